This is an optimization exercise on Yosys and OpenROAD, whose aim is small area, a short achievable clock period and few clock cycles per item, not a production implementation.
At most, simulation tests tie the RTL to the original design; equivalence was not proved.
Order is by start time. A run may have started before the one above it ended, and the first run may already hold edits.
The series may have gaps, and a smaller design here may also do less where the tests do not look.
For runs 9, 11, 17, 18 and 26 to 29, only the layout was checked, not whether the RTL still works.
Power figures rest on the tool's default switching activity, not on a simulated workload.

**design/flow/config.mk**
```make
export PLATFORM = sky130hd
export DESIGN_NAME = midpoint_ellipse_points
export DESIGN_NICKNAME = midpoint_ellipse_points
export VERILOG_FILES = /design/flow/design.v
export SDC_FILE = /design/flow/constraint.sdc
export NUM_CORES = 4
export LEC_CHECK = 0
export CAP_MARGIN = 20
export CORE_MARGIN = 2
export CORE_UTILIZATION = 40
export SLEW_MARGIN = 20
```
**design/flow/constraint.sdc**
```tcl
create_clock -name core_clock -period 9.0 [get_ports {clk}]
set_input_delay 1.8000 -clock core_clock [delete_from_list [all_inputs] [get_ports {clk}]]
set_output_delay 1.8000 -clock core_clock [all_outputs]
set_load 0.01 [all_outputs]
```
**design/flow/design.v**
```verilog
package mep_pkg;
    localparam int RADIUS_W = 5;
    localparam int FIELD_W  = 10;
    localparam int STEP_W   = 6;
    localparam int SQ_W     = 2 * RADIUS_W;
    localparam int MUL_W    = 14;
    localparam int PROD_W   = 2 * MUL_W;
    localparam int G_W      = 19;
    localparam int D_W      = PROD_W;
    localparam int SUM_W    = 18;
    localparam int COORD_BITS_DEFAULT = 11;
    localparam int MAX_RESULTS = 64;
    localparam logic [STEP_W-1:0] CNT_LAST = STEP_W'(MAX_RESULTS - 1);
    localparam int CFG_IDX_W = 1;
    localparam logic [CFG_IDX_W-1:0] CFG_RADIUS_X = 1'b0;
    localparam logic [CFG_IDX_W-1:0] CFG_RADIUS_Y = 1'b1;
    localparam logic [RADIUS_W-1:0] RADIUS_X_RESET = 5'd5;
    localparam logic [RADIUS_W-1:0] RADIUS_Y_RESET = 5'd2;
    typedef enum logic [3:0] {
        OP_NONE   = 4'd0,
        OP_START  = 4'd1,
        OP_SQ_B   = 4'd2,
        OP_A2B    = 4'd3,
        OP_INIT   = 4'd4,
        OP_EMIT   = 4'd5,
        OP_STEP1  = 4'd6,
        OP_R2_SQ1 = 4'd7,
        OP_R2_M1  = 4'd8,
        OP_R2_SQ2 = 4'd9,
        OP_R2_M2  = 4'd10,
        OP_R2_M3  = 4'd11,
        OP_R2_FIN = 4'd12,
        OP_STEP2  = 4'd13
    } op_t;
    typedef struct packed {
        op_t  op;
        logic last;
    } cmd_t;
    typedef struct packed {
        logic px_lt_py;
        logic ey_zero;
    } status_t;
endpackage
import mep_pkg::*;
module mep_ctrl (
    input  logic    clk,
    input  logic    rst_n,
    input  logic    in_valid,
    output logic    in_ready,
    output logic    out_valid,
    input  logic    out_ready,
    input  mep_pkg::status_t status,
    output mep_pkg::cmd_t    cmd
);
    typedef enum logic [12:0] {
        S_IDLE    = 13'b0000000000001,
        S_SQ_B    = 13'b0000000000010,
        S_A2B     = 13'b0000000000100,
        S_INIT    = 13'b0000000001000,
        S_EMIT    = 13'b0000000010000,
        S_STEP1   = 13'b0000000100000,
        S_R2_SQ1  = 13'b0000001000000,
        S_R2_M1   = 13'b0000010000000,
        S_R2_SQ2  = 13'b0000100000000,
        S_R2_M2   = 13'b0001000000000,
        S_R2_M3   = 13'b0010000000000,
        S_R2_FIN  = 13'b0100000000000,
        S_STEP2   = 13'b1000000000000
    } state_t;
    state_t            state_reg, state_next;
    logic [STEP_W-1:0] cnt_reg, cnt_next;
    logic              region_two_reg, region_two_next;
    logic              out_valid_reg, out_valid_next;
    logic              slot_free, last_c;
    assign slot_free = !out_valid_reg || out_ready;
    assign last_c = (cnt_reg == CNT_LAST) ||
                    (status.ey_zero && (region_two_reg || !status.px_lt_py));
    always_comb
    begin
        state_next      = state_reg;
        cnt_next        = cnt_reg;
        region_two_next = region_two_reg;
        out_valid_next  = out_valid_reg && !out_ready;
        in_ready        = 1'b0;
        cmd.op          = OP_NONE;
        cmd.last        = 1'b0;
        case (state_reg)
            S_IDLE:
            begin
                in_ready = 1'b1;
                if (in_valid)
                begin
                    cmd.op          = OP_START;
                    cnt_next        = '0;
                    region_two_next = 1'b0;
                    state_next      = S_SQ_B;
                end
            end
            S_SQ_B:
            begin
                cmd.op     = OP_SQ_B;
                state_next = S_A2B;
            end
            S_A2B:
            begin
                cmd.op     = OP_A2B;
                state_next = S_INIT;
            end
            S_INIT:
            begin
                cmd.op     = OP_INIT;
                state_next = S_EMIT;
            end
            S_EMIT:
            begin
                if (slot_free)
                begin
                    cmd.op         = OP_EMIT;
                    cmd.last       = last_c;
                    out_valid_next = 1'b1;
                    cnt_next       = cnt_reg + STEP_W'(1);
                    if (last_c)
                    begin
                        state_next = S_IDLE;
                    end
                    else if (region_two_reg)
                    begin
                        state_next = S_STEP2;
                    end
                    else if (status.px_lt_py)
                    begin
                        state_next = S_STEP1;
                    end
                    else
                    begin
                        state_next = S_R2_SQ1;
                    end
                end
            end
            S_STEP1:
            begin
                cmd.op     = OP_STEP1;
                state_next = S_EMIT;
            end
            S_R2_SQ1:
            begin
                cmd.op          = OP_R2_SQ1;
                region_two_next = 1'b1;
                state_next      = S_R2_M1;
            end
            S_R2_M1:
            begin
                cmd.op     = OP_R2_M1;
                state_next = S_R2_SQ2;
            end
            S_R2_SQ2:
            begin
                cmd.op     = OP_R2_SQ2;
                state_next = S_R2_M2;
            end
            S_R2_M2:
            begin
                cmd.op     = OP_R2_M2;
                state_next = S_R2_M3;
            end
            S_R2_M3:
            begin
                cmd.op     = OP_R2_M3;
                state_next = S_R2_FIN;
            end
            S_R2_FIN:
            begin
                cmd.op     = OP_R2_FIN;
                state_next = S_STEP2;
            end
            S_STEP2:
            begin
                cmd.op     = OP_STEP2;
                state_next = S_EMIT;
            end
            default:
            begin
                state_next = S_IDLE;
            end
        endcase
    end
    always_ff @(posedge clk or negedge rst_n)
    begin
        if (!rst_n)
        begin
            state_reg      <= S_IDLE;
            cnt_reg        <= '0;
            region_two_reg <= 1'b0;
            out_valid_reg  <= 1'b0;
        end
        else
        begin
            state_reg      <= state_next;
            cnt_reg        <= cnt_next;
            region_two_reg <= region_two_next;
            out_valid_reg  <= out_valid_next;
        end
    end
    assign out_valid = out_valid_reg;
endmodule
import mep_pkg::*;
module mep_datapath #(
    parameter int COORD_BITS = COORD_BITS_DEFAULT
) (
    input  logic                  clk,
    input  logic                  rst_n,
    input  logic                  cfg_we,
    input  logic [CFG_IDX_W-1:0]  cfg_index,
    input  logic [RADIUS_W-1:0]   cfg_data,
    input  logic [FIELD_W-1:0]    center_x,
    input  logic [FIELD_W-1:0]    center_y,
    input  logic [FIELD_W-1:0]    shift_x,
    input  mep_pkg::cmd_t                  cmd,
    output mep_pkg::status_t               status,
    output logic [COORD_BITS-1:0] x_right,
    output logic [COORD_BITS-1:0] x_left,
    output logic [COORD_BITS-1:0] y_upper,
    output logic [COORD_BITS-1:0] y_lower,
    output logic                  last_point
);
    localparam logic signed [SUM_W-1:0] COORD_HI = SUM_W'((1 << (COORD_BITS - 1)) - 1);
    localparam logic signed [SUM_W-1:0] COORD_LO = ~COORD_HI;
    function automatic logic [COORD_BITS-1:0] sat_coord(input logic signed [SUM_W-1:0] v);
        logic signed [SUM_W-1:0] c;
        if (v > COORD_HI)
        begin
            c = COORD_HI;
        end
        else if (v < COORD_LO)
        begin
            c = COORD_LO;
        end
        else
        begin
            c = v;
        end
        sat_coord = c[COORD_BITS-1:0];
    endfunction
    logic [RADIUS_W-1:0] radius_x_reg, radius_y_reg;
    logic [FIELD_W-1:0]      cx_reg, cx_next, cy_reg, cy_next, sh_reg, sh_next;
    logic [RADIUS_W-1:0]     b_reg, b_next;
    logic [SQ_W-1:0]         a2_reg, a2_next, b2_reg, b2_next;
    logic [STEP_W-1:0]       ex_reg, ex_next, ey_reg, ey_next;
    logic signed [G_W-1:0]   px_reg, px_next, py_reg, py_next;
    logic signed [D_W-1:0]   d_reg, d_next;
    logic [PROD_W-1:0]       prod_reg, prod_next;
    logic [MUL_W-1:0]        mul_a, mul_b;
    logic [COORD_BITS-1:0] x_right_reg, x_right_next, x_left_reg, x_left_next;
    logic [COORD_BITS-1:0] y_upper_reg, y_upper_next, y_lower_reg, y_lower_next;
    logic                  last_point_reg, last_point_next;
    logic signed [G_W-1:0] b2_g, a2_g, px_inc, py_dec, prod_g;
    logic signed [D_W-1:0] b2_d, a2_d, px_inc_d, py_dec_d, prod_d;
    logic [STEP_W-1:0]     ey_m1;
    logic                  d_neg, d_pos;
    assign b2_g     = signed'({{(G_W - SQ_W - 1){1'b0}}, b2_reg, 1'b0});
    assign a2_g     = signed'({{(G_W - SQ_W - 1){1'b0}}, a2_reg, 1'b0});
    assign px_inc   = px_reg + b2_g;
    assign py_dec   = py_reg - a2_g;
    assign prod_g   = signed'(prod_reg[G_W-1:0]);
    assign b2_d     = signed'({{(D_W - SQ_W){1'b0}}, b2_reg});
    assign a2_d     = signed'({{(D_W - SQ_W){1'b0}}, a2_reg});
    assign px_inc_d = D_W'(px_inc);
    assign py_dec_d = D_W'(py_dec);
    assign prod_d   = signed'(prod_reg);
    assign ey_m1    = ey_reg - STEP_W'(1);
    assign d_neg    = d_reg[D_W-1];
    assign d_pos    = !d_reg[D_W-1] && (d_reg != '0);
    logic signed [SUM_W-1:0] cx_s, cy_s, sh_s, ex_s, ey_s;
    assign cx_s = {{(SUM_W - FIELD_W){cx_reg[FIELD_W-1]}}, cx_reg};
    assign cy_s = {{(SUM_W - FIELD_W){cy_reg[FIELD_W-1]}}, cy_reg};
    assign sh_s = {{(SUM_W - FIELD_W){1'b0}}, sh_reg};
    assign ex_s = {{(SUM_W - STEP_W){1'b0}}, ex_reg};
    assign ey_s = {{(SUM_W - STEP_W){1'b0}}, ey_reg};
    assign status.px_lt_py = (px_reg < py_reg);
    assign status.ey_zero  = (ey_reg == '0);
    always_ff @(posedge clk or negedge rst_n)
    begin
        if (!rst_n)
        begin
            radius_x_reg <= RADIUS_X_RESET;
            radius_y_reg <= RADIUS_Y_RESET;
        end
        else if (cfg_we)
        begin
            case (cfg_index)
                CFG_RADIUS_X: radius_x_reg <= cfg_data;
                CFG_RADIUS_Y: radius_y_reg <= cfg_data;
                default: ;
            endcase
        end
    end
    always_comb
    begin
        cx_next         = cx_reg;
        cy_next         = cy_reg;
        sh_next         = sh_reg;
        b_next          = b_reg;
        a2_next         = a2_reg;
        b2_next         = b2_reg;
        ex_next         = ex_reg;
        ey_next         = ey_reg;
        px_next         = px_reg;
        py_next         = py_reg;
        d_next          = d_reg;
        mul_a           = '0;
        mul_b           = '0;
        x_right_next    = x_right_reg;
        x_left_next     = x_left_reg;
        y_upper_next    = y_upper_reg;
        y_lower_next    = y_lower_reg;
        last_point_next = last_point_reg;
        case (cmd.op)
            OP_START:
            begin
                cx_next = center_x;
                cy_next = center_y;
                sh_next = shift_x;
                b_next  = radius_y_reg;
                ex_next = '0;
                ey_next = {{(STEP_W - RADIUS_W){1'b0}}, radius_y_reg};
                px_next = '0;
                mul_a   = MUL_W'(radius_x_reg);
                mul_b   = MUL_W'(radius_x_reg);
            end
            OP_SQ_B:
            begin
                a2_next = prod_reg[SQ_W-1:0];
                mul_a   = MUL_W'(b_reg);
                mul_b   = MUL_W'(b_reg);
            end
            OP_A2B:
            begin
                b2_next = prod_reg[SQ_W-1:0];
                mul_a   = MUL_W'(a2_reg);
                mul_b   = MUL_W'(b_reg);
            end
            OP_INIT:
            begin
                py_next = prod_g <<< 1;
                d_next  = (b2_d <<< 2) - (prod_d <<< 2) + a2_d;
            end
            OP_EMIT:
            begin
                x_right_next    = sat_coord(cx_s + ex_s + sh_s);
                x_left_next     = sat_coord(cx_s - ex_s + sh_s);
                y_upper_next    = sat_coord(cy_s + ey_s);
                y_lower_next    = sat_coord(cy_s - ey_s);
                last_point_next = cmd.last;
            end
            OP_STEP1:
            begin
                ex_next = ex_reg + STEP_W'(1);
                px_next = px_inc;
                if (d_neg)
                begin
                    d_next = d_reg + ((b2_d + px_inc_d) <<< 2);
                end
                else
                begin
                    ey_next = ey_m1;
                    py_next = py_dec;
                    d_next  = d_reg + ((b2_d - py_dec_d + px_inc_d) <<< 2);
                end
            end
            OP_R2_SQ1:
            begin
                mul_a = MUL_W'({ex_reg, 1'b1});
                mul_b = MUL_W'({ex_reg, 1'b1});
            end
            OP_R2_M1:
            begin
                mul_a = MUL_W'(b2_reg);
                mul_b = prod_reg[MUL_W-1:0];
            end
            OP_R2_SQ2:
            begin
                d_next = prod_d;
                mul_a  = MUL_W'(ey_m1);
                mul_b  = MUL_W'(ey_m1);
            end
            OP_R2_M2:
            begin
                mul_a = MUL_W'(a2_reg);
                mul_b = prod_reg[MUL_W-1:0];
            end
            OP_R2_M3:
            begin
                d_next = d_reg + (prod_d <<< 2);
                mul_a  = MUL_W'(a2_reg);
                mul_b  = MUL_W'(b2_reg);
            end
            OP_R2_FIN:
            begin
                d_next = d_reg - (prod_d <<< 2);
            end
            OP_STEP2:
            begin
                ey_next = ey_m1;
                py_next = py_dec;
                if (d_pos)
                begin
                    d_next = d_reg + ((a2_d - py_dec_d) <<< 2);
                end
                else
                begin
                    ex_next = ex_reg + STEP_W'(1);
                    px_next = px_inc;
                    d_next  = d_reg + ((a2_d - py_dec_d + px_inc_d) <<< 2);
                end
            end
            default: ;
        endcase
    end
    assign prod_next = mul_a * mul_b;
    always_ff @(posedge clk)
    begin
        cx_reg         <= cx_next;
        cy_reg         <= cy_next;
        sh_reg         <= sh_next;
        b_reg          <= b_next;
        a2_reg         <= a2_next;
        b2_reg         <= b2_next;
        ex_reg         <= ex_next;
        ey_reg         <= ey_next;
        px_reg         <= px_next;
        py_reg         <= py_next;
        d_reg          <= d_next;
        prod_reg       <= prod_next;
        x_right_reg    <= x_right_next;
        x_left_reg     <= x_left_next;
        y_upper_reg    <= y_upper_next;
        y_lower_reg    <= y_lower_next;
        last_point_reg <= last_point_next;
    end
    assign x_right    = x_right_reg;
    assign x_left     = x_left_reg;
    assign y_upper    = y_upper_reg;
    assign y_lower    = y_lower_reg;
    assign last_point = last_point_reg;
endmodule
import mep_pkg::*;
module midpoint_ellipse_points #(
    parameter int COORD_BITS = COORD_BITS_DEFAULT
) (
    input  logic                  clk,
    input  logic                  rst_n,
    input  logic                  cfg_we,
    input  logic [CFG_IDX_W-1:0]  cfg_index,
    input  logic [RADIUS_W-1:0]   cfg_data,
    input  logic                  in_valid,
    output logic                  in_ready,
    input  logic [FIELD_W-1:0]    center_x,
    input  logic [FIELD_W-1:0]    center_y,
    input  logic [FIELD_W-1:0]    shift_x,
    output logic                  out_valid,
    input  logic                  out_ready,
    output logic [COORD_BITS-1:0] x_right,
    output logic [COORD_BITS-1:0] x_left,
    output logic [COORD_BITS-1:0] y_upper,
    output logic [COORD_BITS-1:0] y_lower,
    output logic                  last_point
);
    mep_pkg::cmd_t    cmd;
    mep_pkg::status_t status;
    mep_ctrl u_ctrl (
        .clk       (clk),
        .rst_n     (rst_n),
        .in_valid  (in_valid),
        .in_ready  (in_ready),
        .out_valid (out_valid),
        .out_ready (out_ready),
        .status    (status),
        .cmd       (cmd)
    );
    mep_datapath #(
        .COORD_BITS (COORD_BITS)
    ) u_datapath (
        .clk        (clk),
        .rst_n      (rst_n),
        .cfg_we     (cfg_we),
        .cfg_index  (cfg_index),
        .cfg_data   (cfg_data),
        .center_x   (center_x),
        .center_y   (center_y),
        .shift_x    (shift_x),
        .cmd        (cmd),
        .status     (status),
        .x_right    (x_right),
        .x_left     (x_left),
        .y_upper    (y_upper),
        .y_lower    (y_lower),
        .last_point (last_point)
    );
endmodule
```
**design/flow/run.sh**
```bash
#!/bin/bash
# synth_recipe.tcl (not shown) runs the flow's synth.tcl, then flattens the netlist and writes it again
# the make line also repeats each setting of config.mk as NAME=value (left out here)
make -C /OpenROAD-flow-scripts/flow DESIGN_CONFIG=/design/flow/config.mk WORK_HOME=/design/flow/orfs CLKGATE_MAP_FILE= SYNTH_SCRIPT=/design/flow/synth_recipe.tcl finish
```
==> flow_metrics.env, run 1 <==
export IMPL_synth_comb_area_leader="adder cells"
export IMPL_wl_per_cell_um=19.9
export IMPL_fin_crit_sh_pct=94.2
export IMPL_grt_pass1_wl_um=110000
export IMPL_rows=89
export IMPL_path_common_cell="inv_1"
export IMPL_finClkSkew_ps=19.5
export IMPL_rr_startpoint="u_ctrl.state_reg[3]$_DFFE_PN0P_"
export IMPL_synthAdderAreaFrac_pct=24.1
export IMPL_final_hold_viol_count=0
export IMPL_synth_top_cell_area_share_pct=22.1
export IMPL_max_clock_freq_mhz=118
export IMPL_maxCapViolCount=0
export IMPL_min_delay_start="u_datapath.radius_y_reg[2]$_DFFE_PN0P_"
export IMPL_yosys_top_cells_area="edfxtp_1 22%, ha_1 13%, fa_1 11%"
export IMPL_ys_seq_area_share_pct=27.4
export IMPL_gr_usage_all_layers_pct=22.8
export IMPL_final_cell_mix="330 x inv_1, 268 x nor2_1, 245 x ha_1"
export IMPL_instances_no_fill=3552
export IMPL_die_width_um=248
export IMPL_setup_viol=0
export IMPL_crit_path_start="u_ctrl.state_reg[3]$_DFFE_PN0P_"
export IMPL_async_flop_share_pct=13.4
export IMPL_synth_xor_area_share_pct=8.28
export IMPL_power_density_nw_per_um2=306
export IMPL_setup_tns_final_ps=0
export IMPL_critPathRequiredTime_ps=9460
export IMPL_synth_cells=2683
export IMPL_critPathCaptureType="register"
export IMPL_largest_register_ffs=28
export IMPL_numPortBuffers=87
export IMPL_worst_pin_slew_ps=996
export IMPL_dieArea_um2=61600
export IMPL_ys_ff_latch=231
export IMPL_htree_levels=1
export IMPL_status="timing/DRC/antenna clean"
export IMPL_critPathArrivalTime_ps=8940
export IMPL_ys_warn_count=2
export IMPL_startpoint_type="register"
export IMPL_synth_simple_area_share_pct=16.1
export IMPL_synth_compound_area_share_pct=16.2
export IMPL_dp_cells=3501
export IMPL_mostFrequentLayoutCell="inv_1"
export IMPL_drive_gt1_share_pct=5.87
export IMPL_synth_area_mux_share_pct=1.06
export IMPL_vias=19800
export IMPL_ant_nets=0
export IMPL_post_cts_buffers=0
export IMPL_netlist_area_um2=23900
export IMPL_drtIter0Drc=1580
export IMPL_antenna_found_initial=0
export IMPL_yosysTopAreaCell="edfxtp_1"
export IMPL_hpwl_um=57500
export IMPL_cts_tree="built"
export IMPL_power_leakage_nw=11.8
export IMPL_start_util_pct=40.4
export IMPL_post_route_util_pct=45.3
export IMPL_gr_total_overflow=0
export IMPL_ir_drop_v=0.000195
export IMPL_diodes=0
export IMPL_gp_congestion=0.950
export IMPL_wl_um=70700
export IMPL_syn_to_final_growth_pct=12.1
export IMPL_synthFlopType="edfxtp_1"
export IMPL_grt_max_degree=51
export IMPL_drc_errors=0
export IMPL_fin_nets=3178
export IMPL_cts_sinks=231
export IMPL_clk_latency_ps=590
export IMPL_crit_fanout=6
export IMPL_die_h_um=248
export IMPL_core_area_um2=59000
export IMPL_clk_path_buf_depth=3
export IMPL_worst_slack_ps=520
export IMPL_slew_headroom_pct=33.6
export IMPL_synth_edff_count=176
export IMPL_io_pins=88
export IMPL_root_buffer="clkbuf_16"
export IMPL_numCtsBuffers=28
export IMPL_drv_slew=0
export IMPL_postSynthAreaPerCell_um2=8.90
export IMPL_clkTransAtPathRegs_ps=70
export IMPL_critPathMaxStageDelay_ps=590
export IMPL_hp_class="reg -> reg"
export IMPL_vias_per_cell=5.57
export IMPL_synth_cell_types=85
export IMPL_grt_pass1_vias=19700
export IMPL_period_needed_ps=8480
export IMPL_slowest_stage="or4_4"
export IMPL_dr_pass1_iters=5
export IMPL_dp_slack_ps=7.32
export IMPL_worst_setup_path_type="reg -> reg"
export IMPL_rsz0062_at_grt="false"
[critical path: cells and delay by family (launching register included)]
family / cells / cell delay (ps)
flip-flops: 1 / 420
buffers and inverters: 6 / 330
AO/OA/AOI/OAI: 10 / 2560
AND/OR/NAND/NOR: 6 / 2080
adder cells (fa/ha/maj): 6 / 2940
[cell type report]
cell class,count,area [um^2]
timing repair buffer,140,1270
tap,773,967
sequential,231,6550
clock inverter,12,140
multi-input combinational,2024,15700
fill,5729,32300
clock buffer,39,835
inverter,333,1250
[cell families (layout without fill, tap and decap cells)]
group | after synthesis | count (layout)
mux | 24 | 24
fa+ha+maj | 379 | 379
compound gates | 592 | 592
simple gates | 805 | 805
buf+inv | 428 | 524
xor+xnor | 224 | 224
flops | 231 | 231
[through the flow]
step	power, mW	area [um^2]	hold WS (ps)
2_1_floorplan	5.60	23900	424
3_3_place_gp	6.73	25800	476
3_5_place_dp	6.84	25800	472
4_1_cts	8.10	26700	493
5_1_grt	8.81	26800	501
6_report	8.18	26800	499
[worst paths after layout]
path / cells past startpoint / end / slack [ps]
min in group asynchronous: 2 / u_ctrl.state_reg[12]$_DFFE_PN0P_ / 1620
setup reg to reg: 28 / u_datapath.prod_reg[22]$_DFF_P_ / 520
hold reg to reg: 0 / u_datapath.b_reg[2]$_DFFE_PN_ / 500
hold / removal: 0 / u_datapath.b_reg[2]$_DFFE_PN_ / 500
setup / recovery: 28 / u_datapath.prod_reg[22]$_DFF_P_ / 520
max in group asynchronous: 2 / u_datapath.radius_x_reg[0]$_DFFE_PN1P_ / 7030
[power by group]
group	switching [mW]	internal (mW)
clock network	0.490	0.707
registers	0.144	1.39
logic	3.23	2.22
total	3.86	4.32
[routing by layer]
metal / wire, um / up-vias / global-route usage [%]
met5: 0 / - / 0
met3: 4800 / 105 / 2.91
met4: 1850 / 0 / 5.85
li1: - / 9466 / -
met1: 31800 / 9564 / 32.4
met2: 32200 / 643 / 36.6
[synth_stat cells, types with 12 or more instances]
cell	count
inv_1	332
nor2_1	269
ha_1	245
nand2_1	196
edfxtp_1	176
a21oi_1	165
xnor2_1	145
fa_1	134
o21ai_0	130
clkbuf_1	78
xor2_1	78
nor3_1	56
nand3_1	52
a21o_1	44
nand2b_1	35
nor2b_1	31
o21a_1	31
a22oi_1	29
dfrtp_1	27
or3_1	25
and3_1	24
dfxtp_1	24
o21bai_1	23
and2_1	20
a31oi_1	18
or2_2	18
nor4_1	17
a211oi_1	16
nand4_1	16
mux2i_1	13
a222oi_1	12
[repair_timing]
action	CTS	global route
endpoints found under the setup margin	0	2
hold buffers	0	0
gates resized for setup	0	2
Testbench counts, summed over its fixed seeds: cycles 143,334, points 61,632.
==> inputs of run 2 (changes only) <==
==> design/flow/design.v (replaced) <==
package mep_pkg;
    localparam int RADIUS_W = 5;
    localparam int FIELD_W  = 10;
    localparam int SQ_W     = 2 * RADIUS_W;
    localparam int M_W      = SQ_W + RADIUS_W;
    localparam int K_W      = 17;
    localparam int COORD_BITS_DEFAULT = 11;
    localparam int CFG_IDX_W = 1;
    localparam logic [RADIUS_W-1:0] RADIUS_X_RESET = 5'd5;
    localparam logic [RADIUS_W-1:0] RADIUS_Y_RESET = 5'd2;
endpackage
import mep_pkg::*;
module midpoint_ellipse_points #(
    parameter int COORD_BITS = COORD_BITS_DEFAULT
) (
    input  logic                  clk,
    input  logic                  rst_n,
    input  logic                  cfg_we,
    input  logic [CFG_IDX_W-1:0]  cfg_index,
    input  logic [RADIUS_W-1:0]   cfg_data,
    input  logic                  in_valid,
    output logic                  in_ready,
    input  logic [FIELD_W-1:0]    center_x,
    input  logic [FIELD_W-1:0]    center_y,
    input  logic [FIELD_W-1:0]    shift_x,
    output logic                  out_valid,
    input  logic                  out_ready,
    output logic [COORD_BITS-1:0] x_right,
    output logic [COORD_BITS-1:0] x_left,
    output logic [COORD_BITS-1:0] y_upper,
    output logic [COORD_BITS-1:0] y_lower,
    output logic                  last_point
);
    logic [RADIUS_W-1:0] ra_reg, rb_reg;
    always_ff @(posedge clk or negedge rst_n)
    begin
        if (!rst_n)
        begin
            ra_reg <= RADIUS_X_RESET;
            rb_reg <= RADIUS_Y_RESET;
        end
        else if (cfg_we)
        begin
            if (cfg_index == 1'b0) ra_reg <= cfg_data;
            else                   rb_reg <= cfg_data;
        end
    end
    logic                q_v, q_rdy;
    logic [FIELD_W-1:0]  q_cx, q_cy, q_sh;
    logic [SQ_W-1:0]     q_a2, q_b2;
    logic [RADIUS_W-1:0] q_b;
    logic [M_W-1:0]      q_m;
    logic                load;
    assign in_ready = !q_v;
    always_ff @(posedge clk or negedge rst_n)
    begin
        if (!rst_n)
        begin
            q_v   <= 1'b0;
            q_rdy <= 1'b0;
        end
        else
        begin
            if (!q_v)      q_v <= in_valid;
            else if (load) q_v <= 1'b0;
            q_rdy <= q_v && !load;
        end
    end
    always_ff @(posedge clk)
    begin
        if (!q_v)
        begin
            q_cx <= center_x;
            q_cy <= center_y;
            q_sh <= shift_x;
            q_a2 <= ra_reg * ra_reg;
            q_b2 <= rb_reg * rb_reg;
            q_b  <= rb_reg;
        end
        if (!q_rdy)
        begin
            q_m <= q_a2 * q_b;
        end
    end
    logic                       w_v, w_r2;
    logic [RADIUS_W-1:0]        w_ex, w_ey;
    logic signed [FIELD_W+1:0]  w_cxs;
    logic [FIELD_W-1:0]         w_cy;
    logic signed [K_W-1:0]      w_k, w_p, w_q;
    logic [SQ_W-1:0]            w_a2, w_b2;
    logic [SQ_W:0]              w_s;
    logic signed [K_W-1:0]      w_k1;
    logic signed [SQ_W:0]       w_c;
    logic o_v;
    logic out_en, cont1, ey0, trans, last, emit, step_s;
    assign cont1  = (w_q < w_k1);
    assign ey0    = (w_ey == '0);
    assign trans  = w_v && !w_r2 && !cont1 && !ey0;
    assign last   = ey0 && (w_r2 || !cont1);
    assign out_en = !o_v || out_ready;
    assign emit   = w_v && !trans && out_en;
    assign load   = q_rdy && (!w_v || (emit && last));
    assign step_s  = w_k[K_W-1] ^ w_r2;
    logic signed [K_W-1:0] a2_k, b2_k, m_k, s_k, c_k;
    assign a2_k = K_W'(q_a2);
    assign b2_k = K_W'(q_b2);
    assign m_k  = K_W'(q_m);
    logic signed [K_W-1:0] inc_p, inc_q;
    assign inc_p = w_r2 ? K_W'(w_a2) << 1 : K_W'(w_b2) << 1;
    assign inc_q = step_s ? inc_p : K_W'(w_s) << 1;
    always_ff @(posedge clk or negedge rst_n)
    begin
        if (!rst_n)
        begin
            w_v <= 1'b0;
        end
        else if (load)
        begin
            w_v <= 1'b1;
        end
        else if (emit && last)
        begin
            w_v <= 1'b0;
        end
    end
    always_ff @(posedge clk)
    begin
        if (load)
        begin
            w_r2  <= 1'b0;
            w_ex  <= '0;
            w_ey  <= q_b;
            w_cxs <= {{2{q_cx[FIELD_W-1]}}, q_cx} + {2'b00, q_sh};
            w_cy  <= q_cy;
            w_a2  <= q_a2;
            w_b2  <= q_b2;
            w_s   <= {1'b0, q_a2} + {1'b0, q_b2};
            w_k1  <= (a2_k << 1) + (b2_k << 1) + b2_k;
            w_c   <= (SQ_W+1)'(3 * (q_b2 >> 2)) - (SQ_W+1)'(q_a2 >> 2)
                     + (SQ_W+1)'({q_b2[0], 1'b0}) - (SQ_W+1)'(1);
            w_k   <= b2_k - m_k + K_W'(q_a2 >> 2);
            w_p   <= (b2_k << 1) + b2_k;
            w_q   <= (a2_k << 1) + (b2_k << 1) + b2_k - (m_k << 1);
        end
        else if (trans)
        begin
            w_r2 <= 1'b1;
            w_k  <= w_k - w_p + (w_q >>> 1) + K_W'(w_c);
            w_p  <= w_q - w_p + K_W'(w_a2);
            w_q  <= w_q + K_W'(w_a2) - K_W'(w_b2);
        end
        else if (emit && !last)
        begin
            w_k <= w_k + (step_s ? w_p : w_q);
            w_p <= w_p + inc_p;
            w_q <= w_q + inc_q;
            if (!w_r2)
            begin
                w_ex <= w_ex + 1'b1;
                if (!step_s) w_ey <= w_ey - 1'b1;
            end
            else
            begin
                w_ey <= w_ey - 1'b1;
                if (!step_s) w_ex <= w_ex + 1'b1;
            end
        end
    end
    logic signed [FIELD_W+1:0] xr_s, xl_s;
    logic [COORD_BITS-1:0]     x_right_reg, x_left_reg, y_upper_reg, y_lower_reg;
    logic                      last_point_reg;
    assign xr_s = w_cxs + {7'b0, w_ex};
    assign xl_s = w_cxs - {7'b0, w_ex};
    function automatic logic [COORD_BITS-1:0] sat_hi(input logic signed [FIELD_W+1:0] v);
        if (!v[FIELD_W+1] && v[FIELD_W]) sat_hi = {1'b0, {(COORD_BITS-1){1'b1}}};
        else                             sat_hi = v[COORD_BITS-1:0];
    endfunction
    always_ff @(posedge clk or negedge rst_n)
    begin
        if (!rst_n)
        begin
            o_v <= 1'b0;
        end
        else
        begin
            o_v <= emit || (o_v && !out_ready);
        end
    end
    always_ff @(posedge clk)
    begin
        if (emit)
        begin
            x_right_reg    <= sat_hi(xr_s);
            x_left_reg     <= sat_hi(xl_s);
            y_upper_reg    <= {w_cy[FIELD_W-1], w_cy} + {6'b0, w_ey};
            y_lower_reg    <= {w_cy[FIELD_W-1], w_cy} - {6'b0, w_ey};
            last_point_reg <= last;
        end
    end
    assign out_valid  = o_v;
    assign x_right    = x_right_reg;
    assign x_left     = x_left_reg;
    assign y_upper    = y_upper_reg;
    assign y_lower    = y_lower_reg;
    assign last_point = last_point_reg;
endmodule
==> run 2 against run 1 <==
Against the previous run:
- maximum frequency increased by 66%
- final cell count decreased by 13%
- utilization increased by 0.19 points
- count of clock-buffer cells in the layout increased by 1
- register-to-register slack improved by 3400 ps
- flip-flop and latch count increased by 29
- via count decreased by 16%
- first-iteration DRC count decreased by 44%
- global-route usage decreased by 2.8 points
- critical endpoint is now w_q[15]$_DFFE_PP_
- clock skew decreased by 3.8 ps
- synthesized cell count decreased by 17%
- setup slack improved by 3400 ps
==> flow_metrics.env, run 2 <==
export IMPL_fin_crit_sh_pct=56.9
export IMPL_clkTransAtPathRegs_ps=60
export IMPL_netlist_area_um2=22300
export IMPL_setup_viol=0
export IMPL_critPathCaptureType="register"
export IMPL_cts_hold_buf=0
export IMPL_core_area_um2=55200
export IMPL_drv_slew=0
export IMPL_max_clock_freq_mhz=195
export IMPL_critPathRequiredTime_ps=9320
export IMPL_grt_pass1_wl_um=90700
export IMPL_ys_ff_latch=260
export IMPL_final_cell_mix="287 x inv_1, 255 x ha_1, 240 x edfxtp_1"
export IMPL_root_buffer="clkbuf_16"
export IMPL_die_width_um=240
export IMPL_whs_ps=418
export IMPL_worst_setup_path_type="reg -> reg"
export IMPL_ant_nets=0
export IMPL_cts_tree="built"
export IMPL_dieArea_um2=57700
export IMPL_ys_seq_area_share_pct=34.4
export IMPL_synth_edff_count=240
export IMPL_fin_nets=2716
export IMPL_post_cts_buffers=0
export IMPL_yosys_top_cells_area="edfxtp_1 32%, ha_1 14%, fa_1 9.2%"
export IMPL_status="timing/DRC/antenna clean"
export IMPL_mostFrequentLayoutCell="inv_1"
export IMPL_maxCapViolCount=0
export IMPL_htree_levels=1
export IMPL_slew_headroom_pct=36.2
export IMPL_diodes=0
export IMPL_gp_congestion=0.863
export IMPL_vias=16600
export IMPL_yosysMostFrequentCell="inv_1"
export IMPL_rsz0062_at_grt="false"
export IMPL_finClkSkew_ps=15.6
export IMPL_final_hold_viol_count=0
export IMPL_ys_warn_count=1
export IMPL_grt_max_degree=74
export IMPL_clk_path_buf_depth=3
export IMPL_hp_class="reg -> reg"
export IMPL_antenna_found_initial=1
export IMPL_grt_pass1_vias=17100
export IMPL_gr_total_overflow=0
export IMPL_drtIter0Drc=878
export IMPL_gr_usage_all_layers_pct=20.0
export IMPL_async_flop_share_pct=5.38
export IMPL_synth_cells=2223
export IMPL_dr_pass1_iters=5
export IMPL_postSynthAreaPerCell_um2=10.0
export IMPL_numPortBuffers=87
export IMPL_post_route_util_pct=45.5
export IMPL_rows=86
export IMPL_synth_common_cells="288 x inv_1, 255 x ha_1, 240 x edfxtp_1"
export IMPL_syn_to_final_growth_pct=12.5
export IMPL_vias_per_cell=5.37
export IMPL_start_util_pct=40.5
export IMPL_yosysTopAreaCell="edfxtp_1"
export IMPL_clk_latency_ps=600
export IMPL_die_h_um=240
export IMPL_numCtsBuffers=31
export IMPL_synth_top_cell_area_share_pct=32.3
export IMPL_period_needed_ps=5120
export IMPL_cts_sinks=260
export IMPL_setup_tns_final_ps=0
export IMPL_synthFlopType="edfxtp_1"
export IMPL_crit_fanout=14
export IMPL_synth_cell_types=90
export IMPL_worst_pin_slew_ps=957
export IMPL_startpoint_type="register"
export IMPL_cts_resized=0
export IMPL_wl_um=57100
export IMPL_hpwl_um=44400
export IMPL_wl_per_cell_um=18.5
export IMPL_drive_gt1_share_pct=5.72
export IMPL_drc_errors=0
export IMPL_io_pins=88
export IMPL_critPathArrivalTime_ps=5440
## run 2: cell types whose count changed after synthesis, sizes merged, moves of 25 or more
cell,previous run,this run
nor2,269,139
nand2,196,123
edfxtp,176,240
clkbuf,78,27
inv,333,290
o21ai,132,89
and2,21,60
a21oi,165,132
fa,134,103
mux2,11,36
xor2,78,53
## run 2: final cells by class
class,count,area (um^2)
fillers,5150,30100
clock inverters,18,169
repair buffers,97,946
flip-flops and latches,260,7680
inverters,290,1090
multi-input cells,1637,13400
clock buffers,40,861
well taps,748,936
## run 2: worst max-delay path, cell delays in order (launching register included)
cell	delay [ps]
edfxtp_1	770
ha_1	320
ha_1	190
inv_1	70
fa_1	460
nor2b_1	130
o21ai_0	130
a21boi_0	250
nor2_1	100
ha_1	340
and3_1	190
a2111oi_1	810
o211ai_1	270
a221o_1	380
nand2_1	140
xnor2_1	90
nand2_1	80
o221ai_1	110
## run 2: final timing paths
kind / cells past startpoint / slack (ps) / start / endpoint
worst max-delay path: 17 / 3880 / q_b[0]$_DFFE_PN_ / w_q[15]$_DFFE_PP_
worst min-delay path: 0 / 420 / q_cy[5]$_DFFE_PN_ / w_cy[5]$_DFFE_PP_
worst max register to register: 17 / 3880 / q_b[0]$_DFFE_PN_ / w_q[15]$_DFFE_PP_
worst min register to register: 0 / 420 / q_cy[5]$_DFFE_PN_ / w_cy[5]$_DFFE_PP_
max in group asynchronous: 1 / 6850 / rst_n / ra_reg[4]$_DFFE_PN0P_
min in group asynchronous: 1 / 1650 / rst_n / q_v$_DFF_PN0_
## run 2: logic make-up after synthesis
kind of cell | after synthesis | synth area share, %
compound gates | 491 | 14.6
xor+xnor | 188 | 7.37
fa+ha+maj | 358 | 23.5
buf+inv | 330 | 5.60
flops | 260 | 34.4
mux | 40 | 1.99
other cells | 2 | 0.0336
simple gates | 554 | 12.5
## run 2: metrics by stage
step,setup slack [ps],std cells,instance area [um^2]
after floorplan,4600,2227,22300
after global placement,3710,3032,24100
after detailed placement,3660,3032,24100
after CTS,3850,3090,25100
after global routing,3330,3090,25100
final,3880,3090,25100
## run 2: layer usage
layer,track usage [%],part of all wire [%]
met1,27.1,46
met5,0,0
met4,5.16,2.1
met3,2.14,4.5
met2,34.2,48
Testbench counts for the RTL of run 2, summed over its fixed seeds: cycles 63,825, points 61,632.
Power of run 2 is not shown: default switching activity piles up to over one toggle a cycle in this logic, so the estimate is an artifact.
==> inputs of run 3 (changes only) <==
--- a/design/flow/design.v
+++ b/design/flow/design.v
@@ -4,6 +4,7 @@
     localparam int SQ_W     = 2 * RADIUS_W;
     localparam int M_W      = SQ_W + RADIUS_W;
     localparam int K_W      = 17;
+    localparam int T_W      = 16;
     localparam int COORD_BITS_DEFAULT = 11;
     localparam int CFG_IDX_W = 1;
     localparam logic [RADIUS_W-1:0] RADIUS_X_RESET = 5'd5;
@@ -46,40 +47,43 @@
         end
     end
     logic                q_v, q_rdy;
+    logic [2:0]          q_cnt;
     logic [FIELD_W-1:0]  q_cx, q_cy, q_sh;
     logic [SQ_W-1:0]     q_a2, q_b2;
     logic [RADIUS_W-1:0] q_b;
-    logic [M_W-1:0]      q_m;
+    logic signed [T_W-1:0] q_t;
     logic                load;
     assign in_ready = !q_v;
-    always_ff @(posedge clk or negedge rst_n)
-    begin
-        if (!rst_n)
-        begin
-            q_v   <= 1'b0;
-            q_rdy <= 1'b0;
+    assign q_rdy    = q_v && (q_cnt == 3'd5);
+    always_ff @(posedge clk or negedge rst_n)
+    begin
+        if (!rst_n)
+        begin
+            q_v <= 1'b0;
         end
         else
         begin
             if (!q_v)      q_v <= in_valid;
             else if (load) q_v <= 1'b0;
-            q_rdy <= q_v && !load;
         end
     end
     always_ff @(posedge clk)
     begin
         if (!q_v)
         begin
-            q_cx <= center_x;
-            q_cy <= center_y;
-            q_sh <= shift_x;
-            q_a2 <= ra_reg * ra_reg;
-            q_b2 <= rb_reg * rb_reg;
-            q_b  <= rb_reg;
-        end
-        if (!q_rdy)
-        begin
-            q_m <= q_a2 * q_b;
+            q_cx  <= center_x;
+            q_cy  <= center_y;
+            q_sh  <= shift_x;
+            q_a2  <= ra_reg * ra_reg;
+            q_b2  <= rb_reg * rb_reg;
+            q_b   <= rb_reg;
+            q_cnt <= 3'd0;
+            q_t   <= '0;
+        end
+        else if (q_cnt != 3'd5)
+        begin
+            q_cnt <= q_cnt + 3'd1;
+            q_t   <= (q_t <<< 1) - (q_b[3'd4 - q_cnt] ? T_W'(q_a2) : T_W'(0));
         end
     end
     logic                       w_v, w_r2;
@@ -89,11 +93,11 @@
     logic signed [K_W-1:0]      w_k, w_p, w_q;
     logic [SQ_W-1:0]            w_a2, w_b2;
     logic [SQ_W:0]              w_s;
-    logic signed [K_W-1:0]      w_k1;
+    logic signed [T_W-1:0]      w_g;
     logic signed [SQ_W:0]       w_c;
     logic o_v;
     logic out_en, cont1, ey0, trans, last, emit, step_s;
-    assign cont1  = (w_q < w_k1);
+    assign cont1  = w_g[T_W-1];
     assign ey0    = (w_ey == '0);
     assign trans  = w_v && !w_r2 && !cont1 && !ey0;
     assign last   = ey0 && (w_r2 || !cont1);
@@ -101,10 +105,10 @@
     assign emit   = w_v && !trans && out_en;
     assign load   = q_rdy && (!w_v || (emit && last));
     assign step_s  = w_k[K_W-1] ^ w_r2;
-    logic signed [K_W-1:0] a2_k, b2_k, m_k, s_k, c_k;
+    logic signed [K_W-1:0] a2_k, b2_k, t_k;
     assign a2_k = K_W'(q_a2);
     assign b2_k = K_W'(q_b2);
-    assign m_k  = K_W'(q_m);
+    assign t_k  = K_W'(q_t);
     logic signed [K_W-1:0] inc_p, inc_q;
     assign inc_p = w_r2 ? K_W'(w_a2) << 1 : K_W'(w_b2) << 1;
     assign inc_q = step_s ? inc_p : K_W'(w_s) << 1;
@@ -135,12 +139,12 @@
             w_a2  <= q_a2;
             w_b2  <= q_b2;
             w_s   <= {1'b0, q_a2} + {1'b0, q_b2};
-            w_k1  <= (a2_k << 1) + (b2_k << 1) + b2_k;
+            w_g   <= q_t;
             w_c   <= (SQ_W+1)'(3 * (q_b2 >> 2)) - (SQ_W+1)'(q_a2 >> 2)
                      + (SQ_W+1)'({q_b2[0], 1'b0}) - (SQ_W+1)'(1);
-            w_k   <= b2_k - m_k + K_W'(q_a2 >> 2);
+            w_k   <= b2_k + t_k + K_W'(q_a2 >> 2);
             w_p   <= (b2_k << 1) + b2_k;
-            w_q   <= (a2_k << 1) + (b2_k << 1) + b2_k - (m_k << 1);
+            w_q   <= (a2_k << 1) + (b2_k << 1) + b2_k + (t_k <<< 1);
         end
         else if (trans)
         begin
@@ -154,6 +158,7 @@
             w_k <= w_k + (step_s ? w_p : w_q);
             w_p <= w_p + inc_p;
             w_q <= w_q + inc_q;
+            w_g <= w_g + (step_s ? T_W'(w_b2) : T_W'(w_s));
             if (!w_r2)
             begin
                 w_ex <= w_ex + 1'b1;
--- a/design/flow/config.mk
+++ b/design/flow/config.mk
@@ -8,4 +8,5 @@
 export CAP_MARGIN = 20
 export CORE_MARGIN = 2
 export CORE_UTILIZATION = 40
+export SETUP_SLACK_MARGIN = 5
 export SLEW_MARGIN = 20
==> run 3 against run 2 <==
Against the previous run:
- still clean
- global-route usage up 0.062 points
- setup slack improved by 1100 ps
- critical path depth decreased by 3
- final area down 0.47%
==> flow_metrics.env, run 3 <==
export IMPL_wl_per_cell_um=18.9
export IMPL_stdcell_area_um2=25000
export IMPL_post_route_util_pct=46.7
export IMPL_crit_fanout=5
export IMPL_synth_cell_types=80
export IMPL_synth_common_cells="244 x inv_1, 240 x ha_1, 230 x edfxtp_1"
export IMPL_postSynthAreaPerCell_um2=10.0
export IMPL_gr_usage_all_layers_pct=20.1
export IMPL_top_usage_layer="met2"
export IMPL_fin_nets=2653
export IMPL_diodes=0
export IMPL_core_area_um2=53600
export IMPL_htree_levels=1
export IMPL_numCtsBuffers=31
export IMPL_cts_tree="built"
export IMPL_drv_slew=0
export IMPL_cts_hold_buf=0
export IMPL_drc_errors=0
export IMPL_ys_seq_area_share_pct=35.9
export IMPL_synth_cells=2146
export IMPL_ant_nets=0
export IMPL_critPathArrivalTime_ps=4320
export IMPL_drive_gt1_share_pct=10.6
export IMPL_hpwl_um=42800
export IMPL_clk_latency_ps=610
export IMPL_synth_top_cell_area_share_pct=32.0
export IMPL_async_flop_share_pct=4.85
export IMPL_antenna_found_initial=0
export IMPL_cts_sinks=268
export IMPL_grt_max_degree=80
export IMPL_die_width_um=236
export IMPL_grt_util_met1_pct=26.5
export IMPL_status="timing/DRC/antenna clean"
export IMPL_maxCapViolCount=0
export IMPL_vias=16100
export IMPL_setup_viol=0
export IMPL_io_pins=88
export IMPL_ys_ff_latch=268
export IMPL_grt_pass1_wl_um=88300
export IMPL_start_util_pct=40.2
export IMPL_period_needed_ps=3970
export IMPL_mostFrequentLayoutCell="ha_1"
export IMPL_wl_um=56900
export IMPL_rows=85
export IMPL_vias_per_cell=5.38
export IMPL_gp_congestion=0.876
export IMPL_clkTransAtPathRegs_ps=70
export IMPL_met2_usage_pct=34.3
export IMPL_synthFlopType="edfxtp_1"
export IMPL_fin_crit_sh_pct=44.2
export IMPL_gr_total_overflow=0
export IMPL_grtUsageMet3_pct=1.97
export IMPL_drtIter0Drc=1050
export IMPL_die_h_um=236
export IMPL_worst_pin_slew_ps=892
export IMPL_setup_tns_final_ps=0
export IMPL_numPortBuffers=87
export IMPL_ys_warn_count=1
export IMPL_root_buffer="clkbuf_16"
export IMPL_yosys_top_cells_area="edfxtp_1 32%, ha_1 14%, fa_1 8.4%"
export IMPL_final_cell_mix="232 x ha_1, 230 x inv_1, 230 x edfxtp_1"
export IMPL_slew_headroom_pct=40.5
export IMPL_critPathCaptureType="register"
export IMPL_critPathRequiredTime_ps=9340
export IMPL_grt_pass1_vias=16000
export IMPL_max_clock_freq_mhz=252
export IMPL_postPlaceCellArea_um2=23200
export IMPL_startpoint_type="register"
export IMPL_clk_path_buf_depth=3
export IMPL_final_hold_viol_count=0
export IMPL_yosysTopAreaCell="edfxtp_1"
export IMPL_yosysMostFrequentCell="inv_1"
export IMPL_netlist_area_um2=21600
export IMPL_worst_setup_path_type="reg -> reg"
export IMPL_synth_edff_count=230
export IMPL_finClkSkew_ps=14.5
export IMPL_rsz0062_at_grt="true"
export IMPL_syn_to_final_growth_pct=16.0
export IMPL_dieArea_um2=55800
export IMPL_hp_class="reg -> reg"
export IMPL_dr_pass1_iters=5
-- run 3: changes by cell type in the layout (fill, tap and decap cells not counted), sizes merged, moves of 21 or more --
cell   delta
inv      -47
nand2    +23
and2     -38
buf      +50
xor2     +24
nor3     -21
-- run 3: worst paths after layout --
| kind | slack (ps) | to | cells after the start | startpoint |
|---|---|---|---|---|
| max in group asynchronous | 6870 | ra_reg[1]$_DFFE_PN0P_ | 1 | rst_n |
| worst min-delay path | 420 | w_cy[2]$_DFFE_PP_ | 0 | q_cy[2]$_DFFE_PN_ |
| worst max register to register | 5030 | w_q[16]$_DFFE_PP_ | 14 | w_q[3]$_DFFE_PP_ |
| worst max-delay path | 5030 | w_q[16]$_DFFE_PP_ | 14 | w_q[3]$_DFFE_PP_ |
| worst min register to register | 420 | w_cy[2]$_DFFE_PP_ | 0 | q_cy[2]$_DFFE_PN_ |
| min in group asynchronous | 1640 | w_v$_DFFE_PN0P_ | 1 | rst_n |
-- run 3: cells by family after synthesis --
logic type	after synthesis	share of synthesized area, %
other cells	2	0.0348
simple gates	503	11.0
buf+inv	292	5.12
xor+xnor	211	8.57
flops	268	35.9
fa+ha+maj	330	22.3
mux	54	2.84
compound gates	486	14.3
-- run 3: critical path: stages, from the launching register on --
cell and delay [ps]:
edfxtp_1 420, inv_2 80, buf_4 160, fa_1 530
inv_1 40, ha_1 350, o21a_1 210, o31a_1 140
o41a_1 420, a311o_1 430, a221o_1 350, and2_4 180
and3_1 160, o21ai_1 140, nand4_1 90
-- run 3: per-stage QoR --
step / setup WS [ps] / hold WS [ps] / instances
6_report: 5030 / 421 / 3003
5_1_grt: 4820 / 429 / 3003
4_1_cts: 4890 / 422 / 2979
3_5_place_dp: 4210 / 405 / 2893
3_3_place_gp: 4310 / 404 / 2893
2_1_floorplan: 5010 / 400 / 2147
-- run 3: routing by layer --
metal | wire length (um) | vias up
li1 | - | 7830
met1 | 25100 | 7788
met2 | 27200 | 400
met3 | 2340 | 126
met4 | 2190 | 0
met5 | 0 | -
-- run 3: cell type report --
type / count / area, um^2
Tap cell: 696 / 871
Multi-Input combinational cell: 1587 / 13100
Fill cell: 4991 / 28600
Sequential cell: 268 / 7740
Clock inverter: 24 / 244
Timing Repair Buffer: 149 / 1380
Inverter: 245 / 933
Clock buffer: 34 / 787
-- run 3: repair_timing --
item / 4_1_cts / 5_1_grt
setup buffers: 28 / 23
gates cloned: 0 / 1
pin swaps: 16 / 26
gates resized for setup: 39 / 66
setup endpoints to repair: 131 / 105
Testbench counts for the RTL of run 3, summed over its fixed seeds: cycles 63,926, points 61,632.
Power of run 3 is left out for the same reason.
==> inputs of run 4 (changes only) <==
--- a/design/flow/config.mk
+++ b/design/flow/config.mk
@@ -8,5 +8,4 @@
 export CAP_MARGIN = 20
 export CORE_MARGIN = 2
 export CORE_UTILIZATION = 40
-export SETUP_SLACK_MARGIN = 5
 export SLEW_MARGIN = 20
==> run 4 against run 3 <==
Against the previous run:
- still clean on timing, DRC and antenna
- register-to-register slack got worse by 820 ps
- global-route usage fell by 0.38 points
- final area shrank 2.7%
- sequential share of layout area rose by 0.86 points
- final cell count decreased by 1.6%
- non-clock buffer count is 52 lower
- largest cell class unchanged
==> flow_metrics.env, run 4 <==
export IMPL_status="timing/DRC/antenna clean"
export IMPL_crit_fanout=32
export IMPL_multi_input_area_um2=12700
export IMPL_netlist_area_um2=21600
export IMPL_path_common_cell="a21oi_1"
export IMPL_setup_viol=0
export IMPL_drc_errors=0
export IMPL_postSynthAreaPerCell_um2=10.0
export IMPL_core_area_um2=53600
export IMPL_root_buffer="clkbuf_16"
export IMPL_cts_tree="built"
export IMPL_diodes=0
export IMPL_vias=15600
export IMPL_fin_nets=2605
export IMPL_io_pins=88
export IMPL_ff_latch_area_um2=7740
export IMPL_numPortBuffers=87
export IMPL_critPathMaxStageDelay_ps=570
export IMPL_worst_pin_slew_ps=960
export IMPL_yosysTopAreaCell="edfxtp_1"
export IMPL_synth_cell_types=80
export IMPL_gr_usage_all_layers_pct=19.7
export IMPL_grt_pass1_vias=15700
export IMPL_final_cell_mix="243 x inv_1, 239 x ha_1, 230 x edfxtp_1"
export IMPL_die_width_um=236
export IMPL_path_cells="buf_4 -> ha_2 -> buf_4 -> mux2_2 -> ha_1 -> a21oi_1 -> a21boi_0 -> o21ai_0 -> a21oi_1 -> a2111oi_2 -> o21ai_0 -> a2111o_1 -> a21oi_1 -> a211oi_1"
export IMPL_finClkSkew_ps=22.6
export IMPL_critPathArrivalTime_ps=5050
export IMPL_async_flop_share_pct=4.85
export IMPL_yosysMostFrequentCell="inv_1"
export IMPL_vias_per_cell=5.30
export IMPL_final_hold_viol_count=0
export IMPL_drv_slew=0
export IMPL_post_route_util_pct=45.4
export IMPL_rows=85
export IMPL_dr_pass1_iters=5
export IMPL_grt_pass1_wl_um=86400
export IMPL_gr_total_overflow=0
export IMPL_mostFrequentLayoutCell="inv_1"
export IMPL_startpoint_type="register"
export IMPL_clk_latency_ps=540
export IMPL_synth_cells=2146
export IMPL_hp_class="reg -> reg"
export IMPL_nFillCells=5048
export IMPL_ant_nets=0
export IMPL_period_needed_ps=4790
export IMPL_fin_crit_sh_pct=53.2
export IMPL_ys_seq_area_share_pct=35.9
export IMPL_worst_path_buf_inv=2
export IMPL_critPathCaptureType="register"
export IMPL_worst_setup_path_type="reg -> reg"
export IMPL_maxCapViolCount=0
export IMPL_numCtsBuffers=35
export IMPL_hpwl_um=41800
export IMPL_ys_warn_count=1
export IMPL_drive_gt1_share_pct=5.85
export IMPL_grt_max_degree=77
export IMPL_gp_congestion=0.842
export IMPL_post_cts_buffers=0
export IMPL_dieArea_um2=55800
export IMPL_slew_headroom_pct=36.0
export IMPL_start_util_pct=40.2
export IMPL_critPathRequiredTime_ps=9260
export IMPL_cts_hold_buf=0
export IMPL_drtIter0Drc=963
export IMPL_path_delay_family="compound AO/OA/AOI/OAI gates"
export IMPL_synth_top_cell_area_share_pct=32.0
export IMPL_cts_resized=0
export IMPL_max_clock_freq_mhz=209
export IMPL_syn_to_final_growth_pct=12.8
export IMPL_cts_sinks=268
export IMPL_clkTransAtPathRegs_ps=60
export IMPL_synthFlopType="edfxtp_1"
export IMPL_wl_per_cell_um=18.6
export IMPL_antenna_found_initial=0
export IMPL_wl_um=54900
export IMPL_rsz0062_at_grt="false"
export IMPL_htree_levels=2
export IMPL_synth_common_cells="244 x inv_1, 240 x ha_1, 230 x edfxtp_1"
export IMPL_slowest_stage="ha_2"
export IMPL_ys_ff_latch=268
export IMPL_synth_edff_count=230
export IMPL_clk_path_buf_depth=3
export IMPL_setup_tns_final_ps=0
export IMPL_yosys_top_cells_area="edfxtp_1 32%, ha_1 14%, fa_1 8.4%"
export IMPL_die_h_um=236
==> run 4: cell counts after synthesis <==
Identical to the previous run, type by type.
==> run 4: worst paths after layout <==
check | end | slack [ps] | cells past startpoint | from
setup reg to reg | w_k[15]$_DFFE_PP_ | 4210 | 14 | w_r2$_SDFFE_PP0P_
hold reg to reg | w_cy[4]$_DFFE_PP_ | 420 | 0 | q_cy[4]$_DFFE_PN_
min in group asynchronous | o_v$_DFF_PN0_ | 1730 | 1 | rst_n
setup / recovery | w_k[15]$_DFFE_PP_ | 4210 | 14 | w_r2$_SDFFE_PP0P_
hold / removal | w_cy[4]$_DFFE_PP_ | 420 | 0 | q_cy[4]$_DFFE_PN_
max in group asynchronous | ra_reg[1]$_DFFE_PN0P_ | 6730 | 1 | rst_n
==> run 4: cell type report <==
type / instances / share of cell area, %
multi-input cells: 1587 / 52.4
well taps: 696 / 3.58
repair buffers: 97 / 3.89
clock buffers: 47 / 3.87
flip-flops and latches: 268 / 31.8
inverters: 245 / 3.79
clock inverters: 14 / 0.674
==> run 4: layer usage <==
| layer | vias up | wire length [um] | track usage, % | share of wire (%) |
|---|---|---|---|---|
| met3 | 91 | 1970 | 2.61 | 3.6 |
| met5 | - | 0 | 0 | 0 |
| li1 | 7717 | - | - | - |
| met4 | 0 | 1720 | 6.60 | 3.1 |
| met2 | 301 | 26500 | 33.6 | 48 |
| met1 | 7536 | 24700 | 25.9 | 45 |
==> run 4: kinds of logic (layout without fill, tap and decap cells) <==
family / after synthesis / in the layout / synth area share [%]
AND/OR/NAND/NOR: 503 / 503 / 11.0
buffers and inverters: 292 / 403 / 5.12
flip-flops: 268 / 268 / 35.9
AO/OA/AOI/OAI: 486 / 486 / 14.3
XOR/XNOR: 211 / 211 / 8.57
other: 2 / 3 / 0.0348
multiplexers: 54 / 54 / 2.84
adder cells (fa/ha/maj): 330 / 330 / 22.3
==> run 4: through the flow <==
stage | cells | area [um^2] | setup slack, ps | hold WS, ps
after CTS | 2954 | 24300 | 4210 | 420
after floorplan | 2147 | 21600 | 3340 | 400
final | 2954 | 24300 | 4210 | 418
after global routing | 2954 | 24300 | 3870 | 433
after global placement | 2893 | 23200 | 3710 | 406
after detailed placement | 2893 | 23200 | 3750 | 406
Power of run 4 is left out for the same reason.
==> inputs of run 5 (changes only) <==
--- a/design/flow/design.v
+++ b/design/flow/design.v
@@ -96,35 +96,51 @@
     logic signed [T_W-1:0]      w_g;
     logic signed [SQ_W:0]       w_c;
     logic o_v;
-    logic out_en, cont1, ey0, trans, last, emit, step_s;
+    logic w_t2;
+    logic out_en, cont1, ey0, trans1, last, emit, step_s, step, adv;
     assign cont1  = w_g[T_W-1];
     assign ey0    = (w_ey == '0);
-    assign trans  = w_v && !w_r2 && !cont1 && !ey0;
+    assign trans1 = w_v && !w_r2 && !w_t2 && !cont1 && !ey0;
     assign last   = ey0 && (w_r2 || !cont1);
     assign out_en = !o_v || out_ready;
-    assign emit   = w_v && !trans && out_en;
+    assign emit   = w_v && !w_t2 && !trans1 && out_en;
+    assign step   = emit && !last;
+    assign adv    = step || trans1 || w_t2;
     assign load   = q_rdy && (!w_v || (emit && last));
-    assign step_s  = w_k[K_W-1] ^ w_r2;
+    assign step_s = w_k[K_W-1] ^ w_r2;
     logic signed [K_W-1:0] a2_k, b2_k, t_k;
     assign a2_k = K_W'(q_a2);
     assign b2_k = K_W'(q_b2);
     assign t_k  = K_W'(q_t);
     logic signed [K_W-1:0] inc_p, inc_q;
+    logic signed [K_W-1:0] k_op, p_opa, p_opb, q_op;
+    logic signed [T_W-1:0] g_opa, g_opb;
+    logic signed [K_W-1:0] k_sum, p_sum, q_sum;
+    logic signed [T_W-1:0] g_sum;
     assign inc_p = w_r2 ? K_W'(w_a2) << 1 : K_W'(w_b2) << 1;
     assign inc_q = step_s ? inc_p : K_W'(w_s) << 1;
-    always_ff @(posedge clk or negedge rst_n)
-    begin
-        if (!rst_n)
-        begin
-            w_v <= 1'b0;
-        end
-        else if (load)
-        begin
-            w_v <= 1'b1;
-        end
-        else if (emit && last)
-        begin
-            w_v <= 1'b0;
+    assign k_op  = (trans1 || w_t2) ? (w_t2 ? K_W'(w_g) : ~w_p) : (step_s ? w_p : w_q);
+    assign p_opa = trans1 ? w_q : w_p;
+    assign p_opb = trans1 ? ~w_p : (w_t2 ? K_W'(w_a2) : inc_p);
+    assign q_op  = trans1 ? K_W'(w_a2) : (w_t2 ? ~(K_W'(w_b2)) : inc_q);
+    assign g_opa = trans1 ? T_W'(w_q >>> 1) : w_g;
+    assign g_opb = trans1 ? T_W'(w_c) : (step_s ? T_W'(w_b2) : T_W'(w_s));
+    assign k_sum = w_k + k_op + K_W'(trans1);
+    assign p_sum = p_opa + p_opb + K_W'(trans1);
+    assign q_sum = w_q + q_op + K_W'(w_t2);
+    assign g_sum = g_opa + g_opb;
+    always_ff @(posedge clk or negedge rst_n)
+    begin
+        if (!rst_n)
+        begin
+            w_v  <= 1'b0;
+            w_t2 <= 1'b0;
+        end
+        else
+        begin
+            if (load)              w_v <= 1'b1;
+            else if (emit && last) w_v <= 1'b0;
+            w_t2 <= trans1;
         end
     end
     always_ff @(posedge clk)
@@ -146,28 +162,25 @@
             w_p   <= (b2_k << 1) + b2_k;
             w_q   <= (a2_k << 1) + (b2_k << 1) + b2_k + (t_k <<< 1);
         end
-        else if (trans)
-        begin
-            w_r2 <= 1'b1;
-            w_k  <= w_k - w_p + (w_q >>> 1) + K_W'(w_c);
-            w_p  <= w_q - w_p + K_W'(w_a2);
-            w_q  <= w_q + K_W'(w_a2) - K_W'(w_b2);
-        end
-        else if (emit && !last)
-        begin
-            w_k <= w_k + (step_s ? w_p : w_q);
-            w_p <= w_p + inc_p;
-            w_q <= w_q + inc_q;
-            w_g <= w_g + (step_s ? T_W'(w_b2) : T_W'(w_s));
-            if (!w_r2)
+        else if (adv)
+        begin
+            w_k <= k_sum;
+            w_p <= p_sum;
+            w_q <= q_sum;
+            w_g <= g_sum;
+            if (w_t2) w_r2 <= 1'b1;
+            if (step)
             begin
-                w_ex <= w_ex + 1'b1;
-                if (!step_s) w_ey <= w_ey - 1'b1;
-            end
-            else
-            begin
-                w_ey <= w_ey - 1'b1;
-                if (!step_s) w_ex <= w_ex + 1'b1;
+                if (!w_r2)
+                begin
+                    w_ex <= w_ex + 1'b1;
+                    if (!step_s) w_ey <= w_ey - 1'b1;
+                end
+                else
+                begin
+                    w_ey <= w_ey - 1'b1;
+                    if (!step_s) w_ex <= w_ex + 1'b1;
+                end
             end
         end
     end
--- a/design/flow/config.mk
+++ b/design/flow/config.mk
@@ -8,4 +8,5 @@
 export CAP_MARGIN = 20
 export CORE_MARGIN = 2
 export CORE_UTILIZATION = 40
+export SETUP_SLACK_MARGIN = 5
 export SLEW_MARGIN = 20
==> run 5 against run 4 <==
Against the previous run:
- final cell count down 1.6%
- first-iteration DRC count up 28%
- worst hold slack better by 3.5 ps
- die area down 8.4%
- area after synthesis down 8.5%
- critical path type unchanged
- largest cell class unchanged
==> flow_metrics.env, run 5 <==
export IMPL_status="timing/DRC/antenna clean"
export IMPL_synthFlopType="edfxtp_1"
export IMPL_io_pins=88
export IMPL_critPathRequiredTime_ps=9280
export IMPL_fin_nets=2495
export IMPL_drive_gt1_share_pct=15.6
export IMPL_grt_pass1_wl_um=81700
export IMPL_rows=81
export IMPL_root_buffer="clkbuf_16"
export IMPL_mostFrequentLayoutCell="nand2_1"
export IMPL_synth_cells=2042
export IMPL_hp_class="reg -> reg"
export IMPL_max_clock_freq_mhz=234
export IMPL_async_flop_share_pct=5.20
export IMPL_numPortBuffers=87
export IMPL_wl_um=53800
export IMPL_ys_seq_area_share_pct=39.3
export IMPL_fin_crit_sh_pct=47.6
export IMPL_synth_area_mux_share_pct=3.22
export IMPL_synth_compound_area_share_pct=15.8
export IMPL_path_cells="inv_2 -> ha_4 -> or4b_4 -> and3_4 -> nand2b_4 -> inv_8 -> fa_2 -> inv_1 -> fa_1 -> nand2b_4 -> a21oi_4 -> o21a_1 -> a31o_1 -> a211oi_2 -> o21bai_1 -> and3_1 -> or4_1"
export IMPL_dieArea_um2=51100
export IMPL_yosysTopAreaCell="edfxtp_1"
export IMPL_crit_fanout=37
export IMPL_numCtsBuffers=35
export IMPL_critPathMaxStageDelay_ps=540
export IMPL_ant_nets=0
export IMPL_slew_headroom_pct=29.4
export IMPL_setup_viol=0
export IMPL_gr_usage_all_layers_pct=20.7
export IMPL_finClkSkew_ps=28.1
export IMPL_drc_errors=0
export IMPL_postSynthAreaPerCell_um2=9.66
export IMPL_synth_simple_area_share_pct=13.9
export IMPL_final_cell_mix="258 x nand2_1, 230 x edfxtp_1, 173 x ha_1"
export IMPL_yosys_top_cells_area="edfxtp_1 35%, ha_1 12%, nand2_1 5.2%"
export IMPL_synth_xor_area_share_pct=7.28
export IMPL_dr_pass1_iters=5
export IMPL_slowest_stage="or4b_4"
export IMPL_vias=15800
export IMPL_worst_pin_slew_ps=1060
export IMPL_worst_setup_path_type="reg -> reg"
export IMPL_yosysMostFrequentCell="nand2_1"
export IMPL_die_width_um=226
export IMPL_setup_tns_final_ps=0
export IMPL_synth_top_cell_area_share_pct=35.0
export IMPL_htree_levels=2
export IMPL_gr_total_overflow=0
export IMPL_ys_ff_latch=269
export IMPL_wl_per_cell_um=18.5
export IMPL_final_hold_viol_count=0
export IMPL_core_area_um2=48800
export IMPL_critPathArrivalTime_ps=4560
export IMPL_synth_comb_area_leader="adder cells"
export IMPL_clk_latency_ps=560
export IMPL_synthAdderAreaFrac_pct=16.7
export IMPL_postPlaceCellArea_um2=21400
export IMPL_drtIter0Drc=1237
export IMPL_antenna_found_initial=2
export IMPL_synth_cell_types=80
export IMPL_clkTransAtPathRegs_ps=50
export IMPL_stdcell_area_um2=24300
export IMPL_start_util_pct=40.4
export IMPL_maxCapViolCount=0
export IMPL_path_common_cell="nand2b_4"
export IMPL_grt_max_degree=56
export IMPL_startpoint_type="register"
export IMPL_drv_slew=0
export IMPL_cts_tree="built"
export IMPL_gp_congestion=0.885
export IMPL_synth_common_cells="274 x nand2_1, 230 x edfxtp_1, 193 x ha_1"
export IMPL_ys_warn_count=1
export IMPL_hpwl_um=38000
export IMPL_critPathCaptureType="register"
export IMPL_netlist_area_um2=19700
export IMPL_syn_to_final_growth_pct=23.1
export IMPL_period_needed_ps=4280
export IMPL_vias_per_cell=5.43
export IMPL_clk_path_buf_depth=3
export IMPL_cts_sinks=269
export IMPL_rsz0062_at_grt="true"
export IMPL_die_h_um=226
export IMPL_grt_pass1_vias=15300
export IMPL_synth_edff_count=230
## run 5: cell types whose count changed in the layout (fill, tap and decap cells not counted), sizes merged, moves of 16 or more
cell,before,now
inv,248,128
ha,240,193
mux2i,5,23
buf,10,108
xnor2,134,103
fa,90,44
o21ai,108,158
xor2,77,61
nor3,33,16
nand2,146,276
## run 5: what timing repair did
item	in CTS	in global routing
setup endpoints to repair	137	32
setup buffers	55	39
cloned	8	0
hold endpoints to repair	0	0
hold buffers	0	0
gates resized for setup	97	112
pin swaps	44	76
## run 5: worst max-delay path: cells and delay by family (launching register included)
| family | cells | cell delay [ps] |
|---|---|---|
| AOI/OAI and AO/OA | 5 | 860 |
| and+or+nand+nor | 6 | 1750 |
| DFF | 1 | 420 |
| buffers and inverters | 3 | 290 |
| adders and majority gates | 3 | 690 |
## run 5: cell type report
class                   count  area [um^2]
clock inverters            14          134
flip-flops and latches    269         7760
well taps                 664          831
repair buffers            196         1910
diodes                      1         2.50
inverters                 128          504
clock buffers              49          970
fillers                  4393        24600
multi-input cells        1587        12200
## run 5: kinds of logic (layout without fill, tap and decap cells)
kind of cell    count (synthesis)  count (layout)
xor+xnor                      164             164
flops                         269             269
compound gates                509             509
other cells                     2               4
buf+inv                       192             387
mux                            58              58
simple gates                  611             616
fa+ha+maj                     237             237
## run 5: metal layers
layer | vias to the layer above | GRT usage, % | share of wire (%)
li1 | 7612 | - | -
met1 | 7599 | 28.3 | 45
met2 | 495 | 32.7 | 45
met3 | 94 | 4.35 | 7.2
met4 | 0 | 6.35 | 2.5
met5 | - | 0 | 0
## run 5: path summary, 6_finish.rpt
check | endpoint | depth (start not counted) | slack (ps) | start
worst min register to register | w_cy[7]$_DFFE_PP_ | 0 | 420 | q_cy[7]$_DFFE_PN_
worst max-delay path | w_k[16]$_DFFE_PP_ | 17 | 4720 | w_ey[0]$_DFFE_PP_
worst max register to register | w_k[16]$_DFFE_PP_ | 17 | 4720 | w_ey[0]$_DFFE_PP_
max in group asynchronous | w_t2$_DFF_PN0_ | 1 | 6520 | rst_n
worst min-delay path | w_cy[7]$_DFFE_PP_ | 0 | 420 | q_cy[7]$_DFFE_PN_
min in group asynchronous | rb_reg[4]$_DFFE_PN0P_ | 1 | 1800 | rst_n
## run 5: stage by stage
step / util, % / instances / hold WS [ps] / worst slack (ps)
after floorplan: - / 2043 / 400 / 4700
after global placement: 43.7 / 2741 / 402 / 3580
after detailed placement: 43.7 / 2742 / 405 / 3500
after CTS: 48.0 / 2868 / 422 / 4730
after global routing: 49.7 / 2907 / 422 / 4620
final: 49.7 / 2908 / 422 / 4720
Testbench counts for the RTL of run 5, summed over its fixed seeds: cycles 66,057, points 61,632.
Power of run 5 is not shown: the default activity estimate is doubtful for this run.
==> inputs of run 6 (changes only) <==
==> design/flow/flow/run.sh (new file) <==
#!/bin/bash
set -euo pipefail
bash standard.sh SETUP_SLACK_MARGIN=5.8 finish > standard_flow.log 2>&1
==> design/flow/standard.sh (new file) <==
#!/bin/bash
# synth_recipe.tcl (not shown) runs the flow's synth.tcl, then flattens the netlist and writes it again
# the make line also repeats each setting of config.mk as NAME=value (left out here)
make -C /OpenROAD-flow-scripts/flow DESIGN_CONFIG=/design/flow/config.mk WORK_HOME=/design/flow/orfs CLKGATE_MAP_FILE= SYNTH_SCRIPT=/design/flow/synth_recipe.tcl "${@:-finish}"
removed: design/flow/run.sh
==> run 6 against run 5 <==
Against the previous run:
- still clean on timing, DRC and antenna
- setup slack better by 150 ps
- sequential share of layout area shrank 2.0 points
- area after synthesis unchanged
- critical path depth increased by 4
- die area is the same
- maximum frequency rose by 3.7%
- final cell count grew 3.3%
- flip-flop and latch count did not move
- utilization grew 3.5 points
- synthesized cell count unchanged
- critical endpoint is now w_g[13]$_DFFE_PP_
- register-to-register slack better by 150 ps
==> flow_metrics.env, run 6 <==
export IMPL_synth_common_cells="274 x nand2_1, 230 x edfxtp_1, 193 x ha_1"
export IMPL_drive_gt1_share_pct=25.1
export IMPL_syn_to_final_growth_pct=31.6
export IMPL_cts_sinks=269
export IMPL_startpoint_type="register"
export IMPL_drc_errors=0
export IMPL_core_area_um2=48800
export IMPL_netlist_area_um2=19700
export IMPL_stdcell_area_um2=26000
export IMPL_root_buffer="clkbuf_16"
export IMPL_dr_pass1_iters=6
export IMPL_yosysMostFrequentCell="nand2_1"
export IMPL_critPathCaptureType="register"
export IMPL_async_flop_share_pct=5.20
export IMPL_synth_top_cell_area_share_pct=35.0
export IMPL_maxCapViolCount=0
export IMPL_setup_viol=0
export IMPL_synth_edff_count=230
export IMPL_numPortBuffers=87
export IMPL_period_needed_ps=4130
export IMPL_io_pins=88
export IMPL_synth_cells=2042
export IMPL_status="timing/DRC/antenna clean"
export IMPL_start_util_pct=40.4
export IMPL_synth_cell_types=80
export IMPL_whs_path_depth=0
export IMPL_worst_setup_path_type="reg -> reg"
export IMPL_dp_cells=2739
export IMPL_instances_no_fill=3005
export IMPL_cts_hold_buf=0
export IMPL_yosys_top_cells_area="edfxtp_1 35%, ha_1 12%, nand2_1 5.2%"
export IMPL_clk_path_buf_depth=3
export IMPL_worst_pin_slew_ps=859
export IMPL_crit_fanout=7
export IMPL_mostFrequentLayoutCell="nand2_1"
export IMPL_yosysTopAreaCell="edfxtp_1"
export IMPL_gp_congestion=0.881
export IMPL_numCtsBuffers=34
export IMPL_antenna_found_initial=1
export IMPL_gr_total_overflow=0
export IMPL_setup_tns_final_ps=0
export IMPL_cts_tree="built"
export IMPL_ant_nets=0
export IMPL_critPathRequiredTime_ps=9300
export IMPL_drtIter0Drc=1538
export IMPL_grt_max_degree=65
export IMPL_hp_class="reg -> reg"
export IMPL_final_cell_mix="244 x nand2_1, 230 x edfxtp_1, 157 x ha_1"
export IMPL_synthFlopType="edfxtp_1"
export IMPL_postSynthAreaPerCell_um2=9.66
export IMPL_final_hold_viol_count=0
export IMPL_wl_um=59700
export IMPL_grt_pass1_vias=15700
export IMPL_r2r_worst_path_cells=21
export IMPL_clkTransAtPathRegs_ps=60
export IMPL_max_clock_freq_mhz=242
export IMPL_rsz0062_at_grt="true"
export IMPL_clk_latency_ps=560
export IMPL_vias=16400
export IMPL_hpwl_um=37900
export IMPL_ys_seq_area_share_pct=39.3
export IMPL_die_width_um=226
export IMPL_ys_ff_latch=269
export IMPL_postPlaceCellArea_um2=21500
export IMPL_ys_warn_count=1
export IMPL_vias_per_cell=5.45
export IMPL_die_h_um=226
export IMPL_whs_ps=416
export IMPL_rows=81
export IMPL_fin_nets=2592
export IMPL_slew_headroom_pct=42.8
export IMPL_wl_per_cell_um=19.9
export IMPL_grt_pass1_wl_um=88200
export IMPL_htree_levels=2
export IMPL_critPathArrivalTime_ps=4420
export IMPL_gr_usage_all_layers_pct=22.4
export IMPL_dieArea_um2=51100
export IMPL_finClkSkew_ps=28.5
export IMPL_fin_crit_sh_pct=45.9
export IMPL_drv_slew=0
==> run 6: changes by cell type in the layout (fill, tap and decap cells not counted), moves of 12 or more <==
| cell | change |
|---|---|
| a21oi_1 | -25 |
| a21oi_2 | +20 |
| buf_4 | +64 |
| buf_6 | +12 |
| clkdlybuf4s50_1 | -49 |
| dlygate4sd2_1 | +47 |
| ha_1 | -16 |
| nand2_1 | -14 |
| nor2_1 | -13 |
| nor2_2 | +12 |
| o21ai_0 | -28 |
| o21ai_1 | +20 |
==> run 6: final cells by class <==
| class | count | area [um^2] |
|---|---|---|
| fillers | 4226 | 22900 |
| multi-input cells | 1589 | 12800 |
| flip-flops and latches | 269 | 7780 |
| repair buffers | 288 | 2860 |
| clock buffers | 51 | 976 |
| well taps | 664 | 831 |
| inverters | 128 | 526 |
| clock inverters | 11 | 100 |
| repair inverters | 4 | 42.5 |
| diodes | 1 | 2.50 |
==> run 6: logic make-up (layout without fill, tap and decap cells) <==
logic type | Yosys count | count (layout) | synth area share (%)
AND/OR/NAND/NOR | 611 | 618 | 13.9
AO/OA/AOI/OAI | 509 | 509 | 15.8
flip-flops | 269 | 269 | 39.3
adder cells (fa/ha/maj) | 237 | 237 | 16.7
buffers and inverters | 192 | 482 | 3.69
XOR/XNOR | 164 | 164 | 7.28
multiplexers | 58 | 58 | 3.22
other | 2 | 4 | 0.0381
==> run 6: final timing paths <==
kind | start | end | slack [ps]
worst max-delay path | w_ey[0]$_DFFE_PP_ | w_g[13]$_DFFE_PP_ | 4870
worst min-delay path | q_cy[1]$_DFFE_PN_ | w_cy[1]$_DFFE_PP_ | 420
worst max register to register | w_ey[0]$_DFFE_PP_ | w_g[13]$_DFFE_PP_ | 4870
worst min register to register | q_cy[1]$_DFFE_PN_ | w_cy[1]$_DFFE_PP_ | 420
max in group asynchronous | rst_n | q_v$_DFF_PN0_ | 7350
min in group asynchronous | rst_n | w_t2$_DFF_PN0_ | 1250
==> run 6: per-stage QoR <==
step           utilization [%]  setup slack (ps)
6_report                  53.1              4870
5_1_grt                   53.1              4740
4_1_cts                   50.2              4830
3_5_place_dp              44.1              3680
3_3_place_gp              44.0              3770
2_1_floorplan                -              4740
==> run 6: timing repair <==
action                     4_1_cts  5_1_grt
setup buffers                  113       68
pin swaps                       91      142
setup endpoints to repair      322      214
resized for setup              227      202
cloned                          19        3
==> run 6: routing by layer <==
layer  global-route usage, %  vias up  part of all wire, %
li1                        -     7812                    -
met1                    31.3     7907                   44
met2                    36.3      555                   47
met3                    3.30      118                  6.8
met4                    6.18        0                  2.6
met5                       0        -                    0
==> run 6: worst max-delay path: stages, from the launching register on <==
cell and delay [ps]:
edfxtp_1 430, inv_2 90, ha_1 130, or4b_4 500
and3_4 240, nand2b_4 150, buf_6 120, buf_8 120
buf_12 110, buf_16 110, a31oi_4 80, ha_4 180
buf_6 120, a211oi_4 210, nor2_2 80, o21a_1 220
a21bo_4 240, a221oi_4 250, buf_6 190, o21bai_4 60
xnor2_1 150, a21oi_1 80
Power of run 6 is not shown: the default activity estimate is doubtful for this run.
==> inputs of run 7 (changes only) <==
==> design/flow/design.v: back to that of run 3 <==
==> design/flow/run.sh (new file) <==
#!/bin/bash
# synth_recipe.tcl (not shown) runs the flow's synth.tcl, then flattens the netlist and writes it again
# the make line also repeats each setting of config.mk as NAME=value (left out here)
make -C /OpenROAD-flow-scripts/flow DESIGN_CONFIG=/design/flow/config.mk WORK_HOME=/design/flow/orfs CLKGATE_MAP_FILE= SYNTH_SCRIPT=/design/flow/synth_recipe.tcl finish
--- a/design/flow/config.mk
+++ b/design/flow/config.mk
@@ -7,6 +7,6 @@
 export LEC_CHECK = 0
 export CAP_MARGIN = 20
 export CORE_MARGIN = 2
-export CORE_UTILIZATION = 40
+export CORE_UTILIZATION = 70
 export SETUP_SLACK_MARGIN = 5
 export SLEW_MARGIN = 20
removed: design/flow/flow/run.sh
removed: design/flow/standard.sh
==> run 7 against run 6 <==
Against the previous run:
- largest cell class unchanged
- still clean
- critical endpoint is now w_q[15]$_DFFE_PP_
- register-to-register slack improved by 80 ps
- highest routed layer unchanged
- area after synthesis up 9.3%
- non-clock buffer count shrank 136
- critical path type unchanged
==> flow_metrics.env, run 7 <==
export IMPL_max_clock_freq_mhz=247
export IMPL_final_cell_mix="231 x inv_1, 230 x edfxtp_1, 229 x ha_1"
export IMPL_synthFlopType="edfxtp_1"
export IMPL_synth_cells=2146
export IMPL_drive_gt1_share_pct=11.6
export IMPL_numPortBuffers=87
export IMPL_netlist_area_um2=21600
export IMPL_async_flop_share_pct=4.85
export IMPL_fin_nets=2655
export IMPL_hp_class="reg -> reg"
export IMPL_gr_total_overflow=0
export IMPL_grt_max_degree=92
export IMPL_status="timing/DRC/antenna clean"
export IMPL_numCtsBuffers=29
export IMPL_io_pins=88
export IMPL_gp_congestion=0.927
export IMPL_dr_pass1_iters=6
export IMPL_core_area_um2=30400
export IMPL_ys_ff_latch=268
export IMPL_synth_edff_count=230
export IMPL_wl_met2_um=27100
export IMPL_clk_latency_ps=570
export IMPL_drv_slew=0
export IMPL_synth_cell_types=80
export IMPL_routed_wl_met3_um=4290
export IMPL_ys_warn_count=1
export IMPL_wl_met1_um=22300
export IMPL_mostFrequentLayoutCell="inv_1"
export IMPL_rows=64
export IMPL_path_cells="fa_1 -> inv_2 -> fa_2 -> nor2b_4 -> o21ai_2 -> a21boi_2 -> o21ai_2 -> a21boi_2 -> o21ai_1 -> nand2b_1 -> xor2_2 -> ha_4 -> nand2_2 -> o21a_1 -> o21ai_2 -> nand3_2 -> xnor2_2 -> o22ai_1 -> a21oi_1"
export IMPL_yosysMostFrequentCell="inv_1"
export IMPL_setup_viol=0
export IMPL_whs_ps=419
export IMPL_maxCapViolCount=0
export IMPL_worst_path_buf_inv=1
export IMPL_drc_errors=0
export IMPL_path_delay_family="adder cells"
export IMPL_startpoint_type="register"
export IMPL_crit_fanout=4
export IMPL_rsz0062_at_grt="true"
export IMPL_clk_path_buf_depth=3
export IMPL_finClkSkew_ps=14.3
export IMPL_hpwl_um=40500
export IMPL_wl_um=56400
export IMPL_yosysTopAreaCell="edfxtp_1"
export IMPL_clkTransAtPathRegs_ps=60
export IMPL_start_util_pct=70.9
export IMPL_vias=16800
export IMPL_critPathArrivalTime_ps=4350
export IMPL_root_buffer="clkbuf_16"
export IMPL_postSynthAreaPerCell_um2=10.0
export IMPL_die_width_um=180
export IMPL_ant_nets=0
export IMPL_vias_per_cell=6.22
export IMPL_slew_headroom_pct=39.6
export IMPL_period_needed_ps=4050
export IMPL_wl_per_cell_um=20.9
export IMPL_htree_levels=1
export IMPL_diodes=0
export IMPL_yosys_top_cells_area="edfxtp_1 32%, ha_1 14%, fa_1 8.4%"
export IMPL_worst_pin_slew_ps=906
export IMPL_gr_usage_all_layers_pct=34.4
export IMPL_die_h_um=180
export IMPL_critPathMaxStageDelay_ps=580
export IMPL_drtIter0Drc=1439
export IMPL_ys_seq_area_share_pct=35.9
export IMPL_synth_common_cells="244 x inv_1, 240 x ha_1, 230 x edfxtp_1"
export IMPL_critPathRequiredTime_ps=9300
export IMPL_antenna_found_initial=0
export IMPL_cts_sinks=268
export IMPL_final_hold_viol_count=0
export IMPL_dieArea_um2=32200
export IMPL_setup_tns_final_ps=0
export IMPL_synth_top_cell_area_share_pct=32.0
export IMPL_worst_setup_path_type="reg -> reg"
export IMPL_critPathCaptureType="register"
export IMPL_path_common_cell="o21ai_2"
export IMPL_syn_to_final_growth_pct=15.1
export IMPL_slowest_stage="fa_1"
export IMPL_cts_tree="built"
export IMPL_fin_crit_sh_pct=45.0
export IMPL_routed_top_layer="met4"
export IMPL_grt_pass1_vias=16800
export IMPL_grt_pass1_wl_um=88400
## run 7: cell types whose count changed in the layout (fill, tap and decap cells not counted), sizes merged, moves of 16 or more
cell	change
buf	-135
clkbuf	-17
clkdlybuf4s50	+49
dlygate4sd2	-47
fa	+46
ha	+47
inv	+116
mux2i	-18
nand2	-130
nor3	+17
o21ai	-50
xnor2	+31
xor2	+16
## run 7: worst paths after layout
path	endpoint	from	slack [ps]	depth (start not counted)
setup reg to reg	w_q[15]$_DFFE_PP_	q_b2[3]$_DFFE_PN_	4950	19
hold reg to reg	w_cy[6]$_DFFE_PP_	q_cy[6]$_DFFE_PN_	420	0
max in group asynchronous	ra_reg[1]$_DFFE_PN0P_	rst_n	6800	1
min in group asynchronous	o_v$_DFF_PN0_	rst_n	1690	1
setup / recovery	w_q[15]$_DFFE_PP_	q_b2[3]$_DFFE_PN_	4950	19
hold / removal	w_cy[6]$_DFFE_PP_	q_cy[6]$_DFFE_PN_	420	0
## run 7: final cells by class
class,instances,area [um^2]
clock buffer,35,821
clock inverter,19,198
multi-input combinational,1588,13200
tap,396,495
sequential,268,7740
fill,1938,5610
inverter,245,928
timing repair buffer,152,1440
## run 7: what timing repair did
action                     CTS  global route
pin swaps                   12            37
hold buffers                 0             0
gates resized for setup     61            65
setup endpoints to repair  139            95
cloned                       1             2
setup buffers               30            23
## run 7: metal layers
layer	vias to the layer above	track usage, %
met5	-	0
met4	0	14.4
met3	179	4.82
met2	743	57.8
met1	8062	45.0
li1	7829	-
## run 7: cells by family after synthesis
logic type	Yosys count	synth area share, %
compound gates	486	14.3
simple gates	503	11.0
other cells	2	0.0348
xor+xnor	211	8.57
fa+ha+maj	330	22.3
flops	268	35.9
mux	54	2.84
buf+inv	292	5.12
## run 7: stage by stage
stage               utilization (%)  instances  instance area [um^2]  worst slack (ps)
floorplan                         -       2147                 21600              5010
global placement               75.1       2593                 22900              3560
global route                   81.6       2703                 24800              4810
finish                         81.6       2703                 24800              4950
CTS                            80.0       2678                 24400              5000
detailed placement             75.1       2593                 22900              3520
## run 7: worst reg2reg max path: cells and delay by family (launching register included)
kind | cells | cell delay (ps)
AOI/OAI and AO/OA | 9 | 1230
xor gates and xnor gates | 2 | 310
adders and majority gates | 3 | 1250
buffers and inverters | 1 | 50
DFF | 1 | 480
and+or+nand+nor | 4 | 450
Testbench counts for the RTL of run 7, summed over its fixed seeds: cycles 63,926, points 61,632.
Power of run 7 is left out: the tool's default activity adds up to more than one toggle a clock period on the data nets, which glitch-free logic cannot reach.
==> inputs of run 8 (changes only) <==
--- a/design/flow/config.mk
+++ b/design/flow/config.mk
@@ -8,5 +8,7 @@
 export CAP_MARGIN = 20
 export CORE_MARGIN = 2
 export CORE_UTILIZATION = 70
+export CTS_CLUSTER_DIAMETER = 60
+export CTS_CLUSTER_SIZE = 30
 export SETUP_SLACK_MARGIN = 5
 export SLEW_MARGIN = 20
==> run 8 against run 7 <==
Against the previous run:
- synthesized cell count stayed put
- wire length decreased by 0.28%
- area after synthesis stayed put
- global-route usage shrank 0.20 points
- first-iteration DRC count grew 3.8%
- final area about the same
- utilization about the same
- setup slack got worse by 68 ps
- maximum frequency is 1.7% lower
- critical path type unchanged
- critical endpoint unchanged
==> flow_metrics.env, run 8 <==
export IMPL_status="timing/DRC/antenna clean"
export IMPL_numCtsBuffers=28
export IMPL_path_cells="fa_1 -> ha_4 -> nor2b_2 -> o21ai_2 -> a21boi_2 -> o21ai_2 -> a21boi_2 -> o21ai_1 -> nand2b_1 -> a21oi_1 -> nor2b_1 -> ha_2 -> nand2_1 -> o21ai_2 -> nand3_2 -> xnor2_2 -> o22ai_1 -> a21oi_1"
export IMPL_rsz0062_at_grt="true"
export IMPL_die_h_um=180
export IMPL_fin_nets=2655
export IMPL_wl_um=56200
export IMPL_core_area_um2=30400
export IMPL_yosys_top_cells_area="edfxtp_1 32%, ha_1 14%, fa_1 8.4%"
export IMPL_max_clock_freq_mhz=243
export IMPL_critPathArrivalTime_ps=4420
export IMPL_final_cell_mix="230 x edfxtp_1, 229 x inv_1, 227 x ha_1"
export IMPL_rows=64
export IMPL_synth_edff_count=230
export IMPL_mostFrequentLayoutCell="edfxtp_1"
export IMPL_synthFlopType="edfxtp_1"
export IMPL_cts_sinks=268
export IMPL_numPortBuffers=87
export IMPL_yosysTopAreaCell="edfxtp_1"
export IMPL_io_pins=88
export IMPL_diodes=0
export IMPL_clk_path_buf_depth=3
export IMPL_htree_levels=1
export IMPL_gr_total_overflow=0
export IMPL_dr_pass1_iters=5
export IMPL_critPathMaxStageDelay_ps=630
export IMPL_vias_per_cell=6.22
export IMPL_gr_usage_all_layers_pct=34.2
export IMPL_antenna_found_initial=0
export IMPL_drc_errors=0
export IMPL_synth_common_cells="244 x inv_1, 240 x ha_1, 230 x edfxtp_1"
export IMPL_start_util_pct=70.9
export IMPL_critPathRequiredTime_ps=9300
export IMPL_worst_setup_path_type="reg -> reg"
export IMPL_drive_gt1_share_pct=11.8
export IMPL_wl_per_cell_um=20.8
export IMPL_drv_slew=0
export IMPL_ys_seq_area_share_pct=35.9
export IMPL_drtIter0Drc=1493
export IMPL_vias=16800
export IMPL_async_flop_share_pct=4.85
export IMPL_fin_crit_sh_pct=45.8
export IMPL_worst_pin_slew_ps=920
export IMPL_dieArea_um2=32200
export IMPL_yosysMostFrequentCell="inv_1"
export IMPL_period_needed_ps=4120
export IMPL_clkTransAtPathRegs_ps=70
export IMPL_final_hold_viol_count=0
export IMPL_die_width_um=180
export IMPL_maxCapViolCount=0
export IMPL_grt_pass1_wl_um=88000
export IMPL_hp_class="reg -> reg"
export IMPL_ys_warn_count=1
export IMPL_grt_max_degree=92
export IMPL_hpwl_um=40500
export IMPL_synth_cells=2146
export IMPL_cts_hold_buf=0
export IMPL_netlist_area_um2=21600
export IMPL_crit_fanout=6
export IMPL_root_buffer="clkbuf_16"
export IMPL_setup_tns_final_ps=0
export IMPL_setup_viol=0
export IMPL_grt_pass1_vias=16700
export IMPL_gp_congestion=0.927
export IMPL_slowest_stage="fa_1"
export IMPL_syn_to_final_growth_pct=15.1
export IMPL_ys_ff_latch=268
export IMPL_critPathCaptureType="register"
export IMPL_synth_cell_types=80
export IMPL_startpoint_type="register"
export IMPL_clk_latency_ps=580
export IMPL_ant_nets=0
export IMPL_cts_tree="built"
export IMPL_slew_headroom_pct=38.7
export IMPL_synth_top_cell_area_share_pct=32.0
export IMPL_nFillCells=1945
export IMPL_postSynthAreaPerCell_um2=10.0
export IMPL_finClkSkew_ps=20.1
export IMPL_path_common_cell="o21ai_2"
[run 8: critical path: cells and delay by family (launching register included)]
| kind | cells | cell delay, ps |
|---|---|---|
| compound gates | 9 | 1320 |
| flops | 1 | 480 |
| xor+xnor | 1 | 190 |
| fa+ha+maj | 3 | 1270 |
| simple gates | 5 | 600 |
[run 8: path summary, 6_finish.rpt]
kind                                    from               endpoint  slack, ps  depth (start not counted)
max                        q_a2[3]$_DFFE_PN_      w_q[15]$_DFFE_PP_       4880                         18
min                        q_cy[6]$_DFFE_PN_      w_cy[6]$_DFFE_PP_        420                          0
max reg2reg                q_a2[3]$_DFFE_PN_      w_q[15]$_DFFE_PP_       4880                         18
min reg2reg                q_cy[6]$_DFFE_PN_      w_cy[6]$_DFFE_PP_        420                          0
max in group asynchronous              rst_n  rb_reg[0]$_DFFE_PN0P_       6800                          1
min in group asynchronous              rst_n          q_v$_DFF_PN0_       1680                          1
[run 8: cells by family after synthesis]
logic type	synth area share, %
AO/OA/AOI/OAI	14.3
XOR/XNOR	8.57
adder cells (fa/ha/maj)	22.3
buffers and inverters	5.12
flip-flops	35.9
multiplexers	2.84
other	0.0348
AND/OR/NAND/NOR	11.0
[run 8: cell type report]
class / count / area (um^2) / share of cell area [%]
Inverter: 245 / 928 / 3.74
Clock inverter: 21 / 233 / 0.938
Clock buffer: 31 / 754 / 3.04
Tap cell: 396 / 495 / 2.00
Sequential cell: 268 / 7740 / 31.2
Multi-Input combinational cell: 1587 / 13200 / 53.2
Timing Repair Buffer: 154 / 1470 / 5.90
[run 8: layer usage]
layer | GRT usage [%] | routed length (um)
met1 | 45.1 | 22400
met3 | 5.49 | 4420
met2 | 57.7 | 27400
met5 | 0 | 0
met4 | 11.7 | 2030
[run 8: timing repair]
| item | CTS | global route |
|---|---|---|
| endpoints found under the setup margin | 136 | 79 |
| gates cloned | 2 | 0 |
| pin swaps | 15 | 41 |
| gates resized for setup | 68 | 60 |
| setup buffers | 28 | 27 |
[run 8: per-stage QoR]
step / std cells / utilization [%] / worst slack [ps] / cell area, um^2 / hold slack, ps
2_1_floorplan: 2147 / - / 5010 / 21600 / 400
3_3_place_gp: 2593 / 75.1 / 3560 / 22900 / 404
3_5_place_dp: 2593 / 75.1 / 3520 / 22900 / 405
4_1_cts: 2675 / 80.1 / 5000 / 24400 / 422
5_1_grt: 2702 / 81.5 / 4730 / 24800 / 436
6_report: 2702 / 81.5 / 4880 / 24800 / 420
Power of run 8 is left out for the same reason.
==> inputs of run 9 (changes only) <==
--- a/design/flow/design.v
+++ b/design/flow/design.v
@@ -2,7 +2,6 @@
     localparam int RADIUS_W = 5;
     localparam int FIELD_W  = 10;
     localparam int SQ_W     = 2 * RADIUS_W;
-    localparam int M_W      = SQ_W + RADIUS_W;
     localparam int K_W      = 17;
     localparam int T_W      = 16;
     localparam int COORD_BITS_DEFAULT = 11;
@@ -46,13 +45,13 @@
             else                   rb_reg <= cfg_data;
         end
     end
-    logic                q_v, q_rdy;
-    logic [2:0]          q_cnt;
-    logic [FIELD_W-1:0]  q_cx, q_cy, q_sh;
-    logic [SQ_W-1:0]     q_a2, q_b2;
-    logic [RADIUS_W-1:0] q_b;
+    logic                  q_v, q_rdy;
+    logic [2:0]            q_cnt;
+    logic [FIELD_W-1:0]    q_cx, q_cy, q_sh;
+    logic [SQ_W-1:0]       q_a2, q_b2;
+    logic [RADIUS_W-1:0]   q_b;
     logic signed [T_W-1:0] q_t;
-    logic                load;
+    logic                  load;
     assign in_ready = !q_v;
     assign q_rdy    = q_v && (q_cnt == 3'd5);
     always_ff @(posedge clk or negedge rst_n)
@@ -83,48 +82,76 @@
         else if (q_cnt != 3'd5)
         begin
             q_cnt <= q_cnt + 3'd1;
-            q_t   <= (q_t <<< 1) - (q_b[3'd4 - q_cnt] ? T_W'(q_a2) : T_W'(0));
-        end
-    end
-    logic                       w_v, w_r2;
+            q_b   <= {q_b[RADIUS_W-2:0], q_b[RADIUS_W-1]};
+            q_t   <= (q_t <<< 1) - (q_b[RADIUS_W-1] ? T_W'(q_a2) : T_W'(0));
+        end
+    end
+    logic                       w_v, w_r2, w_sw1, w_sw2, w_ey0;
     logic [RADIUS_W-1:0]        w_ex, w_ey;
     logic signed [FIELD_W+1:0]  w_cxs;
     logic [FIELD_W-1:0]         w_cy;
-    logic signed [K_W-1:0]      w_k, w_p, w_q;
+    logic signed [K_W-1:0]      w_k, w_p, w_q, w_g;
     logic [SQ_W-1:0]            w_a2, w_b2;
     logic [SQ_W:0]              w_s;
-    logic signed [T_W-1:0]      w_g;
     logic signed [SQ_W:0]       w_c;
     logic o_v;
-    logic out_en, cont1, ey0, trans, last, emit, step_s;
-    assign cont1  = w_g[T_W-1];
-    assign ey0    = (w_ey == '0);
-    assign trans  = w_v && !w_r2 && !cont1 && !ey0;
-    assign last   = ey0 && (w_r2 || !cont1);
+    logic out_en, cont1, last, emit, step, adv, step_s, sw;
+    assign sw     = w_sw1 || w_sw2;
+    assign cont1  = w_g[K_W-1];
+    assign last   = w_ey0 && (w_r2 || !cont1);
     assign out_en = !o_v || out_ready;
-    assign emit   = w_v && !trans && out_en;
+    assign emit   = w_v && !sw && out_en;
+    assign step   = emit && !last;
+    assign adv    = step || sw;
     assign load   = q_rdy && (!w_v || (emit && last));
-    assign step_s  = w_k[K_W-1] ^ w_r2;
-    logic signed [K_W-1:0] a2_k, b2_k, t_k;
-    assign a2_k = K_W'(q_a2);
-    assign b2_k = K_W'(q_b2);
-    assign t_k  = K_W'(q_t);
-    logic signed [K_W-1:0] inc_p, inc_q;
-    assign inc_p = w_r2 ? K_W'(w_a2) << 1 : K_W'(w_b2) << 1;
-    assign inc_q = step_s ? inc_p : K_W'(w_s) << 1;
-    always_ff @(posedge clk or negedge rst_n)
-    begin
-        if (!rst_n)
-        begin
-            w_v <= 1'b0;
-        end
-        else if (load)
-        begin
-            w_v <= 1'b1;
-        end
-        else if (emit && last)
-        begin
-            w_v <= 1'b0;
+    assign step_s = w_k[K_W-1] ^ w_r2;
+    logic signed [K_W-1:0] a2_k, b2_k, s2_k, inc_p;
+    logic signed [K_W-1:0] k_a, k_b, p_a, q_a, q_b2s, g_a, g_b;
+    logic signed [K_W-1:0] k_n, p_n, q_n, g_n;
+    assign a2_k  = K_W'(w_a2);
+    assign b2_k  = K_W'(w_b2);
+    assign s2_k  = K_W'(w_s) <<< 1;
+    assign inc_p = w_r2 ? a2_k <<< 1 : b2_k <<< 1;
+    assign k_a   = w_k + w_p;
+    assign k_b   = w_k + (w_sw1 ? (w_q >>> 1) : w_q);
+    assign p_a   = (w_sw1 ? K_W'(w_c) : (w_sw2 ? w_g : w_p))
+                 + (w_sw1 ? ~w_p : (w_sw2 ? a2_k : inc_p)) + K_W'(w_sw1);
+    assign q_a   = w_q + (w_sw1 ? ~b2_k : (w_sw2 ? a2_k : inc_p)) + K_W'(w_sw1);
+    assign q_b2s = w_q + s2_k;
+    assign g_a   = (w_sw1 ? w_q : w_g) + (w_sw1 ? ~w_p : b2_k) + K_W'(w_sw1);
+    assign g_b   = w_g + K_W'(w_s);
+    assign k_n = w_sw1 ? k_b : (w_sw2 ? k_a : (step_s ? k_a : k_b));
+    assign p_n = p_a;
+    assign q_n = (sw || step_s) ? q_a : q_b2s;
+    assign g_n = (w_sw1 || step_s) ? g_a : g_b;
+    logic [RADIUS_W-1:0] ex_n, ey_n;
+    logic                ey_dec;
+    assign ey_dec = w_r2 || !step_s;
+    assign ex_n   = (!w_r2 || !step_s) ? w_ex + 1'b1 : w_ex;
+    assign ey_n   = ey_dec ? w_ey - 1'b1 : w_ey;
+    logic signed [K_W-1:0] qa2_k, qb2_k, qt_k;
+    assign qa2_k = K_W'(q_a2);
+    assign qb2_k = K_W'(q_b2);
+    assign qt_k  = K_W'(q_t);
+    always_ff @(posedge clk or negedge rst_n)
+    begin
+        if (!rst_n)
+        begin
+            w_v   <= 1'b0;
+            w_sw1 <= 1'b0;
+            w_sw2 <= 1'b0;
+        end
+        else
+        begin
+            if (load)              w_v <= 1'b1;
+            else if (emit && last) w_v <= 1'b0;
+            if (load)
+                w_sw1 <= (q_t == '0) && (q_b != '0);
+            else if (step)
+                w_sw1 <= !w_r2 && !g_n[K_W-1] && (ey_n != '0);
+            else
+                w_sw1 <= 1'b0;
+            w_sw2 <= w_sw1;
         end
     end
     always_ff @(posedge clk)
@@ -134,40 +161,31 @@
             w_r2  <= 1'b0;
             w_ex  <= '0;
             w_ey  <= q_b;
+            w_ey0 <= (q_b == '0);
             w_cxs <= {{2{q_cx[FIELD_W-1]}}, q_cx} + {2'b00, q_sh};
             w_cy  <= q_cy;
             w_a2  <= q_a2;
             w_b2  <= q_b2;
             w_s   <= {1'b0, q_a2} + {1'b0, q_b2};
-            w_g   <= q_t;
+            w_g   <= qt_k;
             w_c   <= (SQ_W+1)'(3 * (q_b2 >> 2)) - (SQ_W+1)'(q_a2 >> 2)
                      + (SQ_W+1)'({q_b2[0], 1'b0}) - (SQ_W+1)'(1);
-            w_k   <= b2_k + t_k + K_W'(q_a2 >> 2);
-            w_p   <= (b2_k << 1) + b2_k;
-            w_q   <= (a2_k << 1) + (b2_k << 1) + b2_k + (t_k <<< 1);
-        end
-        else if (trans)
-        begin
-            w_r2 <= 1'b1;
-            w_k  <= w_k - w_p + (w_q >>> 1) + K_W'(w_c);
-            w_p  <= w_q - w_p + K_W'(w_a2);
-            w_q  <= w_q + K_W'(w_a2) - K_W'(w_b2);
-        end
-        else if (emit && !last)
-        begin
-            w_k <= w_k + (step_s ? w_p : w_q);
-            w_p <= w_p + inc_p;
-            w_q <= w_q + inc_q;
-            w_g <= w_g + (step_s ? T_W'(w_b2) : T_W'(w_s));
-            if (!w_r2)
+            w_k   <= qb2_k + qt_k + K_W'(q_a2 >> 2);
+            w_p   <= (qb2_k <<< 1) + qb2_k;
+            w_q   <= (qa2_k <<< 1) + (qb2_k <<< 1) + qb2_k + (qt_k <<< 1);
+        end
+        else if (adv)
+        begin
+            w_k <= k_n;
+            w_p <= p_n;
+            w_q <= q_n;
+            w_g <= g_n;
+            if (w_sw2) w_r2 <= 1'b1;
+            if (step)
             begin
-                w_ex <= w_ex + 1'b1;
-                if (!step_s) w_ey <= w_ey - 1'b1;
-            end
-            else
-            begin
-                w_ey <= w_ey - 1'b1;
-                if (!step_s) w_ex <= w_ex + 1'b1;
+                w_ex  <= ex_n;
+                w_ey  <= ey_n;
+                w_ey0 <= (ey_n == '0);
             end
         end
     end
--- a/design/flow/config.mk
+++ b/design/flow/config.mk
@@ -7,8 +7,6 @@
 export LEC_CHECK = 0
 export CAP_MARGIN = 20
 export CORE_MARGIN = 2
-export CORE_UTILIZATION = 70
-export CTS_CLUSTER_DIAMETER = 60
-export CTS_CLUSTER_SIZE = 30
+export CORE_UTILIZATION = 40
 export SETUP_SLACK_MARGIN = 5
 export SLEW_MARGIN = 20
==> run 9 against run 8 <==
Against the previous run:
- register-to-register slack improved by 210 ps
- count of clock-buffer cells in the layout increased by 17
- final area grew 0.69%
- setup slack better by 210 ps
- via count increased by 4.6%
- area after synthesis grew 0.57%
- flip-flop and latch count up 5
- maximum frequency is 5.5% higher
- critical path depth fell by 2
==> flow_metrics.env, run 9 <==
export IMPL_grt_pass1_wl_um=95100
export IMPL_period_needed_ps=3900
export IMPL_antenna_found_initial=0
export IMPL_rsz0062_at_grt="true"
export IMPL_drv_slew=0
export IMPL_gr_usage_all_layers_pct=21.7
export IMPL_postSynthAreaPerCell_um2=9.46
export IMPL_max_clock_freq_mhz=256
export IMPL_critPathCaptureType="register"
export IMPL_ant_nets=0
export IMPL_wl_per_cell_um=19.9
export IMPL_critPathArrivalTime_ps=4300
export IMPL_cts_sinks=273
export IMPL_drc_errors=0
export IMPL_worst_pin_slew_ps=970
export IMPL_synth_top_cell_area_share_pct=32.3
export IMPL_yosysTopAreaCell="edfxtp_1"
export IMPL_ys_seq_area_share_pct=36.3
export IMPL_worst_setup_path_type="reg -> reg"
export IMPL_io_pins=88
export IMPL_syn_to_final_growth_pct=15.2
export IMPL_setup_tns_final_ps=0
export IMPL_numPortBuffers=87
export IMPL_drtIter0Drc=1444
export IMPL_path_delay_family="compound AO/OA/AOI/OAI gates"
export IMPL_worst_path_buf_inv=1
export IMPL_numCtsBuffers=35
export IMPL_netlist_area_um2=21700
export IMPL_crit_fanout=2
export IMPL_grt_max_degree=74
export IMPL_nFillCells=4989
export IMPL_core_area_um2=53700
export IMPL_vias_per_cell=5.65
export IMPL_die_h_um=237
export IMPL_synth_common_cells="233 x edfxtp_1, 231 x ha_1, 204 x nor2_1"
export IMPL_diodes=0
export IMPL_start_util_pct=40.4
export IMPL_critPathRequiredTime_ps=9390
export IMPL_path_cells="fa_1 -> buf_4 -> a21o_1 -> a21oi_2 -> o21ai_1 -> a21oi_1 -> o21ai_2 -> a21o_1 -> a21oi_2 -> xnor2_2 -> ha_1 -> or2_2 -> a21oi_2 -> a211oi_2 -> xnor2_2 -> a221oi_2"
export IMPL_critPathMaxStageDelay_ps=540
export IMPL_cts_hold_buf=0
export IMPL_final_cell_mix="233 x edfxtp_1, 229 x ha_1, 201 x nor2_1"
export IMPL_grt_pass1_vias=17500
export IMPL_synth_edff_count=233
export IMPL_status="timing/DRC/antenna clean"
export IMPL_yosys_top_cells_area="edfxtp_1 32%, ha_1 13%, xnor2_1 5.1%"
export IMPL_cts_tree="built"
export IMPL_clkTransAtPathRegs_ps=60
export IMPL_ys_ff_latch=273
export IMPL_path_common_cell="a21oi_2"
export IMPL_rows=85
export IMPL_vias=17600
export IMPL_clk_latency_ps=560
export IMPL_startpoint_type="register"
export IMPL_slew_headroom_pct=35.0
export IMPL_drive_gt1_share_pct=7.69
export IMPL_gr_total_overflow=0
export IMPL_wl_um=62000
export IMPL_hpwl_um=46700
export IMPL_root_buffer="clkbuf_16"
export IMPL_synth_cell_types=89
export IMPL_finClkSkew_ps=24.2
export IMPL_fin_crit_sh_pct=43.4
export IMPL_htree_levels=2
export IMPL_setup_viol=0
export IMPL_async_flop_share_pct=5.49
export IMPL_hp_class="reg -> reg"
export IMPL_gp_congestion=0.913
export IMPL_synth_cells=2292
export IMPL_slowest_stage="fa_1"
export IMPL_dieArea_um2=56100
export IMPL_fin_nets=2713
export IMPL_final_hold_viol_count=0
export IMPL_maxCapViolCount=0
export IMPL_dr_pass1_iters=6
export IMPL_synthFlopType="edfxtp_1"
export IMPL_clk_path_buf_depth=3
export IMPL_mostFrequentLayoutCell="edfxtp_1"
export IMPL_die_width_um=237
export IMPL_ys_warn_count=1
export IMPL_yosysMostFrequentCell="edfxtp_1"
run 9: cell types whose count changed after synthesis, moves of 22 or more:
cell,delta
fa_1,-43
a21oi_1,+36
o21ai_1,+22
mux2_2,-30
inv_1,-83
nand2_1,+51
nor2_1,+49
o21ai_0,+45
nor3_1,+23
mux2i_1,+25
run 9: timing repair:
item | CTS | global route
pin swaps | 8 | 19
setup endpoints to repair | 165 | 23
setup buffers | 17 | 10
cloned | 2 | 1
resized for setup | 35 | 31
run 9: final timing paths:
kind	slack (ps)	to	start	cells after the start
min reg2reg	420	w_cy[7]$_DFFE_PP_	q_cy[7]$_DFFE_PN_	0
max reg2reg	5100	w_q[14]$_DFFE_PP_	q_a2[2]$_DFFE_PN_	16
min	420	w_cy[7]$_DFFE_PP_	q_cy[7]$_DFFE_PN_	0
max	5100	w_q[14]$_DFFE_PP_	q_a2[2]$_DFFE_PN_	16
max in group asynchronous	6640	w_sw1$_DFF_PN0_	rst_n	1
min in group asynchronous	1740	rb_reg[3]$_DFFE_PN0P_	rst_n	1
run 9: routing by layer:
metal,vias up,track usage [%],part of all wire (%)
met5,-,0,0
met4,0,5.20,1.9
met3,84,3.80,7.4
met2,524,36.0,47
met1,8524,29.5,44
li1,8456,-,-
run 9: cells by family (layout without fill, tap and decap cells):
kind of cell    Yosys count  count (layout)  share of synthesized area [%]
simple gates            655             655                           13.9
compound gates          617             617                           17.9
fa+ha+maj               278             278                           17.7
flops                   273             273                           36.3
buf+inv                 226             351                           4.02
xor+xnor                193             193                           7.79
mux                      48              48                           2.32
other cells               2               3                         0.0346
run 9: worst reg2reg max path: stages (launching register included):
cell      delay [ps]
edfxtp_1         430
fa_1             540
buf_4            170
a21o_1           190
a21oi_2          170
o21ai_1           80
a21oi_1          250
o21ai_2          110
a21o_1           220
a21oi_2          180
xnor2_2          100
ha_1             310
or2_2            310
a21oi_2          150
a211oi_2          70
xnor2_2          190
a221oi_2         300
run 9: through the flow:
step	utilization, %	setup slack (ps)	cell area [um^2]	hold WS (ps)	instances
2_1_floorplan	-	4950	21700	400	2293
3_3_place_gp	43.4	3370	23300	404	3023
3_5_place_dp	43.4	3340	23300	409	3023
4_1_cts	46.1	4960	24700	420	3103
5_1_grt	46.5	4950	25000	430	3114
6_report	46.5	5100	25000	420	3114
run 9: cell type report:
cell class	count	area (um^2)	share of cell area (%)
multi-input cells	1794	13200	52.7
well taps	696	871	3.49
repair inverters	1	5.00	0.0200
repair buffers	126	1300	5.20
inverters	163	654	2.62
clock buffers	48	966	3.87
clock inverters	13	139	0.556
flip-flops and latches	273	7880	31.5
Power of run 9 is left out for the same reason.
==> inputs of run 10 (changes only) <==
==> design/flow/design.v: back to that of run 3 <==
==> design/flow/flow/run.sh (new file) <==
#!/bin/bash
# The standard layout, with plain buffers (sky130_fd_sc_hd__buf_2) on the ports
# instead of the delay cells buffer_ports picks by default.
set -euo pipefail
export BUFFER_PORTS_ARGS="-buffer_cell sky130_fd_sc_hd__buf_2"
bash standard.sh finish > standard_flow.log 2>&1
==> design/flow/standard.sh (new file) <==
#!/bin/bash
# synth_recipe.tcl (not shown) runs the flow's synth.tcl, then flattens the netlist and writes it again
# the make line also repeats each setting of config.mk as NAME=value (left out here)
make -C /OpenROAD-flow-scripts/flow DESIGN_CONFIG=/design/flow/config.mk WORK_HOME=/design/flow/orfs CLKGATE_MAP_FILE= SYNTH_SCRIPT=/design/flow/synth_recipe.tcl "${@:-finish}"
removed: design/flow/run.sh
==> run 10 against run 9 <==
Against the previous run:
- synthesized cell count fell by 6.4%
- final area fell by 1.2%
- via count fell by 8.7%
- first-iteration DRC count fell by 24%
- still clean on timing, DRC and antenna
- highest routed layer unchanged
- wire length fell by 8.5%
- count of clock-buffer cells in the layout fell by 5
- utilization fell by 0.45 points
- critical path depth rose by 1
- register-to-register slack got worse by 130 ps
==> flow_metrics.env, run 10 <==
export IMPL_status="timing/DRC/antenna clean"
export IMPL_grt_pass1_wl_um=88100
export IMPL_worst_pin_slew_ps=879
export IMPL_numPortBuffers=87
export IMPL_postSynthAreaPerCell_um2=10.0
export IMPL_cts_sinks=268
export IMPL_critPathCaptureType="register"
export IMPL_stdcell_area_um2=24700
export IMPL_drc_errors=0
export IMPL_setup_viol=0
export IMPL_synth_cell_types=80
export IMPL_period_needed_ps=4030
export IMPL_nFillCells=5082
export IMPL_vias_per_cell=5.34
export IMPL_ys_ff_latch=268
export IMPL_gr_total_overflow=0
export IMPL_synth_simple_area_share_pct=11.0
export IMPL_final_hold_viol_count=0
export IMPL_final_cell_mix="233 x ha_1, 230 x inv_1, 230 x edfxtp_1"
export IMPL_rows=85
export IMPL_post_route_util_pct=46.1
export IMPL_max_clock_freq_mhz=248
export IMPL_mostFrequentLayoutCell="ha_1"
export IMPL_synth_area_mux_share_pct=2.84
export IMPL_hp_class="reg -> reg"
export IMPL_gr_usage_all_layers_pct=20.0
export IMPL_start_util_pct=40.2
export IMPL_fin_crit_sh_pct=44.8
export IMPL_yosys_top_cells_area="edfxtp_1 32%, ha_1 14%, fa_1 8.4%"
export IMPL_ys_seq_area_share_pct=35.9
export IMPL_synth_cells=2146
export IMPL_ys_warn_count=1
export IMPL_r2r_slack_ps=4970
export IMPL_whs_path_depth=0
export IMPL_synth_common_cells="244 x inv_1, 240 x ha_1, 230 x edfxtp_1"
export IMPL_worst_setup_path_type="reg -> reg"
export IMPL_die_h_um=236
export IMPL_ant_nets=0
export IMPL_grtUsageMet3_pct=2.24
export IMPL_grt_util_met1_pct=27.2
export IMPL_yosysTopAreaCell="edfxtp_1"
export IMPL_root_buffer="clkbuf_16"
export IMPL_netlist_area_um2=21600
export IMPL_synth_compound_area_share_pct=14.3
export IMPL_rsz0062_at_grt="true"
export IMPL_clkTransAtPathRegs_ps=60
export IMPL_gp_congestion=0.860
export IMPL_top_usage_layer="met2"
export IMPL_crit_fanout=4
export IMPL_vias=16100
export IMPL_wl_um=56700
export IMPL_yosysMostFrequentCell="inv_1"
export IMPL_io_pins=88
export IMPL_postPlaceCellArea_um2=22800
export IMPL_cts_hold_buf=0
export IMPL_met2_usage_pct=34.0
export IMPL_maxCapViolCount=0
export IMPL_drtIter0Drc=1100
export IMPL_synth_top_cell_area_share_pct=32.0
export IMPL_htree_levels=2
export IMPL_synth_xor_area_share_pct=8.57
export IMPL_startpoint_type="register"
export IMPL_drive_gt1_share_pct=14.5
export IMPL_critPathArrivalTime_ps=4440
export IMPL_syn_to_final_growth_pct=14.5
export IMPL_core_area_um2=53600
export IMPL_critPathRequiredTime_ps=9410
export IMPL_finClkSkew_ps=23.7
export IMPL_dr_pass1_iters=5
export IMPL_r2r_worst_path_cells=17
export IMPL_dieArea_um2=55800
export IMPL_antenna_found_initial=2
export IMPL_clk_path_buf_depth=3
export IMPL_async_flop_share_pct=4.85
export IMPL_wl_per_cell_um=18.9
export IMPL_drv_slew=0
export IMPL_synthFlopType="edfxtp_1"
export IMPL_die_width_um=236
export IMPL_numCtsBuffers=34
export IMPL_fin_nets=2654
export IMPL_slew_headroom_pct=41.4
export IMPL_setup_tns_final_ps=0
export IMPL_grt_max_degree=84
export IMPL_hpwl_um=41700
export IMPL_synth_comb_area_leader="adder cells"
export IMPL_synth_edff_count=230
export IMPL_cts_tree="built"
export IMPL_grt_pass1_vias=15900
export IMPL_synthAdderAreaFrac_pct=22.3
export IMPL_clk_latency_ps=550
## run 10: area by class of cell
class                           count  area (um^2)  share of cell area (%)
Antenna cell                        2         5.00                  0.0203
Clock buffer                       43          906                    3.67
Clock inverter                     18          184                   0.745
Inverter                          245          938                    3.80
Multi-Input combinational cell   1588        13100                    53.0
Sequential cell                   268         7740                    31.3
Tap cell                          696          871                    3.53
Timing Repair Buffer              146          957                    3.88
## run 10: path summary, 6_finish.rpt
| check | from | endpoint |
|---|---|---|
| max | q_b2[4]$_DFFE_PN_ | w_q[16]$_DFFE_PP_ |
| max in group asynchronous | rst_n | ra_reg[0]$_DFFE_PN1P_ |
| min reg2reg | q_cy[7]$_DFFE_PN_ | w_cy[7]$_DFFE_PP_ |
| min | q_cy[7]$_DFFE_PN_ | w_cy[7]$_DFFE_PP_ |
| max reg2reg | q_b2[4]$_DFFE_PN_ | w_q[16]$_DFFE_PP_ |
| min in group asynchronous | rst_n | o_v$_DFF_PN0_ |
## run 10: what timing repair did
| action | CTS | global route |
|---|---|---|
| resized for setup | 59 | 50 |
| pin swaps | 27 | 21 |
| setup endpoints to repair | 114 | 92 |
| setup buffers | 27 | 20 |
| gates cloned | 2 | 1 |
## run 10: logic make-up after synthesis
| group | count (synthesis) |
|---|---|
| other | 2 |
| flip-flops | 268 |
| buffers and inverters | 292 |
| AO/OA/AOI/OAI | 486 |
| AND/OR/NAND/NOR | 503 |
| multiplexers | 54 |
| XOR/XNOR | 211 |
| adder cells (fa/ha/maj) | 330 |
## run 10: stage by stage
step	setup slack (ps)	hold WS [ps]	std cells
finish	4970	413	3006
global route	4780	422	3006
global placement	3980	408	2893
CTS	4890	416	2983
detailed placement	3980	405	2893
floorplan	5010	400	2147
## run 10: routing by layer
metal	share of wire, %	up-vias
met5	0	-
met4	2.3	0
met3	3.9	74
met2	49	354
met1	45	7813
li1	-	7815
## run 10: worst max-delay path, stage by stage (launching register included)
cell and delay (ps):
edfxtp_1 450, buf_4 190, fa_1 460, ha_1 360, inv_1 50, o21ai_1 170, a21oi_2 90, o21ai_0 260
a21oi_2 120, xnor2_1 140, ha_1 360, nand2_1 110, nor3_4 230, a21oi_1 120, o21ai_2 180, a21oi_1 110
or4_1 410, nand4_1 100
Testbench counts for the RTL of run 10, summed over its fixed seeds: cycles 63,926, points 61,632.
Power of run 10 is left out for the same reason.
==> inputs of run 11 (changes only) <==
==> design/flow/design.v: back to that of run 9 <==
==> design/flow/flow/run.sh (replaced) <==
#!/bin/bash
# The standard layout, with plain buffers on the ports instead of the delay cells
# buffer_ports picks by default, and timing repair aimed at a 3.4 ns period.
set -euo pipefail
export BUFFER_PORTS_ARGS="-buffer_cell sky130_fd_sc_hd__buf_2"
bash standard.sh SETUP_SLACK_MARGIN=5.6 finish > standard_flow.log 2>&1
--- a/design/flow/config.mk
+++ b/design/flow/config.mk
@@ -8,5 +8,4 @@
 export CAP_MARGIN = 20
 export CORE_MARGIN = 2
 export CORE_UTILIZATION = 40
-export SETUP_SLACK_MARGIN = 5
 export SLEW_MARGIN = 20
==> run 11 against run 10 <==
Against the previous run:
- still clean on timing, DRC and antenna
- global-route usage increased by 2.6 points
- clock skew about the same
- synthesized cell count increased by 6.8%
- flip-flop and latch count increased by 5
- final cell count increased by 6.5%
- count of clock-buffer cells in the layout increased by 1
- critical path type unchanged
- critical endpoint is now w_q[15]$_DFFE_PP_
- largest cell class unchanged
==> flow_metrics.env, run 11 <==
export IMPL_dp_cells=3022
export IMPL_synth_cell_types=89
export IMPL_numCtsBuffers=35
export IMPL_instances_no_fill=3201
export IMPL_setup_viol=0
export IMPL_worst_pin_slew_ps=865
export IMPL_grt_max_degree=79
export IMPL_dieArea_um2=56100
export IMPL_postSynthAreaPerCell_um2=9.46
export IMPL_status="timing/DRC/antenna clean"
export IMPL_slowest_stage="fa_1"
export IMPL_ant_nets=0
export IMPL_r2r_slack_ps=5030
export IMPL_cts_sinks=273
export IMPL_whs_path_depth=0
export IMPL_drtIter0Drc=1205
export IMPL_dr_pass1_iters=5
export IMPL_start_util_pct=40.4
export IMPL_maxCapViolCount=0
export IMPL_ys_seq_area_share_pct=36.3
export IMPL_hpwl_um=46300
export IMPL_die_h_um=237
export IMPL_fin_nets=2799
export IMPL_drc_errors=0
export IMPL_critPathMaxStageDelay_ps=620
export IMPL_cts_hold_buf=0
export IMPL_finClkSkew_ps=23.5
export IMPL_nFillCells=4868
export IMPL_synth_cells=2292
export IMPL_synthFlopType="edfxtp_1"
export IMPL_mostFrequentLayoutCell="edfxtp_1"
export IMPL_whs_ps=420
export IMPL_rsz0062_at_grt="true"
export IMPL_gr_usage_all_layers_pct=22.6
export IMPL_synth_edff_count=233
export IMPL_critPathArrivalTime_ps=4370
export IMPL_clk_path_buf_depth=3
export IMPL_die_width_um=237
export IMPL_htree_levels=2
export IMPL_max_clock_freq_mhz=252
export IMPL_io_pins=88
export IMPL_worst_setup_path_type="reg -> reg"
export IMPL_gr_total_overflow=0
export IMPL_vias_per_cell=5.67
export IMPL_clkTransAtPathRegs_ps=60
export IMPL_cts_tree="built"
export IMPL_period_needed_ps=3970
export IMPL_wl_per_cell_um=20.3
export IMPL_rows=85
export IMPL_setup_tns_final_ps=0
export IMPL_drive_gt1_share_pct=19.9
export IMPL_clk_latency_ps=560
export IMPL_path_cells="fa_1 -> ha_4 -> nor2b_4 -> o21ai_2 -> a21boi_2 -> o21ai_1 -> nand2b_1 -> a21o_1 -> a21oi_2 -> xnor2_1 -> ha_1 -> nand3_2 -> o31ai_4 -> nand3_2 -> a21oi_2 -> xor2_1 -> nor2_1 -> a31oi_1"
export IMPL_syn_to_final_growth_pct=20.9
export IMPL_startpoint_type="register"
export IMPL_critPathCaptureType="register"
export IMPL_async_flop_share_pct=5.49
export IMPL_synth_common_cells="233 x edfxtp_1, 231 x ha_1, 204 x nor2_1"
export IMPL_wl_um=65100
export IMPL_yosysTopAreaCell="edfxtp_1"
export IMPL_numPortBuffers=87
export IMPL_root_buffer="clkbuf_16"
export IMPL_fin_crit_sh_pct=44.1
export IMPL_synth_top_cell_area_share_pct=32.3
export IMPL_grt_pass1_wl_um=99400
export IMPL_yosys_top_cells_area="edfxtp_1 32%, ha_1 13%, xnor2_1 5.1%"
export IMPL_antenna_found_initial=0
export IMPL_r2r_worst_path_cells=18
export IMPL_crit_fanout=4
export IMPL_yosysMostFrequentCell="edfxtp_1"
export IMPL_gp_congestion=0.950
export IMPL_hp_class="reg -> reg"
export IMPL_final_hold_viol_count=0
export IMPL_netlist_area_um2=21700
export IMPL_vias=18100
export IMPL_core_area_um2=53700
export IMPL_ys_ff_latch=273
export IMPL_final_cell_mix="233 x edfxtp_1, 221 x ha_1, 194 x nor2_1"
export IMPL_grt_pass1_vias=17900
export IMPL_slew_headroom_pct=42.0
export IMPL_ys_warn_count=1
export IMPL_critPathRequiredTime_ps=9400
export IMPL_drv_slew=0
export IMPL_diodes=0
## run 11: changes by cell type after synthesis, moves of 9 or more
| cell | change |
|---|---|
| clkbuf_1 | +10 |
| ha_1 | -9 |
| nor3_1 | +23 |
| a21oi_1 | +36 |
| nand2_1 | +51 |
| nor2_1 | +49 |
| and3_1 | +10 |
| o21ai_0 | +45 |
| inv_1 | -83 |
| xor2_1 | -11 |
| mux2i_1 | +25 |
| mux2_2 | -30 |
| fa_1 | -43 |
| o21ai_1 | +22 |
## run 11: path summary, 6_finish.rpt
path | from | to
max | q_b2[3]$_DFFE_PN_ | w_q[15]$_DFFE_PP_
min | q_cy[3]$_DFFE_PN_ | w_cy[3]$_DFFE_PP_
max reg2reg | q_b2[3]$_DFFE_PN_ | w_q[15]$_DFFE_PP_
min reg2reg | q_cy[3]$_DFFE_PN_ | w_cy[3]$_DFFE_PP_
max in group asynchronous | rst_n | w_sw1$_DFF_PN0_
min in group asynchronous | rst_n | q_v$_DFF_PN0_
## run 11: what timing repair did
| action | in CTS | in global routing |
|---|---|---|
| setup buffers | 64 | 43 |
| gates resized for setup | 153 | 135 |
| gates cloned | 7 | 3 |
| setup endpoints to repair | 206 | 149 |
| pin swaps | 78 | 115 |
## run 11: area by class of cell
type / instances / area [um^2] / share of cell area, %
multi-input combinational: 1794 / 13900 / 52.9
sequential: 273 / 7890 / 30.1
timing repair buffer: 210 / 1770 / 6.73
clock buffer: 44 / 931 / 3.55
tap: 696 / 871 / 3.32
inverter: 163 / 668 / 2.55
clock inverter: 18 / 211 / 0.806
timing repair inverter: 3 / 22.5 / 0.0859
## run 11: per-stage QoR
step | utilization (%) | setup slack, ps | area (um^2)
2_1_floorplan | - | 4950 | 21800
3_3_place_gp | 42.7 | 4000 | 22900
3_5_place_dp | 42.7 | 4020 | 22900
4_1_cts | 47.1 | 5070 | 25300
5_1_grt | 48.8 | 4850 | 26200
6_report | 48.8 | 5030 | 26200
## run 11: metal layers
metal / track usage (%) / vias to the layer above / part of all wire [%]
met4: 5.70 / 0 / 2.3
met3: 2.73 / 103 / 6.2
li1: - / 8628 / -
met1: 32.2 / 8839 / 45
met5: 0 / - / 0
met2: 36.6 / 568 / 46
## run 11: kinds of logic after synthesis
kind of cell / count (synthesis) / share of synthesized area [%]
adders and majority gates: 278 / 17.7
xor gates and xnor gates: 193 / 7.79
DFF: 273 / 36.3
other: 2 / 0.0346
buffers and inverters: 226 / 4.02
muxes: 48 / 2.32
AOI/OAI and AO/OA: 617 / 17.9
and+or+nand+nor: 655 / 13.9
## run 11: worst max-delay path, delay by kind of cell, from the launching register on
family | cells | cell delay (ps)
adder cells (fa/ha/maj) | 3 | 1160
AO/OA/AOI/OAI | 8 | 1390
AND/OR/NAND/NOR | 5 | 500
flip-flops | 1 | 480
XOR/XNOR | 2 | 270
Power of run 11 is left out for the same reason.
==> inputs of run 12 (changes only) <==
--- a/design/flow/design.v
+++ b/design/flow/design.v
@@ -51,19 +51,25 @@
     logic [SQ_W-1:0]       q_a2, q_b2;
     logic [RADIUS_W-1:0]   q_b;
     logic signed [T_W-1:0] q_t;
+    logic [SQ_W+2:0]       q_k1;
+    logic [SQ_W:0]         q_bf;
+    logic signed [SQ_W:0]  q_c;
+    logic                  q_v_n, in_ready_reg;
     logic                  load;
-    assign in_ready = !q_v;
     assign q_rdy    = q_v && (q_cnt == 3'd5);
-    always_ff @(posedge clk or negedge rst_n)
-    begin
-        if (!rst_n)
-        begin
-            q_v <= 1'b0;
+    assign q_v_n    = q_v ? !load : in_valid;
+    assign in_ready = in_ready_reg;
+    always_ff @(posedge clk or negedge rst_n)
+    begin
+        if (!rst_n)
+        begin
+            q_v          <= 1'b0;
+            in_ready_reg <= 1'b1;
         end
         else
         begin
-            if (!q_v)      q_v <= in_valid;
-            else if (load) q_v <= 1'b0;
+            q_v          <= q_v_n;
+            in_ready_reg <= !q_v_n;
         end
     end
     always_ff @(posedge clk)
@@ -84,6 +90,10 @@
             q_cnt <= q_cnt + 3'd1;
             q_b   <= {q_b[RADIUS_W-2:0], q_b[RADIUS_W-1]};
             q_t   <= (q_t <<< 1) - (q_b[RADIUS_W-1] ? T_W'(q_a2) : T_W'(0));
+            q_k1  <= {q_a2, 1'b0} + {q_b2, 1'b0} + {3'b0, q_b2};
+            q_bf  <= {1'b0, q_b2} + {3'b0, q_a2[SQ_W-1:2]};
+            q_c   <= (SQ_W+1)'(3 * (q_b2 >> 2)) - (SQ_W+1)'(q_a2 >> 2)
+                     + (SQ_W+1)'({q_b2[0], 1'b0}) - (SQ_W+1)'(1);
         end
     end
     logic                       w_v, w_r2, w_sw1, w_sw2, w_ey0;
@@ -168,11 +178,10 @@
             w_b2  <= q_b2;
             w_s   <= {1'b0, q_a2} + {1'b0, q_b2};
             w_g   <= qt_k;
-            w_c   <= (SQ_W+1)'(3 * (q_b2 >> 2)) - (SQ_W+1)'(q_a2 >> 2)
-                     + (SQ_W+1)'({q_b2[0], 1'b0}) - (SQ_W+1)'(1);
-            w_k   <= qb2_k + qt_k + K_W'(q_a2 >> 2);
+            w_c   <= q_c;
+            w_k   <= K_W'(q_bf) + qt_k;
             w_p   <= (qb2_k <<< 1) + qb2_k;
-            w_q   <= (qa2_k <<< 1) + (qb2_k <<< 1) + qb2_k + (qt_k <<< 1);
+            w_q   <= K_W'(q_k1) + (qt_k <<< 1);
         end
         else if (adv)
         begin
==> design/flow/run.sh (new file) <==
#!/bin/bash
# synth_recipe.tcl (not shown) runs the flow's synth.tcl, then flattens the netlist and writes it again
# the make line also repeats each setting of config.mk as NAME=value (left out here)
make -C /OpenROAD-flow-scripts/flow DESIGN_CONFIG=/design/flow/config.mk WORK_HOME=/design/flow/orfs CLKGATE_MAP_FILE= SYNTH_SCRIPT=/design/flow/synth_recipe.tcl finish
--- a/design/flow/config.mk
+++ b/design/flow/config.mk
@@ -8,4 +8,5 @@
 export CAP_MARGIN = 20
 export CORE_MARGIN = 2
 export CORE_UTILIZATION = 40
+export SETUP_SLACK_MARGIN = 5
 export SLEW_MARGIN = 20
removed: design/flow/flow/run.sh
removed: design/flow/standard.sh
==> run 12 against run 11 <==
Against the previous run:
- still clean
- maximum frequency rose by 4.0%
- utilization down 2.5 points
- die area increased by 5.4%
- final cell count is 0.78% higher
- critical path depth decreased by 4
- highest routed layer unchanged
==> flow_metrics.env, run 12 <==
export IMPL_dp_slack_ps=3830
export IMPL_cts_tree="built"
export IMPL_postSynthAreaPerCell_um2=9.75
export IMPL_worst_path_buf_inv=3
export IMPL_setup_tns_final_ps=0
export IMPL_vias_per_cell=5.63
export IMPL_yosys_top_cells_area="edfxtp_1 35%, ha_1 13%, xnor2_1 5.2%"
export IMPL_whs_path_depth=0
export IMPL_clk_path_buf_depth=3
export IMPL_yosysMostFrequentCell="edfxtp_1"
export IMPL_setup_viol=0
export IMPL_die_h_um=243
export IMPL_synth_common_cells="268 x edfxtp_1, 236 x ha_1, 207 x nand2_1"
export IMPL_maxCapViolCount=0
export IMPL_synth_cells=2348
export IMPL_async_flop_share_pct=5.18
export IMPL_grt_max_degree=71
export IMPL_final_hold_viol_count=0
export IMPL_worst_setup_path_type="reg -> reg"
export IMPL_crit_fanout=44
export IMPL_synth_edff_count=268
export IMPL_r2r_worst_path_cells=14
export IMPL_htree_levels=2
export IMPL_numPortBuffers=87
export IMPL_slowest_stage="dfrtp_4"
export IMPL_grt_pass1_vias=17700
export IMPL_hp_class="reg -> reg"
export IMPL_io_pins=88
export IMPL_clkTransAtPathRegs_ps=60
export IMPL_fin_nets=2756
export IMPL_path_common_cell="nor2_1"
export IMPL_ant_nets=0
export IMPL_drtIter0Drc=1692
export IMPL_drv_slew=0
export IMPL_dr_pass1_iters=7
export IMPL_gr_total_overflow=0
export IMPL_syn_to_final_growth_pct=14.3
export IMPL_r2r_slack_ps=5190
export IMPL_fin_crit_sh_pct=42.4
export IMPL_synth_top_cell_area_share_pct=35.2
export IMPL_hpwl_um=49500
export IMPL_whs_ps=417
export IMPL_drive_gt1_share_pct=6.19
export IMPL_ys_seq_area_share_pct=39.1
export IMPL_clk_latency_ps=560
export IMPL_min_delay_start="q_cy[4]$_DFFE_PN_"
export IMPL_hold_end="w_cy[4]$_DFFE_PP_"
export IMPL_netlist_area_um2=22900
export IMPL_ys_ff_latch=309
export IMPL_worst_slack_ps=5190
export IMPL_wl_per_cell_um=20.5
export IMPL_critPathMaxStageDelay_ps=550
export IMPL_wl_um=66300
export IMPL_die_width_um=243
export IMPL_critPathCaptureType="register"
export IMPL_path_cells="clkinv_1 -> buf_8 -> nor2_1 -> a21oi_2 -> inv_1 -> ha_1 -> a211o_1 -> a21oi_1 -> o21ai_0 -> a41oi_2 -> o21ai_2 -> o41ai_2 -> xor2_1 -> nor2_1"
export IMPL_rows=87
export IMPL_synthFlopType="edfxtp_1"
export IMPL_stdcell_area_um2=26200
export IMPL_max_clock_freq_mhz=262
export IMPL_slew_headroom_pct=30.4
export IMPL_mostFrequentLayoutCell="edfxtp_1"
export IMPL_finClkSkew_ps=12.9
export IMPL_core_area_um2=56500
export IMPL_final_cell_mix="268 x edfxtp_1, 236 x ha_1, 205 x nand2_1"
export IMPL_critPathArrivalTime_ps=4130
export IMPL_path_delay_family="compound AO/OA/AOI/OAI gates"
export IMPL_numCtsBuffers=39
export IMPL_startpoint_type="register"
export IMPL_critPathRequiredTime_ps=9310
export IMPL_period_needed_ps=3810
export IMPL_vias=18200
export IMPL_worst_pin_slew_ps=1030
export IMPL_status="timing/DRC/antenna clean"
export IMPL_cts_sinks=309
export IMPL_gr_usage_all_layers_pct=22.1
export IMPL_grt_pass1_wl_um=102000
export IMPL_yosysTopAreaCell="edfxtp_1"
export IMPL_diodes=0
export IMPL_gp_congestion=0.909
export IMPL_rsz0062_at_grt="true"
export IMPL_rr_startpoint="w_sw1$_DFF_PN0_"
export IMPL_ys_warn_count=1
export IMPL_start_util_pct=40.5
export IMPL_nFillCells=5303
export IMPL_drc_errors=0
export IMPL_antenna_found_initial=1
export IMPL_synth_cell_types=86
export IMPL_postPlaceCellArea_um2=24500
export IMPL_r2r_end="w_p[15]$_SDFFCE_PP0P_"
export IMPL_root_buffer="clkbuf_16"
export IMPL_dieArea_um2=59100
[run 12: cell types whose count changed in the layout (fill, tap and decap cells not counted), moves of 18 or more]
cell             change
buf_6               -19
o21ai_1             -31
o21ai_0             +59
edfxtp_1            +35
nand2_1             +20
buf_2               -87
o21ai_2             -20
buf_4               -69
nand3_1             +19
a21oi_2             -18
clkdlybuf4s50_1     +87
[run 12: kinds of logic after synthesis]
logic type	count (synthesis)	share of synthesized area, %
DFF	309	39.1
AOI/OAI and AO/OA	628	17.4
xor gates and xnor gates	210	8.04
adders and majority gates	276	16.4
buffers and inverters	231	4.07
other	1	0.0164
and+or+nand+nor	649	12.9
muxes	44	2.01
[run 12: worst max path at each step]
| stage | cells past startpoint | endpoint | slack, ps | start |
|---|---|---|---|---|
| 2_1_floorplan | 6 | w_q[0]$_DFFE_PP_ | 4890 | out_ready |
| 3_3_place_gp | 9 | w_q[9]$_DFFE_PP_ | 3910 | out_ready |
| 3_5_place_dp | 9 | w_q[9]$_DFFE_PP_ | 3830 | out_ready |
| 4_1_cts | 9 | w_q[9]$_DFFE_PP_ | 5000 | out_ready |
| 5_1_grt | 12 | q_c[9]$_DFFE_PP_ | 4880 | q_b2[3]$_DFFE_PN_ |
| 6_report | 14 | w_p[15]$_SDFFCE_PP0P_ | 5190 | w_sw1$_DFF_PN0_ |
[run 12: area by class of cell]
type	count	area (um^2)	share of cell area, %
Sequential cell	309	8960	34.3
Timing Repair Buffer	109	1170	4.46
Tap cell	756	946	3.62
Clock buffer	53	1100	4.21
Multi-Input combinational cell	1810	13100	50.2
Clock inverter	19	185	0.708
Inverter	168	662	2.53
Timing Repair inverter	2	13.8	0.0526
[run 12: metal layers]
layer  share of wire, %  global-route usage, %
met5                  0                      0
met4                2.6                   5.92
met3                6.9                   3.51
met2                 44                   34.0
met1                 46                   32.2
[run 12: timing repair]
action	4_1_cts	5_1_grt
hold buffers	0	0
pin swaps	4	7
cloned	3	1
endpoints found under the setup margin	114	56
setup buffers	3	5
resized for setup	31	19
[run 12: stage by stage]
stage,cells,utilization [%]
after global routing,3226,46.3
after detailed placement,3142,43.4
after global placement,3142,43.4
after CTS,3220,46.0
final,3226,46.3
after floorplan,2350,-
Testbench counts for the RTL of run 12, summed over its fixed seeds: cycles 66,057, points 61,632.
Power of run 12 is left out for the same reason.
==> inputs of run 13 (changes only) <==
==> design/flow/design.v: back to that of run 3 <==
==> design/flow/flow/run.sh (new file) <==
#!/bin/bash
# The standard layout, with plain buffers on the ports instead of the delay cells
# buffer_ports picks by default, and timing repair aimed at a 3.4 ns period.
set -euo pipefail
export BUFFER_PORTS_ARGS="-buffer_cell sky130_fd_sc_hd__buf_2"
bash standard.sh SETUP_SLACK_MARGIN=5.6 finish > standard_flow.log 2>&1
==> design/flow/standard.sh (new file) <==
#!/bin/bash
# synth_recipe.tcl (not shown) runs the flow's synth.tcl, then flattens the netlist and writes it again
# the make line also repeats each setting of config.mk as NAME=value (left out here)
make -C /OpenROAD-flow-scripts/flow DESIGN_CONFIG=/design/flow/config.mk WORK_HOME=/design/flow/orfs CLKGATE_MAP_FILE= SYNTH_SCRIPT=/design/flow/synth_recipe.tcl "${@:-finish}"
--- a/design/flow/config.mk
+++ b/design/flow/config.mk
@@ -8,5 +8,4 @@
 export CAP_MARGIN = 20
 export CORE_MARGIN = 2
 export CORE_UTILIZATION = 40
-export SETUP_SLACK_MARGIN = 5
 export SLEW_MARGIN = 20
removed: design/flow/run.sh
==> run 13 against run 12 <==
Against the previous run:
- still clean on timing, DRC and antenna
- count of clock-buffer cells in the layout fell by 8
- final area grew 0.23%
- non-clock buffer count rose by 115
- utilization grew 2.6 points
- first-iteration DRC count decreased by 43%
- critical path type unchanged
- largest cell class unchanged
==> flow_metrics.env, run 13 <==
export IMPL_status="timing/DRC/antenna clean"
export IMPL_grt_pass1_vias=16100
export IMPL_cts_hold_buf=0
export IMPL_io_pins=88
export IMPL_synth_edff_count=230
export IMPL_path_delay_family="adder cells"
export IMPL_worst_path_buf_inv=3
export IMPL_root_buffer="clkbuf_16"
export IMPL_core_area_um2=53600
export IMPL_final_hold_viol_count=0
export IMPL_final_cell_mix="230 x edfxtp_1, 221 x inv_1, 209 x ha_1"
export IMPL_numPortBuffers=87
export IMPL_diodes=0
export IMPL_rows=85
export IMPL_setup_viol=0
export IMPL_cts_sinks=268
export IMPL_nFillCells=4902
export IMPL_hp_class="reg -> reg"
export IMPL_vias_per_cell=5.32
export IMPL_setup_tns_final_ps=0
export IMPL_htree_levels=2
export IMPL_dr_pass1_iters=5
export IMPL_fin_nets=2733
export IMPL_critPathCaptureType="register"
export IMPL_async_flop_share_pct=4.85
export IMPL_critPathArrivalTime_ps=4490
export IMPL_worst_setup_path_type="reg -> reg"
export IMPL_slowest_stage="fa_1"
export IMPL_drc_errors=0
export IMPL_die_h_um=236
export IMPL_yosysMostFrequentCell="inv_1"
export IMPL_numCtsBuffers=34
export IMPL_gr_total_overflow=0
export IMPL_maxCapViolCount=0
export IMPL_yosys_top_cells_area="edfxtp_1 32%, ha_1 14%, fa_1 8.4%"
export IMPL_cts_tree="built"
export IMPL_netlist_area_um2=21600
export IMPL_rsz0062_at_grt="true"
export IMPL_wl_um=58400
export IMPL_gp_congestion=0.869
export IMPL_antenna_found_initial=0
export IMPL_max_clock_freq_mhz=245
export IMPL_ys_warn_count=1
export IMPL_min_delay_start="q_cy[7]$_DFFE_PN_"
export IMPL_grt_max_degree=78
export IMPL_startpoint_type="register"
export IMPL_slew_headroom_pct=42.6
export IMPL_clk_path_buf_depth=3
export IMPL_ant_nets=0
export IMPL_postSynthAreaPerCell_um2=10.0
export IMPL_synth_cell_types=80
export IMPL_drv_slew=0
export IMPL_clk_latency_ps=550
export IMPL_drtIter0Drc=969
export IMPL_ys_seq_area_share_pct=35.9
export IMPL_crit_fanout=4
export IMPL_path_cells="fa_1 -> inv_2 -> fa_2 -> nor2b_2 -> o21ai_2 -> a21boi_2 -> o21ai_2 -> a21boi_2 -> o21ai_1 -> nand2b_1 -> xor2_2 -> buf_4 -> buf_6 -> ha_4 -> a21oi_4 -> o21ai_2 -> a21oi_2 -> or4_1 -> nand4_1"
export IMPL_syn_to_final_growth_pct=21.6
export IMPL_synth_cells=2146
export IMPL_period_needed_ps=4070
export IMPL_gr_usage_all_layers_pct=20.2
export IMPL_die_width_um=236
export IMPL_dieArea_um2=55800
export IMPL_critPathMaxStageDelay_ps=560
export IMPL_synth_top_cell_area_share_pct=32.0
export IMPL_drive_gt1_share_pct=23.0
export IMPL_vias=16400
export IMPL_hpwl_um=41000
export IMPL_start_util_pct=40.2
export IMPL_yosysTopAreaCell="edfxtp_1"
export IMPL_worst_pin_slew_ps=861
export IMPL_clkTransAtPathRegs_ps=60
export IMPL_critPathRequiredTime_ps=9420
export IMPL_path_common_cell="o21ai_2"
export IMPL_rr_startpoint="q_b2[3]$_DFFE_PN_"
export IMPL_fin_crit_sh_pct=45.3
export IMPL_synth_common_cells="244 x inv_1, 240 x ha_1, 230 x edfxtp_1"
export IMPL_grt_pass1_wl_um=88800
export IMPL_crit_path_start="q_b2[3]$_DFFE_PN_"
export IMPL_synthFlopType="edfxtp_1"
export IMPL_ys_ff_latch=268
export IMPL_wl_per_cell_um=18.9
export IMPL_mostFrequentLayoutCell="edfxtp_1"
export IMPL_finClkSkew_ps=20.6
run 13: worst register-to-register path, stage by stage, from the launching register on:
cell,delay [ps]
edfxtp_1,490
fa_1,560
inv_2,50
fa_2,390
nor2b_2,130
o21ai_2,80
a21boi_2,190
o21ai_2,90
a21boi_2,180
o21ai_1,70
nand2b_1,150
xor2_2,100
buf_4,140
buf_6,110
ha_4,300
a21oi_4,60
o21ai_2,190
a21oi_2,80
or4_1,470
nand4_1,100
run 13: cell families after synthesis:
| logic type | Yosys count | share of synthesized area (%) |
|---|---|---|
| AO/OA/AOI/OAI | 486 | 14.3 |
| XOR/XNOR | 211 | 8.57 |
| adder cells (fa/ha/maj) | 330 | 22.3 |
| buffers and inverters | 292 | 5.12 |
| flip-flops | 268 | 35.9 |
| multiplexers | 54 | 2.84 |
| other | 2 | 0.0348 |
| AND/OR/NAND/NOR | 503 | 11.0 |
run 13: area by class of cell:
| cell class | instances | area (um^2) | area share (%) |
|---|---|---|---|
| clock inverter | 16 | 145 | 0.554 |
| timing repair inverter | 2 | 17.5 | 0.0668 |
| sequential | 268 | 7750 | 29.6 |
| multi-input combinational | 1587 | 13900 | 53.2 |
| tap | 696 | 871 | 3.32 |
| timing repair buffer | 224 | 1610 | 6.13 |
| inverter | 245 | 938 | 3.58 |
| clock buffer | 45 | 943 | 3.60 |
run 13: per-layer routing:
| layer | vias to the layer above | track usage, % | wire (um) |
|---|---|---|---|
| met5 | - | 0 | 0 |
| met4 | 0 | 7.17 | 2010 |
| met3 | 106 | 1.83 | 1980 |
| met2 | 360 | 34.3 | 28500 |
| met1 | 7961 | 27.1 | 25900 |
| li1 | 7981 | - | - |
run 13: stage by stage:
step / utilization [%] / hold slack [ps] / cell area (um^2) / setup slack, ps / cells
2_1_floorplan: - / 400 / 21800 / 5340 / 2147
3_3_place_gp: 42.9 / 408 / 23000 / 4590 / 2892
3_5_place_dp: 42.9 / 405 / 23000 / 4550 / 2892
4_1_cts: 46.9 / 416 / 25200 / 4970 / 3023
5_1_grt: 48.9 / 427 / 26200 / 4740 / 3083
6_report: 48.9 / 415 / 26200 / 4930 / 3083
run 13: repair_timing:
action | CTS | global route
endpoints found under the setup margin | 158 | 100
gates resized for setup | 126 | 133
setup buffers | 69 | 59
gates cloned | 1 | 1
pin swaps | 60 | 114
run 13: path summary, 6_finish.rpt:
kind / to / slack [ps] / cells after the start
worst max register to register: w_q[16]$_DFFE_PP_ / 4930 / 19
worst min register to register: w_cy[7]$_DFFE_PP_ / 420 / 0
min in group asynchronous: o_v$_DFF_PN0_ / 1170 / 1
max in group asynchronous: ra_reg[0]$_DFFE_PN1P_ / 7520 / 1
worst min-delay path: w_cy[7]$_DFFE_PP_ / 420 / 0
worst max-delay path: w_q[16]$_DFFE_PP_ / 4930 / 19
Testbench counts for the RTL of run 13, summed over its fixed seeds: cycles 63,926, points 61,632.
Power of run 13 is left out for the same reason.
==> inputs of run 14 (changes only) <==
==> design/flow/flow/run.sh (replaced) <==
#!/bin/bash
# The standard layout, with plain buffers on the ports instead of the delay cells
# buffer_ports picks by default, and timing repair aimed at a 3.4 ns period.
set -euo pipefail
export BUFFER_PORTS_ARGS="-buffer_cell sky130_fd_sc_hd__buf_2"
bash standard.sh SETUP_SLACK_MARGIN=5.3 finish > standard_flow.log 2>&1
==> run 14 against run 13 <==
Against the previous run:
- still clean on timing, DRC and antenna
- flip-flop and latch count unchanged
- highest routed layer unchanged
- synthesized cell count unchanged
- die area stayed put
==> flow_metrics.env, run 14 <==
export IMPL_final_hold_viol_count=0
export IMPL_cts_hold_buf=0
export IMPL_mostFrequentLayoutCell="edfxtp_1"
export IMPL_finClkSkew_ps=21.5
export IMPL_ys_warn_count=1
export IMPL_synth_cell_types=80
export IMPL_startpoint_type="input pin"
export IMPL_dr_pass1_iters=5
export IMPL_syn_to_final_growth_pct=18.4
export IMPL_htree_levels=1
export IMPL_maxCapViolCount=0
export IMPL_synth_top_cell_area_share_pct=32.0
export IMPL_root_buffer="clkbuf_16"
export IMPL_yosysMostFrequentCell="inv_1"
export IMPL_yosysTopAreaCell="edfxtp_1"
export IMPL_antenna_found_initial=1
export IMPL_dieArea_um2=55800
export IMPL_diodes=0
export IMPL_yosys_top_cells_area="edfxtp_1 32%, ha_1 14%, fa_1 8.4%"
export IMPL_gr_total_overflow=0
export IMPL_drive_gt1_share_pct=19.1
export IMPL_slew_headroom_pct=42.6
export IMPL_numPortBuffers=87
export IMPL_fin_nets=2711
export IMPL_wl_um=57700
export IMPL_fin_crit_sh_pct=44.4
export IMPL_critPathCaptureType="register"
export IMPL_rsz0062_at_grt="true"
export IMPL_critPathArrivalTime_ps=4320
export IMPL_grt_max_degree=90
export IMPL_die_width_um=236
export IMPL_die_h_um=236
export IMPL_synth_edff_count=230
export IMPL_synthFlopType="edfxtp_1"
export IMPL_gr_usage_all_layers_pct=20.2
export IMPL_setup_viol=0
export IMPL_cts_tree="built"
export IMPL_crit_fanout=55
export IMPL_clk_path_buf_depth=3
export IMPL_hp_class="reg -> reg"
export IMPL_worst_setup_path_type="in -> reg"
export IMPL_netlist_area_um2=21600
export IMPL_synth_common_cells="244 x inv_1, 240 x ha_1, 230 x edfxtp_1"
export IMPL_status="timing/DRC/antenna clean"
export IMPL_drtIter0Drc=1058
export IMPL_numCtsBuffers=31
export IMPL_final_cell_mix="230 x edfxtp_1, 227 x inv_1, 227 x ha_1"
export IMPL_clk_latency_ps=610
export IMPL_ys_ff_latch=268
export IMPL_gp_congestion=0.848
export IMPL_cts_sinks=268
export IMPL_grt_pass1_vias=16200
export IMPL_wl_per_cell_um=18.8
export IMPL_period_needed_ps=4000
export IMPL_core_area_um2=53600
export IMPL_grt_pass1_wl_um=89200
export IMPL_vias=16300
export IMPL_critPathRequiredTime_ps=9320
export IMPL_setup_tns_final_ps=0
export IMPL_clkTransAtPathRegs_ps=60
export IMPL_hpwl_um=41200
export IMPL_max_clock_freq_mhz=250
export IMPL_vias_per_cell=5.32
export IMPL_worst_pin_slew_ps=862
export IMPL_drc_errors=0
export IMPL_ant_nets=0
export IMPL_start_util_pct=40.2
export IMPL_rows=85
export IMPL_postSynthAreaPerCell_um2=10.0
export IMPL_drv_slew=0
export IMPL_io_pins=88
export IMPL_ys_seq_area_share_pct=35.9
export IMPL_synth_cells=2146
export IMPL_async_flop_share_pct=4.85
run 14: metal layers:
| metal | vias to the layer above | wire length [um] | global-route usage [%] |
|---|---|---|---|
| li1 | 7926 | - | - |
| met1 | 7878 | 25700 | 27.3 |
| met2 | 357 | 27600 | 33.8 |
| met3 | 110 | 2040 | 1.59 |
| met4 | 0 | 2350 | 7.75 |
| met5 | - | 0 | 0 |
run 14: critical path, cell delays in order:
cell and delay (ps):
buf_2 100, nor2b_1 270, o21ai_1 170, nand3_2 130, buf_12 310, clkinv_8 290
nor2_2 460, buf_6 280, clkinvlp_4 180, a21oi_1 190, a211oi_1 70
run 14: worst paths after layout:
kind / start / endpoint / slack [ps] / cells after the start
max in group asynchronous: rst_n / ra_reg[2]$_DFFE_PN1P_ / 7510 / 1
worst max register to register: w_k[16]$_DFFE_PP_ / w_k[15]$_DFFE_PP_ / 5000 / 15
worst max-delay path: out_ready / w_k[15]$_DFFE_PP_ / 5000 / 11
min in group asynchronous: rst_n / q_v$_DFF_PN0_ / 1150 / 1
worst min-delay path: q_cy[7]$_DFFE_PN_ / w_cy[7]$_DFFE_PP_ / 420 / 0
worst min register to register: q_cy[7]$_DFFE_PN_ / w_cy[7]$_DFFE_PP_ / 420 / 0
run 14: layout make-up:
class / count / area [um^2]
Fill cell: 4950 / 28100
Inverter: 245 / 938
Multi-Input combinational cell: 1588 / 13400
Sequential cell: 268 / 7740
Timing Repair Buffer: 206 / 1470
Clock inverter: 23 / 279
Tap cell: 696 / 871
Clock buffer: 35 / 801
run 14: cell families after synthesis:
| kind of cell | after synthesis | synth area share, % |
|---|---|---|
| and+or+nand+nor | 503 | 11.0 |
| adders and majority gates | 330 | 22.3 |
| xor gates and xnor gates | 211 | 8.57 |
| other | 2 | 0.0348 |
| AOI/OAI and AO/OA | 486 | 14.3 |
| muxes | 54 | 2.84 |
| DFF | 268 | 35.9 |
| buffers and inverters | 292 | 5.12 |
run 14: metrics by stage:
stage	setup slack (ps)	utilization, %	hold WS, ps	cell area [um^2]	instances
after global routing	4800	47.6	428	25500	3061
final	5000	47.6	418	25500	3061
after CTS	4990	46.6	421	25000	3025
after detailed placement	3820	42.6	405	22900	2895
after global placement	3810	42.6	408	22900	2895
after floorplan	5300	-	400	21600	2147
run 14: repair_timing:
item	4_1_cts	5_1_grt
cloned	1	1
setup endpoints to repair	178	174
setup buffers	71	35
pin swaps	42	43
resized for setup	124	77
Power of run 14 is left out for the same reason.
==> inputs of run 15 (changes only) <==
--- a/design/flow/design.v
+++ b/design/flow/design.v
@@ -32,18 +32,29 @@
     output logic [COORD_BITS-1:0] y_lower,
     output logic                  last_point
 );
-    logic [RADIUS_W-1:0] ra_reg, rb_reg;
-    always_ff @(posedge clk or negedge rst_n)
-    begin
-        if (!rst_n)
-        begin
-            ra_reg <= RADIUS_X_RESET;
+    logic [SQ_W-1:0]     a2_reg, b2_reg;
+    logic [RADIUS_W-1:0] rb_reg;
+    logic [SQ_W-1:0]     cfg_sq;
+    assign cfg_sq = cfg_data * cfg_data;
+    always_ff @(posedge clk or negedge rst_n)
+    begin
+        if (!rst_n)
+        begin
+            a2_reg <= SQ_W'(RADIUS_X_RESET * RADIUS_X_RESET);
+            b2_reg <= SQ_W'(RADIUS_Y_RESET * RADIUS_Y_RESET);
             rb_reg <= RADIUS_Y_RESET;
         end
         else if (cfg_we)
         begin
-            if (cfg_index == 1'b0) ra_reg <= cfg_data;
-            else                   rb_reg <= cfg_data;
+            if (cfg_index == 1'b0)
+            begin
+                a2_reg <= cfg_sq;
+            end
+            else
+            begin
+                b2_reg <= cfg_sq;
+                rb_reg <= cfg_data;
+            end
         end
     end
     logic                q_v, q_rdy;
@@ -53,18 +64,21 @@
     logic [RADIUS_W-1:0] q_b;
     logic signed [T_W-1:0] q_t;
     logic                load;
-    assign in_ready = !q_v;
+    logic q_v_n, in_ready_reg;
     assign q_rdy    = q_v && (q_cnt == 3'd5);
-    always_ff @(posedge clk or negedge rst_n)
-    begin
-        if (!rst_n)
-        begin
-            q_v <= 1'b0;
+    assign q_v_n    = q_v ? !load : in_valid;
+    assign in_ready = in_ready_reg;
+    always_ff @(posedge clk or negedge rst_n)
+    begin
+        if (!rst_n)
+        begin
+            q_v          <= 1'b0;
+            in_ready_reg <= 1'b1;
         end
         else
         begin
-            if (!q_v)      q_v <= in_valid;
-            else if (load) q_v <= 1'b0;
+            q_v          <= q_v_n;
+            in_ready_reg <= !q_v_n;
         end
     end
     always_ff @(posedge clk)
@@ -74,8 +88,8 @@
             q_cx  <= center_x;
             q_cy  <= center_y;
             q_sh  <= shift_x;
-            q_a2  <= ra_reg * ra_reg;
-            q_b2  <= rb_reg * rb_reg;
+            q_a2  <= a2_reg;
+            q_b2  <= b2_reg;
             q_b   <= rb_reg;
             q_cnt <= 3'd0;
             q_t   <= '0;
@@ -93,11 +107,11 @@
     logic signed [K_W-1:0]      w_k, w_p, w_q;
     logic [SQ_W-1:0]            w_a2, w_b2;
     logic [SQ_W:0]              w_s;
-    logic signed [T_W-1:0]      w_g;
+    logic [SQ_W+2:0]            w_k1;
     logic signed [SQ_W:0]       w_c;
     logic o_v;
     logic out_en, cont1, ey0, trans, last, emit, step_s;
-    assign cont1  = w_g[T_W-1];
+    assign cont1  = (w_q < K_W'(signed'({1'b0, w_k1})));
     assign ey0    = (w_ey == '0);
     assign trans  = w_v && !w_r2 && !cont1 && !ey0;
     assign last   = ey0 && (w_r2 || !cont1);
@@ -106,9 +120,11 @@
     assign load   = q_rdy && (!w_v || (emit && last));
     assign step_s  = w_k[K_W-1] ^ w_r2;
     logic signed [K_W-1:0] a2_k, b2_k, t_k;
+    logic [SQ_W+2:0]       k1_l;
     assign a2_k = K_W'(q_a2);
     assign b2_k = K_W'(q_b2);
     assign t_k  = K_W'(q_t);
+    assign k1_l = {q_a2, 1'b0} + {q_b2, 1'b0} + {3'b0, q_b2};
     logic signed [K_W-1:0] inc_p, inc_q;
     assign inc_p = w_r2 ? K_W'(w_a2) << 1 : K_W'(w_b2) << 1;
     assign inc_q = step_s ? inc_p : K_W'(w_s) << 1;
@@ -139,12 +155,12 @@
             w_a2  <= q_a2;
             w_b2  <= q_b2;
             w_s   <= {1'b0, q_a2} + {1'b0, q_b2};
-            w_g   <= q_t;
+            w_k1  <= k1_l;
             w_c   <= (SQ_W+1)'(3 * (q_b2 >> 2)) - (SQ_W+1)'(q_a2 >> 2)
                      + (SQ_W+1)'({q_b2[0], 1'b0}) - (SQ_W+1)'(1);
             w_k   <= b2_k + t_k + K_W'(q_a2 >> 2);
             w_p   <= (b2_k << 1) + b2_k;
-            w_q   <= (a2_k << 1) + (b2_k << 1) + b2_k + (t_k <<< 1);
+            w_q   <= K_W'(k1_l) + (t_k <<< 1);
         end
         else if (trans)
         begin
@@ -158,7 +174,6 @@
             w_k <= w_k + (step_s ? w_p : w_q);
             w_p <= w_p + inc_p;
             w_q <= w_q + inc_q;
-            w_g <= w_g + (step_s ? T_W'(w_b2) : T_W'(w_s));
             if (!w_r2)
             begin
                 w_ex <= w_ex + 1'b1;
==> design/flow/run.sh (new file) <==
#!/bin/bash
# synth_recipe.tcl (not shown) runs the flow's synth.tcl, then flattens the netlist and writes it again
# the make line also repeats each setting of config.mk as NAME=value (left out here)
make -C /OpenROAD-flow-scripts/flow DESIGN_CONFIG=/design/flow/config.mk WORK_HOME=/design/flow/orfs CLKGATE_MAP_FILE= SYNTH_SCRIPT=/design/flow/synth_recipe.tcl finish
--- a/design/flow/config.mk
+++ b/design/flow/config.mk
@@ -8,4 +8,5 @@
 export CAP_MARGIN = 20
 export CORE_MARGIN = 2
 export CORE_UTILIZATION = 40
+export SETUP_SLACK_MARGIN = 5
 export SLEW_MARGIN = 20
removed: design/flow/flow/run.sh
removed: design/flow/standard.sh
==> run 15 against run 14 <==
Against the previous run:
- still clean
- clock skew fell by 1.6 ps
- global-route usage grew 0.055 points
- die area is 0.98% lower
- critical path type unchanged
- largest cell class unchanged
==> flow_metrics.env, run 15 <==
export IMPL_gp_congestion=0.906
export IMPL_synth_top_cell_area_share_pct=31.6
export IMPL_die_width_um=235
export IMPL_wl_um=56800
export IMPL_finClkSkew_ps=19.9
export IMPL_vias_per_cell=5.40
export IMPL_grt_max_degree=84
export IMPL_cts_tree="built"
export IMPL_clk_latency_ps=570
export IMPL_critPathRequiredTime_ps=9430
export IMPL_synth_edff_count=225
export IMPL_postSynthAreaPerCell_um2=9.98
export IMPL_yosysMostFrequentCell="inv_1"
export IMPL_start_util_pct=40.5
export IMPL_cts_sinks=276
export IMPL_status="timing/DRC/antenna clean"
export IMPL_rows=84
export IMPL_yosysTopAreaCell="edfxtp_1"
export IMPL_drive_gt1_share_pct=11.8
export IMPL_hp_class="reg -> reg"
export IMPL_vias=16200
export IMPL_drc_errors=0
export IMPL_worst_setup_path_type="in -> reg"
export IMPL_final_cell_mix="244 x inv_1, 226 x ha_1, 225 x edfxtp_1"
export IMPL_antenna_found_initial=3
export IMPL_grt_pass1_vias=16200
export IMPL_wl_per_cell_um=18.9
export IMPL_critPathCaptureType="register"
export IMPL_gr_total_overflow=0
export IMPL_fin_crit_sh_pct=46.2
export IMPL_crit_fanout=3
export IMPL_worst_pin_slew_ps=940
export IMPL_gr_usage_all_layers_pct=20.2
export IMPL_dr_pass1_iters=5
export IMPL_grt_pass1_wl_um=88500
export IMPL_fin_nets=2648
export IMPL_synthFlopType="edfxtp_1"
export IMPL_numPortBuffers=87
export IMPL_rsz0062_at_grt="true"
export IMPL_die_h_um=235
export IMPL_io_pins=88
export IMPL_critPathArrivalTime_ps=4590
export IMPL_synth_cells=2139
export IMPL_setup_tns_final_ps=0
export IMPL_setup_viol=0
export IMPL_maxCapViolCount=0
export IMPL_ys_ff_latch=276
export IMPL_yosys_top_cells_area="edfxtp_1 32%, ha_1 14%, fa_1 8.1%"
export IMPL_dieArea_um2=55200
export IMPL_slew_headroom_pct=37.3
export IMPL_core_area_um2=52700
export IMPL_cts_hold_buf=0
export IMPL_root_buffer="clkbuf_16"
export IMPL_synth_common_cells="255 x inv_1, 232 x ha_1, 225 x edfxtp_1"
export IMPL_ant_nets=0
export IMPL_final_hold_viol_count=0
export IMPL_ys_seq_area_share_pct=37.1
export IMPL_synth_cell_types=75
export IMPL_netlist_area_um2=21300
export IMPL_ys_warn_count=1
export IMPL_drv_slew=0
export IMPL_numCtsBuffers=34
export IMPL_mostFrequentLayoutCell="inv_1"
export IMPL_async_flop_share_pct=9.42
export IMPL_max_clock_freq_mhz=240
export IMPL_clkTransAtPathRegs_ps=60
export IMPL_period_needed_ps=4160
export IMPL_clk_path_buf_depth=3
export IMPL_drtIter0Drc=1003
export IMPL_hpwl_um=42600
export IMPL_diodes=0
export IMPL_htree_levels=2
export IMPL_syn_to_final_growth_pct=18.0
export IMPL_startpoint_type="input pin"
-- run 15: worst max-delay path, cell delays in order --
cell	delay, ps
buf_8	90
and2_4	150
fa_1	470
inv_1	50
fa_1	480
inv_1	40
ha_1	260
a21o_1	160
ha_1	290
inv_2	70
o21bai_1	80
a21oi_2	150
o21bai_1	80
a21oi_1	150
xnor2_1	160
o21ai_1	80
-- run 15: layer usage --
layer  share of wire (%)  track usage [%]  routed length [um]  up-vias
met1                  45             27.5               25500     7906
met3                 6.0             3.56                3390       90
met5                   0                0                   0        -
met2                  46             32.7               26300      365
met4                 2.9             6.69                1670        0
li1                    -                -                   -     7841
-- run 15: cell families after synthesis --
| group | Yosys count | share of synthesized area (%) |
|---|---|---|
| AND/OR/NAND/NOR | 538 | 11.8 |
| AO/OA/AOI/OAI | 488 | 14.7 |
| adder cells (fa/ha/maj) | 318 | 21.7 |
| buffers and inverters | 305 | 5.49 |
| flip-flops | 276 | 37.1 |
| XOR/XNOR | 167 | 6.85 |
| multiplexers | 45 | 2.38 |
| other | 2 | 0.0352 |
-- run 15: final timing paths --
path                                        start                    end  slack, ps  cells past startpoint
worst min register to register  q_cy[1]$_DFFE_PN_      w_cy[1]$_DFFE_PP_        420                      0
worst min-delay path            q_cy[1]$_DFFE_PN_      w_cy[1]$_DFFE_PP_        420                      0
worst max-delay path                  cfg_data[4]  b2_reg[9]$_DFFE_PN0P_       4840                     16
min in group asynchronous                   rst_n  rb_reg[2]$_DFFE_PN0P_       1600                      2
max in group asynchronous                   rst_n  a2_reg[3]$_DFFE_PN1P_       7080                      2
worst max register to register  q_b2[2]$_DFFE_PN_      w_q[14]$_DFFE_PP_       4880                     16
-- run 15: through the flow --
step | hold WS [ps] | area (um^2) | worst slack, ps | util (%) | std cells
final | 415 | 25200 | 4840 | 47.8 | 3002
after global placement | 401 | 23000 | 3330 | 43.7 | 2879
after global routing | 437 | 25200 | 4710 | 47.8 | 3002
after detailed placement | 407 | 23000 | 3180 | 43.7 | 2879
after CTS | 419 | 24600 | 4810 | 46.7 | 2970
after floorplan | 400 | 21400 | 4410 | - | 2140
-- run 15: what timing repair did --
action | in CTS | in global routing
resized for setup | 99 | 71
pin swaps | 46 | 43
setup buffers | 30 | 29
cloned | 0 | 3
setup endpoints to repair | 150 | 130
-- run 15: layout make-up --
| type | instances | area (um^2) |
|---|---|---|
| Multi-Input combinational cell | 1559 | 12800 |
| Inverter | 257 | 997 |
| Timing Repair Buffer | 160 | 1540 |
| Tap cell | 688 | 861 |
| Sequential cell | 276 | 7920 |
| Clock buffer | 38 | 866 |
| Fill cell | 4849 | 27500 |
| Timing Repair inverter | 1 | 11.3 |
| Clock inverter | 23 | 234 |
Testbench counts for the RTL of run 15, summed over its fixed seeds: cycles 63,926, points 61,632.
Power of run 15 is left out for the same reason.
==> inputs of run 16 (changes only) <==
==> design/flow/design.v: back to that of run 12 <==
==> design/flow/flow/run.sh (new file) <==
#!/bin/bash
# The standard layout, with plain buffers on the ports instead of the delay cells
# buffer_ports picks by default, and timing repair aimed at a 3.4 ns period.
set -euo pipefail
export BUFFER_PORTS_ARGS="-buffer_cell sky130_fd_sc_hd__buf_2"
bash standard.sh SETUP_SLACK_MARGIN=5.6 finish > standard_flow.log 2>&1
==> design/flow/standard.sh (new file) <==
#!/bin/bash
# synth_recipe.tcl (not shown) runs the flow's synth.tcl, then flattens the netlist and writes it again
# the make line also repeats each setting of config.mk as NAME=value (left out here)
make -C /OpenROAD-flow-scripts/flow DESIGN_CONFIG=/design/flow/config.mk WORK_HOME=/design/flow/orfs CLKGATE_MAP_FILE= SYNTH_SCRIPT=/design/flow/synth_recipe.tcl "${@:-finish}"
--- a/design/flow/config.mk
+++ b/design/flow/config.mk
@@ -8,5 +8,4 @@
 export CAP_MARGIN = 20
 export CORE_MARGIN = 2
 export CORE_UTILIZATION = 40
-export SETUP_SLACK_MARGIN = 5
 export SLEW_MARGIN = 20
removed: design/flow/run.sh
==> run 16 against run 15 <==
Against the previous run:
- utilization down 0.11 points
- sequential share of layout area up 1.8 points
- final area up 7.0%
- die area up 7.1%
- final cell count up 10%
- global-route usage up 1.7 points
- flip-flop and latch count up 33
- via count up 14%
- critical path type is now reg -> reg
- largest cell class unchanged
==> flow_metrics.env, run 16 <==
export IMPL_yosys_top_cells_area="edfxtp_1 35%, ha_1 13%, xnor2_1 5.2%"
export IMPL_start_util_pct=40.5
export IMPL_vias=18500
export IMPL_setup_tns_final_ps=0
export IMPL_numCtsBuffers=38
export IMPL_vias_per_cell=5.59
export IMPL_crit_fanout=8
export IMPL_worst_setup_path_type="reg -> reg"
export IMPL_grt_pass1_wl_um=101000
export IMPL_core_area_um2=56500
export IMPL_clkTransAtPathRegs_ps=60
export IMPL_dieArea_um2=59100
export IMPL_netlist_area_um2=22900
export IMPL_crit_end="w_q[16]$_DFFE_PP_"
export IMPL_critPathRequiredTime_ps=9310
export IMPL_path_common_cell="fa_2"
export IMPL_worst_pin_slew_ps=1130
export IMPL_yosysTopAreaCell="edfxtp_1"
export IMPL_wl_per_cell_um=20.4
export IMPL_diodes=0
export IMPL_clk_latency_ps=580
export IMPL_clk_path_buf_depth=3
export IMPL_rows=87
export IMPL_r2r_worst_path_cells=12
export IMPL_drtIter0Drc=1714
export IMPL_grt_max_degree=96
export IMPL_synth_common_cells="268 x edfxtp_1, 236 x ha_1, 207 x nand2_1"
export IMPL_root_buffer="clkbuf_16"
export IMPL_synth_edff_count=268
export IMPL_startpoint_type="register"
export IMPL_grt_pass1_vias=17800
export IMPL_rsz0062_at_grt="true"
export IMPL_fin_crit_sh_pct=39.2
export IMPL_critPathArrivalTime_ps=3840
export IMPL_gr_total_overflow=0
export IMPL_status="timing/DRC/antenna clean"
export IMPL_numPortBuffers=87
export IMPL_async_flop_share_pct=5.18
export IMPL_die_width_um=243
export IMPL_hp_class="reg -> reg"
export IMPL_rr_startpoint="w_sw1$_DFF_PN0_"
export IMPL_slew_headroom_pct=24.6
export IMPL_critPathMaxStageDelay_ps=570
export IMPL_maxCapViolCount=0
export IMPL_yosysMostFrequentCell="edfxtp_1"
export IMPL_dr_pass1_iters=7
export IMPL_final_cell_mix="268 x edfxtp_1, 221 x ha_1, 195 x nand2_1"
export IMPL_ant_nets=0
export IMPL_synth_top_cell_area_share_pct=35.2
export IMPL_path_cells="buf_12 -> buf_16 -> fa_2 -> fa_2 -> a211o_1 -> and4bb_2 -> o31ai_4 -> o221ai_2 -> a21oi_2 -> o31ai_2 -> a21oi_1 -> a22oi_1"
export IMPL_cts_sinks=309
export IMPL_cts_tree="built"
export IMPL_r2r_end="w_q[16]$_DFFE_PP_"
export IMPL_ys_warn_count=1
export IMPL_finClkSkew_ps=22.9
export IMPL_postSynthAreaPerCell_um2=9.75
export IMPL_htree_levels=2
export IMPL_ys_ff_latch=309
export IMPL_antenna_found_initial=0
export IMPL_drc_errors=0
export IMPL_drv_slew=0
export IMPL_gp_congestion=0.951
export IMPL_setup_viol=0
export IMPL_min_delay_start="q_c[9]$_DFFE_PP_"
export IMPL_syn_to_final_growth_pct=17.8
export IMPL_max_clock_freq_mhz=283
export IMPL_mostFrequentLayoutCell="edfxtp_1"
export IMPL_io_pins=88
export IMPL_slowest_stage="dfrtp_4"
export IMPL_critPathCaptureType="register"
export IMPL_period_needed_ps=3530
export IMPL_gr_usage_all_layers_pct=22.0
export IMPL_hpwl_um=48800
export IMPL_final_hold_viol_count=0
export IMPL_synth_cells=2348
export IMPL_crit_path_start="w_sw1$_DFF_PN0_"
export IMPL_r2r_slack_ps=5470
export IMPL_wl_um=67300
export IMPL_ys_seq_area_share_pct=39.1
export IMPL_synthFlopType="edfxtp_1"
export IMPL_die_h_um=243
export IMPL_fin_nets=2836
export IMPL_drive_gt1_share_pct=16.5
export IMPL_synth_cell_types=86
## run 16: cell count changes after synthesis, moves of 20 or more
cell | before | now
inv_1 | 255 | 166
o21ai_0 | 112 | 182
nor2_1 | 149 | 198
nand2_1 | 160 | 207
fa_1 | 86 | 40
edfxtp_1 | 225 | 268
a21oi_1 | 128 | 165
xnor2_1 | 107 | 137
mux2_2 | 36 | 16
mux2i_1 | 8 | 28
## run 16: worst min-delay path by stage
stage	cells past startpoint	slack, ps	endpoint
finish	0	420	w_c[9]$_DFFE_PP_
global route	0	430	w_cy[5]$_DFFE_PP_
global placement	0	400	w_cy[6]$_DFFE_PP_
CTS	0	420	w_c[9]$_DFFE_PP_
floorplan	0	400	w_c[0]$_DFFE_PP_
detailed placement	0	400	w_c[9]$_DFFE_PP_
## run 16: cells by family (layout without fill, tap and decap cells)
kind of cell             count (synthesis)  in the layout  synth area share, %
AO/OA/AOI/OAI                          628            628                 17.4
multiplexers                            44             44                 2.01
XOR/XNOR                               210            210                 8.04
AND/OR/NAND/NOR                        649            649                 12.9
other                                    1              3               0.0164
adder cells (fa/ha/maj)                276            276                 16.4
flip-flops                             309            309                 39.1
buffers and inverters                  231            430                 4.07
## run 16: repair_timing
action | in CTS | in global routing
resized for setup | 92 | 118
setup buffers | 33 | 51
hold buffers | 0 | 0
setup endpoints to repair | 216 | 114
gates cloned | 6 | 2
hold endpoints to repair | 0 | 0
pin swaps | 43 | 73
## run 16: final cells by class
type / count / area, um^2
fill: 5168 / 29500
timing repair inverter: 1 / 5.00
clock inverter: 19 / 220
timing repair buffer: 191 / 1510
sequential: 309 / 8970
clock buffer: 51 / 1040
multi-input combinational: 1810 / 13600
tap: 756 / 946
inverter: 168 / 654
## run 16: routing by layer
layer  wire [um]  up-vias  GRT usage (%)
met3        4840       91           3.47
met5           0        -              0
met1       30400     8935           31.2
li1            -     8839              -
met2       30400      608           34.9
met4        1620        0           5.74
## run 16: metrics by stage
stage	hold WS, ps	std cells	util (%)	area, um^2	setup WS (ps)
6_report	417	3305	47.7	27000	5470
5_1_grt	433	3305	47.7	27000	5400
4_1_cts	417	3252	46.2	26100	5460
3_5_place_dp	405	3143	42.7	24100	4350
3_3_place_gp	404	3143	42.7	24100	4440
2_1_floorplan	400	2350	-	23000	4960
## run 16: worst max-delay path, delay by kind of cell, from the launching register on
family | cells | cell delay (ps)
AO/OA/AOI/OAI | 7 | 1330
adder cells (fa/ha/maj) | 2 | 760
buffers and inverters | 2 | 320
AND/OR/NAND/NOR | 1 | 280
flip-flops | 1 | 570
Testbench counts for the RTL of run 16, summed over its fixed seeds: cycles 66,057, points 61,632.
Power of run 16 is left out for the same reason.
==> inputs of run 17 (changes only) <==
--- a/design/flow/design.v
+++ b/design/flow/design.v
@@ -31,18 +31,29 @@
     output logic [COORD_BITS-1:0] y_lower,
     output logic                  last_point
 );
-    logic [RADIUS_W-1:0] ra_reg, rb_reg;
-    always_ff @(posedge clk or negedge rst_n)
-    begin
-        if (!rst_n)
-        begin
-            ra_reg <= RADIUS_X_RESET;
+    logic [SQ_W-1:0]     a2_reg, b2_reg;
+    logic [RADIUS_W-1:0] rb_reg;
+    logic [SQ_W-1:0]     cfg_sq;
+    assign cfg_sq = cfg_data * cfg_data;
+    always_ff @(posedge clk or negedge rst_n)
+    begin
+        if (!rst_n)
+        begin
+            a2_reg <= SQ_W'(RADIUS_X_RESET * RADIUS_X_RESET);
+            b2_reg <= SQ_W'(RADIUS_Y_RESET * RADIUS_Y_RESET);
             rb_reg <= RADIUS_Y_RESET;
         end
         else if (cfg_we)
         begin
-            if (cfg_index == 1'b0) ra_reg <= cfg_data;
-            else                   rb_reg <= cfg_data;
+            if (cfg_index == 1'b0)
+            begin
+                a2_reg <= cfg_sq;
+            end
+            else
+            begin
+                b2_reg <= cfg_sq;
+                rb_reg <= cfg_data;
+            end
         end
     end
     logic                  q_v, q_rdy;
@@ -53,7 +64,6 @@
     logic signed [T_W-1:0] q_t;
     logic [SQ_W+2:0]       q_k1;
     logic [SQ_W:0]         q_bf;
-    logic signed [SQ_W:0]  q_c;
     logic                  q_v_n, in_ready_reg;
     logic                  load;
     assign q_rdy    = q_v && (q_cnt == 3'd5);
@@ -79,8 +89,8 @@
             q_cx  <= center_x;
             q_cy  <= center_y;
             q_sh  <= shift_x;
-            q_a2  <= ra_reg * ra_reg;
-            q_b2  <= rb_reg * rb_reg;
+            q_a2  <= a2_reg;
+            q_b2  <= b2_reg;
             q_b   <= rb_reg;
             q_cnt <= 3'd0;
             q_t   <= '0;
@@ -92,8 +102,6 @@
             q_t   <= (q_t <<< 1) - (q_b[RADIUS_W-1] ? T_W'(q_a2) : T_W'(0));
             q_k1  <= {q_a2, 1'b0} + {q_b2, 1'b0} + {3'b0, q_b2};
             q_bf  <= {1'b0, q_b2} + {3'b0, q_a2[SQ_W-1:2]};
-            q_c   <= (SQ_W+1)'(3 * (q_b2 >> 2)) - (SQ_W+1)'(q_a2 >> 2)
-                     + (SQ_W+1)'({q_b2[0], 1'b0}) - (SQ_W+1)'(1);
         end
     end
     logic                       w_v, w_r2, w_sw1, w_sw2, w_ey0;
@@ -178,7 +186,8 @@
             w_b2  <= q_b2;
             w_s   <= {1'b0, q_a2} + {1'b0, q_b2};
             w_g   <= qt_k;
-            w_c   <= q_c;
+            w_c   <= (SQ_W+1)'(3 * (q_b2 >> 2)) - (SQ_W+1)'(q_a2 >> 2)
+                     + (SQ_W+1)'({q_b2[0], 1'b0}) - (SQ_W+1)'(1);
             w_k   <= K_W'(q_bf) + qt_k;
             w_p   <= (qb2_k <<< 1) + qb2_k;
             w_q   <= K_W'(q_k1) + (qt_k <<< 1);
==> run 17 against run 16 <==
Against the previous run:
- area after synthesis is 3.4% lower
- first-iteration DRC count fell by 16%
- clock skew decreased by 6.6 ps
- register-to-register slack lost 270 ps
- highest routed layer unchanged
==> flow_metrics.env, run 17 <==
export IMPL_grt_pass1_vias=17200
export IMPL_gr_usage_all_layers_pct=22.0
export IMPL_ys_warn_count=1
export IMPL_gp_congestion=0.896
export IMPL_setup_viol=0
export IMPL_hpwl_um=45000
export IMPL_start_util_pct=40.3
export IMPL_crit_fanout=4
export IMPL_fin_crit_sh_pct=44.6
export IMPL_mostFrequentLayoutCell="edfxtp_1"
export IMPL_period_needed_ps=4010
export IMPL_ys_seq_area_share_pct=40.4
export IMPL_synth_common_cells="257 x edfxtp_1, 224 x ha_1, 206 x nor2_1"
export IMPL_dieArea_um2=57200
export IMPL_startpoint_type="input pin"
export IMPL_postSynthAreaPerCell_um2=9.74
export IMPL_final_cell_mix="257 x edfxtp_1, 212 x ha_1, 190 x nand2_1"
export IMPL_dr_pass1_iters=5
export IMPL_r2r_slack_ps=5200
export IMPL_synth_cells=2269
export IMPL_worst_pin_slew_ps=768
export IMPL_final_hold_viol_count=0
export IMPL_max_clock_freq_mhz=249
export IMPL_hp_class="reg -> reg"
export IMPL_synth_top_cell_area_share_pct=34.9
export IMPL_clk_latency_ps=570
export IMPL_numCtsBuffers=38
export IMPL_core_area_um2=54900
export IMPL_rsz0062_at_grt="true"
export IMPL_io_pins=88
export IMPL_wl_per_cell_um=20.0
export IMPL_synth_edff_count=257
export IMPL_fin_nets=2760
export IMPL_slew_headroom_pct=48.3
export IMPL_synth_cell_types=82
export IMPL_setup_tns_final_ps=0
export IMPL_numPortBuffers=87
export IMPL_root_buffer="clkbuf_16"
export IMPL_synthFlopType="edfxtp_1"
export IMPL_drtIter0Drc=1435
export IMPL_ys_ff_latch=310
export IMPL_clk_path_buf_depth=3
export IMPL_yosysTopAreaCell="edfxtp_1"
export IMPL_rows=86
export IMPL_grt_pass1_wl_um=96700
export IMPL_diodes=0
export IMPL_syn_to_final_growth_pct=20.9
export IMPL_drv_slew=0
export IMPL_cts_hold_buf=0
export IMPL_netlist_area_um2=22100
export IMPL_finClkSkew_ps=16.4
export IMPL_yosys_top_cells_area="edfxtp_1 35%, ha_1 13%, xnor2_1 5.2%"
export IMPL_die_width_um=239
export IMPL_gr_total_overflow=0
export IMPL_cts_sinks=310
export IMPL_worst_setup_path_type="in -> reg"
export IMPL_antenna_found_initial=0
export IMPL_critPathArrivalTime_ps=4430
export IMPL_maxCapViolCount=0
export IMPL_critPathCaptureType="register"
export IMPL_die_h_um=239
export IMPL_vias_per_cell=5.56
export IMPL_cts_tree="built"
export IMPL_grt_max_degree=87
export IMPL_async_flop_share_pct=9.03
export IMPL_status="timing/DRC/antenna clean"
export IMPL_htree_levels=2
export IMPL_ant_nets=0
export IMPL_yosysMostFrequentCell="edfxtp_1"
export IMPL_drive_gt1_share_pct=18.3
export IMPL_clkTransAtPathRegs_ps=60
export IMPL_post_route_util_pct=48.7
export IMPL_critPathRequiredTime_ps=9410
export IMPL_drc_errors=0
export IMPL_wl_um=63700
export IMPL_vias=17700
-- run 17: changes by cell type in the layout (fill, tap and decap cells not counted), sizes merged, moves of 6 or more --
cell / delta
a22oi: -7
and2: -11
buf: +19
dfrtp: +10
edfxtp: -11
ha: -12
inv: -7
nand2: -6
nand3: -8
nor2: +9
nor2b: -7
xnor2: -6
-- run 17: final cells by class --
type                    count  area, um^2
repair inverters            1        5.00
clock inverters            22         231
fillers                  4976       28100
well taps                 704         881
inverters                 161         642
multi-input cells        1737       13300
flip-flops and latches    310        8930
clock buffers              48        1020
repair buffers            209        1750
-- run 17: kinds of logic after synthesis --
group                      count (synthesis)  synth area share, %
muxes                                     49                 2.33
AOI/OAI and AO/OA                        600                 16.8
DFF                                      310                 40.4
and+or+nand+nor                          623                 12.6
other                                      1               0.0170
adders and majority gates                261                 16.0
xor gates and xnor gates                 201                 7.96
buffers and inverters                    224                 3.85
-- run 17: layer usage --
layer / GRT usage [%] / vias up / part of all wire (%)
li1: - / 8536 / -
met5: 0 / - / 0
met1: 30.3 / 8590 / 44
met3: 4.56 / 90 / 7.4
met4: 6.89 / 0 / 2.9
met2: 34.6 / 531 / 45
-- run 17: final timing paths --
| path | from | end | cells past startpoint |
|---|---|---|---|
| max | cfg_data[2] | b2_reg[9]$_DFFE_PN0P_ | 15 |
| min | q_cy[8]$_DFFE_PN_ | w_cy[8]$_DFFE_PP_ | 0 |
| max reg2reg | w_sw1$_DFF_PN0_ | w_q[16]$_DFFE_PP_ | 18 |
| min reg2reg | q_cy[8]$_DFFE_PN_ | w_cy[8]$_DFFE_PP_ | 0 |
| max in group asynchronous | rst_n | w_sw1$_DFF_PN0_ | 1 |
| min in group asynchronous | rst_n | w_sw2$_DFF_PN0_ | 1 |
-- run 17: stage by stage --
| step | cell area [um^2] | instances | hold WS [ps] | setup slack, ps |
|---|---|---|---|---|
| after floorplan | 22300 | 2271 | 400 | 4580 |
| after global placement | 23500 | 3013 | 404 | 4170 |
| after detailed placement | 23500 | 3013 | 405 | 4180 |
| after CTS | 25900 | 3148 | 418 | 4960 |
| after global routing | 26700 | 3192 | 424 | 4860 |
| final | 26700 | 3192 | 418 | 4990 |
-- run 17: what timing repair did --
action / in CTS / in global routing
endpoints found under the setup margin: 191 / 173
gates resized for setup: 144 / 106
setup buffers: 60 / 40
cloned: 5 / 2
pin swaps: 81 / 78
-- run 17: critical path, stage by stage --
cell	delay, ps
buf_12	100
inv_12	30
fa_1	480
fa_1	490
inv_1	40
ha_1	270
a31o_4	230
ha_4	240
inv_4	60
o21bai_4	50
a21oi_2	150
o21bai_1	90
a21oi_1	150
xnor2_1	150
o21ai_1	80
Power of run 17 is left out for the same reason.
==> inputs of run 18 (changes only) <==
--- a/design/flow/design.v
+++ b/design/flow/design.v
@@ -34,7 +34,44 @@
     logic [SQ_W-1:0]     a2_reg, b2_reg;
     logic [RADIUS_W-1:0] rb_reg;
     logic [SQ_W-1:0]     cfg_sq;
-    assign cfg_sq = cfg_data * cfg_data;
+    function automatic logic [SQ_W-1:0] sq5(input logic [RADIUS_W-1:0] r);
+        case (r)
+            5'd0: sq5 = 10'd0;
+            5'd1: sq5 = 10'd1;
+            5'd2: sq5 = 10'd4;
+            5'd3: sq5 = 10'd9;
+            5'd4: sq5 = 10'd16;
+            5'd5: sq5 = 10'd25;
+            5'd6: sq5 = 10'd36;
+            5'd7: sq5 = 10'd49;
+            5'd8: sq5 = 10'd64;
+            5'd9: sq5 = 10'd81;
+            5'd10: sq5 = 10'd100;
+            5'd11: sq5 = 10'd121;
+            5'd12: sq5 = 10'd144;
+            5'd13: sq5 = 10'd169;
+            5'd14: sq5 = 10'd196;
+            5'd15: sq5 = 10'd225;
+            5'd16: sq5 = 10'd256;
+            5'd17: sq5 = 10'd289;
+            5'd18: sq5 = 10'd324;
+            5'd19: sq5 = 10'd361;
+            5'd20: sq5 = 10'd400;
+            5'd21: sq5 = 10'd441;
+            5'd22: sq5 = 10'd484;
+            5'd23: sq5 = 10'd529;
+            5'd24: sq5 = 10'd576;
+            5'd25: sq5 = 10'd625;
+            5'd26: sq5 = 10'd676;
+            5'd27: sq5 = 10'd729;
+            5'd28: sq5 = 10'd784;
+            5'd29: sq5 = 10'd841;
+            5'd30: sq5 = 10'd900;
+            5'd31: sq5 = 10'd961;
+            default: sq5 = '0;
+        endcase
+    endfunction
+    assign cfg_sq = sq5(cfg_data);
     always_ff @(posedge clk or negedge rst_n)
     begin
         if (!rst_n)
@@ -105,23 +142,21 @@
         end
     end
     logic                       w_v, w_r2, w_sw1, w_sw2, w_ey0;
-    logic [RADIUS_W-1:0]        w_ex, w_ey;
-    logic signed [FIELD_W+1:0]  w_cxs;
-    logic [FIELD_W-1:0]         w_cy;
+    logic [RADIUS_W-1:0]        w_ey;
+    logic signed [FIELD_W+1:0]  w_xr, w_xl;
+    logic signed [FIELD_W:0]    w_yu, w_yl;
     logic signed [K_W-1:0]      w_k, w_p, w_q, w_g;
     logic [SQ_W-1:0]            w_a2, w_b2;
     logic [SQ_W:0]              w_s;
     logic signed [SQ_W:0]       w_c;
-    logic o_v;
-    logic out_en, cont1, last, emit, step, adv, step_s, sw;
+    logic cont1, last, hs, step, adv, step_s, sw;
     assign sw     = w_sw1 || w_sw2;
     assign cont1  = w_g[K_W-1];
     assign last   = w_ey0 && (w_r2 || !cont1);
-    assign out_en = !o_v || out_ready;
-    assign emit   = w_v && !sw && out_en;
-    assign step   = emit && !last;
+    assign hs     = out_valid && out_ready;
+    assign step   = hs && !last;
     assign adv    = step || sw;
-    assign load   = q_rdy && (!w_v || (emit && last));
+    assign load   = q_rdy && (!w_v || (hs && last));
     assign step_s = w_k[K_W-1] ^ w_r2;
     logic signed [K_W-1:0] a2_k, b2_k, s2_k, inc_p;
     logic signed [K_W-1:0] k_a, k_b, p_a, q_a, q_b2s, g_a, g_b;
@@ -142,10 +177,10 @@
     assign p_n = p_a;
     assign q_n = (sw || step_s) ? q_a : q_b2s;
     assign g_n = (w_sw1 || step_s) ? g_a : g_b;
-    logic [RADIUS_W-1:0] ex_n, ey_n;
-    logic                ey_dec;
+    logic [RADIUS_W-1:0] ey_n;
+    logic                ex_inc, ey_dec;
+    assign ex_inc = !w_r2 || !step_s;
     assign ey_dec = w_r2 || !step_s;
-    assign ex_n   = (!w_r2 || !step_s) ? w_ex + 1'b1 : w_ex;
     assign ey_n   = ey_dec ? w_ey - 1'b1 : w_ey;
     logic signed [K_W-1:0] qa2_k, qb2_k, qt_k;
     assign qa2_k = K_W'(q_a2);
@@ -162,7 +197,7 @@
         else
         begin
             if (load)              w_v <= 1'b1;
-            else if (emit && last) w_v <= 1'b0;
+            else if (hs && last)   w_v <= 1'b0;
             if (load)
                 w_sw1 <= (q_t == '0) && (q_b != '0);
             else if (step)
@@ -177,11 +212,12 @@
         if (load)
         begin
             w_r2  <= 1'b0;
-            w_ex  <= '0;
             w_ey  <= q_b;
             w_ey0 <= (q_b == '0);
-            w_cxs <= {{2{q_cx[FIELD_W-1]}}, q_cx} + {2'b00, q_sh};
-            w_cy  <= q_cy;
+            w_xr  <= {{2{q_cx[FIELD_W-1]}}, q_cx} + {2'b00, q_sh};
+            w_xl  <= {{2{q_cx[FIELD_W-1]}}, q_cx} + {2'b00, q_sh};
+            w_yu  <= {q_cy[FIELD_W-1], q_cy} + {6'b0, q_b};
+            w_yl  <= {q_cy[FIELD_W-1], q_cy} - {6'b0, q_b};
             w_a2  <= q_a2;
             w_b2  <= q_b2;
             w_s   <= {1'b0, q_a2} + {1'b0, q_b2};
@@ -201,47 +237,29 @@
             if (w_sw2) w_r2 <= 1'b1;
             if (step)
             begin
-                w_ex  <= ex_n;
                 w_ey  <= ey_n;
                 w_ey0 <= (ey_n == '0);
+                if (ex_inc)
+                begin
+                    w_xr <= w_xr + 1'b1;
+                    w_xl <= w_xl - 1'b1;
+                end
+                if (ey_dec)
+                begin
+                    w_yu <= w_yu - 1'b1;
+                    w_yl <= w_yl + 1'b1;
+                end
             end
         end
     end
-    logic signed [FIELD_W+1:0] xr_s, xl_s;
-    logic [COORD_BITS-1:0]     x_right_reg, x_left_reg, y_upper_reg, y_lower_reg;
-    logic                      last_point_reg;
-    assign xr_s = w_cxs + {7'b0, w_ex};
-    assign xl_s = w_cxs - {7'b0, w_ex};
     function automatic logic [COORD_BITS-1:0] sat_hi(input logic signed [FIELD_W+1:0] v);
         if (!v[FIELD_W+1] && v[FIELD_W]) sat_hi = {1'b0, {(COORD_BITS-1){1'b1}}};
         else                             sat_hi = v[COORD_BITS-1:0];
     endfunction
-    always_ff @(posedge clk or negedge rst_n)
-    begin
-        if (!rst_n)
-        begin
-            o_v <= 1'b0;
-        end
-        else
-        begin
-            o_v <= emit || (o_v && !out_ready);
-        end
-    end
-    always_ff @(posedge clk)
-    begin
-        if (emit)
-        begin
-            x_right_reg    <= sat_hi(xr_s);
-            x_left_reg     <= sat_hi(xl_s);
-            y_upper_reg    <= {w_cy[FIELD_W-1], w_cy} + {6'b0, w_ey};
-            y_lower_reg    <= {w_cy[FIELD_W-1], w_cy} - {6'b0, w_ey};
-            last_point_reg <= last;
-        end
-    end
-    assign out_valid  = o_v;
-    assign x_right    = x_right_reg;
-    assign x_left     = x_left_reg;
-    assign y_upper    = y_upper_reg;
-    assign y_lower    = y_lower_reg;
-    assign last_point = last_point_reg;
+    assign out_valid  = w_v && !sw;
+    assign x_right    = sat_hi(w_xr);
+    assign x_left     = sat_hi(w_xl);
+    assign y_upper    = w_yu;
+    assign y_lower    = w_yl;
+    assign last_point = last;
 endmodule
==> run 18 against run 17 <==
Against the previous run:
- first-iteration DRC count is 5.3% lower
- final area shrank 6.2%
- critical endpoint is now w_g[16]$_DFFE_PN_
- critical path type is now reg -> reg
- still clean on timing, DRC and antenna
- global-route usage is 0.28 points lower
- flip-flop and latch count fell by 26
- wire length is 1.6% lower
- synthesized cell count increased by 0.75%
- critical path depth fell by 2
- sequential share of layout area decreased by 0.64 points
==> flow_metrics.env, run 18 <==
export IMPL_status="timing/DRC/antenna clean"
export IMPL_synth_xor_area_share_pct=8.95
export IMPL_period_needed_ps=3640
export IMPL_diodes=0
export IMPL_yosysMostFrequentCell="edfxtp_1"
export IMPL_nFillCells=5097
export IMPL_wl_per_cell_um=20.0
export IMPL_cts_sinks=284
export IMPL_yosys_top_cells_area="edfxtp_1 33%, ha_1 12%, xnor2_1 5.3%"
export IMPL_cts_tree="built"
export IMPL_clk_path_buf_depth=3
export IMPL_worst_setup_path_type="reg -> reg"
export IMPL_synthAdderAreaFrac_pct=15.2
export IMPL_setup_viol=0
export IMPL_startpoint_type="register"
export IMPL_rsz0062_at_grt="true"
export IMPL_synth_comb_area_leader="compound AO/OA/AOI/OAI gates"
export IMPL_ys_seq_area_share_pct=37.9
export IMPL_gp_congestion=0.876
export IMPL_htree_levels=2
export IMPL_final_cell_mix="237 x edfxtp_1, 207 x ha_1, 195 x nand2_1"
export IMPL_vias_per_cell=5.58
export IMPL_grt_pass1_wl_um=95200
export IMPL_critPathArrivalTime_ps=3950
export IMPL_slew_headroom_pct=32.4
export IMPL_ff_latch_area_um2=8220
export IMPL_fin_nets=2694
export IMPL_final_hold_viol_count=0
export IMPL_synth_area_mux_share_pct=2.35
export IMPL_multi_input_area_um2=13100
export IMPL_syn_to_final_growth_pct=15.9
export IMPL_netlist_area_um2=21600
export IMPL_postSynthAreaPerCell_um2=9.46
export IMPL_synth_edff_count=237
export IMPL_drive_gt1_share_pct=14.2
export IMPL_grt_max_degree=75
export IMPL_ant_nets=0
export IMPL_gr_total_overflow=0
export IMPL_start_util_pct=40.3
export IMPL_synth_top_cell_area_share_pct=32.9
export IMPL_setup_tns_final_ps=0
export IMPL_async_flop_share_pct=9.51
export IMPL_synthFlopType="edfxtp_1"
export IMPL_drtIter0Drc=1359
export IMPL_grt_pass1_vias=17200
export IMPL_max_clock_freq_mhz=275
export IMPL_numCtsBuffers=36
export IMPL_synth_cells=2286
export IMPL_io_pins=88
export IMPL_fin_crit_sh_pct=40.4
export IMPL_yosysTopAreaCell="edfxtp_1"
export IMPL_cts_hold_buf=0
export IMPL_worst_pin_slew_ps=1010
export IMPL_synth_simple_area_share_pct=13.4
export IMPL_gr_usage_all_layers_pct=21.7
export IMPL_ys_ff_latch=284
export IMPL_core_area_um2=53600
export IMPL_dieArea_um2=55900
export IMPL_critPathRequiredTime_ps=9310
export IMPL_clkTransAtPathRegs_ps=60
export IMPL_crit_fanout=6
export IMPL_dr_pass1_iters=5
export IMPL_die_h_um=236
export IMPL_antenna_found_initial=1
export IMPL_synth_compound_area_share_pct=18.2
export IMPL_mostFrequentLayoutCell="edfxtp_1"
export IMPL_drc_errors=0
export IMPL_drv_slew=0
export IMPL_synth_common_cells="237 x edfxtp_1, 211 x ha_1, 199 x nand2_1"
export IMPL_numPortBuffers=87
export IMPL_rows=85
export IMPL_maxCapViolCount=0
export IMPL_wl_um=62700
export IMPL_root_buffer="clkbuf_16"
export IMPL_die_width_um=236
export IMPL_hp_class="reg -> reg"
export IMPL_synth_cell_types=81
export IMPL_critPathCaptureType="register"
export IMPL_finClkSkew_ps=25.4
export IMPL_ys_warn_count=1
export IMPL_hpwl_um=45300
export IMPL_vias=17500
export IMPL_clk_latency_ps=560
==> run 18: layer usage <==
layer / wire, um / up-vias / track usage, %
li1: - / 8466 / -
met1: 28200 / 8406 / 29.8
met2: 28700 / 487 / 35.0
met3: 4140 / 106 / 3.74
met4: 1710 / 2 / 6.77
met5: 9 / - / 0
==> run 18: path summary, 6_finish.rpt <==
kind                                       start                end  slack (ps)  cells after the start
min in group asynchronous                  rst_n    w_sw1$_DFF_PN0_        1310                      1
hold reg to reg            a2_reg[2]$_DFFE_PN0P_  q_a2[2]$_DFFE_PN_         450                      0
hold / removal             a2_reg[2]$_DFFE_PN0P_  q_a2[2]$_DFFE_PN_         450                      0
setup reg to reg                 w_sw1$_DFF_PN0_  w_g[16]$_DFFE_PN_        5360                     13
setup / recovery                 w_sw1$_DFF_PN0_  w_g[16]$_DFFE_PN_        5360                     13
max in group asynchronous                  rst_n    w_sw1$_DFF_PN0_        7160                      1
==> run 18: area by class of cell <==
cell class | count | share of cell area, %
clock buffers | 54 | 4.31
clock inverters | 10 | 0.434
inverters | 152 | 2.42
multi-input cells | 1779 | 52.1
flip-flops and latches | 284 | 32.8
well taps | 696 | 3.47
repair buffers | 155 | 4.41
repair inverters | 2 | 0.0699
==> run 18: logic make-up (layout without fill, tap and decap cells) <==
kind of cell             count (synthesis)  in the layout
AO/OA/AOI/OAI                          639            639
AND/OR/NAND/NOR                        625            627
flip-flops                             284            284
adder cells (fa/ha/maj)                243            243
buffers and inverters                  225            373
XOR/XNOR                               221            221
multiplexers                            49             49
==> run 18: worst max-delay path, cell delays in order, from the launching register on <==
cell and delay (ps):
dfrtp_4 550, buf_12 170, mux2_4 300, fa_2 370
fa_2 360, a211oi_2 250, o21bai_2 130, a221o_1 410
nand4_1 140, a21boi_1 90, o21ai_2 170, a21oi_2 80
o31ai_2 260, o21ai_1 80
==> run 18: through the flow <==
step | util [%] | cells | hold WS, ps | instance area, um^2 | worst slack, ps
after detailed placement | 42.5 | 3006 | 434 | 22800 | 4100
final | 46.8 | 3132 | 446 | 25100 | 5360
after CTS | 45.6 | 3095 | 447 | 24400 | 5350
after floorplan | - | 2286 | 419 | 21700 | 5500
after global routing | 46.8 | 3132 | 458 | 25100 | 5260
after global placement | 42.5 | 3006 | 429 | 22800 | 4220
==> run 18: timing repair <==
action / 4_1_cts / 5_1_grt
gates resized for setup: 50 / 83
cloned: 3 / 4
setup buffers: 22 / 33
pin swaps: 17 / 48
endpoints found under the setup margin: 220 / 99
Power of run 18 is not shown: the default activity estimate is doubtful for this run.
==> inputs of run 19 (changes only) <==
--- a/design/flow/design.v
+++ b/design/flow/design.v
@@ -142,21 +142,23 @@
         end
     end
     logic                       w_v, w_r2, w_sw1, w_sw2, w_ey0;
-    logic [RADIUS_W-1:0]        w_ey;
-    logic signed [FIELD_W+1:0]  w_xr, w_xl;
-    logic signed [FIELD_W:0]    w_yu, w_yl;
+    logic [RADIUS_W-1:0]        w_ex, w_ey;
+    logic signed [FIELD_W+1:0]  w_cxs;
+    logic [FIELD_W-1:0]         w_cy;
     logic signed [K_W-1:0]      w_k, w_p, w_q, w_g;
     logic [SQ_W-1:0]            w_a2, w_b2;
     logic [SQ_W:0]              w_s;
     logic signed [SQ_W:0]       w_c;
-    logic cont1, last, hs, step, adv, step_s, sw;
+    logic o_v;
+    logic out_en, cont1, last, emit, step, adv, step_s, sw;
     assign sw     = w_sw1 || w_sw2;
     assign cont1  = w_g[K_W-1];
     assign last   = w_ey0 && (w_r2 || !cont1);
-    assign hs     = out_valid && out_ready;
-    assign step   = hs && !last;
+    assign out_en = !o_v || out_ready;
+    assign emit   = w_v && !sw && out_en;
+    assign step   = emit && !last;
     assign adv    = step || sw;
-    assign load   = q_rdy && (!w_v || (hs && last));
+    assign load   = q_rdy && (!w_v || (emit && last));
     assign step_s = w_k[K_W-1] ^ w_r2;
     logic signed [K_W-1:0] a2_k, b2_k, s2_k, inc_p;
     logic signed [K_W-1:0] k_a, k_b, p_a, q_a, q_b2s, g_a, g_b;
@@ -177,10 +179,10 @@
     assign p_n = p_a;
     assign q_n = (sw || step_s) ? q_a : q_b2s;
     assign g_n = (w_sw1 || step_s) ? g_a : g_b;
-    logic [RADIUS_W-1:0] ey_n;
-    logic                ex_inc, ey_dec;
-    assign ex_inc = !w_r2 || !step_s;
+    logic [RADIUS_W-1:0] ex_n, ey_n;
+    logic                ey_dec;
     assign ey_dec = w_r2 || !step_s;
+    assign ex_n   = (!w_r2 || !step_s) ? w_ex + 1'b1 : w_ex;
     assign ey_n   = ey_dec ? w_ey - 1'b1 : w_ey;
     logic signed [K_W-1:0] qa2_k, qb2_k, qt_k;
     assign qa2_k = K_W'(q_a2);
@@ -197,7 +199,7 @@
         else
         begin
             if (load)              w_v <= 1'b1;
-            else if (hs && last)   w_v <= 1'b0;
+            else if (emit && last) w_v <= 1'b0;
             if (load)
                 w_sw1 <= (q_t == '0) && (q_b != '0);
             else if (step)
@@ -212,12 +214,11 @@
         if (load)
         begin
             w_r2  <= 1'b0;
+            w_ex  <= '0;
             w_ey  <= q_b;
             w_ey0 <= (q_b == '0);
-            w_xr  <= {{2{q_cx[FIELD_W-1]}}, q_cx} + {2'b00, q_sh};
-            w_xl  <= {{2{q_cx[FIELD_W-1]}}, q_cx} + {2'b00, q_sh};
-            w_yu  <= {q_cy[FIELD_W-1], q_cy} + {6'b0, q_b};
-            w_yl  <= {q_cy[FIELD_W-1], q_cy} - {6'b0, q_b};
+            w_cxs <= {{2{q_cx[FIELD_W-1]}}, q_cx} + {2'b00, q_sh};
+            w_cy  <= q_cy;
             w_a2  <= q_a2;
             w_b2  <= q_b2;
             w_s   <= {1'b0, q_a2} + {1'b0, q_b2};
@@ -237,29 +238,47 @@
             if (w_sw2) w_r2 <= 1'b1;
             if (step)
             begin
+                w_ex  <= ex_n;
                 w_ey  <= ey_n;
                 w_ey0 <= (ey_n == '0);
-                if (ex_inc)
-                begin
-                    w_xr <= w_xr + 1'b1;
-                    w_xl <= w_xl - 1'b1;
-                end
-                if (ey_dec)
-                begin
-                    w_yu <= w_yu - 1'b1;
-                    w_yl <= w_yl + 1'b1;
-                end
             end
         end
     end
+    logic signed [FIELD_W+1:0] xr_s, xl_s;
+    logic [COORD_BITS-1:0]     x_right_reg, x_left_reg, y_upper_reg, y_lower_reg;
+    logic                      last_point_reg;
+    assign xr_s = w_cxs + {7'b0, w_ex};
+    assign xl_s = w_cxs - {7'b0, w_ex};
     function automatic logic [COORD_BITS-1:0] sat_hi(input logic signed [FIELD_W+1:0] v);
         if (!v[FIELD_W+1] && v[FIELD_W]) sat_hi = {1'b0, {(COORD_BITS-1){1'b1}}};
         else                             sat_hi = v[COORD_BITS-1:0];
     endfunction
-    assign out_valid  = w_v && !sw;
-    assign x_right    = sat_hi(w_xr);
-    assign x_left     = sat_hi(w_xl);
-    assign y_upper    = w_yu;
-    assign y_lower    = w_yl;
-    assign last_point = last;
+    always_ff @(posedge clk or negedge rst_n)
+    begin
+        if (!rst_n)
+        begin
+            o_v <= 1'b0;
+        end
+        else
+        begin
+            o_v <= emit || (o_v && !out_ready);
+        end
+    end
+    always_ff @(posedge clk)
+    begin
+        if (emit)
+        begin
+            x_right_reg    <= sat_hi(xr_s);
+            x_left_reg     <= sat_hi(xl_s);
+            y_upper_reg    <= {w_cy[FIELD_W-1], w_cy} + {6'b0, w_ey};
+            y_lower_reg    <= {w_cy[FIELD_W-1], w_cy} - {6'b0, w_ey};
+            last_point_reg <= last;
+        end
+    end
+    assign out_valid  = o_v;
+    assign x_right    = x_right_reg;
+    assign x_left     = x_left_reg;
+    assign y_upper    = y_upper_reg;
+    assign y_lower    = y_lower_reg;
+    assign last_point = last_point_reg;
 endmodule
==> run 19 against run 18 <==
Against the previous run:
- non-clock buffer count rose by 2
- maximum frequency grew 1.6%
- critical path depth increased by 2
- via count decreased by 1.2%
- final area up 0.46%
- wire length shrank 1.3%
- first-iteration DRC count grew 22%
- flip-flop and latch count is 26 higher
- worst hold slack got worse by 29 ps
- critical endpoint is now w_g[16]$_DFFE_PP_
- critical path type unchanged
- clock skew grew 6.6 ps
- final cell count shrank 1.6%
==> flow_metrics.env, run 19 <==
export IMPL_core_area_um2=53900
export IMPL_critPathCaptureType="register"
export IMPL_gp_congestion=0.900
export IMPL_drive_gt1_share_pct=13.5
export IMPL_critPathRequiredTime_ps=9310
export IMPL_mostFrequentLayoutCell="edfxtp_1"
export IMPL_cts_hold_buf=0
export IMPL_synth_top_cell_area_share_pct=35.4
export IMPL_die_h_um=238
export IMPL_ys_ff_latch=310
export IMPL_hpwl_um=45400
export IMPL_synth_edff_count=257
export IMPL_crit_fanout=8
export IMPL_worst_setup_path_type="reg -> reg"
export IMPL_rsz0062_at_grt="true"
export IMPL_cts_sinks=310
export IMPL_setup_viol=0
export IMPL_synth_cell_types=80
export IMPL_dp_cells=2953
export IMPL_postSynthAreaPerCell_um2=9.82
export IMPL_dp_slack_ps=4120
export IMPL_period_needed_ps=3580
export IMPL_ys_seq_area_share_pct=40.9
export IMPL_netlist_area_um2=21800
export IMPL_instances_no_fill=3081
export IMPL_grt_max_degree=72
export IMPL_synth_cells=2222
export IMPL_multi_input_area_um2=12400
export IMPL_dr_pass1_iters=5
export IMPL_htree_levels=2
export IMPL_ys_warn_count=1
export IMPL_drv_slew=0
export IMPL_synth_simple_area_share_pct=11.7
export IMPL_slew_headroom_pct=28.5
export IMPL_synth_compound_area_share_pct=17.7
export IMPL_clk_latency_ps=570
export IMPL_vias=17300
export IMPL_status="timing/DRC/antenna clean"
export IMPL_drc_errors=0
export IMPL_synth_area_mux_share_pct=2.24
export IMPL_numPortBuffers=87
export IMPL_dieArea_um2=56500
export IMPL_wl_per_cell_um=20.1
export IMPL_synth_comb_area_leader="compound AO/OA/AOI/OAI gates"
export IMPL_fin_crit_sh_pct=39.8
export IMPL_yosysMostFrequentCell="edfxtp_1"
export IMPL_vias_per_cell=5.60
export IMPL_final_cell_mix="257 x edfxtp_1, 212 x ha_1, 201 x nand2_1"
export IMPL_yosysTopAreaCell="edfxtp_1"
export IMPL_whs_ps=417
export IMPL_fin_nets=2646
export IMPL_numCtsBuffers=37
export IMPL_io_pins=88
export IMPL_startpoint_type="register"
export IMPL_async_flop_share_pct=9.03
export IMPL_clkTransAtPathRegs_ps=60
export IMPL_drtIter0Drc=1664
export IMPL_synth_xor_area_share_pct=8.06
export IMPL_ff_latch_area_um2=8940
export IMPL_gr_total_overflow=0
export IMPL_rows=85
export IMPL_die_width_um=238
export IMPL_synthAdderAreaFrac_pct=15.5
export IMPL_grt_pass1_vias=16700
export IMPL_synth_common_cells="257 x edfxtp_1, 216 x ha_1, 204 x nand2_1"
export IMPL_antenna_found_initial=0
export IMPL_gr_usage_all_layers_pct=21.5
export IMPL_ant_nets=0
export IMPL_nFillCells=4923
export IMPL_setup_tns_final_ps=0
export IMPL_wl_um=61900
export IMPL_worst_slack_ps=5420
export IMPL_root_buffer="clkbuf_16"
export IMPL_finClkSkew_ps=32.0
export IMPL_grt_pass1_wl_um=93700
export IMPL_syn_to_final_growth_pct=15.4
export IMPL_clk_path_buf_depth=3
export IMPL_critPathArrivalTime_ps=3890
export IMPL_yosys_top_cells_area="edfxtp_1 35%, ha_1 12%, xnor2_1 5.3%"
export IMPL_worst_pin_slew_ps=1070
export IMPL_max_clock_freq_mhz=279
export IMPL_start_util_pct=40.5
export IMPL_synthFlopType="edfxtp_1"
export IMPL_hp_class="reg -> reg"
export IMPL_cts_tree="built"
export IMPL_final_hold_viol_count=0
export IMPL_maxCapViolCount=0
==> run 19: changes by cell type after synthesis, sizes merged, moves of 13 or more <==
cell    previous run  this run
clkbuf            54        41
o21bai            19        33
nand2b            54        35
a21oi            195       157
o21ai            212       196
edfxtp           237       257
xor2              89        70
==> run 19: kinds of logic (layout without fill, tap and decap cells) <==
group,count (synthesis),after routing
XOR/XNOR,201,201
AND/OR/NAND/NOR,577,577
other,0,1
buffers and inverters,224,386
flip-flops,310,310
multiplexers,47,47
adder cells (fa/ha/maj),250,250
AO/OA/AOI/OAI,613,613
==> run 19: final cells by class <==
| class | instances | area share, % |
|---|---|---|
| Antenna cell | 1 | 0.00994 |
| Clock inverter | 11 | 0.248 |
| Sequential cell | 310 | 35.5 |
| Multi-Input combinational cell | 1688 | 49.2 |
| Timing Repair Buffer | 157 | 4.85 |
| Tap cell | 696 | 3.46 |
| Clock buffer | 57 | 4.26 |
| Inverter | 161 | 2.50 |
==> run 19: what timing repair did <==
action	in CTS	in global routing
resized for setup	66	49
pin swaps	32	29
gates cloned	3	2
setup buffers	26	28
setup endpoints to repair	184	54
==> run 19: stage by stage <==
stage                     utilization, %  cell area, um^2
after floorplan                        -            22000
after global placement              42.8            23100
after detailed placement            42.8            23100
after CTS                           45.9            24800
after global routing                46.7            25200
final                               46.7            25200
==> run 19: worst max-delay path, stage by stage, from the launching register on <==
cell and delay [ps]:
dfrtp_4 580, buf_12 190, nor2_4 80, a21oi_2 50, fa_2 450, fa_2 390
a211oi_4 240, o21bai_2 120, o21ai_2 130, buf_6 140, a21oi_4 70, a221oi_4 300
a2bb2oi_2 240, xnor2_2 150, o21ai_1 100, o21a_1 100
==> run 19: final timing paths <==
kind                                   start                    end  slack, ps  depth (start not counted)
min in group asynchronous              rst_n  b2_reg[7]$_DFFE_PN0P_       1290                          1
max in group asynchronous              rst_n        w_sw1$_DFF_PN0_       7190                          1
hold reg to reg            q_cy[7]$_DFFE_PN_      w_cy[7]$_DFFE_PP_        420                          0
setup reg to reg             w_sw1$_DFF_PN0_      w_g[16]$_DFFE_PP_       5420                         15
setup / recovery             w_sw1$_DFF_PN0_      w_g[16]$_DFFE_PP_       5420                         15
hold / removal             q_cy[7]$_DFFE_PN_      w_cy[7]$_DFFE_PP_        420                          0
==> run 19: per-layer routing <==
metal,track usage [%],share of wire [%],up-vias
li1,-,-,8256
met1,30.6,45,8343
met2,33.7,45,546
met3,3.45,7.9,115
met4,6.75,2.8,0
met5,0,0,-
Testbench counts for the RTL of run 19, summed over its fixed seeds: cycles 66,057, points 61,632.
Power of run 19 is not shown: the default activity estimate is doubtful for this run.
==> inputs of run 20 (changes only) <==
==> design/flow/flow/run.sh (replaced) <==
#!/bin/bash
# The standard layout, with plain buffers on the ports instead of the delay cells
# buffer_ports picks by default, and timing repair aimed at a 3.2 ns period.
set -euo pipefail
export BUFFER_PORTS_ARGS="-buffer_cell sky130_fd_sc_hd__buf_2"
bash standard.sh SETUP_SLACK_MARGIN=5.8 finish > standard_flow.log 2>&1
==> run 20 against run 19 <==
Against the previous run:
- still clean on timing, DRC and antenna
- count of clock-buffer cells in the layout down 8
- global-route usage rose by 0.54 points
- utilization increased by 2.1 points
- worst hold slack worse by 0.62 ps
- synthesized cell count did not move
- critical path depth shrank 2
==> flow_metrics.env, run 20 <==
export IMPL_cts_sinks=310
export IMPL_dieArea_um2=56500
export IMPL_worst_pin_slew_ps=890
export IMPL_netlist_area_um2=21800
export IMPL_drv_slew=0
export IMPL_ys_seq_area_share_pct=40.9
export IMPL_setup_tns_final_ps=0
export IMPL_finClkSkew_ps=25.0
export IMPL_critPathRequiredTime_ps=9320
export IMPL_synth_common_cells="257 x edfxtp_1, 216 x ha_1, 204 x nand2_1"
export IMPL_diodes=0
export IMPL_vias_per_cell=5.65
export IMPL_yosys_top_cells_area="edfxtp_1 35%, ha_1 12%, xnor2_1 5.3%"
export IMPL_synth_edff_count=257
export IMPL_vias=17800
export IMPL_mostFrequentLayoutCell="edfxtp_1"
export IMPL_yosysTopAreaCell="edfxtp_1"
export IMPL_fin_crit_sh_pct=40.9
export IMPL_start_util_pct=40.5
export IMPL_period_needed_ps=3680
export IMPL_antenna_found_initial=0
export IMPL_root_buffer="clkbuf_16"
export IMPL_hp_class="reg -> reg"
export IMPL_critPathArrivalTime_ps=4000
export IMPL_synth_top_cell_area_share_pct=35.4
export IMPL_drtIter0Drc=1518
export IMPL_ant_nets=0
export IMPL_die_width_um=238
export IMPL_grt_pass1_wl_um=97000
export IMPL_worst_slack_ps=5320
export IMPL_gr_total_overflow=0
export IMPL_numCtsBuffers=36
export IMPL_maxCapViolCount=0
export IMPL_clk_latency_ps=560
export IMPL_max_clock_freq_mhz=272
export IMPL_die_h_um=238
export IMPL_ys_ff_latch=310
export IMPL_crit_fanout=4
export IMPL_worst_setup_path_type="reg -> reg"
export IMPL_syn_to_final_growth_pct=20.6
export IMPL_final_hold_viol_count=0
export IMPL_rsz0062_at_grt="true"
export IMPL_numPortBuffers=87
export IMPL_drive_gt1_share_pct=19.2
export IMPL_grt_pass1_vias=17400
export IMPL_startpoint_type="register"
export IMPL_drc_errors=0
export IMPL_dp_slack_ps=4020
export IMPL_whs_ps=416
export IMPL_cts_tree="built"
export IMPL_whs_path_depth=0
export IMPL_io_pins=88
export IMPL_gp_congestion=0.933
export IMPL_gr_usage_all_layers_pct=22.1
export IMPL_core_area_um2=53900
export IMPL_clkTransAtPathRegs_ps=60
export IMPL_yosysMostFrequentCell="edfxtp_1"
export IMPL_clk_path_buf_depth=3
export IMPL_stdcell_area_um2=26300
export IMPL_async_flop_share_pct=9.03
export IMPL_postSynthAreaPerCell_um2=9.82
export IMPL_postPlaceCellArea_um2=23100
export IMPL_synth_cell_types=80
export IMPL_status="timing/DRC/antenna clean"
export IMPL_wl_per_cell_um=20.6
export IMPL_hpwl_um=45400
export IMPL_r2r_worst_path_cells=13
export IMPL_wl_um=64800
export IMPL_dr_pass1_iters=7
export IMPL_synthFlopType="edfxtp_1"
export IMPL_ys_warn_count=1
export IMPL_rows=85
export IMPL_grt_max_degree=73
export IMPL_slew_headroom_pct=40.5
export IMPL_htree_levels=2
export IMPL_setup_viol=0
export IMPL_fin_nets=2714
export IMPL_synth_cells=2222
export IMPL_critPathCaptureType="register"
export IMPL_final_cell_mix="257 x edfxtp_1, 208 x ha_1, 191 x nand2_1"
run 20: cell types whose count changed in the layout (fill, tap and decap cells not counted), moves of 8 or more:
cell	before	now
buf_6	2	27
a21oi_1	142	131
ha_4	0	8
o21ai_0	166	144
o21ai_2	13	26
nand2_1	201	191
buf_4	53	89
run 20: stage by stage:
step	instances	util (%)
floorplan	2222	-
global placement	2953	42.8
detailed placement	2953	42.8
CTS	3104	47.4
global route	3144	48.8
finish	3144	48.8
run 20: timing repair:
item                       in CTS  in global routing
pin swaps                      87                 71
hold buffers                    0                  0
gates resized for setup       165                102
hold endpoints to repair        0                  0
setup buffers                  81                 37
gates cloned                    7                  2
setup endpoints to repair     179                 68
run 20: final timing paths:
check | from | endpoint | slack, ps
min reg2reg | q_cy[5]$_DFFE_PN_ | w_cy[5]$_DFFE_PP_ | 420
max in group asynchronous | rst_n | w_sw1$_DFF_PN0_ | 7180
max reg2reg | w_sw1$_DFF_PN0_ | w_g[16]$_DFFE_PP_ | 5320
min | q_cy[5]$_DFFE_PN_ | w_cy[5]$_DFFE_PP_ | 420
max | w_sw1$_DFF_PN0_ | w_g[16]$_DFFE_PP_ | 5320
min in group asynchronous | rst_n | w_sw2$_DFF_PN0_ | 1300
run 20: kinds of logic (layout without fill, tap and decap cells):
kind of cell / after synthesis / after routing / synth area share (%)
compound gates: 613 / 613 / 17.7
simple gates: 577 / 579 / 11.7
flops: 310 / 310 / 40.9
fa+ha+maj: 250 / 250 / 15.5
buf+inv: 224 / 448 / 3.90
xor+xnor: 201 / 201 / 8.06
mux: 47 / 47 / 2.24
run 20: cell type report:
| type | count | area (um^2) |
|---|---|---|
| well taps | 696 | 871 |
| multi-input cells | 1690 | 12900 |
| inverters | 161 | 638 |
| clock buffers | 49 | 960 |
| fillers | 4807 | 27600 |
| flip-flops and latches | 310 | 8940 |
| clock inverters | 14 | 119 |
| repair buffers | 224 | 1890 |
run 20: layer usage:
layer	global-route usage [%]	part of all wire, %	routed length [um]	vias to the layer above
met4	7.39	2.9	1900	0
met2	36.0	46	30100	589
met5	0	0	0	-
li1	-	-	-	8398
met1	30.4	44	28400	8663
met3	2.73	6.8	4420	112
run 20: critical path, stage by stage (launching register included):
cell and delay (ps):
dfrtp_4 570, buf_12 160, mux2_4 290, fa_2 360, fa_2 390, a211oi_4 300
o21bai_2 130, o21ai_2 260, a21oi_4 110, a221oi_4 280, a2bb2oi_2 210, xnor2_2 170
o21ai_1 90, o21a_1 100
Power of run 20 is not shown: the default activity estimate is doubtful for this run.
==> inputs of run 21 (changes only) <==
==> design/flow/flow/run.sh (replaced) <==
#!/bin/bash
# The standard layout, with plain buffers on the ports instead of the delay cells
# buffer_ports picks by default, and timing repair aimed at a 3.6 ns period.
set -euo pipefail
export BUFFER_PORTS_ARGS="-buffer_cell sky130_fd_sc_hd__buf_2"
bash standard.sh SETUP_SLACK_MARGIN=5.4 finish > standard_flow.log 2>&1
==> run 21 against run 20 <==
Against the previous run:
- count of clock-buffer cells in the layout shrank 4
- global-route usage shrank 0.62 points
- final cell count shrank 2.6%
- setup slack lost 60 ps
- wire length shrank 5.7%
- final area shrank 4.6%
- die area is the same
- critical path depth is the same
- worst hold slack gained 1.2 ps
- register-to-register slack lost 60 ps
- maximum frequency shrank 1.6%
- area after synthesis is the same
- largest cell class unchanged
==> flow_metrics.env, run 21 <==
export IMPL_status="timing/DRC/antenna clean"
export IMPL_vias=17000
export IMPL_setup_viol=0
export IMPL_synth_cell_types=80
export IMPL_async_flop_share_pct=9.03
export IMPL_wl_per_cell_um=19.9
export IMPL_netlist_area_um2=21800
export IMPL_post_route_util_pct=46.6
export IMPL_multi_input_area_um2=12300
export IMPL_synthFlopType="edfxtp_1"
export IMPL_numPortBuffers=87
export IMPL_worst_pin_slew_ps=861
export IMPL_cts_sinks=310
export IMPL_dr_pass1_iters=5
export IMPL_postSynthAreaPerCell_um2=9.82
export IMPL_cts_tree="built"
export IMPL_drive_gt1_share_pct=12.7
export IMPL_die_h_um=238
export IMPL_worst_setup_path_type="reg -> reg"
export IMPL_synth_simple_area_share_pct=11.7
export IMPL_synth_top_cell_area_share_pct=35.4
export IMPL_grt_pass1_vias=16500
export IMPL_ys_warn_count=1
export IMPL_startpoint_type="register"
export IMPL_dieArea_um2=56500
export IMPL_synthAdderAreaFrac_pct=15.5
export IMPL_ff_latch_area_um2=8930
export IMPL_finClkSkew_ps=29.9
export IMPL_die_width_um=238
export IMPL_rsz0062_at_grt="true"
export IMPL_max_clock_freq_mhz=267
export IMPL_core_area_um2=53900
export IMPL_synth_edff_count=257
export IMPL_drtIter0Drc=1613
export IMPL_start_util_pct=40.5
export IMPL_fin_crit_sh_pct=41.6
export IMPL_maxCapViolCount=0
export IMPL_clk_latency_ps=570
export IMPL_gr_total_overflow=0
export IMPL_yosysMostFrequentCell="edfxtp_1"
export IMPL_r2r_slack_ps=5260
export IMPL_drv_slew=0
export IMPL_antenna_found_initial=1
export IMPL_setup_tns_final_ps=0
export IMPL_synth_xor_area_share_pct=8.06
export IMPL_routed_wl_met3_um=4380
export IMPL_synth_area_mux_share_pct=2.24
export IMPL_io_pins=88
export IMPL_wl_met2_um=27400
export IMPL_critPathArrivalTime_ps=4060
export IMPL_critPathRequiredTime_ps=9320
export IMPL_numCtsBuffers=38
export IMPL_ant_nets=0
export IMPL_grt_max_degree=76
export IMPL_vias_per_cell=5.56
export IMPL_slew_headroom_pct=42.0
export IMPL_clk_path_buf_depth=3
export IMPL_worst_slack_ps=5260
export IMPL_yosys_top_cells_area="edfxtp_1 35%, ha_1 12%, xnor2_1 5.3%"
export IMPL_final_hold_viol_count=0
export IMPL_crit_fanout=7
export IMPL_clkTransAtPathRegs_ps=60
export IMPL_gp_congestion=0.936
export IMPL_synth_common_cells="257 x edfxtp_1, 216 x ha_1, 204 x nand2_1"
export IMPL_htree_levels=2
export IMPL_ys_ff_latch=310
export IMPL_synth_comb_area_leader="compound AO/OA/AOI/OAI gates"
export IMPL_hpwl_um=45600
export IMPL_routed_top_layer="met4"
export IMPL_hp_class="reg -> reg"
export IMPL_syn_to_final_growth_pct=15.0
export IMPL_dp_slack_ps=4350
export IMPL_drc_errors=0
export IMPL_gr_usage_all_layers_pct=21.5
export IMPL_root_buffer="clkbuf_16"
export IMPL_wl_um=61100
export IMPL_critPathCaptureType="register"
export IMPL_nFillCells=4949
export IMPL_ys_seq_area_share_pct=40.9
export IMPL_period_needed_ps=3740
export IMPL_cts_hold_buf=0
export IMPL_mostFrequentLayoutCell="edfxtp_1"
export IMPL_grt_pass1_wl_um=93700
export IMPL_synth_cells=2222
export IMPL_rows=85
export IMPL_fin_nets=2627
export IMPL_wl_met1_um=28000
export IMPL_final_cell_mix="257 x edfxtp_1, 215 x ha_1, 201 x nand2_1"
export IMPL_diodes=0
export IMPL_yosysTopAreaCell="edfxtp_1"
export IMPL_synth_compound_area_share_pct=17.7
## run 21: cell counts after synthesis
No cell type changed its count.
## run 21: kinds of logic after synthesis
kind of cell	after synthesis
flip-flops	310
adder cells (fa/ha/maj)	250
AO/OA/AOI/OAI	613
AND/OR/NAND/NOR	577
buffers and inverters	224
XOR/XNOR	201
multiplexers	47
## run 21: through the flow
stage	std cells	hold slack, ps	area, um^2
final	3062	418	25100
after global routing	3062	426	25100
after global placement	2953	404	23000
after CTS	3042	419	24800
after floorplan	2222	400	21900
after detailed placement	2953	405	23000
## run 21: repair_timing
item / CTS / global route
endpoints found under the setup margin: 76 / 26
setup buffers: 15 / 16
cloned: 4 / 4
pin swaps: 15 / 28
gates resized for setup: 40 / 38
## run 21: worst paths after layout
check | from | end | cells after the start
max in group asynchronous | rst_n | w_sw1$_DFF_PN0_ | 1
min reg2reg | q_cy[2]$_DFFE_PN_ | w_cy[2]$_DFFE_PP_ | 0
max reg2reg | w_sw1$_DFF_PN0_ | w_g[16]$_DFFE_PP_ | 13
min | q_cy[2]$_DFFE_PN_ | w_cy[2]$_DFFE_PP_ | 0
max | w_sw1$_DFF_PN0_ | w_g[16]$_DFFE_PP_ | 13
min in group asynchronous | rst_n | w_sw2$_DFF_PN0_ | 1
## run 21: area by class of cell
type | instances | share of cell area (%)
repair buffers | 136 | 4.24
flip-flops and latches | 310 | 35.6
multi-input cells | 1689 | 49.0
well taps | 696 | 3.47
inverters | 161 | 2.55
clock buffers | 45 | 3.98
clock inverters | 25 | 1.18
## run 21: critical path, stage by stage (launching register included)
cell and delay [ps]:
dfrtp_4 560, buf_16 170, mux2_4 300, fa_2 390, fa_2 380, a211oi_2 290, o21bai_2 120, o21ai_2 240
a21oi_2 110, a221oi_2 330, a2bb2oi_2 210, xnor2_2 160, o21ai_1 100, o21a_1 110
## run 21: routing by layer
layer / track usage (%) / up-vias
met2: 33.5 / 467
li1: - / 8229
met3: 3.02 / 81
met1: 31.3 / 8249
met5: 0 / -
met4: 5.32 / 0
Power of run 21 is not shown: the default activity estimate is doubtful for this run.
==> inputs of run 22 (changes only) <==
==> design/flow/flow/run.sh (replaced) <==
#!/bin/bash
# The standard layout, with plain buffers on the ports instead of the delay cells
# buffer_ports picks by default, and timing repair aimed at a 3.4 ns period.
set -euo pipefail
export BUFFER_PORTS_ARGS="-buffer_cell sky130_fd_sc_hd__buf_2"
bash standard.sh SETUP_SLACK_MARGIN=5.6 finish > standard_flow.log 2>&1
--- a/design/flow/config.mk
+++ b/design/flow/config.mk
@@ -8,4 +8,5 @@
 export CAP_MARGIN = 20
 export CORE_MARGIN = 2
 export CORE_UTILIZATION = 40
+export CTS_BUF_LIST = sky130_fd_sc_hd__clkbuf_4 sky130_fd_sc_hd__clkbuf_8
 export SLEW_MARGIN = 20
==> run 22 against run 21 <==
Against the previous run:
- count of clock-buffer cells in the layout grew 41
- wire length up 1.9%
- via count is 2.4% higher
- utilization grew 0.56 points
- largest cell class unchanged
- worst hold slack lost 1.1 ps
- highest routed layer unchanged
==> flow_metrics.env, run 22 <==
export IMPL_gr_usage_all_layers_pct=21.5
export IMPL_gr_total_overflow=0
export IMPL_crit_path_start="w_sw1$_DFF_PN0_"
export IMPL_drc_errors=0
export IMPL_hpwl_um=45400
export IMPL_cts_sinks=310
export IMPL_vias_per_cell=5.55
export IMPL_die_width_um=238
export IMPL_ys_warn_count=1
export IMPL_core_area_um2=53900
export IMPL_drv_slew=0
export IMPL_cts_hold_buf=0
export IMPL_min_delay_start="q_cy[9]$_DFFE_PN_"
export IMPL_path_delay_family="compound AO/OA/AOI/OAI gates"
export IMPL_netlist_area_um2=21800
export IMPL_finClkSkew_ps=55.2
export IMPL_final_hold_viol_count=0
export IMPL_numPortBuffers=87
export IMPL_postSynthAreaPerCell_um2=9.82
export IMPL_synth_edff_count=257
export IMPL_critPathRequiredTime_ps=9430
export IMPL_worst_pin_slew_ps=950
export IMPL_status="timing/DRC/antenna clean"
export IMPL_ys_ff_latch=310
export IMPL_maxCapViolCount=0
export IMPL_async_flop_share_pct=9.03
export IMPL_startpoint_type="register"
export IMPL_mostFrequentLayoutCell="edfxtp_1"
export IMPL_grt_max_degree=72
export IMPL_die_h_um=238
export IMPL_yosysMostFrequentCell="edfxtp_1"
export IMPL_root_buffer="clkbuf_8"
export IMPL_nFillCells=4928
export IMPL_rr_startpoint="w_sw1$_DFF_PN0_"
export IMPL_clkTransAtPathRegs_ps=60
export IMPL_synth_top_cell_area_share_pct=35.4
export IMPL_yosys_top_cells_area="edfxtp_1 35%, ha_1 12%, xnor2_1 5.3%"
export IMPL_yosysTopAreaCell="edfxtp_1"
export IMPL_syn_to_final_growth_pct=16.4
export IMPL_hp_class="reg -> reg"
export IMPL_final_cell_mix="257 x edfxtp_1, 210 x ha_1, 199 x nand2_1"
export IMPL_path_common_cell="fa_2"
export IMPL_critPathArrivalTime_ps=4080
export IMPL_critPathMaxStageDelay_ps=570
export IMPL_wl_um=62200
export IMPL_slowest_stage="dfrtp_4"
export IMPL_rows=85
export IMPL_worst_path_buf_inv=3
export IMPL_critPathCaptureType="register"
export IMPL_grt_pass1_wl_um=94000
export IMPL_grt_pass1_vias=17000
export IMPL_synthFlopType="edfxtp_1"
export IMPL_synth_common_cells="257 x edfxtp_1, 216 x ha_1, 204 x nand2_1"
export IMPL_rsz0062_at_grt="true"
export IMPL_cts_tree="built"
export IMPL_clk_path_buf_depth=3
export IMPL_worst_setup_path_type="reg -> reg"
export IMPL_vias=17400
export IMPL_dieArea_um2=56500
export IMPL_io_pins=88
export IMPL_slew_headroom_pct=36.0
export IMPL_max_clock_freq_mhz=274
export IMPL_period_needed_ps=3650
export IMPL_crit_fanout=6
export IMPL_antenna_found_initial=1
export IMPL_drtIter0Drc=1649
export IMPL_path_cells="buf_6 -> buf_16 -> nor2_4 -> nand2_1 -> o21ai_1 -> fa_2 -> inv_1 -> fa_2 -> nor2b_4 -> o2111ai_4 -> a21boi_2 -> o41a_1 -> o21a_1 -> o311ai_2 -> a21oi_1 -> xor2_1 -> mux2i_1"
export IMPL_ant_nets=0
export IMPL_dr_pass1_iters=5
export IMPL_fin_crit_sh_pct=40.6
export IMPL_clk_latency_ps=690
export IMPL_synth_cell_types=80
export IMPL_htree_levels=2
export IMPL_start_util_pct=40.5
export IMPL_setup_viol=0
export IMPL_synth_cells=2222
export IMPL_ys_seq_area_share_pct=40.9
export IMPL_gp_congestion=0.900
export IMPL_drive_gt1_share_pct=16.6
export IMPL_setup_tns_final_ps=0
export IMPL_fin_nets=2684
export IMPL_wl_per_cell_um=19.8
export IMPL_numCtsBuffers=58
[run 22: changes by cell type in the layout (fill, tap and decap cells not counted), sizes merged]
cell,delta
inv,+3
diode,+1
and3,-1
buf,+42
bufinv,-3
bufbuf,-2
clkinvlp,-4
clkbuf,+39
clkinv,+3
[run 22: stage by stage]
step | instance area, um^2 | utilization (%) | hold slack, ps | worst slack, ps | std cells
floorplan | 22000 | - | 400 | 5340 | 2222
global placement | 23100 | 42.8 | 401 | 4200 | 2953
detailed placement | 23100 | 42.8 | 405 | 4120 | 2953
CTS | 24900 | 46.2 | 415 | 5370 | 3105
global route | 25400 | 47.1 | 425 | 5260 | 3140
finish | 25400 | 47.1 | 417 | 5350 | 3140
[run 22: layout make-up]
class,instances,area (um^2),share of cell area [%]
Multi-Input combinational cell,1688,12400,48.9
Sequential cell,310,8940,35.2
Timing Repair Buffer,174,1330,5.23
Clock buffer,86,1040,4.09
Tap cell,696,871,3.43
Inverter,161,629,2.48
Clock inverter,24,179,0.704
Antenna cell,1,2.50,0.00985
[run 22: logic make-up (layout without fill, tap and decap cells)]
kind of cell / after synthesis / count (layout) / synth area share (%)
AOI/OAI and AO/OA: 613 / 613 / 17.7
xor gates and xnor gates: 201 / 201 / 8.06
adders and majority gates: 250 / 250 / 15.5
buffers and inverters: 224 / 445 / 3.90
DFF: 310 / 310 / 40.9
muxes: 47 / 47 / 2.24
other: 0 / 1 / 0
and+or+nand+nor: 577 / 577 / 11.7
[run 22: timing repair]
| action | in CTS | in global routing |
|---|---|---|
| setup buffers | 40 | 31 |
| pin swaps | 33 | 30 |
| cloned | 2 | 2 |
| setup endpoints to repair | 162 | 33 |
| endpoints found under the hold margin | 0 | 0 |
| gates resized for setup | 68 | 62 |
[run 22: routing by layer]
layer	track usage, %	vias up	share of wire (%)
li1	-	8330	-
met1	30.6	8383	45
met2	33.5	606	45
met3	3.22	114	7.7
met4	7.17	0	2.8
met5	0	-	0
[run 22: path summary, 6_finish.rpt]
check / end / slack (ps) / cells past startpoint
worst max-delay path: w_q[16]$_DFFE_PP_ / 5350 / 17
worst min-delay path: w_cy[9]$_DFFE_PP_ / 420 / 0
worst max register to register: w_q[16]$_DFFE_PP_ / 5350 / 17
worst min register to register: w_cy[9]$_DFFE_PP_ / 420 / 0
max in group asynchronous: w_sw1$_DFF_PN0_ / 7310 / 1
min in group asynchronous: rb_reg[3]$_DFFE_PN0P_ / 1170 / 1
[run 22: worst register-to-register path: cells and delay by family (launching register included)]
family / cells / cell delay [ps]
AOI/OAI and AO/OA: 7 / 1230
muxes: 1 / 90
xor gates and xnor gates: 1 / 160
buffers and inverters: 3 / 390
DFF: 1 / 570
and+or+nand+nor: 3 / 360
adders and majority gates: 2 / 610
Power of run 22 is not shown: the default activity estimate is doubtful for this run.
==> inputs of run 23 (changes only) <==
--- a/design/flow/config.mk
+++ b/design/flow/config.mk
@@ -7,6 +7,5 @@
 export LEC_CHECK = 0
 export CAP_MARGIN = 20
 export CORE_MARGIN = 2
-export CORE_UTILIZATION = 40
-export CTS_BUF_LIST = sky130_fd_sc_hd__clkbuf_4 sky130_fd_sc_hd__clkbuf_8
+export CORE_UTILIZATION = 50
 export SLEW_MARGIN = 20
==> run 23 against run 22 <==
Against the previous run:
- critical path depth shrank 4
- utilization grew 11 points
- setup slack got worse by 4.5 ps
- wire length hardly changed
- count of clock-buffer cells in the layout is 39 lower
- final cell count shrank 5.9%
==> flow_metrics.env, run 23 <==
export IMPL_critPathRequiredTime_ps=9310
export IMPL_yosysTopAreaCell="edfxtp_1"
export IMPL_worst_path_buf_inv=1
export IMPL_synth_cells=2222
export IMPL_ys_seq_area_share_pct=40.9
export IMPL_mostFrequentLayoutCell="edfxtp_1"
export IMPL_ys_ff_latch=310
export IMPL_grt_pass1_wl_um=94700
export IMPL_rsz0062_at_grt="true"
export IMPL_worst_pin_slew_ps=933
export IMPL_wl_per_cell_um=21.1
export IMPL_yosys_top_cells_area="edfxtp_1 35%, ha_1 12%, xnor2_1 5.3%"
export IMPL_crit_fanout=9
export IMPL_rows=76
export IMPL_clk_latency_ps=560
export IMPL_worst_setup_path_type="reg -> reg"
export IMPL_r2r_end="w_g[16]$_DFFE_PP_"
export IMPL_synthFlopType="edfxtp_1"
export IMPL_wl_met2_um=27700
export IMPL_grt_max_degree=69
export IMPL_finClkSkew_ps=17.1
export IMPL_syn_to_final_growth_pct=14.0
export IMPL_startpoint_type="register"
export IMPL_critPathArrivalTime_ps=3970
export IMPL_fin_nets=2631
export IMPL_clkTransAtPathRegs_ps=60
export IMPL_diodes=0
export IMPL_cts_tree="built"
export IMPL_synth_common_cells="257 x edfxtp_1, 216 x ha_1, 204 x nand2_1"
export IMPL_numPortBuffers=87
export IMPL_fin_crit_sh_pct=40.6
export IMPL_numCtsBuffers=37
export IMPL_rr_startpoint="w_sw1$_DFF_PN0_"
export IMPL_htree_levels=2
export IMPL_postSynthAreaPerCell_um2=9.82
export IMPL_setup_tns_final_ps=0
export IMPL_cts_sinks=310
export IMPL_drive_gt1_share_pct=13.3
export IMPL_crit_path_start="w_sw1$_DFF_PN0_"
export IMPL_cp_depth=13
export IMPL_period_needed_ps=3660
export IMPL_vias=17100
export IMPL_slew_headroom_pct=37.6
export IMPL_status="timing/DRC/antenna clean"
export IMPL_critPathMaxStageDelay_ps=530
export IMPL_min_delay_start="q_cy[9]$_DFFE_PN_"
export IMPL_grt_pass1_vias=16500
export IMPL_dr_pass1_iters=5
export IMPL_stdcell_area_um2=24900
export IMPL_path_cells="buf_12 -> mux2_4 -> fa_2 -> fa_2 -> a211oi_4 -> o21bai_2 -> o21ai_2 -> a21oi_2 -> a221oi_2 -> a2bb2oi_2 -> xnor2_1 -> o21ai_1 -> o21a_1"
export IMPL_dp_cells=2845
export IMPL_dieArea_um2=45300
export IMPL_async_flop_share_pct=9.03
export IMPL_routed_wl_met3_um=4350
export IMPL_slowest_stage="dfrtp_4"
export IMPL_max_clock_freq_mhz=273
export IMPL_final_cell_mix="257 x edfxtp_1, 212 x ha_1, 199 x nand2_1"
export IMPL_routed_top_layer="met5"
export IMPL_cts_hold_buf=0
export IMPL_final_hold_viol_count=0
export IMPL_path_delay_family="compound AO/OA/AOI/OAI gates"
export IMPL_nFillCells=3811
export IMPL_ant_nets=0
export IMPL_gp_congestion=0.953
export IMPL_gr_total_overflow=0
export IMPL_ys_warn_count=1
export IMPL_path_common_cell="fa_2"
export IMPL_antenna_found_initial=1
export IMPL_root_buffer="clkbuf_16"
export IMPL_io_pins=88
export IMPL_synth_cell_types=80
export IMPL_instances_no_fill=2954
export IMPL_synth_edff_count=257
export IMPL_wl_met1_um=27800
export IMPL_hp_class="reg -> reg"
export IMPL_wl_um=62200
export IMPL_die_h_um=213
export IMPL_critPathCaptureType="register"
export IMPL_drtIter0Drc=1304
export IMPL_start_util_pct=50.7
export IMPL_hpwl_um=45600
export IMPL_yosysMostFrequentCell="edfxtp_1"
export IMPL_postPlaceCellArea_um2=22900
export IMPL_drc_errors=0
export IMPL_gr_usage_all_layers_pct=27.6
export IMPL_core_area_um2=43100
export IMPL_setup_viol=0
export IMPL_maxCapViolCount=0
export IMPL_vias_per_cell=5.79
export IMPL_r2r_worst_path_cells=13
export IMPL_die_width_um=213
export IMPL_r2r_slack_ps=5340
export IMPL_synth_top_cell_area_share_pct=35.4
export IMPL_drv_slew=0
export IMPL_crit_end="w_g[16]$_DFFE_PP_"
export IMPL_clk_path_buf_depth=3
export IMPL_netlist_area_um2=21800
==> run 23: cell counts after synthesis <==
Identical to the previous run, type by type.
==> run 23: kinds of logic (layout without fill, tap and decap cells) <==
kind of cell,count (synthesis),in the layout,share of synthesized area [%]
muxes,47,47,2.24
xor gates and xnor gates,201,201,8.06
and+or+nand+nor,577,579,11.7
adders and majority gates,250,250,15.5
DFF,310,310,40.9
AOI/OAI and AO/OA,613,613,17.7
buffers and inverters,224,369,3.90
==> run 23: through the flow <==
stage | hold slack (ps) | worst slack, ps | utilization, %
after floorplan | 400 | 5340 | -
after global placement | 407 | 4390 | 53.3
after detailed placement | 405 | 4330 | 53.3
after CTS | 423 | 5380 | 57.0
after global routing | 428 | 5250 | 57.8
final | 424 | 5340 | 57.8
==> run 23: layout make-up <==
type | count | area [um^2] | share of cell area (%)
Inverter | 161 | 656 | 2.63
Clock inverter | 21 | 171 | 0.689
Timing Repair Buffer | 139 | 1010 | 4.06
Clock buffer | 47 | 1000 | 4.04
Tap cell | 585 | 732 | 2.94
Multi-Input combinational cell | 1690 | 12400 | 49.7
Timing Repair inverter | 1 | 8.76 | 0.0352
Sequential cell | 310 | 8930 | 35.9
==> run 23: worst min path at each step <==
| stage | end | slack (ps) | cells past startpoint |
|---|---|---|---|
| after detailed placement | w_cy[9]$_DFFE_PP_ | 400 | 0 |
| final | w_cy[9]$_DFFE_PP_ | 420 | 0 |
| after global routing | w_cy[2]$_DFFE_PP_ | 430 | 0 |
| after CTS | w_cy[9]$_DFFE_PP_ | 420 | 0 |
| after floorplan | w_cy[0]$_DFFE_PP_ | 400 | 0 |
| after global placement | w_cy[9]$_DFFE_PP_ | 410 | 0 |
==> run 23: per-layer routing <==
layer | vias up | global-route usage, %
met1 | 8207 | 38.8
met5 | - | 0
li1 | 8218 | -
met3 | 124 | 4.62
met4 | 2 | 10.4
met2 | 567 | 42.8
==> run 23: worst register-to-register path: cells and delay by family, from the launching register on <==
family                   cells  cell delay (ps)
multiplexers                 1              310
adder cells (fa/ha/maj)      2              760
buffers and inverters        1              170
AO/OA/AOI/OAI                8             1470
XOR/XNOR                     1              180
flip-flops                   1              530
==> run 23: what timing repair did <==
action                                  4_1_cts  5_1_grt
setup buffers                                17       18
gates cloned                                  5        1
hold endpoints to repair                      0        0
endpoints found under the setup margin      166       29
pin swaps                                    21       31
resized for setup                            53       55
Power of run 23 is not shown: the default activity estimate is doubtful for this run.
==> inputs of run 24 (changes only) <==
--- a/design/flow/config.mk
+++ b/design/flow/config.mk
@@ -7,5 +7,6 @@
 export LEC_CHECK = 0
 export CAP_MARGIN = 20
 export CORE_MARGIN = 2
-export CORE_UTILIZATION = 50
+export CORE_UTILIZATION = 40
 export SLEW_MARGIN = 20
+export TNS_END_PERCENT = 0
==> run 24 against run 23 <==
Against the previous run:
- area after synthesis unchanged
- wire length is 2.8% lower
- maximum frequency down 2.6%
- clock skew up 7.2 ps
- final area decreased by 1.3%
- global-route usage decreased by 6.2 points
- register-to-register slack worse by 96 ps
- flip-flop and latch count did not move
- count of clock-buffer cells in the layout grew 5
- critical path depth unchanged
- highest routed layer is now met4
==> flow_metrics.env, run 24 <==
export IMPL_mostFrequentLayoutCell="edfxtp_1"
export IMPL_ys_seq_area_share_pct=40.9
export IMPL_ys_warn_count=1
export IMPL_die_h_um=238
export IMPL_numPortBuffers=87
export IMPL_maxCapViolCount=0
export IMPL_hp_class="reg -> reg"
export IMPL_worst_pin_slew_ps=751
export IMPL_yosysTopAreaCell="edfxtp_1"
export IMPL_slowest_stage="dfrtp_4"
export IMPL_start_util_pct=40.5
export IMPL_numCtsBuffers=37
export IMPL_synth_edff_count=257
export IMPL_htree_levels=2
export IMPL_synth_cell_types=80
export IMPL_async_flop_share_pct=9.03
export IMPL_clk_latency_ps=570
export IMPL_critPathCaptureType="register"
export IMPL_antenna_found_initial=3
export IMPL_worst_path_buf_inv=1
export IMPL_synth_top_cell_area_share_pct=35.4
export IMPL_status="timing/DRC/antenna clean"
export IMPL_ys_ff_latch=310
export IMPL_final_cell_mix="257 x edfxtp_1, 216 x ha_1, 202 x nand2_1"
export IMPL_rows=85
export IMPL_max_clock_freq_mhz=266
export IMPL_postSynthAreaPerCell_um2=9.82
export IMPL_rsz0062_at_grt="true"
export IMPL_wl_um=60500
export IMPL_clk_path_buf_depth=3
export IMPL_path_cells="buf_16 -> mux2_4 -> fa_2 -> fa_2 -> a211oi_2 -> o21bai_1 -> o21ai_2 -> a21oi_2 -> a221oi_2 -> a2bb2oi_2 -> xnor2_1 -> o21ai_1 -> o21a_1"
export IMPL_r2r_slack_ps=5250
export IMPL_yosys_top_cells_area="edfxtp_1 35%, ha_1 12%, xnor2_1 5.3%"
export IMPL_die_width_um=238
export IMPL_drtIter0Drc=1365
export IMPL_final_hold_viol_count=0
export IMPL_startpoint_type="register"
export IMPL_hpwl_um=45500
export IMPL_netlist_area_um2=21800
export IMPL_yosysMostFrequentCell="edfxtp_1"
export IMPL_critPathRequiredTime_ps=9320
export IMPL_synth_common_cells="257 x edfxtp_1, 216 x ha_1, 204 x nand2_1"
export IMPL_gr_usage_all_layers_pct=21.4
export IMPL_gr_total_overflow=0
export IMPL_setup_viol=0
export IMPL_finClkSkew_ps=24.3
export IMPL_dieArea_um2=56500
export IMPL_dr_pass1_iters=6
export IMPL_period_needed_ps=3750
export IMPL_setup_tns_final_ps=0
export IMPL_critPathArrivalTime_ps=4080
export IMPL_slew_headroom_pct=49.4
export IMPL_crit_fanout=20
export IMPL_wl_per_cell_um=19.9
export IMPL_syn_to_final_growth_pct=12.6
export IMPL_gp_congestion=0.918
export IMPL_synth_cells=2222
export IMPL_grt_pass1_vias=16700
export IMPL_synthFlopType="edfxtp_1"
export IMPL_path_delay_family="compound AO/OA/AOI/OAI gates"
export IMPL_cts_sinks=310
export IMPL_io_pins=88
export IMPL_grt_pass1_wl_um=93200
export IMPL_clkTransAtPathRegs_ps=60
export IMPL_vias_per_cell=5.58
export IMPL_drive_gt1_share_pct=9.93
export IMPL_critPathMaxStageDelay_ps=580
export IMPL_ant_nets=0
export IMPL_cts_tree="built"
export IMPL_fin_crit_sh_pct=41.7
export IMPL_root_buffer="clkbuf_16"
export IMPL_vias=16900
export IMPL_worst_setup_path_type="reg -> reg"
export IMPL_drv_slew=0
export IMPL_grt_max_degree=73
export IMPL_drc_errors=0
export IMPL_core_area_um2=53900
export IMPL_fin_nets=2599
export IMPL_path_common_cell="fa_2"
-- run 24: cell types whose count changed in the layout (fill, tap and decap cells not counted), moves of 4 or more --
cell      previous run  this run
o21ai_1             19        11
clkinv_2             9         2
clkbuf_1             7        12
o21ai_2             13         3
buf_4               38        13
ha_1               212       216
a21oi_1            148       155
nand2_2              4         0
o21ai_0            164       182
a21oi_2              9         2
-- run 24: per-stage QoR --
step                      std cells  utilization [%]  setup WS, ps  hold WS, ps  instance area [um^2]
final                          3035             45.6          5250          417                 24600
after global routing           3035             45.6          5080          423                 24600
after CTS                      3030             45.5          5280          419                 24500
after detailed placement       2953             42.7          4010          405                 23000
after global placement         2953             42.7          4060          402                 23000
after floorplan                2222                -          5340          400                 21900
-- run 24: cells by family (layout without fill, tap and decap cells) --
group                      Yosys count  after routing  share of synthesized area [%]
AOI/OAI and AO/OA                  613            613                           17.7
buffers and inverters              224            338                           3.90
muxes                               47             47                           2.24
and+or+nand+nor                    577            578                           11.7
adders and majority gates          250            250                           15.5
DFF                                310            310                           40.9
other                                0              2                              0
xor gates and xnor gates           201            201                           8.06
-- run 24: layer usage --
layer	wire length, um	vias up	track usage, %
met5	0	-	0
met4	1790	0	7.20
met3	4280	99	3.33
met2	26800	517	33.3
met1	27600	8155	30.4
li1	-	8169	-
-- run 24: worst paths after layout --
kind	startpoint	endpoint	cells after the start
hold / removal	q_cy[0]$_DFFE_PN_	w_cy[0]$_DFFE_PP_	0
setup reg to reg	w_sw1$_DFF_PN0_	w_g[16]$_DFFE_PP_	13
setup / recovery	w_sw1$_DFF_PN0_	w_g[16]$_DFFE_PP_	13
max in group asynchronous	rst_n	w_sw1$_DFF_PN0_	1
min in group asynchronous	rst_n	o_v$_DFF_PN0_	1
hold reg to reg	q_cy[0]$_DFFE_PN_	w_cy[0]$_DFFE_PP_	0
-- run 24: cell type report --
type	count	area, um^2
clock buffers	52	1030
inverters	161	624
well taps	696	871
multi-input cells	1689	12200
fillers	5010	29400
repair buffers	109	744
diodes	2	5.00
flip-flops and latches	310	8930
clock inverters	16	184
-- run 24: repair_timing --
action	in CTS	in global routing
cloned	4	0
gates resized for setup	29	6
setup buffers	5	3
hold buffers	0	0
endpoints found under the setup margin	186	157
pin swaps	10	4
Power of run 24 is not shown: the default activity estimate is doubtful for this run.
==> inputs of run 25 (changes only) <==
--- a/design/flow/config.mk
+++ b/design/flow/config.mk
@@ -9,4 +9,4 @@
 export CORE_MARGIN = 2
 export CORE_UTILIZATION = 40
 export SLEW_MARGIN = 20
-export TNS_END_PERCENT = 0
+export TNS_END_PERCENT = 20
==> run 25 against run 24 <==
Against the previous run:
- setup slack better by 98 ps
- largest cell class unchanged
- critical endpoint unchanged
- critical path type unchanged
- final cell count grew 2.1%
- first-iteration DRC count down 0.22%
==> flow_metrics.env, run 25 <==
export IMPL_fin_nets=2664
export IMPL_clk_latency_ps=560
export IMPL_max_clock_freq_mhz=274
export IMPL_synth_cell_types=80
export IMPL_mostFrequentLayoutCell="edfxtp_1"
export IMPL_drc_errors=0
export IMPL_drive_gt1_share_pct=15.5
export IMPL_worst_setup_path_type="reg -> reg"
export IMPL_grt_pass1_vias=16600
export IMPL_startpoint_type="register"
export IMPL_yosysTopAreaCell="edfxtp_1"
export IMPL_wl_per_cell_um=19.9
export IMPL_cts_sinks=310
export IMPL_root_buffer="clkbuf_16"
export IMPL_hp_class="reg -> reg"
export IMPL_netlist_area_um2=21800
export IMPL_ys_ff_latch=310
export IMPL_ys_warn_count=1
export IMPL_synthFlopType="edfxtp_1"
export IMPL_async_flop_share_pct=9.03
export IMPL_maxCapViolCount=0
export IMPL_antenna_found_initial=5
export IMPL_die_width_um=238
export IMPL_gr_total_overflow=0
export IMPL_crit_fanout=4
export IMPL_clkTransAtPathRegs_ps=60
export IMPL_final_hold_viol_count=0
export IMPL_dp_cells=2953
export IMPL_instances_no_fill=3099
export IMPL_multi_input_area_um2=12600
export IMPL_synth_edff_count=257
export IMPL_rows=85
export IMPL_drtIter0Drc=1362
export IMPL_critPathCaptureType="register"
export IMPL_routed_wl_met3_um=4220
export IMPL_synth_top_cell_area_share_pct=35.4
export IMPL_grt_max_degree=69
export IMPL_start_util_pct=40.5
export IMPL_io_pins=88
export IMPL_vias=17300
export IMPL_gr_usage_all_layers_pct=21.4
export IMPL_syn_to_final_growth_pct=17.3
export IMPL_htree_levels=2
export IMPL_cts_hold_buf=0
export IMPL_die_h_um=238
export IMPL_core_area_um2=53900
export IMPL_wl_met1_um=28300
export IMPL_dr_pass1_iters=5
export IMPL_critPathRequiredTime_ps=9310
export IMPL_vias_per_cell=5.59
export IMPL_dieArea_um2=56500
export IMPL_ys_seq_area_share_pct=40.9
export IMPL_period_needed_ps=3650
export IMPL_slew_headroom_pct=45.1
export IMPL_setup_viol=0
export IMPL_fin_crit_sh_pct=40.6
export IMPL_numPortBuffers=87
export IMPL_gp_congestion=0.879
export IMPL_grt_pass1_wl_um=93600
export IMPL_synth_cells=2222
export IMPL_rsz0062_at_grt="true"
export IMPL_ff_latch_area_um2=8930
export IMPL_clk_path_buf_depth=3
export IMPL_worst_pin_slew_ps=813
export IMPL_hpwl_um=44700
export IMPL_critPathArrivalTime_ps=3970
export IMPL_status="timing/DRC/antenna clean"
export IMPL_yosys_top_cells_area="edfxtp_1 35%, ha_1 12%, xnor2_1 5.3%"
export IMPL_setup_tns_final_ps=0
export IMPL_routed_top_layer="met5"
export IMPL_yosysMostFrequentCell="edfxtp_1"
export IMPL_postSynthAreaPerCell_um2=9.82
export IMPL_nFillCells=4877
export IMPL_wl_met2_um=27600
export IMPL_final_cell_mix="257 x edfxtp_1, 207 x ha_1, 198 x nand2_1"
export IMPL_cts_tree="built"
export IMPL_drv_slew=0
export IMPL_numCtsBuffers=37
export IMPL_synth_common_cells="257 x edfxtp_1, 216 x ha_1, 204 x nand2_1"
export IMPL_ant_nets=0
export IMPL_wl_um=61700
export IMPL_finClkSkew_ps=27.7
-- run 25: changes by cell type in the layout (fill, tap and decap cells not counted), moves of 4 or more --
| cell | delta |
|---|---|
| o21ai_0 | -24 |
| a21oi_1 | -12 |
| a21oi_2 | +10 |
| o21ai_2 | +17 |
| ha_2 | +4 |
| ha_1 | -9 |
| buf_4 | +50 |
| ha_4 | +5 |
| o21ai_1 | +4 |
| nand2_1 | -4 |
| buf_6 | +8 |
| clkbuf_1 | -8 |
-- run 25: metal layers --
| layer | track usage [%] | vias to the layer above |
|---|---|---|
| li1 | - | 8306 |
| met1 | 30.5 | 8388 |
| met2 | 33.6 | 517 |
| met3 | 3.81 | 105 |
| met4 | 5.81 | 4 |
| met5 | 0 | - |
-- run 25: path summary, 6_finish.rpt --
path,startpoint,end,slack [ps],cells past startpoint
worst max-delay path,w_sw1$_DFF_PN0_,w_g[16]$_DFFE_PP_,5350,13
worst min-delay path,q_cy[3]$_DFFE_PN_,w_cy[3]$_DFFE_PP_,420,0
min in group asynchronous,rst_n,w_sw2$_DFF_PN0_,1330,1
worst min register to register,q_cy[3]$_DFFE_PN_,w_cy[3]$_DFFE_PP_,420,0
worst max register to register,w_sw1$_DFF_PN0_,w_g[16]$_DFFE_PP_,5350,13
max in group asynchronous,rst_n,w_sw1$_DFF_PN0_,7120,1
-- run 25: cell type report --
type / count / area share (%)
Tap cell: 696 / 3.40
Multi-Input combinational cell: 1691 / 49.2
Inverter: 161 / 2.47
Timing Repair Buffer: 172 / 5.11
Antenna cell: 2 / 0.0195
Clock buffer: 43 / 3.78
Clock inverter: 24 / 1.17
Sequential cell: 310 / 34.9
-- run 25: worst max-delay path: stages, from the launching register on --
cell       delay [ps]
dfrtp_4           510
buf_12            150
mux2_4            300
fa_2              380
fa_2              390
a211oi_4          280
o21bai_2          120
o21ai_2           260
a21oi_4           120
a221oi_4          320
a2bb2oi_2         210
xnor2_1           170
o21ai_1           100
o21a_1            110
-- run 25: logic make-up after synthesis --
kind of cell / Yosys count / synth area share, %
AND/OR/NAND/NOR: 577 / 11.7
XOR/XNOR: 201 / 8.06
multiplexers: 47 / 2.24
buffers and inverters: 224 / 3.90
AO/OA/AOI/OAI: 613 / 17.7
flip-flops: 310 / 40.9
adder cells (fa/ha/maj): 250 / 15.5
-- run 25: through the flow --
| step | instance area [um^2] | hold slack, ps | util (%) | setup WS (ps) |
|---|---|---|---|---|
| 4_1_cts | 25100 | 419 | 46.5 | 5390 |
| 6_report | 25600 | 417 | 47.5 | 5350 |
| 3_5_place_dp | 23000 | 406 | 42.7 | 3740 |
| 3_3_place_gp | 23000 | 402 | 42.7 | 3800 |
| 2_1_floorplan | 21900 | 400 | - | 5340 |
| 5_1_grt | 25600 | 424 | 47.5 | 5250 |
-- run 25: what timing repair did --
action	4_1_cts	5_1_grt
cloned	5	1
pin swaps	45	35
setup buffers	42	28
resized for setup	83	71
setup endpoints to repair	209	142
Power of run 25 is not shown: the default activity estimate is doubtful for this run.
==> inputs of run 26 (changes only) <==
--- a/design/flow/design.v
+++ b/design/flow/design.v
@@ -2,6 +2,7 @@
     localparam int RADIUS_W = 5;
     localparam int FIELD_W  = 10;
     localparam int SQ_W     = 2 * RADIUS_W;
+    localparam int M_W      = SQ_W + RADIUS_W;
     localparam int K_W      = 17;
     localparam int T_W      = 16;
     localparam int COORD_BITS_DEFAULT = 11;
@@ -141,72 +142,45 @@
             q_bf  <= {1'b0, q_b2} + {3'b0, q_a2[SQ_W-1:2]};
         end
     end
-    logic                       w_v, w_r2, w_sw1, w_sw2, w_ey0;
+    logic                       w_v, w_r2;
     logic [RADIUS_W-1:0]        w_ex, w_ey;
     logic signed [FIELD_W+1:0]  w_cxs;
     logic [FIELD_W-1:0]         w_cy;
-    logic signed [K_W-1:0]      w_k, w_p, w_q, w_g;
+    logic signed [K_W-1:0]      w_k, w_p, w_q;
     logic [SQ_W-1:0]            w_a2, w_b2;
     logic [SQ_W:0]              w_s;
+    logic signed [T_W-1:0]      w_g;
     logic signed [SQ_W:0]       w_c;
     logic o_v;
-    logic out_en, cont1, last, emit, step, adv, step_s, sw;
-    assign sw     = w_sw1 || w_sw2;
-    assign cont1  = w_g[K_W-1];
-    assign last   = w_ey0 && (w_r2 || !cont1);
+    logic out_en, cont1, ey0, trans, last, emit, step_s;
+    assign cont1  = w_g[T_W-1];
+    assign ey0    = (w_ey == '0);
+    assign trans  = w_v && !w_r2 && !cont1 && !ey0;
+    assign last   = ey0 && (w_r2 || !cont1);
     assign out_en = !o_v || out_ready;
-    assign emit   = w_v && !sw && out_en;
-    assign step   = emit && !last;
-    assign adv    = step || sw;
+    assign emit   = w_v && !trans && out_en;
     assign load   = q_rdy && (!w_v || (emit && last));
-    assign step_s = w_k[K_W-1] ^ w_r2;
-    logic signed [K_W-1:0] a2_k, b2_k, s2_k, inc_p;
-    logic signed [K_W-1:0] k_a, k_b, p_a, q_a, q_b2s, g_a, g_b;
-    logic signed [K_W-1:0] k_n, p_n, q_n, g_n;
-    assign a2_k  = K_W'(w_a2);
-    assign b2_k  = K_W'(w_b2);
-    assign s2_k  = K_W'(w_s) <<< 1;
-    assign inc_p = w_r2 ? a2_k <<< 1 : b2_k <<< 1;
-    assign k_a   = w_k + w_p;
-    assign k_b   = w_k + (w_sw1 ? (w_q >>> 1) : w_q);
-    assign p_a   = (w_sw1 ? K_W'(w_c) : (w_sw2 ? w_g : w_p))
-                 + (w_sw1 ? ~w_p : (w_sw2 ? a2_k : inc_p)) + K_W'(w_sw1);
-    assign q_a   = w_q + (w_sw1 ? ~b2_k : (w_sw2 ? a2_k : inc_p)) + K_W'(w_sw1);
-    assign q_b2s = w_q + s2_k;
-    assign g_a   = (w_sw1 ? w_q : w_g) + (w_sw1 ? ~w_p : b2_k) + K_W'(w_sw1);
-    assign g_b   = w_g + K_W'(w_s);
-    assign k_n = w_sw1 ? k_b : (w_sw2 ? k_a : (step_s ? k_a : k_b));
-    assign p_n = p_a;
-    assign q_n = (sw || step_s) ? q_a : q_b2s;
-    assign g_n = (w_sw1 || step_s) ? g_a : g_b;
-    logic [RADIUS_W-1:0] ex_n, ey_n;
-    logic                ey_dec;
-    assign ey_dec = w_r2 || !step_s;
-    assign ex_n   = (!w_r2 || !step_s) ? w_ex + 1'b1 : w_ex;
-    assign ey_n   = ey_dec ? w_ey - 1'b1 : w_ey;
-    logic signed [K_W-1:0] qa2_k, qb2_k, qt_k;
-    assign qa2_k = K_W'(q_a2);
-    assign qb2_k = K_W'(q_b2);
-    assign qt_k  = K_W'(q_t);
-    always_ff @(posedge clk or negedge rst_n)
-    begin
-        if (!rst_n)
-        begin
-            w_v   <= 1'b0;
-            w_sw1 <= 1'b0;
-            w_sw2 <= 1'b0;
-        end
-        else
-        begin
-            if (load)              w_v <= 1'b1;
-            else if (emit && last) w_v <= 1'b0;
-            if (load)
-                w_sw1 <= (q_t == '0) && (q_b != '0);
-            else if (step)
-                w_sw1 <= !w_r2 && !g_n[K_W-1] && (ey_n != '0);
-            else
-                w_sw1 <= 1'b0;
-            w_sw2 <= w_sw1;
+    assign step_s  = w_k[K_W-1] ^ w_r2;
+    logic signed [K_W-1:0] a2_k, b2_k, t_k;
+    assign a2_k = K_W'(q_a2);
+    assign b2_k = K_W'(q_b2);
+    assign t_k  = K_W'(q_t);
+    logic signed [K_W-1:0] inc_p, inc_q;
+    assign inc_p = w_r2 ? K_W'(w_a2) << 1 : K_W'(w_b2) << 1;
+    assign inc_q = step_s ? inc_p : K_W'(w_s) << 1;
+    always_ff @(posedge clk or negedge rst_n)
+    begin
+        if (!rst_n)
+        begin
+            w_v <= 1'b0;
+        end
+        else if (load)
+        begin
+            w_v <= 1'b1;
+        end
+        else if (emit && last)
+        begin
+            w_v <= 1'b0;
         end
     end
     always_ff @(posedge clk)
@@ -216,31 +190,40 @@
             w_r2  <= 1'b0;
             w_ex  <= '0;
             w_ey  <= q_b;
-            w_ey0 <= (q_b == '0);
             w_cxs <= {{2{q_cx[FIELD_W-1]}}, q_cx} + {2'b00, q_sh};
             w_cy  <= q_cy;
             w_a2  <= q_a2;
             w_b2  <= q_b2;
             w_s   <= {1'b0, q_a2} + {1'b0, q_b2};
-            w_g   <= qt_k;
+            w_g   <= q_t;
             w_c   <= (SQ_W+1)'(3 * (q_b2 >> 2)) - (SQ_W+1)'(q_a2 >> 2)
                      + (SQ_W+1)'({q_b2[0], 1'b0}) - (SQ_W+1)'(1);
-            w_k   <= K_W'(q_bf) + qt_k;
-            w_p   <= (qb2_k <<< 1) + qb2_k;
-            w_q   <= K_W'(q_k1) + (qt_k <<< 1);
-        end
-        else if (adv)
-        begin
-            w_k <= k_n;
-            w_p <= p_n;
-            w_q <= q_n;
-            w_g <= g_n;
-            if (w_sw2) w_r2 <= 1'b1;
-            if (step)
-            begin
-                w_ex  <= ex_n;
-                w_ey  <= ey_n;
-                w_ey0 <= (ey_n == '0);
+            w_k   <= K_W'(q_bf) + t_k;
+            w_p   <= (b2_k << 1) + b2_k;
+            w_q   <= K_W'(q_k1) + (t_k <<< 1);
+        end
+        else if (trans)
+        begin
+            w_r2 <= 1'b1;
+            w_k  <= w_k - w_p + (w_q >>> 1) + K_W'(w_c);
+            w_p  <= w_q - w_p + K_W'(w_a2);
+            w_q  <= w_q + K_W'(w_a2) - K_W'(w_b2);
+        end
+        else if (emit && !last)
+        begin
+            w_k <= w_k + (step_s ? w_p : w_q);
+            w_p <= w_p + inc_p;
+            w_q <= w_q + inc_q;
+            w_g <= w_g + (step_s ? T_W'(w_b2) : T_W'(w_s));
+            if (!w_r2)
+            begin
+                w_ex <= w_ex + 1'b1;
+                if (!step_s) w_ey <= w_ey - 1'b1;
+            end
+            else
+            begin
+                w_ey <= w_ey - 1'b1;
+                if (!step_s) w_ex <= w_ex + 1'b1;
             end
         end
     end
--- a/design/flow/config.mk
+++ b/design/flow/config.mk
@@ -9,4 +9,3 @@
 export CORE_MARGIN = 2
 export CORE_UTILIZATION = 40
 export SLEW_MARGIN = 20
-export TNS_END_PERCENT = 20
==> run 26 against run 25 <==
Against the previous run:
- critical path depth rose by 1
- flip-flop and latch count fell by 4
- register-to-register slack got worse by 200 ps
- worst hold slack improved by 1.9 ps
- wire length fell by 6.5%
- critical path type unchanged
==> flow_metrics.env, run 26 <==
export IMPL_met2_usage_pct=33.0
export IMPL_critPathCaptureType="register"
export IMPL_status="timing/DRC/antenna clean"
export IMPL_wl_per_cell_um=18.5
export IMPL_grt_pass1_vias=16700
export IMPL_ys_ff_latch=306
export IMPL_gp_congestion=0.865
export IMPL_startpoint_type="register"
export IMPL_rsz0062_at_grt="true"
export IMPL_worst_pin_slew_ps=1000
export IMPL_yosysTopAreaCell="edfxtp_1"
export IMPL_yosysMostFrequentCell="inv_1"
export IMPL_start_util_pct=40.3
export IMPL_wl_um=57700
export IMPL_grtUsageMet3_pct=2.89
export IMPL_die_h_um=239
export IMPL_crit_fanout=4
export IMPL_slowest_stage="fa_1"
export IMPL_dr_pass1_iters=5
export IMPL_rows=86
export IMPL_cts_hold_buf=0
export IMPL_clkTransAtPathRegs_ps=60
export IMPL_netlist_area_um2=22200
export IMPL_io_pins=88
export IMPL_htree_levels=2
export IMPL_critPathRequiredTime_ps=9260
export IMPL_dieArea_um2=57400
export IMPL_final_hold_viol_count=0
export IMPL_drc_errors=0
export IMPL_async_flop_share_pct=8.50
export IMPL_cts_sinks=306
export IMPL_clk_latency_ps=540
export IMPL_vias=16600
export IMPL_vias_per_cell=5.34
export IMPL_core_area_um2=55000
export IMPL_postSynthAreaPerCell_um2=10.2
export IMPL_numCtsBuffers=35
export IMPL_top_usage_layer="met2"
export IMPL_hp_class="reg -> reg"
export IMPL_worst_path_buf_inv=2
export IMPL_fin_crit_sh_pct=42.8
export IMPL_postPlaceCellArea_um2=23600
export IMPL_ys_warn_count=1
export IMPL_clk_path_buf_depth=3
export IMPL_path_delay_family="compound AO/OA/AOI/OAI gates"
export IMPL_instances_no_fill=3111
export IMPL_grt_max_degree=79
export IMPL_synth_edff_count=255
export IMPL_worst_setup_path_type="reg -> reg"
export IMPL_synth_cells=2183
export IMPL_finClkSkew_ps=31.8
export IMPL_gr_usage_all_layers_pct=20.1
export IMPL_setup_tns_final_ps=0
export IMPL_gr_total_overflow=0
export IMPL_antenna_found_initial=1
export IMPL_slew_headroom_pct=32.7
export IMPL_critPathMaxStageDelay_ps=540
export IMPL_nFillCells=5040
export IMPL_maxCapViolCount=0
export IMPL_synth_common_cells="264 x inv_1, 255 x edfxtp_1, 224 x ha_1"
export IMPL_grt_pass1_wl_um=89400
export IMPL_synthFlopType="edfxtp_1"
export IMPL_dp_cells=2977
export IMPL_drive_gt1_share_pct=16.7
export IMPL_numPortBuffers=87
export IMPL_critPathArrivalTime_ps=4110
export IMPL_die_width_um=239
export IMPL_cts_tree="built"
export IMPL_root_buffer="clkbuf_16"
export IMPL_synth_cell_types=76
export IMPL_post_route_util_pct=47.1
export IMPL_period_needed_ps=3850
export IMPL_stdcell_area_um2=25900
export IMPL_diodes=0
export IMPL_ant_nets=0
export IMPL_mostFrequentLayoutCell="edfxtp_1"
export IMPL_drv_slew=0
export IMPL_ys_seq_area_share_pct=39.7
export IMPL_grt_util_met1_pct=27.4
export IMPL_fin_nets=2681
export IMPL_yosys_top_cells_area="edfxtp_1 35%, ha_1 13%, fa_1 6.9%"
export IMPL_syn_to_final_growth_pct=16.6
export IMPL_drtIter0Drc=1066
export IMPL_synth_top_cell_area_share_pct=34.5
export IMPL_hpwl_um=41800
export IMPL_final_cell_mix="255 x edfxtp_1, 250 x inv_1, 212 x ha_1"
export IMPL_setup_viol=0
export IMPL_path_cells="fa_1 -> inv_2 -> fa_1 -> inv_2 -> ha_4 -> a211o_1 -> a21oi_2 -> o31ai_2 -> and4_1 -> a211oi_2 -> a21oi_2 -> o2111a_1 -> o31ai_2 -> o211ai_1"
export IMPL_max_clock_freq_mhz=260
[run 26: changes by cell type in the layout (fill, tap and decap cells not counted), moves of 12 or more]
cell	delta
inv_1	+96
nor2_1	-61
fa_1	+45
nand2_1	-42
o21ai_0	-32
mux2i_1	-25
mux2_2	+23
a21oi_1	-17
a21oi_2	+15
nand3_1	-12
o21ai_2	-12
[run 26: worst reg2reg max path, delay by kind of cell, from the launching register on]
kind | cells | cell delay [ps]
AOI/OAI and AO/OA | 8 | 1530
adders and majority gates | 3 | 1260
buffers and inverters | 2 | 100
DFF | 1 | 510
and+or+nand+nor | 1 | 190
[run 26: path summary, 6_finish.rpt]
path                                        start                    end  slack (ps)  cells past startpoint
worst max register to register   w_q[3]$_DFFE_PP_      w_k[16]$_DFFE_PP_        5150                     14
worst min register to register  q_cy[0]$_DFFE_PN_      w_cy[0]$_DFFE_PP_         420                      0
max in group asynchronous                   rst_n  b2_reg[3]$_DFFE_PN0P_        7310                      1
worst min-delay path            q_cy[0]$_DFFE_PN_      w_cy[0]$_DFFE_PP_         420                      0
min in group asynchronous                   rst_n  rb_reg[3]$_DFFE_PN0P_        1290                      1
worst max-delay path             w_q[3]$_DFFE_PP_      w_k[16]$_DFFE_PP_        5150                     14
[run 26: through the flow]
stage | setup WS (ps) | hold WS (ps)
final | 5150 | 419
after floorplan | 5280 | 400
after global routing | 4980 | 429
after global placement | 3900 | 402
after CTS | 5120 | 420
after detailed placement | 3900 | 405
[run 26: repair_timing]
action / in CTS / in global routing
gates cloned: 3 / 0
endpoints found under the setup margin: 171 / 77
pin swaps: 44 / 40
gates resized for setup: 77 / 68
setup buffers: 41 / 29
[run 26: cell type report]
cell class	instances	area, um^2	area share, %
Clock buffer	37	905	3.50
Clock inverter	24	191	0.740
Inverter	265	1020	3.94
Multi-Input combinational cell	1564	12800	49.5
Sequential cell	306	8820	34.1
Tap cell	748	936	3.62
Timing Repair Buffer	167	1190	4.60
[run 26: logic make-up (layout without fill, tap and decap cells)]
family                     count (synthesis)  in the layout  share of synthesized area, %
and+or+nand+nor                          487            488                          10.3
DFF                                      306            306                          39.7
buffers and inverters                    314            493                          5.34
xor gates and xnor gates                 193            193                          7.62
adders and majority gates                301            301                          19.6
muxes                                     45             45                          2.25
AOI/OAI and AO/OA                        537            537                          15.2
[run 26: layer usage]
layer	wire [um]	vias to the layer above
li1	-	8021
met1	25600	8057
met2	27100	452
met3	3510	82
met4	1510	2
met5	13	-
Power of run 26 is not shown: default switching activity piles up to over one toggle a cycle in this logic, so the estimate is an artifact.
==> inputs of run 27 (changes only) <==
--- a/design/flow/design.v
+++ b/design/flow/design.v
@@ -2,7 +2,6 @@
     localparam int RADIUS_W = 5;
     localparam int FIELD_W  = 10;
     localparam int SQ_W     = 2 * RADIUS_W;
-    localparam int M_W      = SQ_W + RADIUS_W;
     localparam int K_W      = 17;
     localparam int T_W      = 16;
     localparam int COORD_BITS_DEFAULT = 11;
@@ -142,96 +141,124 @@
             q_bf  <= {1'b0, q_b2} + {3'b0, q_a2[SQ_W-1:2]};
         end
     end
-    logic                       w_v, w_r2;
+    logic                       w_v, w_r2, w_sw1, w_sw2, w_ey0, w_pend;
     logic [RADIUS_W-1:0]        w_ex, w_ey;
     logic signed [FIELD_W+1:0]  w_cxs;
     logic [FIELD_W-1:0]         w_cy;
-    logic signed [K_W-1:0]      w_k, w_p, w_q;
+    logic signed [K_W-1:0]      w_k, w_p, w_q, w_g;
     logic [SQ_W-1:0]            w_a2, w_b2;
     logic [SQ_W:0]              w_s;
-    logic signed [T_W-1:0]      w_g;
     logic signed [SQ_W:0]       w_c;
     logic o_v;
-    logic out_en, cont1, ey0, trans, last, emit, step_s;
-    assign cont1  = w_g[T_W-1];
-    assign ey0    = (w_ey == '0);
-    assign trans  = w_v && !w_r2 && !cont1 && !ey0;
-    assign last   = ey0 && (w_r2 || !cont1);
+    logic out_en, cont1, last_a, last, emit, step, adv, step_s, sw, b_mode;
+    assign sw     = w_sw1 || w_sw2;
+    assign b_mode = w_r2 && !w_pend;
+    assign cont1  = w_g[K_W-1];
+    assign last_a = w_ey0 && (w_r2 || !cont1);
+    assign last   = b_mode ? (w_ey == 5'd1) : last_a;
     assign out_en = !o_v || out_ready;
-    assign emit   = w_v && !trans && out_en;
+    assign emit   = w_v && !w_sw2 && out_en;
+    assign step   = emit && !w_sw1 && (w_r2 ? b_mode : 1'b1) && !last;
+    assign adv    = step || sw;
     assign load   = q_rdy && (!w_v || (emit && last));
-    assign step_s  = w_k[K_W-1] ^ w_r2;
-    logic signed [K_W-1:0] a2_k, b2_k, t_k;
-    assign a2_k = K_W'(q_a2);
-    assign b2_k = K_W'(q_b2);
-    assign t_k  = K_W'(q_t);
-    logic signed [K_W-1:0] inc_p, inc_q;
-    assign inc_p = w_r2 ? K_W'(w_a2) << 1 : K_W'(w_b2) << 1;
-    assign inc_q = step_s ? inc_p : K_W'(w_s) << 1;
-    always_ff @(posedge clk or negedge rst_n)
-    begin
-        if (!rst_n)
-        begin
-            w_v <= 1'b0;
-        end
-        else if (load)
-        begin
-            w_v <= 1'b1;
-        end
-        else if (emit && last)
-        begin
-            w_v <= 1'b0;
+    assign step_s = w_k[K_W-1] ^ w_r2;
+    logic signed [K_W-1:0] a2_k, b2_k, s2_k, inc_p;
+    logic signed [K_W-1:0] k_a, k_b, p_a, q_a, q_b2s, g_a, g_b;
+    logic signed [K_W-1:0] k_n, p_n, q_n, g_n;
+    assign a2_k  = K_W'(w_a2);
+    assign b2_k  = K_W'(w_b2);
+    assign s2_k  = K_W'(w_s) <<< 1;
+    assign inc_p = w_r2 ? a2_k <<< 1 : b2_k <<< 1;
+    assign k_a   = w_k + w_p;
+    assign k_b   = w_k + (w_sw1 ? (w_q >>> 1) : w_q);
+    assign p_a   = (w_sw1 ? K_W'(w_c) : (w_sw2 ? w_g : w_p))
+                 + (w_sw1 ? ~w_p : (w_sw2 ? a2_k : inc_p)) + K_W'(w_sw1);
+    assign q_a   = w_q + (w_sw1 ? ~b2_k : (w_sw2 ? a2_k : inc_p)) + K_W'(w_sw1);
+    assign q_b2s = w_q + s2_k;
+    assign g_a   = (w_sw1 ? w_q : w_g) + (w_sw1 ? ~w_p : b2_k) + K_W'(w_sw1);
+    assign g_b   = w_g + K_W'(w_s);
+    assign k_n = w_sw1 ? k_b : (w_sw2 ? k_a : (step_s ? k_a : k_b));
+    assign p_n = p_a;
+    assign q_n = (sw || step_s) ? q_a : q_b2s;
+    assign g_n = (w_sw1 || step_s) ? g_a : g_b;
+    logic [RADIUS_W-1:0] ex_n, ey_n;
+    logic                ey_dec;
+    assign ey_dec = w_r2 || !step_s;
+    assign ex_n   = (!w_r2 || !step_s) ? w_ex + 1'b1 : w_ex;
+    assign ey_n   = ey_dec ? w_ey - 1'b1 : w_ey;
+    logic signed [K_W-1:0] qa2_k, qb2_k, qt_k;
+    assign qa2_k = K_W'(q_a2);
+    assign qb2_k = K_W'(q_b2);
+    assign qt_k  = K_W'(q_t);
+    always_ff @(posedge clk or negedge rst_n)
+    begin
+        if (!rst_n)
+        begin
+            w_v   <= 1'b0;
+            w_sw1 <= 1'b0;
+            w_sw2 <= 1'b0;
+        end
+        else
+        begin
+            if (load)              w_v <= 1'b1;
+            else if (emit && last) w_v <= 1'b0;
+            if (load)
+                w_sw1 <= (q_t == '0) && (q_b != '0);
+            else if (step)
+                w_sw1 <= !w_r2 && !g_n[K_W-1] && (ey_n != '0);
+            else
+                w_sw1 <= 1'b0;
+            w_sw2 <= w_sw1;
         end
     end
     always_ff @(posedge clk)
     begin
+        if (!load && emit && w_r2 && w_pend)
+        begin
+            w_pend <= 1'b0;
+        end
         if (load)
         begin
             w_r2  <= 1'b0;
             w_ex  <= '0;
             w_ey  <= q_b;
+            w_ey0 <= (q_b == '0);
             w_cxs <= {{2{q_cx[FIELD_W-1]}}, q_cx} + {2'b00, q_sh};
             w_cy  <= q_cy;
             w_a2  <= q_a2;
             w_b2  <= q_b2;
             w_s   <= {1'b0, q_a2} + {1'b0, q_b2};
-            w_g   <= q_t;
+            w_g   <= qt_k;
             w_c   <= (SQ_W+1)'(3 * (q_b2 >> 2)) - (SQ_W+1)'(q_a2 >> 2)
                      + (SQ_W+1)'({q_b2[0], 1'b0}) - (SQ_W+1)'(1);
-            w_k   <= K_W'(q_bf) + t_k;
-            w_p   <= (b2_k << 1) + b2_k;
-            w_q   <= K_W'(q_k1) + (t_k <<< 1);
-        end
-        else if (trans)
-        begin
-            w_r2 <= 1'b1;
-            w_k  <= w_k - w_p + (w_q >>> 1) + K_W'(w_c);
-            w_p  <= w_q - w_p + K_W'(w_a2);
-            w_q  <= w_q + K_W'(w_a2) - K_W'(w_b2);
-        end
-        else if (emit && !last)
-        begin
-            w_k <= w_k + (step_s ? w_p : w_q);
-            w_p <= w_p + inc_p;
-            w_q <= w_q + inc_q;
-            w_g <= w_g + (step_s ? T_W'(w_b2) : T_W'(w_s));
-            if (!w_r2)
+            w_k   <= K_W'(q_bf) + qt_k;
+            w_p   <= (qb2_k <<< 1) + qb2_k;
+            w_q   <= K_W'(q_k1) + (qt_k <<< 1);
+        end
+        else if (adv)
+        begin
+            if (w_sw1) w_pend <= !emit;
+            w_k <= k_n;
+            w_p <= p_n;
+            w_q <= q_n;
+            w_g <= g_n;
+            if (w_sw2) w_r2 <= 1'b1;
+            if (step)
             begin
-                w_ex <= w_ex + 1'b1;
-                if (!step_s) w_ey <= w_ey - 1'b1;
-            end
-            else
-            begin
-                w_ey <= w_ey - 1'b1;
-                if (!step_s) w_ex <= w_ex + 1'b1;
+                w_ex  <= ex_n;
+                w_ey  <= ey_n;
+                w_ey0 <= (ey_n == '0);
             end
         end
     end
     logic signed [FIELD_W+1:0] xr_s, xl_s;
     logic [COORD_BITS-1:0]     x_right_reg, x_left_reg, y_upper_reg, y_lower_reg;
     logic                      last_point_reg;
-    assign xr_s = w_cxs + {7'b0, w_ex};
-    assign xl_s = w_cxs - {7'b0, w_ex};
+    logic dx_o, dy_o;
+    assign dx_o = b_mode && !step_s;
+    assign dy_o = b_mode;
+    assign xr_s = w_cxs + {7'b0, w_ex} + {11'b0, dx_o};
+    assign xl_s = w_cxs - {7'b0, w_ex} - {11'b0, dx_o};
     function automatic logic [COORD_BITS-1:0] sat_hi(input logic signed [FIELD_W+1:0] v);
         if (!v[FIELD_W+1] && v[FIELD_W]) sat_hi = {1'b0, {(COORD_BITS-1){1'b1}}};
         else                             sat_hi = v[COORD_BITS-1:0];
@@ -253,8 +280,8 @@
         begin
             x_right_reg    <= sat_hi(xr_s);
             x_left_reg     <= sat_hi(xl_s);
-            y_upper_reg    <= {w_cy[FIELD_W-1], w_cy} + {6'b0, w_ey};
-            y_lower_reg    <= {w_cy[FIELD_W-1], w_cy} - {6'b0, w_ey};
+            y_upper_reg    <= {w_cy[FIELD_W-1], w_cy} + {6'b0, w_ey} - {10'b0, dy_o};
+            y_lower_reg    <= {w_cy[FIELD_W-1], w_cy} - {6'b0, w_ey} + {10'b0, dy_o};
             last_point_reg <= last;
         end
     end
==> run 27 against run 26 <==
Against the previous run:
- final cell count rose by 3.9%
- synthesized cell count rose by 5.1%
- count of clock-buffer cells in the layout rose by 13
- maximum frequency rose by 4.7%
- worst hold slack got worse by 4.1 ps
- final area rose by 3.2%
- first-iteration DRC count rose by 81%
- wire length rose by 13%
- via count rose by 8.3%
- still clean
- die area rose by 1.2%
- largest cell class unchanged
- non-clock buffer count rose by 15
- setup slack improved by 170 ps
==> flow_metrics.env, run 27 <==
export IMPL_status="timing/DRC/antenna clean"
export IMPL_numCtsBuffers=39
export IMPL_synth_cell_types=82
export IMPL_setup_tns_final_ps=0
export IMPL_stdcell_area_um2=26700
export IMPL_antenna_found_initial=0
export IMPL_drtIter0Drc=1932
export IMPL_path_common_cell="fa_2"
export IMPL_ant_nets=0
export IMPL_grt_max_degree=81
export IMPL_maxCapViolCount=0
export IMPL_critPathRequiredTime_ps=9340
export IMPL_mostFrequentLayoutCell="edfxtp_1"
export IMPL_fin_nets=2766
export IMPL_die_width_um=241
export IMPL_crit_fanout=5
export IMPL_slowest_stage="dfrtp_4"
export IMPL_ys_warn_count=1
export IMPL_synth_common_cells="258 x edfxtp_1, 236 x ha_1, 199 x o21ai_0"
export IMPL_startpoint_type="register"
export IMPL_clk_latency_ps=580
export IMPL_ff_latch_area_um2=8980
export IMPL_yosys_top_cells_area="edfxtp_1 35%, ha_1 13%, xnor2_1 5.0%"
export IMPL_setup_viol=0
export IMPL_critPathArrivalTime_ps=4020
export IMPL_max_clock_freq_mhz=272
export IMPL_slew_headroom_pct=29.4
export IMPL_die_h_um=241
export IMPL_rows=86
export IMPL_path_delay_family="compound AO/OA/AOI/OAI gates"
export IMPL_yosysMostFrequentCell="edfxtp_1"
export IMPL_synth_edff_count=258
export IMPL_worst_path_buf_inv=2
export IMPL_drive_gt1_share_pct=16.9
export IMPL_wl_per_cell_um=20.2
export IMPL_final_cell_mix="258 x edfxtp_1, 229 x ha_1, 180 x inv_1"
export IMPL_grt_pass1_vias=17500
export IMPL_cts_hold_buf=0
export IMPL_cts_tree="built"
export IMPL_netlist_area_um2=22400
export IMPL_grt_pass1_wl_um=98400
export IMPL_r2r_worst_path_cells=15
export IMPL_synth_cells=2294
export IMPL_rsz0062_at_grt="true"
export IMPL_htree_levels=2
export IMPL_cts_sinks=312
export IMPL_gr_total_overflow=0
export IMPL_root_buffer="clkbuf_16"
export IMPL_critPathMaxStageDelay_ps=550
export IMPL_finClkSkew_ps=24.8
export IMPL_start_util_pct=40.6
export IMPL_cp_depth=15
export IMPL_worst_setup_path_type="reg -> reg"
export IMPL_dr_pass1_iters=7
export IMPL_async_flop_share_pct=8.97
export IMPL_numPortBuffers=87
export IMPL_hold_end="w_cy[0]$_DFFE_PP_"
export IMPL_clkTransAtPathRegs_ps=60
export IMPL_fin_crit_sh_pct=40.9
export IMPL_hpwl_um=47200
export IMPL_rr_startpoint="w_sw1$_DFF_PN0_"
export IMPL_critPathCaptureType="register"
export IMPL_dieArea_um2=58000
export IMPL_ys_ff_latch=312
export IMPL_final_hold_viol_count=0
export IMPL_syn_to_final_growth_pct=19.0
export IMPL_io_pins=88
export IMPL_clk_path_buf_depth=3
export IMPL_drv_slew=0
export IMPL_postPlaceCellArea_um2=23900
export IMPL_r2r_slack_ps=5320
export IMPL_gp_congestion=0.928
export IMPL_drc_errors=0
export IMPL_postSynthAreaPerCell_um2=9.79
export IMPL_ys_seq_area_share_pct=40.0
export IMPL_period_needed_ps=3680
export IMPL_yosysTopAreaCell="edfxtp_1"
export IMPL_gr_usage_all_layers_pct=22.1
export IMPL_vias_per_cell=5.57
export IMPL_path_cells="buf_8 -> buf_12 -> nor2_2 -> a21oi_1 -> fa_2 -> fa_2 -> a21oi_4 -> o21ai_2 -> a32oi_2 -> a31oi_4 -> a211o_1 -> a21o_1 -> xnor2_1 -> mux2i_1 -> a21bo_2"
export IMPL_multi_input_area_um2=13300
export IMPL_r2r_end="w_g[16]$_DFFE_PP_"
export IMPL_core_area_um2=55300
export IMPL_vias=18000
export IMPL_synth_top_cell_area_share_pct=34.5
export IMPL_post_route_util_pct=48.3
export IMPL_min_delay_start="q_cy[0]$_DFFE_PN_"
export IMPL_synthFlopType="edfxtp_1"
export IMPL_nFillCells=5083
export IMPL_wl_um=65200
export IMPL_diodes=0
export IMPL_hp_class="reg -> reg"
export IMPL_whs_path_depth=0
export IMPL_worst_pin_slew_ps=1060
run 27: cell count changes in the layout (fill, tap and decap cells not counted), sizes merged, moves of 24 or more:
| cell | change |
|---|---|
| inv | -78 |
| mux2 | -24 |
| fa | -41 |
| mux2i | +34 |
| nand2 | +36 |
| nor2 | +42 |
| o21ai | +60 |
run 27: logic make-up (layout without fill, tap and decap cells):
logic type,after synthesis,count (layout),share of synthesized area [%]
xor+xnor,205,205,8.00
simple gates,563,563,11.3
buf+inv,254,444,4.26
fa+ha+maj,272,272,16.4
compound gates,633,633,17.6
flops,312,312,40.0
mux,55,55,2.54
run 27: repair_timing:
action	in CTS	in global routing
pin swaps	31	42
resized for setup	106	87
setup endpoints to repair	190	105
setup buffers	55	19
gates cloned	2	6
run 27: metrics by stage:
step                instances  setup slack (ps)  hold slack, ps
floorplan                2294              4560             400
global placement         3078              4330             402
detailed placement       3078              4260             406
CTS                      3207              5340             419
global route             3232              5180             424
finish                   3232              5320             415
run 27: per-layer routing:
metal | routed length, um | GRT usage [%] | up-vias
met4 | 1920 | 6.62 | 0
met3 | 4640 | 2.68 | 118
met5 | 0 | 0 | -
li1 | - | - | 8559
met2 | 29200 | 34.2 | 589
met1 | 29500 | 32.3 | 8732
run 27: worst max path at each step:
stage / startpoint / to / slack, ps
after floorplan: out_ready / w_q[0]$_DFFE_PP_ / 4560
after CTS: w_sw1$_DFF_PN0_ / w_q[16]$_DFFE_PP_ / 5340
after detailed placement: out_ready / w_q[0]$_DFFE_PP_ / 4260
after global routing: w_sw1$_DFF_PN0_ / w_g[16]$_DFFE_PP_ / 5180
final: w_sw1$_DFF_PN0_ / w_g[16]$_DFFE_PP_ / 5320
after global placement: out_ready / w_q[0]$_DFFE_PP_ / 4330
run 27: area by class of cell:
type	count	share of cell area, %
clock inverter	22	0.871
tap	748	3.50
timing repair buffer	182	5.50
sequential	312	33.6
inverter	190	2.84
clock buffer	50	4.04
multi-input combinational	1728	49.6
run 27: worst reg2reg max path: stages, from the launching register on:
cell,delay (ps)
dfrtp_4,550
buf_8,170
buf_12,140
nor2_2,100
a21oi_1,60
fa_2,370
fa_2,380
a21oi_4,150
o21ai_2,90
a32oi_2,260
a31oi_4,160
a211o_1,290
a21o_1,200
xnor2_1,150
mux2i_1,130
a21bo_2,240
Power of run 27 is left out for the same reason.
==> inputs of run 28 (changes only) <==
==> design/flow/flow/run.sh (replaced) <==
#!/bin/bash
# The standard layout, with plain buffers on the ports instead of the delay cells
# buffer_ports picks by default, and timing repair aimed at a 3.5 ns period.
set -euo pipefail
export BUFFER_PORTS_ARGS="-buffer_cell sky130_fd_sc_hd__buf_2"
bash standard.sh SETUP_SLACK_MARGIN=5.5 finish > standard_flow.log 2>&1
==> run 28 against run 27 <==
Against the previous run:
- via count shrank 0.92%
- utilization shrank 0.70 points
- final cell count shrank 0.56%
- count of clock-buffer cells in the layout shrank 4
==> flow_metrics.env, run 28 <==
export IMPL_r2r_slack_ps=5260
export IMPL_path_cells="mux2_2 -> fa_2 -> fa_2 -> a21oi_2 -> o21ai_2 -> a32oi_2 -> a31oi_2 -> a211o_1 -> a21o_1 -> xnor2_1 -> mux2i_1 -> o41ai_2"
export IMPL_setup_viol=0
export IMPL_ys_seq_area_share_pct=40.0
export IMPL_vias_per_cell=5.55
export IMPL_drive_gt1_share_pct=16.0
export IMPL_gp_congestion=0.913
export IMPL_synth_edff_count=258
export IMPL_htree_levels=2
export IMPL_clk_path_buf_depth=3
export IMPL_wl_met1_um=29700
export IMPL_synth_cells=2294
export IMPL_final_hold_viol_count=0
export IMPL_rows=86
export IMPL_clkTransAtPathRegs_ps=60
export IMPL_slew_headroom_pct=25.4
export IMPL_crit_fanout=8
export IMPL_yosysTopAreaCell="edfxtp_1"
export IMPL_period_needed_ps=3740
export IMPL_postSynthAreaPerCell_um2=9.79
export IMPL_root_buffer="clkbuf_16"
export IMPL_crit_path_start="w_sw1$_DFF_PN0_"
export IMPL_r2r_worst_path_cells=12
export IMPL_crit_end="w_sw1$_DFF_PN0_"
export IMPL_gr_usage_all_layers_pct=21.9
export IMPL_drv_slew=0
export IMPL_cts_sinks=312
export IMPL_rr_startpoint="w_sw1$_DFF_PN0_"
export IMPL_syn_to_final_growth_pct=17.3
export IMPL_rsz0062_at_grt="true"
export IMPL_routed_wl_met3_um=4280
export IMPL_drtIter0Drc=2001
export IMPL_r2r_end="w_sw1$_DFF_PN0_"
export IMPL_grt_pass1_wl_um=97800
export IMPL_status="timing/DRC/antenna clean"
export IMPL_clk_latency_ps=560
export IMPL_ys_warn_count=1
export IMPL_slowest_stage="dfrtp_4"
export IMPL_die_width_um=241
export IMPL_hp_class="reg -> reg"
export IMPL_start_util_pct=40.6
export IMPL_mostFrequentLayoutCell="edfxtp_1"
export IMPL_critPathRequiredTime_ps=9400
export IMPL_drc_errors=0
export IMPL_fin_nets=2752
export IMPL_grt_pass1_vias=17500
export IMPL_netlist_area_um2=22400
export IMPL_critPathMaxStageDelay_ps=490
export IMPL_wl_per_cell_um=19.9
export IMPL_setup_tns_final_ps=0
export IMPL_yosys_top_cells_area="edfxtp_1 35%, ha_1 13%, xnor2_1 5.0%"
export IMPL_maxCapViolCount=0
export IMPL_dr_pass1_iters=6
export IMPL_gr_total_overflow=0
export IMPL_worst_setup_path_type="reg -> reg"
export IMPL_ant_nets=0
export IMPL_io_pins=88
export IMPL_worst_pin_slew_ps=1110
export IMPL_synth_cell_types=82
export IMPL_cts_tree="built"
export IMPL_routed_top_layer="met5"
export IMPL_core_area_um2=55300
export IMPL_async_flop_share_pct=8.97
export IMPL_wl_um=64100
export IMPL_die_h_um=241
export IMPL_dieArea_um2=58000
export IMPL_ys_ff_latch=312
export IMPL_vias=17800
export IMPL_yosysMostFrequentCell="edfxtp_1"
export IMPL_synth_top_cell_area_share_pct=34.5
export IMPL_max_clock_freq_mhz=267
export IMPL_whs_ps=417
export IMPL_path_common_cell="fa_2"
export IMPL_hpwl_um=47100
export IMPL_startpoint_type="register"
export IMPL_diodes=0
export IMPL_critPathCaptureType="register"
export IMPL_nFillCells=5071
export IMPL_grt_max_degree=82
export IMPL_critPathArrivalTime_ps=4140
export IMPL_numPortBuffers=87
export IMPL_synthFlopType="edfxtp_1"
export IMPL_numCtsBuffers=37
export IMPL_finClkSkew_ps=23.4
export IMPL_fin_crit_sh_pct=41.6
export IMPL_wl_met2_um=28200
export IMPL_antenna_found_initial=1
export IMPL_final_cell_mix="258 x edfxtp_1, 227 x ha_1, 180 x inv_1, 180 x nand2_1, 172 x nor2_1"
export IMPL_synth_common_cells="258 x edfxtp_1, 236 x ha_1, 199 x o21ai_0"
-- run 28: metal layers --
layer  up-vias  track usage [%]
li1       8529                -
met1      8633             31.8
met2       553             33.6
met3       115             3.33
met4         2             6.73
met5         -                0
-- run 28: final cells by class --
type | instances | area (um^2) | area share, %
clock buffer | 46 | 1010 | 3.85
multi-input combinational | 1728 | 13200 | 50.0
sequential | 312 | 8980 | 34.1
inverter | 190 | 783 | 2.98
tap | 748 | 936 | 3.56
timing repair buffer | 170 | 1300 | 4.95
clock inverter | 20 | 128 | 0.485
-- run 28: stage by stage --
| stage | util [%] | instances | setup slack (ps) | area [um^2] |
|---|---|---|---|---|
| floorplan | - | 2294 | 4560 | 22800 |
| global placement | 43.1 | 3077 | 4360 | 23800 |
| detailed placement | 43.1 | 3078 | 4300 | 23900 |
| CTS | 46.4 | 3182 | 5320 | 25700 |
| global route | 47.6 | 3214 | 5180 | 26300 |
| finish | 47.6 | 3214 | 5260 | 26300 |
-- run 28: what timing repair did --
action,4_1_cts,5_1_grt
hold buffers,0,0
setup buffers,35,29
resized for setup,82,100
pin swaps,28,45
setup endpoints to repair,199,112
cloned,3,3
-- run 28: worst max-delay path, delay by kind of cell (launching register included) --
family	cells	cell delay, ps
AO/OA/AOI/OAI	7	1640
adder cells (fa/ha/maj)	2	800
multiplexers	2	500
flip-flops	1	490
XOR/XNOR	1	140
-- run 28: cells by family after synthesis --
logic type / after synthesis / share of synthesized area, %
flip-flops: 312 / 40.0
AND/OR/NAND/NOR: 563 / 11.3
multiplexers: 55 / 2.54
buffers and inverters: 254 / 4.26
XOR/XNOR: 205 / 8.00
AO/OA/AOI/OAI: 633 / 17.6
adder cells (fa/ha/maj): 272 / 16.4
-- run 28: worst min path at each step --
stage	startpoint	endpoint	depth (start not counted)
2_1_floorplan	q_cy[0]$_DFFE_PN_	w_cy[0]$_DFFE_PP_	0
5_1_grt	q_cy[2]$_DFFE_PN_	w_cy[2]$_DFFE_PP_	0
3_5_place_dp	q_cy[9]$_DFFE_PN_	w_cy[9]$_DFFE_PP_	0
3_3_place_gp	q_cy[2]$_DFFE_PN_	w_cy[2]$_DFFE_PP_	0
6_report	q_cy[4]$_DFFE_PN_	w_cy[4]$_DFFE_PP_	0
4_1_cts	q_cy[4]$_DFFE_PN_	w_cy[4]$_DFFE_PP_	0
Power of run 28 is left out for the same reason.
==> inputs of run 29 (changes only) <==
==> design/flow/flow/run.sh (replaced) <==
#!/bin/bash
# The standard layout, with plain buffers on the ports instead of the delay cells
# buffer_ports picks by default, and timing repair aimed at a 3.3 ns period.
set -euo pipefail
export BUFFER_PORTS_ARGS="-buffer_cell sky130_fd_sc_hd__buf_2"
bash standard.sh SETUP_SLACK_MARGIN=5.7 finish > standard_flow.log 2>&1
==> run 29 against run 28 <==
Against the previous run:
- still clean
- synthesized cell count is the same
- wire length increased by 1.9%
- die area is the same
- critical path depth is the same
- sequential share of layout area fell by 0.88 points
- clock skew is 4.8 ps higher
- count of clock-buffer cells in the layout up 4
- final area rose by 2.7%
- maximum frequency decreased by 0.70%
- largest cell class unchanged
==> flow_metrics.env, run 29 <==
export IMPL_status="timing/DRC/antenna clean"
export IMPL_ys_warn_count=1
export IMPL_htree_levels=2
export IMPL_grtUsageMet3_pct=3.02
export IMPL_slew_headroom_pct=27.7
export IMPL_max_clock_freq_mhz=265
export IMPL_gr_total_overflow=0
export IMPL_antenna_found_initial=0
export IMPL_postSynthAreaPerCell_um2=9.79
export IMPL_r2r_end="w_sw1$_DFF_PN0_"
export IMPL_grt_util_met1_pct=31.7
export IMPL_mostFrequentLayoutCell="edfxtp_1"
export IMPL_final_cell_mix="258 x edfxtp_1, 229 x ha_1, 181 x nand2_1"
export IMPL_startpoint_type="register"
export IMPL_critPathCaptureType="register"
export IMPL_wl_um=65300
export IMPL_clk_path_buf_depth=3
export IMPL_core_area_um2=55300
export IMPL_yosys_top_cells_area="edfxtp_1 35%, ha_1 13%, xnor2_1 5.0%"
export IMPL_met2_usage_pct=35.0
export IMPL_ys_seq_area_share_pct=40.0
export IMPL_ys_ff_latch=312
export IMPL_vias=18000
export IMPL_dieArea_um2=58000
export IMPL_numCtsBuffers=38
export IMPL_critPathRequiredTime_ps=9420
export IMPL_drtIter0Drc=1928
export IMPL_netlist_area_um2=22400
export IMPL_finClkSkew_ps=28.1
export IMPL_grt_pass1_wl_um=98100
export IMPL_rr_startpoint="w_sw1$_DFF_PN0_"
export IMPL_synth_common_cells="258 x edfxtp_1, 236 x ha_1, 199 x o21ai_0"
export IMPL_dr_pass1_iters=6
export IMPL_hpwl_um=46300
export IMPL_die_width_um=241
export IMPL_worst_setup_path_type="reg -> reg"
export IMPL_setup_tns_final_ps=0
export IMPL_wl_per_cell_um=20.1
export IMPL_io_pins=88
export IMPL_drv_slew=0
export IMPL_diodes=0
export IMPL_die_h_um=241
export IMPL_yosysTopAreaCell="edfxtp_1"
export IMPL_setup_viol=0
export IMPL_whs_ps=416
export IMPL_rsz0062_at_grt="true"
export IMPL_numPortBuffers=87
export IMPL_fin_nets=2790
export IMPL_grt_max_degree=69
export IMPL_fin_crit_sh_pct=41.9
export IMPL_rows=86
export IMPL_async_flop_share_pct=8.97
export IMPL_crit_fanout=6
export IMPL_worst_pin_slew_ps=1080
export IMPL_r2r_slack_ps=5230
export IMPL_whs_path_depth=0
export IMPL_synth_cell_types=82
export IMPL_root_buffer="clkbuf_16"
export IMPL_synthFlopType="edfxtp_1"
export IMPL_min_delay_start="q_cy[2]$_DFFE_PN_"
export IMPL_start_util_pct=40.6
export IMPL_synth_edff_count=258
export IMPL_clk_latency_ps=570
export IMPL_critPathArrivalTime_ps=4190
export IMPL_grt_pass1_vias=17400
export IMPL_r2r_worst_path_cells=12
export IMPL_synth_top_cell_area_share_pct=34.5
export IMPL_syn_to_final_growth_pct=20.4
export IMPL_vias_per_cell=5.52
export IMPL_drc_errors=0
export IMPL_yosysMostFrequentCell="edfxtp_1"
export IMPL_gr_usage_all_layers_pct=22.1
export IMPL_cts_tree="built"
export IMPL_clkTransAtPathRegs_ps=60
export IMPL_maxCapViolCount=0
export IMPL_top_usage_layer="met2"
export IMPL_cts_sinks=312
export IMPL_ant_nets=0
export IMPL_period_needed_ps=3770
export IMPL_hp_class="reg -> reg"
export IMPL_hold_end="w_cy[2]$_DFFE_PP_"
export IMPL_final_hold_viol_count=0
export IMPL_synth_cells=2294
export IMPL_drive_gt1_share_pct=18.2
export IMPL_nFillCells=5069
export IMPL_gp_congestion=0.916
run 29: cell counts after synthesis:
No cell type changed its count.
run 29: kinds of logic after synthesis:
family          share of synthesized area, %
compound gates                          17.6
simple gates                            11.3
flops                                   40.0
fa+ha+maj                               16.4
buf+inv                                 4.26
xor+xnor                                8.00
mux                                     2.54
run 29: critical path, cell delays in order (launching register included):
cell,delay [ps]
dfrtp_4,500
mux2_2,380
fa_2,410
fa_2,390
a21oi_4,170
o21ai_2,100
a32oi_2,240
a31oi_2,160
a211o_1,290
a21o_1,190
xnor2_1,140
mux2i_1,140
o41ai_2,510
run 29: worst max-delay path by stage:
stage,from,to,slack (ps),depth (start not counted)
6_report,w_sw1$_DFF_PN0_,w_sw1$_DFF_PN0_,5230,12
5_1_grt,w_sw1$_DFF_PN0_,w_sw1$_DFF_PN0_,5160,12
4_1_cts,w_sw1$_DFF_PN0_,w_sw1$_DFF_PN0_,5310,12
3_5_place_dp,out_ready,w_p[4]$_DFFE_PP_,3760,10
3_3_place_gp,out_ready,w_p[4]$_DFFE_PP_,3810,10
2_1_floorplan,out_ready,w_q[0]$_DFFE_PP_,4560,9
run 29: what timing repair did:
item                                    in CTS  in global routing
setup buffers                               57                 35
gates resized for setup                    125                 81
cloned                                       9                  5
endpoints found under the setup margin     236                 86
hold buffers                                 0                  0
pin swaps                                   48                 53
run 29: cell type report:
| cell class | count | area, um^2 | share of cell area [%] |
|---|---|---|---|
| multi-input cells | 1730 | 13300 | 49.2 |
| flip-flops and latches | 312 | 8980 | 33.3 |
| well taps | 748 | 936 | 3.46 |
| clock inverters | 20 | 277 | 1.02 |
| repair inverters | 2 | 17.5 | 0.0648 |
| repair buffers | 203 | 1660 | 6.15 |
| inverters | 190 | 768 | 2.84 |
| clock buffers | 50 | 1080 | 3.99 |
run 29: per-layer routing:
layer / wire, um / up-vias
met5: 0 / -
met4: 1570 / 0
met3: 4450 / 94
met2: 29600 / 562
met1: 29700 / 8680
li1: - / 8637
run 29: stage by stage:
stage | setup WS, ps | instance area [um^2] | util [%] | std cells
final | 5230 | 27000 | 48.9 | 3255
after global routing | 5160 | 27000 | 48.9 | 3255
after CTS | 5310 | 26300 | 47.6 | 3214
after detailed placement | 3760 | 23900 | 43.2 | 3078
after global placement | 3810 | 23900 | 43.2 | 3078
after floorplan | 4560 | 22800 | - | 2294
Power of run 29 is left out for the same reason.

==> static timing again, ports no longer ideal <==
No port has a modelled driver above. Below, the same layouts with a new extraction and two added sets of constraints.
Step 1 sets driving cells, clkbuf_16 on the clock port and buf_2 on the other inputs (assumed; they add their load-dependent delay and slew).
Step 2 adds t to the input delays and takes it off the output delays; t is the mean of the earliest and latest rising clock arrival at the registers after step 1. Input paths then give back, and output paths get back, about the clock's delay inside the block.
Three values: ideal ports, drivers, drivers and shift; two values: the first two.
| run | t, ns | slack for setup (ns) | worst setup path at the end | worst register clock-pin slew, ns |
|---|---|---|---|---|
| run 1 | 0.637 | 0.520 / 0.520 / -0.020 | input to register | 0.07 / 0.07 |
| run 2 | 0.646 | 3.877 / 3.877 / 3.623 | input to register | 0.06 / 0.06 |
| run 3 | 0.655 | 5.026 / 5.026 / 4.494 | input to register | 0.07 / 0.07 |
| run 4 | 0.591 | 4.210 / 4.210 / 3.678 | input to register | 0.06 / 0.06 |
| run 5 | 0.599 | 4.719 / 4.719 / 4.516 | input to register | 0.06 / 0.06 |
| run 6 | 0.605 | 4.873 / 4.873 / 4.873 | register to register | 0.06 / 0.06 |
| run 7 | 0.617 | 4.949 / 4.949 / 4.521 | input to register | 0.07 / 0.07 |
| run 8 | 0.621 | 4.881 / 4.881 / 4.506 | input to register | 0.08 / 0.08 |
| run 9 | 0.595 | 5.095 / 5.095 / 4.527 | input to register | 0.06 / 0.06 |
| run 10 | 0.600 | 4.969 / 4.969 / 4.598 | input to register | 0.07 / 0.07 |
| run 11 | 0.611 | 5.033 / 5.033 / 5.033 | register to register | 0.06 / 0.06 |
| run 12 | 0.609 | 5.186 / 5.186 / 4.615 | input to register | 0.06 / 0.06 |
| run 13 | 0.595 | 4.926 / 4.926 / 4.926 | register to register | 0.06 / 0.06 |
| run 14 | 0.651 | 5.005 / 5.005 / 4.387 | input to register | 0.07 / 0.07 |
| run 15 | 0.619 | 4.838 / 4.859 / 4.240 | input to register | 0.06 / 0.06 |
| run 16 | 0.623 | 5.468 / 5.468 / 4.982 | input to register | 0.06 / 0.06 |
| run 17 | 0.624 | 4.986 / 4.978 / 4.354 | input to register | 0.06 / 0.06 |
| run 18 | 0.606 | 5.364 / 5.347 / 4.957 | input to register | 0.07 / 0.07 |
| run 19 | 0.612 | 5.422 / 5.422 / 5.061 | input to register | 0.07 / 0.07 |
| run 20 | 0.608 | 5.318 / 5.318 / 5.184 | input to register | 0.07 / 0.07 |
| run 21 | 0.615 | 5.258 / 5.258 / 4.943 | input to register | 0.07 / 0.07 |
| run 22 | 0.713 | 5.347 / 5.347 / 5.032 | input to register | 0.06 / 0.06 |
| run 23 | 0.611 | 5.343 / 5.343 / 5.039 | input to register | 0.07 / 0.07 |
| run 24 | 0.615 | 5.247 / 5.247 / 4.769 | input to register | 0.06 / 0.06 |
| run 25 | 0.606 | 5.345 / 5.345 / 5.147 | input to register | 0.07 / 0.07 |
| run 26 | 0.589 | 5.147 / 5.147 / 5.085 | input to register | 0.07 / 0.07 |
| run 27 | 0.619 | 5.320 / 5.320 / 5.107 | input to register | 0.06 / 0.06 |
| run 28 | 0.603 | 5.259 / 5.259 / 4.945 | input to register | 0.07 / 0.07 |
| run 29 | 0.615 | 5.232 / 5.232 / 5.213 | input to register | 0.06 / 0.06 |
Met with ideal ports but missed after step 2: setup timing in run 1. For run 17, which loses most, drivers alone change the setup slack by -0.008 ns; drivers and shift together by -0.632 ns.
